Context: an optimization exercise on an open-source flow, tuned for small area, a short achievable clock period and few clock cycles. The choices shown serve that exercise and are no tape-out recipe.
At most, simulation tests tie the RTL to the original design; equivalence was not proved.
Runs are listed by start time; runs that overlapped did not see each other's results, and the first one shown may already differ from the original design.
Some runs may be left out. An edit can pass the tests and still lose a function that they never use.
Only the layout flow was run in runs 2 to 7, 9, 10, 17 to 21, 25, 28, 31, 35, 36, 38 to 40, 46, 48, 50, 59 and 60; the RTL was not checked for function there.
Power figures rest on the tool's default switching activity, not on a simulated workload.

[flow/design.v]
`default_nettype none
package lri_pkg;
    localparam int COLOR_W   = 32;
    localparam int CHAN_W    = 8;
    localparam int NUM_COLOR = 4;
    typedef logic [2:0] chan_idx_t;
    localparam chan_idx_t CH_DEPTH = 3'd0;
    localparam chan_idx_t CH_RED   = 3'd1;
    localparam chan_idx_t CH_GREEN = 3'd2;
    localparam chan_idx_t CH_BLUE  = 3'd3;
    localparam chan_idx_t CH_ALPHA = 3'd4;
    typedef enum logic [3:0] {
        ST_IDLE   = 4'b0001,
        ST_LOAD   = 4'b0010,
        ST_DIVIDE = 4'b0100,
        ST_EMIT   = 4'b1000
    } state_t;
endpackage
`default_nettype wire
`default_nettype none
module lri_divider #(
    parameter int NUM_W = 32,
    parameter int DEN_W = 6
) (
    input  wire logic                    aclk,
    input  wire logic                    aresetn,
    input  wire logic                    start,
    input  wire logic                    neg,
    input  wire logic [NUM_W-1:0]        numer,
    input  wire logic [DEN_W-1:0]        denom,
    output logic                         done,
    output logic signed [NUM_W:0]        quotient
);
    localparam int CNT_W = $clog2(NUM_W + 1);
    logic             busy_reg;
    logic             done_reg;
    logic [CNT_W-1:0] cnt_reg;
    logic [NUM_W-1:0] quo_reg;
    logic [DEN_W-1:0] rem_reg;
    logic [DEN_W-1:0] den_reg;
    logic             neg_reg;
    logic [DEN_W:0]   part;
    logic [DEN_W:0]   part_diff;
    logic             part_ge;
    logic [NUM_W:0]   quo_ext;
    always_comb begin
        part      = {rem_reg, quo_reg[NUM_W-1]};
        part_diff = part - {1'b0, den_reg};
        part_ge   = part >= {1'b0, den_reg};
    end
    always_ff @(posedge aclk) begin
        if (!aresetn) begin
            busy_reg <= 1'b0;
            done_reg <= 1'b0;
            cnt_reg  <= '0;
        end else begin
            done_reg <= 1'b0;
            if (start) begin
                busy_reg <= 1'b1;
                cnt_reg  <= CNT_W'(NUM_W);
            end else if (busy_reg) begin
                cnt_reg <= cnt_reg - 1'b1;
                if (cnt_reg == CNT_W'(1)) begin
                    busy_reg <= 1'b0;
                    done_reg <= 1'b1;
                end
            end
        end
    end
    always_ff @(posedge aclk) begin
        if (start) begin
            quo_reg <= numer;
            rem_reg <= '0;
            den_reg <= denom;
            neg_reg <= neg;
        end else if (busy_reg) begin
            quo_reg <= {quo_reg[NUM_W-2:0], part_ge};
            rem_reg <= part_ge ? part_diff[DEN_W-1:0] : part[DEN_W-1:0];
        end
    end
    assign quo_ext  = {1'b0, quo_reg};
    assign quotient = neg_reg ? (~quo_ext + 1'b1) : quo_ext;
    assign done     = done_reg;
endmodule
`default_nettype wire
`default_nettype none
module line_rasterizer_interpolated
#(
    parameter int COORD_BITS = 6,
    parameter int DEPTH_BITS = 16,
    parameter int FRAC_BITS  = 16
) (
    input  wire logic                 aclk,
    input  wire logic                 aresetn,
    input  wire logic                 s_tvalid,
    output logic                      s_tready,
    input  wire logic [((2*(2*COORD_BITS+DEPTH_BITS+32)+7)/8)*8-1:0] s_tdata,
    output logic                      m_tvalid,
    input  wire logic                 m_tready,
    output logic [((2*COORD_BITS+DEPTH_BITS+32+7)/8)*8-1:0] m_tdata,
    output logic                      m_tlast
);
    localparam int C       = COORD_BITS;
    localparam int PT_W    = 2*C + DEPTH_BITS + lri_pkg::COLOR_W;
    localparam int OUT_RAW = 2*C + DEPTH_BITS + lri_pkg::NUM_COLOR*lri_pkg::CHAN_W;
    localparam int OUT_W   = ((OUT_RAW + 7) / 8) * 8;
    localparam int NUM_W   = DEPTH_BITS + FRAC_BITS;
    localparam int CACC_W  = lri_pkg::CHAN_W + FRAC_BITS;
    localparam int ERR_W   = C + 3;
    lri_pkg::state_t    state_reg;
    lri_pkg::chan_idx_t ch_reg;
    logic [C-1:0]          xa, ya, xb, yb;
    logic [DEPTH_BITS-1:0] za, zb;
    logic [lri_pkg::COLOR_W-1:0]    ca, cb;
    logic [C-1:0]          adx, ady, sx, sy, ex, ey;
    logic [C-1:0]          major0, minor0, minor_end, nmaj0, nmin0;
    logic [DEPTH_BITS-1:0] zs0, ze0;
    logic [lri_pkg::COLOR_W-1:0]    cs0, ce0;
    logic                  xmaj0, swap0;
    logic                  xmaj_reg, dir_up_reg;
    logic [C-1:0]          nmaj_reg, nmin_reg, major_reg, minor_reg;
    logic signed [ERR_W-1:0] err_reg;
    logic [C:0]            left_reg;
    logic [DEPTH_BITS-1:0] zs_reg, ze_reg;
    logic [lri_pkg::COLOR_W-1:0]    cs_reg, ce_reg;
    logic [NUM_W-1:0]      dacc_reg;
    logic signed [NUM_W:0] dstep_reg;
    logic [CACC_W-1:0]     cacc_reg  [lri_pkg::NUM_COLOR];
    logic signed [CACC_W:0] cstep_reg [lri_pkg::NUM_COLOR];
    logic signed [ERR_W-1:0] err_add, nmin2, nmaj2, nmaj_ext;
    logic                    minor_step, last_pix;
    logic                  div_start, div_neg, div_done;
    logic [DEPTH_BITS-1:0] op_from, op_to, op_mag;
    logic signed [NUM_W:0] div_q;
    logic                  in_acc, out_acc;
    logic [C-1:0]          px, py;
    logic [lri_pkg::CHAN_W-1:0]     chan_out [lri_pkg::NUM_COLOR];
    assign in_acc  = s_tvalid && s_tready;
    assign out_acc = m_tvalid && m_tready;
    assign xa = s_tdata[C-1:0];
    assign ya = s_tdata[2*C-1:C];
    assign za = s_tdata[2*C+DEPTH_BITS-1:2*C];
    assign ca = s_tdata[PT_W-1:2*C+DEPTH_BITS];
    assign xb = s_tdata[PT_W+C-1:PT_W];
    assign yb = s_tdata[PT_W+2*C-1:PT_W+C];
    assign zb = s_tdata[PT_W+2*C+DEPTH_BITS-1:PT_W+2*C];
    assign cb = s_tdata[2*PT_W-1:PT_W+2*C+DEPTH_BITS];
    always_comb begin
        adx   = (xb >= xa) ? (xb - xa) : (xa - xb);
        ady   = (yb >= ya) ? (yb - ya) : (ya - yb);
        xmaj0 = ady < adx;
        swap0 = xmaj0 ? (xa > xb) : (ya > yb);
        sx  = swap0 ? xb : xa;
        sy  = swap0 ? yb : ya;
        zs0 = swap0 ? zb : za;
        cs0 = swap0 ? cb : ca;
        ex  = swap0 ? xa : xb;
        ey  = swap0 ? ya : yb;
        ze0 = swap0 ? za : zb;
        ce0 = swap0 ? ca : cb;
        major0    = xmaj0 ? sx : sy;
        minor0    = xmaj0 ? sy : sx;
        minor_end = xmaj0 ? ey : ex;
        nmaj0     = xmaj0 ? adx : ady;
        nmin0     = xmaj0 ? ady : adx;
    end
    always_comb begin
        nmin2      = ERR_W'({nmin_reg, 1'b0});
        nmaj2      = ERR_W'({nmaj_reg, 1'b0});
        nmaj_ext   = ERR_W'(nmaj_reg);
        err_add    = err_reg + nmin2;
        minor_step = err_add >= nmaj_ext;
        last_pix   = left_reg == (C+1)'(1);
    end
    always_comb begin
        case (ch_reg)
            lri_pkg::CH_RED: begin
                op_from = DEPTH_BITS'(cs_reg[lri_pkg::COLOR_W-1 -: lri_pkg::CHAN_W]);
                op_to   = DEPTH_BITS'(ce_reg[lri_pkg::COLOR_W-1 -: lri_pkg::CHAN_W]);
            end
            lri_pkg::CH_GREEN: begin
                op_from = DEPTH_BITS'(cs_reg[lri_pkg::COLOR_W-1-lri_pkg::CHAN_W -: lri_pkg::CHAN_W]);
                op_to   = DEPTH_BITS'(ce_reg[lri_pkg::COLOR_W-1-lri_pkg::CHAN_W -: lri_pkg::CHAN_W]);
            end
            lri_pkg::CH_BLUE: begin
                op_from = DEPTH_BITS'(cs_reg[lri_pkg::COLOR_W-1-2*lri_pkg::CHAN_W -: lri_pkg::CHAN_W]);
                op_to   = DEPTH_BITS'(ce_reg[lri_pkg::COLOR_W-1-2*lri_pkg::CHAN_W -: lri_pkg::CHAN_W]);
            end
            lri_pkg::CH_ALPHA: begin
                op_from = DEPTH_BITS'(cs_reg[lri_pkg::CHAN_W-1:0]);
                op_to   = DEPTH_BITS'(ce_reg[lri_pkg::CHAN_W-1:0]);
            end
            default: begin
                op_from = zs_reg;
                op_to   = ze_reg;
            end
        endcase
        div_neg = op_to < op_from;
        op_mag  = div_neg ? (op_from - op_to) : (op_to - op_from);
    end
    assign div_start = (state_reg == lri_pkg::ST_LOAD) && (nmaj_reg != '0);
    lri_divider #(
        .NUM_W (NUM_W),
        .DEN_W (C)
    ) u_div (
        .aclk     (aclk),
        .aresetn  (aresetn),
        .start    (div_start),
        .neg      (div_neg),
        .numer    ({op_mag, {FRAC_BITS{1'b0}}}),
        .denom    (nmaj_reg),
        .done     (div_done),
        .quotient (div_q)
    );
    always_ff @(posedge aclk) begin
        if (!aresetn) begin
            state_reg <= lri_pkg::ST_IDLE;
            ch_reg    <= lri_pkg::CH_DEPTH;
        end else begin
            unique case (state_reg)
                lri_pkg::ST_IDLE: begin
                    if (in_acc) begin
                        state_reg <= lri_pkg::ST_LOAD;
                        ch_reg    <= lri_pkg::CH_DEPTH;
                    end
                end
                lri_pkg::ST_LOAD: begin
                    state_reg <= (nmaj_reg == '0) ? lri_pkg::ST_EMIT : lri_pkg::ST_DIVIDE;
                end
                lri_pkg::ST_DIVIDE: begin
                    if (div_done) begin
                        if (ch_reg == lri_pkg::CH_ALPHA) begin
                            state_reg <= lri_pkg::ST_EMIT;
                        end else begin
                            state_reg <= lri_pkg::ST_LOAD;
                            ch_reg    <= ch_reg + 1'b1;
                        end
                    end
                end
                lri_pkg::ST_EMIT: begin
                    if (out_acc && last_pix) begin
                        state_reg <= lri_pkg::ST_IDLE;
                    end
                end
                default: begin
                    state_reg <= lri_pkg::ST_IDLE;
                end
            endcase
        end
    end
    always_ff @(posedge aclk) begin
        if (in_acc) begin
            xmaj_reg   <= xmaj0;
            dir_up_reg <= minor_end > minor0;
            nmaj_reg   <= nmaj0;
            nmin_reg   <= nmin0;
            major_reg  <= major0;
            minor_reg  <= minor0;
            err_reg    <= '0;
            left_reg   <= {1'b0, nmaj0} + 1'b1;
            zs_reg     <= zs0;
            ze_reg     <= ze0;
            cs_reg     <= cs0;
            ce_reg     <= ce0;
            dacc_reg   <= {zs0, {FRAC_BITS{1'b0}}};
            for (int k = 0; k < lri_pkg::NUM_COLOR; k++) begin
                cacc_reg[k] <= {cs0[lri_pkg::COLOR_W-1-lri_pkg::CHAN_W*k -: lri_pkg::CHAN_W], {FRAC_BITS{1'b0}}};
            end
        end else if (out_acc && !last_pix) begin
            left_reg  <= left_reg - 1'b1;
            major_reg <= major_reg + 1'b1;
            if (minor_step) begin
                minor_reg <= dir_up_reg ? (minor_reg + 1'b1) : (minor_reg - 1'b1);
                err_reg   <= err_add - nmaj2;
            end else begin
                err_reg <= err_add;
            end
            dacc_reg <= dacc_reg + dstep_reg[NUM_W-1:0];
            for (int k = 0; k < lri_pkg::NUM_COLOR; k++) begin
                cacc_reg[k] <= cacc_reg[k] + cstep_reg[k][CACC_W-1:0];
            end
        end
    end
    always_ff @(posedge aclk) begin
        if ((state_reg == lri_pkg::ST_DIVIDE) && div_done) begin
            case (ch_reg)
                lri_pkg::CH_RED:   cstep_reg[0] <= div_q[CACC_W:0];
                lri_pkg::CH_GREEN: cstep_reg[1] <= div_q[CACC_W:0];
                lri_pkg::CH_BLUE:  cstep_reg[2] <= div_q[CACC_W:0];
                lri_pkg::CH_ALPHA: cstep_reg[3] <= div_q[CACC_W:0];
                default:  dstep_reg    <= div_q;
            endcase
        end
    end
    always_comb begin
        px = xmaj_reg ? major_reg : minor_reg;
        py = xmaj_reg ? minor_reg : major_reg;
        for (int k = 0; k < lri_pkg::NUM_COLOR; k++) begin
            chan_out[k] = cacc_reg[k][CACC_W-1:FRAC_BITS];
        end
    end
    assign s_tready = state_reg == lri_pkg::ST_IDLE;
    assign m_tvalid = state_reg == lri_pkg::ST_EMIT;
    assign m_tlast  = last_pix;
    assign m_tdata  = OUT_W'({chan_out[3], chan_out[2], chan_out[1], chan_out[0],
                              dacc_reg[NUM_W-1:FRAC_BITS], py, px});
endmodule
`default_nettype wire
[flow/run.sh]
#!/bin/bash
# synth_recipe.tcl (not shown) runs the flow's synth.tcl, then flattens the netlist and writes it again
# the make line also repeats each setting of config.mk as NAME=value (left out here)
make -C /OpenROAD-flow-scripts/flow DESIGN_CONFIG=/design/flow/config.mk WORK_HOME=/design/flow/orfs CLKGATE_MAP_FILE= SYNTH_SCRIPT=/design/flow/synth_recipe.tcl finish
[flow/config.mk]
export PLATFORM = sky130hd
export DESIGN_NAME = line_rasterizer_interpolated
export DESIGN_NICKNAME = line_rasterizer_interpolated
export VERILOG_FILES = /design/flow/design.v
export SDC_FILE = /design/flow/constraint.sdc
export NUM_CORES = 4
export LEC_CHECK = 0
export CAP_MARGIN = 20
export CORE_MARGIN = 2
export CORE_UTILIZATION = 40
export SLEW_MARGIN = 20
[flow/constraint.sdc]
create_clock -name core_clock -period 7.5 [get_ports {aclk}]
set_input_delay 1.5000 -clock core_clock [delete_from_list [all_inputs] [get_ports {aclk}]]
set_output_delay 1.5000 -clock core_clock [all_outputs]
set_load 0.01 [all_outputs]
==> flow_metrics.env, run 1 <==
export IMPL_run_status="no timing/DRC/antenna violations"
export IMPL_grt_max_degree=206
export IMPL_synthCells=2850
export IMPL_tightest_slew_ns=1.10
export IMPL_fin_skew_ns=0.0458
export IMPL_critPathSlowestCell="clkdlybuf4s50_1"
export IMPL_detail_route_wl_per_cell_um=19.5
export IMPL_drtIter0Drc=1527
export IMPL_reg2reg_depth=17
export IMPL_portBuffers=186
export IMPL_antenna_found_initial=1
export IMPL_final_nets=3333
export IMPL_synthFlopType="edfxtp_1"
export IMPL_die_x_um=272
export IMPL_maxSlewHeadroom_pct=24.9
export IMPL_via_count=21975
export IMPL_area_growth_pct=15.1
export IMPL_syn_area_sq_mm=0.0288
export IMPL_clk_path_buf_depth=3
export IMPL_yosysWarnings=5
export IMPL_critical_path_required_ns=7.83
export IMPL_ctsHoldBuffers=0
export IMPL_crit_buf_inv=3
export IMPL_cp_arrival_ns=7.07
export IMPL_hp_start="cacc_reg[0][0]$_SDFFE_PP0P_"
export IMPL_post_cts_resized=0
export IMPL_powerDensity_mw_per_mm2=263
export IMPL_hold_class="flop to flop"
export IMPL_slew_viol_final=0
export IMPL_layout_commonest_cell="edfxtp_1"
export IMPL_max_stage_delay_ns=0.57
export IMPL_irDropWorstVdd_v=0.000184
export IMPL_final_antenna_net_count=0
export IMPL_rsz0062_at_grt="false"
export IMPL_diodes=0
export IMPL_seq_area_frac_synth_pct=42.9
export IMPL_hold_viol_final=0
export IMPL_cts_made_buffers=51
export IMPL_pin_count=191
export IMPL_htree_levels=2
export IMPL_worstSkewPairLatency_ns=0.62
export IMPL_place_area_sq_mm=0.0313
export IMPL_synth_edff_count=328
export IMPL_gp_congestion=0.902
export IMPL_avgSynthCellArea_sq_um=10.1
export IMPL_std_cell_rows=98
export IMPL_drive_gt1_share_pct=9.64
export IMPL_first_pass_iters=5
export IMPL_fillers=6648
export IMPL_tns_ns=0
export IMPL_drcViolationCount=0
export IMPL_critical_path_class="input port to flop"
export IMPL_endpoint_kind="flop"
export IMPL_final_cell_mix="328 x edfxtp_1, 228 x ha_1, 220 x o21ai_0, 210 x nand2_1, 186 x clkdlybuf4s50_1"
export IMPL_cts_setup_buffers=0
export IMPL_synth_top_area_cell="edfxtp_1"
export IMPL_postLayoutCellArea_sq_mm=0.0331
export IMPL_clk_pin_slew_ns=0.06
export IMPL_maxCapViolations=0
export IMPL_r2r_start="ch_reg[0]$_SDFFE_PN0P_"
export IMPL_grt_pass1_vias=21894
export IMPL_start_util_pct=40.3
export IMPL_yosys_top_cells_area="edfxtp_1 34%, ha_1 9.9%, dfxtp_1 8.7%"
export IMPL_crit_chain="clkdlybuf4s50_1, inv_1, fa_1, a211oi_1, o21ai_2, a21oi_4, mux2_2, or3_1, nand2_1, ha_1, a21oi_1, o21a_1, o21ai_2, o31a_2, buf_4, mux2i_1, mux2_2, ha_1, o21a_1, o21a_1, o21ai_0, nand2b_1, a21oi_1, a31oi_1"
export IMPL_p_leak_nw=13.2
export IMPL_viasPerCell=5.55
export IMPL_fmax_ghz=0.148
export IMPL_cp_start_kind="input port"
export IMPL_overflow=0
export IMPL_setup_violations_final=0
export IMPL_path_common_cell="o21a_1"
export IMPL_cp_top_family="compound AO/OA/AOI/OAI gates"
export IMPL_wirelength_mm=77.3
export IMPL_cp_depth=24
export IMPL_core_area_sq_mm=0.0714
export IMPL_cts_root_buf="clkbuf_16"
export IMPL_track_usage_pct=20.4
export IMPL_finalCritPeriodShare_pct=89.8
export IMPL_synth_top_cell_area_share_pct=34.2
export IMPL_dp_hpwl_mm=57.2
export IMPL_crit_start="s_tdata[1]"
export IMPL_ys_types=94
export IMPL_fin_crit_ns=6.74
export IMPL_die_h_um=272
export IMPL_ys_seq_elements=453
export IMPL_grt_pass1_wl_mm=120
export IMPL_synthArstFlopShare_pct=0
export IMPL_hold_depth=2
export IMPL_clock_sinks=453
export IMPL_die_area_sq_mm=0.0741
export IMPL_worst_path_max_fanout=10
export IMPL_cts_tree="built"
-- power breakdown --
group	switching, W	internal, W
sequential	0.000165	0.00307
combinational	0.00159	0.00118
clock	0.00108	0.00162
-- tightest hold or removal path: cells and delay by family (launching register included) --
family        cells  cell delay, ns
simple gates      2            0.11
flops             1            0.31
-- stage by stage --
stage	hold WS (ns)	instances	utilization [%]	setup WS, ns	power, W
floorplan	0.426	2853	-	0.820	0.00520
detailed placement	0.446	3863	43.8	0.149	0.00606
global placement	0.443	3862	43.8	0.225	0.00601
global route	0.459	3958	46.4	0.400	0.00917
CTS	0.454	3958	46.4	0.774	0.00880
finish	0.463	3958	46.4	0.764	0.00871
-- final cells by class --
type	instances	area [sq um]	area share [%]
well taps	950	1190	3.59
inverters	182	688	2.08
flip-flops and latches	453	12400	37.3
clock inverters	29	362	1.09
repair buffers	214	2100	6.33
clock buffers	66	1470	4.42
multi-input cells	2064	15000	45.2
-- synth_stat cells (15+ instances only) --
cell type and number:
and2_1 16, a31oi_1 34, nor2_1 165, o31ai_1 28, ha_1 228, o21ai_0 220
a211oi_1 24, mux2i_1 73, nand2_1 211, nand2b_1 28, nand3_1 142, dfxtp_1 125
nor3_1 40, fa_1 15, o21a_1 23, mux2_2 119, clkbuf_1 64, a21o_1 77
buf_4 57, xor2_1 52, nor2b_1 26, a21boi_0 15, o211ai_1 17, xnor2_1 105
a22oi_1 35, edfxtp_1 328, buf_1 16, and3_1 18, a21oi_1 155, o21bai_1 17
inv_1 178
-- logic make-up (layout without fill, tap and decap cells) --
kind of cell	after synthesis	after routing	synth area share [%]
AND/OR/NAND/NOR	716	716	11.8
AO/OA/AOI/OAI	748	748	16.9
adder cells (fa/ha/maj)	243	243	11.0
multiplexers	195	195	7.34
buffers and inverters	336	491	5.28
other	1	4	0.0130
flip-flops	453	453	42.9
XOR/XNOR	158	158	4.83
-- worst paths after layout --
kind	slack, ns	to
setup reg to reg	2.44	u_div.quo_reg[21]$_DFFE_PP_
hold / removal	0.46	cacc_reg[0][0]$_SDFFE_PP0P_
hold reg to reg	0.46	cacc_reg[0][0]$_SDFFE_PP0P_
setup / recovery	0.76	dir_up_reg$_DFFE_PP_
-- layer usage --
layer | wire length (um) | track usage (%) | vias to the layer above
met4 | 2110 | 6.64 | 0
met3 | 3400 | 2.20 | 121
met5 | 0 | 0 | -
li1 | - | - | 10645
met2 | 37500 | 35.2 | 570
met1 | 34300 | 26.7 | 10639
Testbench counts, summed over its fixed seeds: cycles 346,977.
==> inputs of run 2 (changes only) <==
==> flow/design.v (replaced) <==
`default_nettype none
package lri_pkg;
    localparam int COLOR_W   = 32;
    localparam int CHAN_W    = 8;
    localparam int NUM_COLOR = 4;
endpackage
`default_nettype wire
`default_nettype none
module lri_divider #(
    parameter int DEN_W = 6
) (
    input  wire logic [DEN_W-1:0] r_in,
    input  wire logic [1:0]       bits,
    input  wire logic [DEN_W-1:0] den,
    input  wire logic [DEN_W+1:0] den3,
    output logic      [1:0]       q,
    output logic      [DEN_W-1:0] r_out
);
    logic [DEN_W+1:0] t;
    logic [DEN_W+2:0] d1, d2, d3;
    always_comb begin
        t  = {r_in, bits};
        d1 = {1'b0, t} - {3'b0, den};
        d2 = {1'b0, t} - {2'b0, den, 1'b0};
        d3 = {1'b0, t} - {1'b0, den3};
        if (!d3[DEN_W+2]) begin
            q     = 2'd3;
            r_out = d3[DEN_W-1:0];
        end else if (!d2[DEN_W+2]) begin
            q     = 2'd2;
            r_out = d2[DEN_W-1:0];
        end else if (!d1[DEN_W+2]) begin
            q     = 2'd1;
            r_out = d1[DEN_W-1:0];
        end else begin
            q     = 2'd0;
            r_out = t[DEN_W-1:0];
        end
    end
endmodule
`default_nettype wire
`default_nettype none
module lri_chan #(
    parameter int W = 16,
    parameter int C = 6
) (
    input  wire logic         aclk,
    input  wire logic [W-1:0] a_val,      
    input  wire logic [W-1:0] b_val,      
    input  wire logic         ld_diff,    
    input  wire logic         geo,        
    input  wire logic         geo_step,   
    input  wire logic         swap_c,     
    input  wire logic [C-1:0] den_c,      
    input  wire logic [C+1:0] den3_c,     
    input  wire logic         int_en,     
    input  wire logic         z_en,       
    input  wire logic [C-1:0] den,        
    input  wire logic [C+1:0] den3,       
    input  wire logic         den32,      
    input  wire logic         swap,       
    input  wire logic         n_load,     
    input  wire logic         stash,      
    input  wire logic         d_load,     
    input  wire logic         z_load,     
    input  wire logic         step,       
    output logic      [W-1:0] v           
);
    logic [W-1:0] q_reg;                  
    logic [C-1:0] r_reg;                  
    logic         dneg_reg;               
    logic         neg_reg;                
    logic [W-1:0] v_reg;
    logic [W-1:0] inc_reg;                
    logic [C-1:0] ra_reg;                 
    logic signed [C:0] rb_reg;            
    logic signed [C:0] fr_reg;            
    logic         wneg_reg;
    logic         zz_reg;
    logic [W:0]   diff;
    logic [1:0]   q0, qs;
    logic [C-1:0] r0, rs;
    logic [1:0]   sbits;
    logic [C-1:0] ra_n;
    logic signed [C:0] rb_n, fr_n;
    logic         z_n, carry;
    logic [W:0]   vsum;
    logic [W-1:0] fsel;
    assign diff  = {1'b0, b_val} - {1'b0, a_val};
    assign sbits = int_en ? q_reg[W-1 -: 2] : {dneg_reg, dneg_reg};
    assign fsel  = swap ? b_val : a_val;
    lri_divider #(.DEN_W(C)) u_step0 (
        .r_in ('0), .bits (q_reg[W-1 -: 2]), .den (den_c), .den3 (den3_c),
        .q    (q0), .r_out (r0)
    );
    lri_divider #(.DEN_W(C)) u_step (
        .r_in (r_reg), .bits (sbits), .den (den), .den3 (den3),
        .q    (qs),    .r_out (rs)
    );
    always_comb begin
        ra_n  = r_reg + C'(dneg_reg);
        rb_n  = $signed({1'b0, ra_n}) - $signed({1'b0, den});
        fr_n  = neg_reg ? ($signed({1'b0, ra_n}) - 7'sd1) : rb_n;
        z_n   = !den32 && (rs != (dneg_reg ? (den - 1'b1) : '0));
        carry = !fr_reg[C] && !(zz_reg && (fr_reg == '0));
        vsum  = {v_reg, 1'b1} + {inc_reg, carry ^ wneg_reg};
    end
    always_ff @(posedge aclk) begin
        if (ld_diff) begin
            dneg_reg <= diff[W];
            q_reg    <= diff[W-1:0] ^ {W{diff[W]}};
        end else if (geo) begin
            neg_reg <= dneg_reg ^ swap_c;
            if (geo_step) begin
                q_reg <= {q_reg[W-3:0], q0};
                r_reg <= r0;
            end else begin
                r_reg <= '0;
            end
        end else if (int_en) begin
            q_reg <= {q_reg[W-3:0], qs};
            r_reg <= rs;
        end else if (z_en) begin
            r_reg <= rs;
        end
    end
    always_ff @(posedge aclk) begin
        if (n_load || stash) begin
            ra_reg   <= ra_n;
            rb_reg   <= rb_n;
            fr_reg   <= fr_n;
            wneg_reg <= neg_reg;
        end else if (step) begin
            fr_reg <= fr_reg + (carry ? rb_reg : $signed({1'b0, ra_reg}));
        end
        if (n_load)
            zz_reg <= 1'b0;
        else if (z_load)
            zz_reg <= z_n && !neg_reg;
        if (n_load || d_load)
            inc_reg <= q_reg ^ {W{neg_reg}};
        else if (stash)
            inc_reg <= fsel;
        if (n_load)
            v_reg <= fsel;
        else if (d_load)
            v_reg <= inc_reg;
        else if (step)
            v_reg <= vsum[W:1];
    end
    assign v = v_reg;
endmodule
module line_rasterizer_interpolated
#(
    parameter int COORD_BITS = 6,
    parameter int DEPTH_BITS = 16,
    parameter int FRAC_BITS  = 16
) (
    input  wire logic                 aclk,
    input  wire logic                 aresetn,
    input  wire logic                 s_tvalid,
    output logic                      s_tready,
    input  wire logic [((2*(2*COORD_BITS+DEPTH_BITS+32)+7)/8)*8-1:0] s_tdata,
    output logic                      m_tvalid,
    input  wire logic                 m_tready,
    output logic [((2*COORD_BITS+DEPTH_BITS+32+7)/8)*8-1:0] m_tdata,
    output logic                      m_tlast
);
    localparam int C      = COORD_BITS;
    localparam int CW     = lri_pkg::CHAN_W;
    localparam int NC     = lri_pkg::NUM_COLOR;
    localparam int PT_W   = 2*C + DEPTH_BITS + lri_pkg::COLOR_W;
    localparam int OUT_W  = ((2*C + DEPTH_BITS + NC*CW + 7) / 8) * 8;
    localparam int E_W    = C + 2;
    localparam int N_INT  = DEPTH_BITS/2 - 1;
    localparam int C_INT0 = N_INT - CW/2;      
    logic [C-1:0] xa, ya, xb, yb;
    assign xa = s_tdata[C-1:0];
    assign ya = s_tdata[2*C-1:C];
    assign xb = s_tdata[PT_W+C-1:PT_W];
    assign yb = s_tdata[PT_W+2*C-1:PT_W+C];
    localparam logic [2:0] S_IDLE = 3'd0, S_GEO = 3'd1, S_INT = 3'd2,
                           S_RDY  = 3'd3, S_Z2  = 3'd4, S_HOLD = 3'd5;
    logic [2:0] st_reg;
    logic [2:0] cnt_reg;
    logic [C-1:0] adx_reg, ady_reg;
    logic         xgt_reg, ygt_reg;
    logic [C-1:0] span_reg, nmin_reg;
    logic [C+1:0] span3_reg;
    logic         span32_reg, xmaj_reg, swap_reg, up_reg;
    logic         xmaj_c, swap_c, up_c;
    logic [C-1:0] span_c, nmin_c;
    logic [C+1:0] span3_c;
    always_comb begin
        xmaj_c  = ady_reg < adx_reg;
        swap_c  = xmaj_c ? xgt_reg : ygt_reg;
        span_c  = xmaj_c ? adx_reg : ady_reg;
        nmin_c  = xmaj_c ? ady_reg : adx_reg;
        span3_c = xmaj_c ? ({2'b00, adx_reg} + {1'b0, adx_reg, 1'b0})
                         : ({2'b00, ady_reg} + {1'b0, ady_reg, 1'b0});
        up_c    = xmaj_c ? (swap_c ? ygt_reg : !ygt_reg)
                         : (swap_c ? xgt_reg : !xgt_reg);
    end
    logic vld_reg, last_reg, pend_reg;
    logic accept, take, n_load, stash, d_load, step, pend_clear;
    logic ld_diff, geo, int_d, int_c, z_en, z_load;
    assign s_tready   = (st_reg == S_RDY) && !pend_reg && (!vld_reg || last_reg);
    assign accept     = s_tvalid && s_tready;
    assign take       = vld_reg && m_tready;
    assign pend_clear = pend_reg && m_tready;
    assign n_load     = accept && (!vld_reg || m_tready);
    assign stash      = accept && vld_reg && !m_tready;
    assign d_load     = pend_clear;
    assign step       = take && !last_reg;
    assign ld_diff = (st_reg == S_IDLE) ||
                     ((st_reg == S_Z2) && (!pend_reg || pend_clear));
    assign geo     = st_reg == S_GEO;
    assign int_d   = st_reg == S_INT;
    assign int_c   = (st_reg == S_INT) && (cnt_reg >= 3'(C_INT0));
    assign z_en    = ((st_reg == S_RDY) && accept) || (st_reg == S_Z2);
    assign z_load  = st_reg == S_Z2;
    always_ff @(posedge aclk) begin
        if (!aresetn) begin
            st_reg  <= S_IDLE;
            cnt_reg <= '0;
        end else begin
            case (st_reg)
                S_IDLE: if (s_tvalid) st_reg <= S_GEO;
                S_GEO: begin
                    st_reg  <= S_INT;
                    cnt_reg <= '0;
                end
                S_INT: begin
                    cnt_reg <= cnt_reg + 1'b1;
                    if (cnt_reg == 3'(N_INT-1))
                        st_reg <= S_RDY;
                end
                S_RDY: if (accept) st_reg <= S_Z2;
                S_Z2: begin
                    if (pend_reg && !pend_clear)
                        st_reg <= S_HOLD;
                    else if (s_tvalid)
                        st_reg <= S_GEO;
                    else
                        st_reg <= S_IDLE;
                end
                S_HOLD: if (pend_clear) st_reg <= S_IDLE;
                default: st_reg <= S_IDLE;
            endcase
        end
    end
    always_ff @(posedge aclk) begin
        if (ld_diff) begin
            xgt_reg <= xa > xb;
            ygt_reg <= ya > yb;
            adx_reg <= (xa > xb) ? (xa - xb) : (xb - xa);
            ady_reg <= (ya > yb) ? (ya - yb) : (yb - ya);
        end
        if (geo) begin
            span_reg   <= span_c;
            span3_reg  <= span3_c;
            span32_reg <= span_c == C'(32);
            nmin_reg   <= nmin_c;
            xmaj_reg   <= xmaj_c;
            swap_reg   <= swap_c;
            up_reg     <= up_c;
        end
    end
    logic [DEPTH_BITS-1:0] zv;
    logic [CW-1:0]         cv [NC];
    lri_chan #(.W(DEPTH_BITS), .C(C)) u_depth (
        .aclk     (aclk),
        .a_val    (s_tdata[2*C+DEPTH_BITS-1:2*C]),
        .b_val    (s_tdata[PT_W+2*C+DEPTH_BITS-1:PT_W+2*C]),
        .ld_diff  (ld_diff),  .geo (geo), .geo_step (1'b1),
        .swap_c   (swap_c),   .den_c (span_c), .den3_c (span3_c),
        .int_en   (int_d),    .z_en (z_en),
        .den      (span_reg), .den3 (span3_reg), .den32 (span32_reg),
        .swap     (swap_reg),
        .n_load   (n_load),   .stash (stash), .d_load (d_load),
        .z_load   (z_load),   .step (step),
        .v        (zv)
    );
    for (genvar k = 0; k < NC; k++) begin : g_col
        lri_chan #(.W(CW), .C(C)) u_col (
            .aclk     (aclk),
            .a_val    (s_tdata[PT_W-1-CW*k -: CW]),
            .b_val    (s_tdata[2*PT_W-1-CW*k -: CW]),
            .ld_diff  (ld_diff),  .geo (geo), .geo_step (1'b0),
            .swap_c   (swap_c),   .den_c (span_c), .den3_c (span3_c),
            .int_en   (int_c),    .z_en (z_en),
            .den      (span_reg), .den3 (span3_reg), .den32 (span32_reg),
            .swap     (swap_reg),
            .n_load   (n_load),   .stash (stash), .d_load (d_load),
            .z_load   (z_load),   .step (step),
            .v        (cv[k])
        );
    end
    logic             wxmaj_reg, wup_reg;
    logic [C-1:0]     x_reg, y_reg, left_reg;
    logic signed [E_W-1:0] e_reg;
    logic [C-1:0]     inca_reg;               
    logic signed [C:0] incb_reg;              
    logic signed [E_W-1:0] e_add;
    logic             mstep;
    logic [C-1:0]     xs0, ys0;
    always_comb begin
        xs0   = swap_reg ? xb : xa;
        ys0   = swap_reg ? yb : ya;
        e_add = e_reg + $signed({1'b0, inca_reg, 1'b0});
        mstep = !e_add[E_W-1];
    end
    always_ff @(posedge aclk) begin
        if (!aresetn) begin
            vld_reg  <= 1'b0;
            pend_reg <= 1'b0;
        end else begin
            if (accept)
                vld_reg <= 1'b1;
            else if (take && last_reg && !pend_reg)
                vld_reg <= 1'b0;
            if (stash)
                pend_reg <= 1'b1;
            else if (pend_clear)
                pend_reg <= 1'b0;
        end
    end
    always_ff @(posedge aclk) begin
        if (n_load || d_load) begin
            wxmaj_reg <= xmaj_reg;
            wup_reg   <= up_reg;
            left_reg  <= span_reg;
            last_reg  <= span_reg == '0;
            e_reg     <= E_W'(0) - E_W'(span_reg);
            inca_reg  <= nmin_reg;
            incb_reg  <= $signed({1'b0, nmin_reg}) - $signed({1'b0, span_reg});
        end else if (stash) begin
            left_reg  <= xs0;
            e_reg     <= E_W'(ys0);
        end else if (step) begin
            left_reg  <= left_reg - 1'b1;
            last_reg  <= left_reg == C'(1);
            e_reg     <= mstep ? (e_reg + $signed({incb_reg, 1'b0})) : e_add;
        end
        if (n_load) begin
            x_reg <= xs0;
            y_reg <= ys0;
        end else if (d_load) begin
            x_reg <= left_reg;
            y_reg <= e_reg[C-1:0];
        end else if (step) begin
            if (wxmaj_reg) begin
                x_reg <= x_reg + 1'b1;
                if (mstep)
                    y_reg <= wup_reg ? (y_reg + 1'b1) : (y_reg - 1'b1);
            end else begin
                y_reg <= y_reg + 1'b1;
                if (mstep)
                    x_reg <= wup_reg ? (x_reg + 1'b1) : (x_reg - 1'b1);
            end
        end
    end
    assign m_tvalid = vld_reg;
    assign m_tlast  = last_reg;
    assign m_tdata  = OUT_W'({cv[3], cv[2], cv[1], cv[0], zv, y_reg, x_reg});
endmodule
`default_nettype wire
==> run 2 against run 1 <==
Effect of this change:
- synthesized cell count up 19%
- sequential power up 25%
- critical path depth shrank 10
- count of clock-buffer cells in the layout is 18 lower
- register-to-register slack is essentially flat
- critical endpoint is now g_col[3].u_col.zz_reg$_SDFFE_PP0P_
- design area rose by 12%
- die area up 12%
- clock skew increased by 0.0098 ns
- via count increased by 17%
- core utilization down 0.19 points
- first-iteration DRC count grew 16%
- routed wire length grew 20%
==> flow_metrics.env, run 2 <==
export IMPL_worst_path_max_fanout=12
export IMPL_holdWs_ns=0.423
export IMPL_grt_busiest_layer="met2"
export IMPL_maxCapViolations=0
export IMPL_clk_pin_slew_ns=0.06
export IMPL_tns_ns=0
export IMPL_syn_area_sq_mm=0.0324
export IMPL_endpoint_kind="flop"
export IMPL_final_antenna_net_count=0
export IMPL_wirelength_mm=92.6
export IMPL_grt_max_degree=92
export IMPL_p_leak_nw=15.1
export IMPL_portBuffers=186
export IMPL_final_nets=4053
export IMPL_overflow=0
export IMPL_critPathSlowestCell="a2111oi_0"
export IMPL_reg2reg_depth=14
export IMPL_std_cell_rows=104
export IMPL_ctsHoldBuffers=0
export IMPL_postLayoutCellArea_sq_mm=0.0371
export IMPL_placedCellCount=4559
export IMPL_hold_class="flop to flop"
export IMPL_tightest_slew_ns=1.09
export IMPL_fillers=7635
export IMPL_instances_no_fill=4647
export IMPL_drtIter0Drc=1765
export IMPL_die_x_um=288
export IMPL_synthCells=3388
export IMPL_post_cts_resized=0
export IMPL_pre_cts_ws_ns=2.57
export IMPL_pin_count=191
export IMPL_yosysMostFrequentCell="edfxtp_1"
export IMPL_viasPerCell=5.52
export IMPL_ys_types=83
export IMPL_detail_route_wl_per_cell_um=19.9
export IMPL_hold_depth=0
export IMPL_crit_path_end="g_col[3].u_col.zz_reg$_SDFFE_PP0P_"
export IMPL_pwr_share_seq_pct=24.6
export IMPL_synthFlopType="edfxtp_1"
export IMPL_core_area_sq_mm=0.0803
export IMPL_start_util_pct=40.3
export IMPL_fmax_ghz=0.198
export IMPL_cts_made_buffers=46
export IMPL_cp_arrival_ns=5.48
export IMPL_synthArstFlopShare_pct=0
export IMPL_cts_root_buf="clkbuf_16"
export IMPL_seq_area_frac_synth_pct=34.9
export IMPL_area_growth_pct=14.7
export IMPL_rsz0062_at_grt="false"
export IMPL_cts_setup_buffers=0
export IMPL_grt_pass1_vias=24943
export IMPL_yosysWarnings=5
export IMPL_grt_pass1_wl_mm=143
export IMPL_die_area_sq_mm=0.0832
export IMPL_fin_skew_ns=0.0557
export IMPL_layout_commonest_cell="edfxtp_1"
export IMPL_cp_start_kind="flop"
export IMPL_place_area_sq_mm=0.0355
export IMPL_use_met1_pct=30.5
export IMPL_ys_top_cells_by_count="368 x edfxtp_1, 335 x ha_1, 268 x nand2_1"
export IMPL_drive_gt1_share_pct=5.61
export IMPL_finalCritPeriodShare_pct=67.3
export IMPL_fin_crit_ns=5.05
export IMPL_slew_viol_final=0
export IMPL_ys_seq_elements=381
export IMPL_yosys_top_cells_area="edfxtp_1 34%, ha_1 13%, xnor2_1 5.8%"
export IMPL_antenna_found_initial=4
export IMPL_via_count=25639
export IMPL_run_status="no timing/DRC/antenna violations"
export IMPL_synth_top_cell_area_share_pct=34.1
export IMPL_htree_levels=2
run 2: cell type report:
| type | instances | area [sq um] | area share [%] |
|---|---|---|---|
| diodes | 2 | 5.00 | 0.0135 |
| clock buffers | 48 | 1160 | 3.12 |
| clock inverters | 37 | 468 | 1.26 |
| inverters | 253 | 953 | 2.57 |
| multi-input cells | 2643 | 19700 | 53.2 |
| flip-flops and latches | 381 | 11300 | 30.5 |
| well taps | 1060 | 1330 | 3.57 |
| repair buffers | 223 | 2150 | 5.78 |
run 2: worst max-delay path, delay by kind of cell (launching register included):
kind | cells | cell delay [ns]
multiplexers | 1 | 0.19
flip-flops | 1 | 0.52
AND/OR/NAND/NOR | 5 | 1.76
XOR/XNOR | 1 | 0.18
AO/OA/AOI/OAI | 5 | 1.50
adder cells (fa/ha/maj) | 2 | 0.72
run 2: power by group through the flow:
| stage | registers [W] | logic (W) | clock network (W) |
|---|---|---|---|
| 6_report | 0.00405 | 0.0100 | 0.00242 |
| 5_1_grt | 0.00411 | 0.0111 | 0.00254 |
| 4_1_cts | 0.00406 | 0.00992 | 0.00246 |
| 3_5_place_dp | 0.00410 | 0.00985 | 0 |
| 3_3_place_gp | 0.00410 | 0.00980 | 0 |
| 2_1_floorplan | 0.00376 | 0.00750 | 0 |
run 2: routing by layer:
layer	wire (um)	share of wire, %	vias to the layer above
met1	42700	46	12201
met3	4780	5.2	112
met4	1800	1.9	4
li1	-	-	12660
met2	43300	47	662
met5	31	0.033	-
run 2: logic make-up (layout without fill, tap and decap cells):
logic type / Yosys count / after routing / share of synthesized area [%]
AOI/OAI and AO/OA: 938 / 938 / 18.4
and+or+nand+nor: 800 / 800 / 11.6
adders and majority gates: 381 / 381 / 15.8
DFF: 381 / 381 / 34.9
buffers and inverters: 367 / 561 / 4.31
xor gates and xnor gates: 348 / 348 / 9.41
muxes: 172 / 172 / 5.50
other: 1 / 6 / 0.0116
==> inputs of run 3 (changes only) <==
--- a/flow/design.v
+++ b/flow/design.v
@@ -57,2 +57,3 @@
     input  wire logic         z_en,       
+    input  wire logic         z_bits,     
     input  wire logic [C-1:0] den,        
@@ -79,2 +80,3 @@
     logic         zz_reg;
+    logic         frz_reg;                
     logic [W:0]   diff;
@@ -84,3 +86,3 @@
     logic [C-1:0] ra_n;
-    logic signed [C:0] rb_n, fr_n;
+    logic signed [C:0] rb_n, fr_n, fr_nx;
     logic         z_n, carry;
@@ -89,3 +91,3 @@
     assign diff  = {1'b0, b_val} - {1'b0, a_val};
-    assign sbits = int_en ? q_reg[W-1 -: 2] : {dneg_reg, dneg_reg};
+    assign sbits = z_bits ? {dneg_reg, dneg_reg} : q_reg[W-1 -: 2];
     assign fsel  = swap ? b_val : a_val;
@@ -103,4 +105,5 @@
         fr_n  = neg_reg ? ($signed({1'b0, ra_n}) - 7'sd1) : rb_n;
-        z_n   = !den32 && (rs != (dneg_reg ? (den - 1'b1) : '0));
-        carry = !fr_reg[C] && !(zz_reg && (fr_reg == '0));
+        z_n   = !den32 && (r_reg != (swap ? (den - 1'b1) : '0));
+        carry = !fr_reg[C] && !(zz_reg && frz_reg);
+        fr_nx = fr_reg + (carry ? rb_reg : $signed({1'b0, ra_reg}));
         vsum  = {v_reg, 1'b1} + {inc_reg, carry ^ wneg_reg};
@@ -113,14 +116,11 @@
             neg_reg <= dneg_reg ^ swap_c;
-            if (geo_step) begin
+            if (geo_step)
                 q_reg <= {q_reg[W-3:0], q0};
-                r_reg <= r0;
-            end else begin
-                r_reg <= '0;
-            end
         end else if (int_en) begin
             q_reg <= {q_reg[W-3:0], qs};
-            r_reg <= rs;
-        end else if (z_en) begin
-            r_reg <= rs;
         end
+        if (geo)
+            r_reg <= geo_step ? r0 : '0;
+        else if (int_en || z_en)
+            r_reg <= rs;
     end
@@ -131,10 +131,12 @@
             fr_reg   <= fr_n;
+            frz_reg  <= fr_n == '0;
             wneg_reg <= neg_reg;
         end else if (step) begin
-            fr_reg <= fr_reg + (carry ? rb_reg : $signed({1'b0, ra_reg}));
+            fr_reg  <= fr_nx;
+            frz_reg <= fr_nx == '0;
         end
-        if (n_load)
+        if (n_load || stash)
             zz_reg <= 1'b0;
         else if (z_load)
-            zz_reg <= z_n && !neg_reg;
+            zz_reg <= z_n && !wneg_reg;
         if (n_load || d_load)
@@ -205,3 +207,4 @@
     logic accept, take, n_load, stash, d_load, step, pend_clear;
-    logic ld_diff, geo, int_d, int_c, z_en, z_load;
+    logic ld_diff, geo, int_d, int_c, z_en;
+    logic zbits_reg, zload_reg;
     assign s_tready   = (st_reg == S_RDY) && !pend_reg && (!vld_reg || last_reg);
@@ -220,3 +223,12 @@
     assign z_en    = ((st_reg == S_RDY) && accept) || (st_reg == S_Z2);
-    assign z_load  = st_reg == S_Z2;
+    always_ff @(posedge aclk) begin
+        if (!aresetn) begin
+            zbits_reg <= 1'b0;
+            zload_reg <= 1'b0;
+        end else begin
+            zbits_reg <= ((st_reg == S_INT) && (cnt_reg == 3'(N_INT-1))) ||
+                         (st_reg == S_RDY);
+            zload_reg <= st_reg == S_Z2;
+        end
+    end
     always_ff @(posedge aclk) begin
@@ -276,3 +288,3 @@
         .swap_c   (swap_c),   .den_c (span_c), .den3_c (span3_c),
-        .int_en   (int_d),    .z_en (z_en),
+        .int_en   (int_d),    .z_en (z_en),  .z_bits (zbits_reg),
         .den      (span_reg), .den3 (span3_reg), .den32 (span32_reg),
@@ -280,3 +292,3 @@
         .n_load   (n_load),   .stash (stash), .d_load (d_load),
-        .z_load   (z_load),   .step (step),
+        .z_load   (zload_reg), .step (step),
         .v        (zv)
@@ -290,3 +302,3 @@
             .swap_c   (swap_c),   .den_c (span_c), .den3_c (span3_c),
-            .int_en   (int_c),    .z_en (z_en),
+            .int_en   (int_c),    .z_en (z_en),  .z_bits (zbits_reg),
             .den      (span_reg), .den3 (span3_reg), .den32 (span32_reg),
@@ -294,3 +306,3 @@
             .n_load   (n_load),   .stash (stash), .d_load (d_load),
-            .z_load   (z_load),   .step (step),
+            .z_load   (zload_reg), .step (step),
             .v        (cv[k])
==> run 3 against run 2 <==
Effect of this change:
- still clean on timing, DRC and antenna
- global-route usage shrank 0.62 points
- core utilization shrank 0.17 points
- critical path depth is the same
- hold slack gained 0.014 ns
- maximum frequency grew 11%
- die area shrank 0.13%
- area after synthesis shrank 0.13%
- clock power shrank 2%
- sequential share of layout area is essentially flat
- register-to-register slack gained 0.49 ns
- via count shrank 0.82%
- critical endpoint is now u_depth.r_reg[0]$_DFFE_PP_
- largest cell class unchanged
- highest routed layer unchanged
==> flow_metrics.env, run 3 <==
export IMPL_syn_area_sq_mm=0.0323
export IMPL_cts_setup_buffers=0
export IMPL_reg2reg_depth=14
export IMPL_clk_pin_slew_ns=0.06
export IMPL_grt_pass1_wl_mm=140
export IMPL_critical_path_required_ns=7.94
export IMPL_grt_pass1_vias=24771
export IMPL_yosysMostFrequentCell="edfxtp_1"
export IMPL_endpoint_kind="flop"
export IMPL_final_antenna_net_count=0
export IMPL_die_x_um=288
export IMPL_fin_skew_ns=0.0189
export IMPL_instances_no_fill=4673
export IMPL_internal_power_w=0.00697
export IMPL_overflow=0
export IMPL_area_growth_pct=14.4
export IMPL_synthFlopType="edfxtp_1"
export IMPL_viasPerCell=5.44
export IMPL_start_util_pct=40.3
export IMPL_tns_ns=0
export IMPL_via_count=25428
export IMPL_run_status="no timing/DRC/antenna violations"
export IMPL_tightest_slew_ns=1.08
export IMPL_core_area_sq_mm=0.0803
export IMPL_hold_depth=0
export IMPL_wirelength_mm=89.7
export IMPL_diodes=0
export IMPL_postLayoutCellArea_sq_mm=0.0370
export IMPL_detail_route_wl_per_cell_um=19.2
export IMPL_holdWs_ns=0.437
export IMPL_maxCapViolations=0
export IMPL_pre_cts_ws_ns=2.50
export IMPL_std_cell_rows=104
export IMPL_layout_commonest_cell="edfxtp_1"
export IMPL_p_leak_nw=15.1
export IMPL_final_nets=4078
export IMPL_cp_arrival_ns=4.99
export IMPL_pwr_share_seq_pct=29.1
export IMPL_portBuffers=186
export IMPL_ys_types=82
export IMPL_worst_path_max_fanout=30
export IMPL_drive_gt1_share_pct=5.65
export IMPL_yosys_top_cells_area="edfxtp_1 32%, ha_1 13%, xnor2_1 4.8%"
export IMPL_cts_made_buffers=49
export IMPL_antenna_found_initial=1
export IMPL_rsz0062_at_grt="false"
export IMPL_ys_seq_elements=388
export IMPL_crit_path_end="u_depth.r_reg[0]$_DFFE_PP_"
export IMPL_synthCells=3420
export IMPL_avgSynthCellArea_sq_um=9.45
export IMPL_yosysWarnings=5
export IMPL_cp_start_kind="flop"
export IMPL_pin_count=191
export IMPL_synth_top_cell_area_share_pct=32.4
export IMPL_placedCellCount=4583
export IMPL_ys_top_cells_by_count="349 x edfxtp_1, 335 x ha_1, 296 x nand2_1"
export IMPL_post_cts_resized=0
export IMPL_synth_top_area_cell="edfxtp_1"
export IMPL_fmax_ghz=0.219
export IMPL_cts_root_buf="clkbuf_16"
export IMPL_hold_class="flop to flop"
export IMPL_drtIter0Drc=1787
export IMPL_fin_crit_ns=4.56
export IMPL_finalCritPeriodShare_pct=60.8
export IMPL_place_area_sq_mm=0.0354
export IMPL_synthArstFlopShare_pct=0
export IMPL_die_area_sq_mm=0.0831
export IMPL_track_usage_pct=21.3
export IMPL_slew_viol_final=0
export IMPL_seq_area_frac_synth_pct=34.8
export IMPL_grt_max_degree=82
## run 3: cell count changes after synthesis, sizes merged, moves of 17 or more
cell	change
a21oi	-32
xnor2	-37
o21ai	+47
xor2	+24
nor2b	+21
nand2	+28
a21boi	+23
buf	+17
dfxtp	+26
a21o	-53
edfxtp	-19
## run 3: worst max-delay path, cell delays in order, from the launching register on
cell,delay [ns]
edfxtp_1,0.47
inv_1,0.09
ha_1,0.30
a2111o_1,0.38
a311oi_2,0.45
or2_1,0.20
buf_4,0.33
mux2i_1,0.47
fa_1,0.31
nand3b_1,0.09
nor3b_1,0.20
mux2i_1,0.13
o32ai_1,0.45
mux2_2,0.40
mux2i_1,0.14
## run 3: area by class of cell
cell class / instances / area, sq um
flip-flops and latches: 388 / 11300
inverters: 268 / 1010
well taps: 1060 / 1330
fillers: 7626 / 43300
repair buffers: 223 / 2160
clock buffers: 61 / 1290
clock inverters: 29 / 304
multi-input cells: 2644 / 19600
## run 3: cell families after synthesis
kind of cell | count (synthesis) | synth area share (%)
adder cells (fa/ha/maj) | 380 | 15.8
other | 1 | 0.0116
AND/OR/NAND/NOR | 841 | 12.3
XOR/XNOR | 335 | 9.08
multiplexers | 176 | 5.64
flip-flops | 388 | 34.8
AO/OA/AOI/OAI | 908 | 17.7
buffers and inverters | 391 | 4.66
## run 3: power groups by stage
stage,registers [W],clock network [W],logic [W]
finish,0.00349,0.00238,0.00612
floorplan,0.00329,0,0.00464
global placement,0.00353,0,0.00600
detailed placement,0.00353,0,0.00607
CTS,0.00349,0.00242,0.00611
global route,0.00354,0.00249,0.00691
## run 3: per-layer routing
layer / wire length [um] / global-route usage (%)
met5: 13 / 0
met4: 2350 / 5.84
met3: 4030 / 2.24
met2: 41400 / 35.2
met1: 42000 / 29.7
==> inputs of run 4 (changes only) <==
--- a/flow/config.mk
+++ b/flow/config.mk
@@ -10,2 +10,3 @@
 export CORE_UTILIZATION = 40
+export SETUP_SLACK_MARGIN = 3.8
 export SLEW_MARGIN = 20
==> run 4 against run 3 <==
Effect of this change:
- total power increased by 2.6%
- synthesized cell count unchanged
- via count increased by 1.6%
- critical path type unchanged
- highest routed layer unchanged
==> flow_metrics.env, run 4 <==
export IMPL_ys_types=82
export IMPL_final_nets=4156
export IMPL_p_leak_nw=15.7
export IMPL_layout_commonest_cell="edfxtp_1"
export IMPL_fmax_ghz=0.261
export IMPL_cp_arrival_ns=4.27
export IMPL_crit_buf_inv=28
export IMPL_grt_pass1_wl_mm=143
export IMPL_cp_top_family="buffers and inverters"
export IMPL_use_met1_pct=30.3
export IMPL_ys_seq_elements=388
export IMPL_synthFlopType="edfxtp_1"
export IMPL_met1_length_mm=43.1
export IMPL_final_antenna_net_count=0
export IMPL_hold_depth=0
export IMPL_crit_start="adx_reg[1]$_DFFE_PN_"
export IMPL_crit_path_end="nmin_reg[1]$_DFFE_PP_"
export IMPL_wirelength_mm=92.8
export IMPL_via_count=25833
export IMPL_hold_class="flop to flop"
export IMPL_tns_ns=0
export IMPL_area_growth_pct=18.0
export IMPL_cts_made_buffers=49
export IMPL_gp_congestion=0.863
export IMPL_synth_top_cell_area_share_pct=32.4
export IMPL_yosysMostFrequentCell="edfxtp_1"
export IMPL_critPathSlowestCell="edfxtp_1"
export IMPL_holdWs_ns=0.402
export IMPL_met2_usage_pct=36.1
export IMPL_diodes=0
export IMPL_reg2reg_depth=29
export IMPL_drive_gt1_share_pct=9.51
export IMPL_start_util_pct=40.3
export IMPL_max_stage_delay_ns=0.37
export IMPL_tightest_slew_ns=1.04
export IMPL_cp_start_kind="flop"
export IMPL_seq_area_frac_synth_pct=34.8
export IMPL_use_met3_pct=2.78
export IMPL_cts_root_buf="clkbuf_16"
export IMPL_portBuffers=186
export IMPL_finalCritPeriodShare_pct=51.1
export IMPL_path_common_cell="buf_4"
export IMPL_met3_length_mm=4.31
export IMPL_routed_top_layer="met5"
export IMPL_dr_wl_met2_mm=43.5
export IMPL_worst_path_max_fanout=2
export IMPL_run_status="no timing/DRC/antenna violations"
export IMPL_maxCapViolations=0
export IMPL_placedCellCount=4585
export IMPL_instances_no_fill=4749
export IMPL_drcViolationCount=0
export IMPL_avgSynthCellArea_sq_um=9.45
export IMPL_die_area_sq_mm=0.0831
export IMPL_clk_pin_slew_ns=0.06
export IMPL_fin_skew_ns=0.0332
export IMPL_endpoint_kind="flop"
export IMPL_ys_top_cells_by_count="349 x edfxtp_1, 335 x ha_1, 296 x nand2_1"
export IMPL_fin_crit_ns=3.84
export IMPL_synthArstFlopShare_pct=0
export IMPL_antenna_found_initial=2
export IMPL_dp_hpwl_mm=67.1
export IMPL_critical_path_required_ns=7.93
export IMPL_synthCells=3420
export IMPL_track_usage_pct=21.9
export IMPL_yosys_top_cells_area="edfxtp_1 32%, ha_1 13%, xnor2_1 4.8%"
export IMPL_grt_busiest_layer="met2"
export IMPL_synth_top_area_cell="edfxtp_1"
export IMPL_detail_route_wl_per_cell_um=19.5
export IMPL_cp_depth=29
export IMPL_grt_max_degree=82
export IMPL_slew_viol_final=0
==> run 4: cell counts after synthesis <==
Identical to the previous run, type by type.
==> run 4: report_power, final <==
group	internal, W	switching [W]
sequential	0.00299	0.000463
combinational	0.00284	0.00371
clock	0.00133	0.000961
total	0.00716	0.00514
==> run 4: stage by stage <==
| stage | instance area (sq um) | utilization, % | worst slack (ns) | total power, W |
|---|---|---|---|---|
| 3_5_place_dp | 35600 | 44.3 | 2.57 | 0.00967 |
| 3_3_place_gp | 35600 | 44.3 | 2.62 | 0.00960 |
| 6_report | 38100 | 47.5 | 3.66 | 0.0123 |
| 5_1_grt | 38100 | 47.5 | 3.58 | 0.0132 |
| 4_1_cts | 37700 | 47.0 | 3.66 | 0.0122 |
| 2_1_floorplan | 32600 | - | 3.55 | 0.00799 |
==> run 4: final cells by class <==
class                   count  area (sq um)
flip-flops and latches    388         11300
fillers                  7594         42100
inverters                 268          1030
repair buffers            300          2890
multi-input cells        2645         20100
clock buffers              67          1360
clock inverters            21           169
well taps                1060          1330
==> run 4: what timing repair did <==
action	CTS	global route
setup buffers	53	21
gates cloned	1	1
pin swaps	11	23
setup endpoints to repair	136	135
gates resized for setup	36	79
==> run 4: worst register-to-register path: cells and delay by family, from the launching register on <==
kind,cells,cell delay [ns]
AOI/OAI and AO/OA,1,0.10
buffers and inverters,28,3.24
DFF,1,0.37
==> run 4: kinds of logic after synthesis <==
family / after synthesis / synth area share, %
AO/OA/AOI/OAI: 908 / 17.7
XOR/XNOR: 335 / 9.08
adder cells (fa/ha/maj): 380 / 15.8
buffers and inverters: 391 / 4.66
flip-flops: 388 / 34.8
multiplexers: 176 / 5.64
other: 1 / 0.0116
AND/OR/NAND/NOR: 841 / 12.3
==> inputs of run 5 (changes only) <==
--- a/flow/design.v
+++ b/flow/design.v
@@ -53,4 +53,3 @@
     input  wire logic         swap_c,     
-    input  wire logic [C-1:0] den_c,      
-    input  wire logic [C+1:0] den3_c,     
+    input  wire logic [2:0]   den_sm,     
     input  wire logic         int_en,     
@@ -93,6 +92,16 @@
     assign fsel  = swap ? b_val : a_val;
-    lri_divider #(.DEN_W(C)) u_step0 (
-        .r_in ('0), .bits (q_reg[W-1 -: 2]), .den (den_c), .den3 (den3_c),
-        .q    (q0), .r_out (r0)
-    );
+    always_comb begin
+        q0 = '0;
+        r0 = C'(q_reg[W-1 -: 2]);
+        if (den_sm[0]) begin
+            q0 = q_reg[W-1 -: 2];
+            r0 = '0;
+        end else if (den_sm[1]) begin
+            q0 = {1'b0, q_reg[W-1]};
+            r0 = C'(q_reg[W-2]);
+        end else if (den_sm[2] && (q_reg[W-1 -: 2] == 2'd3)) begin
+            q0 = 2'd1;
+            r0 = '0;
+        end
+    end
     lri_divider #(.DEN_W(C)) u_step (
@@ -183,6 +192,5 @@
     assign yb = s_tdata[PT_W+2*C-1:PT_W+C];
-    localparam logic [2:0] S_IDLE = 3'd0, S_GEO = 3'd1, S_INT = 3'd2,
-                           S_RDY  = 3'd3, S_Z2  = 3'd4, S_HOLD = 3'd5;
-    logic [2:0] st_reg;
+    logic st_idle, st_geo, st_int, st_rdy, st_z2, st_hold;
     logic [2:0] cnt_reg;
+    logic       cint_reg;              
     logic [C-1:0] adx_reg, ady_reg;
@@ -195,2 +203,3 @@
     logic [C+1:0] span3_c;
+    logic [2:0]   span_sm;
     always_comb begin
@@ -200,2 +209,4 @@
         nmin_c  = xmaj_c ? ady_reg : adx_reg;
+        for (int k = 0; k < 3; k++)
+            span_sm[k] = xmaj_c ? (adx_reg == C'(k+1)) : (ady_reg == C'(k+1));
         span3_c = xmaj_c ? ({2'b00, adx_reg} + {1'b0, adx_reg, 1'b0})
@@ -209,3 +220,3 @@
     logic zbits_reg, zload_reg;
-    assign s_tready   = (st_reg == S_RDY) && !pend_reg && (!vld_reg || last_reg);
+    assign s_tready   = st_rdy && !pend_reg && (!vld_reg || last_reg);
     assign accept     = s_tvalid && s_tready;
@@ -217,8 +228,7 @@
     assign step       = take && !last_reg;
-    assign ld_diff = (st_reg == S_IDLE) ||
-                     ((st_reg == S_Z2) && (!pend_reg || pend_clear));
-    assign geo     = st_reg == S_GEO;
-    assign int_d   = st_reg == S_INT;
-    assign int_c   = (st_reg == S_INT) && (cnt_reg >= 3'(C_INT0));
-    assign z_en    = ((st_reg == S_RDY) && accept) || (st_reg == S_Z2);
+    assign ld_diff = st_idle || (st_z2 && (!pend_reg || pend_clear));
+    assign geo     = st_geo;
+    assign int_d   = st_int;
+    assign int_c   = cint_reg;
+    assign z_en    = (st_rdy && accept) || st_z2;
     always_ff @(posedge aclk) begin
@@ -228,35 +238,29 @@
         end else begin
-            zbits_reg <= ((st_reg == S_INT) && (cnt_reg == 3'(N_INT-1))) ||
-                         (st_reg == S_RDY);
-            zload_reg <= st_reg == S_Z2;
+            zbits_reg <= (st_int && (cnt_reg == 3'(N_INT-1))) || st_rdy;
+            zload_reg <= st_z2;
         end
     end
+    logic z2_go, int_last;
+    assign z2_go    = !pend_reg || pend_clear;
+    assign int_last = cnt_reg == 3'(N_INT-1);
     always_ff @(posedge aclk) begin
         if (!aresetn) begin
-            st_reg  <= S_IDLE;
-            cnt_reg <= '0;
+            st_idle  <= 1'b1;
+            st_geo   <= 1'b0;
+            st_int   <= 1'b0;
+            st_rdy   <= 1'b0;
+            st_z2    <= 1'b0;
+            st_hold  <= 1'b0;
+            cnt_reg  <= '0;
+            cint_reg <= 1'b0;
         end else begin
-            case (st_reg)
-                S_IDLE: if (s_tvalid) st_reg <= S_GEO;
-                S_GEO: begin
-                    st_reg  <= S_INT;
-                    cnt_reg <= '0;
-                end
-                S_INT: begin
-                    cnt_reg <= cnt_reg + 1'b1;
-                    if (cnt_reg == 3'(N_INT-1))
-                        st_reg <= S_RDY;
-                end
-                S_RDY: if (accept) st_reg <= S_Z2;
-                S_Z2: begin
-                    if (pend_reg && !pend_clear)
-                        st_reg <= S_HOLD;
-                    else if (s_tvalid)
-                        st_reg <= S_GEO;
-                    else
-                        st_reg <= S_IDLE;
-                end
-                S_HOLD: if (pend_clear) st_reg <= S_IDLE;
-                default: st_reg <= S_IDLE;
-            endcase
+            st_idle  <= (st_idle && !s_tvalid) || (st_z2 && z2_go && !s_tvalid) ||
+                        (st_hold && pend_clear);
+            st_geo   <= (st_idle && s_tvalid) || (st_z2 && z2_go && s_tvalid);
+            st_int   <= st_geo || (st_int && !int_last);
+            st_rdy   <= (st_int && int_last) || (st_rdy && !accept);
+            st_z2    <= st_rdy && accept;
+            st_hold  <= (st_z2 && !z2_go) || (st_hold && !pend_clear);
+            cnt_reg  <= st_int ? cnt_reg + 1'b1 : '0;
+            cint_reg <= st_int && !int_last && (cnt_reg >= 3'(C_INT0-1));
         end
@@ -287,3 +291,3 @@
         .ld_diff  (ld_diff),  .geo (geo), .geo_step (1'b1),
-        .swap_c   (swap_c),   .den_c (span_c), .den3_c (span3_c),
+        .swap_c   (swap_c),   .den_sm (span_sm),
         .int_en   (int_d),    .z_en (z_en),  .z_bits (zbits_reg),
@@ -301,3 +305,3 @@
             .ld_diff  (ld_diff),  .geo (geo), .geo_step (1'b0),
-            .swap_c   (swap_c),   .den_c (span_c), .den3_c (span3_c),
+            .swap_c   (swap_c),   .den_sm (span_sm),
             .int_en   (int_c),    .z_en (z_en),  .z_bits (zbits_reg),
--- a/flow/config.mk
+++ b/flow/config.mk
@@ -10,3 +10,3 @@
 export CORE_UTILIZATION = 40
-export SETUP_SLACK_MARGIN = 3.8
+export SETUP_SLACK_MARGIN = 4.0
 export SLEW_MARGIN = 20
==> run 5 against run 4 <==
Effect of this change:
- largest power group is now sequential cells
- area after synthesis rose by 1.2%
- maximum frequency rose by 12%
- highest routed layer unchanged
- hold slack improved by 0.017 ns
- still clean on timing, DRC and antenna
- sequential power fell by 21%
- first-iteration DRC count rose by 0.99%
- critical endpoint is now g_col[3].u_col.q_reg[3]$_DFFE_PP_
- design area rose by 1.4%
- die area rose by 1.2%
- count of clock-buffer cells in the layout fell by 6
- clock skew rose by 0.0018 ns
- synthesized cell count rose by 0.94%
==> flow_metrics.env, run 5 <==
export IMPL_tapCellCount=1060
export IMPL_total_power_w=0.00745
export IMPL_clk_share_pct=4.31
export IMPL_pwr_group_combinational_w=0.00226
export IMPL_hold_class="flop to flop"
export IMPL_ys_top_cells_by_count="349 x edfxtp_1, 332 x ha_1, 262 x inv_1"
export IMPL_signal_buffers=268
export IMPL_yosysMostFrequentCell="edfxtp_1"
export IMPL_area_growth_pct=18.3
export IMPL_via_count=26360
export IMPL_finalCritPeriodShare_pct=45.7
export IMPL_worst_slack_ns=4.07
export IMPL_crit_buf_inv=2
export IMPL_pg_clk_w=0.00246
export IMPL_portBuffers=186
export IMPL_seq_area_share_pct=29.3
export IMPL_hold_depth=0
export IMPL_pre_cts_ws_ns=2.35
export IMPL_buffer_area_share_pct=6.71
export IMPL_power_leader="sequential cells"
export IMPL_met1_length_mm=44.0
export IMPL_dp_hpwl_mm=70.5
export IMPL_cp_top_family="adder cells"
export IMPL_detail_route_wl_per_cell_um=20.3
export IMPL_maxCapViolations=0
export IMPL_wirelength_mm=96.4
export IMPL_fillers=7495
export IMPL_critical_path_required_ns=7.85
export IMPL_ys_types=85
export IMPL_die_area_sq_mm=0.0841
export IMPL_met3_length_mm=4.78
export IMPL_antenna_found_initial=2
export IMPL_fin_crit_ns=3.43
export IMPL_dr_wl_met2_mm=44.9
export IMPL_cts_setup_buffers=23
export IMPL_p_leak_nw=15.7
export IMPL_drcViolationCount=0
export IMPL_drive_gt1_share_pct=10.3
export IMPL_grt_max_degree=86
export IMPL_max_stage_delay_ns=0.43
export IMPL_clkPwrFrac_pct=33.0
export IMPL_final_nets=4152
export IMPL_pwr_share_seq_pct=36.7
export IMPL_grt_pass1_wl_mm=149
export IMPL_cp_start_kind="input port"
export IMPL_grt_busiest_layer="met2"
export IMPL_layout_commonest_cell="edfxtp_1"
export IMPL_ys_seq_elements=392
export IMPL_diodes=1
export IMPL_clk_pin_slew_ns=0.06
export IMPL_place_area_sq_mm=0.0359
export IMPL_clockBufferCount=61
export IMPL_synthCells=3452
export IMPL_slew_viol_final=0
export IMPL_synth_top_cell_area_share_pct=32.0
export IMPL_post_cts_resized=74
export IMPL_reg2reg_depth=8
export IMPL_seq_cells=392
export IMPL_p_switching_w=0.00242
export IMPL_final_antenna_net_count=0
export IMPL_synthFlopType="edfxtp_1"
export IMPL_run_status="no timing/DRC/antenna violations"
export IMPL_gp_congestion=0.872
export IMPL_fmax_ghz=0.292
export IMPL_use_met3_pct=3.26
export IMPL_holdWs_ns=0.419
export IMPL_cts_made_buffers=49
export IMPL_largest_cell_class="multi-input gates"
export IMPL_swShare_pct=32.4
export IMPL_synthArstFlopShare_pct=0
export IMPL_avgSynthCellArea_sq_um=9.48
==> run 5: cell count changes after synthesis, sizes merged, moves of 12 or more <==
cell | previous run | this run
nand2 | 296 | 260
a21o | 46 | 66
mux2i | 129 | 111
and3 | 25 | 37
nor3 | 67 | 80
o22ai | 8 | 22
mux2 | 47 | 60
o21a | 25 | 37
nor2 | 197 | 220
o21ai | 279 | 248
a211oi | 57 | 76
nor4 | 1 | 17
==> run 5: per-stage QoR <==
| step | util [%] | instances |
|---|---|---|
| after CTS | 47.1 | 4727 |
| after floorplan | - | 3455 |
| after detailed placement | 44.5 | 4610 |
| after global placement | 44.5 | 4610 |
| after global routing | 47.9 | 4752 |
| final | 47.9 | 4753 |
==> run 5: cell families (layout without fill, tap and decap cells) <==
| family | Yosys count | in the layout | share of synthesized area [%] |
|---|---|---|---|
| buf+inv | 390 | 625 | 4.54 |
| simple gates | 872 | 874 | 13.1 |
| mux | 171 | 171 | 5.46 |
| compound gates | 919 | 919 | 18.0 |
| flops | 392 | 392 | 34.7 |
| xor+xnor | 331 | 331 | 8.90 |
| fa+ha+maj | 376 | 376 | 15.4 |
| other cells | 1 | 5 | 0.0115 |
==> run 5: worst max-delay path by stage <==
stage | endpoint | from | slack (ns) | depth (start not counted)
2_1_floorplan | u_depth.q_reg[11]$_DFFE_PP_ | s_tdata[72] | 3.83 | 10
3_3_place_gp | g_col[1].u_col.inc_reg[5]$_DFFE_PP_ | m_tready | 2.50 | 6
3_5_place_dp | g_col[0].u_col.inc_reg[5]$_DFFE_PP_ | m_tready | 2.35 | 6
4_1_cts | g_col[0].u_col.inc_reg[5]$_DFFE_PP_ | m_tready | 3.96 | 7
5_1_grt | g_col[0].u_col.q_reg[3]$_DFFE_PP_ | s_tdata[112] | 3.99 | 11
6_report | g_col[3].u_col.q_reg[3]$_DFFE_PP_ | s_tdata[28] | 4.07 | 11
==> inputs of run 6 (changes only) <==
--- a/flow/config.mk
+++ b/flow/config.mk
@@ -10,3 +10,3 @@
 export CORE_UTILIZATION = 40
-export SETUP_SLACK_MARGIN = 4.0
+export SETUP_SLACK_MARGIN = 4.5
 export SLEW_MARGIN = 20
==> run 6 against run 5 <==
Effect of this change:
- register-to-register slack gained 0.24 ns
- routed wire length grew 2.4%
- area after synthesis is the same
- global-route usage grew 0.31 points
- combinational power grew 12%
- maximum frequency grew 5.6%
- core utilization grew 3.8 points
- via count grew 3.3%
- non-clock buffer count grew 153
- critical path type unchanged
- largest cell class unchanged
==> flow_metrics.env, run 6 <==
export IMPL_final_nets=4311
export IMPL_postLayoutCellArea_sq_mm=0.0417
export IMPL_cp_start_kind="input port"
export IMPL_synth_top_area_cell="edfxtp_1"
export IMPL_detail_route_wl_per_cell_um=20.1
export IMPL_fin_crit_ns=3.24
export IMPL_maxSlewHeadroom_pct=35.9
export IMPL_grt_max_degree=68
export IMPL_clk_pin_slew_ns=0.06
export IMPL_wirelength_mm=98.8
export IMPL_dr_wl_met2_mm=47.1
export IMPL_synthArstFlopShare_pct=0
export IMPL_met1_length_mm=44.1
export IMPL_cts_made_buffers=48
export IMPL_cp_depth=14
export IMPL_rsz0062_at_grt="true"
export IMPL_grt_pass1_wl_mm=152
export IMPL_synthCells=3452
export IMPL_clk_path_buf_depth=3
export IMPL_ys_top_cells_by_count="349 x edfxtp_1, 332 x ha_1, 262 x inv_1"
export IMPL_use_met3_pct=3.01
export IMPL_maxCapViolations=0
export IMPL_crit_buf_inv=5
export IMPL_ys_seq_elements=392
export IMPL_die_area_sq_mm=0.0841
export IMPL_start_util_pct=40.5
export IMPL_synth_edff_count=349
export IMPL_p_leak_nw=16.9
export IMPL_crit_path_end="u_depth.q_reg[6]$_DFFE_PP_"
export IMPL_hold_class="flop to flop"
export IMPL_cts_setup_buffers=120
export IMPL_dp_hpwl_mm=67.8
export IMPL_instances_no_fill=4910
export IMPL_fin_skew_ns=0.0265
export IMPL_synth_top_cell_area_share_pct=32.0
export IMPL_synthFlopType="edfxtp_1"
export IMPL_post_cts_resized=492
export IMPL_run_status="no timing/DRC/antenna violations"
export IMPL_yosysMostFrequentCell="edfxtp_1"
export IMPL_routed_top_layer="met5"
export IMPL_place_area_sq_mm=0.0365
export IMPL_met3_length_mm=4.82
export IMPL_avgSynthCellArea_sq_um=9.48
export IMPL_worst_path_max_fanout=4
export IMPL_final_cell_mix="349 x edfxtp_1, 265 x ha_1, 251 x nand2_1, 220 x inv_1, 212 x nor2_1"
export IMPL_drive_gt1_share_pct=21.8
export IMPL_via_count=27240
export IMPL_area_growth_pct=27.6
export IMPL_layout_commonest_cell="edfxtp_1"
export IMPL_slew_viol_final=0
export IMPL_fillers=7416
export IMPL_portBuffers=186
export IMPL_fmax_ghz=0.308
export IMPL_reg2reg_depth=11
export IMPL_max_stage_delay_ns=0.37
export IMPL_gp_congestion=0.851
export IMPL_met2_usage_pct=38.6
export IMPL_drcViolationCount=0
export IMPL_critical_path_required_ns=7.83
export IMPL_ys_types=85
export IMPL_std_cell_rows=104
export IMPL_cp_arrival_ns=3.58
export IMPL_final_antenna_net_count=0
export IMPL_antenna_found_initial=4
export IMPL_crit_start="s_tdata[72]"
export IMPL_placedCellCount=4606
export IMPL_cp_top_family="compound AO/OA/AOI/OAI gates"
export IMPL_critPathSlowestCell="fa_2"
export IMPL_finalCritPeriodShare_pct=43.3
export IMPL_holdWs_ns=0.422
export IMPL_grt_busiest_layer="met2"
-- run 6: power by group --
| part | leakage [nW] | internal, W | total (W) | switching, W |
|---|---|---|---|---|
| registers | 3.53 | 0.00258 | 0.00273 | 0.000157 |
| clock network | 0.799 | 0.00150 | 0.00248 | 0.000977 |
| logic | 12.6 | 0.00118 | 0.00254 | 0.00136 |
| total | 16.9 | 0.00526 | 0.00775 | 0.00249 |
-- run 6: worst min path at each step --
stage | to | depth (start not counted) | slack [ns]
final | wup_reg$_DFFE_PN_ | 0 | 0.42
after global routing | wup_reg$_DFFE_PN_ | 0 | 0.44
after CTS | wup_reg$_DFFE_PN_ | 0 | 0.42
after detailed placement | wxmaj_reg$_DFFE_PN_ | 0 | 0.41
after global placement | wup_reg$_DFFE_PN_ | 0 | 0.41
after floorplan | wup_reg$_DFFE_PN_ | 0 | 0.40
-- run 6: cell families (layout without fill, tap and decap cells) --
logic type | Yosys count | in the layout | synth area share (%)
multiplexers | 171 | 171 | 5.46
buffers and inverters | 390 | 777 | 4.54
other | 1 | 5 | 0.0115
XOR/XNOR | 331 | 331 | 8.90
AO/OA/AOI/OAI | 919 | 924 | 18.0
adder cells (fa/ha/maj) | 376 | 376 | 15.4
flip-flops | 392 | 392 | 34.7
AND/OR/NAND/NOR | 872 | 874 | 13.1
-- run 6: layout make-up --
cell class                      count  area share (%)
Inverter                          265            2.69
Tap cell                         1060            3.18
Clock buffer                       60            3.01
Multi-Input combinational cell   2680            53.7
Timing Repair Buffer              421            9.15
Sequential cell                   392            27.2
Clock inverter                     28           0.929
Antenna cell                        1         0.00599
Timing Repair inverter              3          0.0779
-- run 6: per-stage QoR --
stage	utilization (%)	setup slack [ns]	power, W
2_1_floorplan	-	3.83	0.00436
3_3_place_gp	45.2	2.69	0.00495
3_5_place_dp	45.2	2.58	0.00497
4_1_cts	49.8	4.28	0.00764
5_1_grt	51.7	4.18	0.00814
6_report	51.7	4.26	0.00775
==> inputs of run 7 (changes only) <==
--- a/flow/config.mk
+++ b/flow/config.mk
@@ -9,4 +9,4 @@
 export CORE_MARGIN = 2
-export CORE_UTILIZATION = 40
-export SETUP_SLACK_MARGIN = 4.5
+export CORE_UTILIZATION = 65
+export SETUP_SLACK_MARGIN = 4.0
 export SLEW_MARGIN = 20
==> run 7 against run 6 <==
Effect of this change:
- global-route usage up 13 points
- largest cell class unchanged
- count of clock-buffer cells in the layout down 10
- critical endpoint is now u_depth.q_reg[11]$_DFFE_PP_
- clock power down 6%
- sequential power hardly changed
- maximum frequency shrank 7.1%
- largest power group unchanged
==> flow_metrics.env, run 7 <==
export IMPL_cp_arrival_ns=3.83
export IMPL_finalCritPeriodShare_pct=46.6
export IMPL_rsz0062_at_grt="true"
export IMPL_total_power_w=0.00736
export IMPL_hold_viol_final=0
export IMPL_worst_path_max_fanout=5
export IMPL_first_pass_iters=5
export IMPL_grt_pass1_wl_mm=150
export IMPL_syn_area_sq_mm=0.0327
export IMPL_wirelength_mm=96.2
export IMPL_synth_top_area_cell="edfxtp_1"
export IMPL_ys_seq_elements=392
export IMPL_max_stage_delay_ns=0.50
export IMPL_crit_buf_inv=2
export IMPL_clk_pin_slew_ns=0.06
export IMPL_area_growth_pct=16.4
export IMPL_via_count=27865
export IMPL_fin_util_pct=76.2
export IMPL_grt_pass1_vias=27687
export IMPL_final_antenna_net_count=0
export IMPL_fillers=3506
export IMPL_drcViolationCount=0
export IMPL_final_cell_mix="349 x edfxtp_1, 310 x ha_1, 253 x nand2_1, 251 x inv_1, 224 x o21ai_0"
export IMPL_layout_commonest_cell="edfxtp_1"
export IMPL_htree_levels=2
export IMPL_cts_setup_buffers=20
export IMPL_yosysMostFrequentCell="edfxtp_1"
export IMPL_die_area_sq_mm=0.0521
export IMPL_post_cts_resized=67
export IMPL_critPathSlowestCell="clkdlybuf4s50_1"
export IMPL_clk_path_buf_depth=3
export IMPL_std_cell_rows=82
export IMPL_avgSynthCellArea_sq_um=9.48
export IMPL_detail_route_wl_per_cell_um=22.1
export IMPL_synthFlopType="edfxtp_1"
export IMPL_grt_max_degree=86
export IMPL_ctsHoldBuffers=0
export IMPL_critical_path_required_ns=7.84
export IMPL_synth_top_cell_area_share_pct=32.0
export IMPL_ys_top_cells_by_count="349 x edfxtp_1, 332 x ha_1, 262 x inv_1"
export IMPL_cp_start_kind="input port"
export IMPL_synthCells=3452
export IMPL_ys_types=85
export IMPL_slew_viol_final=0
export IMPL_track_usage_pct=36.0
export IMPL_drive_gt1_share_pct=10.4
export IMPL_cts_made_buffers=45
export IMPL_run_status="no timing/DRC/antenna violations"
export IMPL_fin_crit_ns=3.49
export IMPL_synthArstFlopShare_pct=0
export IMPL_synth_comb_area_leader="compound AO/OA/AOI/OAI gates"
export IMPL_hold_class="flop to flop"
export IMPL_fin_skew_ns=0.0213
export IMPL_synthSimpleGateAreaFrac_pct=13.1
export IMPL_dp_hpwl_mm=69.2
export IMPL_antenna_found_initial=5
export IMPL_synth_mux_area_share_pct=5.46
export IMPL_synth_xor_area_share_pct=8.90
export IMPL_gp_congestion=0.923
export IMPL_cts_root_buf="clkbuf_16"
export IMPL_portBuffers=186
export IMPL_fmax_ghz=0.286
export IMPL_maxCapViolations=0
export IMPL_cp_top_family="compound AO/OA/AOI/OAI gates"
export IMPL_synth_edff_count=349
export IMPL_maxSlewHeadroom_pct=30.8
export IMPL_p_leak_nw=15.6
export IMPL_synthAdderAreaFrac_pct=15.4
export IMPL_synth_compound_area_share_pct=18.0
export IMPL_final_nets=4149
export IMPL_start_util_pct=65.5
run 7: routing by layer:
layer | track usage, % | up-vias | share of wire (%)
met5 | 0 | - | 0.014
met4 | 17.9 | 2 | 5.0
met3 | 4.90 | 291 | 8.0
met2 | 60.1 | 1336 | 47
met1 | 46.0 | 13293 | 40
li1 | - | 12943 | -
run 7: worst paths after layout:
path                                     start                                   end  depth (start not counted)  slack, ns
max                                s_tdata[20]           u_depth.q_reg[11]$_DFFE_PP_                         10       4.01
min                         xmaj_reg$_DFFE_PP_                   wxmaj_reg$_DFFE_PN_                          0       0.42
max reg2reg  g_col[1].u_col.dneg_reg$_DFFE_PN_  g_col[1].u_col.r_reg[0]$_SDFFE_PP0P_                         12       4.11
min reg2reg                 xmaj_reg$_DFFE_PP_                   wxmaj_reg$_DFFE_PN_                          0       0.42
run 7: cell type report:
cell class              count  area (sq um)  area share [%]
clock buffers              50          1190            3.12
multi-input cells        2677         20700            54.4
flip-flops and latches    392         11300            29.8
diodes                      4          10.0          0.0263
clock inverters            32           343           0.900
inverters                 265          1040            2.72
repair buffers            268          2610            6.85
well taps                 672           841            2.21
run 7: through the flow:
| step | area (sq um) | hold slack [ns] | cells | setup WS, ns |
|---|---|---|---|---|
| floorplan | 32900 | 0.400 | 3455 | 3.83 |
| global placement | 35400 | 0.405 | 4221 | 2.57 |
| detailed placement | 35400 | 0.406 | 4221 | 2.49 |
| CTS | 37400 | 0.420 | 4325 | 4.00 |
| global route | 38100 | 0.440 | 4359 | 3.92 |
| finish | 38100 | 0.419 | 4360 | 4.01 |
run 7: report_power, final:
part / total (W) / switching, W / leakage, nW / internal [W]
Combinational: 0.00230 / 0.00129 / 11.4 / 0.00101
Sequential: 0.00274 / 0.000163 / 3.52 / 0.00258
Clock: 0.00232 / 0.000966 / 0.740 / 0.00135
Total: 0.00736 / 0.00242 / 15.6 / 0.00494
==> inputs of run 8 (changes only) <==
--- a/flow/design.v
+++ b/flow/design.v
@@ -75,4 +75,4 @@
     logic [C-1:0] ra_reg;                 
-    logic signed [C:0] rb_reg;            
-    logic signed [C:0] fr_reg;            
+    logic [C:0] rb_reg;            
+    logic [C:0] fr_reg;            
     logic         wneg_reg;
@@ -85,3 +85,3 @@
     logic [C-1:0] ra_n;
-    logic signed [C:0] rb_n, fr_n, fr_nx;
+    logic [C:0] rb_n, fr_n, fr_nx;
     logic         z_n, carry;
@@ -112,7 +112,7 @@
         ra_n  = r_reg + C'(dneg_reg);
-        rb_n  = $signed({1'b0, ra_n}) - $signed({1'b0, den});
-        fr_n  = neg_reg ? ($signed({1'b0, ra_n}) - 7'sd1) : rb_n;
+        rb_n  = ({1'b0, ra_n}) - ({1'b0, den});
+        fr_n  = neg_reg ? (({1'b0, ra_n}) - 7'd1) : rb_n;
         z_n   = !den32 && (r_reg != (swap ? (den - 1'b1) : '0));
         carry = !fr_reg[C] && !(zz_reg && frz_reg);
-        fr_nx = fr_reg + (carry ? rb_reg : $signed({1'b0, ra_reg}));
+        fr_nx = fr_reg + (carry ? rb_reg : ({1'b0, ra_reg}));
         vsum  = {v_reg, 1'b1} + {inc_reg, carry ^ wneg_reg};
@@ -316,6 +316,6 @@
     logic [C-1:0]     x_reg, y_reg, left_reg;
-    logic signed [E_W-1:0] e_reg;
+    logic [E_W-1:0] e_reg;
     logic [C-1:0]     inca_reg;               
-    logic signed [C:0] incb_reg;              
-    logic signed [E_W-1:0] e_add;
+    logic [C:0] incb_reg;              
+    logic [E_W-1:0] e_add;
     logic             mstep;
@@ -325,3 +325,3 @@
         ys0   = swap_reg ? yb : ya;
-        e_add = e_reg + $signed({1'b0, inca_reg, 1'b0});
+        e_add = e_reg + ({1'b0, inca_reg, 1'b0});
         mstep = !e_add[E_W-1];
@@ -351,3 +351,3 @@
             inca_reg  <= nmin_reg;
-            incb_reg  <= $signed({1'b0, nmin_reg}) - $signed({1'b0, span_reg});
+            incb_reg  <= ({1'b0, nmin_reg}) - ({1'b0, span_reg});
         end else if (stash) begin
@@ -358,3 +358,3 @@
             last_reg  <= left_reg == C'(1);
-            e_reg     <= mstep ? (e_reg + $signed({incb_reg, 1'b0})) : e_add;
+            e_reg     <= mstep ? (e_reg + ({incb_reg, 1'b0})) : e_add;
         end
--- a/flow/config.mk
+++ b/flow/config.mk
@@ -9,3 +9,3 @@
 export CORE_MARGIN = 2
-export CORE_UTILIZATION = 65
+export CORE_UTILIZATION = 40
 export SETUP_SLACK_MARGIN = 4.0
==> run 8 against run 7 <==
Effect of this change:
- still clean on timing, DRC and antenna
- design area is 0.50% lower
- global-route usage down 14 points
- register-to-register slack improved by 0.04 ns
- count of clock-buffer cells in the layout increased by 14
- clock skew fell by 0.0032 ns
- sequential power is essentially flat
- synthesized cell count down 4.6%
- largest cell class unchanged
==> flow_metrics.env, run 8 <==
export IMPL_total_power_w=0.00768
export IMPL_clkPwrFrac_pct=35.7
export IMPL_crit_buf_inv=2
export IMPL_clk_pin_slew_ns=0.06
export IMPL_portBuffers=186
export IMPL_maxCapViolations=0
export IMPL_met1_length_mm=41.8
export IMPL_instances_no_fill=4586
export IMPL_final_nets=3993
export IMPL_critPathSlowestCell="clkdlybuf4s50_1"
export IMPL_worst_slack_ns=4.06
export IMPL_cp_top_family="compound AO/OA/AOI/OAI gates"
export IMPL_ys_types=80
export IMPL_synth_edff_count=349
export IMPL_use_met1_pct=30.0
export IMPL_post_cts_resized=63
export IMPL_cts_setup_buffers=19
export IMPL_p_switching_w=0.00240
export IMPL_placedCellCount=4443
export IMPL_holdWs_ns=0.440
export IMPL_pg_clk_w=0.00274
export IMPL_grt_pass1_vias=24210
export IMPL_run_status="no timing/DRC/antenna violations"
export IMPL_grt_busiest_layer="met2"
export IMPL_power_leader="clock"
export IMPL_p_leak_nw=15.5
export IMPL_hold_class="flop to flop"
export IMPL_maxSlewHeadroom_pct=23.4
export IMPL_hold_viol_final=0
export IMPL_synth_top_area_cell="edfxtp_1"
export IMPL_grt_pass1_wl_mm=140
export IMPL_fin_skew_ns=0.0181
export IMPL_r2r_slack_ns=4.15
export IMPL_detail_route_wl_per_cell_um=19.9
export IMPL_cts_root_buf="clkbuf_16"
export IMPL_htree_levels=2
export IMPL_via_count=24969
export IMPL_met2_usage_pct=36.7
export IMPL_cp_start_kind="input port"
export IMPL_yosysMostFrequentCell="edfxtp_1"
export IMPL_pre_cts_ws_ns=2.87
export IMPL_fin_crit_ns=3.44
export IMPL_clk_path_buf_depth=3
export IMPL_std_cell_rows=103
export IMPL_cp_arrival_ns=3.78
export IMPL_final_antenna_net_count=0
export IMPL_fmax_ghz=0.291
export IMPL_finalCritPeriodShare_pct=45.9
export IMPL_synthArstFlopShare_pct=0
export IMPL_pwr_group_combinational_w=0.00221
export IMPL_cts_made_buffers=50
export IMPL_swShare_pct=31.3
export IMPL_track_usage_pct=21.8
export IMPL_slew_viol_final=0
export IMPL_area_growth_pct=18.7
export IMPL_combinationalPowerShare_pct=28.7
export IMPL_wirelength_mm=91.3
export IMPL_synthFlopType="edfxtp_1"
export IMPL_gp_congestion=0.901
export IMPL_syn_area_sq_mm=0.0319
export IMPL_rsz0062_at_grt="true"
export IMPL_final_cell_mix="349 x edfxtp_1, 311 x ha_1, 245 x nand2_1, 232 x a21oi_1, 228 x o21ai_0"
export IMPL_ys_top_cells_by_count="349 x edfxtp_1, 332 x ha_1, 253 x nand2_1"
export IMPL_met3_length_mm=4.97
export IMPL_grt_max_degree=97
export IMPL_max_stage_delay_ns=0.48
export IMPL_dp_hpwl_mm=66.2
export IMPL_critical_path_required_ns=7.84
export IMPL_first_pass_iters=6
export IMPL_ys_seq_elements=392
export IMPL_drcViolationCount=0
==> run 8: cell count changes after synthesis, moves of 11 or more <==
cell      delta
o22ai_1     -16
nor2_1      -33
inv_1       -40
mux2i_1     +15
a21o_1      +32
a21boi_0    -11
nand3b_1    -12
nor3_1      -21
xnor2_1     +50
and3_1      -18
a211oi_1    -29
nand2b_1    +20
nor2b_1     -13
a21oi_1     +16
==> run 8: logic make-up after synthesis <==
group           share of synthesized area [%]
compound gates                           17.2
simple gates                             11.0
flops                                    35.5
fa+ha+maj                                15.8
xor+xnor                                 10.3
buf+inv                                  4.24
mux                                      5.94
other cells                            0.0118
==> run 8: final cells by class <==
| cell class | instances | area, sq um | share of cell area, % |
|---|---|---|---|
| inverter | 224 | 871 | 2.30 |
| tap | 1050 | 1310 | 3.47 |
| clock inverter | 30 | 479 | 1.27 |
| sequential | 392 | 11300 | 30.0 |
| clock buffer | 64 | 1390 | 3.66 |
| antenna | 1 | 2.50 | 0.00661 |
| timing repair buffer | 273 | 2580 | 6.82 |
| multi-input combinational | 2552 | 19900 | 52.5 |
==> run 8: path summary, 6_finish.rpt <==
kind | from | to | cells after the start
worst max-delay path | s_tdata[18] | u_depth.q_reg[13]$_DFFE_PP_ | 11
worst min-delay path | up_reg$_DFFE_PP_ | wup_reg$_DFFE_PN_ | 0
worst max register to register | zbits_reg$_SDFF_PN0_ | g_col[1].u_col.r_reg[3]$_SDFFE_PP0P_ | 12
worst min register to register | up_reg$_DFFE_PP_ | wup_reg$_DFFE_PN_ | 0
==> run 8: stage by stage <==
| step | cell area, sq um | util (%) |
|---|---|---|
| floorplan | 32100 | - |
| global placement | 35000 | 44.4 |
| detailed placement | 35000 | 44.4 |
| CTS | 37300 | 47.2 |
| global route | 37900 | 47.9 |
| finish | 37900 | 48.0 |
Testbench counts for the RTL of run 8, summed over its fixed seeds: cycles 38,956.
==> inputs of run 9 (changes only) <==
--- a/flow/design.v
+++ b/flow/design.v
@@ -58,2 +58,3 @@
     input  wire logic [C-1:0] den,        
+    input  wire logic [C-1:0] denm1,      
     input  wire logic [C+1:0] den3,       
@@ -114,3 +115,3 @@
         fr_n  = neg_reg ? (({1'b0, ra_n}) - 7'd1) : rb_n;
-        z_n   = !den32 && (r_reg != (swap ? (den - 1'b1) : '0));
+        z_n   = !den32 && (r_reg != (swap ? denm1 : '0));
         carry = !fr_reg[C] && !(zz_reg && frz_reg);
@@ -197,3 +198,3 @@
     logic         xgt_reg, ygt_reg;
-    logic [C-1:0] span_reg, nmin_reg;
+    logic [C-1:0] span_reg, spanm1_reg, nmin_reg;
     logic [C+1:0] span3_reg;
@@ -211,4 +212,3 @@
             span_sm[k] = xmaj_c ? (adx_reg == C'(k+1)) : (ady_reg == C'(k+1));
-        span3_c = xmaj_c ? ({2'b00, adx_reg} + {1'b0, adx_reg, 1'b0})
-                         : ({2'b00, ady_reg} + {1'b0, ady_reg, 1'b0});
+        span3_c = {2'b00, span_c} + {1'b0, span_c, 1'b0};
         up_c    = xmaj_c ? (swap_c ? ygt_reg : !ygt_reg)
@@ -276,2 +276,3 @@
             span_reg   <= span_c;
+            spanm1_reg <= span_c - 1'b1;
             span3_reg  <= span3_c;
@@ -293,3 +294,3 @@
         .int_en   (int_d),    .z_en (z_en),  .z_bits (zbits_reg),
-        .den      (span_reg), .den3 (span3_reg), .den32 (span32_reg),
+        .den      (span_reg), .den3 (span3_reg), .den32 (span32_reg), .denm1 (spanm1_reg),
         .swap     (swap_reg),
@@ -307,3 +308,3 @@
             .int_en   (int_c),    .z_en (z_en),  .z_bits (zbits_reg),
-            .den      (span_reg), .den3 (span3_reg), .den32 (span32_reg),
+            .den      (span_reg), .den3 (span3_reg), .den32 (span32_reg), .denm1 (spanm1_reg),
             .swap     (swap_reg),
==> run 9 against run 8 <==
Effect of this change:
- total power up 1.8%
- critical path depth unchanged
- via count up 0.25%
- sequential power up 4%
- design area up 0.56%
- critical path type unchanged
==> flow_metrics.env, run 9 <==
export IMPL_hold_viol_final=0
export IMPL_via_count=25031
export IMPL_met1_length_mm=41.3
export IMPL_synth_comb_area_leader="compound AO/OA/AOI/OAI gates"
export IMPL_drcViolationCount=0
export IMPL_synth_mux_area_share_pct=6.62
export IMPL_grt_pass1_wl_mm=136
export IMPL_cp_start_kind="input port"
export IMPL_final_cell_mix="355 x edfxtp_1, 310 x ha_1, 235 x a21oi_1, 233 x nor2_1, 222 x inv_1"
export IMPL_dp_hpwl_mm=65.6
export IMPL_ys_top_cells_by_count="355 x edfxtp_1, 330 x ha_1, 255 x a21oi_1"
export IMPL_ys_types=81
export IMPL_combinationalPowerShare_pct=32.8
export IMPL_drtIter0Drc=1736
export IMPL_rsz0062_at_grt="true"
export IMPL_synthSimpleGateAreaFrac_pct=11.3
export IMPL_first_pass_iters=5
export IMPL_final_antenna_net_count=0
export IMPL_ys_seq_elements=398
export IMPL_synthArstFlopShare_pct=0
export IMPL_p_switching_w=0.00258
export IMPL_clkPwrFrac_pct=30.8
export IMPL_clk_pin_slew_ns=0.06
export IMPL_maxCapViolations=0
export IMPL_power_leader="sequential cells"
export IMPL_clock_sinks=398
export IMPL_cp_arrival_ns=3.85
export IMPL_pg_clk_w=0.00241
export IMPL_hp_start="up_reg$_DFFE_PP_"
export IMPL_synth_xor_area_share_pct=9.83
export IMPL_antenna_found_initial=3
export IMPL_htree_levels=2
export IMPL_gp_congestion=0.858
export IMPL_cp_top_family="compound AO/OA/AOI/OAI gates"
export IMPL_portBuffers=186
export IMPL_crit_buf_inv=1
export IMPL_swShare_pct=32.9
export IMPL_p_leak_nw=15.6
export IMPL_synthAdderAreaFrac_pct=15.5
export IMPL_grt_pass1_vias=23645
export IMPL_met3_length_mm=4.79
export IMPL_slew_viol_final=0
export IMPL_finalCritPeriodShare_pct=46.6
export IMPL_cts_made_buffers=49
export IMPL_cts_root_buf="clkbuf_16"
export IMPL_syn_area_sq_mm=0.0322
export IMPL_synth_compound_area_share_pct=16.6
export IMPL_critical_path_required_ns=7.85
export IMPL_std_cell_rows=103
export IMPL_area_growth_pct=18.5
export IMPL_crit_chain="clkdlybuf4s50_1, ha_2, fa_2, nor2b_1, o21a_1, o21ai_2, a21oi_4, mux2_4, a221oi_2, o21ai_1, xor2_1"
export IMPL_die_x_um=288
export IMPL_pwr_group_combinational_w=0.00257
export IMPL_synth_top_area_cell="edfxtp_1"
export IMPL_synthFlopType="edfxtp_1"
export IMPL_wirelength_mm=90.3
export IMPL_run_status="no timing/DRC/antenna violations"
export IMPL_grt_max_degree=82
export IMPL_clk_path_buf_depth=3
export IMPL_grt_busiest_layer="met2"
export IMPL_maxSlewHeadroom_pct=31.3
export IMPL_fin_util_pct=48.1
export IMPL_yosys_top_cells_area="edfxtp_1 33%, ha_1 13%, xnor2_1 6.3%"
export IMPL_fin_crit_ns=3.49
export IMPL_synth_edff_count=355
export IMPL_crit_start="s_tdata[60]"
export IMPL_yosysMostFrequentCell="edfxtp_1"
export IMPL_max_stage_delay_ns=0.45
export IMPL_track_usage_pct=21.1
export IMPL_met2_usage_pct=33.8
export IMPL_hold_class="flop to flop"
==> run 9: changes by cell type in the layout (fill, tap and decap cells not counted), sizes merged, moves of 16 or more <==
cell	change
nor2	+49
nand2	-28
mux2i	+22
o21ai	-20
xor2	-19
nand2b	-18
o211ai	-17
a22oi	+16
==> run 9: cell type report <==
| class | count | area, sq um |
|---|---|---|
| inverter | 233 | 933 |
| clock buffer | 62 | 1320 |
| multi-input combinational | 2572 | 20100 |
| timing repair buffer | 270 | 2640 |
| tap | 1050 | 1310 |
| clock inverter | 28 | 285 |
| sequential | 398 | 11500 |
| antenna | 1 | 2.50 |
| fill | 7394 | 41200 |
==> run 9: repair_timing <==
item | 4_1_cts | 5_1_grt
setup buffers | 28 | 22
endpoints found under the setup margin | 276 | 171
pin swaps | 16 | 39
gates resized for setup | 64 | 115
cloned | 0 | 2
==> run 9: worst paths after layout <==
path	slack, ns	depth (start not counted)	endpoint
setup / recovery	4.01	11	adx_reg[5]$_DFFE_PN_
hold reg to reg	0.41	0	wup_reg$_DFFE_PN_
hold / removal	0.41	0	wup_reg$_DFFE_PN_
setup reg to reg	4.16	12	g_col[1].u_col.frz_reg$_DFFE_PP_
==> run 9: stage by stage <==
stage	power [W]	cell area, sq um	instances	hold slack (ns)	worst slack (ns)
floorplan	0.00465	32400	3337	0.400	3.80
global placement	0.00526	35300	4470	0.415	2.66
detailed placement	0.00529	35300	4471	0.417	2.62
CTS	0.00777	37300	4589	0.420	3.88
global route	0.00825	38100	4613	0.421	3.88
finish	0.00782	38100	4614	0.414	4.01
==> run 9: logic make-up after synthesis <==
| kind of cell | count (synthesis) |
|---|---|
| multiplexers | 204 |
| AO/OA/AOI/OAI | 852 |
| adder cells (fa/ha/maj) | 373 |
| flip-flops | 398 |
| other | 1 |
| AND/OR/NAND/NOR | 779 |
| XOR/XNOR | 360 |
| buffers and inverters | 367 |
==> inputs of run 10 (changes only) <==
--- a/flow/config.mk
+++ b/flow/config.mk
@@ -10,3 +10,3 @@
 export CORE_UTILIZATION = 40
-export SETUP_SLACK_MARGIN = 4.0
+export SETUP_SLACK_MARGIN = 4.2
 export SLEW_MARGIN = 20
==> run 10 against run 9 <==
Effect of this change:
- routed wire length rose by 1.3%
- maximum frequency increased by 4.5%
- register-to-register slack better by 0.15 ns
- hold slack improved by 0.0069 ns
- highest routed layer is now met5
- count of clock-buffer cells in the layout shrank 2
- largest cell class unchanged
- design area is 3.2% higher
==> flow_metrics.env, run 10 <==
export IMPL_clkPwrFrac_pct=29.8
export IMPL_crit_chain="buf_12, inv_12, ha_4, fa_2, nand2b_4, a211oi_4, nor3_2, buf_4, buf_4, nor2_1, a21o_1, xor2_1, xnor2_2, a21oi_1"
export IMPL_instances_no_fill=4672
export IMPL_place_area_sq_mm=0.0355
export IMPL_final_antenna_net_count=0
export IMPL_std_cell_rows=103
export IMPL_wirelength_mm=91.5
export IMPL_syn_area_sq_mm=0.0322
export IMPL_maxCapViolations=0
export IMPL_area_growth_pct=22.2
export IMPL_total_power_w=0.00802
export IMPL_yosysMostFrequentCell="edfxtp_1"
export IMPL_pin_count=191
export IMPL_fin_util_pct=49.6
export IMPL_hold_depth=0
export IMPL_pre_cts_ws_ns=2.57
export IMPL_worst_slack_ns=4.16
export IMPL_final_cell_mix="355 x edfxtp_1, 292 x ha_1, 233 x nor2_1, 222 x a21oi_1, 220 x nand2_1"
export IMPL_grt_max_degree=80
export IMPL_cp_start_kind="input port"
export IMPL_synthArstFlopShare_pct=0
export IMPL_ys_seq_elements=398
export IMPL_min_to="wup_reg$_DFFE_PN_"
export IMPL_hp_start="up_reg$_DFFE_PP_"
export IMPL_synth_edff_count=355
export IMPL_drcViolationCount=0
export IMPL_first_pass_iters=5
export IMPL_grt_pass1_vias=24501
export IMPL_max_stage_delay_ns=0.36
export IMPL_finalCritPeriodShare_pct=44.6
export IMPL_p_leak_nw=16.1
export IMPL_p_switching_w=0.00267
export IMPL_die_x_um=288
export IMPL_cp_top_family="adder cells"
export IMPL_slew_viol_final=0
export IMPL_track_usage_pct=21.3
export IMPL_cts_root_buf="clkbuf_16"
export IMPL_critical_path_required_ns=7.83
export IMPL_via_count=25265
export IMPL_htree_levels=2
export IMPL_antenna_found_initial=4
export IMPL_fin_crit_ns=3.34
export IMPL_r2r_slack_ns=4.31
export IMPL_combinationalPowerShare_pct=34.9
export IMPL_r2r_end="u_depth.q_reg[1]$_DFFE_PP_"
export IMPL_gp_congestion=0.845
export IMPL_power_leader="sequential cells"
export IMPL_hold_class="flop to flop"
export IMPL_crit_buf_inv=4
export IMPL_ys_top_cells_by_count="355 x edfxtp_1, 330 x ha_1, 255 x a21oi_1"
export IMPL_pwr_group_combinational_w=0.00279
export IMPL_swShare_pct=33.3
export IMPL_clock_sinks=398
export IMPL_hold_viol_final=0
export IMPL_portBuffers=186
export IMPL_pg_clk_w=0.00239
export IMPL_run_status="no timing/DRC/antenna violations"
export IMPL_clk_path_buf_depth=3
export IMPL_worst_path_max_fanout=2
export IMPL_ys_types=81
export IMPL_cp_arrival_ns=3.68
export IMPL_placedCellCount=4468
export IMPL_reg2reg_depth=11
export IMPL_synth_top_area_cell="edfxtp_1"
export IMPL_yosys_top_cells_area="edfxtp_1 33%, ha_1 13%, xnor2_1 6.3%"
export IMPL_holdWs_ns=0.421
export IMPL_grt_pass1_wl_mm=138
export IMPL_dp_hpwl_mm=64.7
export IMPL_drtIter0Drc=1493
export IMPL_postLayoutCellArea_sq_mm=0.0393
export IMPL_cts_made_buffers=48
[run 10: area by class of cell]
| class | instances | area, sq um |
|---|---|---|
| flip-flops and latches | 398 | 11500 |
| clock inverters | 29 | 288 |
| repair inverters | 1 | 7.51 |
| fillers | 7291 | 39900 |
| repair buffers | 324 | 3130 |
| diodes | 3 | 7.51 |
| inverters | 233 | 976 |
| multi-input cells | 2574 | 20800 |
| clock buffers | 60 | 1300 |
| well taps | 1050 | 1310 |
[run 10: cell families after synthesis]
group                    count (synthesis)  synth area share, %
adder cells (fa/ha/maj)                373                 15.5
AND/OR/NAND/NOR                        779                 11.3
multiplexers                           204                 6.62
XOR/XNOR                               360                 9.83
AO/OA/AOI/OAI                          852                 16.6
buffers and inverters                  367                 4.35
other                                    1               0.0117
flip-flops                             398                 35.8
[run 10: repair_timing]
action	4_1_cts	5_1_grt
endpoints found under the setup margin	328	245
setup buffers	60	47
gates cloned	3	2
pin swaps	52	67
gates resized for setup	175	162
[run 10: worst max-delay path by stage]
| stage | to | start | cells after the start | slack [ns] |
|---|---|---|---|---|
| global placement | adx_reg[5]$_DFFE_PN_ | s_tdata[0] | 12 | 2.57 |
| floorplan | u_depth.q_reg[5]$_DFFE_PP_ | s_tdata[72] | 12 | 3.80 |
| CTS | adx_reg[5]$_DFFE_PN_ | s_tdata[60] | 11 | 4.02 |
| finish | u_depth.q_reg[12]$_DFFE_PP_ | s_tdata[72] | 14 | 4.16 |
| global route | u_depth.q_reg[12]$_DFFE_PP_ | s_tdata[72] | 14 | 4.06 |
| detailed placement | adx_reg[5]$_DFFE_PN_ | s_tdata[0] | 12 | 2.57 |
[run 10: per-layer routing]
metal  vias to the layer above  GRT usage, %  routed length, um  part of all wire (%)
met5                         -             0                 10                 0.011
li1                      12488             -                  -                     -
met1                     12073          28.5              41200                    45
met3                       144          3.05               4280                   4.7
met4                         2          7.70               3080                   3.4
met2                       558          34.8              42900                    47
==> inputs of run 11 (changes only) <==
--- a/flow/design.v
+++ b/flow/design.v
@@ -127,5 +127,5 @@
             if (geo_step)
-                q_reg <= {q_reg[W-3:0], q0};
+                q_reg <= {q_reg[W-3:0], q0 ^ {2{dneg_reg ^ swap_c}}};
         end else if (int_en) begin
-            q_reg <= {q_reg[W-3:0], qs};
+            q_reg <= {q_reg[W-3:0], qs ^ {2{neg_reg}}};
         end
@@ -152,3 +152,3 @@
         if (n_load || d_load)
-            inc_reg <= q_reg ^ {W{neg_reg}};
+            inc_reg <= q_reg;
         else if (stash)
--- a/flow/config.mk
+++ b/flow/config.mk
@@ -10,3 +10,3 @@
 export CORE_UTILIZATION = 40
-export SETUP_SLACK_MARGIN = 4.2
+export SETUP_SLACK_MARGIN = 4.1
 export SLEW_MARGIN = 20
==> run 11 against run 10 <==
Effect of this change:
- still clean on timing, DRC and antenna
- global-route usage increased by 0.13 points
- clock skew up 0.013 ns
- sequential share of layout area rose by 0.26 points
- hold slack gained 0.0028 ns
- count of clock-buffer cells in the layout up 5
- core utilization increased by 0.50 points
- highest routed layer is now met4
==> flow_metrics.env, run 11 <==
export IMPL_first_pass_iters=5
export IMPL_min_to="wxmaj_reg$_DFFE_PN_"
export IMPL_final_cell_mix="355 x edfxtp_1, 291 x ha_1, 224 x nand2_1, 216 x inv_1, 209 x a21oi_1"
export IMPL_synth_compound_area_share_pct=16.3
export IMPL_syn_area_sq_mm=0.0315
export IMPL_cts_root_buf="clkbuf_16"
export IMPL_htree_levels=2
export IMPL_worst_slack_ns=4.10
export IMPL_pre_cts_ws_ns=2.41
export IMPL_drcViolationCount=0
export IMPL_drtIter0Drc=1834
export IMPL_portBuffers=186
export IMPL_die_x_um=285
export IMPL_synthSimpleGateAreaFrac_pct=10.7
export IMPL_r2r_end="g_col[2].u_col.q_reg[1]$_DFFE_PP_"
export IMPL_wirelength_mm=90.4
export IMPL_run_status="no timing/DRC/antenna violations"
export IMPL_hold_depth=0
export IMPL_p_leak_nw=16.3
export IMPL_track_usage_pct=21.4
export IMPL_dp_hpwl_mm=63.6
export IMPL_clk_path_buf_depth=3
export IMPL_finalCritPeriodShare_pct=45.3
export IMPL_maxCapViolations=0
export IMPL_synth_top_area_cell="edfxtp_1"
export IMPL_max_stage_delay_ns=0.49
export IMPL_gp_congestion=0.871
export IMPL_synth_comb_area_leader="compound AO/OA/AOI/OAI gates"
export IMPL_grt_pass1_vias=24009
export IMPL_synth_xor_area_share_pct=9.26
export IMPL_reg2reg_depth=14
export IMPL_start_util_pct=40.5
export IMPL_synthAdderAreaFrac_pct=16.0
export IMPL_seq_area_sq_mm=0.0115
export IMPL_fin_crit_ns=3.40
export IMPL_die_h_um=285
export IMPL_hold_viol_final=0
export IMPL_crit_start="g_col[2].u_col.dneg_reg$_DFFE_PN_"
export IMPL_fin_util_pct=50.1
export IMPL_pin_count=191
export IMPL_hp_start="xmaj_reg$_DFFE_PP_"
export IMPL_yosysMostFrequentCell="edfxtp_1"
export IMPL_worst_path_max_fanout=8
export IMPL_critical_path_required_ns=7.84
export IMPL_ys_seq_elements=398
export IMPL_yosys_top_cells_area="edfxtp_1 34%, ha_1 13%, xnor2_1 6.6%"
export IMPL_clock_sinks=398
export IMPL_antenna_found_initial=1
export IMPL_cp_top_family="compound AO/OA/AOI/OAI gates"
export IMPL_hold_class="flop to flop"
export IMPL_grt_pass1_wl_mm=137
export IMPL_ys_top_cells_by_count="355 x edfxtp_1, 334 x ha_1, 242 x inv_1"
export IMPL_cts_made_buffers=48
export IMPL_crit_chain="buf_4, mux2i_4, ha_2, inv_4, fa_2, a21o_1, a21oi_2, o21bai_1, a21o_1, a211o_1, and2_4, or3_4, a21oi_4, a21oi_2"
export IMPL_fillers=7017
export IMPL_critPathSlowestCell="edfxtp_1"
export IMPL_synthArstFlopShare_pct=0
export IMPL_std_cell_rows=102
export IMPL_r2r_slack_ns=4.10
export IMPL_area_growth_pct=23.6
export IMPL_grt_max_degree=92
export IMPL_via_count=24823
export IMPL_multi_input_area_sq_mm=0.0202
export IMPL_rsz0062_at_grt="true"
export IMPL_final_antenna_net_count=0
export IMPL_cp_depth=14
export IMPL_synth_mux_area_share_pct=6.69
export IMPL_slew_viol_final=0
export IMPL_ys_types=70
export IMPL_cp_start_kind="flop"
export IMPL_total_power_w=0.00786
## run 11: cell types whose count changed after synthesis, sizes merged, moves of 19 or more
| cell | delta |
|---|---|
| o21ai | +19 |
| a21o | +23 |
| nor3 | -21 |
| o21a | -19 |
| xor2 | -36 |
| nor2 | -45 |
## run 11: routing by layer
layer	part of all wire (%)	up-vias	global-route usage, %
li1	-	12177	-
met1	47	11970	30.1
met2	46	558	34.8
met3	4.5	118	2.50
met4	2.4	0	5.68
met5	0	-	0
## run 11: timing repair
item / CTS / global route
setup endpoints to repair: 277 / 157
gates resized for setup: 203 / 181
pin swaps: 43 / 106
setup buffers: 51 / 99
hold endpoints to repair: 0 / 0
gates cloned: 5 / 3
## run 11: kinds of logic (layout without fill, tap and decap cells)
| logic type | count (synthesis) | count (layout) |
|---|---|---|
| compound gates | 830 | 833 |
| simple gates | 724 | 727 |
| flops | 398 | 398 |
| fa+ha+maj | 377 | 377 |
| buf+inv | 370 | 697 |
| xor+xnor | 330 | 330 |
| mux | 203 | 203 |
| other cells | 1 | 6 |
## run 11: area by class of cell
type	instances	share of cell area, %
Multi-Input combinational cell	2474	51.8
Sequential cell	398	29.6
Timing Repair Buffer	364	8.70
Tap cell	1040	3.34
Clock buffer	65	3.30
Inverter	242	2.54
Clock inverter	25	0.630
Timing Repair inverter	1	0.0193
Antenna cell	2	0.0129
## run 11: through the flow
step | cells | hold slack [ns] | instance area [sq um]
floorplan | 3236 | 0.400 | 32000
global placement | 4361 | 0.412 | 34800
detailed placement | 4361 | 0.415 | 34800
CTS | 4507 | 0.427 | 37500
global route | 4610 | 0.443 | 38900
finish | 4611 | 0.423 | 38900
## run 11: report_power, final
group / internal [W] / switching [W] / total [W]
Sequential: 0.00264 / 0.000166 / 0.00281
Clock: 0.00131 / 0.000992 / 0.00231
Combinational: 0.00132 / 0.00142 / 0.00274
Testbench counts for the RTL of run 11, summed over its fixed seeds: cycles 38,956.
==> inputs of run 12 (changes only) <==
--- a/flow/config.mk
+++ b/flow/config.mk
@@ -10,2 +10,5 @@
 export CORE_UTILIZATION = 40
+export CTS_BUF_LIST = sky130_fd_sc_hd__clkbuf_8
+export CTS_CLUSTER_DIAMETER = 60
+export CTS_CLUSTER_SIZE = 16
 export SETUP_SLACK_MARGIN = 4.1
==> run 12 against run 11 <==
Effect of this change:
- largest power group unchanged
- still clean
- core utilization decreased by 0.95 points
- largest cell class unchanged
- maximum frequency increased by 0.62%
- hold slack got worse by 0.0012 ns
- highest routed layer unchanged
==> flow_metrics.env, run 12 <==
export IMPL_maxCapViolations=0
export IMPL_p_leak_nw=15.9
export IMPL_pwr_group_combinational_w=0.00262
export IMPL_ys_top_cells_by_count="355 x edfxtp_1, 334 x ha_1, 242 x inv_1"
export IMPL_p_seq_w=0.00281
export IMPL_critPathSlowestCell="fa_2"
export IMPL_internal_power_w=0.00464
export IMPL_dp_hpwl_mm=63.6
export IMPL_synth_edff_count=355
export IMPL_yosys_top_cells_area="edfxtp_1 34%, ha_1 13%, xnor2_1 6.6%"
export IMPL_swShare_pct=35.2
export IMPL_placedCellCount=4361
export IMPL_hold_viol_final=0
export IMPL_holdWs_ns=0.422
export IMPL_p_switching_w=0.00252
export IMPL_slew_viol_final=0
export IMPL_gp_congestion=0.871
export IMPL_synth_compound_area_share_pct=16.3
export IMPL_hold_depth=0
export IMPL_hp_start="xmaj_reg$_DFFE_PP_"
export IMPL_pin_count=191
export IMPL_antenna_found_initial=3
export IMPL_first_pass_iters=6
export IMPL_fin_crit_ns=3.38
export IMPL_std_cell_rows=102
export IMPL_maxSlewHeadroom_pct=36.1
export IMPL_cts_root_buf="clkbuf_8"
export IMPL_drtIter0Drc=1735
export IMPL_synth_xor_area_share_pct=9.26
export IMPL_ys_types=70
export IMPL_grt_max_degree=92
export IMPL_seq_area_sq_mm=0.0115
export IMPL_critical_path_required_ns=7.93
export IMPL_area_growth_pct=21.2
export IMPL_synthArstFlopShare_pct=0
export IMPL_drcViolationCount=0
export IMPL_worst_path_max_fanout=4
export IMPL_fillers=7111
export IMPL_syn_area_sq_mm=0.0315
export IMPL_max_stage_delay_ns=0.39
export IMPL_crit_chain="buf_8, inv_4, ha_4, fa_2, nor2b_1, o21a_1, o21ai_2, a21oi_4, mux2i_1, a221o_1, a221oi_2, o21ai_1, xor2_1"
export IMPL_finalCritPeriodShare_pct=45.0
export IMPL_track_usage_pct=21.3
export IMPL_synthAdderAreaFrac_pct=16.0
export IMPL_cp_start_kind="input port"
export IMPL_start_util_pct=40.5
export IMPL_ys_seq_elements=398
export IMPL_portBuffers=186
export IMPL_power_leader="sequential cells"
export IMPL_die_x_um=285
export IMPL_synthSimpleGateAreaFrac_pct=10.7
export IMPL_clk_path_buf_depth=3
export IMPL_final_antenna_net_count=0
export IMPL_clkPwrFrac_pct=24.1
export IMPL_via_count=24673
export IMPL_pg_clk_w=0.00172
export IMPL_min_to="wxmaj_reg$_DFFE_PN_"
export IMPL_wirelength_mm=89.5
export IMPL_final_cell_mix="355 x edfxtp_1, 295 x ha_1, 225 x nand2_1, 220 x inv_1, 207 x a21oi_1"
export IMPL_grt_pass1_vias=23927
export IMPL_cts_made_buffers=45
export IMPL_synth_mux_area_share_pct=6.69
export IMPL_r2r_end="u_depth.q_reg[0]$_DFFE_PP_"
export IMPL_combinationalPowerShare_pct=36.6
export IMPL_instances_no_fill=4583
export IMPL_multi_input_area_sq_mm=0.0201
export IMPL_rsz0062_at_grt="true"
export IMPL_synth_comb_area_leader="compound AO/OA/AOI/OAI gates"
export IMPL_htree_levels=2
export IMPL_run_status="no timing/DRC/antenna violations"
export IMPL_reg2reg_depth=14
-- run 12: how the worst max path moves through the flow --
stage	startpoint	to	slack, ns	depth (start not counted)
6_report	s_tdata[0]	adx_reg[5]$_DFFE_PN_	4.12	13
5_1_grt	ady_reg[1]$_DFFE_PN_	u_depth.q_reg[0]$_DFFE_PP_	4.02	14
4_1_cts	ady_reg[1]$_DFFE_PN_	u_depth.q_reg[0]$_DFFE_PP_	4.02	16
3_5_place_dp	m_tready	e_reg[1]$_DFFE_PP_	2.41	9
3_3_place_gp	s_tdata[6]	ady_reg[5]$_DFFE_PN_	2.53	13
2_1_floorplan	s_tdata[72]	u_depth.q_reg[6]$_DFFE_PP_	3.74	13
-- run 12: final cells by class --
type	instances	share of cell area, %
timing repair buffer	345	8.46
tap	1040	3.41
clock buffer	46	1.66
antenna	2	0.0131
clock inverter	36	1.00
timing repair inverter	1	0.0197
sequential	398	30.2
multi-input combinational	2473	52.7
inverter	242	2.58
-- run 12: per-layer routing --
layer / routed length [um] / vias to the layer above / track usage [%]
met5: 0 / - / 0
met4: 2200 / 0 / 5.97
met3: 4070 / 104 / 2.39
met2: 41600 / 564 / 34.8
met1: 41600 / 11862 / 29.8
li1: - / 12143 / -
-- run 12: per-stage QoR --
step                      total power [W]  setup WS (ns)  area [sq um]  utilization [%]
after floorplan                   0.00448           3.74         32000                -
after global placement            0.00506           2.53         34800             44.8
after detailed placement          0.00508           2.41         34800             44.8
after CTS                         0.00701           4.02         36900             47.5
after global routing              0.00756           4.02         38200             49.1
final                             0.00715           4.12         38200             49.1
-- run 12: timing repair --
item / 4_1_cts / 5_1_grt
pin swaps: 48 / 102
gates resized for setup: 163 / 176
cloned: 3 / 4
setup buffers: 54 / 77
setup endpoints to repair: 266 / 192
==> inputs of run 13 (changes only) <==
--- a/flow/config.mk
+++ b/flow/config.mk
@@ -10,5 +10,4 @@
 export CORE_UTILIZATION = 40
-export CTS_BUF_LIST = sky130_fd_sc_hd__clkbuf_8
-export CTS_CLUSTER_DIAMETER = 60
-export CTS_CLUSTER_SIZE = 16
+export CTS_CLUSTER_DIAMETER = 80
+export CTS_CLUSTER_SIZE = 24
 export SETUP_SLACK_MARGIN = 4.1
==> run 13 against run 12 <==
Effect of this change:
- still clean on timing, DRC and antenna
- first-iteration DRC count increased by 2.0%
- total power increased by 2.5%
- combinational power about the same
- register-to-register slack got worse by 0.02 ns
- design area increased by 0.24%
- flip-flop and latch count unchanged
- core utilization increased by 0.12 points
- clock skew decreased by 0.038 ns
- sequential share of layout area decreased by 0.074 points
- critical path type is now flop to flop
- critical endpoint is now u_depth.q_reg[1]$_DFFE_PP_
- largest cell class unchanged
- highest routed layer is now met5
==> flow_metrics.env, run 13 <==
export IMPL_run_status="no timing/DRC/antenna violations"
export IMPL_diodes=4
export IMPL_hold_viol_final=0
export IMPL_rsz0062_at_grt="true"
export IMPL_multi_input_comb_cells=2474
export IMPL_largest_cell_class="multi-input gates"
export IMPL_track_usage_pct=21.3
export IMPL_instances_no_fill=4565
export IMPL_yosys_top_cells_area="edfxtp_1 34%, ha_1 13%, xnor2_1 6.6%"
export IMPL_drtIter0Drc=1769
export IMPL_crit_chain="ha_1, a21o_1, a21o_1, a211o_1, a21oi_4, buf_12, buf_12, mux2i_4, ha_2, nand2_2, nor2_1, xnor3_1, mux2i_4, mux2i_1"
export IMPL_synth_edff_count=355
export IMPL_fin_crit_ns=3.39
export IMPL_maxCapViolations=0
export IMPL_max_stage_delay_ns=0.42
export IMPL_worst_slack_ns=4.11
export IMPL_signal_buffers=348
export IMPL_synthArstFlopShare_pct=0
export IMPL_yosysMostFrequentCell="edfxtp_1"
export IMPL_clk_path_buf_depth=3
export IMPL_seq_cells=398
export IMPL_gp_congestion=0.871
export IMPL_std_cell_rows=102
export IMPL_die_h_um=285
export IMPL_drcViolationCount=0
export IMPL_multi_input_area_sq_mm=0.0201
export IMPL_htree_levels=1
export IMPL_portBuffers=186
export IMPL_clk_share_pct=2.95
export IMPL_final_antenna_net_count=0
export IMPL_worst_path_max_fanout=8
export IMPL_inverters=243
export IMPL_placedCellCount=4361
export IMPL_seq_area_share_pct=30.1
export IMPL_via_count=24613
export IMPL_ys_seq_elements=398
export IMPL_tapCellCount=1040
export IMPL_multi_input_area_share_pct=52.4
export IMPL_pin_count=191
export IMPL_pre_cts_ws_ns=2.41
export IMPL_cts_root_buf="clkbuf_16"
export IMPL_maxSlewHeadroom_pct=30.1
export IMPL_critical_path_required_ns=7.86
export IMPL_grt_max_degree=92
export IMPL_fillers=7116
export IMPL_synth_top_area_cell="edfxtp_1"
export IMPL_cts_made_buffers=31
export IMPL_ys_top_cells_by_count="355 x edfxtp_1, 334 x ha_1, 242 x inv_1"
export IMPL_buffer_area_share_pct=8.48
export IMPL_area_growth_pct=21.5
export IMPL_first_pass_iters=6
export IMPL_place_area_sq_mm=0.0348
export IMPL_grt_pass1_vias=24075
export IMPL_cp_start_kind="flop"
export IMPL_postLayoutCellArea_sq_mm=0.0383
export IMPL_start_util_pct=40.5
export IMPL_finalCritPeriodShare_pct=45.3
export IMPL_ys_types=70
export IMPL_seq_area_sq_mm=0.0115
export IMPL_post_cts_resized=194
export IMPL_clockBufferCount=32
export IMPL_ctsHoldBuffers=0
export IMPL_dp_hpwl_mm=63.6
export IMPL_critPathSlowestCell="edfxtp_1"
export IMPL_syn_area_sq_mm=0.0315
export IMPL_cts_setup_buffers=66
export IMPL_die_x_um=285
export IMPL_antenna_found_initial=2
export IMPL_cp_top_family="compound AO/OA/AOI/OAI gates"
export IMPL_final_cell_mix="355 x edfxtp_1, 295 x ha_1, 224 x nand2_1, 219 x inv_1, 213 x a21oi_1"
export IMPL_slew_viol_final=0
run 13: cell count changes in the layout (fill, tap and decap cells not counted), sizes merged:
cell,delta
clkbuf,-16
dlymetal6s2s,-2
inv,+2
buf,+6
clkdlybuf4s50,-11
clkinv,-7
diode,+2
clkinvlp,-4
dlygate4sd2,+11
and2,+1
clkdlybuf4s15,+1
bufinv,-1
run 13: final timing paths:
check,endpoint,start,depth (start not counted),slack [ns]
setup / recovery,u_depth.q_reg[1]$_DFFE_PP_,ady_reg[1]$_DFFE_PN_,14,4.11
hold / removal,wup_reg$_DFFE_PN_,up_reg$_DFFE_PP_,0,0.43
setup reg to reg,u_depth.q_reg[1]$_DFFE_PP_,ady_reg[1]$_DFFE_PN_,14,4.11
hold reg to reg,wup_reg$_DFFE_PN_,up_reg$_DFFE_PP_,0,0.43
run 13: through the flow:
stage	total power [W]	hold slack (ns)	utilization [%]
global placement	0.00506	0.412	44.8
floorplan	0.00448	0.400	-
global route	0.00773	0.453	49.2
finish	0.00733	0.430	49.3
CTS	0.00721	0.436	47.8
detailed placement	0.00508	0.415	44.8
run 13: report_power, final:
| part | internal [W] | total [W] | switching (W) |
|---|---|---|---|
| logic | 0.00125 | 0.00263 | 0.00138 |
| registers | 0.00264 | 0.00281 | 0.000172 |
| clock network | 0.000920 | 0.00189 | 0.000970 |
| total | 0.00481 | 0.00733 | 0.00253 |
run 13: cell families after synthesis:
kind of cell,synth area share (%)
AOI/OAI and AO/OA,16.3
xor gates and xnor gates,9.26
adders and majority gates,16.0
buffers and inverters,4.52
DFF,36.6
muxes,6.69
other,0.0119
and+or+nand+nor,10.7
run 13: per-layer routing:
metal  up-vias  wire length [um]  track usage (%)
met5         -                16                0
met4         2              2300             5.57
met3       102              4020             2.10
met2       549             41500             34.9
met1     11828             41400             30.0
li1      12132                 -                -
==> inputs of run 14 (changes only) <==
==> flow/flow/run.sh (new file) <==
#!/bin/bash
# Standard layout, with the port buffers made from plain buffers
# (sky130_fd_sc_hd__buf_2) instead of the delay buffers buffer_ports picks.
set -euo pipefail
export BUFFER_PORTS_ARGS="-buffer_cell sky130_fd_sc_hd__buf_2"
bash standard.sh > standard.log 2>&1
==> flow/standard.sh (new file) <==
#!/bin/bash
# synth_recipe.tcl (not shown) runs the flow's synth.tcl, then flattens the netlist and writes it again
# the make line also repeats each setting of config.mk as NAME=value (left out here)
make -C /OpenROAD-flow-scripts/flow DESIGN_CONFIG=/design/flow/config.mk WORK_HOME=/design/flow/orfs CLKGATE_MAP_FILE= SYNTH_SCRIPT=/design/flow/synth_recipe.tcl "${@:-finish}"
--- a/flow/config.mk
+++ b/flow/config.mk
@@ -10,4 +10,2 @@
 export CORE_UTILIZATION = 40
-export CTS_CLUSTER_DIAMETER = 80
-export CTS_CLUSTER_SIZE = 24
 export SETUP_SLACK_MARGIN = 4.1
removed: flow/run.sh
==> run 14 against run 13 <==
Effect of this change:
- still clean on timing, DRC and antenna
- register-to-register slack worse by 0.06 ns
- count of clock-buffer cells in the layout is 28 higher
- global-route usage is 0.13 points higher
- sequential share of layout area is 0.99 points higher
- first-iteration DRC count is 3.5% higher
- highest routed layer unchanged
==> flow_metrics.env, run 14 <==
export IMPL_area_growth_pct=17.6
export IMPL_start_util_pct=40.5
export IMPL_yosys_top_cells_area="edfxtp_1 34%, ha_1 13%, xnor2_1 6.6%"
export IMPL_r2r_slack_ns=4.05
export IMPL_drive_gt1_share_pct=18.0
export IMPL_critical_path_required_ns=7.86
export IMPL_synthArstFlopShare_pct=0
export IMPL_diodes=0
export IMPL_place_area_sq_mm=0.0339
export IMPL_grt_max_degree=81
export IMPL_std_cell_rows=102
export IMPL_die_h_um=285
export IMPL_hold_depth=0
export IMPL_drtIter0Drc=1831
export IMPL_reg2reg_depth=13
export IMPL_endpoint_kind="flop"
export IMPL_holdWs_ns=0.418
export IMPL_r2r_start="zbits_reg$_SDFF_PN0_"
export IMPL_min_to="wup_reg$_DFFE_PN_"
export IMPL_first_pass_iters=7
export IMPL_synth_top_cell_area_share_pct=33.8
export IMPL_pin_count=191
export IMPL_powerDensity_mw_per_mm2=208
export IMPL_worst_slack_ns=4.05
export IMPL_ys_types=70
export IMPL_dp_hpwl_mm=63.0
export IMPL_via_count=24487
export IMPL_pre_cts_ws_ns=2.95
export IMPL_grt_pass1_vias=23863
export IMPL_fin_util_pct=47.7
export IMPL_cp_start_kind="input port"
export IMPL_final_antenna_net_count=0
export IMPL_crit_start="s_tdata[0]"
export IMPL_rsz0062_at_grt="true"
export IMPL_maxCapViolations=0
export IMPL_syn_area_sq_mm=0.0315
export IMPL_postLayoutCellArea_sq_mm=0.0371
export IMPL_portBuffers=186
export IMPL_die_x_um=285
export IMPL_crit_path_end="adx_reg[5]$_DFFE_PN_"
export IMPL_p_leak_nw=15.6
export IMPL_cts_made_buffers=48
export IMPL_antenna_found_initial=2
export IMPL_cts_root_buf="clkbuf_16"
export IMPL_worst_path_max_fanout=4
export IMPL_hold_viol_final=0
export IMPL_ys_top_cells_by_count="355 x edfxtp_1, 334 x ha_1, 242 x inv_1"
export IMPL_drcViolationCount=0
export IMPL_placedCellCount=4358
export IMPL_maxSlewHeadroom_pct=30.2
export IMPL_finalCritPeriodShare_pct=46.0
export IMPL_clock_sinks=398
export IMPL_gp_congestion=0.887
export IMPL_synthCells=3233
export IMPL_synth_edff_count=355
export IMPL_htree_levels=2
export IMPL_track_usage_pct=21.4
export IMPL_run_status="no timing/DRC/antenna violations"
export IMPL_ctsHoldBuffers=0
export IMPL_fin_crit_ns=3.45
export IMPL_r2r_end="g_col[1].u_col.q_reg[1]$_DFFE_PP_"
export IMPL_ys_seq_elements=398
export IMPL_hp_start="up_reg$_DFFE_PP_"
export IMPL_total_power_w=0.00772
export IMPL_final_cell_mix="355 x edfxtp_1, 315 x ha_1, 227 x nand2_1, 223 x inv_1, 217 x a21oi_1"
export IMPL_instances_no_fill=4564
export IMPL_slew_viol_final=0
export IMPL_clk_path_buf_depth=3
export IMPL_yosysMostFrequentCell="edfxtp_1"
export IMPL_avgSynthCellArea_sq_um=9.75
export IMPL_synth_top_area_cell="edfxtp_1"
run 14: critical path: stages:
cell	delay [ns]
buf_4	0.10
inv_2	0.04
ha_4	0.17
fa_2	0.37
nor2b_1	0.13
o21a_1	0.15
o21ai_2	0.08
a21oi_4	0.23
mux2i_1	0.10
a221o_1	0.35
a221oi_2	0.31
o21ai_1	0.13
xor2_1	0.15
run 14: report_power, final:
part	internal, W	total, W	switching [W]
Combinational	0.00116	0.00250	0.00134
Sequential	0.00264	0.00281	0.000169
Clock	0.00140	0.00241	0.00101
run 14: layout make-up:
| type | count | area [sq um] |
|---|---|---|
| Fill cell | 7248 | 40700 |
| Inverter | 242 | 967 |
| Multi-Input combinational cell | 2469 | 19600 |
| Sequential cell | 398 | 11500 |
| Timing Repair Buffer | 325 | 2120 |
| Clock inverter | 29 | 319 |
| Clock buffer | 60 | 1260 |
| Timing Repair inverter | 1 | 7.51 |
| Tap cell | 1040 | 1300 |
run 14: timing repair:
| item | in CTS | in global routing |
|---|---|---|
| gates cloned | 1 | 1 |
| resized for setup | 68 | 79 |
| setup endpoints to repair | 118 | 94 |
| pin swaps | 15 | 56 |
| setup buffers | 48 | 67 |
run 14: kinds of logic (layout without fill, tap and decap cells):
group / Yosys count / in the layout / synth area share [%]
other: 1 / 4 / 0.0119
AO/OA/AOI/OAI: 830 / 830 / 16.3
AND/OR/NAND/NOR: 724 / 725 / 10.7
flip-flops: 398 / 398 / 36.6
adder cells (fa/ha/maj): 377 / 377 / 16.0
buffers and inverters: 370 / 657 / 4.52
multiplexers: 203 / 203 / 6.69
XOR/XNOR: 330 / 330 / 9.26
run 14: per-layer routing:
| layer | global-route usage (%) | up-vias | routed length (um) |
|---|---|---|---|
| met2 | 34.8 | 600 | 41400 |
| met3 | 2.80 | 121 | 4480 |
| met4 | 6.12 | 2 | 2250 |
| li1 | - | 12097 | - |
| met5 | 0 | - | 13 |
| met1 | 29.8 | 11667 | 40600 |
==> inputs of run 15 (changes only) <==
--- a/flow/config.mk
+++ b/flow/config.mk
@@ -10,3 +10,5 @@
 export CORE_UTILIZATION = 40
-export SETUP_SLACK_MARGIN = 4.1
+export CTS_CLUSTER_DIAMETER = 80
+export CTS_CLUSTER_SIZE = 24
+export SETUP_SLACK_MARGIN = 4.25
 export SLEW_MARGIN = 20
==> run 15 against run 14 <==
Effect of this change:
- clock skew is 0.0081 ns lower
- clock power is 26% lower
- critical path depth is 2 higher
- global-route usage is 0.090 points lower
- maximum frequency is 0.14% lower
- die area stayed put
- count of clock-buffer cells in the layout is 27 lower
- first-iteration DRC count is 6.1% lower
- routed wire length is 0.95% higher
- worst setup slack worse by 0.0048 ns
- largest power group unchanged
==> flow_metrics.env, run 15 <==
export IMPL_r2r_end="u_depth.q_reg[0]$_DFFE_PP_"
export IMPL_ys_seq_elements=398
export IMPL_grt_max_degree=86
export IMPL_hold_viol_final=0
export IMPL_worst_path_max_fanout=5
export IMPL_routed_top_layer="met4"
export IMPL_slew_viol_final=0
export IMPL_first_pass_iters=7
export IMPL_ctsHoldBuffers=0
export IMPL_powerDensity_mw_per_mm2=196
export IMPL_synthCells=3233
export IMPL_synth_edff_count=355
export IMPL_die_h_um=285
export IMPL_dp_hpwl_mm=63.2
export IMPL_crit_path_end="u_depth.q_reg[0]$_DFFE_PP_"
export IMPL_portBuffers=186
export IMPL_hold_depth=0
export IMPL_min_to="wxmaj_reg$_DFFE_PN_"
export IMPL_pin_count=191
export IMPL_drive_gt1_share_pct=21.2
export IMPL_via_count=24537
export IMPL_ys_top_cells_by_count="355 x edfxtp_1, 334 x ha_1, 242 x inv_1"
export IMPL_r2r_start="adx_reg[1]$_DFFE_PN_"
export IMPL_die_x_um=285
export IMPL_cts_made_buffers=31
export IMPL_fin_crit_ns=3.46
export IMPL_avgSynthCellArea_sq_um=9.75
export IMPL_final_cell_mix="355 x edfxtp_1, 304 x ha_1, 225 x nand2_1, 221 x inv_1, 198 x a21oi_1"
export IMPL_use_met3_pct=2.82
export IMPL_synthArstFlopShare_pct=0
export IMPL_drcViolationCount=0
export IMPL_grt_busiest_layer="met2"
export IMPL_reg2reg_depth=15
export IMPL_clk_pin_slew_ns=0.09
export IMPL_multi_input_area_sq_mm=0.0202
export IMPL_instances_no_fill=4572
export IMPL_run_status="no timing/DRC/antenna violations"
export IMPL_final_antenna_net_count=0
export IMPL_endpoint_kind="flop"
export IMPL_synth_top_area_cell="edfxtp_1"
export IMPL_dr_wl_met2_mm=41.2
export IMPL_met2_usage_pct=34.7
export IMPL_clk_path_buf_depth=3
export IMPL_ys_types=70
export IMPL_antenna_found_initial=2
export IMPL_grt_pass1_wl_mm=137
export IMPL_crit_start="adx_reg[1]$_DFFE_PN_"
export IMPL_maxSlewHeadroom_pct=34.1
export IMPL_r2r_slack_ns=4.04
export IMPL_cp_start_kind="flop"
export IMPL_finalCritPeriodShare_pct=46.1
export IMPL_start_util_pct=40.5
export IMPL_placedCellCount=4358
export IMPL_met3_length_mm=4.52
export IMPL_fillers=7200
export IMPL_rsz0062_at_grt="true"
export IMPL_track_usage_pct=21.3
export IMPL_area_growth_pct=19.2
export IMPL_yosysMostFrequentCell="edfxtp_1"
export IMPL_hp_start="xmaj_reg$_DFFE_PP_"
export IMPL_critical_path_required_ns=7.87
export IMPL_clock_sinks=398
export IMPL_gp_congestion=0.892
export IMPL_maxCapViolations=0
export IMPL_synth_top_cell_area_share_pct=33.8
export IMPL_std_cell_rows=102
export IMPL_htree_levels=1
export IMPL_yosys_top_cells_area="edfxtp_1 34%, ha_1 13%, xnor2_1 6.6%"
export IMPL_p_leak_nw=15.8
export IMPL_syn_area_sq_mm=0.0315
export IMPL_seq_area_sq_mm=0.0115
run 15: cell types whose count changed in the layout (fill, tap and decap cells not counted), sizes merged, moves of 2 or more:
cell,change
inv,+10
clkinv,-6
clkinvlp,-2
diode,+2
buf,+35
clkbuf,-27
bufinv,-6
run 15: stage by stage:
stage,setup WS (ns),hold slack [ns],cell area (sq um),total power [W],util (%)
floorplan,3.74,0.400,32200,0.00450,-
global placement,3.03,0.426,34100,0.00505,43.9
detailed placement,3.00,0.421,34100,0.00508,43.9
CTS,4.12,0.444,36400,0.00714,46.8
global route,3.89,0.453,37600,0.00775,48.3
finish,4.04,0.447,37600,0.00735,48.3
run 15: worst max-delay path: stages (launching register included):
cell and delay [ns]:
edfxtp_1 0.41, inv_1 0.10, ha_1 0.23, a21o_1 0.16
a21o_1 0.16, a211o_1 0.32, a21oi_4 0.23, buf_6 0.14
mux2_4 0.34, buf_4 0.16, ha_4 0.16, a32oi_2 0.17
nor2_2 0.06, xnor3_1 0.20, mux2i_2 0.24, mux2i_1 0.11
run 15: logic make-up after synthesis:
group,Yosys count,share of synthesized area [%]
AO/OA/AOI/OAI,830,16.3
XOR/XNOR,330,9.26
adder cells (fa/ha/maj),377,16.0
buffers and inverters,370,4.52
flip-flops,398,36.6
multiplexers,203,6.69
other,1,0.0119
AND/OR/NAND/NOR,724,10.7
run 15: power breakdown:
group	switching, W	internal, W
combinational	0.00144	0.00130
clock	0.000974	0.000819
sequential	0.000171	0.00264
run 15: final cells by class:
type	count	share of cell area (%)
clock inverters	25	0.733
inverters	242	2.69
flip-flops and latches	398	30.7
multi-input cells	2471	53.7
clock buffers	33	2.09
diodes	2	0.0133
well taps	1040	3.46
repair buffers	360	6.60
repair inverters	1	0.0200
run 15: timing repair:
item,CTS,global route
pin swaps,58,101
gates resized for setup,120,163
setup buffers,89,60
cloned,3,2
setup endpoints to repair,213,125
==> inputs of run 16 (changes only) <==
--- a/flow/config.mk
+++ b/flow/config.mk
@@ -12,3 +12,3 @@
 export CTS_CLUSTER_SIZE = 24
-export SETUP_SLACK_MARGIN = 4.25
+export SETUP_SLACK_MARGIN = 4.1
 export SLEW_MARGIN = 20
==> run 16 against run 15 <==
Effect of this change:
- still clean
- design area fell by 2.1%
- die area is the same
- hold slack worse by 0.021 ns
- area after synthesis did not move
- first-iteration DRC count down 5.2%
- total power decreased by 1.8%
- clock power barely moved
- maximum frequency shrank 0.14%
- worst setup slack got worse by 0.0048 ns
- sequential share of layout area rose by 0.62 points
- largest power group unchanged
==> flow_metrics.env, run 16 <==
export IMPL_run_status="no timing/DRC/antenna violations"
export IMPL_grt_max_degree=81
export IMPL_area_growth_pct=16.8
export IMPL_final_antenna_net_count=0
export IMPL_finalCritPeriodShare_pct=46.2
export IMPL_place_area_sq_mm=0.0339
export IMPL_drive_gt1_share_pct=18.5
export IMPL_std_cell_rows=102
export IMPL_pwr_group_combinational_w=0.00259
export IMPL_postLayoutCellArea_sq_mm=0.0368
export IMPL_track_usage_pct=21.1
export IMPL_synth_edff_count=355
export IMPL_hold_depth=0
export IMPL_yosysMostFrequentCell="edfxtp_1"
export IMPL_met2_usage_pct=34.6
export IMPL_antenna_found_initial=2
export IMPL_cts_setup_buffers=44
export IMPL_ys_types=70
export IMPL_gp_congestion=0.887
export IMPL_syn_area_sq_mm=0.0315
export IMPL_rsz0062_at_grt="true"
export IMPL_p_seq_w=0.00281
export IMPL_maxCapViolations=0
export IMPL_worst_path_max_fanout=11
export IMPL_clkPwrFrac_pct=25.2
export IMPL_pg_clk_w=0.00182
export IMPL_maxSlewHeadroom_pct=30.8
export IMPL_post_cts_resized=60
export IMPL_reg2reg_depth=13
export IMPL_seq_area_frac_synth_pct=36.6
export IMPL_routed_top_layer="met5"
export IMPL_synth_top_area_cell="edfxtp_1"
export IMPL_p_switching_w=0.00253
export IMPL_die_x_um=285
export IMPL_slew_viol_final=0
export IMPL_clock_sinks=398
export IMPL_ys_top_cells_by_count="355 x edfxtp_1, 334 x ha_1, 242 x inv_1"
export IMPL_p_leak_nw=15.5
export IMPL_portBuffers=186
export IMPL_grt_pass1_wl_mm=136
export IMPL_powerDensity_mw_per_mm2=196
export IMPL_grt_busiest_layer="met2"
export IMPL_yosys_top_cells_area="edfxtp_1 34%, ha_1 13%, xnor2_1 6.6%"
export IMPL_ctsHoldBuffers=0
export IMPL_internal_power_w=0.00469
export IMPL_fin_crit_ns=3.46
export IMPL_use_met3_pct=2.09
export IMPL_die_h_um=285
export IMPL_combinationalPowerShare_pct=35.9
export IMPL_synthCells=3233
export IMPL_met3_length_mm=3.66
export IMPL_start_util_pct=40.5
export IMPL_tns_ns=0
export IMPL_first_pass_iters=5
export IMPL_cts_made_buffers=31
export IMPL_clk_pin_slew_ns=0.10
export IMPL_diodes=0
export IMPL_critical_path_required_ns=7.84
export IMPL_total_power_w=0.00722
export IMPL_dp_hpwl_mm=63.0
export IMPL_cp_start_kind="flop"
export IMPL_swShare_pct=35.1
export IMPL_endpoint_kind="flop"
export IMPL_drcViolationCount=0
export IMPL_synthArstFlopShare_pct=0
export IMPL_avgSynthCellArea_sq_um=9.75
export IMPL_synth_top_cell_area_share_pct=33.8
export IMPL_clk_path_buf_depth=3
export IMPL_pwr_share_seq_pct=38.9
export IMPL_power_leader="sequential cells"
export IMPL_drtIter0Drc=1630
[run 16: metrics by stage]
step | hold WS, ns | cells | utilization, % | worst slack, ns
finish | 0.426 | 4540 | 47.3 | 4.04
global route | 0.445 | 4540 | 47.3 | 3.92
CTS | 0.429 | 4462 | 45.8 | 3.85
detailed placement | 0.405 | 4358 | 43.6 | 2.95
global placement | 0.406 | 4358 | 43.6 | 2.99
floorplan | 0.400 | 3236 | - | 3.74
[run 16: critical path: stages (launching register included)]
cell and delay [ns]:
edfxtp_1 0.51, mux2i_2 0.23, ha_1 0.18, inv_1 0.10, fa_2 0.37, a21o_1 0.18
a21oi_2 0.18, o21bai_1 0.08, a21o_1 0.18, a211o_1 0.32, and2_4 0.19, or3_1 0.41
a21oi_4 0.20, a21oi_1 0.06
[run 16: layout make-up]
cell class	count	area, sq um
clock inverter	24	292
sequential	398	11500
multi-input combinational	2469	19700
inverter	242	975
clock buffer	34	797
tap	1040	1300
timing repair inverter	1	7.51
fill	7264	40900
timing repair buffer	332	2180
[run 16: path summary, 6_finish.rpt]
path | from | end | slack [ns]
max | g_col[2].u_col.q_reg[6]$_DFFE_PP_ | g_col[2].u_col.q_reg[1]$_DFFE_PP_ | 4.04
min | up_reg$_DFFE_PP_ | wup_reg$_DFFE_PN_ | 0.43
max reg2reg | g_col[2].u_col.q_reg[6]$_DFFE_PP_ | g_col[2].u_col.q_reg[1]$_DFFE_PP_ | 4.04
min reg2reg | up_reg$_DFFE_PP_ | wup_reg$_DFFE_PN_ | 0.43
[run 16: logic make-up after synthesis]
kind of cell	share of synthesized area [%]
buffers and inverters	4.52
XOR/XNOR	9.26
AO/OA/AOI/OAI	16.3
AND/OR/NAND/NOR	10.7
adder cells (fa/ha/maj)	16.0
multiplexers	6.69
other	0.0119
flip-flops	36.6
==> inputs of run 17 (changes only) <==
--- a/flow/design.v
+++ b/flow/design.v
@@ -189,2 +189,3 @@
     logic [C-1:0] xa, ya, xb, yb;
+    logic [C:0]   dxp, dxn, dyp, dyn;      
     assign xa = s_tdata[C-1:0];
@@ -193,2 +194,6 @@
     assign yb = s_tdata[PT_W+2*C-1:PT_W+C];
+    assign dxp = {1'b0, xb} - {1'b0, xa};
+    assign dxn = {1'b0, xa} - {1'b0, xb};
+    assign dyp = {1'b0, yb} - {1'b0, ya};
+    assign dyn = {1'b0, ya} - {1'b0, yb};
     logic st_idle, st_geo, st_int, st_rdy, st_z2, st_hold;
@@ -212,3 +217,4 @@
             span_sm[k] = xmaj_c ? (adx_reg == C'(k+1)) : (ady_reg == C'(k+1));
-        span3_c = {2'b00, span_c} + {1'b0, span_c, 1'b0};
+        span3_c = xmaj_c ? ({2'b00, adx_reg} + {1'b0, adx_reg, 1'b0})
+                         : ({2'b00, ady_reg} + {1'b0, ady_reg, 1'b0});
         up_c    = xmaj_c ? (swap_c ? ygt_reg : !ygt_reg)
@@ -220,3 +226,5 @@
     logic zbits_reg, zload_reg;
-    assign s_tready   = st_rdy && !pend_reg && (!vld_reg || last_reg);
+    logic int_last;
+    logic sready_reg, rdy_n, pend_n, vld_n, last_n;
+    assign s_tready   = sready_reg;
     assign accept     = s_tvalid && s_tready;
@@ -228,2 +236,13 @@
     assign step       = take && !last_reg;
+    assign rdy_n  = (st_int && int_last) || (st_rdy && !accept);
+    assign pend_n = stash || (pend_reg && !pend_clear);
+    assign vld_n  = accept || (vld_reg && !(take && last_reg && !pend_reg));
+    assign last_n = (n_load || d_load) ? (span_reg == '0)
+                  : (step ? (left_reg == C'(1)) : last_reg);
+    always_ff @(posedge aclk) begin
+        if (!aresetn)
+            sready_reg <= 1'b0;
+        else
+            sready_reg <= rdy_n && !pend_n && (!vld_n || last_n);
+    end
     assign ld_diff = st_idle || (st_z2 && (!pend_reg || pend_clear));
@@ -242,3 +261,3 @@
     end
-    logic z2_go, int_last;
+    logic z2_go;
     assign z2_go    = !pend_reg || pend_clear;
@@ -260,3 +279,3 @@
             st_int   <= st_geo || (st_int && !int_last);
-            st_rdy   <= (st_int && int_last) || (st_rdy && !accept);
+            st_rdy   <= rdy_n;
             st_z2    <= st_rdy && accept;
@@ -269,6 +288,6 @@
         if (ld_diff) begin
-            xgt_reg <= xa > xb;
-            ygt_reg <= ya > yb;
-            adx_reg <= (xa > xb) ? (xa - xb) : (xb - xa);
-            ady_reg <= (ya > yb) ? (ya - yb) : (yb - ya);
+            xgt_reg <= dxp[C];
+            ygt_reg <= dyp[C];
+            adx_reg <= dxp[C] ? dxn[C-1:0] : dxp[C-1:0];
+            ady_reg <= dyp[C] ? dyn[C-1:0] : dyp[C-1:0];
         end
==> run 17 against run 16 <==
Effect of this change:
- still clean
- clock skew up 0.0011 ns
- routed wire length up 5.6%
- design area up 0.76%
- global-route usage up 0.24 points
- first-iteration DRC count up 11%
- critical path depth down 1
- register-to-register slack better by 0.08 ns
- sequential share of layout area down 0.18 points
- die area up 4.4%
- clock power up 3%
- sequential power about the same
- largest cell class unchanged
==> flow_metrics.env, run 17 <==
export IMPL_run_status="no timing/DRC/antenna violations"
export IMPL_diodes=1
export IMPL_gp_congestion=0.874
export IMPL_routed_top_layer="met4"
export IMPL_cts_made_buffers=31
export IMPL_critPathSlowestCell="xnor2_1"
export IMPL_maxCapViolations=0
export IMPL_powerDensity_mw_per_mm2=189
export IMPL_synthAdderAreaFrac_pct=15.3
export IMPL_syn_area_sq_mm=0.0329
export IMPL_synthCells=3476
export IMPL_clockBufferCount=31
export IMPL_placedCellCount=4638
export IMPL_rsz0062_at_grt="true"
export IMPL_multi_input_comb_cells=2675
export IMPL_dp_hpwl_mm=68.6
export IMPL_r2r_end="u_depth.q_reg[0]$_DFFE_PP_"
export IMPL_clk_pin_slew_ns=0.10
export IMPL_synthArstFlopShare_pct=0
export IMPL_met2_usage_pct=36.3
export IMPL_buffer_area_share_pct=4.13
export IMPL_crit_chain="clkbuf_4, inv_12, ha_4, fa_2, nor2b_2, o31a_1, o211ai_1, a31oi_2, a31o_4, buf_4, xnor2_1, a22oi_1"
export IMPL_signal_buffers=255
export IMPL_seq_area_sq_mm=0.0115
export IMPL_cp_top_family="compound AO/OA/AOI/OAI gates"
export IMPL_synth_top_cell_area_share_pct=32.4
export IMPL_grt_busiest_layer="met2"
export IMPL_use_met3_pct=2.39
export IMPL_slew_viol_final=0
export IMPL_area_growth_pct=12.6
export IMPL_ys_top_cells_by_count="355 x edfxtp_1, 333 x ha_1, 282 x nor2_1"
export IMPL_fin_util_pct=45.4
export IMPL_die_h_um=291
export IMPL_tapCellCount=1070
export IMPL_cp_start_kind="input port"
export IMPL_grt_pass1_wl_mm=144
export IMPL_endpoint_kind="flop"
export IMPL_maxSlewHeadroom_pct=36.0
export IMPL_clk_path_buf_depth=3
export IMPL_multi_input_area_share_pct=55.1
export IMPL_max_stage_delay_ns=0.42
export IMPL_fillers=7850
export IMPL_pre_cts_ws_ns=2.93
export IMPL_ctsHoldBuffers=0
export IMPL_met3_length_mm=4.86
export IMPL_die_x_um=291
export IMPL_grt_max_degree=101
export IMPL_first_pass_iters=5
export IMPL_seq_area_share_pct=31.1
export IMPL_ys_types=83
export IMPL_critical_path_required_ns=7.87
export IMPL_drtIter0Drc=1811
export IMPL_place_area_sq_mm=0.0353
export IMPL_synth_edff_count=355
export IMPL_postLayoutCellArea_sq_mm=0.0371
export IMPL_synth_compound_area_share_pct=18.2
export IMPL_inverters=273
export IMPL_avgSynthCellArea_sq_um=9.47
export IMPL_crit_buf_inv=3
export IMPL_r2r_slack_ns=4.11
export IMPL_final_antenna_net_count=0
export IMPL_drcViolationCount=0
export IMPL_synthSimpleGateAreaFrac_pct=13.4
export IMPL_yosysMostFrequentCell="edfxtp_1"
export IMPL_finalCritPeriodShare_pct=45.2
export IMPL_drive_gt1_share_pct=14.1
export IMPL_clk_share_pct=3.07
export IMPL_hold_depth=0
export IMPL_holdWs_ns=0.431
export IMPL_hp_start="up_reg$_DFFE_PP_"
export IMPL_reg2reg_depth=14
[run 17: cell types whose count changed after synthesis, sizes merged, moves of 20 or more]
cell / before / now
inv: 242 / 270
o21ai: 244 / 220
nand3: 61 / 81
nor3: 40 / 71
nor2: 191 / 282
a21o: 113 / 55
xnor2: 237 / 183
nand2: 238 / 195
o21a: 13 / 58
mux2i: 152 / 127
nor3b: 1 / 24
[run 17: timing repair]
item | in CTS | in global routing
setup buffers | 15 | 18
gates resized for setup | 26 | 51
pin swaps | 6 | 9
setup endpoints to repair | 101 | 101
cloned | 0 | 1
[run 17: cell families (layout without fill, tap and decap cells)]
group	Yosys count	count (layout)
compound gates	931	931
mux	193	193
flops	399	399
buf+inv	405	586
other cells	1	5
simple gates	903	903
xor+xnor	267	267
fa+ha+maj	377	377
[run 17: power by group]
part / switching [W] / leakage, nW / internal (W) / total (W)
clock: 0.00101 / 0.547 / 0.000873 / 0.00188
sequential: 0.000171 / 3.63 / 0.00263 / 0.00280
combinational: 0.00132 / 11.0 / 0.00100 / 0.00232
total: 0.00250 / 15.2 / 0.00451 / 0.00700
[run 17: worst max-delay path by stage]
| stage | start | end | slack (ns) | cells past startpoint |
|---|---|---|---|---|
| 2_1_floorplan | s_tdata[72] | u_depth.q_reg[11]$_DFFE_PP_ | 3.71 | 12 |
| 3_3_place_gp | s_tvalid | g_col[1].u_col.v_reg[7]$_DFFE_PP_ | 2.99 | 11 |
| 3_5_place_dp | s_tvalid | g_col[2].u_col.v_reg[7]$_DFFE_PP_ | 2.93 | 11 |
| 4_1_cts | adx_reg[4]$_DFFE_PN_ | u_depth.q_reg[0]$_DFFE_PP_ | 4.02 | 15 |
| 5_1_grt | ady_reg[2]$_DFFE_PN_ | u_depth.q_reg[0]$_DFFE_PP_ | 3.95 | 14 |
| 6_report | s_tdata[72] | u_depth.q_reg[0]$_DFFE_PP_ | 4.11 | 12 |
==> inputs of run 18 (changes only) <==
--- a/flow/design.v
+++ b/flow/design.v
@@ -236,13 +236,2 @@
     assign step       = take && !last_reg;
-    assign rdy_n  = (st_int && int_last) || (st_rdy && !accept);
-    assign pend_n = stash || (pend_reg && !pend_clear);
-    assign vld_n  = accept || (vld_reg && !(take && last_reg && !pend_reg));
-    assign last_n = (n_load || d_load) ? (span_reg == '0)
-                  : (step ? (left_reg == C'(1)) : last_reg);
-    always_ff @(posedge aclk) begin
-        if (!aresetn)
-            sready_reg <= 1'b0;
-        else
-            sready_reg <= rdy_n && !pend_n && (!vld_n || last_n);
-    end
     assign ld_diff = st_idle || (st_z2 && (!pend_reg || pend_clear));
@@ -342,2 +331,13 @@
     logic [C-1:0]     xs0, ys0;
+    assign rdy_n  = (st_int && int_last) || (st_rdy && !accept);
+    assign pend_n = stash || (pend_reg && !pend_clear);
+    assign vld_n  = accept || (vld_reg && !(take && last_reg && !pend_reg));
+    assign last_n = (n_load || d_load) ? (span_reg == '0)
+                  : (step ? (left_reg == C'(1)) : last_reg);
+    always_ff @(posedge aclk) begin
+        if (!aresetn)
+            sready_reg <= 1'b0;
+        else
+            sready_reg <= rdy_n && !pend_n && (!vld_n || last_n);
+    end
     always_comb begin
--- a/flow/config.mk
+++ b/flow/config.mk
@@ -7,3 +7,3 @@
 export LEC_CHECK = 0
-export CAP_MARGIN = 20
+export CAP_MARGIN = 5
 export CORE_MARGIN = 2
@@ -13,2 +13,2 @@
 export SETUP_SLACK_MARGIN = 4.1
-export SLEW_MARGIN = 20
+export SLEW_MARGIN = 5
==> run 18 against run 17 <==
Effect of this change:
- maximum frequency shrank 0.27%
- core utilization grew 0.47 points
- area after synthesis shrank 2.3%
==> flow_metrics.env, run 18 <==
export IMPL_yosysWarnings=5
export IMPL_maxCapViolations=0
export IMPL_pwr_group_combinational_w=0.00218
export IMPL_dp_hpwl_mm=64.2
export IMPL_postLayoutCellArea_sq_mm=0.0363
export IMPL_holdWs_ns=0.437
export IMPL_pre_cts_ws_ns=2.87
export IMPL_first_pass_iters=5
export IMPL_ys_top_cells_by_count="355 x edfxtp_1, 333 x ha_1, 321 x a21oi_1"
export IMPL_grt_max_degree=78
export IMPL_die_x_um=288
export IMPL_grt_busiest_layer="met2"
export IMPL_run_status="no timing/DRC/antenna violations"
export IMPL_synth_top_cell_area_share_pct=33.1
export IMPL_grt_pass1_wl_mm=134
export IMPL_ys_seq_elements=399
export IMPL_place_area_sq_mm=0.0346
export IMPL_die_h_um=288
export IMPL_cts_setup_buffers=12
export IMPL_fin_util_pct=45.8
export IMPL_r2r_end="u_depth.q_reg[0]$_DFFE_PP_"
export IMPL_use_met3_pct=2.22
export IMPL_met2_usage_pct=33.0
export IMPL_power_leader="sequential cells"
export IMPL_synthArstFlopShare_pct=0
export IMPL_ctsHoldBuffers=0
export IMPL_routed_top_layer="met5"
export IMPL_r2r_slack_ns=4.18
export IMPL_powerDensity_mw_per_mm2=185
export IMPL_final_antenna_net_count=0
export IMPL_cts_made_buffers=28
export IMPL_grt_pass1_vias=23588
export IMPL_pin_count=191
export IMPL_yosysMostFrequentCell="edfxtp_1"
export IMPL_endpoint_kind="flop"
export IMPL_hold_class="flop to flop"
export IMPL_drcViolationCount=0
export IMPL_synth_edff_count=355
export IMPL_pwr_share_seq_pct=41.4
export IMPL_synthCells=3366
export IMPL_p_switching_w=0.00233
export IMPL_ys_types=83
export IMPL_area_growth_pct=13.0
export IMPL_avgSynthCellArea_sq_um=9.55
export IMPL_crit_start="s_tdata[72]"
export IMPL_cp_start_kind="input port"
export IMPL_maxSlewHeadroom_pct=35.3
export IMPL_rsz0062_at_grt="true"
export IMPL_met3_length_mm=4.52
export IMPL_slew_viol_final=0
export IMPL_fillers=7624
export IMPL_clk_path_buf_depth=3
export IMPL_combinationalPowerShare_pct=32.4
export IMPL_post_cts_resized=24
export IMPL_clk_pin_slew_ns=0.10
export IMPL_placedCellCount=4500
export IMPL_overflow=0
export IMPL_drive_gt1_share_pct=14.4
export IMPL_critical_path_required_ns=7.88
export IMPL_syn_area_sq_mm=0.0322
export IMPL_crit_path_end="u_depth.q_reg[15]$_DFFE_PP_"
export IMPL_tightest_slew_ns=0.970
export IMPL_finalCritPeriodShare_pct=45.3
export IMPL_gp_congestion=0.859
export IMPL_swShare_pct=34.6
export IMPL_internal_power_w=0.00440
export IMPL_pg_clk_w=0.00176
export IMPL_drtIter0Drc=1683
export IMPL_detail_route_wl_per_cell_um=19.1
export IMPL_p_seq_w=0.00279
export IMPL_reg2reg_depth=15
-- run 18: cell count changes after synthesis, sizes merged, moves of 29 or more --
cell   before  now
a21o       55   89
a21oi     257  334
inv       270  230
o21a       58   25
xnor2     183  218
xor2       82  111
-- run 18: kinds of logic (layout without fill, tap and decap cells) --
group	Yosys count	in the layout	synth area share [%]
AOI/OAI and AO/OA	874	875	16.9
xor gates and xnor gates	329	329	8.98
adders and majority gates	377	377	15.7
buffers and inverters	363	544	4.34
DFF	399	399	35.9
muxes	186	186	6.02
other	1	5	0.0117
and+or+nand+nor	837	837	12.2
-- run 18: worst min path at each step --
stage                                  start             endpoint  slack, ns  depth (start not counted)
final                     xmaj_reg$_DFFE_PP_  wxmaj_reg$_DFFE_PN_       0.44                          0
after global routing        up_reg$_DFFE_PP_    wup_reg$_DFFE_PN_       0.45                          0
after detailed placement  xmaj_reg$_DFFE_PP_  wxmaj_reg$_DFFE_PN_       0.41                          0
after floorplan             up_reg$_DFFE_PP_    wup_reg$_DFFE_PN_       0.40                          0
after CTS                   up_reg$_DFFE_PP_    wup_reg$_DFFE_PN_       0.43                          0
after global placement    xmaj_reg$_DFFE_PP_  wxmaj_reg$_DFFE_PN_       0.41                          0
-- run 18: critical path: stages --
cell	delay (ns)
buf_12	0.11
inv_12	0.04
ha_4	0.13
fa_2	0.23
nor2b_4	0.05
o31ai_4	0.20
a21oi_2	0.11
a211o_1	0.29
o31a_1	0.34
and2_4	0.20
mux2i_2	0.15
nor3b_2	0.07
o32a_1	0.35
-- run 18: final cells by class --
class	instances	area (sq um)	area share [%]
clock buffer	30	708	1.95
tap	1050	1310	3.62
clock inverter	21	312	0.858
multi-input combinational	2608	19900	54.8
inverter	230	945	2.60
timing repair inverter	1	7.51	0.0207
antenna	1	2.50	0.00689
sequential	399	11500	31.8
timing repair buffer	262	1600	4.39
==> inputs of run 19 (changes only) <==
--- a/flow/config.mk
+++ b/flow/config.mk
@@ -12,3 +12,3 @@
 export CTS_CLUSTER_SIZE = 24
-export SETUP_SLACK_MARGIN = 4.1
+export SETUP_SLACK_MARGIN = 4.2
 export SLEW_MARGIN = 5
==> run 19 against run 18 <==
Effect of this change:
- critical path depth stayed put
- largest cell class unchanged
- count of clock-buffer cells in the layout decreased by 1
- core utilization up 0.67 points
- still clean
- hold slack got worse by 0.032 ns
==> flow_metrics.env, run 19 <==
export IMPL_run_status="no timing/DRC/antenna violations"
export IMPL_cts_made_buffers=29
export IMPL_grt_pass1_vias=24126
export IMPL_track_usage_pct=20.9
export IMPL_die_h_um=288
export IMPL_crit_chain="buf_12, inv_12, ha_4, fa_2, nor2b_4, o31ai_4, a21oi_2, a211o_1, o31a_1, and2_4, mux2i_2, nor3b_2, o32a_1"
export IMPL_p_switching_w=0.00239
export IMPL_holdWs_ns=0.406
export IMPL_critPathSlowestCell="o32a_1"
export IMPL_detail_route_wl_per_cell_um=19.1
export IMPL_synthCells=3366
export IMPL_maxSlewHeadroom_pct=27.3
export IMPL_gp_congestion=0.861
export IMPL_rsz0062_at_grt="true"
export IMPL_multi_input_area_sq_mm=0.0202
export IMPL_syn_area_sq_mm=0.0322
export IMPL_internal_power_w=0.00442
export IMPL_tightest_slew_ns=1.09
export IMPL_synthArstFlopShare_pct=0
export IMPL_fillers=7537
export IMPL_grt_max_degree=77
export IMPL_maxCapViolations=0
export IMPL_pin_count=191
export IMPL_yosysWarnings=5
export IMPL_max_stage_delay_ns=0.35
export IMPL_avgSynthCellArea_sq_um=9.55
export IMPL_slew_viol_final=0
export IMPL_drtIter0Drc=1607
export IMPL_clk_path_buf_depth=3
export IMPL_synth_edff_count=355
export IMPL_placedCellCount=4498
export IMPL_final_nets=4057
export IMPL_hold_class="flop to flop"
export IMPL_final_cell_mix="355 x edfxtp_1, 314 x ha_1, 308 x a21oi_1, 269 x nor2_1, 207 x inv_1"
export IMPL_ys_top_cells_by_count="355 x edfxtp_1, 333 x ha_1, 321 x a21oi_1"
export IMPL_cp_top_family="compound AO/OA/AOI/OAI gates"
export IMPL_critical_path_required_ns=7.87
export IMPL_pwr_share_seq_pct=40.8
export IMPL_hp_start="up_reg$_DFFE_PP_"
export IMPL_ys_types=83
export IMPL_drive_gt1_share_pct=16.2
export IMPL_first_pass_iters=7
export IMPL_powerDensity_mw_per_mm2=185
export IMPL_overflow=0
export IMPL_ctsHoldBuffers=0
export IMPL_final_antenna_net_count=0
export IMPL_combinationalPowerShare_pct=33.7
export IMPL_place_area_sq_mm=0.0347
export IMPL_finalCritPeriodShare_pct=45.1
export IMPL_cp_start_kind="input port"
export IMPL_clk_pin_slew_ns=0.10
export IMPL_fin_util_pct=46.5
export IMPL_critical_path_class="input port to flop"
export IMPL_crit_start="s_tdata[72]"
export IMPL_endpoint_kind="flop"
export IMPL_area_growth_pct=14.6
export IMPL_yosysMostFrequentCell="edfxtp_1"
export IMPL_total_power_w=0.00681
export IMPL_seq_area_sq_mm=0.0115
export IMPL_ys_seq_elements=399
export IMPL_postLayoutCellArea_sq_mm=0.0369
export IMPL_crit_buf_inv=2
export IMPL_core_area_sq_mm=0.0793
export IMPL_drcViolationCount=0
export IMPL_grt_pass1_wl_mm=136
export IMPL_dp_hpwl_mm=63.9
export IMPL_swShare_pct=35.1
export IMPL_pre_cts_ws_ns=2.86
export IMPL_synth_top_cell_area_share_pct=33.1
export IMPL_p_leak_nw=15.5
export IMPL_die_x_um=288
run 19: cell counts after synthesis:
No cell type changed its count.
run 19: logic make-up after synthesis:
group                      Yosys count  share of synthesized area, %
AOI/OAI and AO/OA                  874                          16.9
and+or+nand+nor                    837                          12.2
DFF                                399                          35.9
adders and majority gates          377                          15.7
buffers and inverters              363                          4.34
xor gates and xnor gates           329                          8.98
muxes                              186                          6.02
other                                1                        0.0117
run 19: power by group through the flow:
stage	registers [W]	logic [W]	clock network (W)
floorplan	0.00274	0.00162	0
global placement	0.00284	0.00207	0
detailed placement	0.00284	0.00209	0
CTS	0.00278	0.00218	0.00178
global route	0.00279	0.00256	0.00185
finish	0.00278	0.00229	0.00174
run 19: cell type report:
type                       count  share of cell area, %
sequential                   399                   31.3
clock inverter                24                  0.764
multi-input combinational   2609                   54.8
antenna                        1                0.00679
timing repair inverter         1                 0.0204
inverter                     230                   2.61
tap                         1050                   3.56
clock buffer                  29                   1.97
timing repair buffer         286                   4.97
run 19: metal layers:
| layer | part of all wire [%] | track usage, % |
|---|---|---|
| met2 | 47 | 34.8 |
| met3 | 4.9 | 2.45 |
| met4 | 2.3 | 4.90 |
| met5 | 0.024 | 0 |
| met1 | 46 | 28.9 |
run 19: timing repair:
action                                  in CTS  in global routing
setup buffers                               26                 47
pin swaps                                   11                 41
gates resized for setup                     40                 71
endpoints found under the setup margin     140                136
cloned                                       2                  2
run 19: final timing paths:
kind | end | slack (ns) | cells after the start
setup / recovery | u_depth.q_reg[15]$_DFFE_PP_ | 4.12 | 13
hold / removal | wup_reg$_DFFE_PN_ | 0.41 | 0
setup reg to reg | u_depth.v_reg[15]$_DFFE_PP_ | 4.21 | 12
hold reg to reg | wup_reg$_DFFE_PN_ | 0.41 | 0
==> inputs of run 20 (changes only) <==
--- a/flow/config.mk
+++ b/flow/config.mk
@@ -7,3 +7,3 @@
 export LEC_CHECK = 0
-export CAP_MARGIN = 5
+export CAP_MARGIN = 0
 export CORE_MARGIN = 2
@@ -12,3 +12,3 @@
 export CTS_CLUSTER_SIZE = 24
-export SETUP_SLACK_MARGIN = 4.2
-export SLEW_MARGIN = 5
+export SETUP_SLACK_MARGIN = 4.1
+export SLEW_MARGIN = 0
==> run 20 against run 19 <==
Effect of this change:
- flip-flop and latch count did not move
- critical path type unchanged
- global-route usage is 0.30 points lower
- still clean on timing, DRC and antenna
- clock power is essentially flat
- hold slack better by 0.032 ns
==> flow_metrics.env, run 20 <==
export IMPL_grt_max_degree=78
export IMPL_synthCells=3366
export IMPL_std_cell_rows=103
export IMPL_p_leak_nw=15.3
export IMPL_die_h_um=288
export IMPL_yosys_top_cells_area="edfxtp_1 33%, ha_1 13%, xnor2_1 5.9%"
export IMPL_max_stage_delay_ns=0.35
export IMPL_placedCellCount=4500
export IMPL_worstSkewPairLatency_ns=0.63
export IMPL_finalCritPeriodShare_pct=45.3
export IMPL_maxSlewHeadroom_pct=35.3
export IMPL_crit_buf_inv=2
export IMPL_portBuffers=186
export IMPL_area_growth_pct=13.0
export IMPL_synth_xor_area_share_pct=8.98
export IMPL_drtIter0Drc=1683
export IMPL_place_area_sq_mm=0.0346
export IMPL_dp_hpwl_mm=64.2
export IMPL_cp_top_family="compound AO/OA/AOI/OAI gates"
export IMPL_total_power_w=0.00673
export IMPL_yosysWarnings=5
export IMPL_avgSynthCellArea_sq_um=9.55
export IMPL_ys_types=83
export IMPL_drive_gt1_share_pct=14.4
export IMPL_run_status="no timing/DRC/antenna violations"
export IMPL_pin_count=191
export IMPL_synth_mux_area_share_pct=6.02
export IMPL_syn_area_sq_mm=0.0322
export IMPL_final_antenna_net_count=0
export IMPL_slew_viol_final=0
export IMPL_drcViolationCount=0
export IMPL_crit_start="s_tdata[72]"
export IMPL_overflow=0
export IMPL_crit_chain="buf_12, inv_12, ha_4, fa_2, nor2b_4, o31ai_4, a21oi_2, a211o_1, o31a_1, and2_4, mux2i_2, nor3b_2, o32a_1"
export IMPL_clk_pin_slew_ns=0.10
export IMPL_detail_route_wl_per_cell_um=19.1
export IMPL_hp_start="xmaj_reg$_DFFE_PP_"
export IMPL_ctsHoldBuffers=0
export IMPL_synth_comb_area_leader="compound AO/OA/AOI/OAI gates"
export IMPL_ys_seq_elements=399
export IMPL_synth_top_area_cell="edfxtp_1"
export IMPL_powerDensity_mw_per_mm2=185
export IMPL_synth_edff_count=355
export IMPL_clk_path_buf_depth=3
export IMPL_synth_top_cell_area_share_pct=33.1
export IMPL_yosysMostFrequentCell="edfxtp_1"
export IMPL_track_usage_pct=20.6
export IMPL_reg2reg_depth=15
export IMPL_core_area_sq_mm=0.0793
export IMPL_postLayoutCellArea_sq_mm=0.0363
export IMPL_cp_start_kind="input port"
export IMPL_cp_depth=13
export IMPL_maxCapViolations=0
export IMPL_first_pass_iters=5
export IMPL_grt_pass1_wl_mm=134
export IMPL_final_cell_mix="355 x edfxtp_1, 321 x ha_1, 314 x a21oi_1, 274 x nor2_1, 213 x inv_1"
export IMPL_synthSimpleGateAreaFrac_pct=12.2
export IMPL_hold_class="flop to flop"
export IMPL_gp_congestion=0.859
export IMPL_die_x_um=288
export IMPL_critical_path_required_ns=7.88
export IMPL_cts_made_buffers=28
export IMPL_endpoint_kind="flop"
export IMPL_tightest_slew_ns=0.970
export IMPL_synth_compound_area_share_pct=16.9
export IMPL_critical_path_class="input port to flop"
export IMPL_synthAdderAreaFrac_pct=15.7
export IMPL_holdWs_ns=0.437
export IMPL_synthArstFlopShare_pct=0
export IMPL_rsz0062_at_grt="true"
export IMPL_grt_pass1_vias=23588
run 20: cell counts after synthesis:
Identical to the previous run, type by type.
run 20: what timing repair did:
| action | in CTS | in global routing |
|---|---|---|
| resized for setup | 24 | 55 |
| pin swaps | 1 | 22 |
| cloned | 2 | 0 |
| hold endpoints to repair | 0 | 0 |
| setup buffers | 12 | 36 |
| setup endpoints to repair | 151 | 82 |
run 20: where the power goes:
part,internal (W),switching [W]
registers,0.00262,0.000167
clock network,0.000815,0.000944
logic,0.000963,0.00122
total,0.00440,0.00233
run 20: logic make-up (layout without fill, tap and decap cells):
family                     count (synthesis)  after routing
DFF                                      399            399
xor gates and xnor gates                 329            329
adders and majority gates                377            377
and+or+nand+nor                          837            837
other                                      1              5
buffers and inverters                    363            544
muxes                                    186            186
AOI/OAI and AO/OA                        874            875
run 20: layout make-up:
cell class	count	area, sq um
inverter	230	945
clock inverter	21	312
tap	1050	1310
multi-input combinational	2608	19900
antenna	1	2.50
fill	7624	42900
timing repair buffer	262	1600
timing repair inverter	1	7.51
clock buffer	30	708
sequential	399	11500
run 20: per-layer routing:
layer | routed length, um | track usage (%)
met1 | 40400 | 29.4
met2 | 40100 | 33.0
met3 | 4520 | 2.22
met4 | 2650 | 5.91
met5 | 12 | 0
run 20: final timing paths:
path	endpoint	slack, ns
worst max-delay path	u_depth.q_reg[15]$_DFFE_PP_	4.10
worst min-delay path	wxmaj_reg$_DFFE_PN_	0.44
worst max register to register	u_depth.q_reg[0]$_DFFE_PP_	4.18
worst min register to register	wxmaj_reg$_DFFE_PN_	0.44
==> inputs of run 21 (changes only) <==
--- a/flow/config.mk
+++ b/flow/config.mk
@@ -7,3 +7,3 @@
 export LEC_CHECK = 0
-export CAP_MARGIN = 0
+export CAP_MARGIN = 5
 export CORE_MARGIN = 2
@@ -12,3 +12,4 @@
 export CTS_CLUSTER_SIZE = 24
+export PLACE_DENSITY = 0.75
 export SETUP_SLACK_MARGIN = 4.1
-export SLEW_MARGIN = 0
+export SLEW_MARGIN = 5
==> run 21 against run 20 <==
Effect of this change:
- count of clock-buffer cells in the layout decreased by 3
- cell count is 0.15% lower
- combinational power is 3% higher
- die area unchanged
==> flow_metrics.env, run 21 <==
export IMPL_post_cts_resized=24
export IMPL_clk_share_pct=2.28
export IMPL_detail_route_wl_per_cell_um=18.7
export IMPL_max_stage_delay_ns=0.35
export IMPL_run_status="no timing/DRC/antenna violations"
export IMPL_cp_top_family="compound AO/OA/AOI/OAI gates"
export IMPL_placedCellCount=4496
export IMPL_hold_class="flop to flop"
export IMPL_finalCritPeriodShare_pct=45.2
export IMPL_seq_area_share_pct=32.0
export IMPL_seq_area_sq_mm=0.0115
export IMPL_fin_skew_ns=0.0334
export IMPL_crit_path_end="u_depth.q_reg[15]$_DFFE_PP_"
export IMPL_reg2reg_depth=13
export IMPL_ctsHoldBuffers=0
export IMPL_multi_input_comb_cells=2611
export IMPL_core_area_sq_mm=0.0793
export IMPL_fillers=7318
export IMPL_slew_viol_final=0
export IMPL_first_pass_iters=8
export IMPL_critical_path_required_ns=7.83
export IMPL_area_growth_pct=12.3
export IMPL_yosys_top_cells_area="edfxtp_1 33%, ha_1 13%, xnor2_1 5.9%"
export IMPL_final_antenna_net_count=0
export IMPL_buffer_area_share_pct=4.30
export IMPL_multi_input_area_sq_mm=0.0199
export IMPL_drtIter0Drc=2094
export IMPL_syn_area_sq_mm=0.0322
export IMPL_multi_input_area_share_pct=55.2
export IMPL_clockBufferCount=27
export IMPL_rsz0062_at_grt="true"
export IMPL_synth_top_cell_area_share_pct=33.1
export IMPL_diodes=0
export IMPL_largest_cell_class="multi-input gates"
export IMPL_endpoint_kind="flop"
export IMPL_r2r_slack_ns=4.19
export IMPL_grt_pass1_vias=24752
export IMPL_dp_hpwl_mm=62.8
export IMPL_avgSynthCellArea_sq_um=9.55
export IMPL_synthArstFlopShare_pct=0
export IMPL_crit_buf_inv=2
export IMPL_cts_setup_buffers=16
export IMPL_portBuffers=186
export IMPL_holdWs_ns=0.429
export IMPL_synthCells=3366
export IMPL_gp_congestion=0.892
export IMPL_critical_path_class="input port to flop"
export IMPL_ys_types=83
export IMPL_tightest_slew_ns=1.09
export IMPL_powerDensity_mw_per_mm2=181
export IMPL_maxCapViolations=0
export IMPL_clk_path_buf_depth=3
export IMPL_clk_pin_slew_ns=0.10
export IMPL_signal_buffers=261
export IMPL_die_h_um=288
export IMPL_die_x_um=288
export IMPL_inverters=230
export IMPL_worstSkewPairLatency_ns=0.59
export IMPL_grt_pass1_wl_mm=132
export IMPL_p_leak_nw=15.2
export IMPL_yosysWarnings=5
export IMPL_pin_count=191
export IMPL_seq_cells=399
export IMPL_tapCellCount=1050
export IMPL_yosysMostFrequentCell="edfxtp_1"
export IMPL_cp_depth=13
export IMPL_drcViolationCount=0
export IMPL_r2r_end="g_col[3].u_col.q_reg[1]$_DFFE_PP_"
export IMPL_overflow=0
export IMPL_synth_top_area_cell="edfxtp_1"
export IMPL_track_usage_pct=19.9
run 21: layer usage:
layer	up-vias	routed length, um	track usage [%]
li1	12446	-	-
met1	12318	36600	26.4
met2	871	41000	33.5
met3	164	5330	2.39
met4	6	2840	6.71
met5	-	39	0
run 21: worst min-delay path by stage:
stage | start | end | slack (ns) | depth (start not counted)
2_1_floorplan | up_reg$_DFFE_PP_ | wup_reg$_DFFE_PN_ | 0.40 | 0
3_3_place_gp | xmaj_reg$_DFFE_PP_ | wxmaj_reg$_DFFE_PN_ | 0.41 | 0
3_5_place_dp | xmaj_reg$_DFFE_PP_ | wxmaj_reg$_DFFE_PN_ | 0.41 | 0
4_1_cts | xmaj_reg$_DFFE_PP_ | wxmaj_reg$_DFFE_PN_ | 0.43 | 0
5_1_grt | xmaj_reg$_DFFE_PP_ | wxmaj_reg$_DFFE_PN_ | 0.45 | 0
6_report | xmaj_reg$_DFFE_PP_ | wxmaj_reg$_DFFE_PN_ | 0.43 | 0
run 21: cells by family after synthesis:
logic type	count (synthesis)	share of synthesized area [%]
AOI/OAI and AO/OA	874	16.9
xor gates and xnor gates	329	8.98
adders and majority gates	377	15.7
buffers and inverters	363	4.34
DFF	399	35.9
muxes	186	6.02
other	1	0.0117
and+or+nand+nor	837	12.2
run 21: through the flow:
step                      total power, W  util (%)  worst slack [ns]  instance area [sq um]
after detailed placement         0.00489      43.6              2.77                  34500
after global routing             0.00686      45.6              4.03                  36100
after global placement           0.00484      43.6              2.85                  34500
final                            0.00655      45.6              4.11                  36100
after floorplan                  0.00435         -              3.74                  32600
after CTS                        0.00644      44.9              4.07                  35600
run 21: where the power goes:
| part | switching (W) | total, W | internal [W] |
|---|---|---|---|
| Sequential | 0.000162 | 0.00278 | 0.00262 |
| Combinational | 0.00125 | 0.00224 | 0.000984 |
| Clock | 0.000848 | 0.00153 | 0.000681 |
| Total | 0.00226 | 0.00655 | 0.00429 |
==> inputs of run 22 (changes only) <==
--- a/flow/design.v
+++ b/flow/design.v
@@ -84,3 +84,3 @@
     logic [C-1:0] r0, rs;
-    logic [1:0]   sbits;
+    logic [1:0]   sbits, nbits;
     logic [C-1:0] ra_n;
@@ -91,3 +91,4 @@
     assign diff  = {1'b0, b_val} - {1'b0, a_val};
-    assign sbits = z_bits ? {dneg_reg, dneg_reg} : q_reg[W-1 -: 2];
+    assign nbits = q_reg[W-1 -: 2] ^ {2{dneg_reg}};
+    assign sbits = z_bits ? {dneg_reg, dneg_reg} : nbits;
     assign fsel  = swap ? b_val : a_val;
@@ -95,10 +96,10 @@
         q0 = '0;
-        r0 = C'(q_reg[W-1 -: 2]);
+        r0 = C'(nbits);
         if (den_sm[0]) begin
-            q0 = q_reg[W-1 -: 2];
+            q0 = nbits;
             r0 = '0;
         end else if (den_sm[1]) begin
-            q0 = {1'b0, q_reg[W-1]};
-            r0 = C'(q_reg[W-2]);
-        end else if (den_sm[2] && (q_reg[W-1 -: 2] == 2'd3)) begin
+            q0 = {1'b0, nbits[1]};
+            r0 = C'(nbits[0]);
+        end else if (den_sm[2] && (nbits == 2'd3)) begin
             q0 = 2'd1;
@@ -123,3 +124,3 @@
             dneg_reg <= diff[W];
-            q_reg    <= diff[W-1:0] ^ {W{diff[W]}};
+            q_reg    <= diff[W-1:0];
         end else if (geo) begin
--- a/flow/config.mk
+++ b/flow/config.mk
@@ -12,3 +12,2 @@
 export CTS_CLUSTER_SIZE = 24
-export PLACE_DENSITY = 0.75
 export SETUP_SLACK_MARGIN = 4.1
==> run 22 against run 21 <==
Effect of this change:
- largest cell class unchanged
- critical endpoint is now u_depth.q_reg[1]$_DFFE_PP_
- global-route usage is 1.3 points higher
- worst setup slack improved by 0.013 ns
- highest routed layer unchanged
- area after synthesis grew 0.35%
- still clean on timing, DRC and antenna
==> flow_metrics.env, run 22 <==
export IMPL_synthArstFlopShare_pct=0
export IMPL_wirelength_mm=90.6
export IMPL_slew_viol_final=0
export IMPL_use_met3_pct=2.29
export IMPL_yosysWarnings=5
export IMPL_grt_busiest_layer="met2"
export IMPL_clk_path_buf_depth=3
export IMPL_drcViolationCount=0
export IMPL_pre_cts_ws_ns=2.95
export IMPL_seq_area_frac_synth_pct=35.8
export IMPL_hold_class="flop to flop"
export IMPL_routed_top_layer="met5"
export IMPL_hp_start="up_reg$_DFFE_PP_"
export IMPL_met3_length_mm=4.50
export IMPL_start_util_pct=40.3
export IMPL_ctsHoldBuffers=0
export IMPL_dr_wl_met2_mm=41.6
export IMPL_postLayoutCellArea_sq_mm=0.0362
export IMPL_critPathSlowestCell="a2111oi_4"
export IMPL_area_growth_pct=12.1
export IMPL_p_leak_nw=15.2
export IMPL_synth_top_cell_area_share_pct=33.0
export IMPL_r2r_start="adx_reg[1]$_DFFE_PN_"
export IMPL_grt_pass1_vias=24262
export IMPL_overflow=0
export IMPL_yosys_top_cells_area="edfxtp_1 33%, ha_1 13%, xnor2_1 4.4%"
export IMPL_fmax_ghz=0.296
export IMPL_synthFlopType="edfxtp_1"
export IMPL_final_antenna_net_count=0
export IMPL_critical_path_class="flop to flop"
export IMPL_endpoint_kind="flop"
export IMPL_irDropWorstVdd_v=0.000170
export IMPL_maxCapViolations=0
export IMPL_core_area_sq_mm=0.0802
export IMPL_grt_pass1_wl_mm=138
export IMPL_powerDensity_mw_per_mm2=191
export IMPL_first_pass_iters=5
export IMPL_met2_usage_pct=34.0
export IMPL_antenna_found_initial=5
export IMPL_avgSynthCellArea_sq_um=9.42
export IMPL_max_stage_delay_ns=0.47
export IMPL_track_usage_pct=21.2
export IMPL_fin_util_pct=45.1
export IMPL_worstSkewPairLatency_ns=0.63
export IMPL_finalCritPeriodShare_pct=45.1
export IMPL_met1_length_mm=41.8
export IMPL_rsz0062_at_grt="true"
export IMPL_synthCells=3426
export IMPL_critical_path_required_ns=7.90
export IMPL_synth_top_area_cell="edfxtp_1"
export IMPL_portBuffers=186
export IMPL_pin_count=191
export IMPL_total_power_w=0.00692
export IMPL_die_h_um=288
export IMPL_clk_pin_slew_ns=0.10
export IMPL_fin_skew_ns=0.0245
export IMPL_gp_congestion=0.908
export IMPL_die_x_um=288
export IMPL_dp_hpwl_mm=66.7
export IMPL_syn_area_sq_mm=0.0323
export IMPL_detail_route_wl_per_cell_um=19.4
export IMPL_holdWs_ns=0.438
export IMPL_worst_slack_ns=4.12
export IMPL_yosysMostFrequentCell="edfxtp_1"
export IMPL_ys_types=82
export IMPL_use_met1_pct=30.2
export IMPL_place_area_sq_mm=0.0343
export IMPL_tightest_slew_ns=1.12
export IMPL_run_status="no timing/DRC/antenna violations"
export IMPL_placedCellCount=4570
export IMPL_drtIter0Drc=1834
[run 22: logic make-up after synthesis]
kind of cell | synth area share, %
adders and majority gates | 15.7
and+or+nand+nor | 13.4
xor gates and xnor gates | 7.11
DFF | 35.8
buffers and inverters | 4.49
muxes | 5.35
AOI/OAI and AO/OA | 18.2
other | 0.0116
[run 22: repair_timing]
| item | in CTS | in global routing |
|---|---|---|
| cloned | 2 | 1 |
| setup buffers | 13 | 25 |
| resized for setup | 32 | 56 |
| pin swaps | 5 | 5 |
| hold endpoints to repair | 0 | 0 |
| endpoints found under the setup margin | 170 | 63 |
[run 22: final timing paths]
check	slack, ns	cells after the start	to
setup / recovery	4.12	15	u_depth.q_reg[1]$_DFFE_PP_
hold / removal	0.44	0	wup_reg$_DFFE_PN_
setup reg to reg	4.12	15	u_depth.q_reg[1]$_DFFE_PP_
hold reg to reg	0.44	0	wup_reg$_DFFE_PN_
[run 22: worst max-delay path, delay by kind of cell (launching register included)]
kind	cells	cell delay, ns
DFF	1	0.44
and+or+nand+nor	3	0.35
adders and majority gates	2	0.44
buffers and inverters	3	0.37
AOI/OAI and AO/OA	7	1.58
[run 22: report_power, final]
part | switching (W) | internal, W
Combinational | 0.00132 | 0.000991
Sequential | 0.000165 | 0.00261
Clock | 0.000987 | 0.000851
[run 22: final cells by class]
| type | count | area [sq um] |
|---|---|---|
| Timing Repair inverter | 1 | 8.76 |
| Multi-Input combinational cell | 2652 | 19800 |
| Antenna cell | 3 | 7.51 |
| Fill cell | 7842 | 44000 |
| Sequential cell | 399 | 11500 |
| Tap cell | 1060 | 1330 |
| Clock buffer | 35 | 812 |
| Timing Repair Buffer | 249 | 1440 |
| Clock inverter | 23 | 305 |
| Inverter | 250 | 987 |
Testbench counts for the RTL of run 22, summed over its fixed seeds: cycles 38,956.
==> inputs of run 23 (changes only) <==
--- a/flow/config.mk
+++ b/flow/config.mk
@@ -12,2 +12,3 @@
 export CTS_CLUSTER_SIZE = 24
+export PLACE_DENSITY = 0.75
 export SETUP_SLACK_MARGIN = 4.1
==> run 23 against run 22 <==
Effect of this change:
- maximum frequency shrank 1.9%
- design area is essentially flat
- hold slack gained 0.013 ns
- combinational power grew 2%
- total power grew 0.14%
- cell count grew 0.13%
- flip-flop and latch count is the same
- sequential share of layout area is essentially flat
==> flow_metrics.env, run 23 <==
export IMPL_post_cts_resized=34
export IMPL_tapCellCount=1060
export IMPL_clk_pin_slew_ns=0.10
export IMPL_inverters=251
export IMPL_diodes=0
export IMPL_r2r_start="adx_reg[2]$_DFFE_PN_"
export IMPL_yosysMostFrequentCell="edfxtp_1"
export IMPL_worstSkewPairLatency_ns=0.62
export IMPL_internal_power_w=0.00446
export IMPL_detail_route_wl_per_cell_um=19.0
export IMPL_clkPwrFrac_pct=26.2
export IMPL_fin_skew_ns=0.0309
export IMPL_place_area_sq_mm=0.0343
export IMPL_synthSimpleGateAreaFrac_pct=13.4
export IMPL_synthFlopType="edfxtp_1"
export IMPL_antenna_found_initial=0
export IMPL_reg2reg_depth=17
export IMPL_critical_path_required_ns=7.89
export IMPL_synthArstFlopShare_pct=0
export IMPL_signal_buffers=262
export IMPL_die_x_um=288
export IMPL_ys_types=82
export IMPL_wirelength_mm=88.9
export IMPL_cts_setup_buffers=15
export IMPL_worst_slack_ns=4.05
export IMPL_buffer_area_share_pct=4.24
export IMPL_seq_area_sq_mm=0.0115
export IMPL_hold_depth=0
export IMPL_die_h_um=288
export IMPL_first_pass_iters=6
export IMPL_synth_top_cell_area_share_pct=33.0
export IMPL_fmax_ghz=0.290
export IMPL_seq_cells=399
export IMPL_endpoint_kind="flop"
export IMPL_finalCritPeriodShare_pct=46.0
export IMPL_dp_hpwl_mm=65.2
export IMPL_clockBufferCount=31
export IMPL_drtIter0Drc=2410
export IMPL_multi_input_area_share_pct=54.5
export IMPL_p_switching_w=0.00247
export IMPL_slew_viol_final=0
export IMPL_multi_input_area_sq_mm=0.0197
export IMPL_largest_cell_class="multi-input gates"
export IMPL_hold_class="flop to flop"
export IMPL_synthAdderAreaFrac_pct=15.7
export IMPL_seq_area_share_pct=31.9
export IMPL_run_status="no timing/DRC/antenna violations"
export IMPL_yosys_top_cells_area="edfxtp_1 33%, ha_1 13%, xnor2_1 4.4%"
export IMPL_postLayoutCellArea_sq_mm=0.0362
export IMPL_hp_start="up_reg$_DFFE_PP_"
export IMPL_pwr_share_seq_pct=39.9
export IMPL_pin_count=191
export IMPL_critical_path_class="flop to flop"
export IMPL_pre_cts_ws_ns=2.73
export IMPL_holdWs_ns=0.451
export IMPL_powerDensity_mw_per_mm2=192
export IMPL_track_usage_pct=20.5
export IMPL_multi_input_comb_cells=2652
export IMPL_overflow=0
export IMPL_portBuffers=186
export IMPL_synth_top_area_cell="edfxtp_1"
export IMPL_swShare_pct=35.6
export IMPL_syn_area_sq_mm=0.0323
export IMPL_fillers=7492
export IMPL_area_growth_pct=12.1
export IMPL_synthCells=3426
export IMPL_combinationalPowerShare_pct=33.9
export IMPL_gp_congestion=0.919
export IMPL_synth_compound_area_share_pct=18.2
export IMPL_grt_pass1_wl_mm=136
export IMPL_clk_path_buf_depth=3
==> run 23: cell counts after synthesis <==
No cell type changed its count.
==> run 23: power by group through the flow <==
| stage | sequential, W | combinational [W] | clock, W |
|---|---|---|---|
| finish | 0.00277 | 0.00235 | 0.00181 |
| global route | 0.00278 | 0.00259 | 0.00190 |
| CTS | 0.00276 | 0.00218 | 0.00183 |
| detailed placement | 0.00282 | 0.00209 | 0 |
| global placement | 0.00282 | 0.00204 | 0 |
| floorplan | 0.00272 | 0.00163 | 0 |
==> run 23: worst max-delay path, stage by stage, from the launching register on <==
cell	delay, ns
edfxtp_1	0.43
inv_1	0.14
ha_1	0.27
o21a_1	0.22
o211ai_1	0.18
buf_4	0.16
o21ai_4	0.09
inv_8	0.14
nor2_1	0.08
a21oi_4	0.18
ha_4	0.18
inv_1	0.05
nor3_1	0.18
o2111ai_1	0.16
o311a_1	0.17
o31ai_1	0.24
nand3_1	0.11
a31o_1	0.24
==> run 23: metal layers <==
layer | wire length [um] | up-vias | GRT usage (%) | share of wire [%]
met4 | 3240 | 0 | 6.87 | 3.6
met5 | 0 | - | 0 | 0
met1 | 37700 | 12842 | 27.9 | 42
li1 | - | 12851 | - | -
met3 | 6340 | 170 | 2.28 | 7.1
met2 | 41600 | 1032 | 33.8 | 47
==> run 23: worst max-delay path by stage <==
stage | startpoint | endpoint | cells after the start
6_report | adx_reg[2]$_DFFE_PN_ | u_depth.q_reg[1]$_DFFE_PP_ | 17
5_1_grt | adx_reg[3]$_DFFE_PN_ | u_depth.q_reg[1]$_DFFE_PP_ | 17
4_1_cts | adx_reg[1]$_DFFE_PN_ | u_depth.q_reg[1]$_DFFE_PP_ | 15
3_5_place_dp | s_tvalid | left_reg[0]$_DFFE_PP_ | 7
3_3_place_gp | s_tvalid | left_reg[0]$_DFFE_PP_ | 7
2_1_floorplan | span_reg[1]$_DFFE_PP_ | u_depth.q_reg[0]$_DFFE_PP_ | 9
==> inputs of run 24 (changes only) <==
==> flow/flow/run.sh (replaced) <==
#!/bin/bash
# Standard layout, with two changes: the port buffers are made from plain
# buffers (sky130_fd_sc_hd__buf_2) instead of the delay buffers buffer_ports
# picks, and clock tree synthesis adds no dummy loads.
set -euo pipefail
export BUFFER_PORTS_ARGS="-buffer_cell sky130_fd_sc_hd__buf_2"
export CTS_ARGS="-sink_clustering_enable -repair_clock_nets -sink_clustering_size 24 -sink_clustering_max_diameter 80 -dont_use_dummy_load"
bash standard.sh > standard.log 2>&1
--- a/flow/config.mk
+++ b/flow/config.mk
@@ -12,3 +12,2 @@
 export CTS_CLUSTER_SIZE = 24
-export PLACE_DENSITY = 0.75
 export SETUP_SLACK_MARGIN = 4.1
==> run 24 against run 23 <==
Effect of this change:
- die area unchanged
- first-iteration DRC count decreased by 23%
- combinational power shrank 2%
- global-route usage increased by 0.64 points
- total power is 5.0% lower
- critical path type unchanged
- clock skew up 0.030 ns
- core utilization is 0.42 points lower
- count of clock-buffer cells in the layout unchanged
- still clean
- maximum frequency up 1.6%
- largest cell class unchanged
- routed wire length grew 1.5%
- critical endpoint unchanged
==> flow_metrics.env, run 24 <==
export IMPL_drcViolationCount=0
export IMPL_crit_start="adx_reg[2]$_DFFE_PN_"
export IMPL_pre_cts_ws_ns=2.95
export IMPL_overflow=0
export IMPL_fin_crit_ns=3.39
export IMPL_hp_start="up_reg$_DFFE_PP_"
export IMPL_power_leader="sequential cells"
export IMPL_combinationalPowerShare_pct=34.9
export IMPL_drtIter0Drc=1867
export IMPL_avgSynthCellArea_sq_um=9.42
export IMPL_clock_sinks=399
export IMPL_crit_buf_inv=4
export IMPL_detail_route_wl_per_cell_um=19.4
export IMPL_pwr_share_seq_pct=42.2
export IMPL_run_status="no timing/DRC/antenna violations"
export IMPL_seq_area_sq_mm=0.0115
export IMPL_synth_top_area_cell="edfxtp_1"
export IMPL_critical_path_class="flop to flop"
export IMPL_fin_skew_ns=0.0607
export IMPL_crit_chain="inv_1, ha_1, o21a_1, o211ai_1, buf_4, o21ai_4, buf_6, nand2_1, nand2_1, ha_4, inv_1, nor3_1, o2111ai_1, o311a_1, o31ai_1, nand3_1, a31o_1"
export IMPL_pwr_group_combinational_w=0.00230
export IMPL_ys_types=82
export IMPL_fillers=7871
export IMPL_fin_util_pct=44.7
export IMPL_clk_path_buf_depth=3
export IMPL_worst_slack_ns=4.11
export IMPL_area_growth_pct=11.1
export IMPL_postLayoutCellArea_sq_mm=0.0359
export IMPL_r2r_start="adx_reg[2]$_DFFE_PN_"
export IMPL_use_met1_pct=30.0
export IMPL_max_stage_delay_ns=0.41
export IMPL_finalCritPeriodShare_pct=45.2
export IMPL_cts_setup_buffers=11
export IMPL_synthCells=3426
export IMPL_clkPwrFrac_pct=22.8
export IMPL_pin_count=191
export IMPL_met2_usage_pct=33.7
export IMPL_critPathSlowestCell="edfxtp_1"
export IMPL_place_area_sq_mm=0.0343
export IMPL_grt_busiest_layer="met2"
export IMPL_antenna_found_initial=4
export IMPL_p_switching_w=0.00226
export IMPL_holdWs_ns=0.425
export IMPL_critical_path_required_ns=7.88
export IMPL_fmax_ghz=0.295
export IMPL_setup_violations_final=0
export IMPL_synth_top_cell_area_share_pct=33.0
export IMPL_synthArstFlopShare_pct=0
export IMPL_yosysMostFrequentCell="edfxtp_1"
export IMPL_portBuffers=186
export IMPL_worstSkewPairLatency_ns=0.62
export IMPL_track_usage_pct=21.1
export IMPL_clk_pin_slew_ns=0.10
export IMPL_swShare_pct=34.4
export IMPL_first_pass_iters=5
export IMPL_use_met3_pct=2.37
export IMPL_gp_congestion=0.908
export IMPL_endpoint_kind="flop"
export IMPL_die_x_um=288
export IMPL_multi_input_area_sq_mm=0.0198
export IMPL_cp_top_family="compound AO/OA/AOI/OAI gates"
export IMPL_hold_class="flop to flop"
export IMPL_powerDensity_mw_per_mm2=184
export IMPL_p_seq_w=0.00278
export IMPL_die_h_um=288
export IMPL_synthFlopType="edfxtp_1"
export IMPL_wirelength_mm=90.2
export IMPL_start_util_pct=40.3
export IMPL_pg_clk_w=0.00150
export IMPL_dp_hpwl_mm=66.7
export IMPL_yosys_top_cells_area="edfxtp_1 33%, ha_1 13%, xnor2_1 4.4%"
## run 24: cell counts after synthesis
No cell type changed its count.
## run 24: kinds of logic (layout without fill, tap and decap cells)
group | count (synthesis) | count (layout) | share of synthesized area, %
fa+ha+maj | 378 | 378 | 15.7
flops | 399 | 399 | 35.8
compound gates | 923 | 924 | 18.2
buf+inv | 380 | 533 | 4.49
mux | 166 | 166 | 5.35
other cells | 1 | 6 | 0.0116
simple gates | 917 | 918 | 13.4
xor+xnor | 262 | 262 | 7.11
## run 24: path summary, 6_finish.rpt
check,to,cells past startpoint
worst max-delay path,u_depth.q_reg[1]$_DFFE_PP_,17
worst min-delay path,wup_reg$_DFFE_PN_,0
worst max register to register,u_depth.q_reg[1]$_DFFE_PP_,17
worst min register to register,wup_reg$_DFFE_PN_,0
## run 24: layer usage
layer / vias to the layer above / share of wire [%]
met4: 2 / 3.1
met2: 647 / 46
li1: 12812 / -
met5: - / 0.011
met3: 125 / 5.1
met1: 12286 / 46
## run 24: final cells by class
| class | instances | share of cell area, % |
|---|---|---|
| repair buffers | 251 | 4.03 |
| inverters | 250 | 2.75 |
| flip-flops and latches | 399 | 32.2 |
| clock buffers | 31 | 2.16 |
| well taps | 1060 | 3.70 |
| repair inverters | 1 | 0.0244 |
| multi-input cells | 2652 | 55.1 |
| diodes | 2 | 0.0140 |
## run 24: worst register-to-register path, cell delays in order, from the launching register on
cell and delay (ns):
edfxtp_1 0.41, inv_1 0.12, ha_1 0.34, o21a_1 0.14
o211ai_1 0.08, buf_4 0.15, o21ai_4 0.23, buf_6 0.19
nand2_1 0.06, nand2_1 0.18, ha_4 0.20, inv_1 0.06
nor3_1 0.17, o2111ai_1 0.15, o311a_1 0.17, o31ai_1 0.20
nand3_1 0.11, a31o_1 0.24
==> inputs of run 25 (changes only) <==
--- a/flow/design.v
+++ b/flow/design.v
@@ -115,3 +115,3 @@
         rb_n  = ({1'b0, ra_n}) - ({1'b0, den});
-        fr_n  = neg_reg ? (({1'b0, ra_n}) - 7'd1) : rb_n;
+        fr_n  = neg_reg ? {1'b0, ra_n} : rb_n;
         z_n   = !den32 && (r_reg != (swap ? denm1 : '0));
@@ -149,5 +149,5 @@
         if (n_load || stash)
-            zz_reg <= 1'b0;
+            zz_reg <= neg_reg;
         else if (z_load)
-            zz_reg <= z_n && !wneg_reg;
+            zz_reg <= z_n || wneg_reg;
         if (n_load || d_load)
==> flow/flow/run.sh (replaced) <==
#!/bin/bash
# Standard layout, with the port buffers made from plain buffers
# (sky130_fd_sc_hd__buf_2) instead of the delay buffers buffer_ports picks.
set -euo pipefail
export BUFFER_PORTS_ARGS="-buffer_cell sky130_fd_sc_hd__buf_2"
bash standard.sh > standard.log 2>&1
==> run 25 against run 24 <==
Effect of this change:
- die area is 0.80% lower
- hold slack better by 0.0028 ns
- still clean on timing, DRC and antenna
- non-clock buffer count grew 32
- via count decreased by 1.8%
- routed wire length decreased by 1.7%
==> flow_metrics.env, run 25 <==
export IMPL_run_status="no timing/DRC/antenna violations"
export IMPL_die_h_um=287
export IMPL_synthCells=3328
export IMPL_synth_top_area_cell="edfxtp_1"
export IMPL_ys_top_cells_by_count="360 x edfxtp_1, 329 x ha_1, 261 x inv_1"
export IMPL_first_pass_iters=5
export IMPL_min_to="wup_reg$_DFFE_PN_"
export IMPL_setup_violations_final=0
export IMPL_r2r_start="u_depth.q_reg[14]$_DFFE_PP_"
export IMPL_clock_sinks=399
export IMPL_tightest_slew_ns=1.12
export IMPL_final_cell_mix="360 x edfxtp_1, 322 x ha_1, 257 x inv_1, 249 x nor2_1, 226 x a21oi_1"
export IMPL_worst_slack_ns=4.10
export IMPL_gp_congestion=0.892
export IMPL_fin_util_pct=45.6
export IMPL_synthArstFlopShare_pct=0
export IMPL_r2r_slack_ns=4.10
export IMPL_r2r_end="u_depth.q_reg[0]$_DFFE_PP_"
export IMPL_grt_max_degree=77
export IMPL_synth_mux_area_share_pct=5.59
export IMPL_crit_start="u_depth.q_reg[14]$_DFFE_PP_"
export IMPL_ctsHoldBuffers=0
export IMPL_hold_depth=0
export IMPL_finalCritPeriodShare_pct=45.3
export IMPL_overflow=0
export IMPL_fin_skew_ns=0.0353
export IMPL_fin_crit_ns=3.40
export IMPL_hold_viol_final=0
export IMPL_synth_compound_area_share_pct=18.3
export IMPL_synthAdderAreaFrac_pct=15.6
export IMPL_fmax_ghz=0.294
export IMPL_critical_path_required_ns=7.85
export IMPL_core_area_sq_mm=0.0791
export IMPL_syn_area_sq_mm=0.0320
export IMPL_synthFlopType="edfxtp_1"
export IMPL_hold_class="flop to flop"
export IMPL_total_power_w=0.00676
export IMPL_reg2reg_depth=12
export IMPL_clk_pin_slew_ns=0.10
export IMPL_cts_tree="built"
export IMPL_avgSynthCellArea_sq_um=9.62
export IMPL_endpoint_kind="flop"
export IMPL_yosysMostFrequentCell="edfxtp_1"
export IMPL_portBuffers=186
export IMPL_synth_top_cell_area_share_pct=33.8
export IMPL_powerDensity_mw_per_mm2=187
export IMPL_die_x_um=287
export IMPL_pre_cts_ws_ns=2.90
export IMPL_critical_path_class="flop to flop"
export IMPL_wirelength_mm=88.7
export IMPL_synthSimpleGateAreaFrac_pct=13.3
export IMPL_layout_commonest_cell="edfxtp_1"
export IMPL_area_growth_pct=12.8
export IMPL_via_count=25414
export IMPL_drcViolationCount=0
export IMPL_grt_pass1_wl_mm=136
export IMPL_pin_count=191
export IMPL_synth_comb_area_leader="compound AO/OA/AOI/OAI gates"
export IMPL_antenna_found_initial=3
export IMPL_dp_hpwl_mm=64.6
export IMPL_hp_start="up_reg$_DFFE_PP_"
export IMPL_clk_path_buf_depth=3
export IMPL_crit_path_end="u_depth.q_reg[0]$_DFFE_PP_"
export IMPL_yosys_top_cells_area="edfxtp_1 34%, ha_1 13%, xnor2_1 3.8%"
export IMPL_ys_types=82
export IMPL_track_usage_pct=20.8
export IMPL_detail_route_wl_per_cell_um=19.3
export IMPL_drtIter0Drc=1637
export IMPL_worstSkewPairLatency_ns=0.63
export IMPL_start_util_pct=40.5
export IMPL_synth_xor_area_share_pct=6.40
run 25: cell count changes after synthesis, sizes merged, moves of 14 or more:
cell	change
mux2i	-22
nand2	-38
a22oi	-20
nand3b	+16
mux2	+25
nor3	-15
a21oi	-30
inv	+16
nand3	-41
nor3b	+17
a21o	+14
xnor2	-24
run 25: routing by layer:
layer | vias to the layer above | global-route usage, % | wire length (um)
met1 | 12183 | 29.3 | 41400
li1 | 12567 | - | -
met4 | 4 | 5.78 | 2520
met5 | - | 0 | 29
met2 | 541 | 33.8 | 40500
met3 | 119 | 2.29 | 4290
run 25: worst max-delay path: stages, from the launching register on:
cell and delay (ns):
edfxtp_1 0.50, nor2b_4 0.18, xnor2_2 0.20, ha_2 0.22
inv_2 0.05, fa_2 0.34, a211oi_2 0.23, o21bai_1 0.13
a2111oi_4 0.40, a21oi_2 0.09, or3_1 0.37, a211oi_2 0.34
a211oi_2 0.06
run 25: repair_timing:
action | 4_1_cts | 5_1_grt
endpoints found under the setup margin | 121 | 85
pin swaps | 15 | 22
setup buffers | 29 | 37
gates resized for setup | 38 | 50
cloned | 1 | 1
run 25: cell type report:
cell class | instances | area, sq um
antenna | 1 | 2.50
clock buffer | 31 | 776
clock inverter | 25 | 305
fill | 7634 | 43000
inverter | 262 | 996
multi-input combinational | 2545 | 19400
sequential | 399 | 11600
tap | 1050 | 1310
timing repair buffer | 283 | 1730
run 25: metrics by stage:
step	hold slack (ns)	instance area (sq um)
after floorplan	0.400	32100
after global placement	0.415	34100
after detailed placement	0.420	34100
after CTS	0.429	35600
after global routing	0.449	36100
final	0.428	36100
run 25: where the power goes:
part	leakage (nW)	switching (W)	internal, W
registers	3.65	0.000160	0.00262
clock network	0.516	0.000992	0.000826
logic	10.8	0.00121	0.000955
==> inputs of run 26 (changes only) <==
--- a/flow/design.v
+++ b/flow/design.v
@@ -55,2 +55,3 @@
     input  wire logic         int_en,     
+    input  wire logic         int_first,  
     input  wire logic         z_en,       
@@ -128,5 +129,6 @@
             if (geo_step)
-                q_reg <= {q_reg[W-3:0], q0 ^ {2{dneg_reg ^ swap_c}}};
+                q_reg <= {q_reg[W-3:0], q0};
         end else if (int_en) begin
-            q_reg <= {q_reg[W-3:0], qs ^ {2{neg_reg}}};
+            q_reg <= {q_reg[W-3:2], q_reg[1:0] ^ {2{neg_reg && int_first}},
+                      qs ^ {2{neg_reg}}};
         end
@@ -302,3 +304,3 @@
         .swap_c   (swap_c),   .den_sm (span_sm),
-        .int_en   (int_d),    .z_en (z_en),  .z_bits (zbits_reg),
+        .int_en   (int_d),    .int_first (st_int && (cnt_reg == '0)),    .z_en (z_en),  .z_bits (zbits_reg),
         .den      (span_reg), .den3 (span3_reg), .den32 (span32_reg), .denm1 (spanm1_reg),
@@ -316,3 +318,3 @@
             .swap_c   (swap_c),   .den_sm (span_sm),
-            .int_en   (int_c),    .z_en (z_en),  .z_bits (zbits_reg),
+            .int_en   (int_c),    .int_first (1'b0),    .z_en (z_en),  .z_bits (zbits_reg),
             .den      (span_reg), .den3 (span3_reg), .den32 (span32_reg), .denm1 (spanm1_reg),
==> flow/flow/run.sh (replaced) <==
#!/bin/bash
# Standard layout, with two changes: the port buffers are made from plain
# buffers (sky130_fd_sc_hd__buf_2) instead of the delay buffers buffer_ports
# picks, and clock tree synthesis adds no dummy loads.
set -euo pipefail
export BUFFER_PORTS_ARGS="-buffer_cell sky130_fd_sc_hd__buf_2"
export CTS_ARGS="-sink_clustering_enable -repair_clock_nets -sink_clustering_size 24 -sink_clustering_max_diameter 80 -dont_use_dummy_load"
bash standard.sh > standard.log 2>&1
==> run 26 against run 25 <==
Effect of this change:
- largest power group unchanged
- maximum frequency up 2.3%
- clock power down 23%
- sequential power about the same
- largest cell class unchanged
- area after synthesis up 0.66%
- highest routed layer unchanged
- worst setup slack better by 0.076 ns
- first-iteration DRC count up 23%
- design area down 1.9%
- register-to-register slack better by 0.08 ns
- clock skew down 0.0045 ns
- global-route usage up 0.20 points
- cell count down 0.72%
- via count down 0.46%
==> flow_metrics.env, run 26 <==
export IMPL_finalCritPeriodShare_pct=44.3
export IMPL_met3_length_mm=4.38
export IMPL_dp_hpwl_mm=65.9
export IMPL_hold_viol_final=0
export IMPL_dr_wl_met2_mm=41.3
export IMPL_syn_area_sq_mm=0.0322
export IMPL_die_x_um=288
export IMPL_cts_made_buffers=28
export IMPL_grt_max_degree=105
export IMPL_routed_top_layer="met5"
export IMPL_irDropWorstVdd_v=0.000171
export IMPL_clk_pin_slew_ns=0.09
export IMPL_avgSynthCellArea_sq_um=9.60
export IMPL_final_nets=3999
export IMPL_detail_route_wl_per_cell_um=19.6
export IMPL_post_cts_resized=14
export IMPL_placedCellCount=4504
export IMPL_portBuffers=186
export IMPL_synth_top_area_cell="edfxtp_1"
export IMPL_cts_tree="built"
export IMPL_synth_top_cell_area_share_pct=33.6
export IMPL_std_cell_rows=104
export IMPL_critical_path_required_ns=7.85
export IMPL_critical_path_class="flop to flop"
export IMPL_use_met1_pct=29.5
export IMPL_die_h_um=288
export IMPL_ys_types=97
export IMPL_met2_usage_pct=34.4
export IMPL_gp_congestion=0.890
export IMPL_use_met3_pct=2.19
export IMPL_grt_pass1_wl_mm=137
export IMPL_synthFlopType="edfxtp_1"
export IMPL_drcViolationCount=0
export IMPL_start_util_pct=40.2
export IMPL_crit_chain="nor2b_1, xnor2_1, ha_2, fa_1, nor2b_1, o31ai_1, a21oi_1, nor2_4, a211oi_1, a31oi_1, a22oi_1"
export IMPL_ctsHoldBuffers=0
export IMPL_track_usage_pct=21.0
export IMPL_setup_violations_final=0
export IMPL_ys_top_cells_by_count="360 x edfxtp_1, 330 x ha_1, 300 x nor2_1"
export IMPL_layout_commonest_cell="edfxtp_1"
export IMPL_core_area_sq_mm=0.0802
export IMPL_drtIter0Drc=2009
export IMPL_path_common_cell="nor2b_1"
export IMPL_yosysMostFrequentCell="edfxtp_1"
export IMPL_pin_count=191
export IMPL_endpoint_kind="flop"
export IMPL_cp_top_family="compound AO/OA/AOI/OAI gates"
export IMPL_fin_skew_ns=0.0308
export IMPL_antenna_found_initial=6
export IMPL_area_growth_pct=9.94
export IMPL_worstSkewPairLatency_ns=0.60
export IMPL_wirelength_mm=89.4
export IMPL_critPathSlowestCell="edfxtp_1"
export IMPL_via_count=25296
export IMPL_cts_setup_buffers=4
export IMPL_yosys_top_cells_area="edfxtp_1 34%, ha_1 13%, a21oi_1 4.1%"
export IMPL_overflow=0
export IMPL_fmax_ghz=0.301
export IMPL_clock_sinks=399
export IMPL_first_pass_iters=5
export IMPL_synthCells=3356
export IMPL_clk_path_buf_depth=3
export IMPL_run_status="no timing/DRC/antenna violations"
export IMPL_final_cell_mix="360 x edfxtp_1, 328 x ha_1, 297 x nor2_1, 258 x a21oi_1, 244 x inv_1"
export IMPL_met1_length_mm=41.1
export IMPL_hold_class="flop to flop"
export IMPL_synthArstFlopShare_pct=0
export IMPL_fin_util_pct=44.2
export IMPL_crit_buf_inv=0
export IMPL_grt_busiest_layer="met2"
export IMPL_fin_crit_ns=3.32
==> run 26: changes by cell type after synthesis, moves of 23 or more <==
cell | previous run | this run
mux2_2 | 68 | 43
o21ai_1 | 4 | 31
o21ai_0 | 194 | 146
a21boi_0 | 32 | 9
nor2_1 | 251 | 300
==> run 26: final cells by class <==
type	instances	area, sq um
Clock buffer	28	701
Inverter	250	943
Sequential cell	399	11600
Fill cell	7802	44700
Antenna cell	4	10.0
Multi-Input combinational cell	2586	19500
Timing Repair Buffer	236	1330
Tap cell	1060	1330
==> run 26: cells by family after synthesis <==
logic type / share of synthesized area, %
simple gates: 13.6
compound gates: 18.6
flops: 36.0
fa+ha+maj: 15.6
buf+inv: 4.60
xor+xnor: 6.63
mux: 5.03
other cells: 0.0116
==> run 26: worst paths after layout <==
| check | startpoint | endpoint | slack, ns | depth (start not counted) |
|---|---|---|---|---|
| max | u_depth.q_reg[14]$_DFFE_PP_ | u_depth.q_reg[1]$_DFFE_PP_ | 4.18 | 11 |
| min | nmin_reg[4]$_DFFE_PP_ | inca_reg[4]$_DFFE_PN_ | 0.45 | 0 |
| max reg2reg | u_depth.q_reg[14]$_DFFE_PP_ | u_depth.q_reg[1]$_DFFE_PP_ | 4.18 | 11 |
| min reg2reg | nmin_reg[4]$_DFFE_PP_ | inca_reg[4]$_DFFE_PN_ | 0.45 | 0 |
==> run 26: power by group <==
group / switching [W] / internal [W]
Combinational: 0.00127 / 0.000911
Sequential: 0.000167 / 0.00262
Clock: 0.000750 / 0.000657
==> run 26: metrics by stage <==
stage	power [W]	worst slack, ns	cell area [sq um]	hold slack [ns]
2_1_floorplan	0.00435	4.12	32300	0.400
3_3_place_gp	0.00490	3.16	34300	0.436
3_5_place_dp	0.00491	3.17	34300	0.445
4_1_cts	0.00635	3.92	35100	0.454
5_1_grt	0.00675	3.91	35400	0.458
6_report	0.00637	4.18	35400	0.453
Testbench counts for the RTL of run 26, summed over its fixed seeds: cycles 38,956.
==> inputs of run 27 (changes only) <==
--- a/flow/config.mk
+++ b/flow/config.mk
@@ -12,3 +12,3 @@
 export CTS_CLUSTER_SIZE = 24
-export SETUP_SLACK_MARGIN = 4.1
+export SETUP_SLACK_MARGIN = 4.0
 export SLEW_MARGIN = 5
==> run 27 against run 26 <==
Effect of this change:
- synthesized cell count unchanged
- cell count down 0.20%
- clock power about the same
- routed wire length down 0.73%
- area after synthesis unchanged
- count of clock-buffer cells in the layout down 1
- design area down 0.67%
- largest cell class unchanged
==> flow_metrics.env, run 27 <==
export IMPL_start_util_pct=40.2
export IMPL_cts_made_buffers=27
export IMPL_antenna_found_initial=5
export IMPL_seq_area_sq_mm=0.0116
export IMPL_fin_skew_ns=0.0667
export IMPL_cts_setup_buffers=5
export IMPL_post_cts_resized=11
export IMPL_pin_count=191
export IMPL_clkPwrFrac_pct=22.0
export IMPL_ctsHoldBuffers=0
export IMPL_first_pass_iters=6
export IMPL_grt_pass1_wl_mm=136
export IMPL_drtIter0Drc=1811
export IMPL_crit_chain="nor2b_2, xnor2_1, ha_1, inv_1, fa_1, a211oi_1, o21ai_1, a31oi_4, a21boi_1, xnor2_1, nor2_1, a21oi_1"
export IMPL_avgSynthCellArea_sq_um=9.60
export IMPL_placedCellCount=4502
export IMPL_critical_path_class="flop to flop"
export IMPL_swShare_pct=34.0
export IMPL_combinationalPowerShare_pct=33.7
export IMPL_ys_top_cells_by_count="360 x edfxtp_1, 330 x ha_1, 300 x nor2_1"
export IMPL_die_x_um=288
export IMPL_syn_area_sq_mm=0.0322
export IMPL_clock_sinks=399
export IMPL_p_switching_w=0.00214
export IMPL_wirelength_mm=88.7
export IMPL_synthCells=3356
export IMPL_detail_route_wl_per_cell_um=19.5
export IMPL_critical_path_required_ns=7.78
export IMPL_endpoint_kind="flop"
export IMPL_overflow=0
export IMPL_critPathSlowestCell="edfxtp_1"
export IMPL_portBuffers=186
export IMPL_setup_violations_final=0
export IMPL_synthArstFlopShare_pct=0
export IMPL_yosys_top_cells_area="edfxtp_1 34%, ha_1 13%, a21oi_1 4.1%"
export IMPL_cts_tree="built"
export IMPL_final_nets=3990
export IMPL_grt_max_degree=94
export IMPL_clk_pin_slew_ns=0.10
export IMPL_pwr_group_combinational_w=0.00212
export IMPL_use_met3_pct=2.12
export IMPL_holdWs_ns=0.460
export IMPL_run_status="no timing/DRC/antenna violations"
export IMPL_finalCritPeriodShare_pct=45.5
export IMPL_synthFlopType="edfxtp_1"
export IMPL_routed_top_layer="met5"
export IMPL_fmax_ghz=0.293
export IMPL_drcViolationCount=0
export IMPL_grt_busiest_layer="met2"
export IMPL_clk_path_buf_depth=3
export IMPL_pg_clk_w=0.00138
export IMPL_met1_length_mm=41.0
export IMPL_final_cell_mix="360 x edfxtp_1, 330 x ha_1, 297 x nor2_1, 261 x a21oi_1, 243 x inv_1"
export IMPL_total_power_w=0.00628
export IMPL_dp_hpwl_mm=65.7
export IMPL_met2_usage_pct=33.6
export IMPL_gp_congestion=0.893
export IMPL_layout_commonest_cell="edfxtp_1"
export IMPL_pwr_share_seq_pct=44.2
export IMPL_power_leader="sequential cells"
export IMPL_core_area_sq_mm=0.0802
export IMPL_use_met1_pct=29.5
export IMPL_dr_wl_met2_mm=40.6
export IMPL_irDropWorstVdd_v=0.000171
export IMPL_p_seq_w=0.00278
export IMPL_internal_power_w=0.00414
export IMPL_fillers=7815
export IMPL_track_usage_pct=20.8
export IMPL_hold_viol_final=0
export IMPL_ys_types=97
export IMPL_worstSkewPairLatency_ns=0.61
==> run 27: worst paths after layout <==
check | start | endpoint | slack [ns] | cells after the start
max reg2reg | g_col[3].u_col.q_reg[6]$_DFFE_PP_ | g_col[3].u_col.q_reg[1]$_DFFE_PP_ | 4.09 | 12
min | cnt_reg[0]$_SDFF_PN0_ | cnt_reg[0]$_SDFF_PN0_ | 0.46 | 1
max | g_col[3].u_col.q_reg[6]$_DFFE_PP_ | g_col[3].u_col.q_reg[1]$_DFFE_PP_ | 4.09 | 12
min reg2reg | cnt_reg[0]$_SDFF_PN0_ | cnt_reg[0]$_SDFF_PN0_ | 0.46 | 1
==> run 27: worst max-delay path, delay by kind of cell, from the launching register on <==
family                     cells  cell delay (ns)
AOI/OAI and AO/OA              5             1.07
buffers and inverters          1             0.09
adders and majority gates      2             0.66
and+or+nand+nor                2             0.38
DFF                            1             0.52
xor gates and xnor gates       2             0.40
==> run 27: layout make-up <==
class                   count  share of cell area, %
diodes                      4                 0.0284
clock buffers              27                   1.92
inverters                 250                   2.70
multi-input cells        2586                   55.0
flip-flops and latches    399                   33.0
well taps                1060                   3.77
repair buffers            228                   3.64
==> run 27: cells by family (layout without fill, tap and decap cells) <==
family	count (synthesis)	in the layout	share of synthesized area [%]
AOI/OAI and AO/OA	895	895	18.6
xor gates and xnor gates	244	244	6.63
adders and majority gates	376	376	15.6
buffers and inverters	375	505	4.60
DFF	399	399	36.0
muxes	155	155	5.03
other	1	8	0.0116
and+or+nand+nor	911	912	13.6
==> run 27: per-stage QoR <==
| step | instance area (sq um) | setup slack [ns] |
|---|---|---|
| 3_3_place_gp | 34200 | 3.24 |
| 6_report | 35200 | 4.09 |
| 5_1_grt | 35200 | 3.90 |
| 4_1_cts | 35000 | 3.82 |
| 3_5_place_dp | 34200 | 3.14 |
| 2_1_floorplan | 32300 | 4.01 |
==> inputs of run 28 (changes only) <==
--- a/flow/design.v
+++ b/flow/design.v
@@ -123,7 +123,7 @@
     always_ff @(posedge aclk) begin
+        dneg_reg <= diff[W];
+        neg_reg  <= dneg_reg ^ swap_c;
         if (ld_diff) begin
-            dneg_reg <= diff[W];
             q_reg    <= diff[W-1:0];
         end else if (geo) begin
-            neg_reg <= dneg_reg ^ swap_c;
             if (geo_step)
@@ -279,13 +279,11 @@
     always_ff @(posedge aclk) begin
-        if (ld_diff) begin
-            xgt_reg <= dxp[C];
-            ygt_reg <= dyp[C];
-            adx_reg <= dxp[C] ? dxn[C-1:0] : dxp[C-1:0];
-            ady_reg <= dyp[C] ? dyn[C-1:0] : dyp[C-1:0];
-        end
+        xgt_reg <= dxp[C];
+        ygt_reg <= dyp[C];
+        adx_reg <= dxp[C] ? dxn[C-1:0] : dxp[C-1:0];
+        ady_reg <= dyp[C] ? dyn[C-1:0] : dyp[C-1:0];
+        spanm1_reg <= span_c - 1'b1;
+        span3_reg  <= span3_c;
+        span32_reg <= span_c == C'(32);
         if (geo) begin
             span_reg   <= span_c;
-            spanm1_reg <= span_c - 1'b1;
-            span3_reg  <= span3_c;
-            span32_reg <= span_c == C'(32);
             nmin_reg   <= nmin_c;
--- a/flow/config.mk
+++ b/flow/config.mk
@@ -12,3 +12,3 @@
 export CTS_CLUSTER_SIZE = 24
-export SETUP_SLACK_MARGIN = 4.0
+export SETUP_SLACK_MARGIN = 4.1
 export SLEW_MARGIN = 5
==> run 28 against run 27 <==
Effect of this change:
- die area down 1.1%
- critical endpoint is now u_depth.q_reg[13]$_DFFE_PP_
- via count is 0.80% higher
- routed wire length increased by 2.2%
- largest cell class unchanged
- register-to-register slack better by 0.06 ns
==> flow_metrics.env, run 28 <==
export IMPL_die_x_um=286
export IMPL_post_cts_resized=24
export IMPL_endpoint_kind="flop"
export IMPL_crit_chain="buf_2, nand2b_1, a21oi_4, buf_4, nand2_1"
export IMPL_use_met1_pct=30.7
export IMPL_critical_path_class="input port to flop"
export IMPL_setup_violations_final=0
export IMPL_cts_setup_buffers=5
export IMPL_cts_tree="built"
export IMPL_drcViolationCount=0
export IMPL_cp_arrival_ns=3.50
export IMPL_cp_start_kind="input port"
export IMPL_final_cell_mix="331 x ha_1, 322 x edfxtp_1, 262 x nor2_1, 255 x a21oi_1, 238 x inv_1"
export IMPL_first_pass_iters=6
export IMPL_fmax_ghz=0.298
export IMPL_antenna_found_initial=2
export IMPL_multi_input_area_sq_mm=0.0196
export IMPL_cp_top_family="simple AND/OR/NAND/NOR gates"
export IMPL_tns_ns=0
export IMPL_synth_top_area_cell="edfxtp_1"
export IMPL_start_util_pct=40.4
export IMPL_syn_area_sq_mm=0.0318
export IMPL_seq_area_sq_mm=0.0112
export IMPL_dr_wl_met2_mm=42.2
export IMPL_clock_sinks=400
export IMPL_met1_length_mm=42.2
export IMPL_gp_congestion=0.874
export IMPL_fillers=7681
export IMPL_track_usage_pct=21.3
export IMPL_yosys_top_cells_area="edfxtp_1 30%, ha_1 13%, dfxtp_1 4.9%"
export IMPL_grt_pass1_wl_mm=138
export IMPL_pin_count=191
export IMPL_drtIter0Drc=1717
export IMPL_layout_commonest_cell="ha_1"
export IMPL_dp_hpwl_mm=66.6
export IMPL_avgSynthCellArea_sq_um=9.45
export IMPL_synthArstFlopShare_pct=0
export IMPL_hold_class="flop to flop"
export IMPL_ys_top_cells_by_count="335 x ha_1, 322 x edfxtp_1, 265 x nor2_1"
export IMPL_core_area_sq_mm=0.0789
export IMPL_use_met3_pct=1.48
export IMPL_hold_viol_final=0
export IMPL_grt_busiest_layer="met2"
export IMPL_wirelength_mm=90.7
export IMPL_tightest_slew_ns=0.944
export IMPL_drive_gt1_share_pct=12.3
export IMPL_detail_route_wl_per_cell_um=19.8
export IMPL_ys_types=86
export IMPL_synthCells=3372
export IMPL_portBuffers=186
export IMPL_slew_viol_final=0
export IMPL_run_status="no timing/DRC/antenna violations"
export IMPL_routed_top_layer="met4"
export IMPL_crit_buf_inv=2
export IMPL_area_growth_pct=10.7
export IMPL_synthFlopType="edfxtp_1"
export IMPL_met2_usage_pct=35.3
export IMPL_die_area_sq_mm=0.0819
export IMPL_critical_path_required_ns=7.63
export IMPL_finalCritPeriodShare_pct=44.8
export IMPL_critPathSlowestCell="nand2_1"
export IMPL_fin_skew_ns=0.0481
export IMPL_clk_path_buf_depth=3
export IMPL_clk_pin_slew_ns=0.08
export IMPL_grt_max_degree=81
export IMPL_ctsHoldBuffers=0
export IMPL_final_nets=4039
export IMPL_irDropWorstVdd_v=0.000216
export IMPL_overflow=0
export IMPL_worstSkewPairLatency_ns=0.62
export IMPL_cts_made_buffers=28
## run 28: cell types whose count changed after synthesis, moves of 24 or more
cell / change
dfxtp_1: +39
edfxtp_1: -38
nand3_1: +24
nor2_1: -35
o21ai_0: +51
o21ai_1: -31
## run 28: final timing paths
kind                          from                                 to  slack (ns)  cells after the start
max reg2reg   zbits_reg$_SDFF_PN0_  g_col[1].u_col.q_reg[0]$_DFFE_PP_        4.15                     14
min reg2reg  cnt_reg[0]$_SDFF_PN0_              cnt_reg[0]$_SDFF_PN0_        0.46                      1
min          cnt_reg[0]$_SDFF_PN0_              cnt_reg[0]$_SDFF_PN0_        0.46                      1
max                       m_tready        u_depth.q_reg[13]$_DFFE_PP_        4.14                      5
## run 28: stage by stage
| step | cells | total power, W | cell area (sq um) | hold slack, ns | setup slack [ns] |
|---|---|---|---|---|---|
| after floorplan | 3375 | 0.00513 | 32000 | 0.400 | 3.99 |
| after global placement | 4519 | 0.00591 | 34000 | 0.432 | 3.22 |
| after detailed placement | 4519 | 0.00594 | 34000 | 0.443 | 3.24 |
| after CTS | 4552 | 0.00742 | 34900 | 0.459 | 4.07 |
| after global routing | 4586 | 0.00792 | 35300 | 0.490 | 3.97 |
| final | 4587 | 0.00745 | 35300 | 0.457 | 4.14 |
## run 28: area by class of cell
type,count,area share [%]
Tap cell,1050,3.73
Antenna cell,3,0.0213
Timing Repair Buffer,256,4.17
Multi-Input combinational cell,2604,55.6
Inverter,246,2.65
Clock buffer,28,1.99
Sequential cell,400,31.9
## run 28: logic make-up after synthesis
logic type	share of synthesized area (%)
flops	35.3
other cells	0.0118
simple gates	13.8
mux	5.40
xor+xnor	6.63
compound gates	18.5
fa+ha+maj	15.9
buf+inv	4.55
## run 28: power breakdown
part,internal [W],switching [W]
clock network,0.000657,0.000774
logic,0.00133,0.00173
registers,0.00265,0.000317
total,0.00463,0.00282
==> inputs of run 29 (changes only) <==
--- a/flow/design.v
+++ b/flow/design.v
@@ -123,7 +123,7 @@
     always_ff @(posedge aclk) begin
-        dneg_reg <= diff[W];
-        neg_reg  <= dneg_reg ^ swap_c;
         if (ld_diff) begin
+            dneg_reg <= diff[W];
             q_reg    <= diff[W-1:0];
         end else if (geo) begin
+            neg_reg <= dneg_reg ^ swap_c;
             if (geo_step)
@@ -279,11 +279,13 @@
     always_ff @(posedge aclk) begin
-        xgt_reg <= dxp[C];
-        ygt_reg <= dyp[C];
-        adx_reg <= dxp[C] ? dxn[C-1:0] : dxp[C-1:0];
-        ady_reg <= dyp[C] ? dyn[C-1:0] : dyp[C-1:0];
-        spanm1_reg <= span_c - 1'b1;
-        span3_reg  <= span3_c;
-        span32_reg <= span_c == C'(32);
+        if (ld_diff) begin
+            xgt_reg <= dxp[C];
+            ygt_reg <= dyp[C];
+            adx_reg <= dxp[C] ? dxn[C-1:0] : dxp[C-1:0];
+            ady_reg <= dyp[C] ? dyn[C-1:0] : dyp[C-1:0];
+        end
         if (geo) begin
             span_reg   <= span_c;
+            spanm1_reg <= span_c - 1'b1;
+            span3_reg  <= span3_c;
+            span32_reg <= span_c == C'(32);
             nmin_reg   <= nmin_c;
--- a/flow/config.mk
+++ b/flow/config.mk
@@ -12,3 +12,3 @@
 export CTS_CLUSTER_SIZE = 24
-export SETUP_SLACK_MARGIN = 4.1
+export SETUP_SLACK_MARGIN = 4.2
 export SLEW_MARGIN = 5
==> run 29 against run 28 <==
Effect of this change:
- still clean
- worst setup slack better by 0.14 ns
- total power down 13%
- die area up 1.1%
- hold slack worse by 0.0024 ns
- synthesized cell count down 0.47%
- cell count up 0.20%
- via count up 0.32%
- sequential share of layout area up 0.38 points
- routed wire length down 0.24%
- sequential power down 6%
- largest power group is now sequential cells
==> flow_metrics.env, run 29 <==
export IMPL_synthArstFlopShare_pct=0
export IMPL_fmax_ghz=0.311
export IMPL_critical_path_class="flop to flop"
export IMPL_die_x_um=288
export IMPL_setup_violations_final=0
export IMPL_ctsHoldBuffers=0
export IMPL_clk_pin_slew_ns=0.07
export IMPL_postLayoutCellArea_sq_mm=0.0359
export IMPL_tightest_slew_ns=0.963
export IMPL_antenna_found_initial=6
export IMPL_irDropWorstVdd_v=0.000161
export IMPL_synth_mux_area_share_pct=5.03
export IMPL_tns_ns=0
export IMPL_place_area_sq_mm=0.0344
export IMPL_run_status="no timing/DRC/antenna violations"
export IMPL_synthCells=3356
export IMPL_worstSkewPairLatency_ns=0.62
export IMPL_crit_buf_inv=1
export IMPL_fin_skew_ns=0.0530
export IMPL_yosys_top_cells_area="edfxtp_1 34%, ha_1 13%, a21oi_1 4.1%"
export IMPL_cts_made_buffers=31
export IMPL_hold_viol_final=0
export IMPL_cp_top_family="compound AO/OA/AOI/OAI gates"
export IMPL_synth_xor_area_share_pct=6.63
export IMPL_syn_area_sq_mm=0.0322
export IMPL_core_area_sq_mm=0.0802
export IMPL_dp_hpwl_mm=66.1
export IMPL_final_cell_mix="360 x edfxtp_1, 318 x ha_1, 297 x nor2_1, 257 x a21oi_1, 243 x inv_1"
export IMPL_finalCritPeriodShare_pct=42.9
export IMPL_avgSynthCellArea_sq_um=9.60
export IMPL_drtIter0Drc=1928
export IMPL_r2r_slack_ns=4.28
export IMPL_seq_area_frac_synth_pct=36.0
export IMPL_yosysWarnings=5
export IMPL_area_growth_pct=11.6
export IMPL_detail_route_wl_per_cell_um=19.7
export IMPL_placedCellCount=4504
export IMPL_ys_types=97
export IMPL_drcViolationCount=0
export IMPL_layout_commonest_cell="edfxtp_1"
export IMPL_hold_class="flop to flop"
export IMPL_overflow=0
export IMPL_cts_tree="built"
export IMPL_final_nets=4032
export IMPL_synthFlopType="edfxtp_1"
export IMPL_clock_sinks=399
export IMPL_start_util_pct=40.2
export IMPL_synth_compound_area_share_pct=18.6
export IMPL_grt_max_degree=73
export IMPL_total_power_w=0.00651
export IMPL_synthSimpleGateAreaFrac_pct=13.6
export IMPL_die_area_sq_mm=0.0828
export IMPL_portBuffers=186
export IMPL_slew_viol_final=0
export IMPL_track_usage_pct=21.2
export IMPL_pin_count=191
export IMPL_instances_no_fill=4596
export IMPL_critPathSlowestCell="edfxtp_1"
export IMPL_wirelength_mm=90.4
export IMPL_ys_top_cells_by_count="360 x edfxtp_1, 330 x ha_1, 300 x nor2_1"
export IMPL_clk_path_buf_depth=3
export IMPL_synthAdderAreaFrac_pct=15.6
export IMPL_synth_top_area_cell="edfxtp_1"
export IMPL_drive_gt1_share_pct=13.6
export IMPL_crit_chain="inv_1, ha_1, o21ai_0, o21ai_2, nand2_4, o21ai_2, ha_1, o21ai_1, maj3_1, mux2_2, o21ai_1, a21oi_1"
export IMPL_critical_path_required_ns=7.80
export IMPL_cp_arrival_ns=3.51
export IMPL_endpoint_kind="flop"
export IMPL_grt_pass1_wl_mm=139
export IMPL_yosysMostFrequentCell="edfxtp_1"
export IMPL_gp_congestion=0.897
==> run 29: repair_timing <==
item,in CTS,in global routing
setup endpoints to repair,196,56
cloned,3,0
setup buffers,17,37
pin swaps,7,14
gates resized for setup,27,50
==> run 29: metal layers <==
metal	track usage, %	vias to the layer above	wire [um]
met1	30.5	12239	42100
met3	1.74	99	4500
met4	4.56	2	2050
met5	0	-	7
met2	34.7	699	41800
li1	-	12609	-
==> run 29: where the power goes <==
group          internal, W  leakage, nW  total (W)  switching, W
Clock             0.000723        0.382    0.00151      0.000783
Sequential         0.00262         3.63    0.00278      0.000159
Combinational     0.000949         10.8    0.00223       0.00128
Total              0.00429         14.8    0.00651       0.00222
==> run 29: per-stage QoR <==
step           setup slack (ns)  hold WS [ns]
2_1_floorplan              4.15         0.400
5_1_grt                    4.04         0.472
3_3_place_gp               2.96         0.437
3_5_place_dp               2.90         0.440
6_report                   4.28         0.455
4_1_cts                    4.21         0.454
==> run 29: final timing paths <==
kind                         start                         end  cells past startpoint
max reg2reg   adx_reg[1]$_DFFE_PN_  u_depth.r_reg[0]$_DFFE_PP_                     12
min reg2reg  cnt_reg[0]$_SDFF_PN0_       cnt_reg[0]$_SDFF_PN0_                      1
min          cnt_reg[0]$_SDFF_PN0_       cnt_reg[0]$_SDFF_PN0_                      1
max           adx_reg[1]$_DFFE_PN_  u_depth.r_reg[0]$_DFFE_PP_                     12
==> run 29: final cells by class <==
type	count	area (sq um)
multi-input combinational	2588	19700
clock buffer	31	776
fill	7875	44200
inverter	250	973
tap	1060	1330
sequential	399	11600
timing repair buffer	264	1550
antenna	4	10.0
Testbench counts for the RTL of run 29, summed over its fixed seeds: cycles 38,956.
==> inputs of run 30 (changes only) <==
--- a/flow/config.mk
+++ b/flow/config.mk
@@ -12,3 +12,3 @@
 export CTS_CLUSTER_SIZE = 24
-export SETUP_SLACK_MARGIN = 4.2
+export SETUP_SLACK_MARGIN = 4.3
 export SLEW_MARGIN = 5
==> run 30 against run 29 <==
Effect of this change:
- critical endpoint is now u_depth.q_reg[12]$_DFFE_PP_
- still clean on timing, DRC and antenna
- highest routed layer unchanged
- count of clock-buffer cells in the layout is 5 lower
- via count grew 0.48%
- critical path depth is 1 lower
==> flow_metrics.env, run 30 <==
export IMPL_grt_pass1_wl_mm=139
export IMPL_layout_commonest_cell="edfxtp_1"
export IMPL_hold_viol_final=0
export IMPL_grt_max_degree=92
export IMPL_endpoint_kind="flop"
export IMPL_cts_tree="built"
export IMPL_cts_made_buffers=26
export IMPL_fmax_ghz=0.319
export IMPL_cp_arrival_ns=3.45
export IMPL_hp_start="st_hold$_SDFF_PN0_"
export IMPL_yosysWarnings=5
export IMPL_clk_pin_slew_ns=0.09
export IMPL_pin_count=191
export IMPL_die_x_um=288
export IMPL_gp_congestion=0.881
export IMPL_combinationalPowerShare_pct=36.1
export IMPL_clkPwrFrac_pct=21.1
export IMPL_synth_top_area_cell="edfxtp_1"
export IMPL_crit_path_end="u_depth.q_reg[12]$_DFFE_PP_"
export IMPL_setup_violations_final=0
export IMPL_synth_mux_area_share_pct=5.03
export IMPL_wirelength_mm=90.4
export IMPL_ys_types=97
export IMPL_run_status="no timing/DRC/antenna violations"
export IMPL_worstSkewPairLatency_ns=0.59
export IMPL_drive_gt1_share_pct=15.3
export IMPL_synthAdderAreaFrac_pct=15.6
export IMPL_internal_power_w=0.00424
export IMPL_synth_compound_area_share_pct=18.6
export IMPL_avgSynthCellArea_sq_um=9.60
export IMPL_critical_path_class="input port to flop"
export IMPL_yosysMostFrequentCell="edfxtp_1"
export IMPL_clk_path_buf_depth=3
export IMPL_die_area_sq_mm=0.0828
export IMPL_crit_start="s_tdata[72]"
export IMPL_pwr_share_seq_pct=42.8
export IMPL_portBuffers=186
export IMPL_seq_area_frac_synth_pct=36.0
export IMPL_r2r_start="u_depth.dneg_reg$_DFFE_PN_"
export IMPL_finalCritPeriodShare_pct=41.8
export IMPL_final_nets=4061
export IMPL_clock_sinks=399
export IMPL_syn_area_sq_mm=0.0322
export IMPL_hold_class="flop to flop"
export IMPL_start_util_pct=40.2
export IMPL_yosys_top_cells_area="edfxtp_1 34%, ha_1 13%, a21oi_1 4.1%"
export IMPL_slew_viol_final=0
export IMPL_track_usage_pct=21.2
export IMPL_synthFlopType="edfxtp_1"
export IMPL_synthCells=3356
export IMPL_postLayoutCellArea_sq_mm=0.0365
export IMPL_ys_top_cells_by_count="360 x edfxtp_1, 330 x ha_1, 300 x nor2_1"
export IMPL_synthArstFlopShare_pct=0
export IMPL_synth_xor_area_share_pct=6.63
export IMPL_fin_skew_ns=0.0344
export IMPL_drtIter0Drc=1631
export IMPL_final_cell_mix="360 x edfxtp_1, 314 x ha_1, 296 x nor2_1, 254 x a21oi_1, 241 x inv_1"
export IMPL_p_switching_w=0.00223
export IMPL_overflow=0
export IMPL_synthSimpleGateAreaFrac_pct=13.6
export IMPL_detail_route_wl_per_cell_um=19.6
export IMPL_core_area_sq_mm=0.0802
export IMPL_place_area_sq_mm=0.0345
export IMPL_swShare_pct=34.5
export IMPL_critical_path_required_ns=7.81
export IMPL_hold_depth=2
export IMPL_tightest_slew_ns=0.943
export IMPL_r2r_slack_ns=4.38
export IMPL_min_to="st_idle$_SDFF_PN1_"
export IMPL_area_growth_pct=13.1
export IMPL_antenna_found_initial=3
run 30: changes by cell type in the layout (fill, tap and decap cells not counted), moves of 6 or more:
cell / previous run / this run
fa_1: 41 / 34
buf_4: 72 / 97
buf_12: 1 / 8
fa_2: 3 / 10
a211oi_2: 3 / 9
a211oi_1: 57 / 51
run 30: cell type report:
cell class                      count  area [sq um]
Fill cell                        7752         43700
Multi-Input combinational cell   2587         20000
Sequential cell                   399         11600
Timing Repair Buffer              298          1900
Tap cell                         1060          1330
Inverter                          250           985
Clock buffer                       26           651
Timing Repair inverter              1          7.51
Antenna cell                        2          5.00
run 30: power by group through the flow:
stage / registers [W] / clock network, W / logic (W)
after global routing: 0.00279 / 0.00146 / 0.00259
after detailed placement: 0.00284 / 0 / 0.00208
final: 0.00277 / 0.00136 / 0.00234
after CTS: 0.00277 / 0.00140 / 0.00222
after floorplan: 0.00274 / 0 / 0.00163
after global placement: 0.00284 / 0 / 0.00206
run 30: timing repair:
item                       in CTS  in global routing
cloned                          3                  0
setup endpoints to repair     178                 67
pin swaps                      14                 27
hold buffers                    0                  0
setup buffers                  28                 61
resized for setup              38                 74
run 30: critical path, cell delays in order:
cell and delay [ns]:
buf_2 0.14, inv_1 0.05, ha_1 0.22, fa_2 0.36, nor2b_1 0.12, o21a_1 0.18, o21ai_2 0.10, a211oi_2 0.41
nor2_1 0.12, xnor2_1 0.16, a21oi_1 0.08
run 30: through the flow:
step	std cells	hold WS, ns	setup slack [ns]	power, W
floorplan	3359	0.400	4.17	0.00437
detailed placement	4503	0.450	3.17	0.00492
finish	4623	0.478	4.37	0.00648
global placement	4503	0.434	3.23	0.00490
global route	4623	0.503	4.15	0.00683
CTS	4560	0.468	4.30	0.00640
run 30: metal layers:
metal	vias to the layer above	part of all wire [%]	global-route usage, %
li1	12636	-	-
met1	12390	47	30.4
met2	644	47	35.0
met3	98	4.5	1.75
met4	2	1.9	3.94
met5	-	0.014	0
==> inputs of run 31 (changes only) <==
--- a/flow/design.v
+++ b/flow/design.v
@@ -123,7 +123,7 @@
     always_ff @(posedge aclk) begin
+        dneg_reg <= diff[W];
+        neg_reg  <= dneg_reg ^ swap_c;
         if (ld_diff) begin
-            dneg_reg <= diff[W];
             q_reg    <= diff[W-1:0];
         end else if (geo) begin
-            neg_reg <= dneg_reg ^ swap_c;
             if (geo_step)
@@ -279,13 +279,11 @@
     always_ff @(posedge aclk) begin
-        if (ld_diff) begin
-            xgt_reg <= dxp[C];
-            ygt_reg <= dyp[C];
-            adx_reg <= dxp[C] ? dxn[C-1:0] : dxp[C-1:0];
-            ady_reg <= dyp[C] ? dyn[C-1:0] : dyp[C-1:0];
-        end
+        xgt_reg <= dxp[C];
+        ygt_reg <= dyp[C];
+        adx_reg <= dxp[C] ? dxn[C-1:0] : dxp[C-1:0];
+        ady_reg <= dyp[C] ? dyn[C-1:0] : dyp[C-1:0];
+        spanm1_reg <= span_c - 1'b1;
+        span3_reg  <= span3_c;
+        span32_reg <= span_c == C'(32);
         if (geo) begin
             span_reg   <= span_c;
-            spanm1_reg <= span_c - 1'b1;
-            span3_reg  <= span3_c;
-            span32_reg <= span_c == C'(32);
             nmin_reg   <= nmin_c;
--- a/flow/config.mk
+++ b/flow/config.mk
@@ -12,3 +12,3 @@
 export CTS_CLUSTER_SIZE = 24
-export SETUP_SLACK_MARGIN = 4.3
+export SETUP_SLACK_MARGIN = 4.2
 export SLEW_MARGIN = 5
==> run 31 against run 30 <==
Effect of this change:
- design area fell by 2.3%
- clock power rose by 9%
- cell count fell by 0.43%
- critical endpoint is now u_depth.q_reg[0]$_DFFE_PP_
- largest cell class unchanged
==> flow_metrics.env, run 31 <==
export IMPL_cp_top_family="compound AO/OA/AOI/OAI gates"
export IMPL_internal_power_w=0.00473
export IMPL_max_stage_delay_ns=0.43
export IMPL_synthFlopType="edfxtp_1"
export IMPL_swShare_pct=37.8
export IMPL_critical_path_required_ns=7.83
export IMPL_met1_length_mm=42.5
export IMPL_run_status="no timing/DRC/antenna violations"
export IMPL_clk_share_pct=2.11
export IMPL_hold_viol_final=0
export IMPL_ys_types=86
export IMPL_track_usage_pct=21.6
export IMPL_pin_count=191
export IMPL_critPathSlowestCell="a2111o_1"
export IMPL_place_area_sq_mm=0.0341
export IMPL_post_cts_resized=44
export IMPL_pwr_share_seq_pct=39.0
export IMPL_multi_input_area_share_pct=55.5
export IMPL_die_area_sq_mm=0.0819
export IMPL_start_util_pct=40.4
export IMPL_yosysMostFrequentCell="ha_1"
export IMPL_cts_made_buffers=30
export IMPL_overflow=0
export IMPL_use_met3_pct=2.36
export IMPL_diodes=3
export IMPL_r2r_start="adx_reg[1]$_DFF_P_"
export IMPL_worstSkewPairLatency_ns=0.62
export IMPL_cts_tree="built"
export IMPL_buffer_area_share_pct=4.39
export IMPL_yosys_top_cells_area="edfxtp_1 30%, ha_1 13%, dfxtp_1 4.9%"
export IMPL_min_to="wup_reg$_DFFE_PN_"
export IMPL_postLayoutCellArea_sq_mm=0.0356
export IMPL_portBuffers=186
export IMPL_syn_area_sq_mm=0.0318
export IMPL_clock_sinks=400
export IMPL_drive_gt1_share_pct=13.8
export IMPL_avgSynthCellArea_sq_um=9.45
export IMPL_cp_depth=13
export IMPL_fin_skew_ns=0.0519
export IMPL_finalCritPeriodShare_pct=43.9
export IMPL_endpoint_kind="flop"
export IMPL_clockBufferCount=30
export IMPL_multi_input_area_sq_mm=0.0198
export IMPL_critical_path_class="flop to flop"
export IMPL_seq_cells=400
export IMPL_combinationalPowerShare_pct=41.6
export IMPL_total_power_w=0.00760
export IMPL_holdWs_ns=0.405
export IMPL_final_cell_mix="327 x ha_1, 322 x edfxtp_1, 260 x nor2_1, 251 x a21oi_1, 236 x inv_1"
export IMPL_cts_setup_buffers=20
export IMPL_r2r_slack_ns=4.21
export IMPL_area_growth_pct=11.9
export IMPL_multi_input_comb_cells=2606
export IMPL_drtIter0Drc=1765
export IMPL_instances_no_fill=4603
export IMPL_use_met1_pct=30.6
export IMPL_p_switching_w=0.00287
export IMPL_synthCells=3372
export IMPL_met3_length_mm=4.44
export IMPL_gp_congestion=0.892
export IMPL_largest_cell_class="multi-input gates"
export IMPL_wirelength_mm=91.3
export IMPL_clk_path_buf_depth=3
export IMPL_slew_viol_final=0
export IMPL_synth_top_area_cell="edfxtp_1"
export IMPL_clkPwrFrac_pct=19.5
export IMPL_grt_max_degree=85
export IMPL_clk_pin_slew_ns=0.10
export IMPL_crit_buf_inv=1
export IMPL_ctsHoldBuffers=0
export IMPL_ys_top_cells_by_count="335 x ha_1, 322 x edfxtp_1, 265 x nor2_1"
run 31: changes by cell type in the layout (fill, tap and decap cells not counted), sizes merged, moves of 18 or more:
cell    before  now
buf        298  267
dfxtp       39   78
edfxtp     360  322
nand3       63   88
nor2       303  267
nor3        85   67
o21ai      180  198
run 31: power groups by stage:
| stage | Combinational [W] | Clock (W) | Sequential [W] |
|---|---|---|---|
| 2_1_floorplan | 0.00234 | 0 | 0.00280 |
| 3_3_place_gp | 0.00291 | 0 | 0.00301 |
| 3_5_place_dp | 0.00294 | 0 | 0.00301 |
| 4_1_cts | 0.00305 | 0.00151 | 0.00296 |
| 5_1_grt | 0.00352 | 0.00158 | 0.00299 |
| 6_report | 0.00316 | 0.00148 | 0.00296 |
run 31: worst max-delay path by stage:
| stage | startpoint | endpoint | slack [ns] |
|---|---|---|---|
| after floorplan | span_reg[1]$_DFFE_PP_ | u_depth.q_reg[0]$_DFFE_PP_ | 3.99 |
| after global placement | s_tvalid | e_reg[6]$_DFFE_PP_ | 3.36 |
| after detailed placement | m_tready | e_reg[6]$_DFFE_PP_ | 3.31 |
| after CTS | g_col[2].u_col.q_reg[6]$_DFFE_PP_ | g_col[2].u_col.q_reg[0]$_DFFE_PP_ | 4.19 |
| after global routing | adx_reg[1]$_DFF_P_ | u_depth.q_reg[0]$_DFFE_PP_ | 4.06 |
| final | adx_reg[1]$_DFF_P_ | u_depth.q_reg[0]$_DFFE_PP_ | 4.21 |
run 31: cells by family (layout without fill, tap and decap cells):
logic type / after synthesis / count (layout) / share of synthesized area [%]
AOI/OAI and AO/OA: 911 / 912 / 18.5
and+or+nand+nor: 902 / 904 / 13.8
DFF: 400 / 400 / 35.3
adders and majority gates: 379 / 379 / 15.9
buffers and inverters: 372 / 544 / 4.55
xor gates and xnor gates: 241 / 241 / 6.63
muxes: 166 / 166 / 5.40
other: 1 / 7 / 0.0118
==> inputs of run 32 (changes only) <==
--- a/flow/design.v
+++ b/flow/design.v
@@ -123,7 +123,7 @@
     always_ff @(posedge aclk) begin
-        dneg_reg <= diff[W];
-        neg_reg  <= dneg_reg ^ swap_c;
         if (ld_diff) begin
+            dneg_reg <= diff[W];
             q_reg    <= diff[W-1:0];
         end else if (geo) begin
+            neg_reg <= dneg_reg ^ swap_c;
             if (geo_step)
@@ -279,11 +279,13 @@
     always_ff @(posedge aclk) begin
-        xgt_reg <= dxp[C];
-        ygt_reg <= dyp[C];
-        adx_reg <= dxp[C] ? dxn[C-1:0] : dxp[C-1:0];
-        ady_reg <= dyp[C] ? dyn[C-1:0] : dyp[C-1:0];
-        spanm1_reg <= span_c - 1'b1;
-        span3_reg  <= span3_c;
-        span32_reg <= span_c == C'(32);
+        if (ld_diff) begin
+            xgt_reg <= dxp[C];
+            ygt_reg <= dyp[C];
+            adx_reg <= dxp[C] ? dxn[C-1:0] : dxp[C-1:0];
+            ady_reg <= dyp[C] ? dyn[C-1:0] : dyp[C-1:0];
+        end
         if (geo) begin
             span_reg   <= span_c;
+            spanm1_reg <= span_c - 1'b1;
+            span3_reg  <= span3_c;
+            span32_reg <= span_c == C'(32);
             nmin_reg   <= nmin_c;
--- a/flow/config.mk
+++ b/flow/config.mk
@@ -12,3 +12,3 @@
 export CTS_CLUSTER_SIZE = 24
-export SETUP_SLACK_MARGIN = 4.2
+export SETUP_SLACK_MARGIN = 4.6
 export SLEW_MARGIN = 5
==> run 32 against run 31 <==
Effect of this change:
- still clean
- first-iteration DRC count shrank 3.7%
- core utilization up 4.4 points
- cell count increased by 3.3%
- clock power is about 10% higher
- maximum frequency is 9.0% higher
- synthesized cell count down 0.47%
- hold slack improved by 0.011 ns
- sequential share of layout area fell by 2.4 points
- critical path type is now flop to output port
==> flow_metrics.env, run 32 <==
export IMPL_synthSimpleGateAreaFrac_pct=13.6
export IMPL_synthFlopType="edfxtp_1"
export IMPL_overflow=0
export IMPL_place_area_sq_mm=0.0351
export IMPL_synth_comb_area_leader="compound AO/OA/AOI/OAI gates"
export IMPL_diodes=1
export IMPL_total_power_w=0.00727
export IMPL_crit_buf_inv=1
export IMPL_slew_viol_final=0
export IMPL_clk_pin_slew_ns=0.09
export IMPL_via_count=26609
export IMPL_gp_congestion=0.871
export IMPL_synthAdderAreaFrac_pct=15.6
export IMPL_ys_types=97
export IMPL_drive_gt1_share_pct=24.9
export IMPL_cp_top_family="flip-flops"
export IMPL_clk_path_buf_depth=3
export IMPL_largest_cell_class="multi-input gates"
export IMPL_postLayoutCellArea_sq_mm=0.0397
export IMPL_r2r_start="u_depth.q_reg[14]$_DFFE_PP_"
export IMPL_worstSkewPairLatency_ns=0.58
export IMPL_final_antenna_net_count=0
export IMPL_yosysMostFrequentCell="edfxtp_1"
export IMPL_instances_no_fill=4756
export IMPL_yosys_top_cells_area="edfxtp_1 34%, ha_1 13%, a21oi_1 4.1%"
export IMPL_swShare_pct=34.6
export IMPL_clkPwrFrac_pct=22.4
export IMPL_std_cell_rows=104
export IMPL_cts_made_buffers=34
export IMPL_ys_top_cells_by_count="360 x edfxtp_1, 330 x ha_1, 300 x nor2_1"
export IMPL_fin_skew_ns=0.0756
export IMPL_combinationalPowerShare_pct=39.7
export IMPL_max_stage_delay_ns=0.70
export IMPL_drtIter0Drc=1699
export IMPL_p_switching_w=0.00252
export IMPL_setup_violations_final=0
export IMPL_internal_power_w=0.00475
export IMPL_pin_count=191
export IMPL_holdWs_ns=0.415
export IMPL_syn_area_sq_mm=0.0322
export IMPL_run_status="no timing/DRC/antenna violations"
export IMPL_clock_sinks=399
export IMPL_start_util_pct=40.2
export IMPL_portBuffers=186
export IMPL_critPathSlowestCell="dfxtp_1"
export IMPL_cp_arrival_ns=1.52
export IMPL_r2r_slack_ns=4.49
export IMPL_min_to="wup_reg$_DFFE_PN_"
export IMPL_synth_mux_area_share_pct=5.03
export IMPL_finalCritPeriodShare_pct=40.3
export IMPL_die_area_sq_mm=0.0828
export IMPL_clockBufferCount=34
export IMPL_clk_share_pct=2.14
export IMPL_pwr_share_seq_pct=37.9
export IMPL_seq_cells=399
export IMPL_cp_depth=1
export IMPL_cts_tree="built"
export IMPL_synth_compound_area_share_pct=18.6
export IMPL_endpoint_kind="output port"
export IMPL_synthCells=3356
export IMPL_synth_top_area_cell="edfxtp_1"
export IMPL_multi_input_comb_cells=2588
export IMPL_synth_xor_area_share_pct=6.63
export IMPL_crit_chain="buf_2"
export IMPL_ctsHoldBuffers=0
export IMPL_area_growth_pct=23.2
export IMPL_critical_path_class="flop to output port"
export IMPL_critical_path_required_ns=6.00
export IMPL_hold_viol_final=0
export IMPL_grt_max_degree=72
export IMPL_multi_input_area_share_pct=54.4
-- run 32: cell count changes in the layout (fill, tap and decap cells not counted), moves of 29 or more --
| cell | delta |
|---|---|
| buf_4 | +104 |
| o21ai_0 | -79 |
| ha_1 | -61 |
| ha_4 | +48 |
| o21ai_1 | +45 |
| buf_6 | +39 |
| edfxtp_1 | +38 |
| dfxtp_1 | -34 |
| nor2_1 | +31 |
| nor2b_1 | -30 |
| nand3_1 | -29 |
-- run 32: worst max-delay path by stage --
stage / startpoint / endpoint / slack (ns)
6_report: sready_reg$_SDFF_PN0_ / s_tready / 4.48
2_1_floorplan: s_tdata[60] / adx_reg[5]$_DFFE_PN_ / 4.17
5_1_grt: u_depth.q_reg[14]$_DFFE_PP_ / u_depth.q_reg[0]$_DFFE_PP_ / 4.40
4_1_cts: span_reg[2]$_DFFE_PP_ / u_depth.q_reg[0]$_DFFE_PP_ / 4.48
3_3_place_gp: s_tvalid / g_col[1].u_col.r_reg[1]$_SDFFE_PP0P_ / 2.62
3_5_place_dp: s_tvalid / g_col[1].u_col.r_reg[1]$_SDFFE_PP0P_ / 2.58
-- run 32: metal layers --
layer  track usage, %  vias to the layer above  routed length [um]
li1                 -                    12912                   -
met1             30.4                    12930               43400
met2             37.7                      644               46700
met3             2.69                      121                4890
met4             7.16                        2                2950
met5                0                        -                  13
-- run 32: timing repair --
item	CTS	global route
cloned	6	4
pin swaps	82	136
resized for setup	191	219
setup buffers	128	80
endpoints found under the hold margin	0	0
setup endpoints to repair	464	129
-- run 32: power groups by stage --
stage | Sequential [W] | Combinational [W] | Clock, W
detailed placement | 0.00284 | 0.00220 | 0
global route | 0.00277 | 0.00316 | 0.00172
CTS | 0.00276 | 0.00258 | 0.00165
floorplan | 0.00274 | 0.00174 | 0
finish | 0.00276 | 0.00289 | 0.00163
global placement | 0.00284 | 0.00218 | 0
Testbench counts for the RTL of run 32, summed over its fixed seeds: cycles 38,956.
==> inputs of run 33 (changes only) <==
--- a/flow/config.mk
+++ b/flow/config.mk
@@ -12,3 +12,3 @@
 export CTS_CLUSTER_SIZE = 24
-export SETUP_SLACK_MARGIN = 4.6
+export SETUP_SLACK_MARGIN = 4.45
 export SLEW_MARGIN = 5
==> run 33 against run 32 <==
Effect of this change:
- register-to-register slack lost 0.04 ns
- first-iteration DRC count up 0.35%
- sequential share of layout area increased by 2.0 points
- worst setup slack worse by 0.027 ns
- flip-flop and latch count did not move
- total power decreased by 8.5%
- maximum frequency decreased by 0.89%
- sequential power is essentially flat
- non-clock buffer count shrank 105
- synthesized cell count unchanged
==> flow_metrics.env, run 33 <==
export IMPL_run_status="no timing/DRC/antenna violations"
export IMPL_yosys_top_cells_area="edfxtp_1 34%, ha_1 13%, a21oi_1 4.1%"
export IMPL_area_growth_pct=15.4
export IMPL_layout_commonest_cell="edfxtp_1"
export IMPL_endpoint_kind="flop"
export IMPL_std_cell_rows=104
export IMPL_drive_gt1_share_pct=18.5
export IMPL_tns_ns=0
export IMPL_synth_compound_area_share_pct=18.6
export IMPL_pwr_group_combinational_w=0.00244
export IMPL_grt_max_degree=102
export IMPL_place_area_sq_mm=0.0347
export IMPL_yosysMostFrequentCell="edfxtp_1"
export IMPL_ys_types=97
export IMPL_p_seq_w=0.00278
export IMPL_drtIter0Drc=1705
export IMPL_critical_path_required_ns=7.88
export IMPL_ctsHoldBuffers=0
export IMPL_first_pass_iters=5
export IMPL_maxCapViolations=0
export IMPL_gp_congestion=0.897
export IMPL_final_antenna_net_count=0
export IMPL_finalCritPeriodShare_pct=40.7
export IMPL_cts_made_buffers=28
export IMPL_cp_arrival_ns=3.43
export IMPL_setup_violations_final=0
export IMPL_p_switching_w=0.00229
export IMPL_ys_top_cells_by_count="360 x edfxtp_1, 330 x ha_1, 300 x nor2_1"
export IMPL_synth_xor_area_share_pct=6.63
export IMPL_powerDensity_mw_per_mm2=179
export IMPL_critical_path_class="flop to flop"
export IMPL_synthCells=3356
export IMPL_r2r_slack_ns=4.45
export IMPL_synthFlopType="edfxtp_1"
export IMPL_slew_viol_final=0
export IMPL_clock_sinks=399
export IMPL_worst_slack_ns=4.45
export IMPL_combinationalPowerShare_pct=36.7
export IMPL_r2r_start="u_depth.q_reg[14]$_DFFE_PP_"
export IMPL_min_to="cnt_reg[0]$_SDFF_PN0_"
export IMPL_overflow=0
export IMPL_clk_pin_slew_ns=0.08
export IMPL_post_cts_resized=72
export IMPL_clk_path_buf_depth=3
export IMPL_cts_tree="built"
export IMPL_power_leader="sequential cells"
export IMPL_synth_mux_area_share_pct=5.03
export IMPL_pin_count=191
export IMPL_pg_clk_w=0.00143
export IMPL_die_area_sq_mm=0.0828
export IMPL_fillers=7662
export IMPL_clkPwrFrac_pct=21.5
export IMPL_maxSlewHeadroom_pct=27.4
export IMPL_fin_skew_ns=0.0458
export IMPL_start_util_pct=40.2
export IMPL_synthSimpleGateAreaFrac_pct=13.6
export IMPL_synthAdderAreaFrac_pct=15.6
export IMPL_fin_crit_ns=3.05
export IMPL_hold_depth=1
export IMPL_hold_viol_final=0
export IMPL_worstSkewPairLatency_ns=0.60
export IMPL_swShare_pct=34.4
export IMPL_synth_comb_area_leader="compound AO/OA/AOI/OAI gates"
export IMPL_internal_power_w=0.00436
export IMPL_syn_area_sq_mm=0.0322
export IMPL_total_power_w=0.00665
export IMPL_portBuffers=186
export IMPL_cts_setup_buffers=63
export IMPL_pwr_share_seq_pct=41.8
export IMPL_synth_top_area_cell="edfxtp_1"
export IMPL_postLayoutCellArea_sq_mm=0.0372
[run 33: cell counts after synthesis]
No cell type changed its count.
[run 33: worst max path at each step]
stage	start	endpoint	slack [ns]	cells after the start
after global placement	s_tvalid	left_reg[5]$_DFFE_PP_	3.33	8
after CTS	g_col[1].u_col.dneg_reg$_DFFE_PN_	g_col[1].u_col.r_reg[0]$_SDFFE_PP0P_	4.43	12
after global routing	u_depth.dneg_reg$_DFFE_PN_	u_depth.q_reg[0]$_DFFE_PP_	4.28	12
after detailed placement	s_tvalid	left_reg[2]$_DFFE_PP_	3.27	8
after floorplan	s_tdata[60]	adx_reg[5]$_DFFE_PN_	4.17	9
final	u_depth.q_reg[14]$_DFFE_PP_	u_depth.q_reg[0]$_DFFE_PP_	4.45	12
[run 33: critical path: stages, from the launching register on]
cell      delay (ns)
edfxtp_1        0.50
nor2b_1         0.21
xnor2_2         0.17
ha_2            0.23
fa_2            0.37
nor2b_2         0.16
o31ai_2         0.08
buf_4           0.15
a21oi_4         0.25
a211oi_4        0.13
xnor2_1         0.14
or3_1           0.32
o221ai_1        0.12
[run 33: layout make-up]
class / instances / area share, %
inverters: 250 / 2.64
clock buffers: 28 / 1.88
diodes: 2 / 0.0135
flip-flops and latches: 399 / 31.2
repair buffers: 317 / 5.53
repair inverters: 1 / 0.0202
well taps: 1060 / 3.57
multi-input cells: 2587 / 55.1
[run 33: routing by layer]
layer  share of wire (%)  routed length, um  GRT usage, %  vias up
li1                    -                  -             -    12697
met3                 5.0               4610          2.64      125
met1                  45              41800          29.8    12324
met2                  46              42400          34.8      621
met5               0.020                 18             0        -
met4                 3.3               3070          6.77        4
[run 33: through the flow]
stage	util [%]	hold slack, ns	instances
3_5_place_dp	43.3	0.440	4503
5_1_grt	46.4	0.468	4643
4_1_cts	45.3	0.456	4597
6_report	46.4	0.455	4644
2_1_floorplan	-	0.400	3359
3_3_place_gp	43.3	0.435	4503
==> inputs of run 34 (changes only) <==
--- a/flow/config.mk
+++ b/flow/config.mk
@@ -9,6 +9,6 @@
 export CORE_MARGIN = 2
-export CORE_UTILIZATION = 40
+export CORE_UTILIZATION = 55
 export CTS_CLUSTER_DIAMETER = 80
 export CTS_CLUSTER_SIZE = 24
-export SETUP_SLACK_MARGIN = 4.45
+export SETUP_SLACK_MARGIN = 4.4
 export SLEW_MARGIN = 5
==> run 34 against run 33 <==
Effect of this change:
- design area decreased by 1.9%
- core utilization grew 17 points
- routed wire length up 1.2%
- clock skew hardly changed
- largest cell class unchanged
==> flow_metrics.env, run 34 <==
export IMPL_routed_top_layer="met5"
export IMPL_track_usage_pct=29.7
export IMPL_crit_start="g_col[0].u_col.dneg_reg$_DFFE_PN_"
export IMPL_overflow=0
export IMPL_cp_start_kind="flop"
export IMPL_crit_chain="buf_4, ha_1, ha_1, ha_1, nor2b_1, o21ai_1, a21boi_1, o21a_1, o21a_1, o31ai_1, o41ai_2"
export IMPL_crit_path_end="g_col[0].u_col.frz_reg$_DFFE_PP_"
export IMPL_synthCells=3356
export IMPL_critPathSlowestCell="o31ai_1"
export IMPL_endpoint_kind="flop"
export IMPL_synth_top_area_cell="edfxtp_1"
export IMPL_area_growth_pct=13.2
export IMPL_critical_path_class="flop to flop"
export IMPL_synthFlopType="edfxtp_1"
export IMPL_final_antenna_net_count=0
export IMPL_finalCritPeriodShare_pct=41.4
export IMPL_cp_depth=11
export IMPL_cts_made_buffers=30
export IMPL_r2r_slack_ns=4.39
export IMPL_fillers=4897
export IMPL_yosysMostFrequentCell="edfxtp_1"
export IMPL_worst_slack_ns=4.39
export IMPL_max_stage_delay_ns=0.44
export IMPL_std_cell_rows=88
export IMPL_die_area_sq_mm=0.0605
export IMPL_setup_violations_final=0
export IMPL_cp_top_family="compound AO/OA/AOI/OAI gates"
export IMPL_dr_wl_met2_mm=45.1
export IMPL_ctsHoldBuffers=0
export IMPL_total_power_w=0.00671
export IMPL_crit_buf_inv=1
export IMPL_path_common_cell="ha_1"
export IMPL_viasPerCell=6.09
export IMPL_cts_tree="built"
export IMPL_portBuffers=186
export IMPL_place_area_sq_mm=0.0342
export IMPL_run_status="no timing/DRC/antenna violations"
export IMPL_fin_util_pct=63.1
export IMPL_grt_max_degree=72
export IMPL_avgSynthCellArea_sq_um=9.60
export IMPL_placedCellCount=4207
export IMPL_first_pass_iters=5
export IMPL_ys_top_cells_by_count="360 x edfxtp_1, 330 x ha_1, 300 x nor2_1"
export IMPL_fin_skew_ns=0.0461
export IMPL_syn_area_sq_mm=0.0322
export IMPL_clk_path_buf_depth=3
export IMPL_powerDensity_mw_per_mm2=184
export IMPL_maxSlewHeadroom_pct=21.3
export IMPL_drtIter0Drc=1645
export IMPL_final_cell_mix="360 x edfxtp_1, 305 x ha_1, 295 x nor2_1, 248 x a21oi_1, 237 x inv_1"
export IMPL_hold_viol_final=0
export IMPL_instances_no_fill=4342
export IMPL_slew_viol_final=0
export IMPL_cp_arrival_ns=3.44
export IMPL_maxCapViolations=0
export IMPL_postLayoutCellArea_sq_mm=0.0365
export IMPL_met3_length_mm=4.98
export IMPL_drive_gt1_share_pct=17.2
export IMPL_r2r_start="g_col[0].u_col.dneg_reg$_DFFE_PN_"
export IMPL_fin_crit_ns=3.11
export IMPL_layout_commonest_cell="edfxtp_1"
export IMPL_gp_congestion=0.915
export IMPL_critical_path_required_ns=7.83
export IMPL_holdWs_ns=0.426
export IMPL_start_util_pct=55.7
export IMPL_wirelength_mm=93.1
export IMPL_worstSkewPairLatency_ns=0.62
export IMPL_ys_types=97
export IMPL_yosys_top_cells_area="edfxtp_1 34%, ha_1 13%, a21oi_1 4.1%"
export IMPL_clk_pin_slew_ns=0.09
export IMPL_met1_length_mm=39.3
run 34: worst min path at each step:
stage	startpoint	end	slack (ns)	depth (start not counted)
3_3_place_gp	up_reg$_DFFE_PP_	wup_reg$_DFFE_PN_	0.41	0
5_1_grt	up_reg$_DFFE_PP_	wup_reg$_DFFE_PN_	0.44	0
6_report	xmaj_reg$_DFFE_PP_	wxmaj_reg$_DFFE_PN_	0.43	0
3_5_place_dp	xmaj_reg$_DFFE_PP_	wxmaj_reg$_DFFE_PN_	0.41	0
2_1_floorplan	up_reg$_DFFE_PP_	wup_reg$_DFFE_PN_	0.40	0
4_1_cts	xmaj_reg$_DFFE_PP_	wxmaj_reg$_DFFE_PN_	0.43	0
run 34: report_power, final:
part           leakage, nW  total [W]  internal (W)  switching (W)
Sequential            3.63    0.00277       0.00262       0.000153
Clock                0.370    0.00149      0.000701       0.000787
Combinational         11.1    0.00245       0.00106        0.00139
run 34: routing by layer:
metal  track usage (%)  vias to the layer above
met3              3.05                      180
met2              51.3                      804
met5                 0                        -
li1                  -                    12687
met1              38.3                    12775
met4              11.6                        2
run 34: cell type report:
type,instances,area [sq um],area share [%]
sequential,399,11600,31.8
clock buffer,30,751,2.06
timing repair buffer,308,1900,5.21
timing repair inverter,1,7.51,0.0206
tap,765,957,2.62
multi-input combinational,2588,20300,55.5
antenna,1,2.50,0.00686
inverter,250,1000,2.75
run 34: cell families after synthesis:
kind of cell | after synthesis | synth area share [%]
muxes | 155 | 5.03
xor gates and xnor gates | 244 | 6.63
adders and majority gates | 376 | 15.6
other | 1 | 0.0116
AOI/OAI and AO/OA | 895 | 18.6
DFF | 399 | 36.0
buffers and inverters | 375 | 4.60
and+or+nand+nor | 911 | 13.6
run 34: repair_timing:
action,in CTS,in global routing
cloned,3,1
pin swaps,22,43
gates resized for setup,55,107
setup buffers,55,45
setup endpoints to repair,163,123
==> inputs of run 35 (changes only) <==
--- a/flow/design.v
+++ b/flow/design.v
@@ -123,4 +123,4 @@
     always_ff @(posedge aclk) begin
+        dneg_reg <= diff[W];
         if (ld_diff) begin
-            dneg_reg <= diff[W];
             q_reg    <= diff[W-1:0];
@@ -279,8 +279,6 @@
     always_ff @(posedge aclk) begin
-        if (ld_diff) begin
-            xgt_reg <= dxp[C];
-            ygt_reg <= dyp[C];
-            adx_reg <= dxp[C] ? dxn[C-1:0] : dxp[C-1:0];
-            ady_reg <= dyp[C] ? dyn[C-1:0] : dyp[C-1:0];
-        end
+        xgt_reg <= dxp[C];
+        ygt_reg <= dyp[C];
+        adx_reg <= dxp[C] ? dxn[C-1:0] : dxp[C-1:0];
+        ady_reg <= dyp[C] ? dyn[C-1:0] : dyp[C-1:0];
         if (geo) begin
--- a/flow/config.mk
+++ b/flow/config.mk
@@ -9,6 +9,6 @@
 export CORE_MARGIN = 2
-export CORE_UTILIZATION = 55
+export CORE_UTILIZATION = 40
 export CTS_CLUSTER_DIAMETER = 80
 export CTS_CLUSTER_SIZE = 24
-export SETUP_SLACK_MARGIN = 4.4
+export SETUP_SLACK_MARGIN = 4.45
 export SLEW_MARGIN = 5
==> run 35 against run 34 <==
Effect of this change:
- cell count up 6.3%
- critical endpoint is now u_depth.q_reg[10]$_DFFE_PP_
- still clean on timing, DRC and antenna
- flip-flop and latch count is the same
- largest power group unchanged
- worst setup slack worse by 0.012 ns
- die area grew 34%
==> flow_metrics.env, run 35 <==
export IMPL_avgSynthCellArea_sq_um=9.52
export IMPL_inverters=206
export IMPL_fillers=7556
export IMPL_first_pass_iters=6
export IMPL_seq_area_share_pct=31.1
export IMPL_viasPerCell=5.54
export IMPL_clockBufferCount=27
export IMPL_die_area_sq_mm=0.0814
export IMPL_hold_viol_final=0
export IMPL_cp_start_kind="input port"
export IMPL_powerDensity_mw_per_mm2=185
export IMPL_ctsHoldBuffers=0
export IMPL_clk_path_buf_depth=3
export IMPL_drive_gt1_share_pct=19.2
export IMPL_drtIter0Drc=1883
export IMPL_tapCellCount=1050
export IMPL_area_growth_pct=16.3
export IMPL_slew_viol_final=0
export IMPL_ys_types=78
export IMPL_clk_pin_slew_ns=0.09
export IMPL_seq_area_sq_mm=0.0114
export IMPL_start_util_pct=40.3
export IMPL_buffer_area_share_pct=6.37
export IMPL_gp_congestion=0.871
export IMPL_run_status="no timing/DRC/antenna violations"
export IMPL_largest_cell_class="multi-input gates"
export IMPL_std_cell_rows=103
export IMPL_synthFlopType="edfxtp_1"
export IMPL_wirelength_mm=90.7
export IMPL_crit_buf_inv=2
export IMPL_synth_xor_area_share_pct=7.17
export IMPL_synthCells=3323
export IMPL_cts_root_buf="clkbuf_16"
export IMPL_maxCapViolations=0
export IMPL_worst_slack_ns=4.38
export IMPL_final_antenna_net_count=0
export IMPL_setup_violations_final=0
export IMPL_yosysMostFrequentCell="edfxtp_1"
export IMPL_postLayoutCellArea_sq_mm=0.0368
export IMPL_cts_setup_buffers=58
export IMPL_final_cell_mix="341 x edfxtp_1, 310 x ha_1, 296 x nor2_1, 295 x a21oi_1, 186 x inv_1"
export IMPL_multi_input_area_share_pct=54.9
export IMPL_place_area_sq_mm=0.0340
export IMPL_seq_cells=399
export IMPL_overflow=0
export IMPL_syn_area_sq_mm=0.0316
export IMPL_cp_arrival_ns=3.44
export IMPL_fin_skew_ns=0.0476
export IMPL_crit_chain="buf_8, clkinv_4, ha_4, fa_2, nor2b_2, o31a_1, o41a_1, or3_1, a21oi_2, xor2_1, o21ai_1"
export IMPL_synth_comb_area_leader="compound AO/OA/AOI/OAI gates"
export IMPL_synthAdderAreaFrac_pct=15.9
export IMPL_multi_input_comb_cells=2594
export IMPL_irDropWorstVdd_v=0.000178
export IMPL_endpoint_kind="flop"
export IMPL_finalCritPeriodShare_pct=41.6
export IMPL_worstSkewPairLatency_ns=0.59
export IMPL_clk_share_pct=1.84
export IMPL_fin_util_pct=46.8
export IMPL_synth_top_area_cell="edfxtp_1"
export IMPL_post_cts_resized=104
export IMPL_multi_input_area_sq_mm=0.0202
export IMPL_critPathSlowestCell="or3_1"
export IMPL_cts_tree="built"
export IMPL_max_stage_delay_ns=0.37
export IMPL_maxSlewHeadroom_pct=42.2
export IMPL_grt_max_degree=79
export IMPL_cts_made_buffers=27
export IMPL_cp_top_family="compound AO/OA/AOI/OAI gates"
export IMPL_signal_buffers=338
export IMPL_synthSimpleGateAreaFrac_pct=13.3
export IMPL_track_usage_pct=21.4
run 35: changes by cell type in the layout (fill, tap and decap cells not counted), moves of 17 or more:
cell and change:
nand2_1 -32, nand2b_1 +17, inv_1 -51, a21o_1 +32, nor3_1 -38, o21ai_0 +30
a21oi_1 +47, edfxtp_1 -19
run 35: through the flow:
step                      hold WS, ns  total power (W)  instances
after detailed placement        0.408          0.00510       4456
after global placement          0.402          0.00508       4456
final                           0.429          0.00680       4615
after CTS                       0.430          0.00664       4544
after floorplan                 0.400          0.00449       3326
after global routing            0.444          0.00721       4615
run 35: logic make-up after synthesis:
kind of cell | count (synthesis)
AOI/OAI and AO/OA | 934
xor gates and xnor gates | 259
adders and majority gates | 376
buffers and inverters | 335
DFF | 399
muxes | 149
other | 1
and+or+nand+nor | 870
run 35: path summary, 6_finish.rpt:
path                            depth (start not counted)  slack, ns                        start                             end
worst max-delay path                                   11       4.38                  s_tdata[72]     u_depth.q_reg[10]$_DFFE_PP_
worst min-delay path                                    0       0.43             up_reg$_DFFE_PP_               wup_reg$_DFFE_PN_
worst max register to register                         12       4.44  u_depth.q_reg[15]$_DFFE_PP_  u_depth.r_reg[4]$_SDFFCE_PP0P_
worst min register to register                          0       0.43             up_reg$_DFFE_PP_               wup_reg$_DFFE_PN_
run 35: per-layer routing:
layer | vias up | share of wire [%] | track usage, %
met5 | - | 0.045 | 0
met4 | 6 | 2.5 | 5.03
met3 | 98 | 4.5 | 2.18
met2 | 580 | 46 | 34.7
met1 | 12246 | 47 | 30.6
li1 | 12616 | - | -
run 35: power by group:
part / internal, W / switching (W) / leakage (nW)
Combinational: 0.00119 / 0.00142 / 11.4
Clock: 0.000636 / 0.000752 / 0.333
Sequential: 0.00261 / 0.000181 / 3.62
Total: 0.00444 / 0.00236 / 15.4
==> inputs of run 36 (changes only) <==
--- a/flow/design.v
+++ b/flow/design.v
@@ -124,2 +124,3 @@
         dneg_reg <= diff[W];
+        neg_reg  <= dneg_reg ^ swap_c;
         if (ld_diff) begin
@@ -127,3 +128,2 @@
         end else if (geo) begin
-            neg_reg <= dneg_reg ^ swap_c;
             if (geo_step)
@@ -283,7 +283,7 @@
         ady_reg <= dyp[C] ? dyn[C-1:0] : dyp[C-1:0];
+        spanm1_reg <= span_c - 1'b1;
+        span3_reg  <= span3_c;
+        span32_reg <= span_c == C'(32);
         if (geo) begin
             span_reg   <= span_c;
-            spanm1_reg <= span_c - 1'b1;
-            span3_reg  <= span3_c;
-            span32_reg <= span_c == C'(32);
             nmin_reg   <= nmin_c;
==> run 36 against run 35 <==
Effect of this change:
- flip-flop and latch count increased by 1
- critical path depth decreased by 10
- cell count increased by 1.9%
- largest cell class unchanged
- highest routed layer is now met4
==> flow_metrics.env, run 36 <==
export IMPL_area_growth_pct=18.0
export IMPL_syn_area_sq_mm=0.0318
export IMPL_grt_pass1_vias=24629
export IMPL_final_antenna_net_count=0
export IMPL_cts_tree="built"
export IMPL_holdWs_ns=0.377
export IMPL_grt_max_degree=73
export IMPL_cts_made_buffers=31
export IMPL_pwr_share_seq_pct=36.3
export IMPL_synthCells=3372
export IMPL_p_seq_w=0.00297
export IMPL_wirelength_mm=97.1
export IMPL_drive_gt1_share_pct=19.8
export IMPL_start_util_pct=40.4
export IMPL_ys_types=86
export IMPL_cts_root_buf="clkbuf_16"
export IMPL_clk_path_buf_depth=3
export IMPL_cp_start_kind="flop"
export IMPL_track_usage_pct=22.3
export IMPL_p_leak_nw=15.7
export IMPL_worst_slack_ns=4.29
export IMPL_slew_viol_final=0
export IMPL_met3_length_mm=5.96
export IMPL_fin_skew_ns=0.0637
export IMPL_hold_viol_final=0
export IMPL_cp_arrival_ns=1.71
export IMPL_final_cell_mix="322 x edfxtp_1, 310 x ha_1, 260 x nor2_1, 232 x a21oi_1, 228 x inv_1"
export IMPL_finalCritPeriodShare_pct=42.8
export IMPL_tns_ns=0
export IMPL_first_pass_iters=5
export IMPL_r2r_slack_ns=4.36
export IMPL_cp_top_family="flip-flops"
export IMPL_internal_power_w=0.00508
export IMPL_overflow=0
export IMPL_combinationalPowerShare_pct=45.0
export IMPL_maxCapViolations=0
export IMPL_power_leader="combinational logic"
export IMPL_fin_crit_ns=3.21
export IMPL_pg_clk_w=0.00152
export IMPL_gp_congestion=0.888
export IMPL_irDropWorstVdd_v=0.000177
export IMPL_clkPwrFrac_pct=18.6
export IMPL_crit_chain="buf_2"
export IMPL_endpoint_kind="output port"
export IMPL_crit_buf_inv=1
export IMPL_die_area_sq_mm=0.0819
export IMPL_max_stage_delay_ns=0.79
export IMPL_run_status="no timing/DRC/antenna violations"
export IMPL_yosysMostFrequentCell="ha_1"
export IMPL_swShare_pct=37.8
export IMPL_synthFlopType="edfxtp_1"
export IMPL_std_cell_rows=103
export IMPL_pwr_group_combinational_w=0.00367
export IMPL_detail_route_wl_per_cell_um=20.6
export IMPL_dr_wl_met2_mm=43.7
export IMPL_ctsHoldBuffers=0
export IMPL_synth_top_area_cell="edfxtp_1"
export IMPL_avgSynthCellArea_sq_um=9.45
export IMPL_p_switching_w=0.00308
export IMPL_clk_pin_slew_ns=0.10
export IMPL_critPathSlowestCell="dfxtp_1"
export IMPL_viasPerCell=5.63
export IMPL_fin_util_pct=47.6
export IMPL_maxSlewHeadroom_pct=19.9
export IMPL_setup_violations_final=0
export IMPL_layout_commonest_cell="edfxtp_1"
export IMPL_worstSkewPairLatency_ns=0.64
export IMPL_drtIter0Drc=2078
export IMPL_powerDensity_mw_per_mm2=217
export IMPL_routed_top_layer="met4"
export IMPL_met1_length_mm=44.2
run 36: per-layer routing:
| metal | track usage [%] | vias up |
|---|---|---|
| met5 | 0 | - |
| met4 | 7.30 | 0 |
| met3 | 3.51 | 140 |
| met2 | 35.2 | 790 |
| met1 | 31.2 | 12669 |
| li1 | - | 12877 |
run 36: logic make-up (layout without fill, tap and decap cells):
group                      Yosys count  in the layout  synth area share, %
AOI/OAI and AO/OA                  911            914                 18.5
xor gates and xnor gates           241            241                 6.63
adders and majority gates          379            379                 15.9
buffers and inverters              372            639                 4.55
DFF                                400            400                 35.3
muxes                              166            166                 5.40
other                                1              8               0.0118
and+or+nand+nor                    902            906                 13.8
run 36: stage by stage:
step	power (W)	area, sq um	std cells
final	0.00816	37600	4703
after global routing	0.00862	37600	4703
after CTS	0.00780	36000	4607
after detailed placement	0.00596	34200	4514
after global placement	0.00594	34200	4514
after floorplan	0.00517	32300	3375
run 36: final cells by class:
| class | instances | area (sq um) |
|---|---|---|
| antenna | 4 | 10.0 |
| clock buffer | 31 | 776 |
| fill | 7438 | 41300 |
| inverter | 246 | 990 |
| multi-input combinational | 2610 | 20700 |
| sequential | 400 | 11300 |
| tap | 1050 | 1310 |
| timing repair buffer | 361 | 2510 |
| timing repair inverter | 1 | 7.51 |
run 36: path summary, 6_finish.rpt:
check                                      startpoint                         end  cells after the start
worst max-delay path            sready_reg$_SDFF_PN0_                    s_tready                      1
worst max register to register     adx_reg[1]$_DFF_P_  u_depth.q_reg[0]$_DFFE_PP_                     14
worst min register to register     xmaj_reg$_DFFE_PP_         wxmaj_reg$_DFFE_PN_                      0
worst min-delay path               xmaj_reg$_DFFE_PP_         wxmaj_reg$_DFFE_PN_                      0
run 36: timing repair:
action | CTS | global route
setup buffers | 56 | 86
resized for setup | 117 | 193
setup endpoints to repair | 295 | 181
gates cloned | 6 | 6
pin swaps | 43 | 106
==> inputs of run 37 (changes only) <==
--- a/flow/design.v
+++ b/flow/design.v
@@ -56,8 +56,4 @@
     input  wire logic         int_first,  
-    input  wire logic         z_en,       
-    input  wire logic         z_bits,     
     input  wire logic [C-1:0] den,        
-    input  wire logic [C-1:0] denm1,      
     input  wire logic [C+1:0] den3,       
-    input  wire logic         den32,      
     input  wire logic         swap,       
@@ -66,3 +62,3 @@
     input  wire logic         d_load,     
-    input  wire logic         z_load,     
+    input  wire logic         pw,         
     input  wire logic         step,       
@@ -80,3 +76,4 @@
     logic         wneg_reg;
-    logic         zz_reg;
+    logic         zz_reg;                 
+    logic         zkn_reg;                
     logic         frz_reg;                
@@ -88,3 +85,3 @@
     logic [C:0] rb_n, fr_n, fr_nx;
-    logic         z_n, carry;
+    logic         carry;
     logic [W:0]   vsum;
@@ -93,3 +90,3 @@
     assign nbits = q_reg[W-1 -: 2] ^ {2{dneg_reg}};
-    assign sbits = z_bits ? {dneg_reg, dneg_reg} : nbits;
+    assign sbits = nbits;
     assign fsel  = swap ? b_val : a_val;
@@ -117,3 +114,2 @@
         fr_n  = neg_reg ? {1'b0, ra_n} : rb_n;
-        z_n   = !den32 && (r_reg != (swap ? denm1 : '0));
         carry = !fr_reg[C] && !(zz_reg && frz_reg);
@@ -123,7 +119,7 @@
     always_ff @(posedge aclk) begin
-        dneg_reg <= diff[W];
-        neg_reg  <= dneg_reg ^ swap_c;
         if (ld_diff) begin
+            dneg_reg <= diff[W];
             q_reg    <= diff[W-1:0];
         end else if (geo) begin
+            neg_reg <= dneg_reg ^ swap_c;
             if (geo_step)
@@ -136,3 +132,3 @@
             r_reg <= geo_step ? r0 : '0;
-        else if (int_en || z_en)
+        else if (int_en)
             r_reg <= rs;
@@ -150,6 +146,9 @@
         end
-        if (n_load || stash)
-            zz_reg <= neg_reg;
-        else if (z_load)
-            zz_reg <= z_n || wneg_reg;
+        if (n_load || stash) begin
+            zz_reg  <= neg_reg;
+            zkn_reg <= 1'b0;
+        end else if (step) begin
+            zz_reg  <= wneg_reg || ((zkn_reg || frz_reg) ? zz_reg : !pw);
+            zkn_reg <= zkn_reg || frz_reg;
+        end
         if (n_load || d_load)
@@ -201,3 +200,3 @@
     assign dyn = {1'b0, ya} - {1'b0, yb};
-    logic st_idle, st_geo, st_int, st_rdy, st_z2, st_hold;
+    logic st_idle, st_geo, st_int, st_rdy, st_hold;
     logic [2:0] cnt_reg;
@@ -206,5 +205,5 @@
     logic         xgt_reg, ygt_reg;
-    logic [C-1:0] span_reg, spanm1_reg, nmin_reg;
+    logic [C-1:0] span_reg, nmin_reg;
     logic [C+1:0] span3_reg;
-    logic         span32_reg, xmaj_reg, swap_reg, up_reg;
+    logic         xmaj_reg, swap_reg, up_reg;
     logic         xmaj_c, swap_c, up_c;
@@ -227,4 +226,3 @@
     logic accept, take, n_load, stash, d_load, step, pend_clear;
-    logic ld_diff, geo, int_d, int_c, z_en;
-    logic zbits_reg, zload_reg;
+    logic ld_diff, geo, int_d, int_c;
     logic int_last;
@@ -239,3 +237,3 @@
     assign step       = take && !last_reg;
-    assign ld_diff = st_idle || (st_z2 && (!pend_reg || pend_clear));
+    assign ld_diff = st_idle;
     assign geo     = st_geo;
@@ -243,14 +241,2 @@
     assign int_c   = cint_reg;
-    assign z_en    = (st_rdy && accept) || st_z2;
-    always_ff @(posedge aclk) begin
-        if (!aresetn) begin
-            zbits_reg <= 1'b0;
-            zload_reg <= 1'b0;
-        end else begin
-            zbits_reg <= (st_int && (cnt_reg == 3'(N_INT-1))) || st_rdy;
-            zload_reg <= st_z2;
-        end
-    end
-    logic z2_go;
-    assign z2_go    = !pend_reg || pend_clear;
     assign int_last = cnt_reg == 3'(N_INT-1);
@@ -262,3 +248,2 @@
             st_rdy   <= 1'b0;
-            st_z2    <= 1'b0;
             st_hold  <= 1'b0;
@@ -267,9 +252,8 @@
         end else begin
-            st_idle  <= (st_idle && !s_tvalid) || (st_z2 && z2_go && !s_tvalid) ||
+            st_idle  <= (st_idle && !s_tvalid) || (st_rdy && accept && !stash) ||
                         (st_hold && pend_clear);
-            st_geo   <= (st_idle && s_tvalid) || (st_z2 && z2_go && s_tvalid);
+            st_geo   <= st_idle && s_tvalid;
             st_int   <= st_geo || (st_int && !int_last);
             st_rdy   <= rdy_n;
-            st_z2    <= st_rdy && accept;
-            st_hold  <= (st_z2 && !z2_go) || (st_hold && !pend_clear);
+            st_hold  <= (st_rdy && stash) || (st_hold && !pend_clear);
             cnt_reg  <= st_int ? cnt_reg + 1'b1 : '0;
@@ -279,11 +263,11 @@
     always_ff @(posedge aclk) begin
-        xgt_reg <= dxp[C];
-        ygt_reg <= dyp[C];
-        adx_reg <= dxp[C] ? dxn[C-1:0] : dxp[C-1:0];
-        ady_reg <= dyp[C] ? dyn[C-1:0] : dyp[C-1:0];
-        spanm1_reg <= span_c - 1'b1;
-        span3_reg  <= span3_c;
-        span32_reg <= span_c == C'(32);
+        if (ld_diff) begin
+            xgt_reg <= dxp[C];
+            ygt_reg <= dyp[C];
+            adx_reg <= dxp[C] ? dxn[C-1:0] : dxp[C-1:0];
+            ady_reg <= dyp[C] ? dyn[C-1:0] : dyp[C-1:0];
+        end
         if (geo) begin
             span_reg   <= span_c;
+            span3_reg  <= span3_c;
             nmin_reg   <= nmin_c;
@@ -302,7 +286,7 @@
         .swap_c   (swap_c),   .den_sm (span_sm),
-        .int_en   (int_d),    .int_first (st_int && (cnt_reg == '0)),    .z_en (z_en),  .z_bits (zbits_reg),
-        .den      (span_reg), .den3 (span3_reg), .den32 (span32_reg), .denm1 (spanm1_reg),
+        .int_en   (int_d),    .int_first (st_int && (cnt_reg == '0)),
+        .den      (span_reg), .den3 (span3_reg),
         .swap     (swap_reg),
         .n_load   (n_load),   .stash (stash), .d_load (d_load),
-        .z_load   (zload_reg), .step (step),
+        .pw       (pw_reg),   .step (step),
         .v        (zv)
@@ -316,7 +300,7 @@
             .swap_c   (swap_c),   .den_sm (span_sm),
-            .int_en   (int_c),    .int_first (1'b0),    .z_en (z_en),  .z_bits (zbits_reg),
-            .den      (span_reg), .den3 (span3_reg), .den32 (span32_reg), .denm1 (spanm1_reg),
+            .int_en   (int_c),    .int_first (1'b0),
+            .den      (span_reg), .den3 (span3_reg),
             .swap     (swap_reg),
             .n_load   (n_load),   .stash (stash), .d_load (d_load),
-            .z_load   (zload_reg), .step (step),
+            .pw       (pw_reg),   .step (step),
             .v        (cv[k])
@@ -332,2 +316,4 @@
     logic [C-1:0]     xs0, ys0;
+    logic [C:0]       cp1_reg;                
+    logic             pw_reg;
     assign rdy_n  = (st_int && int_last) || (st_rdy && !accept);
@@ -399,2 +385,14 @@
     end
+    always_comb begin
+        pw_reg = 1'b0;
+        for (int k = 1; k <= C; k++)
+            if (cp1_reg == (C+1)'(1 << k))
+                pw_reg = 1'b1;
+    end
+    always_ff @(posedge aclk) begin
+        if (n_load || stash)
+            cp1_reg <= (C+1)'(2);
+        else if (step)
+            cp1_reg <= cp1_reg + 1'b1;
+    end
     assign m_tvalid = vld_reg;
--- a/flow/config.mk
+++ b/flow/config.mk
@@ -12,3 +12,3 @@
 export CTS_CLUSTER_SIZE = 24
-export SETUP_SLACK_MARGIN = 4.45
+export SETUP_SLACK_MARGIN = 4.55
 export SLEW_MARGIN = 5
==> run 37 against run 36 <==
Effect of this change:
- highest routed layer is now met5
- still clean on timing, DRC and antenna
- register-to-register slack better by 0.09 ns
- first-iteration DRC count down 16%
- critical endpoint is now ady_reg[5]$_DFFE_PP_
- routed wire length down 11%
==> flow_metrics.env, run 37 <==
export IMPL_dr_wl_met2_mm=40.0
export IMPL_std_cell_rows=101
export IMPL_r2r_end="u_depth.v_reg[13]$_DFFE_PP_"
export IMPL_fin_skew_ns=0.0797
export IMPL_synthAdderAreaFrac_pct=16.4
export IMPL_use_met1_pct=29.9
export IMPL_synthFlopType="edfxtp_1"
export IMPL_detail_route_wl_per_cell_um=19.9
export IMPL_grt_pass1_vias=23357
export IMPL_start_util_pct=40.4
export IMPL_fin_crit_ns=3.16
export IMPL_run_status="no timing/DRC/antenna violations"
export IMPL_synthSimpleGateAreaFrac_pct=10.7
export IMPL_tns_ns=0
export IMPL_p_leak_nw=15.3
export IMPL_ctsHoldBuffers=0
export IMPL_min_to="cnt_reg[0]$_SDFF_PN0_"
export IMPL_use_met3_pct=2.24
export IMPL_instances_no_fill=4341
export IMPL_layout_commonest_cell="edfxtp_1"
export IMPL_track_usage_pct=21.3
export IMPL_syn_area_sq_mm=0.0306
export IMPL_hp_start="cnt_reg[0]$_SDFF_PN0_"
export IMPL_synth_top_area_cell="edfxtp_1"
export IMPL_core_area_sq_mm=0.0758
export IMPL_die_area_sq_mm=0.0788
export IMPL_worstSkewPairLatency_ns=0.62
export IMPL_viasPerCell=5.53
export IMPL_irDropWorstVdd_v=0.000190
export IMPL_synth_compound_area_share_pct=17.5
export IMPL_grt_max_degree=73
export IMPL_maxCapViolations=0
export IMPL_met3_length_mm=3.53
export IMPL_finalCritPeriodShare_pct=42.2
export IMPL_clk_path_buf_depth=3
export IMPL_placedCellCount=4155
export IMPL_fin_util_pct=48.5
export IMPL_cts_setup_buffers=89
export IMPL_r2r_start="u_depth.zz_reg$_DFFE_PP_"
export IMPL_area_growth_pct=20.0
export IMPL_routed_top_layer="met5"
export IMPL_hold_depth=1
export IMPL_post_cts_resized=165
export IMPL_synth_xor_area_share_pct=7.43
export IMPL_cts_root_buf="clkbuf_16"
export IMPL_gp_congestion=0.869
export IMPL_drcViolationCount=0
export IMPL_first_pass_iters=7
export IMPL_overflow=0
export IMPL_reg2reg_depth=13
export IMPL_synth_comb_area_leader="compound AO/OA/AOI/OAI gates"
export IMPL_hold_viol_final=0
export IMPL_drive_gt1_share_pct=23.3
export IMPL_avgSynthCellArea_sq_um=10.0
export IMPL_total_power_w=0.00653
export IMPL_fillers=6994
export IMPL_drtIter0Drc=1753
export IMPL_maxSlewHeadroom_pct=36.4
export IMPL_met1_length_mm=40.4
export IMPL_cts_tree="built"
export IMPL_powerDensity_mw_per_mm2=178
export IMPL_cts_made_buffers=30
export IMPL_wirelength_mm=86.4
export IMPL_setup_violations_final=0
export IMPL_cp_start_kind="input port"
export IMPL_cp_arrival_ns=3.48
export IMPL_ys_types=77
export IMPL_final_cell_mix="353 x edfxtp_1, 285 x ha_1, 239 x a21oi_1, 200 x nor2_1, 177 x buf_2"
export IMPL_r2r_slack_ns=4.45
export IMPL_final_antenna_net_count=0
export IMPL_endpoint_kind="flop"
-- run 37: final cells by class --
class	count	area, sq um	area share [%]
tap	978	1220	3.33
sequential	401	11600	31.5
timing repair buffer	370	2540	6.90
antenna	3	7.51	0.0204
inverter	207	926	2.52
timing repair inverter	1	7.51	0.0204
multi-input combinational	2351	19700	53.7
clock buffer	30	751	2.04
-- run 37: worst max-delay path by stage --
stage	start	to	slack [ns]	cells after the start
finish	s_tdata[6]	ady_reg[5]$_DFFE_PP_	4.34	11
global route	s_tdata[66]	ady_reg[5]$_DFFE_PP_	4.26	12
CTS	s_tdata[66]	ady_reg[5]$_DFFE_PP_	4.34	12
detailed placement	s_tvalid	sready_reg$_SDFF_PN0_	2.41	9
global placement	s_tvalid	sready_reg$_SDFF_PN0_	2.48	9
floorplan	s_tdata[60]	adx_reg[5]$_DFFE_PP_	3.92	11
-- run 37: per-stage QoR --
step / hold slack (ns) / setup slack [ns] / instance area (sq um)
6_report: 0.445 / 4.34 / 36700
2_1_floorplan: 0.400 / 3.92 / 31200
5_1_grt: 0.474 / 4.26 / 36700
3_3_place_gp: 0.432 / 2.48 / 33200
3_5_place_dp: 0.435 / 2.41 / 33200
4_1_cts: 0.451 / 4.34 / 35400
-- run 37: cells by family after synthesis --
family | after synthesis
DFF | 401
muxes | 189
and+or+nand+nor | 671
buffers and inverters | 303
AOI/OAI and AO/OA | 852
xor gates and xnor gates | 259
other | 1
adders and majority gates | 374
-- run 37: power breakdown --
part           internal, W  switching, W  total [W]
sequential         0.00262      0.000150    0.00277
clock             0.000702      0.000792    0.00149
combinational      0.00108       0.00119    0.00227
-- run 37: critical path, stage by stage --
cell      delay (ns)
buf_2           0.13
ha_4            0.16
fa_2            0.34
nor2b_1         0.12
o21ai_1         0.08
nand2b_1        0.09
a21o_1          0.15
a21oi_4         0.08
mux2_4          0.32
o31a_1          0.24
a311o_1         0.27
Testbench counts for the RTL of run 37, summed over its fixed seeds: cycles 38,956.
==> inputs of run 38 (changes only) <==
--- a/flow/design.v
+++ b/flow/design.v
@@ -119,4 +119,4 @@
     always_ff @(posedge aclk) begin
+        dneg_reg <= diff[W];
         if (ld_diff) begin
-            dneg_reg <= diff[W];
             q_reg    <= diff[W-1:0];
@@ -263,8 +263,6 @@
     always_ff @(posedge aclk) begin
-        if (ld_diff) begin
-            xgt_reg <= dxp[C];
-            ygt_reg <= dyp[C];
-            adx_reg <= dxp[C] ? dxn[C-1:0] : dxp[C-1:0];
-            ady_reg <= dyp[C] ? dyn[C-1:0] : dyp[C-1:0];
-        end
+        xgt_reg <= dxp[C];
+        ygt_reg <= dyp[C];
+        adx_reg <= dxp[C] ? dxn[C-1:0] : dxp[C-1:0];
+        ady_reg <= dyp[C] ? dyn[C-1:0] : dyp[C-1:0];
         if (geo) begin
--- a/flow/config.mk
+++ b/flow/config.mk
@@ -12,3 +12,3 @@
 export CTS_CLUSTER_SIZE = 24
-export SETUP_SLACK_MARGIN = 4.55
+export SETUP_SLACK_MARGIN = 4.45
 export SLEW_MARGIN = 5
==> run 38 against run 37 <==
Effect of this change:
- still clean
- flip-flop and latch count unchanged
- global-route usage grew 0.12 points
- critical path depth increased by 3
- via count grew 0.23%
- clock skew is 0.036 ns lower
- die area increased by 0.37%
- design area shrank 2.3%
- total power rose by 2.2%
- first-iteration DRC count increased by 9.6%
- worst setup slack worse by 0.048 ns
- core utilization shrank 1.3 points
- synthesized cell count grew 2.1%
- critical endpoint is now g_col[2].u_col.q_reg[0]$_DFFE_PP_
- highest routed layer unchanged
==> flow_metrics.env, run 38 <==
export IMPL_endpoint_kind="flop"
export IMPL_cp_arrival_ns=3.55
export IMPL_hp_start="xmaj_reg$_DFFE_PP_"
export IMPL_crit_path_end="g_col[2].u_col.q_reg[0]$_DFFE_PP_"
export IMPL_irDropWorstVdd_v=0.000162
export IMPL_cp_top_family="compound AO/OA/AOI/OAI gates"
export IMPL_drive_gt1_share_pct=20.1
export IMPL_hold_depth=0
export IMPL_cts_root_buf="clkbuf_16"
export IMPL_pwr_share_seq_pct=41.4
export IMPL_max_stage_delay_ns=0.49
export IMPL_drtIter0Drc=1921
export IMPL_swShare_pct=34.1
export IMPL_crit_buf_inv=3
export IMPL_std_cell_rows=101
export IMPL_crit_start="g_col[2].u_col.q_reg[6]$_DFFE_PP_"
export IMPL_cp_start_kind="flop"
export IMPL_combinationalPowerShare_pct=37.2
export IMPL_detail_route_wl_per_cell_um=19.7
export IMPL_r2r_end="g_col[2].u_col.q_reg[0]$_DFFE_PP_"
export IMPL_wirelength_mm=86.9
export IMPL_holdWs_ns=0.429
export IMPL_total_power_w=0.00667
export IMPL_synthFlopType="edfxtp_1"
export IMPL_grt_pass1_vias=23006
export IMPL_cp_depth=14
export IMPL_finalCritPeriodShare_pct=42.8
export IMPL_hold_viol_final=0
export IMPL_die_area_sq_mm=0.0791
export IMPL_cts_made_buffers=28
export IMPL_gp_congestion=0.848
export IMPL_placedCellCount=4259
export IMPL_clk_path_buf_depth=3
export IMPL_grt_max_degree=78
export IMPL_p_switching_w=0.00228
export IMPL_instances_no_fill=4407
export IMPL_r2r_slack_ns=4.29
export IMPL_crit_chain="xnor2_2, ha_2, inv_4, fa_2, a21o_1, a21oi_2, o21bai_2, a2111oi_4, buf_4, buf_4, o22ai_2, xor2_1, nor2_2, a21oi_1"
export IMPL_fin_crit_ns=3.21
export IMPL_overflow=0
export IMPL_syn_area_sq_mm=0.0307
export IMPL_r2r_start="g_col[2].u_col.q_reg[6]$_DFFE_PP_"
export IMPL_p_leak_nw=15.1
export IMPL_ctsHoldBuffers=0
export IMPL_layout_commonest_cell="edfxtp_1"
export IMPL_ys_types=91
export IMPL_start_util_pct=40.4
export IMPL_synth_top_area_cell="edfxtp_1"
export IMPL_pre_cts_ws_ns=3.24
export IMPL_viasPerCell=5.46
export IMPL_cts_tree="built"
export IMPL_tns_ns=0
export IMPL_core_area_sq_mm=0.0761
export IMPL_powerDensity_mw_per_mm2=186
export IMPL_maxSlewHeadroom_pct=27.5
export IMPL_place_area_sq_mm=0.0333
export IMPL_fin_util_pct=47.2
export IMPL_maxCapViolations=0
export IMPL_run_status="no timing/DRC/antenna violations"
export IMPL_worstSkewPairLatency_ns=0.61
export IMPL_final_cell_mix="334 x edfxtp_1, 303 x ha_1, 246 x a21oi_1, 231 x nor2_1, 223 x inv_1"
export IMPL_post_cts_resized=101
export IMPL_final_antenna_net_count=0
export IMPL_first_pass_iters=6
export IMPL_track_usage_pct=21.4
export IMPL_internal_power_w=0.00440
export IMPL_avgSynthCellArea_sq_um=9.87
export IMPL_reg2reg_depth=14
export IMPL_min_to="wxmaj_reg$_DFFE_PN_"
export IMPL_critPathSlowestCell="edfxtp_1"
export IMPL_fin_skew_ns=0.0439
-- run 38: cell count changes in the layout (fill, tap and decap cells not counted), moves of 16 or more --
cell | previous run | this run
buf_4 | 155 | 120
edfxtp_1 | 353 | 334
o31ai_1 | 5 | 21
nand2_1 | 147 | 195
o21ai_1 | 22 | 51
o21ai_0 | 134 | 106
ha_1 | 285 | 303
ha_4 | 39 | 19
xor2_1 | 98 | 75
nor2_1 | 200 | 231
inv_1 | 176 | 223
-- run 38: kinds of logic after synthesis --
logic type	count (synthesis)	share of synthesized area [%]
AO/OA/AOI/OAI	852	18.0
XOR/XNOR	248	7.15
adder cells (fa/ha/maj)	372	16.2
buffers and inverters	340	4.31
flip-flops	401	37.0
multiplexers	191	6.57
other	1	0.0122
AND/OR/NAND/NOR	708	10.8
-- run 38: routing by layer --
| layer | track usage (%) | wire length (um) | up-vias |
|---|---|---|---|
| met1 | 30.1 | 39700 | 11581 |
| met3 | 2.09 | 4160 | 106 |
| li1 | - | - | 11771 |
| met2 | 35.5 | 41000 | 583 |
| met5 | 0 | 46 | - |
| met4 | 5.22 | 2030 | 6 |
-- run 38: power by group through the flow --
stage / clock (W) / combinational (W) / sequential [W]
4_1_cts: 0.00147 / 0.00233 / 0.00276
6_report: 0.00143 / 0.00248 / 0.00276
3_5_place_dp: 0 / 0.00218 / 0.00280
3_3_place_gp: 0 / 0.00216 / 0.00280
2_1_floorplan: 0 / 0.00168 / 0.00274
5_1_grt: 0.00153 / 0.00275 / 0.00277
-- run 38: final cells by class --
type | instances | area [sq um]
Antenna cell | 4 | 10.0
Inverter | 243 | 1010
Timing Repair inverter | 2 | 15.0
Tap cell | 1030 | 1290
Sequential cell | 401 | 11400
Timing Repair Buffer | 324 | 2180
Fill cell | 7238 | 40200
Multi-Input combinational cell | 2375 | 19300
Clock buffer | 28 | 701
==> inputs of run 39 (changes only) <==
--- a/flow/design.v
+++ b/flow/design.v
@@ -89,3 +89,4 @@
     assign diff  = {1'b0, b_val} - {1'b0, a_val};
-    assign nbits = q_reg[W-1 -: 2] ^ {2{dneg_reg}};
+    localparam bit LATE_CPL = W > 8;
+    assign nbits = q_reg[W-1 -: 2] ^ {2{LATE_CPL && dneg_reg}};
     assign sbits = nbits;
@@ -119,5 +120,5 @@
     always_ff @(posedge aclk) begin
-        dneg_reg <= diff[W];
         if (ld_diff) begin
-            q_reg    <= diff[W-1:0];
+            dneg_reg <= diff[W];
+            q_reg    <= diff[W-1:0] ^ {W{!LATE_CPL && diff[W]}};
         end else if (geo) begin
@@ -263,6 +264,8 @@
     always_ff @(posedge aclk) begin
-        xgt_reg <= dxp[C];
-        ygt_reg <= dyp[C];
-        adx_reg <= dxp[C] ? dxn[C-1:0] : dxp[C-1:0];
-        ady_reg <= dyp[C] ? dyn[C-1:0] : dyp[C-1:0];
+        if (ld_diff) begin
+            xgt_reg <= dxp[C];
+            ygt_reg <= dyp[C];
+            adx_reg <= dxp[C] ? dxn[C-1:0] : dxp[C-1:0];
+            ady_reg <= dyp[C] ? dyn[C-1:0] : dyp[C-1:0];
+        end
         if (geo) begin
==> run 39 against run 38 <==
Effect of this change:
- still clean
- sequential share of layout area down 0.75 points
- hold slack better by 0.010 ns
- critical path depth down 4
- area after synthesis up 3.4%
- die area up 3.4%
- flip-flop and latch count unchanged
- clock skew up 0.0041 ns
- first-iteration DRC count down 8.8%
- core utilization up 0.16 points
- largest power group unchanged
==> flow_metrics.env, run 39 <==
export IMPL_crit_start="s_tdata[0]"
export IMPL_fillers=7440
export IMPL_use_met3_pct=1.87
export IMPL_drtIter0Drc=1752
export IMPL_min_to="wxmaj_reg$_DFFE_PN_"
export IMPL_clk_path_buf_depth=3
export IMPL_overflow=0
export IMPL_first_pass_iters=7
export IMPL_core_area_sq_mm=0.0789
export IMPL_p_leak_nw=15.3
export IMPL_critPathSlowestCell="fa_2"
export IMPL_hold_viol_final=0
export IMPL_p_switching_w=0.00207
export IMPL_critical_path_required_ns=7.86
export IMPL_run_status="no timing/DRC/antenna violations"
export IMPL_antenna_found_initial=1
export IMPL_worstSkewPairLatency_ns=0.61
export IMPL_holdWs_ns=0.440
export IMPL_maxCapViolations=0
export IMPL_r2r_slack_ns=4.45
export IMPL_cts_made_buffers=28
export IMPL_viasPerCell=5.57
export IMPL_wirelength_mm=91.9
export IMPL_finalCritPeriodShare_pct=41.7
export IMPL_grt_pass1_vias=24801
export IMPL_fin_crit_ns=3.13
export IMPL_layout_commonest_cell="edfxtp_1"
export IMPL_total_power_w=0.00630
export IMPL_yosysMostFrequentCell="edfxtp_1"
export IMPL_fin_util_pct=47.3
export IMPL_tightest_slew_ns=1.11
export IMPL_tns_ns=0
export IMPL_ys_types=82
export IMPL_pwr_share_seq_pct=44.0
export IMPL_grt_busiest_layer="met2"
export IMPL_gp_congestion=0.897
export IMPL_cts_root_buf="clkbuf_16"
export IMPL_cts_tree="built"
export IMPL_r2r_end="u_depth.frz_reg$_DFFE_PP_"
export IMPL_cp_start_kind="input port"
export IMPL_irDropWorstVdd_v=0.000160
export IMPL_use_met1_pct=29.9
export IMPL_fmax_ghz=0.320
export IMPL_clock_sinks=401
export IMPL_cp_arrival_ns=3.49
export IMPL_final_cell_mix="353 x edfxtp_1, 302 x ha_1, 275 x nor2_1, 233 x a21oi_1, 232 x inv_1"
export IMPL_reg2reg_depth=12
export IMPL_internal_power_w=0.00424
export IMPL_syn_area_sq_mm=0.0318
export IMPL_final_antenna_net_count=0
export IMPL_track_usage_pct=21.8
export IMPL_std_cell_rows=103
export IMPL_die_area_sq_mm=0.0818
export IMPL_swShare_pct=32.8
export IMPL_r2r_start="u_depth.frz_reg$_DFFE_PP_"
export IMPL_drive_gt1_share_pct=19.0
export IMPL_fin_skew_ns=0.0481
export IMPL_avgSynthCellArea_sq_um=9.64
export IMPL_endpoint_kind="flop"
export IMPL_met2_usage_pct=37.4
export IMPL_maxSlewHeadroom_pct=25.8
export IMPL_detail_route_wl_per_cell_um=19.9
export IMPL_grt_max_degree=63
export IMPL_seq_area_frac_synth_pct=36.4
export IMPL_multi_input_area_sq_mm=0.0202
export IMPL_synth_top_area_cell="edfxtp_1"
export IMPL_crit_chain="buf_4, ha_4, fa_2, nand2b_4, a21oi_4, or2_4, a21o_4, mux2_4, o21ba_4, a221o_1"
export IMPL_combinationalPowerShare_pct=33.3
export IMPL_crit_path_end="adx_reg[5]$_DFFE_PP_"
export IMPL_max_stage_delay_ns=0.34
export IMPL_hp_start="xmaj_reg$_DFFE_PP_"
[run 39: power groups by stage]
stage	Sequential [W]	Clock (W)	Combinational, W
floorplan	0.00275	0	0.00145
CTS	0.00277	0.00145	0.00201
global placement	0.00282	0	0.00187
global route	0.00279	0.00152	0.00233
detailed placement	0.00282	0	0.00189
finish	0.00277	0.00143	0.00210
[run 39: layout make-up]
cell class,count,area share (%)
Timing Repair inverter,1,0.0201
Timing Repair Buffer,344,6.55
Antenna cell,1,0.00671
Inverter,254,2.85
Sequential cell,401,31.0
Tap cell,1050,3.52
Clock buffer,28,1.88
Multi-Input combinational cell,2542,54.2
[run 39: through the flow]
step	instance area, sq um	setup slack [ns]	std cells
2_1_floorplan	32400	3.87	3302
3_3_place_gp	34500	3.10	4463
3_5_place_dp	34500	3.00	4463
4_1_cts	36500	4.37	4567
5_1_grt	37300	4.30	4621
6_report	37300	4.37	4621
[run 39: what timing repair did]
item,CTS,global route
pin swaps,60,76
hold buffers,0,0
gates resized for setup,111,119
setup buffers,70,52
endpoints found under the setup margin,274,108
cloned,6,1
[run 39: routing by layer]
| metal | up-vias | share of wire (%) |
|---|---|---|
| met1 | 12446 | 46 |
| met4 | 0 | 2.3 |
| li1 | 12582 | - |
| met5 | - | 0 |
| met2 | 578 | 48 |
| met3 | 123 | 4.0 |
[run 39: cells by family after synthesis]
kind of cell | after synthesis | share of synthesized area [%]
other cells | 1 | 0.0118
buf+inv | 361 | 4.31
xor+xnor | 232 | 6.39
flops | 401 | 36.4
simple gates | 824 | 12.4
compound gates | 927 | 18.9
mux | 178 | 5.85
fa+ha+maj | 375 | 15.8
[run 39: critical path, delay by kind of cell]
| kind | cells | cell delay (ns) |
|---|---|---|
| adder cells (fa/ha/maj) | 2 | 0.50 |
| AO/OA/AOI/OAI | 4 | 0.74 |
| buffers and inverters | 1 | 0.13 |
| multiplexers | 1 | 0.32 |
| AND/OR/NAND/NOR | 2 | 0.30 |
==> inputs of run 40 (changes only) <==
--- a/flow/config.mk
+++ b/flow/config.mk
@@ -12,3 +12,3 @@
 export CTS_CLUSTER_SIZE = 24
-export SETUP_SLACK_MARGIN = 4.45
+export SETUP_SLACK_MARGIN = 4.55
 export SLEW_MARGIN = 5
==> run 40 against run 39 <==
Effect of this change:
- clock power is 3% higher
- combinational power up 9%
- cell count up 1.1%
- total power rose by 3.8%
- via count grew 1.5%
==> flow_metrics.env, run 40 <==
export IMPL_max_stage_delay_ns=0.33
export IMPL_fin_skew_ns=0.0489
export IMPL_avgSynthCellArea_sq_um=9.64
export IMPL_irDropWorstVdd_v=0.000198
export IMPL_seq_area_share_pct=29.9
export IMPL_layout_commonest_cell="edfxtp_1"
export IMPL_run_status="no timing/DRC/antenna violations"
export IMPL_yosysMostFrequentCell="edfxtp_1"
export IMPL_worstSkewPairLatency_ns=0.62
export IMPL_clk_path_buf_depth=3
export IMPL_diodes=2
export IMPL_std_cell_rows=103
export IMPL_final_nets=4120
export IMPL_pwr_share_seq_pct=42.5
export IMPL_buffer_area_share_pct=7.87
export IMPL_dr_wl_met2_mm=42.5
export IMPL_viasPerCell=5.59
export IMPL_clk_share_pct=1.88
export IMPL_antenna_found_initial=4
export IMPL_maxCapViolations=0
export IMPL_instances_no_fill=4671
export IMPL_cp_top_family="compound AO/OA/AOI/OAI gates"
export IMPL_largest_cell_class="multi-input gates"
export IMPL_routed_top_layer="met5"
export IMPL_overflow=0
export IMPL_final_cell_mix="353 x edfxtp_1, 287 x ha_1, 275 x nor2_1, 229 x a21oi_1, 224 x inv_1"
export IMPL_cp_arrival_ns=3.48
export IMPL_wirelength_mm=92.9
export IMPL_synth_top_area_cell="edfxtp_1"
export IMPL_drtIter0Drc=2006
export IMPL_p_leak_nw=15.8
export IMPL_placedCellCount=4461
export IMPL_final_antenna_net_count=0
export IMPL_clockBufferCount=29
export IMPL_met1_length_mm=41.8
export IMPL_tapCellCount=1050
export IMPL_crit_buf_inv=2
export IMPL_multi_input_area_share_pct=54.1
export IMPL_cp_start_kind="input port"
export IMPL_finalCritPeriodShare_pct=41.7
export IMPL_cts_root_buf="clkbuf_16"
export IMPL_grt_max_degree=72
export IMPL_grt_pass1_vias=24697
export IMPL_signal_buffers=392
export IMPL_syn_area_sq_mm=0.0318
export IMPL_multi_input_area_sq_mm=0.0209
export IMPL_tightest_slew_ns=1.06
export IMPL_tns_ns=0
export IMPL_use_met3_pct=3.17
export IMPL_crit_chain="buf_8, inv_8, ha_4, fa_2, nand2b_4, a21oi_4, or2_4, a21o_4, mux2_4, o21ba_4, a221o_1"
export IMPL_combinationalPowerShare_pct=35.0
export IMPL_detail_route_wl_per_cell_um=19.9
export IMPL_seq_cells=401
export IMPL_fin_crit_ns=3.13
export IMPL_met3_length_mm=5.49
export IMPL_hold_viol_final=0
export IMPL_critical_path_required_ns=7.85
export IMPL_multi_input_comb_cells=2542
export IMPL_seq_area_frac_synth_pct=36.4
export IMPL_core_area_sq_mm=0.0789
export IMPL_cts_tree="built"
export IMPL_swShare_pct=33.1
export IMPL_clock_sinks=401
export IMPL_ys_types=82
export IMPL_drive_gt1_share_pct=22.5
export IMPL_grt_busiest_layer="met2"
export IMPL_inverters=255
export IMPL_track_usage_pct=21.8
export IMPL_first_pass_iters=5
export IMPL_p_switching_w=0.00217
export IMPL_use_met1_pct=29.9
[run 40: through the flow]
stage / utilization (%) / hold slack (ns) / cell area, sq um / setup WS (ns) / power [W]
after floorplan: - / 0.400 / 32500 / 3.87 / 0.00422
after global placement: 43.9 / 0.401 / 34600 / 3.07 / 0.00472
after detailed placement: 43.9 / 0.410 / 34600 / 3.01 / 0.00474
after CTS: 47.2 / 0.402 / 37200 / 4.38 / 0.00640
after global routing: 49.0 / 0.405 / 38700 / 4.30 / 0.00689
final: 49.0 / 0.402 / 38700 / 4.37 / 0.00654
[run 40: power groups by stage]
stage                     sequential (W)  clock, W  combinational (W)
after global routing             0.00279   0.00157            0.00252
final                            0.00278   0.00147            0.00229
after CTS                        0.00278   0.00151            0.00211
after global placement           0.00283         0            0.00189
after detailed placement         0.00283         0            0.00191
after floorplan                  0.00275         0            0.00147
[run 40: logic make-up after synthesis]
logic type                 Yosys count  synth area share (%)
AOI/OAI and AO/OA                  927                  18.9
and+or+nand+nor                    824                  12.4
DFF                                401                  36.4
adders and majority gates          375                  15.8
buffers and inverters              361                  4.31
xor gates and xnor gates           232                  6.39
muxes                              178                  5.85
other                                1                0.0118
[run 40: final timing paths]
path	startpoint	slack [ns]	depth (start not counted)	end
worst min-delay path	xmaj_reg$_DFFE_PP_	0.40	0	wxmaj_reg$_DFFE_PN_
worst min register to register	xmaj_reg$_DFFE_PP_	0.40	0	wxmaj_reg$_DFFE_PN_
worst max register to register	u_depth.zz_reg$_DFFE_PP_	4.38	12	u_depth.frz_reg$_DFFE_PP_
worst max-delay path	s_tdata[60]	4.37	11	adx_reg[5]$_DFFE_PP_
[run 40: timing repair]
action                     CTS  global route
setup endpoints to repair  378           138
cloned                       6             2
hold buffers                 0             0
resized for setup          181           187
pin swaps                   95           134
setup buffers              110            61
==> inputs of run 41 (changes only) <==
--- a/flow/design.v
+++ b/flow/design.v
@@ -89,4 +89,3 @@
     assign diff  = {1'b0, b_val} - {1'b0, a_val};
-    localparam bit LATE_CPL = W > 8;
-    assign nbits = q_reg[W-1 -: 2] ^ {2{LATE_CPL && dneg_reg}};
+    assign nbits = q_reg[W-1 -: 2] ^ {2{dneg_reg}};
     assign sbits = nbits;
@@ -122,3 +121,3 @@
             dneg_reg <= diff[W];
-            q_reg    <= diff[W-1:0] ^ {W{!LATE_CPL && diff[W]}};
+            q_reg    <= diff[W-1:0];
         end else if (geo) begin
--- a/flow/config.mk
+++ b/flow/config.mk
@@ -12,3 +12,3 @@
 export CTS_CLUSTER_SIZE = 24
-export SETUP_SLACK_MARGIN = 4.55
+export SETUP_SLACK_MARGIN = 4.45
 export SLEW_MARGIN = 5
==> run 41 against run 40 <==
Effect of this change:
- still clean
- hold slack gained 0.034 ns
- global-route usage down 0.85 points
- non-clock buffer count decreased by 61
- via count shrank 9.2%
- critical path type unchanged
==> flow_metrics.env, run 41 <==
export IMPL_grt_pass1_vias=22576
export IMPL_syn_area_sq_mm=0.0306
export IMPL_reg2reg_depth=12
export IMPL_grt_max_degree=82
export IMPL_viasPerCell=5.51
export IMPL_crit_chain="buf_2, ha_4, fa_2, nor2b_1, o21ai_1, nand2b_1, a21o_1, a21oi_4, mux2_4, o31a_1, a311o_1"
export IMPL_ctsHoldBuffers=0
export IMPL_cp_start_kind="input port"
export IMPL_run_status="no timing/DRC/antenna violations"
export IMPL_cts_setup_buffers=66
export IMPL_core_area_sq_mm=0.0758
export IMPL_final_nets=3819
export IMPL_std_cell_rows=101
export IMPL_pg_clk_w=0.00145
export IMPL_post_cts_resized=112
export IMPL_p_leak_nw=15.0
export IMPL_p_switching_w=0.00209
export IMPL_seq_area_frac_synth_pct=37.7
export IMPL_die_area_sq_mm=0.0788
export IMPL_tightest_slew_ns=0.957
export IMPL_pwr_group_combinational_w=0.00217
export IMPL_synth_top_cell_area_share_pct=34.6
export IMPL_final_antenna_net_count=0
export IMPL_combinationalPowerShare_pct=34.0
export IMPL_max_stage_delay_ns=0.33
export IMPL_worst_slack_ns=4.35
export IMPL_cts_root_buf="clkbuf_16"
export IMPL_detail_route_wl_per_cell_um=19.7
export IMPL_r2r_end="g_col[0].u_col.q_reg[1]$_DFFE_PP_"
export IMPL_maxCapViolations=0
export IMPL_endpoint_kind="flop"
export IMPL_cp_top_family="compound AO/OA/AOI/OAI gates"
export IMPL_overflow=0
export IMPL_cp_arrival_ns=3.46
export IMPL_power_leader="sequential cells"
export IMPL_hold_viol_final=0
export IMPL_r2r_slack_ns=4.44
export IMPL_swShare_pct=32.7
export IMPL_pre_cts_ws_ns=3.14
export IMPL_total_power_w=0.00639
export IMPL_p_seq_w=0.00276
export IMPL_clock_sinks=401
export IMPL_cp_depth=11
export IMPL_drive_gt1_share_pct=20.3
export IMPL_critical_path_required_ns=7.81
export IMPL_cts_tree="built"
export IMPL_avgSynthCellArea_sq_um=10.0
export IMPL_finalCritPeriodShare_pct=42.0
export IMPL_irDropWorstVdd_v=0.000143
export IMPL_final_cell_mix="353 x edfxtp_1, 298 x ha_1, 251 x a21oi_1, 203 x nor2_1, 180 x inv_1"
export IMPL_fin_crit_ns=3.15
export IMPL_tns_ns=0
export IMPL_layout_commonest_cell="edfxtp_1"
export IMPL_first_pass_iters=5
export IMPL_holdWs_ns=0.436
export IMPL_drtIter0Drc=1759
export IMPL_multi_input_area_sq_mm=0.0192
export IMPL_r2r_start="g_col[0].u_col.dneg_reg$_DFFE_PP_"
export IMPL_synth_top_area_cell="edfxtp_1"
export IMPL_crit_buf_inv=1
export IMPL_wirelength_mm=84.8
export IMPL_clk_path_buf_depth=3
export IMPL_yosysMostFrequentCell="edfxtp_1"
export IMPL_track_usage_pct=21.0
export IMPL_worstSkewPairLatency_ns=0.61
export IMPL_ys_types=77
export IMPL_fin_skew_ns=0.0477
export IMPL_antenna_found_initial=3
export IMPL_crit_path_end="ady_reg[5]$_DFFE_PP_"
export IMPL_pwr_share_seq_pct=43.2
export IMPL_crit_start="s_tdata[6]"
==> run 41: changes by cell type after synthesis, moves of 20 or more <==
cell / change
inv_1: -47
o21a_1: -30
a21oi_1: +20
nor3_1: -20
nor2_1: -66
nand2_1: -42
xor2_1: +26
a21o_1: +45
o31ai_1: -25
==> run 41: routing by layer <==
layer | global-route usage (%) | vias up | wire length, um
met5 | 0 | - | 13
met4 | 5.88 | 2 | 2300
met3 | 2.53 | 100 | 3970
met2 | 33.7 | 531 | 39100
met1 | 29.7 | 11409 | 39500
li1 | - | 11667 | -
==> run 41: kinds of logic after synthesis <==
kind of cell             share of synthesized area, %
AO/OA/AOI/OAI                                    17.5
XOR/XNOR                                         7.43
adder cells (fa/ha/maj)                          16.4
buffers and inverters                            3.76
flip-flops                                       37.7
multiplexers                                     6.51
other                                          0.0122
AND/OR/NAND/NOR                                  10.7
==> run 41: per-stage QoR <==
step	area, sq um	instances	utilization [%]
2_1_floorplan	31100	3053	-
3_3_place_gp	33100	4152	43.7
3_5_place_dp	33100	4152	43.7
4_1_cts	34900	4249	46.0
5_1_grt	35800	4299	47.2
6_report	35800	4300	47.2
==> run 41: area by class of cell <==
class	instances	area share [%]
multi-input cells	2350	53.6
well taps	978	3.42
repair inverters	1	0.0210
clock buffers	29	2.03
diodes	3	0.0210
flip-flops and latches	401	32.3
repair buffers	331	6.08
inverters	207	2.55
==> run 41: how the worst min path moves through the flow <==
stage,start,endpoint,cells past startpoint
after floorplan,up_reg$_DFFE_PP_,wup_reg$_DFFE_PN_,0
after global placement,up_reg$_DFFE_PP_,wup_reg$_DFFE_PN_,0
after detailed placement,up_reg$_DFFE_PP_,wup_reg$_DFFE_PN_,0
after CTS,up_reg$_DFFE_PP_,wup_reg$_DFFE_PN_,0
after global routing,up_reg$_DFFE_PP_,wup_reg$_DFFE_PN_,0
final,up_reg$_DFFE_PP_,wup_reg$_DFFE_PN_,0
Testbench counts for the RTL of run 41, summed over its fixed seeds: cycles 38,956.
==> inputs of run 42 (changes only) <==
--- a/flow/config.mk
+++ b/flow/config.mk
@@ -9,3 +9,3 @@
 export CORE_MARGIN = 2
-export CORE_UTILIZATION = 40
+export CORE_UTILIZATION = 50
 export CTS_CLUSTER_DIAMETER = 80
==> run 42 against run 41 <==
Effect of this change:
- via count rose by 0.84%
- global-route usage rose by 5.3 points
- non-clock buffer count decreased by 5
- clock power is 5% higher
- die area is 20% lower
- area after synthesis unchanged
- combinational power rose by 2%
- flip-flop and latch count is the same
- critical path depth unchanged
- critical endpoint unchanged
- highest routed layer unchanged
==> flow_metrics.env, run 42 <==
export IMPL_r2r_start="g_col[1].u_col.dneg_reg$_DFFE_PP_"
export IMPL_multi_input_area_share_pct=54.0
export IMPL_diodes=0
export IMPL_avgSynthCellArea_sq_um=10.0
export IMPL_reg2reg_depth=11
export IMPL_die_x_um=251
export IMPL_detail_route_wl_per_cell_um=20.7
export IMPL_postLayoutCellArea_sq_mm=0.0356
export IMPL_ys_types=77
export IMPL_critical_path_required_ns=7.87
export IMPL_tapCellCount=782
export IMPL_signal_buffers=326
export IMPL_fin_crit_ns=3.15
export IMPL_clockBufferCount=31
export IMPL_synthSimpleGateAreaFrac_pct=10.7
export IMPL_seq_area_frac_synth_pct=37.7
export IMPL_finalCritPeriodShare_pct=42.0
export IMPL_irDropWorstVdd_v=0.000209
export IMPL_overflow=0
export IMPL_run_status="no timing/DRC/antenna violations"
export IMPL_pre_cts_ws_ns=3.13
export IMPL_use_met1_pct=35.5
export IMPL_grt_max_degree=100
export IMPL_fin_skew_ns=0.0653
export IMPL_synth_top_cell_area_share_pct=34.6
export IMPL_multi_input_comb_cells=2349
export IMPL_layout_commonest_cell="edfxtp_1"
export IMPL_cp_start_kind="input port"
export IMPL_seq_cells=401
export IMPL_core_area_sq_mm=0.0605
export IMPL_met2_usage_pct=45.2
export IMPL_min_to="wup_reg$_DFFE_PN_"
export IMPL_track_usage_pct=26.2
export IMPL_inverters=207
export IMPL_hp_start="up_reg$_DFFE_PP_"
export IMPL_hold_depth=0
export IMPL_grt_busiest_layer="met2"
export IMPL_pwr_share_seq_pct=42.5
export IMPL_largest_cell_class="multi-input gates"
export IMPL_die_area_sq_mm=0.0632
export IMPL_cts_root_buf="clkbuf_16"
export IMPL_clock_sinks=401
export IMPL_p_seq_w=0.00276
export IMPL_tns_ns=0
export IMPL_yosysMostFrequentCell="edfxtp_1"
export IMPL_grt_pass1_vias=24040
export IMPL_syn_area_sq_mm=0.0306
export IMPL_clk_share_pct=2.18
export IMPL_clk_path_buf_depth=3
export IMPL_p_leak_nw=15.0
export IMPL_synth_mux_area_share_pct=6.51
export IMPL_synth_comb_area_leader="compound AO/OA/AOI/OAI gates"
export IMPL_antenna_found_initial=1
export IMPL_use_met3_pct=2.09
export IMPL_maxCapViolations=0
export IMPL_ctsHoldBuffers=0
export IMPL_p_switching_w=0.00214
export IMPL_swShare_pct=32.9
export IMPL_viasPerCell=5.84
export IMPL_final_antenna_net_count=0
export IMPL_worst_slack_ns=4.35
export IMPL_drive_gt1_share_pct=20.6
export IMPL_buffer_area_share_pct=6.05
export IMPL_power_leader="sequential cells"
export IMPL_cp_arrival_ns=3.52
export IMPL_synth_compound_area_share_pct=17.5
export IMPL_r2r_slack_ns=4.44
export IMPL_cts_tree="built"
export IMPL_pg_clk_w=0.00152
export IMPL_combinationalPowerShare_pct=34.2
export IMPL_pwr_group_combinational_w=0.00222
[run 42: worst max path at each step]
stage / slack (ns) / endpoint / from / cells past startpoint
finish: 4.35 / ady_reg[5]$_DFFE_PP_ / s_tdata[6] / 11
global route: 4.27 / ady_reg[5]$_DFFE_PP_ / s_tdata[6] / 11
CTS: 4.34 / g_col[1].u_col.frz_reg$_DFFE_PP_ / s_tvalid / 9
detailed placement: 3.13 / g_col[1].u_col.frz_reg$_DFFE_PP_ / s_tvalid / 9
global placement: 3.22 / g_col[1].u_col.frz_reg$_DFFE_PP_ / s_tvalid / 9
floorplan: 3.92 / adx_reg[5]$_DFFE_PP_ / s_tdata[60] / 11
[run 42: cell families after synthesis]
kind of cell    after synthesis
fa+ha+maj                   374
buf+inv                     303
xor+xnor                    259
compound gates              852
simple gates                671
other cells                   1
flops                       401
mux                         189
[run 42: critical path: stages]
cell,delay (ns)
buf_2,0.13
ha_4,0.16
fa_2,0.34
nor2b_1,0.12
o21ai_1,0.07
nand2b_1,0.12
a21o_1,0.18
a21oi_4,0.08
mux2_4,0.31
o31a_1,0.24
a311o_1,0.26
[run 42: layer usage]
metal / wire length [um] / share of wire [%] / vias up
met5: 12 / 0.014 / -
met3: 3420 / 4.0 / 134
met4: 2710 / 3.2 / 2
met1: 38000 / 45 / 11587
li1: - / - / 11629
met2: 40800 / 48 / 555
[run 42: through the flow]
step / util [%] / instances / total power (W) / hold WS [ns]
3_5_place_dp: 54.3 / 3952 / 0.00473 / 0.416
2_1_floorplan: - / 3053 / 0.00418 / 0.400
5_1_grt: 58.9 / 4096 / 0.00685 / 0.427
3_3_place_gp: 54.3 / 3952 / 0.00468 / 0.407
4_1_cts: 57.1 / 4036 / 0.00634 / 0.413
6_report: 58.9 / 4096 / 0.00650 / 0.416
[run 42: what timing repair did]
item	in CTS	in global routing
gates resized for setup	111	152
setup buffers	53	60
setup endpoints to repair	246	125
pin swaps	35	90
==> inputs of run 43 (changes only) <==
--- a/flow/config.mk
+++ b/flow/config.mk
@@ -9,5 +9,6 @@
 export CORE_MARGIN = 2
-export CORE_UTILIZATION = 50
+export CORE_UTILIZATION = 40
 export CTS_CLUSTER_DIAMETER = 80
 export CTS_CLUSTER_SIZE = 24
+export PLACE_DENSITY = 0.7
 export SETUP_SLACK_MARGIN = 4.45
==> run 43 against run 42 <==
Effect of this change:
- still clean on timing, DRC and antenna
- cell count increased by 5.4%
- total power is 2.4% lower
- via count is 1.8% higher
- combinational power about the same
- non-clock buffer count rose by 25
- die area rose by 25%
- register-to-register slack got worse by 0.02 ns
- core utilization is 11 points lower
- maximum frequency grew 0.23%
- highest routed layer unchanged
==> flow_metrics.env, run 43 <==
export IMPL_run_status="no timing/DRC/antenna violations"
export IMPL_finalCritPeriodShare_pct=41.9
export IMPL_track_usage_pct=20.5
export IMPL_p_switching_w=0.00208
export IMPL_slew_viol_final=0
export IMPL_yosysWarnings=5
export IMPL_core_area_sq_mm=0.0758
export IMPL_seq_area_frac_synth_pct=37.7
export IMPL_pwr_group_combinational_w=0.00221
export IMPL_synth_compound_area_share_pct=17.5
export IMPL_synth_xor_area_share_pct=7.43
export IMPL_r2r_slack_ns=4.42
export IMPL_drive_gt1_share_pct=20.9
export IMPL_overflow=0
export IMPL_ys_types=77
export IMPL_min_to="wxmaj_reg$_DFFE_PN_"
export IMPL_syn_area_sq_mm=0.0306
export IMPL_synth_comb_area_leader="compound AO/OA/AOI/OAI gates"
export IMPL_placedCellCount=4151
export IMPL_die_area_sq_mm=0.0788
export IMPL_max_stage_delay_ns=0.33
export IMPL_grt_pass1_vias=23347
export IMPL_cts_tree="built"
export IMPL_layout_commonest_cell="edfxtp_1"
export IMPL_grt_busiest_layer="met2"
export IMPL_crit_chain="buf_2, ha_4, fa_2, nor2b_1, o21ai_1, nand2b_1, a21o_1, a21oi_4, buf_6, mux2i_2, o31a_1, a311o_1"
export IMPL_critical_path_required_ns=7.83
export IMPL_hp_start="xmaj_reg$_DFFE_PP_"
export IMPL_post_cts_resized=108
export IMPL_synthSimpleGateAreaFrac_pct=10.7
export IMPL_power_leader="sequential cells"
export IMPL_synth_top_cell_area_share_pct=34.6
export IMPL_irDropWorstVdd_v=0.000187
export IMPL_cp_arrival_ns=3.48
export IMPL_clk_path_buf_depth=3
export IMPL_p_seq_w=0.00276
export IMPL_pg_clk_w=0.00138
export IMPL_ctsHoldBuffers=0
export IMPL_holdWs_ns=0.443
export IMPL_yosysMostFrequentCell="edfxtp_1"
export IMPL_use_met1_pct=27.6
export IMPL_maxCapViolations=0
export IMPL_met2_usage_pct=33.7
export IMPL_fin_skew_ns=0.0803
export IMPL_pwr_share_seq_pct=43.5
export IMPL_swShare_pct=32.7
export IMPL_area_growth_pct=17.6
export IMPL_combinationalPowerShare_pct=34.8
export IMPL_detail_route_wl_per_cell_um=19.6
export IMPL_instances_no_fill=4319
export IMPL_reg2reg_depth=14
export IMPL_tns_ns=0
export IMPL_die_x_um=281
export IMPL_viasPerCell=5.64
export IMPL_cp_start_kind="input port"
export IMPL_fillers=6887
export IMPL_synth_mux_area_share_pct=6.51
export IMPL_use_met3_pct=2.63
export IMPL_hold_depth=0
export IMPL_r2r_start="u_depth.dneg_reg$_DFFE_PP_"
export IMPL_avgSynthCellArea_sq_um=10.0
export IMPL_antenna_found_initial=11
export IMPL_grt_max_degree=78
export IMPL_synth_top_area_cell="edfxtp_1"
export IMPL_cts_root_buf="clkbuf_16"
export IMPL_wirelength_mm=84.6
export IMPL_clock_sinks=401
export IMPL_crit_start="s_tdata[0]"
export IMPL_p_leak_nw=15.1
export IMPL_final_antenna_net_count=0
export IMPL_critPathSlowestCell="fa_2"
## run 43: cell counts after synthesis
No cell type changed its count.
## run 43: area by class of cell
class	instances	area (sq um)	area share, %
Antenna cell	4	10.0	0.0278
Clock buffer	26	651	1.81
Inverter	207	895	2.48
Multi-Input combinational cell	2352	19300	53.5
Sequential cell	401	11600	32.1
Tap cell	978	1220	3.40
Timing Repair Buffer	351	2400	6.65
## run 43: worst max-delay path, delay by kind of cell
family	cells	cell delay [ns]
AOI/OAI and AO/OA	5	0.86
and+or+nand+nor	2	0.21
buffers and inverters	2	0.26
muxes	1	0.15
adders and majority gates	2	0.49
## run 43: through the flow
step	worst slack, ns	total power (W)	util (%)	cell area (sq um)
4_1_cts	4.34	0.00614	45.9	34800
5_1_grt	4.22	0.00668	47.5	36000
3_3_place_gp	3.13	0.00464	43.7	33100
2_1_floorplan	3.92	0.00418	-	31100
3_5_place_dp	3.07	0.00467	43.7	33100
6_report	4.35	0.00635	47.5	36000
## run 43: kinds of logic after synthesis
| group | after synthesis |
|---|---|
| flip-flops | 401 |
| multiplexers | 189 |
| adder cells (fa/ha/maj) | 374 |
| XOR/XNOR | 259 |
| AND/OR/NAND/NOR | 671 |
| buffers and inverters | 303 |
| other | 1 |
| AO/OA/AOI/OAI | 852 |
## run 43: per-layer routing
layer | wire length (um) | part of all wire [%]
met1 | 36500 | 43
met2 | 39700 | 47
met3 | 5390 | 6.4
met4 | 2990 | 3.5
met5 | 39 | 0.046
## run 43: worst max-delay path by stage
stage | depth (start not counted) | end
after detailed placement | 8 | g_col[2].u_col.v_reg[0]$_DFFE_PP_
final | 12 | adx_reg[5]$_DFFE_PP_
after CTS | 12 | adx_reg[5]$_DFFE_PP_
after global placement | 8 | g_col[2].u_col.v_reg[0]$_DFFE_PP_
after global routing | 12 | adx_reg[5]$_DFFE_PP_
after floorplan | 11 | adx_reg[5]$_DFFE_PP_
==> inputs of run 44 (changes only) <==
==> flow/flow/run.sh (replaced) <==
#!/bin/bash
# Standard layout, with two changes: the port buffers are made from plain
# buffers (sky130_fd_sc_hd__buf_1) instead of the delay buffers buffer_ports
# picks, and clock tree synthesis adds no dummy loads.
set -euo pipefail
export BUFFER_PORTS_ARGS="-buffer_cell sky130_fd_sc_hd__buf_1"
export CTS_ARGS="-sink_clustering_enable -repair_clock_nets -sink_clustering_size 24 -sink_clustering_max_diameter 80 -dont_use_dummy_load"
bash standard.sh > standard.log 2>&1
--- a/flow/config.mk
+++ b/flow/config.mk
@@ -12,3 +12,2 @@
 export CTS_CLUSTER_SIZE = 24
-export PLACE_DENSITY = 0.7
 export SETUP_SLACK_MARGIN = 4.45
==> run 44 against run 43 <==
Effect of this change:
- flip-flop and latch count unchanged
- count of clock-buffer cells in the layout increased by 2
- largest cell class unchanged
- cell count decreased by 0.12%
- routed wire length increased by 0.28%
- design area decreased by 0.39%
- combinational power about the same
- clock skew decreased by 0.023 ns
- maximum frequency decreased by 0.11%
- sequential share of layout area increased by 0.12 points
- worst setup slack got worse by 0.0034 ns
- via count decreased by 2.5%
- hold slack got worse by 0.032 ns
==> flow_metrics.env, run 44 <==
export IMPL_area_growth_pct=17.1
export IMPL_crit_chain="buf_12, inv_12, ha_4, fa_2, nor2b_2, o21ai_1, nand2b_1, a21o_1, a21oi_4, mux2_4, o31a_1, a311o_1"
export IMPL_viasPerCell=5.50
export IMPL_final_antenna_net_count=0
export IMPL_synthSimpleGateAreaFrac_pct=10.7
export IMPL_syn_area_sq_mm=0.0306
export IMPL_drive_gt1_share_pct=16.3
export IMPL_final_cell_mix="353 x edfxtp_1, 295 x ha_1, 250 x a21oi_1, 203 x nor2_1, 180 x inv_1"
export IMPL_met3_length_mm=3.58
export IMPL_seq_area_frac_synth_pct=37.7
export IMPL_cp_start_kind="input port"
export IMPL_detail_route_wl_per_cell_um=19.7
export IMPL_use_met1_pct=30.0
export IMPL_met1_length_mm=39.7
export IMPL_grt_busiest_layer="met2"
export IMPL_yosysMostFrequentCell="edfxtp_1"
export IMPL_grt_pass1_vias=22560
export IMPL_yosys_top_cells_area="edfxtp_1 35%, ha_1 13%, a21oi_1 4.7%"
export IMPL_use_met3_pct=1.69
export IMPL_run_status="no timing/DRC/antenna violations"
export IMPL_critical_path_class="input port to flop"
export IMPL_critPathSlowestCell="fa_2"
export IMPL_fin_skew_ns=0.0572
export IMPL_fin_crit_ns=3.15
export IMPL_postLayoutCellArea_sq_mm=0.0359
export IMPL_max_stage_delay_ns=0.36
export IMPL_ys_types=77
export IMPL_overflow=0
export IMPL_routed_top_layer="met4"
export IMPL_ctsHoldBuffers=0
export IMPL_crit_buf_inv=2
export IMPL_clk_path_buf_depth=3
export IMPL_synth_mux_area_share_pct=6.51
export IMPL_grt_max_degree=92
export IMPL_cp_top_family="compound AO/OA/AOI/OAI gates"
export IMPL_instances_no_fill=4314
export IMPL_slew_viol_final=0
export IMPL_placedCellCount=4152
export IMPL_clock_sinks=401
export IMPL_cp_arrival_ns=3.46
export IMPL_finalCritPeriodShare_pct=42.0
export IMPL_diodes=0
export IMPL_tightest_slew_ns=0.921
export IMPL_die_x_um=281
export IMPL_p_leak_nw=14.6
export IMPL_fin_util_pct=47.3
export IMPL_tns_ns=0
export IMPL_r2r_slack_ns=4.42
export IMPL_dr_wl_met2_mm=40.0
export IMPL_worst_path_max_fanout=4
export IMPL_synth_top_cell_area_share_pct=34.6
export IMPL_cts_tree="built"
export IMPL_met2_usage_pct=34.8
export IMPL_irDropWorstVdd_v=0.000172
export IMPL_die_area_sq_mm=0.0788
export IMPL_core_area_sq_mm=0.0758
export IMPL_maxCapViolations=0
export IMPL_place_area_sq_mm=0.0329
export IMPL_synth_xor_area_share_pct=7.43
export IMPL_critical_path_required_ns=7.81
export IMPL_synth_compound_area_share_pct=17.5
export IMPL_layout_commonest_cell="edfxtp_1"
export IMPL_avgSynthCellArea_sq_um=10.0
export IMPL_track_usage_pct=20.9
export IMPL_final_nets=3836
export IMPL_yosysWarnings=5
export IMPL_wirelength_mm=84.9
export IMPL_synth_top_area_cell="edfxtp_1"
export IMPL_cts_root_buf="clkbuf_16"
export IMPL_synth_comb_area_leader="compound AO/OA/AOI/OAI gates"
export IMPL_antenna_found_initial=4
run 44: cell counts after synthesis:
Identical to the previous run, type by type.
run 44: final timing paths:
kind	from	endpoint	depth (start not counted)
worst max-delay path	s_tdata[66]	ady_reg[5]$_DFFE_PP_	12
worst min-delay path	up_reg$_DFFE_PP_	wup_reg$_DFFE_PN_	0
worst max register to register	g_col[3].u_col.frz_reg$_DFFE_PP_	g_col[3].u_col.frz_reg$_DFFE_PP_	12
worst min register to register	up_reg$_DFFE_PP_	wup_reg$_DFFE_PN_	0
run 44: kinds of logic (layout without fill, tap and decap cells):
kind of cell / count (synthesis) / after routing
simple gates: 671 / 671
buf+inv: 303 / 586
xor+xnor: 259 / 259
mux: 189 / 189
flops: 401 / 401
fa+ha+maj: 374 / 374
compound gates: 852 / 852
other cells: 1 / 4
run 44: power by group:
group,leakage (nW),internal (W),switching [W]
Combinational,10.7,0.00105,0.00118
Sequential,3.60,0.00262,0.000148
Clock,0.345,0.000658,0.000777
Total,14.6,0.00433,0.00211
run 44: layout make-up:
class	count	area, sq um
Multi-Input combinational cell	2349	19300
Sequential cell	401	11600
Inverter	207	916
Tap cell	978	1220
Timing Repair Buffer	351	2120
Fill cell	7118	40000
Clock buffer	28	701
run 44: through the flow:
step | hold slack, ns | power, W | worst slack, ns
floorplan | 0.400 | 0.00418 | 3.92
global placement | 0.408 | 0.00468 | 3.09
finish | 0.412 | 0.00644 | 4.35
CTS | 0.422 | 0.00625 | 4.34
global route | 0.443 | 0.00679 | 4.26
detailed placement | 0.415 | 0.00470 | 3.04
run 44: repair_timing:
item | in CTS | in global routing
cloned | 0 | 1
setup buffers | 59 | 74
resized for setup | 125 | 160
endpoints found under the setup margin | 242 | 168
pin swaps | 38 | 92
==> inputs of run 45 (changes only) <==
==> flow/flow/run.sh (replaced) <==
#!/bin/bash
# Standard layout, with two changes: the port buffers are made from plain
# buffers (sky130_fd_sc_hd__buf_2) instead of the delay buffers buffer_ports
# picks, and clock tree synthesis adds no dummy loads.
set -euo pipefail
export BUFFER_PORTS_ARGS="-buffer_cell sky130_fd_sc_hd__buf_2"
export CTS_ARGS="-sink_clustering_enable -repair_clock_nets -buf_list sky130_fd_sc_hd__clkbuf_8 -sink_clustering_size 16 -sink_clustering_max_diameter 60 -dont_use_dummy_load"
bash standard.sh > standard.log 2>&1
==> run 45 against run 44 <==
Effect of this change:
- flip-flop and latch count unchanged
- register-to-register slack improved by 0.06 ns
- global-route usage increased by 0.15 points
- maximum frequency increased by 0.25%
- worst setup slack improved by 0.0078 ns
- routed wire length about the same
- design area decreased by 0.65%
- critical path type unchanged
- largest power group unchanged
==> flow_metrics.env, run 45 <==
export IMPL_run_status="no timing/DRC/antenna violations"
export IMPL_critical_path_required_ns=7.86
export IMPL_fillers=7145
export IMPL_seq_area_frac_synth_pct=37.7
export IMPL_fin_skew_ns=0.0786
export IMPL_antenna_found_initial=3
export IMPL_overflow=0
export IMPL_track_usage_pct=21.0
export IMPL_core_area_sq_mm=0.0758
export IMPL_cts_setup_buffers=65
export IMPL_critical_path_class="input port to flop"
export IMPL_final_nets=3828
export IMPL_met2_usage_pct=33.3
export IMPL_final_antenna_net_count=0
export IMPL_use_met1_pct=29.6
export IMPL_post_cts_resized=104
export IMPL_fin_crit_ns=3.14
export IMPL_viasPerCell=5.49
export IMPL_cts_tree="built"
export IMPL_synth_compound_area_share_pct=17.5
export IMPL_met3_length_mm=4.38
export IMPL_finalCritPeriodShare_pct=41.9
export IMPL_worst_path_max_fanout=4
export IMPL_layout_commonest_cell="edfxtp_1"
export IMPL_ys_types=77
export IMPL_ctsHoldBuffers=0
export IMPL_routed_top_layer="met4"
export IMPL_synth_top_cell_area_share_pct=34.6
export IMPL_grt_max_degree=82
export IMPL_synthSimpleGateAreaFrac_pct=10.7
export IMPL_synth_xor_area_share_pct=7.43
export IMPL_cp_arrival_ns=3.50
export IMPL_tightest_slew_ns=0.977
export IMPL_area_growth_pct=16.4
export IMPL_p_leak_nw=14.9
export IMPL_crit_chain="buf_6, inv_12, ha_4, fa_2, nor2b_1, o21ai_1, nand2b_1, a21o_1, a21oi_4, mux2_4, o31a_1, a311o_1"
export IMPL_yosysMostFrequentCell="edfxtp_1"
export IMPL_met1_length_mm=39.4
export IMPL_clk_pin_slew_ns=0.10
export IMPL_r2r_slack_ns=4.48
export IMPL_yosys_top_cells_area="edfxtp_1 35%, ha_1 13%, a21oi_1 4.7%"
export IMPL_cp_start_kind="input port"
export IMPL_max_stage_delay_ns=0.34
export IMPL_maxCapViolations=0
export IMPL_grt_busiest_layer="met2"
export IMPL_die_area_sq_mm=0.0788
export IMPL_r2r_start="g_col[0].u_col.zz_reg$_DFFE_PP_"
export IMPL_dr_wl_met2_mm=38.7
export IMPL_use_met3_pct=2.93
export IMPL_hp_start="up_reg$_DFFE_PP_"
export IMPL_final_cell_mix="353 x edfxtp_1, 297 x ha_1, 250 x a21oi_1, 205 x nor2_1, 183 x inv_1"
export IMPL_avgSynthCellArea_sq_um=10.0
export IMPL_clock_sinks=401
export IMPL_critPathSlowestCell="fa_2"
export IMPL_clk_path_buf_depth=3
export IMPL_yosysWarnings=5
export IMPL_cts_root_buf="clkbuf_8"
export IMPL_std_cell_rows=101
export IMPL_total_power_w=0.00615
export IMPL_r2r_end="g_col[0].u_col.frz_reg$_DFFE_PP_"
export IMPL_drive_gt1_share_pct=20.6
export IMPL_syn_area_sq_mm=0.0306
export IMPL_powerDensity_mw_per_mm2=172
export IMPL_synth_comb_area_leader="compound AO/OA/AOI/OAI gates"
export IMPL_hold_depth=0
export IMPL_wirelength_mm=84.8
export IMPL_synthAdderAreaFrac_pct=16.4
export IMPL_detail_route_wl_per_cell_um=19.7
export IMPL_min_to="wup_reg$_DFFE_PN_"
export IMPL_reg2reg_depth=11
export IMPL_tns_ns=0
run 45: cell counts after synthesis:
No cell type changed its count.
run 45: where the power goes:
| group | internal (W) | leakage (nW) | switching [W] |
|---|---|---|---|
| clock network | 0.000476 | 0.288 | 0.000772 |
| registers | 0.00261 | 3.60 | 0.000142 |
| logic | 0.000987 | 11.0 | 0.00116 |
run 45: cell type report:
class	instances	area, sq um	area share (%)
antenna	5	12.5	0.0351
timing repair inverter	1	7.51	0.0211
multi-input combinational	2350	19200	53.9
tap	978	1220	3.43
inverter	207	911	2.56
timing repair buffer	329	2160	6.07
sequential	401	11600	32.5
clock buffer	40	551	1.54
run 45: stage by stage:
stage | setup WS (ns) | utilization [%] | area (sq um) | std cells | hold slack (ns)
after floorplan | 3.92 | - | 31100 | 3053 | 0.400
after CTS | 4.36 | 45.7 | 34700 | 4259 | 0.428
after global placement | 3.19 | 43.7 | 33100 | 4152 | 0.406
final | 4.36 | 47.0 | 35600 | 4311 | 0.427
after global routing | 4.28 | 47.0 | 35600 | 4309 | 0.449
after detailed placement | 3.14 | 43.7 | 33100 | 4152 | 0.415
run 45: how the worst max path moves through the flow:
stage | cells past startpoint | endpoint | start | slack, ns
6_report | 12 | adx_reg[5]$_DFFE_PP_ | s_tdata[60] | 4.36
4_1_cts | 12 | adx_reg[5]$_DFFE_PP_ | s_tdata[60] | 4.36
5_1_grt | 12 | adx_reg[5]$_DFFE_PP_ | s_tdata[60] | 4.28
2_1_floorplan | 11 | adx_reg[5]$_DFFE_PP_ | s_tdata[60] | 3.92
3_3_place_gp | 6 | g_col[1].u_col.v_reg[2]$_DFFE_PP_ | s_tvalid | 3.19
3_5_place_dp | 6 | g_col[2].u_col.v_reg[0]$_DFFE_PP_ | s_tvalid | 3.14
run 45: worst max-delay path, delay by kind of cell:
family          cells  cell delay [ns]
compound gates      5             0.83
fa+ha+maj           2             0.49
mux                 1             0.32
simple gates        2             0.23
buf+inv             2             0.14
==> inputs of run 46 (changes only) <==
--- a/flow/design.v
+++ b/flow/design.v
@@ -127,4 +127,3 @@
         end else if (int_en) begin
-            q_reg <= {q_reg[W-3:2], q_reg[1:0] ^ {2{neg_reg && int_first}},
-                      qs ^ {2{neg_reg}}};
+            q_reg <= {q_reg[W-3:2], q_reg[1:0] ^ {2{neg_reg && !int_first}}, qs};
         end
@@ -154,3 +153,3 @@
         if (n_load || d_load)
-            inc_reg <= q_reg;
+            inc_reg <= {q_reg[W-1:2], q_reg[1:0] ^ {2{neg_reg}}};
         else if (stash)
@@ -286,3 +285,3 @@
         .swap_c   (swap_c),   .den_sm (span_sm),
-        .int_en   (int_d),    .int_first (st_int && (cnt_reg == '0)),
+        .int_en   (int_d),    .int_first (1'b0),
         .den      (span_reg), .den3 (span3_reg),
@@ -300,3 +299,3 @@
             .swap_c   (swap_c),   .den_sm (span_sm),
-            .int_en   (int_c),    .int_first (1'b0),
+            .int_en   (int_c),    .int_first (st_int && (cnt_reg == 3'(C_INT0))),
             .den      (span_reg), .den3 (span3_reg),
==> run 46 against run 45 <==
Effect of this change:
- still clean
- combinational power hardly changed
- sequential power is essentially flat
- sequential share of layout area decreased by 0.28 points
- area after synthesis down 0.40%
- register-to-register slack worse by 0.03 ns
- largest power group unchanged
- clock skew rose by 0.0073 ns
==> flow_metrics.env, run 46 <==
export IMPL_run_status="no timing/DRC/antenna violations"
export IMPL_p_leak_nw=15.2
export IMPL_critical_path_required_ns=7.86
export IMPL_hold_depth=0
export IMPL_final_antenna_net_count=0
export IMPL_holdWs_ns=0.441
export IMPL_max_stage_delay_ns=0.34
export IMPL_yosysMostFrequentCell="edfxtp_1"
export IMPL_ctsHoldBuffers=0
export IMPL_cp_top_family="compound AO/OA/AOI/OAI gates"
export IMPL_layout_commonest_cell="edfxtp_1"
export IMPL_r2r_slack_ns=4.45
export IMPL_syn_area_sq_mm=0.0305
export IMPL_use_met3_pct=2.66
export IMPL_p_seq_w=0.00276
export IMPL_multi_input_area_sq_mm=0.0192
export IMPL_final_nets=3831
export IMPL_ys_types=69
export IMPL_final_cell_mix="353 x edfxtp_1, 294 x ha_1, 210 x inv_1, 202 x nand2_1, 181 x buf_2"
export IMPL_cts_tree="built"
export IMPL_combinationalPowerShare_pct=34.2
export IMPL_pwr_group_combinational_w=0.00213
export IMPL_min_to="wup_reg$_DFFE_PN_"
export IMPL_seq_area_frac_synth_pct=37.9
export IMPL_use_met1_pct=27.6
export IMPL_cp_start_kind="input port"
export IMPL_powerDensity_mw_per_mm2=173
export IMPL_r2r_start="g_col[2].u_col.dneg_reg$_DFFE_PP_"
export IMPL_rsz0062_at_grt="true"
export IMPL_grt_max_degree=91
export IMPL_fin_util_pct=47.5
export IMPL_swShare_pct=32.8
export IMPL_detail_route_wl_per_cell_um=19.6
export IMPL_clk_pin_slew_ns=0.11
export IMPL_std_cell_rows=101
export IMPL_core_area_sq_mm=0.0757
export IMPL_internal_power_w=0.00419
export IMPL_met2_usage_pct=36.5
export IMPL_critPathSlowestCell="fa_2"
export IMPL_die_area_sq_mm=0.0785
export IMPL_critical_path_class="input port to flop"
export IMPL_clock_sinks=401
export IMPL_viasPerCell=5.46
export IMPL_crit_buf_inv=2
export IMPL_fillers=7022
export IMPL_clkPwrFrac_pct=21.6
export IMPL_overflow=0
export IMPL_power_leader="sequential cells"
export IMPL_area_growth_pct=17.8
export IMPL_finalCritPeriodShare_pct=42.2
export IMPL_r2r_end="g_col[2].u_col.r_reg[0]$_SDFFE_PP0P_"
export IMPL_tightest_slew_ns=1.27
export IMPL_tns_ns=0
export IMPL_drive_gt1_share_pct=21.7
export IMPL_yosysWarnings=5
export IMPL_hp_start="up_reg$_DFFE_PP_"
export IMPL_fin_skew_ns=0.0859
export IMPL_yosys_top_cells_area="edfxtp_1 35%, ha_1 13%, mux2i_1 4.4%"
export IMPL_avgSynthCellArea_sq_um=10.0
export IMPL_cts_root_buf="clkbuf_8"
export IMPL_clk_path_buf_depth=3
export IMPL_reg2reg_depth=13
export IMPL_crit_chain="buf_8, inv_8, ha_4, fa_2, nor2b_1, o21ai_1, a21boi_1, o21a_1, or2_4, mux2i_2, o22ai_1, a41oi_1, o221ai_1"
export IMPL_fin_crit_ns=3.16
export IMPL_maxSlewHeadroom_pct=15.2
export IMPL_antenna_found_initial=5
export IMPL_seq_area_sq_mm=0.0116
export IMPL_synth_top_cell_area_share_pct=34.7
export IMPL_pg_clk_w=0.00135
export IMPL_p_switching_w=0.00204
export IMPL_pwr_share_seq_pct=44.2
-- run 46: changes by cell type in the layout (fill, tap and decap cells not counted), sizes merged, moves of 29 or more --
cell   change
a21oi     -64
nand2     +61
inv       +29
nor2      -40
o21ai     +47
a21o      -31
-- run 46: cells by family (layout without fill, tap and decap cells) --
family	Yosys count	after routing	synth area share, %
other	1	6	0.0123
AOI/OAI and AO/OA	756	757	15.3
muxes	224	224	7.74
buffers and inverters	330	614	4.20
DFF	401	401	37.9
adders and majority gates	373	373	16.4
xor gates and xnor gates	267	267	7.67
and+or+nand+nor	690	692	10.8
-- run 46: how the worst max path moves through the flow --
stage               slack [ns]                                   end  cells after the start
floorplan                 3.87                  adx_reg[5]$_DFFE_PP_                     13
global placement          3.07                 sready_reg$_SDFF_PN0_                      9
detailed placement        2.98                 sready_reg$_SDFF_PN0_                      9
CTS                       4.31  g_col[2].u_col.r_reg[0]$_SDFFE_PP0P_                     13
global route              4.24                  ady_reg[5]$_DFFE_PP_                     13
finish                    4.34                  ady_reg[5]$_DFFE_PP_                     13
-- run 46: what timing repair did --
item	4_1_cts	5_1_grt
gates cloned	3	2
setup buffers	57	71
pin swaps	38	100
endpoints found under the setup margin	192	133
gates resized for setup	116	213
-- run 46: final cells by class --
class	count	area share (%)
diodes	2	0.0139
clock buffers	46	1.76
inverters	229	2.74
multi-input cells	2317	53.3
flip-flops and latches	401	32.2
well taps	978	3.40
repair buffers	339	6.55
-- run 46: routing by layer --
layer	vias up	part of all wire, %	wire [um]
met2	483	48	41000
met1	11420	45	37800
met3	109	4.4	3760
li1	11508	-	-
met4	4	2.4	2030
met5	-	0.022	19
-- run 46: per-stage QoR --
step	std cells	power [W]	cell area [sq um]	setup slack, ns
floorplan	3045	0.00409	30900	3.87
global placement	4131	0.00454	32800	3.07
detailed placement	4131	0.00457	32800	2.98
CTS	4237	0.00606	34500	4.31
global route	4311	0.00658	35900	4.24
finish	4312	0.00623	35900	4.34
==> inputs of run 47 (changes only) <==
--- a/flow/design.v
+++ b/flow/design.v
@@ -57,3 +57,6 @@
     input  wire logic [C-1:0] den,        
-    input  wire logic [C+1:0] den3,       
+    output logic      [C-1:0] r_o,        
+    output logic      [1:0]   nb_o,       
+    input  wire logic [1:0]   qs_i,       
+    input  wire logic [C-1:0] rs_i,       
     input  wire logic         swap,       
@@ -89,4 +92,9 @@
     assign diff  = {1'b0, b_val} - {1'b0, a_val};
-    assign nbits = q_reg[W-1 -: 2] ^ {2{dneg_reg}};
+    localparam bit LATE_CPL = W > 8;
+    assign nbits = q_reg[W-1 -: 2] ^ {2{LATE_CPL && dneg_reg}};
     assign sbits = nbits;
+    assign r_o   = r_reg;
+    assign nb_o  = sbits;
+    assign qs    = qs_i;
+    assign rs    = rs_i;
     assign fsel  = swap ? b_val : a_val;
@@ -106,6 +114,2 @@
     end
-    lri_divider #(.DEN_W(C)) u_step (
-        .r_in (r_reg), .bits (sbits), .den (den), .den3 (den3),
-        .q    (qs),    .r_out (rs)
-    );
     always_comb begin
@@ -121,3 +125,3 @@
             dneg_reg <= diff[W];
-            q_reg    <= diff[W-1:0];
+            q_reg    <= diff[W-1:0] ^ {W{!LATE_CPL && diff[W]}};
         end else if (geo) begin
@@ -127,3 +131,4 @@
         end else if (int_en) begin
-            q_reg <= {q_reg[W-3:2], q_reg[1:0] ^ {2{neg_reg && !int_first}}, qs};
+            q_reg <= {q_reg[W-3:2], q_reg[1:0] ^ {2{neg_reg && int_first}},
+                      qs ^ {2{neg_reg}}};
         end
@@ -153,3 +158,3 @@
         if (n_load || d_load)
-            inc_reg <= {q_reg[W-1:2], q_reg[1:0] ^ {2{neg_reg}}};
+            inc_reg <= q_reg;
         else if (stash)
@@ -188,3 +193,3 @@
     localparam int N_INT  = DEPTH_BITS/2 - 1;
-    localparam int C_INT0 = N_INT - CW/2;      
+    localparam int C_INT  = CW/2 - 1;
     logic [C-1:0] xa, ya, xb, yb;
@@ -201,3 +206,3 @@
     logic [2:0] cnt_reg;
-    logic       cint_reg;              
+    logic       cx_reg, cy_reg;        
     logic [C-1:0] adx_reg, ady_reg;
@@ -225,3 +230,3 @@
     logic accept, take, n_load, stash, d_load, step, pend_clear;
-    logic ld_diff, geo, int_d, int_c;
+    logic ld_diff, geo, int_d;
     logic int_last;
@@ -239,3 +244,2 @@
     assign int_d   = st_int;
-    assign int_c   = cint_reg;
     assign int_last = cnt_reg == 3'(N_INT-1);
@@ -249,3 +253,4 @@
             cnt_reg  <= '0;
-            cint_reg <= 1'b0;
+            cx_reg   <= 1'b0;
+            cy_reg   <= 1'b0;
         end else begin
@@ -258,3 +263,4 @@
             cnt_reg  <= st_int ? cnt_reg + 1'b1 : '0;
-            cint_reg <= st_int && !int_last && (cnt_reg >= 3'(C_INT0-1));
+            cx_reg   <= st_geo || (st_int && (cnt_reg < 3'(C_INT-1)));
+            cy_reg   <= st_int && (cnt_reg >= 3'(C_INT-1)) && (cnt_reg < 3'(2*C_INT-1));
         end
@@ -279,2 +285,8 @@
     logic [CW-1:0]         cv [NC];
+    logic [C-1:0]          dr, drs;
+    logic [1:0]            dnb, dqs;
+    logic [C-1:0]          cr [NC];
+    logic [1:0]            cnb [NC];
+    logic [C-1:0]          crs [NC/2];
+    logic [1:0]            cqs [NC/2];
     lri_chan #(.W(DEPTH_BITS), .C(C)) u_depth (
@@ -285,4 +297,5 @@
         .swap_c   (swap_c),   .den_sm (span_sm),
-        .int_en   (int_d),    .int_first (1'b0),
-        .den      (span_reg), .den3 (span3_reg),
+        .int_en   (int_d),    .int_first (st_int && (cnt_reg == '0)),
+        .den      (span_reg),
+        .r_o      (dr),       .nb_o (dnb), .qs_i (dqs), .rs_i (drs),
         .swap     (swap_reg),
@@ -292,2 +305,14 @@
     );
+    lri_divider #(.DEN_W(C)) u_dstep (
+        .r_in (dr),  .bits (dnb), .den (span_reg), .den3 (span3_reg),
+        .q    (dqs), .r_out (drs)
+    );
+    for (genvar p = 0; p < NC/2; p++) begin : g_pair
+        lri_divider #(.DEN_W(C)) u_cstep (
+            .r_in (cy_reg ? cr[2*p+1] : cr[2*p]),
+            .bits (cy_reg ? cnb[2*p+1] : cnb[2*p]),
+            .den  (span_reg), .den3 (span3_reg),
+            .q    (cqs[p]),   .r_out (crs[p])
+        );
+    end
     for (genvar k = 0; k < NC; k++) begin : g_col
@@ -297,6 +322,8 @@
             .b_val    (s_tdata[2*PT_W-1-CW*k -: CW]),
-            .ld_diff  (ld_diff),  .geo (geo), .geo_step (1'b0),
+            .ld_diff  (ld_diff),  .geo (geo), .geo_step (1'b1),
             .swap_c   (swap_c),   .den_sm (span_sm),
-            .int_en   (int_c),    .int_first (st_int && (cnt_reg == 3'(C_INT0))),
-            .den      (span_reg), .den3 (span3_reg),
+            .int_en   ((k % 2 == 0) ? cx_reg : cy_reg),
+            .int_first(st_int && (cnt_reg == ((k % 2 == 0) ? 3'd0 : 3'(C_INT)))),
+            .den      (span_reg),
+            .r_o      (cr[k]),    .nb_o (cnb[k]), .qs_i (cqs[k/2]), .rs_i (crs[k/2]),
             .swap     (swap_reg),
==> flow/flow/run.sh (replaced) <==
#!/bin/bash
# Standard layout, with two changes: the port buffers are made from plain
# buffers (sky130_fd_sc_hd__buf_2) instead of the delay buffers buffer_ports
# picks, and clock tree synthesis adds no dummy loads.
set -euo pipefail
export BUFFER_PORTS_ARGS="-buffer_cell sky130_fd_sc_hd__buf_2"
export CTS_ARGS="-sink_clustering_enable -repair_clock_nets -sink_clustering_size 24 -sink_clustering_max_diameter 80 -dont_use_dummy_load"
bash standard.sh > standard.log 2>&1
==> run 47 against run 46 <==
Effect of this change:
- worst setup slack hardly changed
- critical path type is now flop to flop
- sequential share of layout area increased by 0.74 points
- still clean
- clock skew down 0.032 ns
- design area hardly changed
- critical endpoint is now u_depth.q_reg[1]$_DFFE_PP_
- area after synthesis is 0.56% lower
- die area is 0.55% lower
- via count grew 1.8%
==> flow_metrics.env, run 47 <==
export IMPL_run_status="no timing/DRC/antenna violations"
export IMPL_detail_route_wl_per_cell_um=20.0
export IMPL_maxCapViolations=0
export IMPL_avgSynthCellArea_sq_um=9.98
export IMPL_finalCritPeriodShare_pct=42.2
export IMPL_grt_max_degree=81
export IMPL_final_cell_mix="377 x edfxtp_1, 259 x ha_1, 241 x nor2_1, 216 x a21oi_1, 205 x inv_1"
export IMPL_antenna_found_initial=4
export IMPL_post_cts_resized=77
export IMPL_r2r_start="u_depth.q_reg[14]$_DFFE_PP_"
export IMPL_setup_violations_final=0
export IMPL_cts_tree="built"
export IMPL_fin_util_pct=48.0
export IMPL_reg2reg_depth=13
export IMPL_r2r_slack_ns=4.34
export IMPL_crit_path_end="u_depth.q_reg[1]$_DFFE_PP_"
export IMPL_pre_cts_ws_ns=3.16
export IMPL_hold_depth=1
export IMPL_area_growth_pct=18.5
export IMPL_tightest_slew_ns=0.947
export IMPL_drive_gt1_share_pct=21.3
export IMPL_yosys_top_cells_area="edfxtp_1 37%, ha_1 12%, xnor2_1 4.6%"
export IMPL_hp_start="cnt_reg[0]$_SDFF_PN0_"
export IMPL_std_cell_rows=100
export IMPL_dp_hpwl_mm=62.0
export IMPL_clk_pin_slew_ns=0.08
export IMPL_min_to="cnt_reg[0]$_SDFF_PN0_"
export IMPL_pwr_share_seq_pct=37.8
export IMPL_combinationalPowerShare_pct=43.6
export IMPL_core_area_sq_mm=0.0748
export IMPL_cts_root_buf="clkbuf_16"
export IMPL_synth_top_cell_area_share_pct=37.3
export IMPL_holdWs_ns=0.445
export IMPL_powerDensity_mw_per_mm2=223
export IMPL_seq_area_frac_synth_pct=39.0
export IMPL_ys_types=89
export IMPL_ctsHoldBuffers=0
export IMPL_worst_slack_ns=4.34
export IMPL_p_switching_w=0.00290
export IMPL_layout_commonest_cell="edfxtp_1"
export IMPL_viasPerCell=5.54
export IMPL_dr_wl_met2_mm=40.1
export IMPL_swShare_pct=36.2
export IMPL_critPathSlowestCell="edfxtp_1"
export IMPL_critical_path_required_ns=7.83
export IMPL_rsz0062_at_grt="true"
export IMPL_final_nets=3806
export IMPL_fin_skew_ns=0.0536
export IMPL_maxSlewHeadroom_pct=36.3
export IMPL_crit_chain="xnor2_4, ha_4, inv_4, buf_4, buf_4, fa_2, a21o_1, a21oi_2, nand2b_4, a21o_1, nand2_2, xor2_1, a221o_1"
export IMPL_internal_power_w=0.00511
export IMPL_clkPwrFrac_pct=18.7
export IMPL_clk_path_buf_depth=3
export IMPL_yosysWarnings=9
export IMPL_p_leak_nw=14.7
export IMPL_overflow=0
export IMPL_routed_top_layer="met5"
export IMPL_total_power_w=0.00801
export IMPL_final_antenna_net_count=0
export IMPL_critical_path_class="flop to flop"
export IMPL_met1_length_mm=39.8
export IMPL_yosysMostFrequentCell="edfxtp_1"
export IMPL_tns_ns=0
export IMPL_cts_made_buffers=30
export IMPL_cts_setup_buffers=69
export IMPL_cp_start_kind="flop"
export IMPL_clock_sinks=402
export IMPL_die_area_sq_mm=0.0781
export IMPL_r2r_end="u_depth.q_reg[1]$_DFFE_PP_"
export IMPL_synthArstFlopShare_pct=0
export IMPL_fillers=6989
-- run 47: logic make-up (layout without fill, tap and decap cells) --
family | Yosys count | after routing | synth area share [%]
mux | 182 | 182 | 6.31
xor+xnor | 250 | 250 | 7.31
buf+inv | 337 | 641 | 4.26
fa+ha+maj | 331 | 331 | 14.6
other cells | 1 | 7 | 0.0124
compound gates | 772 | 772 | 16.6
simple gates | 765 | 767 | 11.9
flops | 402 | 402 | 39.0
-- run 47: stage by stage --
step	instance area, sq um	cells
6_report	35900	4321
3_3_place_gp	32800	4115
4_1_cts	34500	4217
2_1_floorplan	31000	3043
5_1_grt	35900	4320
3_5_place_dp	32800	4115
-- run 47: metal layers --
metal | GRT usage (%) | vias up
met5 | 0 | -
met4 | 4.65 | 2
met3 | 2.52 | 105
met2 | 35.4 | 642
met1 | 30.1 | 11498
li1 | - | 11692
-- run 47: worst max-delay path, delay by kind of cell, from the launching register on --
family / cells / cell delay (ns)
XOR/XNOR: 2 / 0.45
buffers and inverters: 3 / 0.30
flip-flops: 1 / 0.55
adder cells (fa/ha/maj): 2 / 0.54
AO/OA/AOI/OAI: 4 / 0.83
AND/OR/NAND/NOR: 2 / 0.24
-- run 47: final cells by class --
type	instances	area, sq um	area share (%)
Clock buffer	30	751	2.09
Timing Repair inverter	2	16.3	0.0453
Timing Repair Buffer	378	2550	7.09
Sequential cell	402	11800	32.9
Tap cell	969	1210	3.37
Inverter	231	1010	2.80
Antenna cell	3	7.51	0.0209
Multi-Input combinational cell	2306	18600	51.7
-- run 47: power by group through the flow --
stage                     Combinational (W)  Sequential [W]  Clock, W
after global routing                0.00386         0.00304   0.00158
final                               0.00349         0.00302   0.00149
after CTS                           0.00317         0.00302   0.00152
after floorplan                     0.00235         0.00297         0
after global placement              0.00296         0.00308         0
after detailed placement            0.00298         0.00308         0
Testbench counts for the RTL of run 47, summed over its fixed seeds: cycles 38,956.
==> inputs of run 48 (changes only) <==
--- a/flow/design.v
+++ b/flow/design.v
@@ -123,4 +123,4 @@
     always_ff @(posedge aclk) begin
+        dneg_reg <= diff[W];
         if (ld_diff) begin
-            dneg_reg <= diff[W];
             q_reg    <= diff[W-1:0] ^ {W{!LATE_CPL && diff[W]}};
@@ -268,8 +268,6 @@
     always_ff @(posedge aclk) begin
-        if (ld_diff) begin
-            xgt_reg <= dxp[C];
-            ygt_reg <= dyp[C];
-            adx_reg <= dxp[C] ? dxn[C-1:0] : dxp[C-1:0];
-            ady_reg <= dyp[C] ? dyn[C-1:0] : dyp[C-1:0];
-        end
+        xgt_reg <= dxp[C];
+        ygt_reg <= dyp[C];
+        adx_reg <= dxp[C] ? dxn[C-1:0] : dxp[C-1:0];
+        ady_reg <= dyp[C] ? dyn[C-1:0] : dyp[C-1:0];
         if (geo) begin
--- a/flow/flow/run.sh
+++ b/flow/flow/run.sh
@@ -6,3 +6,3 @@
 export BUFFER_PORTS_ARGS="-buffer_cell sky130_fd_sc_hd__buf_2"
-export CTS_ARGS="-sink_clustering_enable -repair_clock_nets -sink_clustering_size 24 -sink_clustering_max_diameter 80 -dont_use_dummy_load"
+export CTS_ARGS="-sink_clustering_enable -repair_clock_nets -buf_list sky130_fd_sc_hd__clkbuf_8 -sink_clustering_size 16 -sink_clustering_max_diameter 60 -dont_use_dummy_load"
 bash standard.sh > standard.log 2>&1
==> run 48 against run 47 <==
Effect of this change:
- cell count shrank 2.0%
- worst setup slack improved by 0.0022 ns
- via count decreased by 5.2%
- routed wire length down 5.7%
- total power is 1.8% lower
- area after synthesis decreased by 2.6%
- hold slack got worse by 0.024 ns
- first-iteration DRC count fell by 22%
- clock skew grew 0.034 ns
- critical path depth is 1 higher
- largest power group unchanged
==> flow_metrics.env, run 48 <==
export IMPL_overflow=0
export IMPL_cp_top_family="compound AO/OA/AOI/OAI gates"
export IMPL_met1_length_mm=37.0
export IMPL_synth_top_cell_area_share_pct=36.4
export IMPL_holdWs_ns=0.422
export IMPL_yosysMostFrequentCell="edfxtp_1"
export IMPL_std_cell_rows=99
export IMPL_ys_types=76
export IMPL_setup_violations_final=0
export IMPL_fin_util_pct=48.8
export IMPL_dp_hpwl_mm=57.4
export IMPL_die_area_sq_mm=0.0760
export IMPL_crit_chain="xnor2_2, ha_2, inv_4, fa_2, a21o_1, a21oi_2, o21bai_1, a21oi_1, o21ai_1, buf_4, nand3b_1, xnor2_2, o21ai_2, o21a_1"
export IMPL_place_area_sq_mm=0.0319
export IMPL_critical_path_class="flop to flop"
export IMPL_clock_sinks=402
export IMPL_critPathSlowestCell="edfxtp_1"
export IMPL_powerDensity_mw_per_mm2=221
export IMPL_core_area_sq_mm=0.0731
export IMPL_routed_top_layer="met4"
export IMPL_drive_gt1_share_pct=24.4
export IMPL_tightest_slew_ns=1.06
export IMPL_clk_path_buf_depth=3
export IMPL_viasPerCell=5.36
export IMPL_use_met3_pct=2.96
export IMPL_layout_commonest_cell="edfxtp_1"
export IMPL_fmax_ghz=0.316
export IMPL_die_h_um=276
export IMPL_critical_path_required_ns=7.91
export IMPL_r2r_start="u_depth.q_reg[14]$_DFFE_PP_"
export IMPL_synthArstFlopShare_pct=0
export IMPL_yosysWarnings=9
export IMPL_final_nets=3732
export IMPL_grt_pass1_vias=22347
export IMPL_dr_wl_met2_mm=39.1
export IMPL_r2r_slack_ns=4.34
export IMPL_cp_start_kind="flop"
export IMPL_grt_max_degree=108
export IMPL_crit_buf_inv=2
export IMPL_maxSlewHeadroom_pct=27.5
export IMPL_tns_ns=0
export IMPL_cts_tree="built"
export IMPL_slew_viol_final=0
export IMPL_run_status="no timing/DRC/antenna violations"
export IMPL_clk_pin_slew_ns=0.10
export IMPL_fin_skew_ns=0.0872
export IMPL_reg2reg_depth=14
export IMPL_crit_path_end="u_depth.q_reg[1]$_DFFE_PP_"
export IMPL_detail_route_wl_per_cell_um=19.3
export IMPL_maxCapViolations=0
export IMPL_final_cell_mix="358 x edfxtp_1, 256 x ha_1, 221 x nand2_1, 195 x inv_1, 187 x a21oi_1"
export IMPL_p_leak_nw=14.7
export IMPL_postLayoutCellArea_sq_mm=0.0356
export IMPL_avgSynthCellArea_sq_um=10.0
export IMPL_fin_crit_ns=3.16
export IMPL_area_growth_pct=20.6
export IMPL_use_met1_pct=27.9
export IMPL_met2_usage_pct=35.3
export IMPL_finalCritPeriodShare_pct=42.1
export IMPL_r2r_end="u_depth.q_reg[1]$_DFFE_PP_"
export IMPL_yosys_top_cells_area="edfxtp_1 36%, ha_1 12%, xnor2_1 5.2%"
export IMPL_cts_made_buffers=40
export IMPL_grt_busiest_layer="met2"
export IMPL_cts_root_buf="clkbuf_8"
export IMPL_antenna_found_initial=3
export IMPL_track_usage_pct=20.8
export IMPL_cp_depth=14
export IMPL_seq_area_frac_synth_pct=39.4
export IMPL_portBuffers=186
export IMPL_final_antenna_net_count=0
export IMPL_rsz0062_at_grt="true"
-- run 48: how the worst min path moves through the flow --
stage	from	end	slack [ns]	depth (start not counted)
after global placement	up_reg$_DFFE_PP_	wup_reg$_DFFE_PN_	0.40	0
after global routing	up_reg$_DFFE_PP_	wup_reg$_DFFE_PN_	0.44	0
after CTS	up_reg$_DFFE_PP_	wup_reg$_DFFE_PN_	0.43	0
after detailed placement	up_reg$_DFFE_PP_	wup_reg$_DFFE_PN_	0.42	0
final	up_reg$_DFFE_PP_	wup_reg$_DFFE_PN_	0.42	0
after floorplan	up_reg$_DFFE_PP_	wup_reg$_DFFE_PN_	0.40	0
-- run 48: cell type report --
type | instances | area, sq um
multi-input combinational | 2240 | 18500
timing repair buffer | 378 | 2780
fill | 6786 | 37500
sequential | 402 | 11600
tap | 959 | 1200
clock buffer | 40 | 551
inverter | 215 | 905
antenna | 1 | 2.50
-- run 48: power breakdown --
group / total (W) / internal (W) / switching (W)
Sequential: 0.00299 / 0.00278 / 0.000215
Combinational: 0.00364 / 0.00178 / 0.00186
Clock: 0.00124 / 0.000477 / 0.000758
-- run 48: per-stage QoR --
stage	cells	total power, W	setup slack (ns)
finish	4235	0.00787	4.34
global route	4235	0.00835	4.21
CTS	4144	0.00745	4.31
detailed placement	4021	0.00589	3.00
global placement	4021	0.00586	3.09
floorplan	2953	0.00517	3.94
-- run 48: cells by family after synthesis --
family                     after synthesis  synth area share (%)
buffers and inverters                  313                  4.07
DFF                                    402                  39.4
other                                    1                0.0127
and+or+nand+nor                        694                  11.1
adders and majority gates              331                  15.0
AOI/OAI and AO/OA                      749                  15.7
muxes                                  190                  6.80
xor gates and xnor gates               270                  8.01
-- run 48: timing repair --
item / in CTS / in global routing
endpoints found under the setup margin: 294 / 196
cloned: 3 / 1
pin swaps: 68 / 133
setup buffers: 80 / 89
gates resized for setup: 163 / 229
hold buffers: 0 / 0
==> inputs of run 49 (changes only) <==
--- a/flow/design.v
+++ b/flow/design.v
@@ -123,4 +123,4 @@
     always_ff @(posedge aclk) begin
-        dneg_reg <= diff[W];
         if (ld_diff) begin
+            dneg_reg <= diff[W];
             q_reg    <= diff[W-1:0] ^ {W{!LATE_CPL && diff[W]}};
@@ -268,6 +268,8 @@
     always_ff @(posedge aclk) begin
-        xgt_reg <= dxp[C];
-        ygt_reg <= dyp[C];
-        adx_reg <= dxp[C] ? dxn[C-1:0] : dxp[C-1:0];
-        ady_reg <= dyp[C] ? dyn[C-1:0] : dyp[C-1:0];
+        if (ld_diff) begin
+            xgt_reg <= dxp[C];
+            ygt_reg <= dyp[C];
+            adx_reg <= dxp[C] ? dxn[C-1:0] : dxp[C-1:0];
+            ady_reg <= dyp[C] ? dyn[C-1:0] : dyp[C-1:0];
+        end
         if (geo) begin
==> run 49 against run 48 <==
Effect of this change:
- still clean
- maximum frequency rose by 0.44%
- first-iteration DRC count grew 24%
- hold slack improved by 0.027 ns
- critical path depth decreased by 3
- design area shrank 0.46%
- total power down 1.6%
- flip-flop and latch count stayed put
- via count rose by 4.9%
- non-clock buffer count fell by 26
- cell count grew 1.7%
- combinational power fell by 5.5%
==> flow_metrics.env, run 49 <==
export IMPL_clkPwrFrac_pct=16.4
export IMPL_synth_top_cell_area_share_pct=37.3
export IMPL_final_antenna_net_count=0
export IMPL_synthSimpleGateAreaFrac_pct=11.9
export IMPL_instances_no_fill=4305
export IMPL_maxCapViolations=0
export IMPL_dp_hpwl_mm=62.0
export IMPL_r2r_start="u_depth.q_reg[14]$_DFFE_PP_"
export IMPL_run_status="no timing/DRC/antenna violations"
export IMPL_power_leader="combinational logic"
export IMPL_final_nets=3790
export IMPL_yosysMostFrequentCell="edfxtp_1"
export IMPL_seq_area_frac_synth_pct=39.0
export IMPL_area_growth_pct=16.9
export IMPL_grt_pass1_vias=23075
export IMPL_pre_cts_ws_ns=3.16
export IMPL_cts_made_buffers=41
export IMPL_hold_depth=1
export IMPL_track_usage_pct=21.5
export IMPL_reg2reg_depth=11
export IMPL_synth_comb_area_leader="compound AO/OA/AOI/OAI gates"
export IMPL_maxSlewHeadroom_pct=42.8
export IMPL_portBuffers=186
export IMPL_clock_sinks=402
export IMPL_p_seq_w=0.00303
export IMPL_viasPerCell=5.53
export IMPL_pwr_group_combinational_w=0.00344
export IMPL_worst_slack_ns=4.35
export IMPL_crit_buf_inv=2
export IMPL_swShare_pct=37.1
export IMPL_combinationalPowerShare_pct=44.5
export IMPL_die_area_sq_mm=0.0781
export IMPL_place_area_sq_mm=0.0328
export IMPL_total_power_w=0.00774
export IMPL_critical_path_class="flop to flop"
export IMPL_placedCellCount=4115
export IMPL_antenna_found_initial=5
export IMPL_cts_root_buf="clkbuf_8"
export IMPL_powerDensity_mw_per_mm2=218
export IMPL_crit_chain="xnor2_4, ha_4, inv_4, fa_2, a211oi_4, o21bai_2, a2111oi_4, inv_2, a21oi_4, xnor2_1, a211o_1"
export IMPL_fillers=7053
export IMPL_fmax_ghz=0.318
export IMPL_final_cell_mix="377 x edfxtp_1, 264 x ha_1, 242 x nor2_1, 214 x a21oi_1, 205 x inv_1"
export IMPL_synth_compound_area_share_pct=16.6
export IMPL_fin_crit_ns=3.15
export IMPL_critPathSlowestCell="edfxtp_1"
export IMPL_tns_ns=0
export IMPL_cts_tree="built"
export IMPL_finalCritPeriodShare_pct=42.0
export IMPL_avgSynthCellArea_sq_um=9.98
export IMPL_synthArstFlopShare_pct=0
export IMPL_yosysWarnings=9
export IMPL_hp_start="cnt_reg[0]$_SDFF_PN0_"
export IMPL_setup_violations_final=0
export IMPL_overflow=0
export IMPL_fin_skew_ns=0.116
export IMPL_cp_top_family="compound AO/OA/AOI/OAI gates"
export IMPL_synth_mux_area_share_pct=6.31
export IMPL_yosys_top_cells_area="edfxtp_1 37%, ha_1 12%, xnor2_1 4.6%"
export IMPL_grt_max_degree=81
export IMPL_postLayoutCellArea_sq_mm=0.0355
export IMPL_pin_count=191
export IMPL_detail_route_wl_per_cell_um=19.9
export IMPL_pwr_share_seq_pct=39.1
export IMPL_rsz0062_at_grt="true"
export IMPL_pg_clk_w=0.00127
export IMPL_slew_viol_final=0
export IMPL_die_h_um=279
export IMPL_layout_commonest_cell="edfxtp_1"
export IMPL_p_leak_nw=14.5
export IMPL_core_area_sq_mm=0.0748
[run 49: cell count changes in the layout (fill, tap and decap cells not counted), sizes merged, moves of 19 or more]
| cell | delta |
|---|---|
| nor3 | +32 |
| o21ai | -59 |
| nor2 | +67 |
| edfxtp | +19 |
| o21a | +20 |
| a21o | -24 |
| dfxtp | -19 |
| buf | -24 |
| nand2 | -33 |
[run 49: worst max-delay path by stage]
stage                                      startpoint                                to  slack [ns]  cells past startpoint
after global routing      u_depth.q_reg[14]$_DFFE_PP_        u_depth.q_reg[0]$_DFFE_PP_        4.19                     11
after floorplan                           s_tdata[66]              ady_reg[5]$_DFFE_PP_        3.83                     10
after CTS                 u_depth.q_reg[14]$_DFFE_PP_        u_depth.q_reg[0]$_DFFE_PP_        4.28                     11
after detailed placement                     s_tvalid  g_col[2].u_col.frz_reg$_DFFE_PP_        3.16                      8
after global placement                       s_tvalid  g_col[2].u_col.frz_reg$_DFFE_PP_        3.24                      8
final                     u_depth.q_reg[14]$_DFFE_PP_        u_depth.q_reg[0]$_DFFE_PP_        4.35                     11
[run 49: layout make-up]
class / instances / area (sq um) / area share [%]
antenna: 3 / 7.51 / 0.0212
sequential: 402 / 11800 / 33.4
multi-input combinational: 2306 / 18500 / 52.1
tap: 969 / 1210 / 3.42
clock buffer: 41 / 564 / 1.59
timing repair buffer: 352 / 2370 / 6.68
timing repair inverter: 1 / 8.76 / 0.0247
inverter: 231 / 1010 / 2.84
[run 49: metal layers]
metal / share of wire [%] / up-vias / GRT usage [%]
li1: - / 11658 / -
met1: 46 / 11416 / 29.7
met2: 46 / 622 / 34.9
met3: 5.6 / 110 / 3.36
met4: 2.5 / 4 / 5.83
met5: 0.028 / - / 0
[run 49: what timing repair did]
action,CTS,global route
resized for setup,72,120
hold buffers,0,0
gates cloned,3,0
endpoints found under the setup margin,285,129
setup buffers,64,79
pin swaps,30,65
Testbench counts for the RTL of run 49, summed over its fixed seeds: cycles 38,956.
==> inputs of run 50 (changes only) <==
--- a/flow/design.v
+++ b/flow/design.v
@@ -56,2 +56,3 @@
     input  wire logic         int_first,  
+    input  wire logic         int_last,   
     input  wire logic [C-1:0] den,        
@@ -93,4 +94,6 @@
     localparam bit LATE_CPL = W > 8;
-    assign nbits = q_reg[W-1 -: 2] ^ {2{LATE_CPL && dneg_reg}};
-    assign sbits = nbits;
+    logic cpl_top;
+    assign nbits   = q_reg[W-1 -: 2] ^ {2{LATE_CPL && dneg_reg}};
+    assign sbits   = q_reg[W-1 -: 2];
+    assign cpl_top = LATE_CPL && dneg_reg && !(int_en && int_last);
     assign r_o   = r_reg;
@@ -129,5 +132,6 @@
             if (geo_step)
-                q_reg <= {q_reg[W-3:0], q0};
+                q_reg <= {q_reg[W-3 -: 2] ^ {2{cpl_top}}, q_reg[W-5:0], q0};
         end else if (int_en) begin
-            q_reg <= {q_reg[W-3:2], q_reg[1:0] ^ {2{neg_reg && int_first}},
+            q_reg <= {q_reg[W-3 -: 2] ^ {2{cpl_top}}, q_reg[W-5:2],
+                      q_reg[1:0] ^ {2{neg_reg && int_first}},
                       qs ^ {2{neg_reg}}};
@@ -297,3 +301,3 @@
         .swap_c   (swap_c),   .den_sm (span_sm),
-        .int_en   (int_d),    .int_first (st_int && (cnt_reg == '0)),
+        .int_en   (int_d),    .int_first (st_int && (cnt_reg == '0)), .int_last (int_last),
         .den      (span_reg),
@@ -326,2 +330,3 @@
             .int_first(st_int && (cnt_reg == ((k % 2 == 0) ? 3'd0 : 3'(C_INT)))),
+            .int_last (1'b0),
             .den      (span_reg),
==> run 50 against run 49 <==
Effect of this change:
- area after synthesis decreased by 1.0%
- sequential share of layout area is essentially flat
- sequential power hardly changed
- critical path type is now input port to flop
- non-clock buffer count fell by 3
- via count decreased by 1.9%
- critical endpoint is now ady_reg[5]$_DFFE_PP_
- register-to-register slack better by 0.16 ns
==> flow_metrics.env, run 50 <==
export IMPL_synthCells=2997
export IMPL_place_area_sq_mm=0.0325
export IMPL_gp_congestion=0.856
export IMPL_clock_sinks=402
export IMPL_pre_cts_ws_ns=3.42
export IMPL_powerDensity_mw_per_mm2=221
export IMPL_antenna_found_initial=2
export IMPL_run_status="no timing/DRC/antenna violations"
export IMPL_viasPerCell=5.48
export IMPL_cts_tree="built"
export IMPL_synthSimpleGateAreaFrac_pct=11.5
export IMPL_drtIter0Drc=1649
export IMPL_dp_hpwl_mm=60.1
export IMPL_layout_commonest_cell="edfxtp_1"
export IMPL_holdWs_ns=0.449
export IMPL_ys_types=85
export IMPL_track_usage_pct=21.1
export IMPL_seq_area_frac_synth_pct=39.4
export IMPL_slew_viol_final=0
export IMPL_cp_arrival_ns=3.63
export IMPL_drive_gt1_share_pct=22.4
export IMPL_synth_mux_area_share_pct=6.81
export IMPL_total_power_w=0.00785
export IMPL_fin_skew_ns=0.0991
export IMPL_portBuffers=186
export IMPL_clk_path_buf_depth=3
export IMPL_ctsHoldBuffers=0
export IMPL_die_area_sq_mm=0.0773
export IMPL_critical_path_required_ns=7.93
export IMPL_clk_pin_slew_ns=0.10
export IMPL_synth_comb_area_leader="compound AO/OA/AOI/OAI gates"
export IMPL_detail_route_wl_per_cell_um=19.7
export IMPL_synth_top_cell_area_share_pct=37.7
export IMPL_yosys_top_cells_area="edfxtp_1 38%, ha_1 12%, xnor2_1 5.1%"
export IMPL_final_nets=3748
export IMPL_instances_no_fill=4262
export IMPL_final_cell_mix="377 x edfxtp_1, 261 x ha_1, 247 x a21oi_1, 235 x nor2_1, 196 x inv_1"
export IMPL_p_leak_nw=14.5
export IMPL_grt_max_degree=124
export IMPL_critical_path_class="input port to flop"
export IMPL_die_x_um=278
export IMPL_fmax_ghz=0.313
export IMPL_synth_compound_area_share_pct=15.8
export IMPL_pin_count=191
export IMPL_cts_root_buf="clkbuf_8"
export IMPL_placedCellCount=4079
export IMPL_setup_violations_final=0
export IMPL_postLayoutCellArea_sq_mm=0.0354
export IMPL_die_h_um=278
export IMPL_maxSlewHeadroom_pct=33.6
export IMPL_area_growth_pct=18.1
export IMPL_synth_xor_area_share_pct=7.65
export IMPL_overflow=0
export IMPL_ys_seq_elements=402
export IMPL_yosysWarnings=9
export IMPL_fin_crit_ns=3.19
export IMPL_avgSynthCellArea_sq_um=10.0
export IMPL_final_antenna_net_count=0
export IMPL_rsz0062_at_grt="true"
export IMPL_cts_made_buffers=40
export IMPL_synthArstFlopShare_pct=0
export IMPL_htree_levels=2
export IMPL_synthFlopType="edfxtp_1"
export IMPL_finalCritPeriodShare_pct=42.6
export IMPL_tns_ns=0
export IMPL_worst_slack_ns=4.31
export IMPL_grt_pass1_vias=22501
export IMPL_drcViolationCount=0
export IMPL_core_area_sq_mm=0.0743
export IMPL_maxCapViolations=0
export IMPL_yosysMostFrequentCell="edfxtp_1"
## run 50: cell count changes after synthesis, moves of 9 or more
cell,change
o21ai_0,+52
o21ai_1,-53
nor3_1,-29
a211oi_1,-9
mux2_2,+12
o21a_1,-15
xnor2_1,+13
a21boi_0,+11
a21oi_1,+49
## run 50: cell type report
type,count,area (sq um)
multi-input cells,2278,18400
diodes,2,5.00
well taps,969,1210
inverters,222,971
clock buffers,40,551
flip-flops and latches,402,11800
repair buffers,349,2430
fillers,6941,38900
## run 50: what timing repair did
item | 4_1_cts | 5_1_grt
cloned | 1 | 2
endpoints found under the setup margin | 152 | 154
setup buffers | 65 | 73
resized for setup | 123 | 176
pin swaps | 45 | 99
## run 50: power breakdown
part,total [W],internal [W],switching (W)
Clock,0.00126,0.000477,0.000782
Combinational,0.00357,0.00168,0.00189
Sequential,0.00303,0.00281,0.000216
## run 50: critical path, stage by stage
cell and delay (ns):
buf_8 0.09, inv_8 0.03, ha_4 0.15, fa_2 0.35, nand2b_4 0.16, a21oi_4 0.13
o21ai_2 0.09, a21oi_2 0.20, inv_2 0.10, mux2i_2 0.17, a311oi_2 0.33, o21ai_1 0.11
a211oi_2 0.23
## run 50: worst paths after layout
path                               from                   endpoint  slack [ns]  cells after the start
max                         s_tdata[66]       ady_reg[5]$_DFFE_PP_        4.31                     13
min                    up_reg$_DFFE_PP_          wup_reg$_DFFE_PN_        0.45                      0
max reg2reg  u_depth.dneg_reg$_DFFE_PP_  u_depth.frz_reg$_DFFE_PP_        4.51                      9
min reg2reg            up_reg$_DFFE_PP_          wup_reg$_DFFE_PN_        0.45                      0
## run 50: routing by layer
metal  vias to the layer above  GRT usage, %  wire, um
met3                       107          3.09      4530
met1                     11249          28.4     37700
li1                      11443             -         -
met2                       560          36.0     40200
met5                         -             0        13
met4                         2          4.27      1650
==> inputs of run 51 (changes only) <==
--- a/flow/design.v
+++ b/flow/design.v
@@ -56,3 +56,2 @@
     input  wire logic         int_first,  
-    input  wire logic         int_last,   
     input  wire logic [C-1:0] den,        
@@ -94,6 +93,4 @@
     localparam bit LATE_CPL = W > 8;
-    logic cpl_top;
-    assign nbits   = q_reg[W-1 -: 2] ^ {2{LATE_CPL && dneg_reg}};
-    assign sbits   = q_reg[W-1 -: 2];
-    assign cpl_top = LATE_CPL && dneg_reg && !(int_en && int_last);
+    assign nbits = q_reg[W-1 -: 2] ^ {2{LATE_CPL && dneg_reg}};
+    assign sbits = nbits;
     assign r_o   = r_reg;
@@ -132,6 +129,5 @@
             if (geo_step)
-                q_reg <= {q_reg[W-3 -: 2] ^ {2{cpl_top}}, q_reg[W-5:0], q0};
+                q_reg <= {q_reg[W-3:0], q0};
         end else if (int_en) begin
-            q_reg <= {q_reg[W-3 -: 2] ^ {2{cpl_top}}, q_reg[W-5:2],
-                      q_reg[1:0] ^ {2{neg_reg && int_first}},
+            q_reg <= {q_reg[W-3:2], q_reg[1:0] ^ {2{neg_reg && int_first}},
                       qs ^ {2{neg_reg}}};
@@ -301,3 +297,3 @@
         .swap_c   (swap_c),   .den_sm (span_sm),
-        .int_en   (int_d),    .int_first (st_int && (cnt_reg == '0)), .int_last (int_last),
+        .int_en   (int_d),    .int_first (st_int && (cnt_reg == '0)),
         .den      (span_reg),
@@ -330,3 +326,2 @@
             .int_first(st_int && (cnt_reg == ((k % 2 == 0) ? 3'd0 : 3'(C_INT)))),
-            .int_last (1'b0),
             .den      (span_reg),
--- a/flow/config.mk
+++ b/flow/config.mk
@@ -12,3 +12,3 @@
 export CTS_CLUSTER_SIZE = 24
-export SETUP_SLACK_MARGIN = 4.45
+export SETUP_SLACK_MARGIN = 4.35
 export SLEW_MARGIN = 5
==> run 51 against run 50 <==
Effect of this change:
- cell count is 0.35% lower
- routed wire length is 1.7% higher
- sequential share of layout area is 0.84 points higher
- non-clock buffer count is 51 lower
- hold slack worse by 0.040 ns
- flip-flop and latch count stayed put
- total power is 2.9% lower
- still clean on timing, DRC and antenna
- clock power hardly changed
- die area is 1.0% higher
- count of clock-buffer cells in the layout is 1 higher
- register-to-register slack worse by 0.13 ns
- area after synthesis is 1.0% higher
==> flow_metrics.env, run 51 <==
export IMPL_critical_path_class="input port to flop"
export IMPL_seq_area_frac_synth_pct=39.0
export IMPL_clkPwrFrac_pct=16.7
export IMPL_layout_commonest_cell="edfxtp_1"
export IMPL_drcViolationCount=0
export IMPL_instances_no_fill=4247
export IMPL_synth_top_cell_area_share_pct=37.3
export IMPL_placedCellCount=4111
export IMPL_ys_seq_elements=402
export IMPL_area_growth_pct=14.0
export IMPL_fillers=7099
export IMPL_rsz0062_at_grt="true"
export IMPL_die_area_sq_mm=0.0781
export IMPL_setup_violations_final=0
export IMPL_cp_arrival_ns=3.53
export IMPL_synthFlopType="edfxtp_1"
export IMPL_overflow=0
export IMPL_max_stage_delay_ns=0.39
export IMPL_p_seq_w=0.00302
export IMPL_cts_root_buf="clkbuf_8"
export IMPL_drive_gt1_share_pct=17.3
export IMPL_maxSlewHeadroom_pct=32.8
export IMPL_cts_tree="built"
export IMPL_track_usage_pct=21.4
export IMPL_maxCapViolations=0
export IMPL_fin_crit_ns=3.15
export IMPL_run_status="no timing/DRC/antenna violations"
export IMPL_power_leader="combinational logic"
export IMPL_total_power_w=0.00762
export IMPL_gp_congestion=0.872
export IMPL_critical_path_required_ns=7.88
export IMPL_finalCritPeriodShare_pct=42.0
export IMPL_cts_made_buffers=41
export IMPL_yosysWarnings=9
export IMPL_synth_xor_area_share_pct=7.31
export IMPL_crit_buf_inv=3
export IMPL_synth_mux_area_share_pct=6.31
export IMPL_dp_hpwl_mm=62.0
export IMPL_yosysMostFrequentCell="edfxtp_1"
export IMPL_die_x_um=279
export IMPL_tns_ns=0
export IMPL_antenna_found_initial=3
export IMPL_grt_max_degree=81
export IMPL_slew_viol_final=0
export IMPL_clk_path_buf_depth=3
export IMPL_avgSynthCellArea_sq_um=9.98
export IMPL_synth_comb_area_leader="compound AO/OA/AOI/OAI gates"
export IMPL_powerDensity_mw_per_mm2=220
export IMPL_synthSimpleGateAreaFrac_pct=11.9
export IMPL_combinationalPowerShare_pct=43.7
export IMPL_fmax_ghz=0.317
export IMPL_holdWs_ns=0.409
export IMPL_pin_count=191
export IMPL_synthArstFlopShare_pct=0
export IMPL_clock_sinks=402
export IMPL_yosys_top_cells_area="edfxtp_1 37%, ha_1 12%, xnor2_1 4.6%"
export IMPL_internal_power_w=0.00479
export IMPL_ys_types=89
export IMPL_detail_route_wl_per_cell_um=20.2
export IMPL_pwr_group_combinational_w=0.00333
export IMPL_pwr_share_seq_pct=39.6
export IMPL_pg_clk_w=0.00127
export IMPL_crit_chain="buf_4, inv_12, ha_4, fa_2, inv_2, a21oi_2, o21bai_2, a311oi_4, mux2_4, or4_1, a22o_1"
export IMPL_final_antenna_net_count=0
export IMPL_final_nets=3734
export IMPL_fin_skew_ns=0.0966
export IMPL_swShare_pct=37.2
export IMPL_portBuffers=186
export IMPL_synthCells=3040
export IMPL_cp_top_family="compound AO/OA/AOI/OAI gates"
export IMPL_grt_pass1_vias=23072
[run 51: final cells by class]
type                       instances  area (sq um)  share of cell area (%)
tap                              969          1210                    3.51
clock buffer                      41           564                    1.63
multi-input combinational       2305         18100                    52.3
timing repair buffer             298          1900                    5.50
antenna                            1          2.50                 0.00724
inverter                         231           993                    2.87
sequential                       402         11800                    34.2
[run 51: cell families after synthesis]
group           count (synthesis)
fa+ha+maj                     331
simple gates                  765
other cells                     1
buf+inv                       337
flops                         402
xor+xnor                      250
compound gates                772
mux                           182
[run 51: what timing repair did]
action,4_1_cts,5_1_grt
hold endpoints to repair,0,0
setup buffers,37,54
gates cloned,0,3
gates resized for setup,55,73
pin swaps,15,30
setup endpoints to repair,257,85
hold buffers,0,0
[run 51: path summary, 6_finish.rpt]
kind / start / end / slack (ns) / depth (start not counted)
setup / recovery: s_tdata[66] / ady_reg[5]$_DFFE_PP_ / 4.35 / 11
hold / removal: xmaj_reg$_DFFE_PP_ / wxmaj_reg$_DFFE_PN_ / 0.41 / 0
setup reg to reg: u_depth.zz_reg$_DFFE_PP_ / u_depth.frz_reg$_DFFE_PP_ / 4.38 / 11
hold reg to reg: xmaj_reg$_DFFE_PP_ / wxmaj_reg$_DFFE_PN_ / 0.41 / 0
[run 51: per-layer routing]
| layer | GRT usage, % | up-vias | share of wire (%) |
|---|---|---|---|
| met2 | 35.3 | 679 | 47 |
| met3 | 3.67 | 124 | 6.4 |
| met4 | 6.06 | 4 | 2.6 |
| met1 | 29.0 | 11327 | 44 |
| met5 | 0 | - | 0.027 |
| li1 | - | 11543 | - |
[run 51: stage by stage]
stage / cell area (sq um) / util [%] / worst slack (ns)
CTS: 33800 / 45.2 / 4.34
global route: 34600 / 46.2 / 4.25
detailed placement: 32700 / 43.7 / 3.11
floorplan: 30800 / - / 3.83
global placement: 32700 / 43.7 / 3.18
finish: 34600 / 46.2 / 4.35
Testbench counts for the RTL of run 51, summed over its fixed seeds: cycles 38,956.
==> inputs of run 52 (changes only) <==
--- a/flow/config.mk
+++ b/flow/config.mk
@@ -12,3 +12,3 @@
 export CTS_CLUSTER_SIZE = 24
-export SETUP_SLACK_MARGIN = 4.35
+export SETUP_SLACK_MARGIN = 4.55
 export SLEW_MARGIN = 5
==> run 52 against run 51 <==
Effect of this change:
- hold slack worse by 0.0084 ns
- sequential share of layout area decreased by 1.5 points
- non-clock buffer count rose by 64
- via count grew 1.6%
- synthesized cell count unchanged
- die area unchanged
- total power is 5.2% higher
- area after synthesis unchanged
- count of clock-buffer cells in the layout rose by 1
- critical path type unchanged
==> flow_metrics.env, run 52 <==
export IMPL_met1_length_mm=39.1
export IMPL_detail_route_wl_per_cell_um=20.1
export IMPL_overflow=0
export IMPL_portBuffers=186
export IMPL_clock_sinks=402
export IMPL_use_met3_pct=3.28
export IMPL_synthCells=3040
export IMPL_run_status="no timing/DRC/antenna violations"
export IMPL_maxSlewHeadroom_pct=26.4
export IMPL_crit_chain="buf_12, inv_12, ha_4, fa_2, inv_2, a21oi_2, o21bai_2, a311oi_4, mux2_4, or4_1, a22o_1"
export IMPL_pwr_group_combinational_w=0.00373
export IMPL_p_seq_w=0.00301
export IMPL_cp_arrival_ns=3.49
export IMPL_fin_crit_ns=3.17
export IMPL_synthFlopType="edfxtp_1"
export IMPL_synthArstFlopShare_pct=0
export IMPL_track_usage_pct=21.6
export IMPL_synth_top_cell_area_share_pct=37.3
export IMPL_area_growth_pct=19.2
export IMPL_ys_seq_elements=402
export IMPL_power_leader="combinational logic"
export IMPL_slew_viol_final=0
export IMPL_drcViolationCount=0
export IMPL_pin_count=191
export IMPL_crit_buf_inv=3
export IMPL_fin_util_pct=48.3
export IMPL_holdWs_ns=0.401
export IMPL_grt_pass1_vias=23124
export IMPL_avgSynthCellArea_sq_um=9.98
export IMPL_pg_clk_w=0.00129
export IMPL_fmax_ghz=0.315
export IMPL_clkPwrFrac_pct=16.0
export IMPL_dr_wl_met2_mm=39.9
export IMPL_yosysMostFrequentCell="edfxtp_1"
export IMPL_met3_length_mm=4.66
export IMPL_finalCritPeriodShare_pct=42.3
export IMPL_setup_violations_final=0
export IMPL_instances_no_fill=4318
export IMPL_fin_skew_ns=0.0943
export IMPL_grt_busiest_layer="met2"
export IMPL_placedCellCount=4117
export IMPL_met2_usage_pct=35.0
export IMPL_grt_max_degree=92
export IMPL_ctsHoldBuffers=0
export IMPL_cts_made_buffers=42
export IMPL_cts_tree="built"
export IMPL_final_antenna_net_count=0
export IMPL_final_nets=3799
export IMPL_die_x_um=279
export IMPL_swShare_pct=37.5
export IMPL_critical_path_required_ns=7.81
export IMPL_internal_power_w=0.00501
export IMPL_seq_area_frac_synth_pct=39.0
export IMPL_tns_ns=0
export IMPL_cp_top_family="compound AO/OA/AOI/OAI gates"
export IMPL_via_count=24051
export IMPL_max_stage_delay_ns=0.40
export IMPL_critical_path_class="input port to flop"
export IMPL_fillers=6951
export IMPL_gp_congestion=0.856
export IMPL_routed_top_layer="met5"
export IMPL_rsz0062_at_grt="true"
export IMPL_pwr_share_seq_pct=37.5
export IMPL_ys_types=89
export IMPL_combinationalPowerShare_pct=46.5
export IMPL_p_leak_nw=14.7
export IMPL_drive_gt1_share_pct=22.7
export IMPL_layout_commonest_cell="edfxtp_1"
export IMPL_antenna_found_initial=9
export IMPL_dp_hpwl_mm=61.7
export IMPL_clk_path_buf_depth=3
## run 52: cell counts after synthesis
No cell type changed its count.
## run 52: area by class of cell
cell class	count	area, sq um	area share, %
flip-flops and latches	402	11800	32.7
clock buffers	42	578	1.60
inverters	231	990	2.74
diodes	7	17.5	0.0484
repair buffers	362	2510	6.93
multi-input cells	2305	19000	52.6
well taps	969	1210	3.35
## run 52: metrics by stage
stage               setup WS (ns)  area, sq um
detailed placement           3.17        32900
floorplan                    3.83        31000
global route                 4.21        36200
global placement             3.24        32900
finish                       4.33        36200
CTS                          4.30        34700
## run 52: cells by family (layout without fill, tap and decap cells)
| group | Yosys count | in the layout | share of synthesized area [%] |
|---|---|---|---|
| xor gates and xnor gates | 250 | 250 | 7.31 |
| muxes | 182 | 182 | 6.31 |
| other | 1 | 11 | 0.0124 |
| DFF | 402 | 402 | 39.0 |
| adders and majority gates | 331 | 331 | 14.6 |
| and+or+nand+nor | 765 | 766 | 11.9 |
| AOI/OAI and AO/OA | 772 | 772 | 16.6 |
| buffers and inverters | 337 | 635 | 4.26 |
## run 52: worst paths after layout
| path | startpoint | endpoint | slack, ns | cells past startpoint |
|---|---|---|---|---|
| worst max-delay path | s_tdata[66] | ady_reg[5]$_DFFE_PP_ | 4.33 | 11 |
| worst min-delay path | up_reg$_DFFE_PP_ | wup_reg$_DFFE_PN_ | 0.40 | 0 |
| worst max register to register | u_depth.q_reg[14]$_DFFE_PP_ | u_depth.q_reg[0]$_DFFE_PP_ | 4.40 | 12 |
| worst min register to register | up_reg$_DFFE_PP_ | wup_reg$_DFFE_PN_ | 0.40 | 0 |
## run 52: timing repair
action	CTS	global route
cloned	2	1
gates resized for setup	130	185
pin swaps	56	98
setup buffers	80	69
endpoints found under the setup margin	328	161
endpoints found under the hold margin	0	0
==> inputs of run 53 (changes only) <==
==> flow/flow/run.sh (replaced) <==
#!/bin/bash
# Standard layout (standard.sh, unchanged synthesis), with two changes:
# - the port buffers are plain buffers (sky130_fd_sc_hd__buf_2) instead of the
#   delay buffers buffer_ports picks by default;
# - clock tree synthesis uses clkbuf_8 buffers, sink clusters of up to 16
#   sinks within 60 um, and no dummy loads (CTS_ARGS replaces the CTS_CLUSTER_*
#   settings of config.mk).
# All tool output goes to standard.log here; ORFS also keeps its per-step logs
# under orfs/logs.
set -euo pipefail
export BUFFER_PORTS_ARGS="-buffer_cell sky130_fd_sc_hd__buf_2"
export CTS_ARGS="-sink_clustering_enable -repair_clock_nets -buf_list sky130_fd_sc_hd__clkbuf_8 -sink_clustering_size 16 -sink_clustering_max_diameter 60 -dont_use_dummy_load"
bash standard.sh > standard.log 2>&1
--- a/flow/config.mk
+++ b/flow/config.mk
@@ -12,3 +12,3 @@
 export CTS_CLUSTER_SIZE = 24
-export SETUP_SLACK_MARGIN = 4.55
+export SETUP_SLACK_MARGIN = 4.45
 export SLEW_MARGIN = 5
==> run 53 against run 52 <==
Effect of this change:
- worst setup slack improved by 0.025 ns
- hold slack improved by 0.048 ns
- via count decreased by 1.0%
- critical endpoint is now u_depth.q_reg[0]$_DFFE_PP_
- largest power group unchanged
==> flow_metrics.env, run 53 <==
export IMPL_synthCells=3040
export IMPL_yosysMostFrequentCell="edfxtp_1"
export IMPL_clock_sinks=402
export IMPL_postLayoutCellArea_sq_mm=0.0355
export IMPL_instances_no_fill=4305
export IMPL_place_area_sq_mm=0.0328
export IMPL_fin_util_pct=47.4
export IMPL_synthFlopType="edfxtp_1"
export IMPL_holdWs_ns=0.449
export IMPL_ys_types=89
export IMPL_fin_crit_ns=3.15
export IMPL_critical_path_required_ns=7.86
export IMPL_cp_arrival_ns=3.51
export IMPL_avgSynthCellArea_sq_um=9.98
export IMPL_clkPwrFrac_pct=16.4
export IMPL_p_leak_nw=14.5
export IMPL_internal_power_w=0.00487
export IMPL_grt_pass1_vias=23075
export IMPL_setup_violations_final=0
export IMPL_placedCellCount=4115
export IMPL_synth_top_cell_area_share_pct=37.3
export IMPL_multi_input_area_sq_mm=0.0185
export IMPL_max_stage_delay_ns=0.54
export IMPL_maxSlewHeadroom_pct=42.8
export IMPL_antenna_found_initial=5
export IMPL_dp_hpwl_mm=62.0
export IMPL_cts_made_buffers=41
export IMPL_pre_cts_ws_ns=3.16
export IMPL_clk_path_buf_depth=3
export IMPL_final_antenna_net_count=0
export IMPL_worst_slack_ns=4.35
export IMPL_run_status="no timing/DRC/antenna violations"
export IMPL_ys_seq_elements=402
export IMPL_rsz0062_at_grt="true"
export IMPL_critical_path_class="flop to flop"
export IMPL_area_growth_pct=16.9
export IMPL_seq_area_frac_synth_pct=39.0
export IMPL_slew_viol_final=0
export IMPL_finalCritPeriodShare_pct=42.0
export IMPL_critPathSlowestCell="edfxtp_1"
export IMPL_detail_route_wl_per_cell_um=19.9
export IMPL_cts_tree="built"
export IMPL_grt_max_degree=81
export IMPL_drcViolationCount=0
export IMPL_fmax_ghz=0.318
export IMPL_viasPerCell=5.53
export IMPL_crit_start="u_depth.q_reg[14]$_DFFE_PP_"
export IMPL_crit_chain="xnor2_4, ha_4, inv_4, fa_2, a211oi_4, o21bai_2, a2111oi_4, inv_2, a21oi_4, xnor2_1, a211o_1"
export IMPL_ctsHoldBuffers=0
export IMPL_via_count=23810
export IMPL_tns_ns=0
export IMPL_hp_start="cnt_reg[0]$_SDFF_PN0_"
export IMPL_crit_buf_inv=2
export IMPL_drive_gt1_share_pct=20.5
export IMPL_cp_top_family="compound AO/OA/AOI/OAI gates"
export IMPL_pwr_share_seq_pct=39.1
export IMPL_synth_edff_count=377
export IMPL_total_power_w=0.00774
export IMPL_seq_area_sq_mm=0.0118
export IMPL_die_area_sq_mm=0.0781
export IMPL_fin_skew_ns=0.116
export IMPL_pin_count=191
export IMPL_track_usage_pct=21.5
export IMPL_gp_congestion=0.879
export IMPL_swShare_pct=37.1
export IMPL_layout_commonest_cell="edfxtp_1"
export IMPL_overflow=0
export IMPL_r2r_start="u_depth.q_reg[14]$_DFFE_PP_"
export IMPL_portBuffers=186
export IMPL_fillers=7053
export IMPL_die_x_um=279
run 53: cell counts after synthesis:
No cell type changed its count.
run 53: final timing paths:
check                                                   to  slack (ns)  depth (start not counted)
worst min-delay path                 cnt_reg[0]$_SDFF_PN0_        0.45                          1
worst max register to register  u_depth.q_reg[0]$_DFFE_PP_        4.35                         11
worst max-delay path            u_depth.q_reg[0]$_DFFE_PP_        4.35                         11
worst min register to register       cnt_reg[0]$_SDFF_PN0_        0.45                          1
run 53: routing by layer:
layer	routed length, um	part of all wire (%)	GRT usage (%)	up-vias
li1	-	-	-	11658
met1	39100	46	29.7	11416
met2	39500	46	34.9	622
met3	4750	5.6	3.36	110
met4	2160	2.5	5.83	4
met5	24	0.028	0	-
run 53: final cells by class:
class / count / area share [%]
multi-input cells: 2306 / 52.1
flip-flops and latches: 402 / 33.4
repair buffers: 352 / 6.68
well taps: 969 / 3.42
inverters: 231 / 2.84
clock buffers: 41 / 1.59
repair inverters: 1 / 0.0247
diodes: 3 / 0.0212
run 53: cell families after synthesis:
family          Yosys count  share of synthesized area, %
buf+inv                 337                          4.26
xor+xnor                250                          7.31
simple gates            765                          11.9
fa+ha+maj               331                          14.6
mux                     182                          6.31
flops                   402                          39.0
compound gates          772                          16.6
other cells               1                        0.0124
run 53: power groups by stage:
stage / Sequential (W) / Clock, W / Combinational, W
global route: 0.00305 / 0.00137 / 0.00383
detailed placement: 0.00308 / 0 / 0.00298
finish: 0.00303 / 0.00127 / 0.00344
global placement: 0.00308 / 0 / 0.00296
floorplan: 0.00297 / 0 / 0.00235
CTS: 0.00302 / 0.00131 / 0.00316
run 53: timing repair:
item	in CTS	in global routing
endpoints found under the setup margin	285	129
setup buffers	64	79
pin swaps	30	65
resized for setup	72	120
gates cloned	3	0
==> inputs of run 54 (changes only) <==
==> flow/flow/run.sh (replaced) <==
#!/bin/bash
# Standard layout, with two changes: the port buffers are made from plain
# buffers (sky130_fd_sc_hd__buf_2) instead of the delay buffers buffer_ports
# picks, and clock tree synthesis adds no dummy loads.
set -euo pipefail
export BUFFER_PORTS_ARGS="-buffer_cell sky130_fd_sc_hd__buf_2"
export CTS_ARGS="-sink_clustering_enable -repair_clock_nets -buf_list sky130_fd_sc_hd__clkbuf_8 -sink_clustering_size 16 -sink_clustering_max_diameter 60 -dont_use_dummy_load"
bash standard.sh > standard.log 2>&1
--- a/flow/config.mk
+++ b/flow/config.mk
@@ -12,3 +12,3 @@
 export CTS_CLUSTER_SIZE = 24
-export SETUP_SLACK_MARGIN = 4.45
+export SETUP_SLACK_MARGIN = 4.25
 export SLEW_MARGIN = 5
==> run 54 against run 53 <==
Effect of this change:
- critical path depth is the same
- flip-flop and latch count did not move
- synthesized cell count is the same
- area after synthesis unchanged
- cell count fell by 1.6%
- worst setup slack worse by 0.065 ns
- critical path type is now input port to flop
- count of clock-buffer cells in the layout up 2
- sequential share of layout area rose by 1.3 points
- critical endpoint is now ady_reg[5]$_DFFE_PP_
- register-to-register slack worse by 0.03 ns
- non-clock buffer count decreased by 67
- routed wire length decreased by 2.4%
==> flow_metrics.env, run 54 <==
export IMPL_run_status="no timing/DRC/antenna violations"
export IMPL_avgSynthCellArea_sq_um=9.98
export IMPL_synthArstFlopShare_pct=0
export IMPL_met1_length_mm=39.1
export IMPL_synthSimpleGateAreaFrac_pct=11.9
export IMPL_slew_viol_final=0
export IMPL_viasPerCell=5.50
export IMPL_yosys_top_cells_area="edfxtp_1 37%, ha_1 12%, xnor2_1 4.6%"
export IMPL_die_x_um=279
export IMPL_detail_route_wl_per_cell_um=19.7
export IMPL_yosysWarnings=9
export IMPL_clk_path_buf_depth=3
export IMPL_finalCritPeriodShare_pct=42.8
export IMPL_clock_sinks=402
export IMPL_synth_xor_area_share_pct=7.31
export IMPL_synthAdderAreaFrac_pct=14.6
export IMPL_dp_hpwl_mm=61.7
export IMPL_final_antenna_net_count=0
export IMPL_placedCellCount=4112
export IMPL_gp_congestion=0.905
export IMPL_critical_path_class="input port to flop"
export IMPL_maxSlewHeadroom_pct=38.0
export IMPL_crit_chain="buf_6, inv_12, ha_4, fa_2, inv_2, a21oi_2, o21bai_2, a311oi_4, mux2_4, or4_1, a22o_1"
export IMPL_ys_seq_elements=402
export IMPL_drcViolationCount=0
export IMPL_p_leak_nw=14.0
export IMPL_grt_pass1_vias=22152
export IMPL_setup_violations_final=0
export IMPL_clk_pin_slew_ns=0.11
export IMPL_cts_tree="built"
export IMPL_synth_edff_count=377
export IMPL_antenna_found_initial=5
export IMPL_wirelength_mm=83.4
export IMPL_track_usage_pct=20.9
export IMPL_critical_path_required_ns=7.83
export IMPL_fmax_ghz=0.311
export IMPL_grt_max_degree=74
export IMPL_portBuffers=186
export IMPL_instances_no_fill=4238
export IMPL_ys_types=89
export IMPL_syn_area_sq_mm=0.0303
export IMPL_pin_count=191
export IMPL_tns_ns=0
export IMPL_met3_length_mm=4.69
export IMPL_rsz0062_at_grt="true"
export IMPL_overflow=0
export IMPL_die_area_sq_mm=0.0781
export IMPL_routed_top_layer="met4"
export IMPL_layout_commonest_cell="edfxtp_1"
export IMPL_synth_compound_area_share_pct=16.6
export IMPL_cts_made_buffers=43
export IMPL_cp_arrival_ns=3.54
export IMPL_holdWs_ns=0.444
export IMPL_fin_crit_ns=3.21
export IMPL_synth_comb_area_leader="compound AO/OA/AOI/OAI gates"
export IMPL_synth_mux_area_share_pct=6.31
export IMPL_drive_gt1_share_pct=15.9
export IMPL_synth_top_cell_area_share_pct=37.3
export IMPL_worst_path_max_fanout=3
export IMPL_fin_skew_ns=0.126
export IMPL_area_growth_pct=12.6
export IMPL_total_power_w=0.00748
export IMPL_max_stage_delay_ns=0.39
export IMPL_core_area_sq_mm=0.0748
export IMPL_critPathSlowestCell="or4_1"
export IMPL_synthFlopType="edfxtp_1"
export IMPL_synthCells=3040
export IMPL_seq_area_frac_synth_pct=39.0
export IMPL_yosysMostFrequentCell="edfxtp_1"
export IMPL_via_count=23302
export IMPL_dr_wl_met2_mm=37.7
[run 54: cell counts after synthesis]
Identical to the previous run, type by type.
[run 54: cell type report]
class	instances	area, sq um
sequential	402	11800
fill	7234	40700
tap	969	1210
multi-input combinational	2305	17800
antenna	3	7.51
inverter	231	930
timing repair buffer	285	1760
clock buffer	43	592
[run 54: critical path: cells and delay by family]
kind	cells	cell delay, ns
buffers and inverters	3	0.20
adders and majority gates	2	0.50
and+or+nand+nor	1	0.39
AOI/OAI and AO/OA	4	0.61
muxes	1	0.34
[run 54: what timing repair did]
action | CTS | global route
hold buffers | 0 | 0
pin swaps | 8 | 29
gates resized for setup | 33 | 44
cloned | 1 | 1
setup endpoints to repair | 212 | 132
setup buffers | 23 | 55
[run 54: metal layers]
metal | track usage (%) | vias to the layer above
li1 | - | 11535
met1 | 29.8 | 11095
met2 | 33.4 | 571
met3 | 2.50 | 101
met4 | 5.53 | 0
met5 | 0 | -
[run 54: worst paths after layout]
check | from | to | slack [ns] | cells after the start
min reg2reg | xmaj_reg$_DFFE_PP_ | wxmaj_reg$_DFFE_PN_ | 0.44 | 0
max reg2reg | u_depth.q_reg[14]$_DFFE_PP_ | u_depth.q_reg[0]$_DFFE_PP_ | 4.32 | 12
min | xmaj_reg$_DFFE_PP_ | wxmaj_reg$_DFFE_PN_ | 0.44 | 0
max | s_tdata[66] | ady_reg[5]$_DFFE_PP_ | 4.29 | 11
[run 54: through the flow]
stage	util, %	setup slack [ns]	area (sq um)
floorplan	-	3.82	30700
global placement	43.5	3.01	32600
detailed placement	43.5	2.97	32600
CTS	44.8	4.25	33500
global route	45.6	4.23	34100
finish	45.6	4.29	34100
[run 54: power by group]
group / switching, W / leakage, nW / internal (W)
Sequential: 0.000220 / 3.69 / 0.00280
Combinational: 0.00175 / 10.0 / 0.00142
Clock: 0.000781 / 0.309 / 0.000510
==> inputs of run 55 (changes only) <==
--- a/flow/config.mk
+++ b/flow/config.mk
@@ -12,3 +12,3 @@
 export CTS_CLUSTER_SIZE = 24
-export SETUP_SLACK_MARGIN = 4.25
+export SETUP_SLACK_MARGIN = 4.3
 export SLEW_MARGIN = 5
==> run 55 against run 54 <==
Effect of this change:
- die area unchanged
- clock power hardly changed
- clock skew down 0.017 ns
- synthesized cell count unchanged
- largest cell class unchanged
- core utilization rose by 0.49 points
- critical path type unchanged
- routed wire length up 1.0%
- worst setup slack improved by 0.023 ns
- via count up 1.1%
- maximum frequency increased by 0.72%
- cell count is 0.57% higher
- count of clock-buffer cells in the layout unchanged
- largest power group unchanged
==> flow_metrics.env, run 55 <==
export IMPL_run_status="no timing/DRC/antenna violations"
export IMPL_synthFlopType="edfxtp_1"
export IMPL_use_met3_pct=3.11
export IMPL_p_leak_nw=14.1
export IMPL_grt_busiest_layer="met2"
export IMPL_crit_buf_inv=2
export IMPL_swShare_pct=36.8
export IMPL_hold_depth=0
export IMPL_max_stage_delay_ns=0.40
export IMPL_critical_path_class="input port to flop"
export IMPL_r2r_slack_ns=4.38
export IMPL_synthCells=3040
export IMPL_place_area_sq_mm=0.0327
export IMPL_combinationalPowerShare_pct=43.5
export IMPL_critical_path_required_ns=7.82
export IMPL_layout_commonest_cell="edfxtp_1"
export IMPL_die_x_um=279
export IMPL_setup_violations_final=0
export IMPL_finalCritPeriodShare_pct=42.5
export IMPL_cp_arrival_ns=3.51
export IMPL_fmax_ghz=0.314
export IMPL_total_power_w=0.00760
export IMPL_area_growth_pct=13.8
export IMPL_syn_area_sq_mm=0.0303
export IMPL_detail_route_wl_per_cell_um=19.8
export IMPL_via_count=23557
export IMPL_pin_count=191
export IMPL_cp_top_family="compound AO/OA/AOI/OAI gates"
export IMPL_met3_length_mm=5.00
export IMPL_clk_pin_slew_ns=0.11
export IMPL_power_leader="combinational logic"
export IMPL_p_switching_w=0.00279
export IMPL_seq_area_frac_synth_pct=39.0
export IMPL_dr_wl_met2_mm=38.4
export IMPL_track_usage_pct=21.0
export IMPL_pg_clk_w=0.00128
export IMPL_postLayoutCellArea_sq_mm=0.0345
export IMPL_cts_made_buffers=43
export IMPL_slew_viol_final=0
export IMPL_met2_usage_pct=33.6
export IMPL_cts_tree="built"
export IMPL_antenna_found_initial=6
export IMPL_crit_chain="buf_4, ha_4, fa_2, inv_2, a21oi_2, o21bai_2, a311oi_4, mux2_4, or4_4, a22o_1"
export IMPL_yosysMostFrequentCell="edfxtp_1"
export IMPL_fin_crit_ns=3.19
export IMPL_pwr_group_combinational_w=0.00330
export IMPL_core_area_sq_mm=0.0748
export IMPL_pwr_share_seq_pct=39.7
export IMPL_critPathSlowestCell="or4_4"
export IMPL_viasPerCell=5.53
export IMPL_worst_path_max_fanout=3
export IMPL_internal_power_w=0.00480
export IMPL_p_seq_w=0.00302
export IMPL_drcViolationCount=0
export IMPL_maxSlewHeadroom_pct=27.3
export IMPL_fillers=7129
export IMPL_avgSynthCellArea_sq_um=9.98
export IMPL_final_antenna_net_count=0
export IMPL_grt_pass1_vias=22219
export IMPL_maxCapViolations=0
export IMPL_wirelength_mm=84.3
export IMPL_die_area_sq_mm=0.0781
export IMPL_min_to="wxmaj_reg$_DFFE_PN_"
export IMPL_use_met1_pct=29.4
export IMPL_synth_top_area_cell="edfxtp_1"
export IMPL_yosysWarnings=9
export IMPL_r2r_start="u_depth.dneg_reg$_DFFE_PP_"
export IMPL_portBuffers=186
export IMPL_grt_max_degree=77
export IMPL_clock_sinks=402
export IMPL_dp_hpwl_mm=61.6
## run 55: cell counts after synthesis
Identical to the previous run, type by type.
## run 55: stage by stage
stage               worst slack (ns)  hold WS (ns)  utilization [%]  cells
finish                          4.31         0.397             46.1   4262
CTS                             4.28         0.395             45.0   4188
detailed placement              3.17         0.443             43.7   4118
floorplan                       3.83         0.400                -   3043
global placement                3.24         0.431             43.7   4118
global route                    4.24         0.412             46.1   4261
## run 55: worst max-delay path by stage
stage                               startpoint                                 to  slack, ns  cells after the start
floorplan                          s_tdata[66]               ady_reg[5]$_DFFE_PP_       3.83                     10
global placement                      s_tvalid                 e_reg[5]$_DFFE_PP_       3.24                      7
detailed placement                    s_tvalid                 e_reg[5]$_DFFE_PP_       3.17                      7
CTS                          cy_reg$_SDFF_PN0_  g_col[2].u_col.r_reg[0]$_DFFE_PP_       4.28                     10
global route        u_depth.dneg_reg$_DFFE_PP_         u_depth.q_reg[0]$_DFFE_PP_       4.24                     12
finish                              s_tdata[6]               ady_reg[5]$_DFFE_PP_       4.31                     10
## run 55: final cells by class
type	count	area (sq um)	share of cell area (%)
multi-input combinational	2304	17900	51.9
sequential	402	11800	34.3
timing repair buffer	310	1970	5.72
tap	969	1210	3.51
inverter	231	972	2.82
clock buffer	43	592	1.72
antenna	3	7.51	0.0218
## run 55: kinds of logic (layout without fill, tap and decap cells)
family,count (synthesis),after routing,share of synthesized area [%]
AND/OR/NAND/NOR,765,765,11.9
other,1,7,0.0124
XOR/XNOR,250,250,7.31
buffers and inverters,337,584,4.26
adder cells (fa/ha/maj),331,331,14.6
multiplexers,182,182,6.31
flip-flops,402,402,39.0
AO/OA/AOI/OAI,772,772,16.6
## run 55: what timing repair did
item,4_1_cts,5_1_grt
pin swaps,10,32
setup endpoints to repair,154,84
hold buffers,0,0
setup buffers,27,70
cloned,0,1
resized for setup,40,68
==> inputs of run 56 (changes only) <==
--- a/flow/config.mk
+++ b/flow/config.mk
@@ -12,3 +12,3 @@
 export CTS_CLUSTER_SIZE = 24
-export SETUP_SLACK_MARGIN = 4.3
+export SETUP_SLACK_MARGIN = 4.1
 export SLEW_MARGIN = 5
==> run 56 against run 55 <==
Effect of this change:
- count of clock-buffer cells in the layout fell by 3
- register-to-register slack got worse by 0.23 ns
- non-clock buffer count fell by 68
- clock skew fell by 0.042 ns
- largest power group unchanged
- largest cell class unchanged
- design area fell by 3.0%
- cell count fell by 1.7%
- synthesized cell count did not move
- critical endpoint is now u_depth.r_reg[0]$_DFFE_PP_
- core utilization fell by 1.4 points
- flip-flop and latch count did not move
==> flow_metrics.env, run 56 <==
export IMPL_track_usage_pct=20.5
export IMPL_yosysMostFrequentCell="edfxtp_1"
export IMPL_cts_tree="built"
export IMPL_fin_util_pct=44.8
export IMPL_die_area_sq_mm=0.0781
export IMPL_drtIter0Drc=1453
export IMPL_grt_pass1_wl_mm=125
export IMPL_fin_crit_ns=3.35
export IMPL_seq_area_frac_synth_pct=39.0
export IMPL_synthFlopType="edfxtp_1"
export IMPL_synthCells=3040
export IMPL_pwr_share_seq_pct=40.9
export IMPL_cp_depth=12
export IMPL_clock_sinks=402
export IMPL_die_x_um=279
export IMPL_hold_depth=0
export IMPL_syn_area_sq_mm=0.0303
export IMPL_min_to="wxmaj_reg$_DFFE_PN_"
export IMPL_antenna_found_initial=7
export IMPL_grt_max_degree=73
export IMPL_slew_viol_final=0
export IMPL_critPathSlowestCell="edfxtp_1"
export IMPL_maxSlewHeadroom_pct=37.4
export IMPL_fmax_ghz=0.299
export IMPL_clk_pin_slew_ns=0.10
export IMPL_p_switching_w=0.00273
export IMPL_ctsHoldBuffers=0
export IMPL_finalCritPeriodShare_pct=44.6
export IMPL_ys_types=89
export IMPL_area_growth_pct=10.4
export IMPL_pre_cts_ws_ns=3.17
export IMPL_setup_violations_final=0
export IMPL_worst_slack_ns=4.15
export IMPL_wirelength_mm=81.4
export IMPL_viasPerCell=5.49
export IMPL_avgSynthCellArea_sq_um=9.98
export IMPL_postLayoutCellArea_sq_mm=0.0335
export IMPL_r2r_slack_ns=4.15
export IMPL_synth_top_area_cell="edfxtp_1"
export IMPL_place_area_sq_mm=0.0325
export IMPL_run_status="no timing/DRC/antenna violations"
export IMPL_internal_power_w=0.00464
export IMPL_r2r_start="u_depth.q_reg[14]$_DFFE_PP_"
export IMPL_grt_pass1_vias=22159
export IMPL_p_leak_nw=13.7
export IMPL_drcViolationCount=0
export IMPL_critical_path_class="flop to flop"
export IMPL_cts_made_buffers=40
export IMPL_pin_count=191
export IMPL_total_power_w=0.00737
export IMPL_via_count=22999
export IMPL_critical_path_required_ns=7.84
export IMPL_yosysWarnings=9
export IMPL_max_stage_delay_ns=0.56
export IMPL_dp_hpwl_mm=60.7
export IMPL_crit_start="u_depth.q_reg[14]$_DFFE_PP_"
export IMPL_cp_arrival_ns=3.68
export IMPL_portBuffers=186
export IMPL_core_area_sq_mm=0.0748
export IMPL_layout_commonest_cell="edfxtp_1"
export IMPL_swShare_pct=37.1
export IMPL_worst_path_max_fanout=5
export IMPL_fillers=7167
export IMPL_maxCapViolations=0
export IMPL_crit_buf_inv=3
export IMPL_cp_top_family="compound AO/OA/AOI/OAI gates"
export IMPL_crit_path_end="u_depth.r_reg[0]$_DFFE_PP_"
export IMPL_combinationalPowerShare_pct=42.2
export IMPL_detail_route_wl_per_cell_um=19.4
export IMPL_final_antenna_net_count=0
export IMPL_crit_chain="xnor2_2, ha_2, inv_4, fa_2, a211oi_4, o21bai_2, a2111oi_4, buf_4, inv_2, a21oi_4, mux2i_1, a32o_1"
## run 56: cell counts after synthesis
No cell type changed its count.
## run 56: final cells by class
cell class | count | area, sq um | area share, %
flip-flops and latches | 402 | 11800 | 35.3
inverters | 231 | 901 | 2.69
repair buffers | 242 | 1410 | 4.22
clock buffers | 40 | 551 | 1.64
multi-input cells | 2305 | 17600 | 52.5
diodes | 2 | 5.00 | 0.0149
well taps | 969 | 1210 | 3.62
## run 56: layer usage
| layer | track usage [%] | vias up | part of all wire [%] |
|---|---|---|---|
| met1 | 28.1 | 10970 | 46 |
| met4 | 5.00 | 6 | 2.1 |
| met3 | 3.31 | 96 | 5.2 |
| met2 | 33.9 | 505 | 47 |
| met5 | 0 | - | 0.054 |
| li1 | - | 11422 | - |
## run 56: cells by family after synthesis
group,Yosys count,share of synthesized area [%]
AOI/OAI and AO/OA,772,16.6
xor gates and xnor gates,250,7.31
adders and majority gates,331,14.6
buffers and inverters,337,4.26
DFF,402,39.0
muxes,182,6.31
other,1,0.0124
and+or+nand+nor,765,11.9
## run 56: power by group through the flow
stage | logic [W] | registers, W | clock network (W)
6_report | 0.00312 | 0.00301 | 0.00124
5_1_grt | 0.00348 | 0.00304 | 0.00135
4_1_cts | 0.00301 | 0.00301 | 0.00128
3_5_place_dp | 0.00296 | 0.00306 | 0
3_3_place_gp | 0.00294 | 0.00306 | 0
2_1_floorplan | 0.00229 | 0.00297 | 0
## run 56: through the flow
step                instances  hold slack (ns)
floorplan                3043            0.400
global placement         4118            0.417
detailed placement       4118            0.421
CTS                      4169            0.400
global route             4191            0.406
finish                   4191            0.410
## run 56: what timing repair did
item	in CTS	in global routing
endpoints found under the setup margin	82	111
pin swaps	3	17
setup buffers	10	20
cloned	1	0
resized for setup	13	36
==> inputs of run 57 (changes only) <==
--- a/flow/config.mk
+++ b/flow/config.mk
@@ -12,3 +12,3 @@
 export CTS_CLUSTER_SIZE = 24
-export SETUP_SLACK_MARGIN = 4.1
+export SETUP_SLACK_MARGIN = 4.2
 export SLEW_MARGIN = 5
==> run 57 against run 56 <==
Effect of this change:
- critical path type unchanged
- design area rose by 1.2%
- flip-flop and latch count did not move
- combinational power rose by 2%
- die area did not move
- maximum frequency rose by 3.8%
- critical endpoint is now u_depth.q_reg[0]$_DFFE_PP_
- register-to-register slack improved by 0.12 ns
- total power rose by 1.3%
- via count rose by 2.2%
- largest power group unchanged
- still clean on timing, DRC and antenna
- cell count rose by 0.67%
- worst setup slack improved by 0.12 ns
==> flow_metrics.env, run 57 <==
export IMPL_drcViolationCount=0
export IMPL_track_usage_pct=21.4
export IMPL_holdWs_ns=0.425
export IMPL_worst_path_max_fanout=7
export IMPL_use_met3_pct=3.19
export IMPL_dp_hpwl_mm=63.0
export IMPL_routed_top_layer="met4"
export IMPL_final_antenna_net_count=0
export IMPL_tightest_slew_ns=1.13
export IMPL_min_to="wup_reg$_DFFE_PN_"
export IMPL_use_met1_pct=30.1
export IMPL_crit_start="u_depth.q_reg[14]$_DFFE_PP_"
export IMPL_run_status="no timing/DRC/antenna violations"
export IMPL_reg2reg_depth=12
export IMPL_cp_top_family="compound AO/OA/AOI/OAI gates"
export IMPL_synth_comb_area_leader="compound AO/OA/AOI/OAI gates"
export IMPL_area_growth_pct=11.7
export IMPL_pin_count=191
export IMPL_avgSynthCellArea_sq_um=9.98
export IMPL_maxCapViolations=0
export IMPL_viasPerCell=5.57
export IMPL_cp_depth=12
export IMPL_ys_types=89
export IMPL_synthSimpleGateAreaFrac_pct=11.9
export IMPL_worst_slack_ns=4.28
export IMPL_r2r_slack_ns=4.28
export IMPL_synth_compound_area_share_pct=16.6
export IMPL_slew_viol_final=0
export IMPL_yosysWarnings=9
export IMPL_drtIter0Drc=1517
export IMPL_r2r_start="u_depth.q_reg[14]$_DFFE_PP_"
export IMPL_met3_length_mm=5.11
export IMPL_cp_arrival_ns=3.64
export IMPL_antenna_found_initial=3
export IMPL_synthFlopType="edfxtp_1"
export IMPL_worstSkewPairLatency_ns=0.67
export IMPL_grt_pass1_vias=22616
export IMPL_yosysMostFrequentCell="edfxtp_1"
export IMPL_max_stage_delay_ns=0.52
export IMPL_clock_sinks=402
export IMPL_layout_commonest_cell="edfxtp_1"
export IMPL_grt_pass1_wl_mm=131
export IMPL_p_leak_nw=13.9
export IMPL_synth_mux_area_share_pct=6.31
export IMPL_detail_route_wl_per_cell_um=20.3
export IMPL_clk_pin_slew_ns=0.09
export IMPL_die_area_sq_mm=0.0781
export IMPL_grt_busiest_layer="met2"
export IMPL_seq_area_frac_synth_pct=39.0
export IMPL_crit_path_end="u_depth.q_reg[0]$_DFFE_PP_"
export IMPL_met1_length_mm=39.4
export IMPL_portBuffers=186
export IMPL_crit_buf_inv=3
export IMPL_cts_tree="built"
export IMPL_synth_xor_area_share_pct=7.31
export IMPL_synthCells=3040
export IMPL_critPathSlowestCell="edfxtp_1"
export IMPL_wirelength_mm=85.7
export IMPL_setup_violations_final=0
export IMPL_fmax_ghz=0.310
export IMPL_finalCritPeriodShare_pct=43.0
export IMPL_fin_crit_ns=3.22
export IMPL_cts_made_buffers=41
export IMPL_critical_path_required_ns=7.91
export IMPL_grt_max_degree=73
export IMPL_maxSlewHeadroom_pct=24.1
export IMPL_synthAdderAreaFrac_pct=14.6
export IMPL_hold_depth=0
export IMPL_syn_area_sq_mm=0.0303
export IMPL_core_area_sq_mm=0.0748
export IMPL_dr_wl_met2_mm=39.5
-- run 57: changes by cell type in the layout (fill, tap and decap cells not counted), moves of 3 or more --
cell | before | now
buf_4 | 48 | 76
inv_1 | 218 | 211
ha_1 | 289 | 283
ha_4 | 3 | 8
a21oi_2 | 9 | 6
inv_2 | 6 | 9
-- run 57: report_power, final --
| part | switching [W] | internal [W] |
|---|---|---|
| Clock | 0.000781 | 0.000487 |
| Combinational | 0.00178 | 0.00140 |
| Sequential | 0.000227 | 0.00280 |
| Total | 0.00279 | 0.00468 |
-- run 57: final cells by class --
type,count,area [sq um]
repair buffers,268,1590
multi-input cells,2305,17800
inverters,231,926
diodes,3,7.51
clock buffers,41,564
fillers,7202,40900
well taps,969,1210
flip-flops and latches,402,11800
-- run 57: logic make-up after synthesis --
kind of cell / count (synthesis)
AND/OR/NAND/NOR: 765
other: 1
XOR/XNOR: 250
buffers and inverters: 337
AO/OA/AOI/OAI: 772
multiplexers: 182
flip-flops: 402
adder cells (fa/ha/maj): 331
-- run 57: worst register-to-register path, delay by kind of cell (launching register included) --
family          cells  cell delay (ns)
flops               1             0.52
fa+ha+maj           2             0.62
compound gates      5             1.18
xor+xnor            2             0.35
buf+inv             3             0.32
-- run 57: stage by stage --
| step | util [%] | instance area, sq um | std cells | power [W] |
|---|---|---|---|---|
| after CTS | 44.5 | 33300 | 4173 | 0.00738 |
| after detailed placement | 43.5 | 32500 | 4113 | 0.00606 |
| after floorplan | - | 30600 | 3043 | 0.00527 |
| after global routing | 45.3 | 33900 | 4219 | 0.00795 |
| final | 45.3 | 33900 | 4219 | 0.00747 |
| after global placement | 43.5 | 32500 | 4113 | 0.00602 |
-- run 57: repair_timing --
item,CTS,global route
pin swaps,7,15
hold endpoints to repair,0,0
setup buffers,18,43
cloned,1,0
setup endpoints to repair,143,103
resized for setup,19,43
==> inputs of run 58 (changes only) <==
==> flow/flow/run.sh (replaced) <==
#!/bin/bash
# Standard layout (standard.sh, unchanged synthesis), with two changes:
# - the port buffers are plain buffers (sky130_fd_sc_hd__buf_2) instead of the
#   delay buffers buffer_ports picks by default;
# - clock tree synthesis uses clkbuf_8 buffers, sink clusters of up to 16
#   sinks within 60 um, and no dummy loads (CTS_ARGS replaces the CTS_CLUSTER_*
#   settings of config.mk).
# All tool output goes to standard.log here; ORFS also keeps its per-step logs
# under orfs/logs.
set -euo pipefail
export BUFFER_PORTS_ARGS="-buffer_cell sky130_fd_sc_hd__buf_2"
export CTS_ARGS="-sink_clustering_enable -repair_clock_nets -buf_list sky130_fd_sc_hd__clkbuf_8 -sink_clustering_size 16 -sink_clustering_max_diameter 60 -dont_use_dummy_load"
bash standard.sh > standard.log 2>&1
==> run 58 against run 57 <==
Effect of this change:
- flip-flop and latch count unchanged
- area after synthesis unchanged
- non-clock buffer count unchanged
- critical path depth unchanged
- first-iteration DRC count unchanged
- hold slack unchanged
- die area unchanged
- global-route usage unchanged
- sequential power about the same
- synthesized cell count unchanged
- critical path type unchanged
- largest power group unchanged
- highest routed layer unchanged
==> flow_metrics.env, run 58 <==
export IMPL_r2r_start="u_depth.q_reg[14]$_DFFE_PP_"
export IMPL_p_seq_w=0.00303
export IMPL_yosysMostFrequentCell="edfxtp_1"
export IMPL_swShare_pct=37.3
export IMPL_post_cts_resized=19
export IMPL_placedCellCount=4113
export IMPL_power_leader="combinational logic"
export IMPL_cp_arrival_ns=3.64
export IMPL_pg_clk_w=0.00127
export IMPL_layout_commonest_cell="edfxtp_1"
export IMPL_area_growth_pct=11.7
export IMPL_worst_path_max_fanout=7
export IMPL_combinationalPowerShare_pct=42.5
export IMPL_via_count=23514
export IMPL_critPathSlowestCell="edfxtp_1"
export IMPL_die_area_sq_mm=0.0781
export IMPL_fmax_ghz=0.310
export IMPL_track_usage_pct=21.4
export IMPL_drcViolationCount=0
export IMPL_finalCritPeriodShare_pct=43.0
export IMPL_p_leak_nw=13.9
export IMPL_std_cell_rows=100
export IMPL_ctsHoldBuffers=0
export IMPL_worstSkewPairLatency_ns=0.67
export IMPL_drtIter0Drc=1517
export IMPL_max_stage_delay_ns=0.52
export IMPL_grt_pass1_vias=22616
export IMPL_wirelength_mm=85.7
export IMPL_gp_congestion=0.890
export IMPL_pwr_share_seq_pct=40.5
export IMPL_antenna_found_initial=3
export IMPL_fin_skew_ns=0.0941
export IMPL_portBuffers=186
export IMPL_cts_made_buffers=41
export IMPL_pin_count=191
export IMPL_synthCells=3040
export IMPL_first_pass_iters=5
export IMPL_core_area_sq_mm=0.0748
export IMPL_setup_violations_final=0
export IMPL_cts_setup_buffers=18
export IMPL_ys_types=89
export IMPL_tightest_slew_ns=1.13
export IMPL_clock_sinks=402
export IMPL_seq_area_frac_synth_pct=39.0
export IMPL_drive_gt1_share_pct=15.1
export IMPL_grt_max_degree=73
export IMPL_dp_hpwl_mm=63.0
export IMPL_yosysWarnings=9
export IMPL_avgSynthCellArea_sq_um=9.98
export IMPL_holdWs_ns=0.425
export IMPL_viasPerCell=5.57
export IMPL_ys_seq_elements=402
export IMPL_run_status="no timing/DRC/antenna violations"
export IMPL_internal_power_w=0.00468
export IMPL_instances_no_fill=4219
export IMPL_synthFlopType="edfxtp_1"
export IMPL_fin_crit_ns=3.22
export IMPL_crit_start="u_depth.q_reg[14]$_DFFE_PP_"
export IMPL_clkPwrFrac_pct=17.0
export IMPL_detail_route_wl_per_cell_um=20.3
export IMPL_cts_tree="built"
export IMPL_clk_pin_slew_ns=0.09
export IMPL_critical_path_required_ns=7.91
export IMPL_maxSlewHeadroom_pct=24.1
export IMPL_maxCapViolations=0
export IMPL_final_antenna_net_count=0
export IMPL_die_x_um=279
export IMPL_p_switching_w=0.00279
export IMPL_slew_viol_final=0
export IMPL_syn_area_sq_mm=0.0303
export IMPL_pwr_group_combinational_w=0.00317
[run 58: critical path, delay by kind of cell (launching register included)]
kind | cells | cell delay [ns]
adder cells (fa/ha/maj) | 2 | 0.62
XOR/XNOR | 2 | 0.34
buffers and inverters | 3 | 0.32
flip-flops | 1 | 0.52
AO/OA/AOI/OAI | 5 | 1.18
[run 58: cells by family (layout without fill, tap and decap cells)]
logic type | count (synthesis) | count (layout) | synth area share, %
muxes | 182 | 182 | 6.31
buffers and inverters | 337 | 540 | 4.26
other | 1 | 7 | 0.0124
adders and majority gates | 331 | 331 | 14.6
and+or+nand+nor | 765 | 766 | 11.9
DFF | 402 | 402 | 39.0
xor gates and xnor gates | 250 | 250 | 7.31
AOI/OAI and AO/OA | 772 | 772 | 16.6
[run 58: layout make-up]
class / instances / area (sq um)
sequential: 402 / 11800
tap: 969 / 1210
fill: 7202 / 40900
timing repair buffer: 268 / 1590
clock buffer: 41 / 564
multi-input combinational: 2305 / 17800
inverter: 231 / 926
antenna: 3 / 7.51
[run 58: per-layer routing]
layer	wire length [um]	GRT usage [%]	vias to the layer above
met5	0	0	-
met4	1640	5.18	0
met3	5110	3.19	89
met2	39500	34.7	607
met1	39400	30.1	11336
li1	-	-	11482
[run 58: worst paths after layout]
kind              slack [ns]  cells past startpoint                         end
hold / removal          0.42                      0           wup_reg$_DFFE_PN_
setup reg to reg        4.28                     12  u_depth.q_reg[0]$_DFFE_PP_
hold reg to reg         0.42                      0           wup_reg$_DFFE_PN_
setup / recovery        4.28                     12  u_depth.q_reg[0]$_DFFE_PP_
[run 58: through the flow]
stage	area [sq um]	setup WS [ns]	total power (W)
floorplan	30600	3.82	0.00527
finish	33900	4.28	0.00747
CTS	33300	4.16	0.00738
global placement	32500	3.27	0.00602
detailed placement	32500	3.21	0.00606
global route	33900	4.10	0.00795
==> inputs of run 59 (changes only) <==
--- a/flow/design.v
+++ b/flow/design.v
@@ -123,4 +123,4 @@
     always_ff @(posedge aclk) begin
+        dneg_reg <= diff[W];
         if (ld_diff) begin
-            dneg_reg <= diff[W];
             q_reg    <= diff[W-1:0] ^ {W{!LATE_CPL && diff[W]}};
@@ -268,8 +268,6 @@
     always_ff @(posedge aclk) begin
-        if (ld_diff) begin
-            xgt_reg <= dxp[C];
-            ygt_reg <= dyp[C];
-            adx_reg <= dxp[C] ? dxn[C-1:0] : dxp[C-1:0];
-            ady_reg <= dyp[C] ? dyn[C-1:0] : dyp[C-1:0];
-        end
+        xgt_reg <= dxp[C];
+        ygt_reg <= dyp[C];
+        adx_reg <= dxp[C] ? dxn[C-1:0] : dxp[C-1:0];
+        ady_reg <= dyp[C] ? dyn[C-1:0] : dyp[C-1:0];
         if (geo) begin
==> run 59 against run 58 <==
Effect of this change:
- still clean on timing, DRC and antenna
- clock power fell by 5%
- sequential power fell by 2%
- area after synthesis fell by 2.6%
- critical path depth did not move
- cell count fell by 2.1%
- global-route usage fell by 1.0 points
- core utilization rose by 0.45 points
==> flow_metrics.env, run 59 <==
export IMPL_max_stage_delay_ns=0.47
export IMPL_reg2reg_depth=12
export IMPL_ys_seq_elements=402
export IMPL_track_usage_pct=20.4
export IMPL_dp_hpwl_mm=57.3
export IMPL_fmax_ghz=0.302
export IMPL_antenna_found_initial=1
export IMPL_grt_max_degree=105
export IMPL_pre_cts_ws_ns=2.73
export IMPL_ctsHoldBuffers=0
export IMPL_syn_area_sq_mm=0.0295
export IMPL_synthSimpleGateAreaFrac_pct=11.1
export IMPL_grt_pass1_vias=21547
export IMPL_place_area_sq_mm=0.0318
export IMPL_crit_start="u_depth.zz_reg$_DFFE_PP_"
export IMPL_layout_commonest_cell="edfxtp_1"
export IMPL_hold_viol_final=0
export IMPL_synthCells=2950
export IMPL_instances_no_fill=4131
export IMPL_cp_arrival_ns=3.70
export IMPL_die_x_um=276
export IMPL_diodes=0
export IMPL_avgSynthCellArea_sq_um=10.0
export IMPL_total_power_w=0.00733
export IMPL_first_pass_iters=5
export IMPL_gp_congestion=0.854
export IMPL_fin_skew_ns=0.103
export IMPL_slew_viol_final=0
export IMPL_synth_xor_area_share_pct=8.01
export IMPL_yosysWarnings=9
export IMPL_worst_slack_ns=4.18
export IMPL_synth_comb_area_leader="compound AO/OA/AOI/OAI gates"
export IMPL_worst_path_max_fanout=4
export IMPL_via_count=22284
export IMPL_core_area_sq_mm=0.0731
export IMPL_postLayoutCellArea_sq_mm=0.0334
export IMPL_synthAdderAreaFrac_pct=15.0
export IMPL_setup_violations_final=0
export IMPL_crit_path_end="u_depth.v_reg[15]$_DFFE_PP_"
export IMPL_pin_count=191
export IMPL_maxSlewHeadroom_pct=33.1
export IMPL_seq_area_frac_synth_pct=39.4
export IMPL_finalCritPeriodShare_pct=44.2
export IMPL_synth_mux_area_share_pct=6.80
export IMPL_tns_ns=0
export IMPL_viasPerCell=5.39
export IMPL_run_status="no timing/DRC/antenna violations"
export IMPL_r2r_end="u_depth.v_reg[15]$_DFFE_PP_"
export IMPL_synthFlopType="edfxtp_1"
export IMPL_detail_route_wl_per_cell_um=19.0
export IMPL_ys_types=76
export IMPL_worstSkewPairLatency_ns=0.66
export IMPL_min_to="wup_reg$_DFFE_PN_"
export IMPL_die_area_sq_mm=0.0760
export IMPL_std_cell_rows=99
export IMPL_wirelength_mm=78.5
export IMPL_cts_tree="built"
export IMPL_clk_pin_slew_ns=0.10
export IMPL_p_leak_nw=13.9
export IMPL_portBuffers=186
export IMPL_synth_compound_area_share_pct=15.7
export IMPL_drtIter0Drc=1453
export IMPL_drcViolationCount=0
export IMPL_area_growth_pct=13.2
export IMPL_drive_gt1_share_pct=17.3
export IMPL_cts_made_buffers=39
export IMPL_critPathSlowestCell="o41ai_4"
export IMPL_holdWs_ns=0.418
export IMPL_maxCapViolations=0
export IMPL_final_antenna_net_count=0
export IMPL_r2r_slack_ns=4.18
==> run 59: cell count changes in the layout (fill, tap and decap cells not counted), moves of 23 or more <==
cell,change
a21o_1,+24
nor2_1,-68
nor3_1,-34
nand2_1,+32
o21ai_0,+78
o21ai_1,-23
==> run 59: layer usage <==
| metal | routed length [um] | up-vias | GRT usage [%] |
|---|---|---|---|
| met5 | 12 | - | 0 |
| met4 | 1690 | 2 | 4.80 |
| met3 | 3480 | 96 | 2.97 |
| met2 | 36700 | 454 | 33.7 |
| met1 | 36700 | 10666 | 28.2 |
| li1 | - | 11066 | - |
==> run 59: worst max-delay path, delay by kind of cell, from the launching register on <==
kind                     cells  cell delay (ns)
AO/OA/AOI/OAI                6             1.49
XOR/XNOR                     2             0.34
adder cells (fa/ha/maj)      1             0.43
flip-flops                   1             0.46
multiplexers                 1             0.09
AND/OR/NAND/NOR              2             0.29
==> run 59: final cells by class <==
cell class / count / area, sq um / area share, %
Multi-Input combinational cell: 2241 / 17500 / 52.3
Sequential cell: 402 / 11600 / 34.8
Timing Repair Buffer: 275 / 1670 / 4.99
Tap cell: 959 / 1200 / 3.59
Inverter: 215 / 895 / 2.68
Clock buffer: 39 / 537 / 1.61
==> run 59: power breakdown <==
part           total (W)  leakage, nW  internal [W]  switching (W)
Combinational    0.00314         9.92       0.00145        0.00170
Clock            0.00121        0.280      0.000465       0.000746
Sequential       0.00297         3.67       0.00278       0.000197
Total            0.00733         13.9       0.00469        0.00264
==> run 59: what timing repair did <==
item,in CTS,in global routing
gates cloned,1,2
setup endpoints to repair,179,110
pin swaps,7,37
setup buffers,22,43
gates resized for setup,43,83
==> run 59: cell families (layout without fill, tap and decap cells) <==
logic type	Yosys count	in the layout
compound gates	749	751
xor+xnor	270	270
fa+ha+maj	331	331
buf+inv	313	529
flops	402	402
mux	190	190
other cells	1	4
simple gates	694	695
==> inputs of run 60 (changes only) <==
--- a/flow/design.v
+++ b/flow/design.v
@@ -56,2 +56,3 @@
     input  wire logic         int_first,  
+    input  wire logic         int_last,   
     input  wire logic [C-1:0] den,        
@@ -93,4 +94,6 @@
     localparam bit LATE_CPL = W > 8;
-    assign nbits = q_reg[W-1 -: 2] ^ {2{LATE_CPL && dneg_reg}};
-    assign sbits = nbits;
+    logic cpl_top;
+    assign nbits   = q_reg[W-1 -: 2] ^ {2{LATE_CPL && dneg_reg}};
+    assign sbits   = q_reg[W-1 -: 2];
+    assign cpl_top = LATE_CPL && dneg_reg && !(int_en && int_last);
     assign r_o   = r_reg;
@@ -123,4 +126,4 @@
     always_ff @(posedge aclk) begin
-        dneg_reg <= diff[W];
         if (ld_diff) begin
+            dneg_reg <= diff[W];
             q_reg    <= diff[W-1:0] ^ {W{!LATE_CPL && diff[W]}};
@@ -129,5 +132,6 @@
             if (geo_step)
-                q_reg <= {q_reg[W-3:0], q0};
+                q_reg <= {q_reg[W-3 -: 2] ^ {2{cpl_top}}, q_reg[W-5:0], q0};
         end else if (int_en) begin
-            q_reg <= {q_reg[W-3:2], q_reg[1:0] ^ {2{neg_reg && int_first}},
+            q_reg <= {q_reg[W-3 -: 2] ^ {2{cpl_top}}, q_reg[W-5:2],
+                      q_reg[1:0] ^ {2{neg_reg && int_first}},
                       qs ^ {2{neg_reg}}};
@@ -268,6 +272,8 @@
     always_ff @(posedge aclk) begin
-        xgt_reg <= dxp[C];
-        ygt_reg <= dyp[C];
-        adx_reg <= dxp[C] ? dxn[C-1:0] : dxp[C-1:0];
-        ady_reg <= dyp[C] ? dyn[C-1:0] : dyp[C-1:0];
+        if (ld_diff) begin
+            xgt_reg <= dxp[C];
+            ygt_reg <= dyp[C];
+            adx_reg <= dxp[C] ? dxn[C-1:0] : dxp[C-1:0];
+            ady_reg <= dyp[C] ? dyn[C-1:0] : dyp[C-1:0];
+        end
         if (geo) begin
@@ -295,3 +301,3 @@
         .swap_c   (swap_c),   .den_sm (span_sm),
-        .int_en   (int_d),    .int_first (st_int && (cnt_reg == '0)),
+        .int_en   (int_d),    .int_first (st_int && (cnt_reg == '0)), .int_last (int_last),
         .den      (span_reg),
@@ -324,2 +330,3 @@
             .int_first(st_int && (cnt_reg == ((k % 2 == 0) ? 3'd0 : 3'(C_INT)))),
+            .int_last (1'b0),
             .den      (span_reg),
==> run 60 against run 59 <==
Effect of this change:
- still clean
- clock skew is 0.0012 ns lower
- critical path depth stayed put
- total power is 1.2% higher
- cell count is 1.0% higher
- routed wire length is 3.5% higher
- area after synthesis is 1.7% higher
- combinational power hardly changed
- critical path type is now input port to flop
==> flow_metrics.env, run 60 <==
export IMPL_synth_mux_area_share_pct=6.81
export IMPL_clk_pin_slew_ns=0.06
export IMPL_instances_no_fill=4174
export IMPL_use_met3_pct=2.59
export IMPL_synth_xor_area_share_pct=7.65
export IMPL_met3_length_mm=3.94
export IMPL_wirelength_mm=81.2
export IMPL_routed_top_layer="met5"
export IMPL_cp_start_kind="input port"
export IMPL_synthFlopType="edfxtp_1"
export IMPL_portBuffers=186
export IMPL_gp_congestion=0.855
export IMPL_die_x_um=278
export IMPL_seq_area_frac_synth_pct=39.4
export IMPL_finalCritPeriodShare_pct=43.8
export IMPL_cts_made_buffers=40
export IMPL_layout_commonest_cell="edfxtp_1"
export IMPL_fmax_ghz=0.305
export IMPL_synthSimpleGateAreaFrac_pct=11.5
export IMPL_ys_seq_elements=402
export IMPL_grt_max_degree=83
export IMPL_dp_hpwl_mm=60.0
export IMPL_area_growth_pct=12.7
export IMPL_min_to="wup_reg$_DFFE_PN_"
export IMPL_synth_compound_area_share_pct=15.8
export IMPL_final_antenna_net_count=0
export IMPL_critical_path_class="input port to flop"
export IMPL_drtIter0Drc=1534
export IMPL_total_power_w=0.00742
export IMPL_dr_wl_met2_mm=37.7
export IMPL_via_count=22781
export IMPL_use_met1_pct=28.7
export IMPL_r2r_slack_ns=4.32
export IMPL_yosysWarnings=9
export IMPL_cp_arrival_ns=3.57
export IMPL_swShare_pct=36.4
export IMPL_setup_violations_final=0
export IMPL_combinationalPowerShare_pct=42.5
export IMPL_internal_power_w=0.00472
export IMPL_worst_path_max_fanout=5
export IMPL_drive_gt1_share_pct=16.6
export IMPL_synthAdderAreaFrac_pct=14.7
export IMPL_synth_comb_area_leader="compound AO/OA/AOI/OAI gates"
export IMPL_pin_count=191
export IMPL_run_status="no timing/DRC/antenna violations"
export IMPL_hold_viol_final=0
export IMPL_cts_tree="built"
export IMPL_met1_length_mm=37.6
export IMPL_std_cell_rows=100
export IMPL_fin_crit_ns=3.28
export IMPL_die_area_sq_mm=0.0773
export IMPL_grt_pass1_vias=22104
export IMPL_slew_viol_final=0
export IMPL_pg_clk_w=0.00124
export IMPL_detail_route_wl_per_cell_um=19.5
export IMPL_maxCapViolations=0
export IMPL_track_usage_pct=20.6
export IMPL_r2r_end="g_col[3].u_col.r_reg[0]$_DFFE_PP_"
export IMPL_pwr_group_combinational_w=0.00315
export IMPL_drcViolationCount=0
export IMPL_p_switching_w=0.00270
export IMPL_p_seq_w=0.00303
export IMPL_grt_busiest_layer="met2"
export IMPL_syn_area_sq_mm=0.0300
export IMPL_synthCells=2997
export IMPL_core_area_sq_mm=0.0743
export IMPL_antenna_found_initial=4
export IMPL_power_leader="combinational logic"
export IMPL_holdWs_ns=0.429
export IMPL_met2_usage_pct=33.7
export IMPL_pwr_share_seq_pct=40.8
==> run 60: metrics by stage <==
step	worst slack [ns]	util, %	area, sq um
3_3_place_gp	3.22	43.6	32400
2_1_floorplan	3.97	-	30400
6_report	4.22	45.5	33800
4_1_cts	4.20	44.8	33300
3_5_place_dp	3.19	43.6	32400
5_1_grt	4.12	45.5	33800
==> run 60: worst max-delay path by stage <==
stage                                     start                                 to  slack, ns  cells past startpoint
6_report                             s_tdata[6]               ady_reg[5]$_DFFE_PP_       4.22                     12
5_1_grt                              s_tdata[6]               ady_reg[5]$_DFFE_PP_       4.12                     12
4_1_cts        g_col[2].u_col.frz_reg$_DFFE_PP_  g_col[2].u_col.v_reg[7]$_DFFE_PP_       4.20                     11
3_5_place_dp                           s_tvalid  g_col[2].u_col.v_reg[0]$_DFFE_PP_       3.19                      7
3_3_place_gp                           s_tvalid  g_col[2].u_col.v_reg[0]$_DFFE_PP_       3.22                      7
2_1_floorplan                       s_tdata[88]  g_col[3].u_col.q_reg[6]$_DFFE_PP_       3.97                     11
==> run 60: worst max-delay path, stage by stage <==
cell	delay, ns
buf_2	0.13
ha_4	0.16
fa_2	0.34
nand2b_4	0.16
a21oi_4	0.18
o21ai_4	0.09
a21oi_4	0.22
inv_4	0.07
mux2i_2	0.17
a311oi_2	0.29
o211a_1	0.21
a211oi_2	0.05
==> run 60: repair_timing <==
item                                    CTS  global route
pin swaps                                 7            27
cloned                                    0             0
hold buffers                              0             0
endpoints found under the setup margin  152            70
endpoints found under the hold margin     0             0
setup buffers                            20            30
resized for setup                        41            73
==> run 60: layout make-up <==
cell class	instances	area (sq um)	share of cell area [%]
Sequential cell	402	11800	34.9
Multi-Input combinational cell	2277	17700	52.3
Tap cell	969	1210	3.58
Clock buffer	40	551	1.63
Inverter	222	935	2.76
Timing Repair Buffer	263	1620	4.77
Antenna cell	1	2.50	0.00739
==> inputs of run 61 (changes only) <==
--- a/flow/design.v
+++ b/flow/design.v
@@ -56,3 +56,2 @@
     input  wire logic         int_first,  
-    input  wire logic         int_last,   
     input  wire logic [C-1:0] den,        
@@ -94,6 +93,4 @@
     localparam bit LATE_CPL = W > 8;
-    logic cpl_top;
-    assign nbits   = q_reg[W-1 -: 2] ^ {2{LATE_CPL && dneg_reg}};
-    assign sbits   = q_reg[W-1 -: 2];
-    assign cpl_top = LATE_CPL && dneg_reg && !(int_en && int_last);
+    assign nbits = q_reg[W-1 -: 2] ^ {2{LATE_CPL && dneg_reg}};
+    assign sbits = nbits;
     assign r_o   = r_reg;
@@ -132,6 +129,5 @@
             if (geo_step)
-                q_reg <= {q_reg[W-3 -: 2] ^ {2{cpl_top}}, q_reg[W-5:0], q0};
+                q_reg <= {q_reg[W-3:0], q0};
         end else if (int_en) begin
-            q_reg <= {q_reg[W-3 -: 2] ^ {2{cpl_top}}, q_reg[W-5:2],
-                      q_reg[1:0] ^ {2{neg_reg && int_first}},
+            q_reg <= {q_reg[W-3:2], q_reg[1:0] ^ {2{neg_reg && int_first}},
                       qs ^ {2{neg_reg}}};
@@ -301,3 +297,3 @@
         .swap_c   (swap_c),   .den_sm (span_sm),
-        .int_en   (int_d),    .int_first (st_int && (cnt_reg == '0)), .int_last (int_last),
+        .int_en   (int_d),    .int_first (st_int && (cnt_reg == '0)),
         .den      (span_reg),
@@ -330,3 +326,2 @@
             .int_first(st_int && (cnt_reg == ((k % 2 == 0) ? 3'd0 : 3'(C_INT)))),
-            .int_last (1'b0),
             .den      (span_reg),
--- a/flow/config.mk
+++ b/flow/config.mk
@@ -12,2 +12,3 @@
 export CTS_CLUSTER_SIZE = 24
+export PLACE_DENSITY = 0.7
 export SETUP_SLACK_MARGIN = 4.2
==> run 61 against run 60 <==
Effect of this change:
- critical path depth shrank 1
- area after synthesis grew 1.0%
- clock power barely moved
- combinational power grew 2%
- global-route usage shrank 0.061 points
- core utilization decreased by 0.40 points
- sequential power hardly changed
- sequential share of layout area rose by 0.088 points
- non-clock buffer count decreased by 5
- largest cell class unchanged
==> flow_metrics.env, run 61 <==
export IMPL_pin_count=191
export IMPL_die_x_um=279
export IMPL_cp_start_kind="input port"
export IMPL_cp_depth=11
export IMPL_critPathSlowestCell="or4_1"
export IMPL_cp_top_family="compound AO/OA/AOI/OAI gates"
export IMPL_ys_seq_elements=402
export IMPL_pg_clk_w=0.00122
export IMPL_synth_top_area_cell="edfxtp_1"
export IMPL_fmax_ghz=0.309
export IMPL_clk_pin_slew_ns=0.10
export IMPL_max_stage_delay_ns=0.40
export IMPL_track_usage_pct=20.5
export IMPL_cp_arrival_ns=3.56
export IMPL_via_count=23791
export IMPL_core_area_sq_mm=0.0748
export IMPL_worst_path_max_fanout=3
export IMPL_drtIter0Drc=1638
export IMPL_portBuffers=186
export IMPL_p_seq_w=0.00301
export IMPL_powerDensity_mw_per_mm2=220
export IMPL_detail_route_wl_per_cell_um=19.6
export IMPL_die_area_sq_mm=0.0781
export IMPL_synthFlopType="edfxtp_1"
export IMPL_dp_hpwl_mm=60.4
export IMPL_finalCritPeriodShare_pct=43.2
export IMPL_grt_pass1_vias=23076
export IMPL_antenna_found_initial=11
export IMPL_critical_path_class="input port to flop"
export IMPL_ctsHoldBuffers=0
export IMPL_r2r_end="g_col[1].u_col.r_reg[5]$_SDFFCE_PP0P_"
export IMPL_crit_chain="buf_6, inv_12, ha_4, fa_2, inv_2, a21oi_2, o21bai_2, a311oi_4, mux2_4, or4_1, a22o_1"
export IMPL_gp_congestion=0.899
export IMPL_swShare_pct=37.2
export IMPL_min_to="wxmaj_reg$_DFFE_PN_"
export IMPL_run_status="no timing/DRC/antenna violations"
export IMPL_drcViolationCount=0
export IMPL_grt_max_degree=79
export IMPL_seq_area_frac_synth_pct=39.0
export IMPL_crit_start="s_tdata[66]"
export IMPL_final_antenna_net_count=0
export IMPL_start_util_pct=40.5
export IMPL_r2r_slack_ns=4.29
export IMPL_cts_made_buffers=39
export IMPL_yosysWarnings=9
export IMPL_p_leak_nw=13.8
export IMPL_syn_area_sq_mm=0.0303
export IMPL_wirelength_mm=82.3
export IMPL_hold_viol_final=0
export IMPL_setup_violations_final=0
export IMPL_fin_crit_ns=3.24
export IMPL_combinationalPowerShare_pct=43.1
export IMPL_layout_commonest_cell="edfxtp_1"
export IMPL_power_leader="combinational logic"
export IMPL_pwr_share_seq_pct=40.5
export IMPL_pwr_group_combinational_w=0.00320
export IMPL_synthCells=3040
export IMPL_p_switching_w=0.00277
export IMPL_slew_viol_final=0
export IMPL_cts_tree="built"
export IMPL_clkPwrFrac_pct=16.4
export IMPL_drive_gt1_share_pct=14.7
export IMPL_htree_levels=2
export IMPL_instances_no_fill=4210
export IMPL_crit_buf_inv=3
export IMPL_crit_path_end="ady_reg[5]$_DFFE_PP_"
export IMPL_avgSynthCellArea_sq_um=9.98
export IMPL_std_cell_rows=100
export IMPL_area_growth_pct=11.3
export IMPL_fin_util_pct=45.1
export IMPL_placedCellCount=4113
## run 61: changes by cell type after synthesis, sizes merged, moves of 6 or more
cell	before	now
a21oi	294	242
nor3	34	61
o21a	21	36
xnor2	175	161
inv	220	231
a211oi	44	53
nand2	188	196
a221oi	5	12
or3	22	15
a2111oi	5	11
a21o	62	56
a221o	1	7
mux2	80	74
nand3	49	55
## run 61: final cells by class
cell class	count	area (sq um)	share of cell area (%)
antenna	7	17.5	0.0519
inverter	231	923	2.73
multi-input combinational	2304	17700	52.5
timing repair buffer	258	1540	4.55
sequential	402	11800	35.0
clock buffer	39	537	1.59
tap	969	1210	3.59
## run 61: layer usage
layer  track usage (%)  share of wire [%]  up-vias
met1              27.1                 43    11369
met2              33.3                 46      774
li1                  -                  -    11448
met3              3.99                7.4      192
met4              7.87                3.9        8
met5                 0              0.066        -
## run 61: cells by family (layout without fill, tap and decap cells)
| logic type | after synthesis | in the layout | share of synthesized area, % |
|---|---|---|---|
| AO/OA/AOI/OAI | 772 | 772 | 16.6 |
| XOR/XNOR | 250 | 250 | 7.31 |
| adder cells (fa/ha/maj) | 331 | 331 | 14.6 |
| buffers and inverters | 337 | 528 | 4.26 |
| flip-flops | 402 | 402 | 39.0 |
| multiplexers | 182 | 182 | 6.31 |
| other | 1 | 11 | 0.0124 |
| AND/OR/NAND/NOR | 765 | 765 | 11.9 |
## run 61: per-stage QoR
stage	hold slack, ns	worst slack (ns)	area [sq um]	power, W
floorplan	0.400	3.82	30600	0.00527
global placement	0.413	3.55	32500	0.00597
detailed placement	0.416	3.45	32500	0.00603
CTS	0.433	4.15	33300	0.00730
global route	0.442	4.14	33800	0.00788
finish	0.441	4.26	33800	0.00744
## run 61: what timing repair did
action                                  CTS  global route
resized for setup                        16            44
setup buffers                            22            28
gates cloned                              0             1
pin swaps                                 5            13
endpoints found under the setup margin   54            72
Testbench counts for the RTL of run 61, summed over its fixed seeds: cycles 38,956.
==> inputs of run 62 (changes only) <==
--- a/flow/config.mk
+++ b/flow/config.mk
@@ -9,6 +9,5 @@
 export CORE_MARGIN = 2
-export CORE_UTILIZATION = 40
+export CORE_UTILIZATION = 50
 export CTS_CLUSTER_DIAMETER = 80
 export CTS_CLUSTER_SIZE = 24
-export PLACE_DENSITY = 0.7
 export SETUP_SLACK_MARGIN = 4.2
==> run 62 against run 61 <==
Effect of this change:
- area after synthesis unchanged
- sequential power about the same
- critical endpoint unchanged
- synthesized cell count unchanged
- register-to-register slack got worse by 0.02 ns
- maximum frequency decreased by 1.6%
- cell count decreased by 4.2%
- critical path depth unchanged
- core utilization increased by 11 points
- clock power increased by 7%
- via count about the same
==> flow_metrics.env, run 62 <==
export IMPL_final_antenna_net_count=0
export IMPL_core_area_sq_mm=0.0601
export IMPL_fin_crit_ns=3.29
export IMPL_track_usage_pct=26.1
export IMPL_r2r_end="u_depth.frz_reg$_DFFE_PP_"
export IMPL_die_x_um=250
export IMPL_std_cell_rows=90
export IMPL_hold_depth=0
export IMPL_min_to="wup_reg$_DFFE_PN_"
export IMPL_crit_buf_inv=3
export IMPL_pwr_share_seq_pct=40.0
export IMPL_fmax_ghz=0.304
export IMPL_crit_chain="clkbuf_4, inv_12, ha_4, fa_2, inv_2, a21oi_2, o21bai_2, a311oi_4, mux2_4, or4_1, a22o_1"
export IMPL_hold_viol_final=0
export IMPL_first_pass_iters=6
export IMPL_p_seq_w=0.00302
export IMPL_detail_route_wl_per_cell_um=20.6
export IMPL_area_growth_pct=11.1
export IMPL_ctsHoldBuffers=0
export IMPL_crit_path_end="ady_reg[5]$_DFFE_PP_"
export IMPL_gp_congestion=0.872
export IMPL_run_status="no timing/DRC/antenna violations"
export IMPL_combinationalPowerShare_pct=42.8
export IMPL_power_leader="combinational logic"
export IMPL_crit_start="s_tdata[66]"
export IMPL_instances_no_fill=4032
export IMPL_slew_viol_final=0
export IMPL_htree_levels=2
export IMPL_via_count=23811
export IMPL_dp_hpwl_mm=60.6
export IMPL_grt_max_degree=93
export IMPL_p_switching_w=0.00282
export IMPL_r2r_slack_ns=4.27
export IMPL_wirelength_mm=83.2
export IMPL_p_leak_nw=13.9
export IMPL_maxCapViolations=0
export IMPL_synth_top_area_cell="edfxtp_1"
export IMPL_synthFlopType="edfxtp_1"
export IMPL_cts_tree="built"
export IMPL_cp_depth=11
export IMPL_pwr_group_combinational_w=0.00323
export IMPL_cp_top_family="compound AO/OA/AOI/OAI gates"
export IMPL_synthCells=3040
export IMPL_setup_violations_final=0
export IMPL_placedCellCount=3926
export IMPL_avgSynthCellArea_sq_um=9.98
export IMPL_swShare_pct=37.4
export IMPL_final_nets=3706
export IMPL_drive_gt1_share_pct=15.4
export IMPL_start_util_pct=50.4
export IMPL_layout_commonest_cell="edfxtp_1"
export IMPL_ys_seq_elements=402
export IMPL_drcViolationCount=0
export IMPL_seq_area_frac_synth_pct=39.0
export IMPL_grt_pass1_vias=23402
export IMPL_cts_root_buf="clkbuf_8"
export IMPL_max_stage_delay_ns=0.41
export IMPL_cp_arrival_ns=3.65
export IMPL_clkPwrFrac_pct=17.2
export IMPL_critical_path_class="input port to flop"
export IMPL_pin_count=191
export IMPL_r2r_start="u_depth.zz_reg$_DFFE_PP_"
export IMPL_yosysMostFrequentCell="edfxtp_1"
export IMPL_pg_clk_w=0.00130
export IMPL_critPathSlowestCell="or4_1"
export IMPL_yosysWarnings=9
export IMPL_portBuffers=186
export IMPL_antenna_found_initial=1
export IMPL_finalCritPeriodShare_pct=43.9
export IMPL_syn_area_sq_mm=0.0303
export IMPL_powerDensity_mw_per_mm2=224
[run 62: cell counts after synthesis]
No cell type changed its count.
[run 62: area by class of cell]
class | instances | area [sq um]
Antenna cell | 1 | 2.50
Clock buffer | 43 | 592
Fill cell | 5281 | 26400
Inverter | 231 | 922
Multi-Input combinational cell | 2305 | 17700
Sequential cell | 402 | 11800
Tap cell | 782 | 978
Timing Repair Buffer | 268 | 1640
[run 62: cell families after synthesis]
logic type      count (synthesis)  synth area share, %
flops                         402                 39.0
simple gates                  765                 11.9
other cells                     1               0.0124
compound gates                772                 16.6
mux                           182                 6.31
fa+ha+maj                     331                 14.6
xor+xnor                      250                 7.31
buf+inv                       337                 4.26
[run 62: metrics by stage]
step                hold WS [ns]  utilization (%)  setup WS [ns]  power [W]  area (sq um)
floorplan                  0.400                -           3.82    0.00527         30600
global placement           0.406             53.7           2.92    0.00598         32300
detailed placement         0.406             53.7           2.86    0.00607         32300
CTS                        0.428             55.2           4.20    0.00744         33200
global route               0.443             56.1           4.13    0.00802         33700
finish                     0.429             56.1           4.21    0.00755         33700
[run 62: timing repair]
action,in CTS,in global routing
endpoints found under the setup margin,194,91
setup buffers,23,38
pin swaps,8,18
cloned,1,0
gates resized for setup,27,53
[run 62: worst register-to-register path, stage by stage, from the launching register on]
cell and delay (ns):
edfxtp_1 0.46, a21oi_4 0.22, mux2_2 0.36, ha_2 0.19, fa_2 0.36, a21o_1 0.18
a21oi_2 0.16, o21bai_2 0.10, a21oi_2 0.20, xnor2_2 0.17, or4bb_4 0.50, o32ai_2 0.16
[run 62: layer usage]
layer  global-route usage, %  up-vias  wire (um)
li1                        -    11482          -
met1                    35.1    11479      36300
met2                    43.9      694      39400
met3                    3.17      156       4820
met4                    8.47        0       2690
met5                       0        -          0
==> inputs of run 63 (changes only) <==
--- a/flow/flow/run.sh
+++ b/flow/flow/run.sh
@@ -11,3 +11,3 @@
 export BUFFER_PORTS_ARGS="-buffer_cell sky130_fd_sc_hd__buf_2"
-export CTS_ARGS="-sink_clustering_enable -repair_clock_nets -buf_list sky130_fd_sc_hd__clkbuf_8 -sink_clustering_size 16 -sink_clustering_max_diameter 60 -dont_use_dummy_load"
+export CTS_ARGS="-sink_clustering_enable -repair_clock_nets -buf_list sky130_fd_sc_hd__clkbuf_8 -sink_clustering_size 12 -sink_clustering_max_diameter 50 -dont_use_dummy_load"
 bash standard.sh > standard.log 2>&1
--- a/flow/config.mk
+++ b/flow/config.mk
@@ -9,3 +9,3 @@
 export CORE_MARGIN = 2
-export CORE_UTILIZATION = 50
+export CORE_UTILIZATION = 40
 export CTS_CLUSTER_DIAMETER = 80
==> run 63 against run 62 <==
Effect of this change:
- worst setup slack better by 0.058 ns
- highest routed layer unchanged
- cell count is 5.1% higher
- routed wire length is 3.1% higher
- sequential share of layout area is 0.43 points lower
- critical endpoint unchanged
- non-clock buffer count is 4 higher
- sequential power hardly changed
==> flow_metrics.env, run 63 <==
export IMPL_run_status="no timing/DRC/antenna violations"
export IMPL_pin_count=191
export IMPL_dp_hpwl_mm=63.0
export IMPL_postLayoutCellArea_sq_mm=0.0341
export IMPL_std_cell_rows=100
export IMPL_yosysMostFrequentCell="edfxtp_1"
export IMPL_hold_viol_final=0
export IMPL_drive_gt1_share_pct=15.7
export IMPL_combinationalPowerShare_pct=41.3
export IMPL_critPathSlowestCell="a311oi_4"
export IMPL_crit_buf_inv=3
export IMPL_r2r_end="u_depth.r_reg[4]$_SDFFCE_PP0P_"
export IMPL_clkPwrFrac_pct=19.3
export IMPL_cts_setup_buffers=18
export IMPL_r2r_slack_ns=4.31
export IMPL_seq_area_frac_synth_pct=39.0
export IMPL_track_usage_pct=21.4
export IMPL_ys_seq_elements=402
export IMPL_met2_usage_pct=34.5
export IMPL_start_util_pct=40.5
export IMPL_synthFlopType="edfxtp_1"
export IMPL_layout_commonest_cell="edfxtp_1"
export IMPL_final_cell_mix="377 x edfxtp_1, 281 x ha_1, 243 x nor2_1, 227 x a21oi_1, 213 x inv_1"
export IMPL_cts_root_buf="clkbuf_8"
export IMPL_detail_route_wl_per_cell_um=20.2
export IMPL_portBuffers=186
export IMPL_critical_path_class="input port to flop"
export IMPL_maxCapViolations=0
export IMPL_met3_length_mm=5.15
export IMPL_place_area_sq_mm=0.0325
export IMPL_pwr_share_seq_pct=39.3
export IMPL_synthCells=3040
export IMPL_min_to="wup_reg$_DFFE_PN_"
export IMPL_finalCritPeriodShare_pct=43.1
export IMPL_dr_wl_met2_mm=39.3
export IMPL_yosysWarnings=9
export IMPL_powerDensity_mw_per_mm2=226
export IMPL_tns_ns=0
export IMPL_fin_crit_ns=3.23
export IMPL_grt_pass1_vias=22662
export IMPL_post_cts_resized=18
export IMPL_instances_no_fill=4239
export IMPL_antenna_found_initial=3
export IMPL_grt_busiest_layer="met2"
export IMPL_cp_arrival_ns=3.63
export IMPL_wirelength_mm=85.8
export IMPL_ctsHoldBuffers=0
export IMPL_met1_length_mm=39.5
export IMPL_core_area_sq_mm=0.0748
export IMPL_crit_path_end="ady_reg[5]$_DFFE_PP_"
export IMPL_htree_levels=2
export IMPL_via_count=23530
export IMPL_placedCellCount=4113
export IMPL_routed_top_layer="met4"
export IMPL_fin_util_pct=45.6
export IMPL_synth_top_area_cell="edfxtp_1"
export IMPL_die_x_um=279
export IMPL_area_growth_pct=12.5
export IMPL_swShare_pct=36.7
export IMPL_cts_tree="built"
export IMPL_syn_area_sq_mm=0.0303
export IMPL_cp_top_family="compound AO/OA/AOI/OAI gates"
export IMPL_fmax_ghz=0.309
export IMPL_drcViolationCount=0
export IMPL_crit_chain="buf_4, inv_12, ha_4, fa_2, inv_2, a21oi_4, o21bai_4, a311oi_4, mux2_4, or4_1, a22o_1"
export IMPL_p_switching_w=0.00283
export IMPL_slew_viol_final=0
export IMPL_avgSynthCellArea_sq_um=9.98
export IMPL_first_pass_iters=5
export IMPL_gp_congestion=0.890
export IMPL_fillers=7171
[run 63: worst register-to-register path: stages (launching register included)]
cell	delay, ns
edfxtp_1	0.52
xnor2_2	0.26
ha_2	0.23
inv_1	0.09
fa_2	0.39
a211oi_2	0.25
o21bai_2	0.11
a2111oi_4	0.38
buf_4	0.20
mux2i_1	0.18
mux2i_1	0.11
nand2_1	0.08
a21oi_1	0.05
[run 63: metrics by stage]
step / total power (W) / hold slack, ns / setup WS, ns
final: 0.00770 / 0.422 / 4.27
after global routing: 0.00819 / 0.444 / 4.13
after CTS: 0.00761 / 0.424 / 4.09
after detailed placement: 0.00606 / 0.406 / 3.21
after global placement: 0.00602 / 0.405 / 3.27
after floorplan: 0.00527 / 0.400 / 3.82
[run 63: power groups by stage]
| stage | Clock [W] | Sequential (W) | Combinational (W) |
|---|---|---|---|
| after floorplan | 0 | 0.00297 | 0.00230 |
| after global placement | 0 | 0.00309 | 0.00294 |
| after detailed placement | 0 | 0.00309 | 0.00297 |
| after CTS | 0.00154 | 0.00304 | 0.00303 |
| after global routing | 0.00161 | 0.00304 | 0.00354 |
| final | 0.00149 | 0.00303 | 0.00318 |
[run 63: kinds of logic after synthesis]
group	Yosys count	synth area share, %
AOI/OAI and AO/OA	772	16.6
xor gates and xnor gates	250	7.31
DFF	402	39.0
and+or+nand+nor	765	11.9
muxes	182	6.31
buffers and inverters	337	4.26
other	1	0.0124
adders and majority gates	331	14.6
[run 63: area by class of cell]
type | count | area [sq um] | area share, %
diodes | 3 | 7.51 | 0.0220
clock buffers | 57 | 785 | 2.30
inverters | 231 | 922 | 2.70
multi-input cells | 2305 | 17800 | 52.0
flip-flops and latches | 402 | 11800 | 34.7
well taps | 969 | 1210 | 3.55
repair buffers | 272 | 1620 | 4.74

## static timing again, ports no longer ideal
The results above use ideal ports. As a check the final layouts listed here were re-extracted and re-timed, cells and wires unchanged. Step 1, drivers: a clkbuf_16 drives aclk and a buf_2 each remaining input, both assumed. Step 2 times the ports against the registers' clock, not the clock port: input delays grow and output delays shrink by t, the midpoint of the rising clock arrivals with the driver on. Three values: ideal ports, drivers, drivers and shift; two values: the first two.
| run | t (ns) | setup WS [ns] | worst setup path at the end | worst register clock-pin slew, ns | worst data-port slew with drivers (ns) |
|---|---|---|---|---|---|
| run 1 | 0.665 | 0.764 / 0.807 / 0.142 | input to register | 0.07 / 0.07 | 0.06 |
| run 2 | 0.659 | 2.454 / 2.454 / 2.454 | register to register | 0.07 / 0.07 | 0.13 |
| run 3 | 0.657 | 2.942 / 2.942 / 2.504 | input to register | 0.06 / 0.06 | 0.10 |
| run 4 | 0.649 | 3.664 / 3.664 / 3.250 | input to register | 0.06 / 0.06 | 0.10 |
| run 5 | 0.659 | 4.075 / 4.116 / 3.457 | input to register | 0.07 / 0.07 | 0.10 |
| run 6 | 0.647 | 4.256 / 4.268 / 3.622 | input to register | 0.07 / 0.07 | 0.10 |
| run 7 | 0.649 | 4.007 / 4.023 / 3.374 | input to register | 0.06 / 0.06 | 0.12 |
| run 8 | 0.669 | 4.061 / 4.091 / 3.430 | input to register | 0.07 / 0.07 | 0.07 |
| run 9 | 0.648 | 4.006 / 4.046 / 3.398 | input to register | 0.07 / 0.07 | 0.14 |
| run 10 | 0.646 | 4.157 / 4.149 / 3.503 | input to register | 0.06 / 0.06 | 0.09 |
| run 11 | 0.657 | 4.102 / 4.076 / 3.457 | input to register | 0.06 / 0.06 | 0.09 |
| run 12 | 0.715 | 4.123 / 4.098 / 3.414 | input to register | 0.11 / 0.11 | 0.09 |
| run 13 | 0.676 | 4.106 / 4.106 / 3.462 | input to register | 0.10 / 0.10 | 0.10 |
| run 14 | 0.665 | 4.047 / 4.048 / 3.417 | input to register | 0.07 / 0.07 | 0.09 |
| run 15 | 0.680 | 4.043 / 4.043 / 3.513 | input to register | 0.09 / 0.09 | 0.09 |
| run 16 | 0.672 | 4.038 / 4.038 / 3.424 | input to register | 0.10 / 0.10 | 0.09 |
| run 17 | 0.688 | 4.113 / 4.115 / 3.460 | input to register | 0.10 / 0.10 | 0.06 |
| run 18 | 0.675 | 4.104 / 4.113 / 3.438 | input to register | 0.10 / 0.10 | 0.11 |
| run 19 | 0.666 | 4.119 / 4.127 / 3.461 | input to register | 0.10 / 0.10 | 0.11 |
| run 20 | 0.675 | 4.104 / 4.113 / 3.438 | input to register | 0.10 / 0.10 | 0.11 |
| run 21 | 0.633 | 4.106 / 4.111 / 3.478 | input to register | 0.10 / 0.10 | 0.07 |
| run 22 | 0.679 | 4.120 / 4.120 / 3.583 | input to register | 0.10 / 0.10 | 0.09 |
| run 23 | 0.669 | 4.054 / 4.054 / 3.598 | input to register | 0.10 / 0.10 | 0.06 |
| run 24 | 0.656 | 4.106 / 4.106 / 3.575 | input to register | 0.10 / 0.10 | 0.09 |
| run 25 | 0.676 | 4.103 / 4.103 / 3.539 | input to register | 0.10 / 0.10 | 0.17 |
| run 26 | 0.645 | 4.179 / 4.179 / 3.605 | input to register | 0.09 / 0.09 | 0.09 |
| run 27 | 0.642 | 4.091 / 4.091 / 3.582 | input to register | 0.11 / 0.11 | 0.09 |
| run 28 | 0.659 | 4.139 / 4.154 / 3.524 | input to register | 0.10 / 0.10 | 0.08 |
| run 29 | 0.662 | 4.281 / 4.281 / 3.660 | input to register | 0.09 / 0.09 | 0.09 |
| run 30 | 0.633 | 4.369 / 4.376 / 3.761 | input to register | 0.10 / 0.10 | 0.10 |
| run 31 | 0.653 | 4.206 / 4.206 / 3.716 | input to register | 0.10 / 0.10 | 0.08 |
| run 32 | 0.603 | 4.478 / 4.414 / 3.914 | input to register | 0.09 / 0.09 | 0.08 |
| run 33 | 0.645 | 4.451 / 4.451 / 3.868 | input to register | 0.10 / 0.10 | 0.09 |
| run 34 | 0.664 | 4.394 / 4.394 / 3.811 | input to register | 0.10 / 0.10 | 0.05 |
| run 35 | 0.622 | 4.382 / 4.397 / 3.775 | input to register | 0.10 / 0.10 | 0.09 |
| run 36 | 0.670 | 4.287 / 4.225 / 3.846 | input to register | 0.10 / 0.10 | 0.08 |
| run 37 | 0.651 | 4.335 / 4.364 / 3.712 | input to register | 0.11 / 0.11 | 0.10 |
| run 38 | 0.653 | 4.288 / 4.288 / 3.800 | input to register | 0.10 / 0.10 | 0.12 |
| run 39 | 0.645 | 4.374 / 4.401 / 3.756 | input to register | 0.10 / 0.10 | 0.09 |
| run 40 | 0.653 | 4.369 / 4.376 / 3.723 | input to register | 0.10 / 0.10 | 0.12 |
| run 41 | 0.648 | 4.348 / 4.363 / 3.715 | input to register | 0.10 / 0.10 | 0.08 |
| run 42 | 0.663 | 4.347 / 4.352 / 3.689 | input to register | 0.10 / 0.10 | 0.07 |
| run 43 | 0.638 | 4.354 / 4.366 / 3.728 | input to register | 0.10 / 0.10 | 0.17 |
| run 44 | 0.642 | 4.351 / 4.351 / 3.709 | input to register | 0.10 / 0.10 | 0.09 |
| run 45 | 0.671 | 4.359 / 4.366 / 3.694 | input to register | 0.11 / 0.11 | 0.08 |
| run 46 | 0.708 | 4.337 / 4.344 / 3.637 | input to register | 0.11 / 0.11 | 0.17 |
| run 47 | 0.659 | 4.337 / 4.337 / 3.701 | input to register | 0.10 / 0.10 | 0.13 |
| run 48 | 0.681 | 4.339 / 4.339 / 3.682 | input to register | 0.11 / 0.11 | 0.08 |
| run 49 | 0.685 | 4.353 / 4.353 / 3.691 | input to register | 0.11 / 0.11 | 0.13 |
| run 50 | 0.678 | 4.307 / 4.321 / 3.643 | input to register | 0.11 / 0.11 | 0.08 |
| run 51 | 0.686 | 4.348 / 4.337 / 3.650 | input to register | 0.12 / 0.12 | 0.14 |
| run 52 | 0.662 | 4.327 / 4.337 / 3.674 | input to register | 0.11 / 0.11 | 0.13 |
| run 53 | 0.685 | 4.353 / 4.353 / 3.691 | input to register | 0.11 / 0.11 | 0.13 |
| run 54 | 0.656 | 4.288 / 4.298 / 3.642 | input to register | 0.12 / 0.12 | 0.09 |
| run 55 | 0.668 | 4.311 / 4.324 / 3.655 | input to register | 0.11 / 0.11 | 0.15 |
| run 56 | 0.682 | 4.155 / 4.155 / 3.533 | input to register | 0.11 / 0.11 | 0.14 |
| run 57 | 0.682 | 4.276 / 4.276 / 3.639 | input to register | 0.12 / 0.12 | 0.07 |
| run 58 | 0.682 | 4.276 / 4.276 / 3.639 | input to register | 0.12 / 0.12 | 0.07 |
| run 59 | 0.666 | 4.185 / 4.185 / 3.618 | input to register | 0.10 / 0.10 | 0.08 |
| run 60 | 0.654 | 4.217 / 4.248 / 3.594 | input to register | 0.11 / 0.11 | 0.08 |
| run 61 | 0.652 | 4.264 / 4.282 / 3.630 | input to register | 0.11 / 0.11 | 0.16 |
| run 62 | 0.690 | 4.210 / 4.247 / 3.557 | input to register | 0.11 / 0.11 | 0.05 |
| run 63 | 0.716 | 4.268 / 4.303 / 3.588 | input to register | 0.09 / 0.09 | 0.07 |
After both steps every run listed still meets setup and hold. For run 12, which loses most, drivers alone change the setup slack by -0.025 ns; drivers and shift together by -0.709 ns.
